Background: an optimization exercise with open tools, aiming at small area and a short achievable clock period. Do not read the settings as production practice. At most, simulation tests tie the RTL to the original design; equivalence was not proved. Runs are listed by start time; runs that overlapped did not see each other's results, and the first one shown may already differ from the original design. Not every run is shown, and edits may drop behaviour that the tests do not exercise. No functional check of the RTL was part of runs 2 to 4, 6 and 17.

### flow/design.v
package fpmul_pkg;
	localparam int exp_w    = 8;                     
	localparam int frac_w   = 23;                    
	localparam int man_w    = 24;                    
	localparam int exp_bias = 127;
	localparam logic [31:0] qnan = 32'h7fc0_0000;    
	typedef enum logic [1:0] {
		class_zero,   
		class_norm,
		class_inf,
		class_nan
	} fp_class_e;
	typedef struct packed {
		logic invalid;
		logic overflow;
		logic underflow;
		logic inexact;
	} fp_flags_t;
	typedef struct packed {
		logic             sign;
		logic [exp_w-1:0] exp;
		logic [man_w-1:0] man;   
		fp_class_e        cls;
	} fp_operand_t;
	typedef struct packed {
		fp_operand_t a_op;
		fp_operand_t b_op;
	} prep_stage_t;
	typedef struct packed {
		logic                    sign;
		logic signed [exp_w+1:0] exp;    
		logic [2*man_w-1:0]      prod;   
		fp_class_e               cls_a;
		fp_class_e               cls_b;
	} exec_stage_t;
	typedef struct packed {
		logic                    sign;
		logic signed [exp_w+1:0] exp;
		logic [frac_w-1:0]       man;    
		logic                    guard;
		logic                    round;
		logic                    sticky;
		fp_class_e               cls_a;
		fp_class_e               cls_b;
	} norm_stage_t;
	typedef struct packed {
		logic [31:0] result;
		fp_flags_t   flags;
	} fpmul_out_t;
endpackage
`timescale 1ns/10ps
module fpmul_prep (
	input  logic [31:0]            a,
	input  logic [31:0]            b,
	output fpmul_pkg::prep_stage_t ops
);
	logic [fpmul_pkg::exp_w-1:0]  a_e, b_e;
	logic [fpmul_pkg::frac_w-1:0] a_f, b_f;
	assign a_e = a[fpmul_pkg::frac_w +: fpmul_pkg::exp_w];
	assign a_f = a[fpmul_pkg::frac_w-1:0];
	assign b_e = b[fpmul_pkg::frac_w +: fpmul_pkg::exp_w];
	assign b_f = b[fpmul_pkg::frac_w-1:0];
	always_comb begin
		ops.a_op.sign = a[31];
		ops.a_op.exp  = a_e;
		if (a_e == '0) begin
			ops.a_op.man = '0;
			ops.a_op.cls = fpmul_pkg::class_zero;
		end else if (a_e == '1) begin
			ops.a_op.man = {1'b1, a_f};
			ops.a_op.cls = (a_f != '0) ? fpmul_pkg::class_nan : fpmul_pkg::class_inf;
		end else begin
			ops.a_op.man = {1'b1, a_f};   
			ops.a_op.cls = fpmul_pkg::class_norm;
		end
	end
	always_comb begin
		ops.b_op.sign = b[31];
		ops.b_op.exp  = b_e;
		if (b_e == '0) begin
			ops.b_op.man = '0;
			ops.b_op.cls = fpmul_pkg::class_zero;
		end else if (b_e == '1) begin
			ops.b_op.man = {1'b1, b_f};
			ops.b_op.cls = (b_f != '0) ? fpmul_pkg::class_nan : fpmul_pkg::class_inf;
		end else begin
			ops.b_op.man = {1'b1, b_f};
			ops.b_op.cls = fpmul_pkg::class_norm;
		end
	end
endmodule
`timescale 1ns/10ps
module fpmul_execute (
	input  fpmul_pkg::prep_stage_t ops,
	output fpmul_pkg::exec_stage_t prod
);
	logic signed [fpmul_pkg::exp_w+1:0] exp_a;   
	logic signed [fpmul_pkg::exp_w+1:0] exp_b;
	assign exp_a = $signed({2'b00, ops.a_op.exp});
	assign exp_b = $signed({2'b00, ops.b_op.exp});
	always_comb begin
		prod.sign  = ops.a_op.sign ^ ops.b_op.sign;   
		prod.exp   = exp_a + exp_b - (fpmul_pkg::exp_w+2)'(fpmul_pkg::exp_bias);
		prod.prod  = ops.a_op.man * ops.b_op.man;
		prod.cls_a = ops.a_op.cls;   
		prod.cls_b = ops.b_op.cls;
	end
endmodule
`timescale 1ns/10ps
module fpmul_normalize (
	input  fpmul_pkg::exec_stage_t prod,
	output fpmul_pkg::norm_stage_t norm
);
	logic top;   
	assign top = prod.prod[2*fpmul_pkg::man_w-1];
	always_comb begin
		norm.sign  = prod.sign;
		norm.cls_a = prod.cls_a;
		norm.cls_b = prod.cls_b;
		if (top) begin
			norm.exp    = prod.exp + (fpmul_pkg::exp_w+2)'(1);
			norm.man    = prod.prod[46:24];
			norm.guard  = prod.prod[23];
			norm.round  = prod.prod[22];
			norm.sticky = |prod.prod[21:0];
		end else begin
			norm.exp    = prod.exp;
			norm.man    = prod.prod[45:23];
			norm.guard  = prod.prod[22];
			norm.round  = prod.prod[21];
			norm.sticky = |prod.prod[20:0];
		end
	end
endmodule
`timescale 1ns/10ps
module fpmul_round (
	input  fpmul_pkg::norm_stage_t norm,
	output fpmul_pkg::fpmul_out_t  res
);
	logic                    round_up;   
	logic [fpmul_pkg::frac_w:0]         man_rnd;    
	logic signed [fpmul_pkg::exp_w+1:0] exp_rnd;
	logic                    lost;       
	logic                    any_nan;
	logic                    any_inf;
	logic                    any_zero;
	assign round_up = norm.guard & (norm.round | norm.sticky | norm.man[0]);
	assign man_rnd  = {1'b0, norm.man} + (fpmul_pkg::frac_w+1)'(round_up);
	assign exp_rnd  = norm.exp + $signed({{(fpmul_pkg::exp_w+1){1'b0}}, man_rnd[fpmul_pkg::frac_w]});
	assign lost     = norm.guard | norm.round | norm.sticky;
	assign any_nan  = (norm.cls_a == fpmul_pkg::class_nan) || (norm.cls_b == fpmul_pkg::class_nan);
	assign any_inf  = (norm.cls_a == fpmul_pkg::class_inf) || (norm.cls_b == fpmul_pkg::class_inf);
	assign any_zero = (norm.cls_a == fpmul_pkg::class_zero) || (norm.cls_b == fpmul_pkg::class_zero);
	always_comb begin
		res.flags = '0;
		if (any_nan || (any_inf && any_zero)) begin
			res.result        = fpmul_pkg::qnan;   
			res.flags.invalid = 1'b1;
		end else if (any_inf) begin
			res.result = {norm.sign, {fpmul_pkg::exp_w{1'b1}}, {fpmul_pkg::frac_w{1'b0}}};
		end else if (any_zero) begin
			res.result = {norm.sign, 31'b0};   
		end else if (int'(exp_rnd) >= (2**fpmul_pkg::exp_w) - 1) begin
			res.result         = {norm.sign, {fpmul_pkg::exp_w{1'b1}}, {fpmul_pkg::frac_w{1'b0}}};
			res.flags.overflow = 1'b1;
			res.flags.inexact  = 1'b1;
		end else if (int'(exp_rnd) <= 0) begin
			res.result          = {norm.sign, 31'b0};
			res.flags.underflow = 1'b1;
			res.flags.inexact   = 1'b1;
		end else begin
			res.result        = {norm.sign, exp_rnd[fpmul_pkg::exp_w-1:0], man_rnd[fpmul_pkg::frac_w-1:0]};
			res.flags.inexact = lost;
		end
	end
endmodule
`timescale 1ns/10ps
module fpmul_top (
	input  logic                  clk,
	input  logic                  rst,
	input  logic                  in_valid,
	input  logic [31:0]           a,
	input  logic [31:0]           b,
	output logic                  out_valid,
	output fpmul_pkg::fpmul_out_t out
);
	logic [31:0] pipe_0_a;   
	logic [31:0] pipe_0_b;
	fpmul_pkg::prep_stage_t pipe_1;   
	fpmul_pkg::exec_stage_t pipe_2;   
	fpmul_pkg::norm_stage_t pipe_3;   
	fpmul_pkg::fpmul_out_t  pipe_4;   
	logic [4:0]  valid;    
	fpmul_pkg::prep_stage_t prep_ops;
	fpmul_pkg::exec_stage_t exec_prod;
	fpmul_pkg::norm_stage_t norm_res;
	fpmul_pkg::fpmul_out_t  round_res;
	fpmul_prep i_prep (
		.a   (pipe_0_a),
		.b   (pipe_0_b),
		.ops (prep_ops)
	);
	fpmul_execute i_execute (
		.ops  (pipe_1),
		.prod (exec_prod)
	);
	fpmul_normalize i_normalize (
		.prod (pipe_2),
		.norm (norm_res)
	);
	fpmul_round i_round (
		.norm (pipe_3),
		.res  (round_res)
	);
	always_ff @(posedge clk) begin
		if (rst) begin
			valid  <= '0;   
			pipe_0_a <= '0;
			pipe_0_b <= '0;
			pipe_1 <= '0;
			pipe_2 <= '0;
			pipe_3 <= '0;
			pipe_4 <= '0;
		end else begin
			valid    <= {valid[3:0], in_valid};   
			pipe_0_a <= a;
			pipe_0_b <= b;
			pipe_1   <= prep_ops;
			pipe_2   <= exec_prod;
			pipe_3   <= norm_res;
			pipe_4   <= round_res;
		end
	end
	assign out_valid = valid[4];
	assign out       = pipe_4;
endmodule
### flow/run.sh
#!/bin/bash
# synth_recipe.tcl (not shown) runs the flow's synth.tcl, then flattens the netlist and writes it again
# the make line also repeats each setting of config.mk as NAME=value (left out here)
make -C /OpenROAD-flow-scripts/flow DESIGN_CONFIG=/design/flow/config.mk WORK_HOME=/design/flow/orfs CLKGATE_MAP_FILE= SYNTH_SCRIPT=/design/flow/synth_recipe.tcl finish
### flow/config.mk
export PLATFORM = sky130hd
export DESIGN_NAME = fpmul_top
export DESIGN_NICKNAME = fpmul_top
export VERILOG_FILES = /design/flow/design.v
export SDC_FILE = /design/flow/constraint.sdc
export NUM_CORES = 4
export LEC_CHECK = 0
export CAP_MARGIN = 20
export CORE_MARGIN = 2
export CORE_UTILIZATION = 40
export SLEW_MARGIN = 20
### flow/constraint.sdc
create_clock -name core_clock -period 7.5 [get_ports {clk}]
set_input_delay 1.5000 -clock core_clock [delete_from_list [all_inputs] [get_ports {clk}]]
set_output_delay 1.5000 -clock core_clock [all_outputs]
set_load 0.01 [all_outputs]
==> results.py, run 1 <==
metrics = {
    "clocking": {
        "cts.htree.levels": 1,
        "post_cts_resize_count": 0,
        "cts-hold-fix-buffers": 0,
        "clk_pin_slew_worst_paths_ns": 0.06,
        "tritoncts": "built",
        "clockRootBuffer": "sky130_fd_sc_hd__clkbuf_16",
        "cts_post_setup_buffers_inserted": 0,
        "clkSinkCount": 279,
        "cts_max_path_buffers": 3,
        "cts_inserted_buffers": 30,
        "clkLatencyLatePin_ns": 0.60,
    },
    "placed_design": {
        "numPlacedInstances": 3965,
        "detailed_place_hpwl_um": 54880,
        "buffer_ports.inserted": 103,
        "routabilityCongestion": 0.8767,
    },
    "timing": {
        "clock-skew-final_ns": 0.01587,
        "finalCriticalPeriod_ns": 7.190,
        "clock.fmax_ghz": 0.1391,
        "worst_slew_pin_slew_ns": 0.9335,
        "final_slew_violations": 0,
        "setup_viol": 0,
        "final.setup.tns_ns": 0,
        "worst_slew_margin_rel_pct": 37.68,
        "min_period_over_period_pct": 95.87,
        "final-hold-violation-count": 0,
    },
    "synthesis": {
        "syn-cell-area_um2": 27830,
        "synthArstFlopShare_pct": 0,
        "synth_sequential_area_ratio_pct": 20.07,
        "synth.top_cell.area_share_pct": 34.74,
        "synthesis.instances": 2979,
        "synth_edf_count": 0,
        "yosysWarningCount": 5,
        "netlist-cell-type-count": 62,
        "yosys_register_bits": 279,
        "ys_top_cells_by_area": "sky130_fd_sc_hd__fa_1 (35%), sky130_fd_sc_hd__dfxtp_1 (20%), sky130_fd_sc_hd__ha_1 (8.4%)",
        "synthesis.area_per_instance_um2": 9.343,
        "synth_top_cell_by_area": "sky130_fd_sc_hd__fa_1",
        "synth_top_flop_cell": "sky130_fd_sc_hd__dfxtp_1",
    },
    "worst_setup_path": {
        "cp_data_required_time_ns": 7.97,
        "setup_slack_on_the_worst_flop_to_flop_path_ns": 0.31,
        "critPathMaxFanout": 13,
        "timing.critical_path.to": "pipe_2[47]",
        "timing.rr.start": "pipe_1[56]",
        "worstPathArrival_ns": 7.66,
        "category_of_the_worst_setup_path_launch_point": "flip-flop",
        "timing_startpoint_of_the_critical_path": "pipe_1[56]",
        "timing.reg2reg.worst_path_depth": 22,
        "timing.critical_path.to_type": "flip-flop",
        "critical_path.reg2reg.endpoint": "pipe_2[47]",
        "crit_type": "reg2reg",
    },
    "worst_hold_path": {
        "holdCritStartpoint": "valid[0]",
        "min-delay-path-class": "reg2reg",
    },
    "die": {
        "die_area_um2": 71710,
        "die_outline_width_um": 267.8,
        "initial_core_util_pct": 40.51,
        "die_h_um": 267.8,
        "rows": 96,
        "placeableCoreArea_um2": 68710,
        "io_pins": 104,
    },
    "layout": {
        "final_cell_count_no_fill": 4019,
        "nNetsFinal": 3803,
        "n_antenna_cell": 0,
        "n_fill_cell": 6687,
        "drive_above_1_share_pct": 6.056,
        "ff_latch_area_um2": 5609,
        "final_core_utilization_pct": 45.56,
        "multiInputGateArea_um2": 19690,
        "syn2layout_area_growth_pct": 12.47,
    },
    "global_route": {
        "gr-usage-met3_pct": 2.098,
        "groute.layer.met1.usage_pct": 25.00,
        "grt_start_max_net_pins": 95,
        "vias_in_the_first_global_route": 21000,
        "grt_busiest_layer": "met2",
        "grt_overflow_total": 0,
        "grt_pass1_wl_um": 110100,
        "antenna_violations_before_repair": 1,
        "met2_usage_pct": 34.80,
        "globalRouteTotalUtil_pct": 19.52,
    },
    "detailed_routing": {
        "routedWlPerCell_um": 16.32,
        "route.vias.total": 19200,
        "detailedRoute.firstIterationViolations": 815,
        "routed_via_density": 4.777,
        "drcViolationCount": 0,
        "drt_wirelength_um": 65580,
        "firstDrtPassIters": 5,
        "antenna_left": 0,
    },
    "run": {
        "maxCapViolations": 0,
    },
    "status": {
        "outcome": "no timing/DRC/antenna violations",
    },
}
[critical path, cell delays in order, from the launching register on]
cell	delay, ns
sky130_fd_sc_hd__dfxtp_1	0.69
sky130_fd_sc_hd__buf_4	0.32
sky130_fd_sc_hd__nand2_1	0.10
sky130_fd_sc_hd__fa_1	0.54
sky130_fd_sc_hd__inv_1	0.05
sky130_fd_sc_hd__fa_1	0.47
sky130_fd_sc_hd__inv_1	0.05
sky130_fd_sc_hd__fa_1	0.48
sky130_fd_sc_hd__fa_1	0.51
sky130_fd_sc_hd__fa_1	0.55
sky130_fd_sc_hd__inv_1	0.07
sky130_fd_sc_hd__fa_1	0.47
sky130_fd_sc_hd__ha_1	0.30
sky130_fd_sc_hd__ha_1	0.40
sky130_fd_sc_hd__a21oi_2	0.29
sky130_fd_sc_hd__inv_2	0.04
sky130_fd_sc_hd__a221o_1	0.28
sky130_fd_sc_hd__a31oi_1	0.24
sky130_fd_sc_hd__o32ai_1	0.14
sky130_fd_sc_hd__a211oi_2	0.33
sky130_fd_sc_hd__o21ai_2	0.12
sky130_fd_sc_hd__a221oi_2	0.27
sky130_fd_sc_hd__mux2_1	0.35
[synthesized netlist by cell type (all sizes together), types with 3 or more instances]
library cell  count
nand2b            3
a21oi            53
and3             15
nor3             10
nor2            142
o41ai             3
or4               3
inv             536
a31oi             9
o211ai            3
clkbuf          134
a221oi            3
nand4            27
nand3            27
a41oi             3
nor4             18
dfxtp           279
nor2b           115
fa              483
nand2           326
o21bai            5
o21a              8
ha              187
buf              10
or2               5
o31ai             4
o21ai            36
xnor2            54
xor2             39
mux2i            27
and2            356
a21o             26
a211oi            5
[registers in the layout (all words and copies together), names as in the netlist]
| register | flops |
|---|---|
| pipe_0_a | 32 |
| pipe_0_b | 32 |
| pipe_3 | 41 |
| pipe_4 | 36 |
| pipe_1 | 70 |
| pipe_2 | 63 |
| valid | 5 |
[routing by layer]
layer  wire length (um)  part of all wire [%]
met1              28120                    43
met2              32510                    50
met3               2906                   4.4
met4               2037                   3.1
met5                  0                     0
[stage by stage]
| step | area (um^2) | hold slack [ns] | setup slack [ns] |
|---|---|---|---|
| after floorplan | 27830 | 0.4138 | 0.7980 |
| after global placement | 30240 | 0.4186 | 0.3029 |
| after detailed placement | 30240 | 0.4204 | 0.2221 |
| after CTS | 31280 | 0.4340 | 0.2112 |
| after global routing | 31310 | 0.4557 | -0.009708 |
| final | 31310 | 0.4327 | 0.3100 |
[worst min path at each step]
stage                     cells past startpoint  slack [ns]    endpoint
after CTS                                     1        0.43  pipe_3[40]
final                                         1        0.43    valid[1]
after floorplan                               1        0.41  pipe_1[34]
after detailed placement                      1        0.42  pipe_3[40]
after global routing                          1        0.46    valid[1]
after global placement                        1        0.42    valid[1]
[logic make-up (layout without fill, tap and decap cells)]
kind of cell / Yosys count / after routing / synth area share [%]
AND/OR/NAND/NOR: 1054 / 1054 / 19.37
XOR/XNOR: 93 / 93 / 2.926
multiplexers: 29 / 29 / 1.052
flip-flops: 279 / 279 / 20.07
buffers and inverters: 680 / 789 / 9.202
adder cells (fa/ha/maj): 670 / 670 / 43.14
AO/OA/AOI/OAI: 174 / 174 / 4.239
[layout make-up]
type / instances / share of cell area [%]
Tap cell: 931 / 3.721
Timing Repair Buffer: 199 / 5.719
Sequential cell: 279 / 17.92
Clock buffer: 41 / 2.722
Clock inverter: 13 / 0.5835
Multi-Input combinational cell: 2020 / 62.91
Inverter: 536 / 6.427
[cells in the final DEF (no fill, tap or decap), drive strengths merged, types with 3 or more instances in the layout]
cell type and n:
nand3 27, a41oi 3, clkinv 8, nand4 27, o31ai 4, o211ai 3
o41ai 3, o21a 8, nor3 10, o21bai 5, nor2 142, nor2b 115
or2 5, a21o 26, xnor2 54, buf 97, clkdlybuf4s50 102, a221oi 3
clkbuf 41, inv 537, a211oi 5, nor4 18, o21ai 36, a31oi 9
ha 187, mux2i 27, and2 356, and3 15, xor2 39, bufinv 3
nand2b 3, a21oi 53, or4 3, dfxtp 279, nand2 326, fa 483
Power of run 1 is not shown: the default activity estimate is doubtful for this run.
==> run 2: too many edits to list; what changed since run 1 <==
flow/design.v: 236 -> 3034 lines; modules unchanged: 0
  fpmul_prep: edited, 40 -> 22 lines
  fpmul_execute: edited, 16 -> 2773 lines, shown in part
  fpmul_fa: new, 10 lines
  fpmul_ha: new, 9 lines
  fpmul_normalize: edited, 25 -> 28 lines
  fpmul_round: edited, 41 -> 54 lines
  fpmul_top: edited, 59 -> 83 lines
==> module fpmul_prep as of run 2 <==
module fpmul_prep (
	input  logic [31:0]       a,
	input  logic [31:0]       b,
	output logic              sign,
	output logic signed [9:0] exp,    
	output logic              nan,    
	output logic              inf,    
	output logic              zero    
);
	logic a_zero, b_zero, a_max, b_max, a_frac, b_frac;
	assign a_zero = (a[30:23] == 8'h00);
	assign b_zero = (b[30:23] == 8'h00);
	assign a_max  = (a[30:23] == 8'hff);
	assign b_max  = (b[30:23] == 8'hff);
	assign a_frac = (a[22:0] != '0);
	assign b_frac = (b[22:0] != '0);
	assign sign = a[31] ^ b[31];
	assign exp  = $signed({2'b00, a[30:23]}) + $signed({2'b00, b[30:23]}) - 10'sd127;
	assign nan  = (a_max & a_frac) | (b_max & b_frac) | (a_zero & b_max) | (b_zero & a_max);
	assign inf  = ~nan & (a_max | b_max);
	assign zero = ~nan & ~inf & (a_zero | b_zero);
endmodule
==> module fpmul_execute, changes in run 2, first 101 of 2787 lines <==
@@ -1,16 +1,2773 @@
 module fpmul_execute (
-	input  fpmul_pkg::prep_stage_t ops,
-	output fpmul_pkg::exec_stage_t prod
+	input  logic [23:0] x,
+	input  logic [23:0] y,
+	output logic [47:0] s,
+	output logic [47:0] c
 );
-	logic signed [fpmul_pkg::exp_w+1:0] exp_a;   
-	logic signed [fpmul_pkg::exp_w+1:0] exp_b;
-	assign exp_a = $signed({2'b00, ops.a_op.exp});
-	assign exp_b = $signed({2'b00, ops.b_op.exp});
-	always_comb begin
-		prod.sign  = ops.a_op.sign ^ ops.b_op.sign;   
-		prod.exp   = exp_a + exp_b - (fpmul_pkg::exp_w+2)'(fpmul_pkg::exp_bias);
-		prod.prod  = ops.a_op.man * ops.b_op.man;
-		prod.cls_a = ops.a_op.cls;   
-		prod.cls_b = ops.b_op.cls;
-	end
+	logic pp1;
+	logic pp2;
+	logic pp3;
+	logic pp4;
+	logic pp5;
+	logic pp6;
+	logic pp7;
+	logic pp8;
+	logic pp9;
+	logic pp10;
+	logic pp11;
+	logic pp12;
+	logic pp13;
+	logic pp14;
+	logic pp15;
+	logic pp16;
+	logic pp17;
+	logic pp18;
+	logic pp19;
+	logic pp20;
+	logic pp21;
+	logic pp22;
+	logic pp23;
+	logic pp24;
+	logic pp25;
+	logic pp26;
+	logic pp27;
+	logic pp28;
+	logic pp29;
+	logic pp30;
+	logic pp31;
+	logic pp32;
+	logic pp33;
+	logic pp34;
+	logic pp35;
+	logic pp36;
+	logic pp37;
+	logic pp38;
+	logic pp39;
+	logic pp40;
+	logic pp41;
+	logic pp42;
+	logic pp43;
+	logic pp44;
+	logic pp45;
+	logic pp46;
+	logic pp47;
+	logic pp48;
+	logic pp49;
+	logic pp50;
+	logic pp51;
+	logic pp52;
+	logic pp53;
+	logic pp54;
+	logic pp55;
+	logic pp56;
+	logic pp57;
+	logic pp58;
+	logic pp59;
+	logic pp60;
+	logic pp61;
+	logic pp62;
+	logic pp63;
+	logic pp64;
+	logic pp65;
+	logic pp66;
+	logic pp67;
+	logic pp68;
+	logic pp69;
+	logic pp70;
+	logic pp71;
+	logic pp72;
+	logic pp73;
+	logic pp74;
+	logic pp75;
+	logic pp76;
+	logic pp77;
+	logic pp78;
+	logic pp79;
+	logic pp80;
+	logic pp81;
==> module fpmul_fa as of run 2 <==
module fpmul_fa (
	input  logic a,
	input  logic b,
	input  logic c,
	output logic s,
	output logic co
);
	assign s  = a ^ b ^ c;
	assign co = (a & b) | (a & c) | (b & c);
endmodule
==> module fpmul_ha as of run 2 <==
module fpmul_ha (
	input  logic a,
	input  logic b,
	output logic s,
	output logic co
);
	assign s  = a ^ b;
	assign co = a & b;
endmodule
==> module fpmul_normalize as of run 2 <==
module fpmul_normalize (
	input  logic [47:0] s,
	input  logic [47:0] c,
	output logic        top,      
	output logic [22:0] man,      
	output logic        guard,
	output logic        sticky,
	output logic        lsb
);
	logic [47:0] p;
	logic        lo_zero;   
	assign p       = s + c;
	assign lo_zero = ((s[21:0] ^ c[21:0]) == {s[20:0] | c[20:0], 1'b0});
	assign top     = p[47];
	always_comb begin
		if (top) begin
			man    = p[46:24];
			guard  = p[23];
			sticky = p[22] | ~lo_zero;
			lsb    = p[24];
		end else begin
			man    = p[45:23];
			guard  = p[22];
			sticky = ~lo_zero;
			lsb    = p[23];
		end
	end
endmodule
==> module fpmul_round as of run 2 <==
module fpmul_round (
	input  logic              sign,
	input  logic signed [9:0] exp,
	input  logic              nan,
	input  logic              inf,
	input  logic              zero,
	input  logic              top,
	input  logic [22:0]       man,
	input  logic              guard,
	input  logic              sticky,
	input  logic              lsb,
	output fpmul_pkg::fpmul_out_t res
);
	logic        round_up;
	logic [23:0] man_rnd;   
	logic [1:0]  inc;       
	logic signed [9:0] e1, e2;
	logic [7:0]  exp_out;
	logic        ovf, unf;
	assign round_up = guard & (sticky | lsb);
	assign man_rnd  = {1'b0, man} + 24'(round_up);
	assign e1       = exp + 10'sd1;
	assign e2       = exp + 10'sd2;
	assign inc      = 2'(top) + 2'(man_rnd[23]);
	always_comb begin
		case (inc)
			2'd0:    begin exp_out = exp[7:0]; ovf = (exp >= 10'sd255); unf = (exp <= 10'sd0); end
			2'd1:    begin exp_out = e1[7:0];  ovf = (e1 >= 10'sd255);  unf = (e1 <= 10'sd0);  end
			default: begin exp_out = e2[7:0];  ovf = (e2 >= 10'sd255);  unf = (e2 <= 10'sd0);  end
		endcase
	end
	always_comb begin
		res.flags = '0;
		if (nan) begin
			res.result        = fpmul_pkg::qnan;
			res.flags.invalid = 1'b1;
		end else if (inf) begin
			res.result = {sign, 8'hff, 23'b0};
		end else if (zero) begin
			res.result = {sign, 31'b0};
		end else if (ovf) begin
			res.result         = {sign, 8'hff, 23'b0};
			res.flags.overflow = 1'b1;
			res.flags.inexact  = 1'b1;
		end else if (unf) begin
			res.result          = {sign, 31'b0};
			res.flags.underflow = 1'b1;
			res.flags.inexact   = 1'b1;
		end else begin
			res.result        = {sign, exp_out, man_rnd[22:0]};
			res.flags.inexact = guard | sticky;
		end
	end
endmodule
==> module fpmul_top as of run 2 <==
module fpmul_top (
	input  logic                  clk,
	input  logic                  rst,
	input  logic                  in_valid,
	input  logic [31:0]           a,
	input  logic [31:0]           b,
	output logic                  out_valid,
	output fpmul_pkg::fpmul_out_t out
);
	logic [2:0] valid;   
	logic              p_sign, p_nan, p_inf, p_zero;
	logic signed [9:0] p_exp;
	logic [22:0]       r1_fa, r1_fb;
	logic              r1_sign, r1_nan, r1_inf, r1_zero;
	logic signed [9:0] r1_exp;
	logic [47:0]       t_s, t_c;
	logic [47:0]       r2_s, r2_c;
	logic              r2_sign, r2_nan, r2_inf, r2_zero;
	logic signed [9:0] r2_exp;
	logic        n_top, n_guard, n_sticky, n_lsb;
	logic [22:0] n_man;
	fpmul_pkg::fpmul_out_t rnd, r3_out;
	fpmul_prep i_prep (
		.a    (a),
		.b    (b),
		.sign (p_sign),
		.exp  (p_exp),
		.nan  (p_nan),
		.inf  (p_inf),
		.zero (p_zero)
	);
	fpmul_execute i_execute (
		.x ({1'b1, r1_fa}),
		.y ({1'b1, r1_fb}),
		.s (t_s),
		.c (t_c)
	);
	fpmul_normalize i_normalize (
		.s      (r2_s),
		.c      (r2_c),
		.top    (n_top),
		.man    (n_man),
		.guard  (n_guard),
		.sticky (n_sticky),
		.lsb    (n_lsb)
	);
	fpmul_round i_round (
		.sign   (r2_sign),
		.exp    (r2_exp),
		.nan    (r2_nan),
		.inf    (r2_inf),
		.zero   (r2_zero),
		.top    (n_top),
		.man    (n_man),
		.guard  (n_guard),
		.sticky (n_sticky),
		.lsb    (n_lsb),
		.res    (rnd)
	);
	always_ff @(posedge clk) begin
		if (rst) valid <= '0;
		else     valid <= {valid[1:0], in_valid};
	end
	always_ff @(posedge clk) begin
		r1_fa   <= a[22:0];
		r1_fb   <= b[22:0];
		r1_sign <= p_sign;
		r1_exp  <= p_exp;
		r1_nan  <= p_nan;
		r1_inf  <= p_inf;
		r1_zero <= p_zero;
		r2_s    <= t_s;
		r2_c    <= t_c;
		r2_sign <= r1_sign;
		r2_exp  <= r1_exp;
		r2_nan  <= r1_nan;
		r2_inf  <= r1_inf;
		r2_zero <= r1_zero;
		r3_out  <= rnd;
	end
	assign out_valid = valid[2];
	assign out       = r3_out;
endmodule
--- a/flow/config.mk
+++ b/flow/config.mk
@@ -9,3 +9,5 @@
 export CORE_MARGIN = 2
 export CORE_UTILIZATION = 40
 export SLEW_MARGIN = 20
+export SYNTH_HIERARCHICAL = 1
+export SYNTH_MINIMUM_KEEP_SIZE = 0
==> results.py, run 2 <==
metrics = {
    "detailed_routing": {
        "drt_wirelength_um": 68060,
        "drcViolationCount": 0,
        "firstDrtPassIters": 6,
        "antenna_left": 0,
        "routedWlPerCell_um": 22.51,
        "route.vias.total": 16330,
        "routed_via_density": 5.400,
        "detailedRoute.firstIterationViolations": 1158,
    },
    "worst_setup_path": {
        "path_common_cell": "sky130_fd_sc_hd__nand2_1",
        "timing.rr.start": "r2_c[19]",
        "cp_data_required_time_ns": 7.91,
        "critical_path.reg2reg.endpoint": "r3_out[33]",
        "cp_cell_sequence": "inv_1, ha_1, nand2_1, nor3_2, nand2_1, a221o_1, a2111oi_4, o31a_1, and2_1, inv_4, a211oi_1, and4_1, and3_1, nand3_1, or2_2, ha_1, nand2b_1, nor2_1, o2111ai_1, o221a_2, nand2_1, buf_4, o221ai_1",
        "critPathMaxFanout": 30,
        "timing.reg2reg.worst_path_depth": 23,
        "timing.critical_path.to": "r3_out[33]",
        "category_of_the_worst_setup_path_launch_point": "flip-flop",
        "crit_slowest_cell": "sky130_fd_sc_hd__and2_1",
        "timing_startpoint_of_the_critical_path": "r2_c[19]",
        "critical_path.n_buffers_inverters": 3,
        "timing.critical_path.to_type": "flip-flop",
        "worstPathArrival_ns": 7.23,
        "crit_type": "reg2reg",
        "setup_slack_on_the_worst_flop_to_flop_path_ns": 0.68,
        "wp_depth": 23,
        "cp_top_family": "simple AND/OR/NAND/NOR gates",
        "cp_max_stage_delay_ns": 0.66,
    },
    "clocking": {
        "post_cts_resize_count": 0,
        "cts-hold-fix-buffers": 0,
        "cts_post_setup_buffers_inserted": 0,
        "tritoncts": "built",
        "clockRootBuffer": "sky130_fd_sc_hd__clkbuf_16",
        "cts_max_path_buffers": 3,
        "clk_pin_slew_worst_paths_ns": 0.06,
        "clkLatencyLatePin_ns": 0.58,
        "clkSinkCount": 209,
        "cts.htree.levels": 1,
        "cts_inserted_buffers": 25,
    },
    "layout": {
        "largest_registers": "r2_c x48, r2_s x48, r3_out x36",
        "layout.cells.most_common_list": "sky130_fd_sc_hd__and2_1 (582), sky130_fd_sc_hd__fa_1 (484), sky130_fd_sc_hd__dfxtp_1 (207)",
        "nNetsFinal": 2884,
        "syn2layout_area_growth_pct": 6.083,
        "drive_above_1_share_pct": 6.670,
        "most_common_cell_after_layout_fill_and_taps_aside": "sky130_fd_sc_hd__and2_1",
        "n_antenna_cell": 0,
    },
    "global_route": {
        "antenna_violations_before_repair": 4,
        "globalRouteTotalUtil_pct": 22.08,
        "grt_start_max_net_pins": 31,
        "grt_pass1_wl_um": 107800,
        "vias_in_the_first_global_route": 18380,
        "grt_overflow_total": 0,
    },
    "synthesis": {
        "syn-cell-area_um2": 24810,
        "synthArstFlopShare_pct": 0,
        "synth_edf_count": 0,
        "synth.top_cell.area_share_pct": 39.06,
        "netlist-cell-type-count": 74,
        "count_leader_synth": "sky130_fd_sc_hd__and2_1",
        "synth_top_flop_cell": "sky130_fd_sc_hd__dfxtp_1",
        "ys_top_cells_by_count": "sky130_fd_sc_hd__and2_1 (582), sky130_fd_sc_hd__fa_1 (484), sky130_fd_sc_hd__dfxtp_1 (209)",
        "synth_top_cell_by_area": "sky130_fd_sc_hd__fa_1",
        "ys_top_cells_by_area": "sky130_fd_sc_hd__fa_1 (39%), sky130_fd_sc_hd__dfxtp_1 (17%), sky130_fd_sc_hd__and2_1 (15%)",
        "synthesis.instances": 2258,
        "yosys_register_bits": 209,
        "synth_sequential_area_ratio_pct": 16.87,
        "yosysWarningCount": 9,
        "synthesis.area_per_instance_um2": 10.99,
    },
    "placed_design": {
        "routabilityCongestion": 0.8759,
        "buffer_ports.inserted": 103,
        "detailed_place_hpwl_um": 48670,
    },
    "timing": {
        "worst_slew_pin_slew_ns": 1.076,
        "worst_slew_margin_rel_pct": 28.19,
        "finalCriticalPeriod_ns": 6.818,
        "final-hold-violation-count": 0,
        "final.setup.tns_ns": 0,
        "clock-skew-final_ns": 0.02067,
        "final_slew_violations": 0,
        "clock.fmax_ghz": 0.1467,
        "min_period_over_period_pct": 90.91,
        "setup_viol": 0,
        "rsz0062_at_grt": "no",
    },
    "die": {
        "placeableCoreArea_um2": 61480,
        "die_h_um": 253.0,
        "rows": 91,
        "die_area_um2": 64030,
        "initial_core_util_pct": 40.35,
        "die_outline_width_um": 253.0,
        "io_pins": 104,
    },
    "run": {
        "maxCapViolations": 0,
    },
    "worst_hold_path": {
        "min-delay-path-class": "reg2reg",
    },
    "status": {
        "outcome": "no timing/DRC/antenna violations",
    },
}
run 2: metrics by stage:
stage	instance area (um^2)	instances	utilization (%)	setup slack [ns]	hold WS, ns
4_1_cts	26310	3024	42.79	0.5299	0.3281
2_1_floorplan	24860	2271	-	1.978	0.3096
6_report	26320	3024	42.80	0.6815	0.3273
3_5_place_dp	25460	2980	41.41	0.6072	0.3143
3_3_place_gp	25460	2980	41.41	0.8697	0.3168
5_1_grt	26320	3024	42.80	0.1905	0.3312
run 2: worst min path at each step:
stage,depth (start not counted),end,from,slack (ns)
4_1_cts,0,r2_exp[9],r1_exp[9],0.33
6_report,0,r2_nan,r1_nan,0.33
2_1_floorplan,0,r2_exp[0],r1_exp[0],0.31
3_5_place_dp,0,r2_exp[9],r1_exp[9],0.31
3_3_place_gp,0,r2_exp[3],r1_exp[3],0.32
5_1_grt,0,r2_nan,r1_nan,0.33
run 2: cell type report:
cell class / instances / area (um^2)
inverter: 67 / 254.0
multi-input combinational: 1764 / 18660
fill: 5797 / 35170
clock inverter: 15 / 187.7
sequential: 209 / 4187
tap: 790 / 988.4
timing repair buffer: 150 / 1384
clock buffer: 29 / 660.6
run 2: kinds of logic (layout without fill, tap and decap cells):
logic type,count (synthesis),after routing,share of synthesized area (%)
multiplexers,19,19,0.8473
flip-flops,209,209,16.87
buffers and inverters,298,261,8.176
AO/OA/AOI/OAI,205,205,5.750
other,2,15,0.03027
XOR/XNOR,82,82,2.895
adder cells (fa/ha/maj),600,600,44.91
AND/OR/NAND/NOR,843,843,20.53
run 2: layer usage:
metal  GRT usage (%)  part of all wire, %  vias to the layer above
met5               0                0.040                        -
met4           6.391                  3.1                        4
met3           4.153                  8.1                      128
met2           35.35                   45                      651
met1           30.51                   43                     8486
li1                -                    -                     7062
run 2: modules after synthesis (local to each module, per instance):
module,copies in the design,cells
fpmul_ha,23,1
fpmul_top,1,213
fpmul_fa,483,1
fpmul_round,1,246
fpmul_execute,1,769
fpmul_prep,1,87
fpmul_normalize,1,437
Power of run 2 is not shown: the default activity estimate is doubtful for this run.
==> run 3, diff against run 2 <==
--- a/flow/config.mk
+++ b/flow/config.mk
@@ -8,6 +8,7 @@
 export CAP_MARGIN = 20
 export CORE_MARGIN = 2
 export CORE_UTILIZATION = 40
+export SETUP_SLACK_MARGIN = 4.0
 export SLEW_MARGIN = 20
 export SYNTH_HIERARCHICAL = 1
 export SYNTH_MINIMUM_KEEP_SIZE = 0
==> results.py, run 3 <==
metrics = {
    "worst_setup_path": {
        "critical_path.n_buffers_inverters": 6,
        "cp_cell_sequence": "inv_2, ha_4, o21ai_2, o21bai_1, o221ai_2, a221o_1, a2111oi_4, o31a_1, and2_4, buf_8, mux2_2, and3_1, and4_4, nand3_4, or2_4, inv_2, ha_4, buf_4, buf_4, a31o_1, a2111o_1, buf_12, nor3_1",
        "setup_slack_on_the_worst_flop_to_flop_path_ns": 2.43,
        "wp_depth": 23,
        "timing.critical_path.to": "r3_out[7]",
        "critPathMaxFanout": 23,
        "timing.reg2reg.worst_path_depth": 23,
        "timing_startpoint_of_the_critical_path": "r2_s[2]",
        "cp_max_stage_delay_ns": 0.46,
        "crit_slowest_cell": "sky130_fd_sc_hd__a2111o_1",
        "category_of_the_worst_setup_path_launch_point": "flip-flop",
        "cp_top_family": "compound AO/OA/AOI/OAI gates",
        "timing.rr.start": "r2_s[2]",
        "timing.critical_path.to_type": "flip-flop",
        "cp_data_required_time_ns": 8.00,
        "critical_path.reg2reg.endpoint": "r3_out[7]",
        "crit_type": "reg2reg",
        "worstPathArrival_ns": 5.57,
    },
    "die": {
        "initial_core_util_pct": 40.35,
        "die_area_um2": 64030,
        "placeableCoreArea_um2": 61480,
        "die_h_um": 253.0,
        "rows": 91,
        "io_pins": 104,
        "die_outline_width_um": 253.0,
    },
    "timing": {
        "worst_slew_margin_rel_pct": 54.25,
        "rsz0062_at_grt": "yes",
        "min_period_over_period_pct": 67.54,
        "clock.fmax_ghz": 0.1974,
        "worst_slew_pin_slew_ns": 0.6812,
        "finalCriticalPeriod_ns": 5.066,
        "holdWs_ns": 0.3174,
        "final_slew_violations": 0,
        "setup_viol": 0,
        "final.setup.tns_ns": 0,
        "clock-skew-final_ns": 0.02687,
        "final-hold-violation-count": 0,
    },
    "detailed_routing": {
        "firstDrtPassIters": 5,
        "route.vias.total": 17460,
        "drt_wirelength_um": 79020,
        "drcViolationCount": 0,
        "routedWlPerCell_um": 24.79,
        "antenna_left": 0,
        "routed_via_density": 5.476,
        "detailedRoute.firstIterationViolations": 1141,
    },
    "synthesis": {
        "synthesis.instances": 2258,
        "yosysWarningCount": 9,
        "count_leader_synth": "sky130_fd_sc_hd__and2_1",
        "synth.top_cell.area_share_pct": 39.06,
        "ys_top_cells_by_area": "sky130_fd_sc_hd__fa_1 (39%), sky130_fd_sc_hd__dfxtp_1 (17%), sky130_fd_sc_hd__and2_1 (15%)",
        "syn-cell-area_um2": 24810,
        "synth_sequential_area_ratio_pct": 16.87,
        "synthesis.area_per_instance_um2": 10.99,
        "yosys_register_bits": 209,
        "ys_top_cells_by_count": "sky130_fd_sc_hd__and2_1 (582), sky130_fd_sc_hd__fa_1 (484), sky130_fd_sc_hd__dfxtp_1 (209)",
        "netlist-cell-type-count": 74,
        "synthArstFlopShare_pct": 0,
        "synth_edf_count": 0,
        "synth_top_cell_by_area": "sky130_fd_sc_hd__fa_1",
        "synth_top_flop_cell": "sky130_fd_sc_hd__dfxtp_1",
    },
    "layout": {
        "n_fill_cell": 5457,
        "n_antenna_cell": 0,
        "layout.cells.most_common_list": "sky130_fd_sc_hd__and2_1 (490), sky130_fd_sc_hd__fa_2 (251), sky130_fd_sc_hd__fa_1 (233)",
        "stdcell_area_um2": 30280,
        "multiInputGateArea_um2": 20200,
        "drive_above_1_share_pct": 33.07,
        "ff_latch_area_um2": 4328,
        "most_common_cell_after_layout_fill_and_taps_aside": "sky130_fd_sc_hd__and2_1",
        "syn2layout_area_growth_pct": 22.06,
        "largest_registers": "r2_c x48, r2_s x48, r3_out x36",
        "nNetsFinal": 3045,
    },
    "placed_design": {
        "routabilityCongestion": 0.8885,
        "buffer_ports.inserted": 103,
        "detailed_place_hpwl_um": 49370,
        "detailed_place.area_um2": 25970,
    },
    "clocking": {
        "cts-hold-fix-buffers": 0,
        "cts_inserted_buffers": 27,
        "cts.htree.levels": 1,
        "tritoncts": "built",
        "clockRootBuffer": "sky130_fd_sc_hd__clkbuf_16",
        "clkLatencyLatePin_ns": 0.59,
        "clkSinkCount": 209,
        "clk_pin_slew_worst_paths_ns": 0.06,
        "cts_max_path_buffers": 3,
    },
    "worst_hold_path": {
        "min-delay-path-class": "reg2reg",
        "holdCritStartpoint": "r1_nan",
    },
    "status": {
        "outcome": "no timing/DRC/antenna violations",
    },
    "global_route": {
        "grt_overflow_total": 0,
        "vias_in_the_first_global_route": 19170,
        "globalRouteTotalUtil_pct": 25.05,
        "antenna_violations_before_repair": 8,
        "grt_start_max_net_pins": 25,
        "grt_pass1_wl_um": 118900,
    },
    "run": {
        "maxCapViolations": 0,
    },
}
## run 3: cells by family after synthesis
logic type,share of synthesized area [%]
AO/OA/AOI/OAI,5.750
adder cells (fa/ha/maj),44.91
AND/OR/NAND/NOR,20.53
multiplexers,0.8473
buffers and inverters,8.176
XOR/XNOR,2.895
flip-flops,16.87
other,0.03027
## run 3: modules after synthesis (local to each module, per instance)
module           cell area (um^2)  flip-flops and latches
fpmul_execute                5165                       0
fpmul_top                    4207                     209
fpmul_normalize              3149                       0
fpmul_round                  1687                       0
fpmul_prep                  643.1                       0
fpmul_fa                    20.02                       0
fpmul_ha                    12.51                       0
## run 3: cell type report
type	count	area share [%]
inverter	67	0.8554
timing repair buffer	307	11.69
multi-input combinational	1765	66.71
clock buffer	37	2.554
timing repair inverter	1	0.05372
clock inverter	12	0.5744
sequential	209	14.29
tap	790	3.264
## run 3: how the worst min path moves through the flow
stage	to	slack (ns)	cells past startpoint
after floorplan	r2_exp[0]	0.31	0
after global placement	r2_sign	0.31	0
after detailed placement	r2_nan	0.31	0
after CTS	r2_nan	0.31	0
after global routing	r2_nan	0.31	0
final	r2_nan	0.32	0
## run 3: metrics by stage
step	std cells	setup WS, ns	util (%)
after floorplan	2271	2.642	-
after global placement	2958	1.404	42.23
after detailed placement	2958	1.185	42.23
after CTS	3155	2.461	48.05
after global routing	3188	2.232	49.25
final	3188	2.434	49.25
## run 3: routing by layer
metal,global-route usage (%),wire (um),share of wire [%],vias up
li1,-,-,-,7408
met1,32.93,32630,41,9001
met2,39.82,35530,45,811
met3,5.715,6914,8.7,228
met4,10.50,3895,4.9,8
met5,0,49,0.062,-
## run 3: timing repair
item / 4_1_cts / 5_1_grt
gates cloned: 12 / 2
resized for setup: 348 / 131
setup buffers: 136 / 31
setup endpoints to repair: 95 / 89
pin swaps: 174 / 132
Power of run 3 is not shown: the default activity estimate is doubtful for this run.
==> run 4, diff against run 3 <==
--- a/flow/design.v
+++ b/flow/design.v
@@ -44,6 +44,13 @@
 		fp_class_e               cls_b;
 	} norm_stage_t;
 	typedef struct packed {
+		logic                    sign;
+		logic signed [exp_w+1:0] exp;    
+		logic                    nan;    
+		logic                    inf;    
+		logic                    zero;   
+	} info_t;
+	typedef struct packed {
 		logic [31:0] result;
 		fp_flags_t   flags;
 	} fpmul_out_t;
@@ -72,11 +79,10 @@
 	assign zero = ~nan & ~inf & (a_zero | b_zero);
 endmodule
 `timescale 1ns/10ps
-module fpmul_execute (
+module fpmul_tree_a (
 	input  logic [23:0] x,
 	input  logic [23:0] y,
-	output logic [47:0] s,
-	output logic [47:0] c
+	output logic [176:0] mo
 );
 	logic pp1;
 	logic pp2;
@@ -1494,178 +1500,6 @@
 	logic c1414;
 	logic s1415;
 	logic c1416;
-	logic s1417;
-	logic c1418;
-	logic s1419;
-	logic c1420;
-	logic s1421;
-	logic c1422;
-	logic s1423;
-	logic c1424;
-	logic s1425;
-	logic c1426;
-	logic s1427;
-	logic c1428;
-	logic s1429;
-	logic c1430;
-	logic s1431;
-	logic c1432;
-	logic s1433;
-	logic c1434;
-	logic s1435;
-	logic c1436;
-	logic s1437;
-	logic c1438;
-	logic s1439;
-	logic c1440;
-	logic s1441;
-	logic c1442;
-	logic s1443;
-	logic c1444;
-	logic s1445;
-	logic c1446;
-	logic s1447;
-	logic c1448;
-	logic s1449;
-	logic c1450;
-	logic s1451;
-	logic c1452;
-	logic s1453;
-	logic c1454;
-	logic s1455;
-	logic c1456;
-	logic s1457;
-	logic c1458;
-	logic s1459;
-	logic c1460;
-	logic s1461;
-	logic c1462;
-	logic s1463;
-	logic c1464;
-	logic s1465;
-	logic c1466;
-	logic s1467;
-	logic c1468;
-	logic s1469;
-	logic c1470;
-	logic s1471;
-	logic c1472;
-	logic s1473;
-	logic c1474;
-	logic s1475;
-	logic c1476;
-	logic s1477;
-	logic c1478;
-	logic s1479;
-	logic c1480;
-	logic s1481;
-	logic c1482;
-	logic s1483;
-	logic c1484;
-	logic s1485;
-	logic c1486;
-	logic s1487;
-	logic c1488;
-	logic s1489;
-	logic c1490;
-	logic s1491;
-	logic c1492;
-	logic s1493;
-	logic c1494;
-	logic s1495;
-	logic c1496;
-	logic s1497;
-	logic c1498;
-	logic s1499;
-	logic c1500;
-	logic s1501;
-	logic c1502;
-	logic s1503;
-	logic c1504;
-	logic s1505;
-	logic c1506;
-	logic s1507;
-	logic c1508;
-	logic s1509;
-	logic c1510;
-	logic s1511;
-	logic c1512;
-	logic s1513;
-	logic c1514;
-	logic s1515;
-	logic c1516;
-	logic s1517;
-	logic c1518;
-	logic s1519;
-	logic c1520;
-	logic s1521;
-	logic c1522;
-	logic s1523;
-	logic c1524;
-	logic s1525;
-	logic c1526;
-	logic s1527;
-	logic c1528;
-	logic s1529;
-	logic c1530;
-	logic s1531;
-	logic c1532;
-	logic s1533;
-	logic c1534;
-	logic s1535;
-	logic c1536;
-	logic s1537;
-	logic c1538;
-	logic s1539;
-	logic c1540;
-	logic s1541;
-	logic c1542;
-	logic s1543;
-	logic c1544;
-	logic s1545;
-	logic c1546;
-	logic s1547;
-	logic c1548;
-	logic s1549;
-	logic c1550;
-	logic s1551;
-	logic c1552;
-	logic s1553;
-	logic c1554;
-	logic s1555;
-	logic c1556;
-	logic s1557;
-	logic c1558;
-	logic s1559;
-	logic c1560;
-	logic s1561;
-	logic c1562;
-	logic s1563;
-	logic c1564;
-	logic s1565;
-	logic c1566;
-	logic s1567;
-	logic c1568;
-	logic s1569;
-	logic c1570;
-	logic s1571;
-	logic c1572;
-	logic s1573;
-	logic c1574;
-	logic s1575;
-	logic c1576;
-	logic s1577;
-	logic c1578;
-	logic s1579;
-	logic c1580;
-	logic s1581;
-	logic c1582;
-	logic s1583;
-	logic c1584;
-	logic s1585;
-	logic c1586;
-	logic s1587;
-	logic c1588;
 	assign pp1 = x[0] & y[0];
 	assign pp2 = x[0] & y[1];
 	assign pp3 = x[0] & y[2];
@@ -2662,97 +2496,452 @@
 	fpmul_fa u_s1411 (.a(pp480), .b(pp503), .c(pp526), .s(s1411), .co(c1412));
 	fpmul_fa u_s1413 (.a(pp549), .b(pp572), .c(c1260), .s(s1413), .co(c1414));
 	fpmul_fa u_s1415 (.a(pp504), .b(pp527), .c(pp550), .s(s1415), .co(c1416));
-	fpmul_ha u_s1417 (.a(pp4), .b(pp27), .s(s1417), .co(c1418));
-	fpmul_fa u_s1419 (.a(pp51), .b(pp74), .c(pp97), .s(s1419), .co(c1420));
-	fpmul_fa u_s1421 (.a(pp121), .b(c1262), .c(s1263), .s(s1421), .co(c1422));
-	fpmul_fa u_s1423 (.a(c1264), .b(c1266), .c(s1267), .s(s1423), .co(c1424));
-	fpmul_fa u_s1425 (.a(c1268), .b(c1270), .c(s1271), .s(s1425), .co(c1426));
-	fpmul_fa u_s1427 (.a(c1272), .b(c1274), .c(s1275), .s(s1427), .co(c1428));
-	fpmul_fa u_s1429 (.a(c1276), .b(c1278), .c(s1279), .s(s1429), .co(c1430));
-	fpmul_fa u_s1431 (.a(c1280), .b(c1282), .c(s1283), .s(s1431), .co(c1432));
-	fpmul_fa u_s1433 (.a(c1284), .b(c1286), .c(s1287), .s(s1433), .co(c1434));
-	fpmul_fa u_s1435 (.a(c1288), .b(c1290), .c(s1291), .s(s1435), .co(c1436));
-	fpmul_fa u_s1437 (.a(c1292), .b(c1294), .c(s1295), .s(s1437), .co(c1438));
-	fpmul_fa u_s1439 (.a(c1296), .b(c1298), .c(s1299), .s(s1439), .co(c1440));
-	fpmul_fa u_s1441 (.a(c1300), .b(c1302), .c(s1303), .s(s1441), .co(c1442));
-	fpmul_fa u_s1443 (.a(c1304), .b(c1306), .c(s1307), .s(s1443), .co(c1444));
-	fpmul_fa u_s1445 (.a(c1308), .b(c1310), .c(s1311), .s(s1445), .co(c1446));
-	fpmul_fa u_s1447 (.a(c1312), .b(c1314), .c(s1315), .s(s1447), .co(c1448));
-	fpmul_fa u_s1449 (.a(c1316), .b(c1318), .c(s1319), .s(s1449), .co(c1450));
-	fpmul_fa u_s1451 (.a(c1320), .b(c1322), .c(s1323), .s(s1451), .co(c1452));
-	fpmul_fa u_s1453 (.a(c1324), .b(c1326), .c(s1327), .s(s1453), .co(c1454));
-	fpmul_fa u_s1455 (.a(c1328), .b(c1330), .c(s1331), .s(s1455), .co(c1456));
-	fpmul_fa u_s1457 (.a(c1332), .b(c1334), .c(s1335), .s(s1457), .co(c1458));
-	fpmul_fa u_s1459 (.a(c1336), .b(c1338), .c(s1339), .s(s1459), .co(c1460));
-	fpmul_fa u_s1461 (.a(c1340), .b(c1342), .c(s1343), .s(s1461), .co(c1462));
-	fpmul_fa u_s1463 (.a(c1344), .b(c1346), .c(s1347), .s(s1463), .co(c1464));
-	fpmul_fa u_s1465 (.a(c1348), .b(c1350), .c(s1351), .s(s1465), .co(c1466));
-	fpmul_fa u_s1467 (.a(c1352), .b(c1354), .c(s1355), .s(s1467), .co(c1468));
-	fpmul_fa u_s1469 (.a(c1356), .b(c1358), .c(s1359), .s(s1469), .co(c1470));
-	fpmul_fa u_s1471 (.a(c1360), .b(c1362), .c(s1363), .s(s1471), .co(c1472));
-	fpmul_fa u_s1473 (.a(c1364), .b(c1366), .c(s1367), .s(s1473), .co(c1474));
-	fpmul_fa u_s1475 (.a(c1368), .b(c1370), .c(s1371), .s(s1475), .co(c1476));
-	fpmul_fa u_s1477 (.a(c1372), .b(c1374), .c(s1375), .s(s1477), .co(c1478));
-	fpmul_fa u_s1479 (.a(c1376), .b(c1378), .c(s1379), .s(s1479), .co(c1480));
-	fpmul_fa u_s1481 (.a(c1380), .b(c1382), .c(s1383), .s(s1481), .co(c1482));
-	fpmul_fa u_s1483 (.a(c1384), .b(c1386), .c(s1387), .s(s1483), .co(c1484));
-	fpmul_fa u_s1485 (.a(c1388), .b(c1390), .c(s1391), .s(s1485), .co(c1486));
-	fpmul_fa u_s1487 (.a(c1392), .b(c1394), .c(s1395), .s(s1487), .co(c1488));
-	fpmul_fa u_s1489 (.a(c1396), .b(c1398), .c(s1399), .s(s1489), .co(c1490));
-	fpmul_fa u_s1491 (.a(c1400), .b(c1402), .c(s1403), .s(s1491), .co(c1492));
-	fpmul_fa u_s1493 (.a(c1404), .b(c1406), .c(s1407), .s(s1493), .co(c1494));
-	fpmul_fa u_s1495 (.a(c1408), .b(c1410), .c(s1411), .s(s1495), .co(c1496));
-	fpmul_fa u_s1497 (.a(pp573), .b(c1412), .c(c1414), .s(s1497), .co(c1498));
-	fpmul_fa u_s1499 (.a(pp528), .b(pp551), .c(pp574), .s(s1499), .co(c1500));
-	fpmul_ha u_s1501 (.a(pp3), .b(pp26), .s(s1501), .co(c1502));
-	fpmul_fa u_s1503 (.a(pp50), .b(pp73), .c(s1417), .s(s1503), .co(c1504));
-	fpmul_fa u_s1505 (.a(s1261), .b(c1418), .c(s1419), .s(s1505), .co(c1506));
-	fpmul_fa u_s1507 (.a(s1265), .b(c1420), .c(s1421), .s(s1507), .co(c1508));
-	fpmul_fa u_s1509 (.a(s1269), .b(c1422), .c(s1423), .s(s1509), .co(c1510));
-	fpmul_fa u_s1511 (.a(s1273), .b(c1424), .c(s1425), .s(s1511), .co(c1512));
-	fpmul_fa u_s1513 (.a(s1277), .b(c1426), .c(s1427), .s(s1513), .co(c1514));
-	fpmul_fa u_s1515 (.a(s1281), .b(c1428), .c(s1429), .s(s1515), .co(c1516));
-	fpmul_fa u_s1517 (.a(s1285), .b(c1430), .c(s1431), .s(s1517), .co(c1518));
-	fpmul_fa u_s1519 (.a(s1289), .b(c1432), .c(s1433), .s(s1519), .co(c1520));
-	fpmul_fa u_s1521 (.a(s1293), .b(c1434), .c(s1435), .s(s1521), .co(c1522));
-	fpmul_fa u_s1523 (.a(s1297), .b(c1436), .c(s1437), .s(s1523), .co(c1524));
-	fpmul_fa u_s1525 (.a(s1301), .b(c1438), .c(s1439), .s(s1525), .co(c1526));
-	fpmul_fa u_s1527 (.a(s1305), .b(c1440), .c(s1441), .s(s1527), .co(c1528));
-	fpmul_fa u_s1529 (.a(s1309), .b(c1442), .c(s1443), .s(s1529), .co(c1530));
-	fpmul_fa u_s1531 (.a(s1313), .b(c1444), .c(s1445), .s(s1531), .co(c1532));
-	fpmul_fa u_s1533 (.a(s1317), .b(c1446), .c(s1447), .s(s1533), .co(c1534));
-	fpmul_fa u_s1535 (.a(s1321), .b(c1448), .c(s1449), .s(s1535), .co(c1536));
-	fpmul_fa u_s1537 (.a(s1325), .b(c1450), .c(s1451), .s(s1537), .co(c1538));
-	fpmul_fa u_s1539 (.a(s1329), .b(c1452), .c(s1453), .s(s1539), .co(c1540));
-	fpmul_fa u_s1541 (.a(s1333), .b(c1454), .c(s1455), .s(s1541), .co(c1542));
-	fpmul_fa u_s1543 (.a(s1337), .b(c1456), .c(s1457), .s(s1543), .co(c1544));
-	fpmul_fa u_s1545 (.a(s1341), .b(c1458), .c(s1459), .s(s1545), .co(c1546));
-	fpmul_fa u_s1547 (.a(s1345), .b(c1460), .c(s1461), .s(s1547), .co(c1548));
-	fpmul_fa u_s1549 (.a(s1349), .b(c1462), .c(s1463), .s(s1549), .co(c1550));
-	fpmul_fa u_s1551 (.a(s1353), .b(c1464), .c(s1465), .s(s1551), .co(c1552));
-	fpmul_fa u_s1553 (.a(s1357), .b(c1466), .c(s1467), .s(s1553), .co(c1554));
-	fpmul_fa u_s1555 (.a(s1361), .b(c1468), .c(s1469), .s(s1555), .co(c1556));
-	fpmul_fa u_s1557 (.a(s1365), .b(c1470), .c(s1471), .s(s1557), .co(c1558));
-	fpmul_fa u_s1559 (.a(s1369), .b(c1472), .c(s1473), .s(s1559), .co(c1560));
-	fpmul_fa u_s1561 (.a(s1373), .b(c1474), .c(s1475), .s(s1561), .co(c1562));
-	fpmul_fa u_s1563 (.a(s1377), .b(c1476), .c(s1477), .s(s1563), .co(c1564));
-	fpmul_fa u_s1565 (.a(s1381), .b(c1478), .c(s1479), .s(s1565), .co(c1566));
-	fpmul_fa u_s1567 (.a(s1385), .b(c1480), .c(s1481), .s(s1567), .co(c1568));
-	fpmul_fa u_s1569 (.a(s1389), .b(c1482), .c(s1483), .s(s1569), .co(c1570));
-	fpmul_fa u_s1571 (.a(s1393), .b(c1484), .c(s1485), .s(s1571), .co(c1572));
-	fpmul_fa u_s1573 (.a(s1397), .b(c1486), .c(s1487), .s(s1573), .co(c1574));
-	fpmul_fa u_s1575 (.a(s1401), .b(c1488), .c(s1489), .s(s1575), .co(c1576));
-	fpmul_fa u_s1577 (.a(s1405), .b(c1490), .c(s1491), .s(s1577), .co(c1578));
-	fpmul_fa u_s1579 (.a(s1409), .b(c1492), .c(s1493), .s(s1579), .co(c1580));
-	fpmul_fa u_s1581 (.a(s1413), .b(c1494), .c(s1495), .s(s1581), .co(c1582));
-	fpmul_fa u_s1583 (.a(s1415), .b(c1496), .c(s1497), .s(s1583), .co(c1584));
-	fpmul_fa u_s1585 (.a(c1416), .b(c1498), .c(s1499), .s(s1585), .co(c1586));
-	fpmul_fa u_s1587 (.a(pp552), .b(pp575), .c(c1500), .s(s1587), .co(c1588));
-	assign s[0] = pp1;
+	assign mo[0] = pp1;
+	assign mo[1] = pp2;
+	assign mo[2] = pp25;
+	assign mo[3] = pp3;
+	assign mo[4] = pp26;
+	assign mo[5] = pp49;
+	assign mo[6] = pp4;
+	assign mo[7] = pp27;
+	assign mo[8] = pp50;
+	assign mo[9] = pp73;
+	assign mo[10] = pp51;
+	assign mo[11] = pp74;
+	assign mo[12] = pp97;
+	assign mo[13] = s1261;
+	assign mo[14] = pp121;
+	assign mo[15] = c1262;
+	assign mo[16] = s1263;
+	assign mo[17] = s1265;
+	assign mo[18] = c1264;
+	assign mo[19] = c1266;
+	assign mo[20] = s1267;
+	assign mo[21] = s1269;
+	assign mo[22] = c1268;
+	assign mo[23] = c1270;
+	assign mo[24] = s1271;
+	assign mo[25] = s1273;
+	assign mo[26] = c1272;
+	assign mo[27] = c1274;
+	assign mo[28] = s1275;
+	assign mo[29] = s1277;
+	assign mo[30] = c1276;
+	assign mo[31] = c1278;
+	assign mo[32] = s1279;
+	assign mo[33] = s1281;
+	assign mo[34] = c1280;
+	assign mo[35] = c1282;
+	assign mo[36] = s1283;
+	assign mo[37] = s1285;
+	assign mo[38] = c1284;
+	assign mo[39] = c1286;
+	assign mo[40] = s1287;
+	assign mo[41] = s1289;
+	assign mo[42] = c1288;
+	assign mo[43] = c1290;
+	assign mo[44] = s1291;
+	assign mo[45] = s1293;
+	assign mo[46] = c1292;
+	assign mo[47] = c1294;
+	assign mo[48] = s1295;
+	assign mo[49] = s1297;
+	assign mo[50] = c1296;
+	assign mo[51] = c1298;
+	assign mo[52] = s1299;
+	assign mo[53] = s1301;
+	assign mo[54] = c1300;
+	assign mo[55] = c1302;
+	assign mo[56] = s1303;
+	assign mo[57] = s1305;
+	assign mo[58] = c1304;
+	assign mo[59] = c1306;
+	assign mo[60] = s1307;
+	assign mo[61] = s1309;
+	assign mo[62] = c1308;
+	assign mo[63] = c1310;
+	assign mo[64] = s1311;
+	assign mo[65] = s1313;
+	assign mo[66] = c1312;
+	assign mo[67] = c1314;
+	assign mo[68] = s1315;
+	assign mo[69] = s1317;
+	assign mo[70] = c1316;
+	assign mo[71] = c1318;
+	assign mo[72] = s1319;
+	assign mo[73] = s1321;
+	assign mo[74] = c1320;
+	assign mo[75] = c1322;
+	assign mo[76] = s1323;
+	assign mo[77] = s1325;
+	assign mo[78] = c1324;
+	assign mo[79] = c1326;
+	assign mo[80] = s1327;
+	assign mo[81] = s1329;
+	assign mo[82] = c1328;
+	assign mo[83] = c1330;
+	assign mo[84] = s1331;
+	assign mo[85] = s1333;
+	assign mo[86] = c1332;
+	assign mo[87] = c1334;
+	assign mo[88] = s1335;
+	assign mo[89] = s1337;
+	assign mo[90] = c1336;
+	assign mo[91] = c1338;
+	assign mo[92] = s1339;
+	assign mo[93] = s1341;
+	assign mo[94] = c1340;
+	assign mo[95] = c1342;
+	assign mo[96] = s1343;
+	assign mo[97] = s1345;
+	assign mo[98] = c1344;
+	assign mo[99] = c1346;
+	assign mo[100] = s1347;
+	assign mo[101] = s1349;
+	assign mo[102] = c1348;
+	assign mo[103] = c1350;
+	assign mo[104] = s1351;
+	assign mo[105] = s1353;
+	assign mo[106] = c1352;
+	assign mo[107] = c1354;
+	assign mo[108] = s1355;
+	assign mo[109] = s1357;
+	assign mo[110] = c1356;
+	assign mo[111] = c1358;
+	assign mo[112] = s1359;
+	assign mo[113] = s1361;
+	assign mo[114] = c1360;
+	assign mo[115] = c1362;
+	assign mo[116] = s1363;
+	assign mo[117] = s1365;
+	assign mo[118] = c1364;
+	assign mo[119] = c1366;
+	assign mo[120] = s1367;
+	assign mo[121] = s1369;
+	assign mo[122] = c1368;
+	assign mo[123] = c1370;
+	assign mo[124] = s1371;
+	assign mo[125] = s1373;
+	assign mo[126] = c1372;
+	assign mo[127] = c1374;
+	assign mo[128] = s1375;
+	assign mo[129] = s1377;
+	assign mo[130] = c1376;
+	assign mo[131] = c1378;
+	assign mo[132] = s1379;
+	assign mo[133] = s1381;
+	assign mo[134] = c1380;
+	assign mo[135] = c1382;
+	assign mo[136] = s1383;
+	assign mo[137] = s1385;
+	assign mo[138] = c1384;
+	assign mo[139] = c1386;
+	assign mo[140] = s1387;
+	assign mo[141] = s1389;
+	assign mo[142] = c1388;
+	assign mo[143] = c1390;
+	assign mo[144] = s1391;
+	assign mo[145] = s1393;
+	assign mo[146] = c1392;
+	assign mo[147] = c1394;
+	assign mo[148] = s1395;
+	assign mo[149] = s1397;
+	assign mo[150] = c1396;
+	assign mo[151] = c1398;
+	assign mo[152] = s1399;
+	assign mo[153] = s1401;
+	assign mo[154] = c1400;
+	assign mo[155] = c1402;
+	assign mo[156] = s1403;
+	assign mo[157] = s1405;
+	assign mo[158] = c1404;
+	assign mo[159] = c1406;
+	assign mo[160] = s1407;
+	assign mo[161] = s1409;
+	assign mo[162] = c1408;
+	assign mo[163] = c1410;
+	assign mo[164] = s1411;
+	assign mo[165] = s1413;
+	assign mo[166] = pp573;
+	assign mo[167] = c1412;
+	assign mo[168] = c1414;
+	assign mo[169] = s1415;
+	assign mo[170] = pp528;
+	assign mo[171] = pp551;
+	assign mo[172] = pp574;
+	assign mo[173] = c1416;
+	assign mo[174] = pp552;
+	assign mo[175] = pp575;
+	assign mo[176] = pp576;
+endmodule
+module fpmul_tree_b (
+	input  logic [176:0] mi,
+	output logic [47:0] s,
+	output logic [47:0] c
+);
+	logic s1417;
+	logic c1418;
+	logic s1419;
+	logic c1420;
+	logic s1421;
+	logic c1422;
+	logic s1423;
+	logic c1424;
+	logic s1425;
+	logic c1426;
+	logic s1427;
+	logic c1428;
+	logic s1429;
+	logic c1430;
+	logic s1431;
+	logic c1432;
+	logic s1433;
+	logic c1434;
+	logic s1435;
+	logic c1436;
+	logic s1437;
+	logic c1438;
+	logic s1439;
+	logic c1440;
+	logic s1441;
+	logic c1442;
+	logic s1443;
+	logic c1444;
+	logic s1445;
+	logic c1446;
+	logic s1447;
+	logic c1448;
+	logic s1449;
+	logic c1450;
+	logic s1451;
+	logic c1452;
+	logic s1453;
+	logic c1454;
+	logic s1455;
+	logic c1456;
+	logic s1457;
+	logic c1458;
+	logic s1459;
+	logic c1460;
+	logic s1461;
+	logic c1462;
+	logic s1463;
+	logic c1464;
+	logic s1465;
+	logic c1466;
+	logic s1467;
+	logic c1468;
+	logic s1469;
+	logic c1470;
+	logic s1471;
+	logic c1472;
+	logic s1473;
+	logic c1474;
+	logic s1475;
+	logic c1476;
+	logic s1477;
+	logic c1478;
+	logic s1479;
+	logic c1480;
+	logic s1481;
+	logic c1482;
+	logic s1483;
+	logic c1484;
+	logic s1485;
+	logic c1486;
+	logic s1487;
+	logic c1488;
+	logic s1489;
+	logic c1490;
+	logic s1491;
+	logic c1492;
+	logic s1493;
+	logic c1494;
+	logic s1495;
+	logic c1496;
+	logic s1497;
+	logic c1498;
+	logic s1499;
+	logic c1500;
+	logic s1501;
+	logic c1502;
+	logic s1503;
+	logic c1504;
+	logic s1505;
+	logic c1506;
+	logic s1507;
+	logic c1508;
+	logic s1509;
+	logic c1510;
+	logic s1511;
+	logic c1512;
+	logic s1513;
+	logic c1514;
+	logic s1515;
+	logic c1516;
+	logic s1517;
+	logic c1518;
+	logic s1519;
+	logic c1520;
+	logic s1521;
+	logic c1522;
+	logic s1523;
+	logic c1524;
+	logic s1525;
+	logic c1526;
+	logic s1527;
+	logic c1528;
+	logic s1529;
+	logic c1530;
+	logic s1531;
+	logic c1532;
+	logic s1533;
+	logic c1534;
+	logic s1535;
+	logic c1536;
+	logic s1537;
+	logic c1538;
+	logic s1539;
+	logic c1540;
+	logic s1541;
+	logic c1542;
+	logic s1543;
+	logic c1544;
+	logic s1545;
+	logic c1546;
+	logic s1547;
+	logic c1548;
+	logic s1549;
+	logic c1550;
+	logic s1551;
+	logic c1552;
+	logic s1553;
+	logic c1554;
+	logic s1555;
+	logic c1556;
+	logic s1557;
+	logic c1558;
+	logic s1559;
+	logic c1560;
+	logic s1561;
+	logic c1562;
+	logic s1563;
+	logic c1564;
+	logic s1565;
+	logic c1566;
+	logic s1567;
+	logic c1568;
+	logic s1569;
+	logic c1570;
+	logic s1571;
+	logic c1572;
+	logic s1573;
+	logic c1574;
+	logic s1575;
+	logic c1576;
+	logic s1577;
+	logic c1578;
+	logic s1579;
+	logic c1580;
+	logic s1581;
+	logic c1582;
+	logic s1583;
+	logic c1584;
+	logic s1585;
+	logic c1586;
+	logic s1587;
+	logic c1588;
+	fpmul_ha u_s1417 (.a(mi[6]), .b(mi[7]), .s(s1417), .co(c1418));
+	fpmul_fa u_s1419 (.a(mi[10]), .b(mi[11]), .c(mi[12]), .s(s1419), .co(c1420));
+	fpmul_fa u_s1421 (.a(mi[14]), .b(mi[15]), .c(mi[16]), .s(s1421), .co(c1422));
+	fpmul_fa u_s1423 (.a(mi[18]), .b(mi[19]), .c(mi[20]), .s(s1423), .co(c1424));
+	fpmul_fa u_s1425 (.a(mi[22]), .b(mi[23]), .c(mi[24]), .s(s1425), .co(c1426));
+	fpmul_fa u_s1427 (.a(mi[26]), .b(mi[27]), .c(mi[28]), .s(s1427), .co(c1428));
+	fpmul_fa u_s1429 (.a(mi[30]), .b(mi[31]), .c(mi[32]), .s(s1429), .co(c1430));
+	fpmul_fa u_s1431 (.a(mi[34]), .b(mi[35]), .c(mi[36]), .s(s1431), .co(c1432));
+	fpmul_fa u_s1433 (.a(mi[38]), .b(mi[39]), .c(mi[40]), .s(s1433), .co(c1434));
+	fpmul_fa u_s1435 (.a(mi[42]), .b(mi[43]), .c(mi[44]), .s(s1435), .co(c1436));
+	fpmul_fa u_s1437 (.a(mi[46]), .b(mi[47]), .c(mi[48]), .s(s1437), .co(c1438));
+	fpmul_fa u_s1439 (.a(mi[50]), .b(mi[51]), .c(mi[52]), .s(s1439), .co(c1440));
+	fpmul_fa u_s1441 (.a(mi[54]), .b(mi[55]), .c(mi[56]), .s(s1441), .co(c1442));
+	fpmul_fa u_s1443 (.a(mi[58]), .b(mi[59]), .c(mi[60]), .s(s1443), .co(c1444));
+	fpmul_fa u_s1445 (.a(mi[62]), .b(mi[63]), .c(mi[64]), .s(s1445), .co(c1446));
+	fpmul_fa u_s1447 (.a(mi[66]), .b(mi[67]), .c(mi[68]), .s(s1447), .co(c1448));
+	fpmul_fa u_s1449 (.a(mi[70]), .b(mi[71]), .c(mi[72]), .s(s1449), .co(c1450));
+	fpmul_fa u_s1451 (.a(mi[74]), .b(mi[75]), .c(mi[76]), .s(s1451), .co(c1452));
+	fpmul_fa u_s1453 (.a(mi[78]), .b(mi[79]), .c(mi[80]), .s(s1453), .co(c1454));
+	fpmul_fa u_s1455 (.a(mi[82]), .b(mi[83]), .c(mi[84]), .s(s1455), .co(c1456));
+	fpmul_fa u_s1457 (.a(mi[86]), .b(mi[87]), .c(mi[88]), .s(s1457), .co(c1458));
+	fpmul_fa u_s1459 (.a(mi[90]), .b(mi[91]), .c(mi[92]), .s(s1459), .co(c1460));
+	fpmul_fa u_s1461 (.a(mi[94]), .b(mi[95]), .c(mi[96]), .s(s1461), .co(c1462));
+	fpmul_fa u_s1463 (.a(mi[98]), .b(mi[99]), .c(mi[100]), .s(s1463), .co(c1464));
+	fpmul_fa u_s1465 (.a(mi[102]), .b(mi[103]), .c(mi[104]), .s(s1465), .co(c1466));
+	fpmul_fa u_s1467 (.a(mi[106]), .b(mi[107]), .c(mi[108]), .s(s1467), .co(c1468));
+	fpmul_fa u_s1469 (.a(mi[110]), .b(mi[111]), .c(mi[112]), .s(s1469), .co(c1470));
+	fpmul_fa u_s1471 (.a(mi[114]), .b(mi[115]), .c(mi[116]), .s(s1471), .co(c1472));
+	fpmul_fa u_s1473 (.a(mi[118]), .b(mi[119]), .c(mi[120]), .s(s1473), .co(c1474));
+	fpmul_fa u_s1475 (.a(mi[122]), .b(mi[123]), .c(mi[124]), .s(s1475), .co(c1476));
+	fpmul_fa u_s1477 (.a(mi[126]), .b(mi[127]), .c(mi[128]), .s(s1477), .co(c1478));
+	fpmul_fa u_s1479 (.a(mi[130]), .b(mi[131]), .c(mi[132]), .s(s1479), .co(c1480));
+	fpmul_fa u_s1481 (.a(mi[134]), .b(mi[135]), .c(mi[136]), .s(s1481), .co(c1482));
+	fpmul_fa u_s1483 (.a(mi[138]), .b(mi[139]), .c(mi[140]), .s(s1483), .co(c1484));
+	fpmul_fa u_s1485 (.a(mi[142]), .b(mi[143]), .c(mi[144]), .s(s1485), .co(c1486));
+	fpmul_fa u_s1487 (.a(mi[146]), .b(mi[147]), .c(mi[148]), .s(s1487), .co(c1488));
+	fpmul_fa u_s1489 (.a(mi[150]), .b(mi[151]), .c(mi[152]), .s(s1489), .co(c1490));
+	fpmul_fa u_s1491 (.a(mi[154]), .b(mi[155]), .c(mi[156]), .s(s1491), .co(c1492));
+	fpmul_fa u_s1493 (.a(mi[158]), .b(mi[159]), .c(mi[160]), .s(s1493), .co(c1494));
+	fpmul_fa u_s1495 (.a(mi[162]), .b(mi[163]), .c(mi[164]), .s(s1495), .co(c1496));
+	fpmul_fa u_s1497 (.a(mi[166]), .b(mi[167]), .c(mi[168]), .s(s1497), .co(c1498));
+	fpmul_fa u_s1499 (.a(mi[170]), .b(mi[171]), .c(mi[172]), .s(s1499), .co(c1500));
+	fpmul_ha u_s1501 (.a(mi[3]), .b(mi[4]), .s(s1501), .co(c1502));
+	fpmul_fa u_s1503 (.a(mi[8]), .b(mi[9]), .c(s1417), .s(s1503), .co(c1504));
+	fpmul_fa u_s1505 (.a(mi[13]), .b(c1418), .c(s1419), .s(s1505), .co(c1506));
+	fpmul_fa u_s1507 (.a(mi[17]), .b(c1420), .c(s1421), .s(s1507), .co(c1508));
+	fpmul_fa u_s1509 (.a(mi[21]), .b(c1422), .c(s1423), .s(s1509), .co(c1510));
+	fpmul_fa u_s1511 (.a(mi[25]), .b(c1424), .c(s1425), .s(s1511), .co(c1512));
+	fpmul_fa u_s1513 (.a(mi[29]), .b(c1426), .c(s1427), .s(s1513), .co(c1514));
+	fpmul_fa u_s1515 (.a(mi[33]), .b(c1428), .c(s1429), .s(s1515), .co(c1516));
+	fpmul_fa u_s1517 (.a(mi[37]), .b(c1430), .c(s1431), .s(s1517), .co(c1518));
+	fpmul_fa u_s1519 (.a(mi[41]), .b(c1432), .c(s1433), .s(s1519), .co(c1520));
+	fpmul_fa u_s1521 (.a(mi[45]), .b(c1434), .c(s1435), .s(s1521), .co(c1522));
+	fpmul_fa u_s1523 (.a(mi[49]), .b(c1436), .c(s1437), .s(s1523), .co(c1524));
+	fpmul_fa u_s1525 (.a(mi[53]), .b(c1438), .c(s1439), .s(s1525), .co(c1526));
+	fpmul_fa u_s1527 (.a(mi[57]), .b(c1440), .c(s1441), .s(s1527), .co(c1528));
+	fpmul_fa u_s1529 (.a(mi[61]), .b(c1442), .c(s1443), .s(s1529), .co(c1530));
+	fpmul_fa u_s1531 (.a(mi[65]), .b(c1444), .c(s1445), .s(s1531), .co(c1532));
+	fpmul_fa u_s1533 (.a(mi[69]), .b(c1446), .c(s1447), .s(s1533), .co(c1534));
+	fpmul_fa u_s1535 (.a(mi[73]), .b(c1448), .c(s1449), .s(s1535), .co(c1536));
+	fpmul_fa u_s1537 (.a(mi[77]), .b(c1450), .c(s1451), .s(s1537), .co(c1538));
+	fpmul_fa u_s1539 (.a(mi[81]), .b(c1452), .c(s1453), .s(s1539), .co(c1540));
+	fpmul_fa u_s1541 (.a(mi[85]), .b(c1454), .c(s1455), .s(s1541), .co(c1542));
+	fpmul_fa u_s1543 (.a(mi[89]), .b(c1456), .c(s1457), .s(s1543), .co(c1544));
+	fpmul_fa u_s1545 (.a(mi[93]), .b(c1458), .c(s1459), .s(s1545), .co(c1546));
+	fpmul_fa u_s1547 (.a(mi[97]), .b(c1460), .c(s1461), .s(s1547), .co(c1548));
+	fpmul_fa u_s1549 (.a(mi[101]), .b(c1462), .c(s1463), .s(s1549), .co(c1550));
+	fpmul_fa u_s1551 (.a(mi[105]), .b(c1464), .c(s1465), .s(s1551), .co(c1552));
+	fpmul_fa u_s1553 (.a(mi[109]), .b(c1466), .c(s1467), .s(s1553), .co(c1554));
+	fpmul_fa u_s1555 (.a(mi[113]), .b(c1468), .c(s1469), .s(s1555), .co(c1556));
+	fpmul_fa u_s1557 (.a(mi[117]), .b(c1470), .c(s1471), .s(s1557), .co(c1558));
+	fpmul_fa u_s1559 (.a(mi[121]), .b(c1472), .c(s1473), .s(s1559), .co(c1560));
+	fpmul_fa u_s1561 (.a(mi[125]), .b(c1474), .c(s1475), .s(s1561), .co(c1562));
+	fpmul_fa u_s1563 (.a(mi[129]), .b(c1476), .c(s1477), .s(s1563), .co(c1564));
+	fpmul_fa u_s1565 (.a(mi[133]), .b(c1478), .c(s1479), .s(s1565), .co(c1566));
+	fpmul_fa u_s1567 (.a(mi[137]), .b(c1480), .c(s1481), .s(s1567), .co(c1568));
+	fpmul_fa u_s1569 (.a(mi[141]), .b(c1482), .c(s1483), .s(s1569), .co(c1570));
+	fpmul_fa u_s1571 (.a(mi[145]), .b(c1484), .c(s1485), .s(s1571), .co(c1572));
+	fpmul_fa u_s1573 (.a(mi[149]), .b(c1486), .c(s1487), .s(s1573), .co(c1574));
+	fpmul_fa u_s1575 (.a(mi[153]), .b(c1488), .c(s1489), .s(s1575), .co(c1576));
+	fpmul_fa u_s1577 (.a(mi[157]), .b(c1490), .c(s1491), .s(s1577), .co(c1578));
+	fpmul_fa u_s1579 (.a(mi[161]), .b(c1492), .c(s1493), .s(s1579), .co(c1580));
+	fpmul_fa u_s1581 (.a(mi[165]), .b(c1494), .c(s1495), .s(s1581), .co(c1582));
+	fpmul_fa u_s1583 (.a(mi[169]), .b(c1496), .c(s1497), .s(s1583), .co(c1584));
+	fpmul_fa u_s1585 (.a(mi[173]), .b(c1498), .c(s1499), .s(s1585), .co(c1586));
+	fpmul_fa u_s1587 (.a(mi[174]), .b(mi[175]), .c(c1500), .s(s1587), .co(c1588));
+	assign s[0] = mi[0];
 	assign c[0] = 1'b0;
-	assign s[1] = pp2;
-	assign c[1] = pp25;
-	assign s[2] = pp49;
+	assign s[1] = mi[1];
+	assign c[1] = mi[2];
+	assign s[2] = mi[5];
 	assign c[2] = s1501;
 	assign s[3] = c1502;
 	assign c[3] = s1503;
@@ -2840,7 +3029,7 @@
 	assign c[44] = s1585;
 	assign s[45] = c1586;
 	assign c[45] = s1587;
-	assign s[46] = pp576;
+	assign s[46] = mi[176];
 	assign c[46] = c1588;
 	assign s[47] = 1'b0;
 	assign c[47] = 1'b0;
@@ -2868,61 +3057,46 @@
 module fpmul_normalize (
 	input  logic [47:0] s,
 	input  logic [47:0] c,
-	output logic        top,      
-	output logic [22:0] man,      
-	output logic        guard,
-	output logic        sticky,
-	output logic        lsb
+	output logic [25:0] hi,      
+	output logic        lo_nz    
 );
 	logic [47:0] p;
-	logic        lo_zero;   
-	assign p       = s + c;
-	assign lo_zero = ((s[21:0] ^ c[21:0]) == {s[20:0] | c[20:0], 1'b0});
-	assign top     = p[47];
-	always_comb begin
-		if (top) begin
-			man    = p[46:24];
-			guard  = p[23];
-			sticky = p[22] | ~lo_zero;
-			lsb    = p[24];
-		end else begin
-			man    = p[45:23];
-			guard  = p[22];
-			sticky = ~lo_zero;
-			lsb    = p[23];
-		end
-	end
+	assign p  = s + c;
+	assign hi = p[47:22];
+	assign lo_nz = ((s[21:0] ^ c[21:0]) != {s[20:0] | c[20:0], 1'b0});
 endmodule
 `timescale 1ns/10ps
 module fpmul_round (
 	input  logic              sign,
-	input  logic signed [9:0] exp,
+	input  logic signed [9:0] exp,     
 	input  logic              nan,
 	input  logic              inf,
 	input  logic              zero,
-	input  logic              top,
-	input  logic [22:0]       man,
-	input  logic              guard,
-	input  logic              sticky,
-	input  logic              lsb,
+	input  logic [25:0]       hi,      
+	input  logic              lo_nz,   
 	output fpmul_pkg::fpmul_out_t res
 );
-	logic        round_up;
-	logic [23:0] man_rnd;   
-	logic [1:0]  inc;       
+	logic              top;   
+	logic [22:0]       man;
+	logic              lsb, guard, sticky, round_up;
+	logic [23:0]       man_rnd;   
 	logic signed [9:0] e1, e2;
-	logic [7:0]  exp_out;
-	logic        ovf, unf;
+	logic [7:0]        exp_out;
+	logic              ovf, unf;
+	assign top    = hi[25];
+	assign man    = top ? hi[24:2] : hi[23:1];
+	assign lsb    = top ? hi[2] : hi[1];
+	assign guard  = top ? hi[1] : hi[0];
+	assign sticky = top ? (hi[0] | lo_nz) : lo_nz;
 	assign round_up = guard & (sticky | lsb);
 	assign man_rnd  = {1'b0, man} + 24'(round_up);
 	assign e1       = exp + 10'sd1;
 	assign e2       = exp + 10'sd2;
-	assign inc      = 2'(top) + 2'(man_rnd[23]);
 	always_comb begin
-		case (inc)
-			2'd0:    begin exp_out = exp[7:0]; ovf = (exp >= 10'sd255); unf = (exp <= 10'sd0); end
-			2'd1:    begin exp_out = e1[7:0];  ovf = (e1 >= 10'sd255);  unf = (e1 <= 10'sd0);  end
-			default: begin exp_out = e2[7:0];  ovf = (e2 >= 10'sd255);  unf = (e2 <= 10'sd0);  end
+		case ({top, man_rnd[23]})
+			2'b00:   begin exp_out = exp[7:0]; ovf = (exp >= 10'sd255); unf = (exp <= 10'sd0); end
+			2'b11:   begin exp_out = e2[7:0];  ovf = (e2 >= 10'sd255);  unf = (e2 <= 10'sd0);  end
+			default: begin exp_out = e1[7:0];  ovf = (e1 >= 10'sd255);  unf = (e1 <= 10'sd0);  end
 		endcase
 	end
 	always_comb begin
@@ -2958,77 +3132,65 @@
 	output logic                  out_valid,
 	output fpmul_pkg::fpmul_out_t out
 );
-	logic [2:0] valid;   
-	logic              p_sign, p_nan, p_inf, p_zero;
-	logic signed [9:0] p_exp;
+	localparam int MID_W = 177;   
+	logic [3:0] valid;   
+	fpmul_pkg::info_t  p_info, r1_info, r2_info, r3_info;
 	logic [22:0]       r1_fa, r1_fb;
-	logic              r1_sign, r1_nan, r1_inf, r1_zero;
-	logic signed [9:0] r1_exp;
+	logic [MID_W-1:0]  t_mid, r2_mid;
 	logic [47:0]       t_s, t_c;
-	logic [47:0]       r2_s, r2_c;
-	logic              r2_sign, r2_nan, r2_inf, r2_zero;
-	logic signed [9:0] r2_exp;
-	logic        n_top, n_guard, n_sticky, n_lsb;
-	logic [22:0] n_man;
-	fpmul_pkg::fpmul_out_t rnd, r3_out;
+	logic [25:0]       n_hi, r3_hi;
+	logic              n_lo_nz, r3_lo_nz;
+	fpmul_pkg::fpmul_out_t rnd, r4_out;
 	fpmul_prep i_prep (
 		.a    (a),
 		.b    (b),
-		.sign (p_sign),
-		.exp  (p_exp),
-		.nan  (p_nan),
-		.inf  (p_inf),
-		.zero (p_zero)
+		.sign (p_info.sign),
+		.exp  (p_info.exp),
+		.nan  (p_info.nan),
+		.inf  (p_info.inf),
+		.zero (p_info.zero)
+	);
+	fpmul_tree_a i_tree_a (
+		.x  ({1'b1, r1_fa}),   
+		.y  ({1'b1, r1_fb}),
+		.mo (t_mid)
 	);
-	fpmul_execute i_execute (
-		.x ({1'b1, r1_fa}),
-		.y ({1'b1, r1_fb}),
-		.s (t_s),
-		.c (t_c)
+	fpmul_tree_b i_tree_b (
+		.mi (r2_mid),
+		.s  (t_s),
+		.c  (t_c)
 	);
 	fpmul_normalize i_normalize (
-		.s      (r2_s),
-		.c      (r2_c),
-		.top    (n_top),
-		.man    (n_man),
-		.guard  (n_guard),
-		.sticky (n_sticky),
-		.lsb    (n_lsb)
+		.s     (t_s),
+		.c     (t_c),
+		.hi    (n_hi),
+		.lo_nz (n_lo_nz)
 	);
 	fpmul_round i_round (
-		.sign   (r2_sign),
-		.exp    (r2_exp),
-		.nan    (r2_nan),
-		.inf    (r2_inf),
-		.zero   (r2_zero),
-		.top    (n_top),
-		.man    (n_man),
-		.guard  (n_guard),
-		.sticky (n_sticky),
-		.lsb    (n_lsb),
-		.res    (rnd)
+		.sign  (r3_info.sign),
+		.exp   (r3_info.exp),
+		.nan   (r3_info.nan),
+		.inf   (r3_info.inf),
+		.zero  (r3_info.zero),
+		.hi    (r3_hi),
+		.lo_nz (r3_lo_nz),
+		.res   (rnd)
 	);
 	always_ff @(posedge clk) begin
 		if (rst) valid <= '0;
-		else     valid <= {valid[1:0], in_valid};
+		else     valid <= {valid[2:0], in_valid};
 	end
 	always_ff @(posedge clk) begin
-		r1_fa   <= a[22:0];
-		r1_fb   <= b[22:0];
-		r1_sign <= p_sign;
-		r1_exp  <= p_exp;
-		r1_nan  <= p_nan;
-		r1_inf  <= p_inf;
-		r1_zero <= p_zero;
-		r2_s    <= t_s;
-		r2_c    <= t_c;
-		r2_sign <= r1_sign;
-		r2_exp  <= r1_exp;
-		r2_nan  <= r1_nan;
-		r2_inf  <= r1_inf;
-		r2_zero <= r1_zero;
-		r3_out  <= rnd;
+		r1_fa    <= a[22:0];
+		r1_fb    <= b[22:0];
+		r1_info  <= p_info;
+		r2_mid   <= t_mid;
+		r2_info  <= r1_info;
+		r3_hi    <= n_hi;
+		r3_lo_nz <= n_lo_nz;
+		r3_info  <= r2_info;
+		r4_out   <= rnd;
 	end
-	assign out_valid = valid[2];
-	assign out       = r3_out;
+	assign out_valid = valid[3];
+	assign out       = r4_out;
 endmodule
--- a/flow/config.mk
+++ b/flow/config.mk
@@ -8,7 +8,7 @@
 export CAP_MARGIN = 20
 export CORE_MARGIN = 2
 export CORE_UTILIZATION = 40
-export SETUP_SLACK_MARGIN = 4.0
+export SETUP_SLACK_MARGIN = 4.5
 export SLEW_MARGIN = 20
 export SYNTH_HIERARCHICAL = 1
 export SYNTH_MINIMUM_KEEP_SIZE = 0
==> results.py, run 4 <==
metrics = {
    "status": {
        "outcome": "no timing/DRC/antenna violations",
    },
    "worst_setup_path": {
        "critPathMaxFanout": 5,
        "category_of_the_worst_setup_path_launch_point": "flip-flop",
        "cp_data_required_time_ns": 8.00,
        "setup_slack_on_the_worst_flop_to_flop_path_ns": 4.12,
        "timing.critical_path.to_type": "flip-flop",
        "worstPathArrival_ns": 3.88,
        "crit_type": "reg2reg",
    },
    "layout": {
        "largest_register_ffs": 177,
        "layout.cells.most_common_list": "sky130_fd_sc_hd__and2_1 (547), sky130_fd_sc_hd__fa_1 (395), sky130_fd_sc_hd__dfxtp_1 (298)",
        "syn2layout_area_growth_pct": 15.39,
        "register_with_the_most_flip_flops": "r2_mid",
        "final_cell_count_no_fill": 3562,
        "final_core_utilization_pct": 46.44,
        "drive_above_1_share_pct": 23.40,
        "most_common_cell_after_layout_fill_and_taps_aside": "sky130_fd_sc_hd__and2_1",
        "n_fill_cell": 6554,
        "nNetsFinal": 3235,
        "largest_registers": "r2_mid x177, r4_out x36, r3_hi x26",
        "n_antenna_cell": 0,
    },
    "placed_design": {
        "buffer_ports.inserted": 103,
        "detailed_place_hpwl_um": 52880,
        "numPlacedInstances": 3340,
        "routabilityCongestion": 0.8897,
    },
    "timing": {
        "final-hold-violation-count": 0,
        "rsz0062_at_grt": "yes",
        "clock.fmax_ghz": 0.2961,
        "worst_slew_pin_slew_ns": 0.7427,
        "setup_viol": 0,
        "final_slew_violations": 0,
        "clock-skew-final_ns": 0.02692,
        "holdWs_ns": 0.3220,
        "min_period_over_period_pct": 45.04,
        "finalCriticalPeriod_ns": 3.378,
        "final.setup.tns_ns": 0,
        "worst_slew_margin_rel_pct": 50.31,
    },
    "clocking": {
        "cts_max_path_buffers": 3,
        "cts_inserted_buffers": 42,
        "clkLatencyLatePin_ns": 0.59,
        "clkSinkCount": 332,
        "clockRootBuffer": "sky130_fd_sc_hd__clkbuf_16",
        "cts.htree.levels": 2,
        "tritoncts": "built",
        "clk_pin_slew_worst_paths_ns": 0.06,
    },
    "synthesis": {
        "syn-cell-area_um2": 29210,
        "synth_edf_count": 0,
        "synth_top_cell_by_area": "sky130_fd_sc_hd__fa_1",
        "yosys_register_bits": 332,
        "synthArstFlopShare_pct": 0,
        "synth_sequential_area_ratio_pct": 22.75,
        "ys_top_cells_by_area": "sky130_fd_sc_hd__fa_1 (33%), sky130_fd_sc_hd__dfxtp_1 (23%), sky130_fd_sc_hd__and2_1 (12%)",
        "yosysWarningCount": 8,
        "ys_top_cells_by_count": "sky130_fd_sc_hd__and2_1 (582), sky130_fd_sc_hd__fa_1 (484), sky130_fd_sc_hd__dfxtp_1 (332)",
        "synth_top_flop_cell": "sky130_fd_sc_hd__dfxtp_1",
        "synthesis.area_per_instance_um2": 11.08,
        "netlist-cell-type-count": 87,
        "synthesis.instances": 2637,
        "synth.top_cell.area_share_pct": 33.17,
        "count_leader_synth": "sky130_fd_sc_hd__and2_1",
    },
    "die": {
        "die_outline_width_um": 274.2,
        "initial_core_util_pct": 40.25,
        "placeableCoreArea_um2": 72590,
        "die_h_um": 274.2,
        "io_pins": 104,
        "die_area_um2": 75210,
        "rows": 99,
    },
    "worst_hold_path": {
        "min-delay-path-class": "reg2reg",
    },
    "detailed_routing": {
        "detailedRoute.firstIterationViolations": 1332,
        "drcViolationCount": 0,
        "routedWlPerCell_um": 23.50,
        "route.vias.total": 18890,
        "antenna_left": 0,
        "firstDrtPassIters": 5,
        "routed_via_density": 5.303,
        "drt_wirelength_um": 83690,
    },
    "global_route": {
        "grt_overflow_total": 0,
        "antenna_violations_before_repair": 2,
        "grt_pass1_wl_um": 126600,
        "vias_in_the_first_global_route": 21030,
        "grt_start_max_net_pins": 25,
        "globalRouteTotalUtil_pct": 22.53,
    },
    "run": {
        "maxCapViolations": 0,
    },
}
run 4: changes by cell type in the layout (fill, tap and decap cells not counted), moves of 12 or more:
| cell | delta |
|---|---|
| sky130_fd_sc_hd__nand4_1 | +13 |
| sky130_fd_sc_hd__and2_4 | -57 |
| sky130_fd_sc_hd__fa_2 | -162 |
| sky130_fd_sc_hd__fa_1 | +162 |
| sky130_fd_sc_hd__clkbuf_16 | +15 |
| sky130_fd_sc_hd__clkdlybuf4s50_1 | -12 |
| sky130_fd_sc_hd__buf_8 | -15 |
| sky130_fd_sc_hd__nor2_1 | +21 |
| sky130_fd_sc_hd__xor2_1 | -24 |
| sky130_fd_sc_hd__nor3_2 | -13 |
| sky130_fd_sc_hd__dfxtp_1 | +138 |
| sky130_fd_sc_hd__xnor2_1 | +22 |
| sky130_fd_sc_hd__and2_1 | +57 |
run 4: final timing paths:
path / endpoint / start / cells after the start
worst max-delay path: r3_hi[7] / r2_mid[52] / 13
worst min-delay path: r3_info[10] / r2_info[10] / 0
worst max register to register: r3_hi[7] / r2_mid[52] / 13
worst min register to register: r3_info[10] / r2_info[10] / 0
run 4: per-stage QoR:
| step | setup slack, ns | area (um^2) |
|---|---|---|
| 5_1_grt | 3.981 | 33710 |
| 3_5_place_dp | 3.238 | 29070 |
| 6_report | 4.122 | 33710 |
| 2_1_floorplan | 4.359 | 29700 |
| 3_3_place_gp | 2.903 | 29050 |
| 4_1_cts | 4.161 | 32900 |
run 4: cells by family after synthesis:
family                   synth area share [%]
AND/OR/NAND/NOR                         17.85
adder cells (fa/ha/maj)                 38.05
buffers and inverters                   11.55
flip-flops                              22.75
AO/OA/AOI/OAI                           6.489
XOR/XNOR                                2.608
multiplexers                           0.6810
other                                 0.02571
run 4: layout make-up:
class                           count  area (um^2)  share of cell area [%]
Multi-Input combinational cell   1837        20700                   61.40
Sequential cell                   332         6751                   20.03
Timing Repair Buffer              288         3308                   9.814
Tap cell                          959         1200                   3.559
Clock buffer                       49         1139                   3.378
Clock inverter                     28        354.1                   1.050
Inverter                           69        259.0                  0.7683
run 4: worst max-delay path: stages, from the launching register on:
cell and delay (ns):
sky130_fd_sc_hd__dfxtp_2 0.32, sky130_fd_sc_hd__fa_1 0.52, sky130_fd_sc_hd__fa_2 0.59, sky130_fd_sc_hd__inv_2 0.06, sky130_fd_sc_hd__ha_4 0.33, sky130_fd_sc_hd__nand2_1 0.08
sky130_fd_sc_hd__o21ai_1 0.20, sky130_fd_sc_hd__a32oi_2 0.17, sky130_fd_sc_hd__a211oi_2 0.23, sky130_fd_sc_hd__buf_4 0.18, sky130_fd_sc_hd__nor2_4 0.05, sky130_fd_sc_hd__o21ba_4 0.24
sky130_fd_sc_hd__o21ai_2 0.14, sky130_fd_sc_hd__xor2_1 0.18
run 4: layer usage:
metal	vias up	global-route usage, %	routed length, um
met5	-	0	10
met4	2	9.425	3570
met3	209	5.622	6966
met2	856	37.21	39730
met1	9719	28.10	33410
li1	8104	-	-
run 4: per-module statistics from Yosys (local to each module, per instance):
module | flops+latches | cell area, um^2 | cells inside
fpmul_top | 332 | 6675 | 337
fpmul_tree_a | 0 | 5769 | 849
fpmul_normalize | 0 | 3102 | 433
fpmul_round | 0 | 2342 | 328
fpmul_tree_b | 0 | 724.4 | 97
fpmul_prep | 0 | 643.1 | 87
fpmul_fa | 0 | 20.02 | 1
fpmul_ha | 0 | 12.51 | 1
run 4: what timing repair did:
action / in CTS / in global routing
setup buffers: 98 / 27
pin swaps: 119 / 109
hold buffers: 0 / 0
gates resized for setup: 257 / 141
cloned: 19 / 1
endpoints found under the setup margin: 140 / 111
Power of run 4 is not shown: the default activity estimate is doubtful for this run.
==> run 5, diff against run 4 <==
--- a/flow/design.v
+++ b/flow/design.v
@@ -1500,602 +1500,602 @@
 	logic c1414;
 	logic s1415;
 	logic c1416;
-	assign pp1 = x[0] & y[0];
-	assign pp2 = x[0] & y[1];
-	assign pp3 = x[0] & y[2];
-	assign pp4 = x[0] & y[3];
-	assign pp5 = x[0] & y[4];
-	assign pp6 = x[0] & y[5];
-	assign pp7 = x[0] & y[6];
-	assign pp8 = x[0] & y[7];
-	assign pp9 = x[0] & y[8];
-	assign pp10 = x[0] & y[9];
-	assign pp11 = x[0] & y[10];
-	assign pp12 = x[0] & y[11];
-	assign pp13 = x[0] & y[12];
-	assign pp14 = x[0] & y[13];
-	assign pp15 = x[0] & y[14];
-	assign pp16 = x[0] & y[15];
-	assign pp17 = x[0] & y[16];
-	assign pp18 = x[0] & y[17];
-	assign pp19 = x[0] & y[18];
-	assign pp20 = x[0] & y[19];
-	assign pp21 = x[0] & y[20];
-	assign pp22 = x[0] & y[21];
-	assign pp23 = x[0] & y[22];
-	assign pp24 = x[0] & y[23];
-	assign pp25 = x[1] & y[0];
-	assign pp26 = x[1] & y[1];
-	assign pp27 = x[1] & y[2];
-	assign pp28 = x[1] & y[3];
-	assign pp29 = x[1] & y[4];
-	assign pp30 = x[1] & y[5];
-	assign pp31 = x[1] & y[6];
-	assign pp32 = x[1] & y[7];
-	assign pp33 = x[1] & y[8];
-	assign pp34 = x[1] & y[9];
-	assign pp35 = x[1] & y[10];
-	assign pp36 = x[1] & y[11];
-	assign pp37 = x[1] & y[12];
-	assign pp38 = x[1] & y[13];
-	assign pp39 = x[1] & y[14];
-	assign pp40 = x[1] & y[15];
-	assign pp41 = x[1] & y[16];
-	assign pp42 = x[1] & y[17];
-	assign pp43 = x[1] & y[18];
-	assign pp44 = x[1] & y[19];
-	assign pp45 = x[1] & y[20];
-	assign pp46 = x[1] & y[21];
-	assign pp47 = x[1] & y[22];
-	assign pp48 = x[1] & y[23];
-	assign pp49 = x[2] & y[0];
-	assign pp50 = x[2] & y[1];
-	assign pp51 = x[2] & y[2];
-	assign pp52 = x[2] & y[3];
-	assign pp53 = x[2] & y[4];
-	assign pp54 = x[2] & y[5];
-	assign pp55 = x[2] & y[6];
-	assign pp56 = x[2] & y[7];
-	assign pp57 = x[2] & y[8];
-	assign pp58 = x[2] & y[9];
-	assign pp59 = x[2] & y[10];
-	assign pp60 = x[2] & y[11];
-	assign pp61 = x[2] & y[12];
-	assign pp62 = x[2] & y[13];
-	assign pp63 = x[2] & y[14];
-	assign pp64 = x[2] & y[15];
-	assign pp65 = x[2] & y[16];
-	assign pp66 = x[2] & y[17];
-	assign pp67 = x[2] & y[18];
-	assign pp68 = x[2] & y[19];
-	assign pp69 = x[2] & y[20];
-	assign pp70 = x[2] & y[21];
-	assign pp71 = x[2] & y[22];
-	assign pp72 = x[2] & y[23];
-	assign pp73 = x[3] & y[0];
-	assign pp74 = x[3] & y[1];
-	assign pp75 = x[3] & y[2];
-	assign pp76 = x[3] & y[3];
-	assign pp77 = x[3] & y[4];
-	assign pp78 = x[3] & y[5];
-	assign pp79 = x[3] & y[6];
-	assign pp80 = x[3] & y[7];
-	assign pp81 = x[3] & y[8];
-	assign pp82 = x[3] & y[9];
-	assign pp83 = x[3] & y[10];
-	assign pp84 = x[3] & y[11];
-	assign pp85 = x[3] & y[12];
-	assign pp86 = x[3] & y[13];
-	assign pp87 = x[3] & y[14];
-	assign pp88 = x[3] & y[15];
-	assign pp89 = x[3] & y[16];
-	assign pp90 = x[3] & y[17];
-	assign pp91 = x[3] & y[18];
-	assign pp92 = x[3] & y[19];
-	assign pp93 = x[3] & y[20];
-	assign pp94 = x[3] & y[21];
-	assign pp95 = x[3] & y[22];
-	assign pp96 = x[3] & y[23];
-	assign pp97 = x[4] & y[0];
-	assign pp98 = x[4] & y[1];
-	assign pp99 = x[4] & y[2];
-	assign pp100 = x[4] & y[3];
-	assign pp101 = x[4] & y[4];
-	assign pp102 = x[4] & y[5];
-	assign pp103 = x[4] & y[6];
-	assign pp104 = x[4] & y[7];
-	assign pp105 = x[4] & y[8];
-	assign pp106 = x[4] & y[9];
-	assign pp107 = x[4] & y[10];
-	assign pp108 = x[4] & y[11];
-	assign pp109 = x[4] & y[12];
-	assign pp110 = x[4] & y[13];
-	assign pp111 = x[4] & y[14];
-	assign pp112 = x[4] & y[15];
-	assign pp113 = x[4] & y[16];
-	assign pp114 = x[4] & y[17];
-	assign pp115 = x[4] & y[18];
-	assign pp116 = x[4] & y[19];
-	assign pp117 = x[4] & y[20];
-	assign pp118 = x[4] & y[21];
-	assign pp119 = x[4] & y[22];
-	assign pp120 = x[4] & y[23];
-	assign pp121 = x[5] & y[0];
-	assign pp122 = x[5] & y[1];
-	assign pp123 = x[5] & y[2];
-	assign pp124 = x[5] & y[3];
-	assign pp125 = x[5] & y[4];
-	assign pp126 = x[5] & y[5];
-	assign pp127 = x[5] & y[6];
-	assign pp128 = x[5] & y[7];
-	assign pp129 = x[5] & y[8];
-	assign pp130 = x[5] & y[9];
-	assign pp131 = x[5] & y[10];
-	assign pp132 = x[5] & y[11];
-	assign pp133 = x[5] & y[12];
-	assign pp134 = x[5] & y[13];
-	assign pp135 = x[5] & y[14];
-	assign pp136 = x[5] & y[15];
-	assign pp137 = x[5] & y[16];
-	assign pp138 = x[5] & y[17];
-	assign pp139 = x[5] & y[18];
-	assign pp140 = x[5] & y[19];
-	assign pp141 = x[5] & y[20];
-	assign pp142 = x[5] & y[21];
-	assign pp143 = x[5] & y[22];
-	assign pp144 = x[5] & y[23];
-	assign pp145 = x[6] & y[0];
-	assign pp146 = x[6] & y[1];
-	assign pp147 = x[6] & y[2];
-	assign pp148 = x[6] & y[3];
-	assign pp149 = x[6] & y[4];
-	assign pp150 = x[6] & y[5];
-	assign pp151 = x[6] & y[6];
-	assign pp152 = x[6] & y[7];
-	assign pp153 = x[6] & y[8];
-	assign pp154 = x[6] & y[9];
-	assign pp155 = x[6] & y[10];
-	assign pp156 = x[6] & y[11];
-	assign pp157 = x[6] & y[12];
-	assign pp158 = x[6] & y[13];
-	assign pp159 = x[6] & y[14];
-	assign pp160 = x[6] & y[15];
-	assign pp161 = x[6] & y[16];
-	assign pp162 = x[6] & y[17];
-	assign pp163 = x[6] & y[18];
-	assign pp164 = x[6] & y[19];
-	assign pp165 = x[6] & y[20];
-	assign pp166 = x[6] & y[21];
-	assign pp167 = x[6] & y[22];
-	assign pp168 = x[6] & y[23];
-	assign pp169 = x[7] & y[0];
-	assign pp170 = x[7] & y[1];
-	assign pp171 = x[7] & y[2];
-	assign pp172 = x[7] & y[3];
-	assign pp173 = x[7] & y[4];
-	assign pp174 = x[7] & y[5];
-	assign pp175 = x[7] & y[6];
-	assign pp176 = x[7] & y[7];
-	assign pp177 = x[7] & y[8];
-	assign pp178 = x[7] & y[9];
-	assign pp179 = x[7] & y[10];
-	assign pp180 = x[7] & y[11];
-	assign pp181 = x[7] & y[12];
-	assign pp182 = x[7] & y[13];
-	assign pp183 = x[7] & y[14];
-	assign pp184 = x[7] & y[15];
-	assign pp185 = x[7] & y[16];
-	assign pp186 = x[7] & y[17];
-	assign pp187 = x[7] & y[18];
-	assign pp188 = x[7] & y[19];
-	assign pp189 = x[7] & y[20];
-	assign pp190 = x[7] & y[21];
-	assign pp191 = x[7] & y[22];
-	assign pp192 = x[7] & y[23];
-	assign pp193 = x[8] & y[0];
-	assign pp194 = x[8] & y[1];
-	assign pp195 = x[8] & y[2];
-	assign pp196 = x[8] & y[3];
-	assign pp197 = x[8] & y[4];
-	assign pp198 = x[8] & y[5];
-	assign pp199 = x[8] & y[6];
-	assign pp200 = x[8] & y[7];
-	assign pp201 = x[8] & y[8];
-	assign pp202 = x[8] & y[9];
-	assign pp203 = x[8] & y[10];
-	assign pp204 = x[8] & y[11];
-	assign pp205 = x[8] & y[12];
-	assign pp206 = x[8] & y[13];
-	assign pp207 = x[8] & y[14];
-	assign pp208 = x[8] & y[15];
-	assign pp209 = x[8] & y[16];
-	assign pp210 = x[8] & y[17];
-	assign pp211 = x[8] & y[18];
-	assign pp212 = x[8] & y[19];
-	assign pp213 = x[8] & y[20];
-	assign pp214 = x[8] & y[21];
-	assign pp215 = x[8] & y[22];
-	assign pp216 = x[8] & y[23];
-	assign pp217 = x[9] & y[0];
-	assign pp218 = x[9] & y[1];
-	assign pp219 = x[9] & y[2];
-	assign pp220 = x[9] & y[3];
-	assign pp221 = x[9] & y[4];
-	assign pp222 = x[9] & y[5];
-	assign pp223 = x[9] & y[6];
-	assign pp224 = x[9] & y[7];
-	assign pp225 = x[9] & y[8];
-	assign pp226 = x[9] & y[9];
-	assign pp227 = x[9] & y[10];
-	assign pp228 = x[9] & y[11];
-	assign pp229 = x[9] & y[12];
-	assign pp230 = x[9] & y[13];
-	assign pp231 = x[9] & y[14];
-	assign pp232 = x[9] & y[15];
-	assign pp233 = x[9] & y[16];
-	assign pp234 = x[9] & y[17];
-	assign pp235 = x[9] & y[18];
-	assign pp236 = x[9] & y[19];
-	assign pp237 = x[9] & y[20];
-	assign pp238 = x[9] & y[21];
-	assign pp239 = x[9] & y[22];
-	assign pp240 = x[9] & y[23];
-	assign pp241 = x[10] & y[0];
-	assign pp242 = x[10] & y[1];
-	assign pp243 = x[10] & y[2];
-	assign pp244 = x[10] & y[3];
-	assign pp245 = x[10] & y[4];
-	assign pp246 = x[10] & y[5];
-	assign pp247 = x[10] & y[6];
-	assign pp248 = x[10] & y[7];
-	assign pp249 = x[10] & y[8];
-	assign pp250 = x[10] & y[9];
-	assign pp251 = x[10] & y[10];
-	assign pp252 = x[10] & y[11];
-	assign pp253 = x[10] & y[12];
-	assign pp254 = x[10] & y[13];
-	assign pp255 = x[10] & y[14];
-	assign pp256 = x[10] & y[15];
-	assign pp257 = x[10] & y[16];
-	assign pp258 = x[10] & y[17];
-	assign pp259 = x[10] & y[18];
-	assign pp260 = x[10] & y[19];
-	assign pp261 = x[10] & y[20];
-	assign pp262 = x[10] & y[21];
-	assign pp263 = x[10] & y[22];
-	assign pp264 = x[10] & y[23];
-	assign pp265 = x[11] & y[0];
-	assign pp266 = x[11] & y[1];
-	assign pp267 = x[11] & y[2];
-	assign pp268 = x[11] & y[3];
-	assign pp269 = x[11] & y[4];
-	assign pp270 = x[11] & y[5];
-	assign pp271 = x[11] & y[6];
-	assign pp272 = x[11] & y[7];
-	assign pp273 = x[11] & y[8];
-	assign pp274 = x[11] & y[9];
-	assign pp275 = x[11] & y[10];
-	assign pp276 = x[11] & y[11];
-	assign pp277 = x[11] & y[12];
-	assign pp278 = x[11] & y[13];
-	assign pp279 = x[11] & y[14];
-	assign pp280 = x[11] & y[15];
-	assign pp281 = x[11] & y[16];
-	assign pp282 = x[11] & y[17];
-	assign pp283 = x[11] & y[18];
-	assign pp284 = x[11] & y[19];
-	assign pp285 = x[11] & y[20];
-	assign pp286 = x[11] & y[21];
-	assign pp287 = x[11] & y[22];
-	assign pp288 = x[11] & y[23];
-	assign pp289 = x[12] & y[0];
-	assign pp290 = x[12] & y[1];
-	assign pp291 = x[12] & y[2];
-	assign pp292 = x[12] & y[3];
-	assign pp293 = x[12] & y[4];
-	assign pp294 = x[12] & y[5];
-	assign pp295 = x[12] & y[6];
-	assign pp296 = x[12] & y[7];
-	assign pp297 = x[12] & y[8];
-	assign pp298 = x[12] & y[9];
-	assign pp299 = x[12] & y[10];
-	assign pp300 = x[12] & y[11];
-	assign pp301 = x[12] & y[12];
-	assign pp302 = x[12] & y[13];
-	assign pp303 = x[12] & y[14];
-	assign pp304 = x[12] & y[15];
-	assign pp305 = x[12] & y[16];
-	assign pp306 = x[12] & y[17];
-	assign pp307 = x[12] & y[18];
-	assign pp308 = x[12] & y[19];
-	assign pp309 = x[12] & y[20];
-	assign pp310 = x[12] & y[21];
-	assign pp311 = x[12] & y[22];
-	assign pp312 = x[12] & y[23];
-	assign pp313 = x[13] & y[0];
-	assign pp314 = x[13] & y[1];
-	assign pp315 = x[13] & y[2];
-	assign pp316 = x[13] & y[3];
-	assign pp317 = x[13] & y[4];
-	assign pp318 = x[13] & y[5];
-	assign pp319 = x[13] & y[6];
-	assign pp320 = x[13] & y[7];
-	assign pp321 = x[13] & y[8];
-	assign pp322 = x[13] & y[9];
-	assign pp323 = x[13] & y[10];
-	assign pp324 = x[13] & y[11];
-	assign pp325 = x[13] & y[12];
-	assign pp326 = x[13] & y[13];
-	assign pp327 = x[13] & y[14];
-	assign pp328 = x[13] & y[15];
-	assign pp329 = x[13] & y[16];
-	assign pp330 = x[13] & y[17];
-	assign pp331 = x[13] & y[18];
-	assign pp332 = x[13] & y[19];
-	assign pp333 = x[13] & y[20];
-	assign pp334 = x[13] & y[21];
-	assign pp335 = x[13] & y[22];
-	assign pp336 = x[13] & y[23];
-	assign pp337 = x[14] & y[0];
-	assign pp338 = x[14] & y[1];
-	assign pp339 = x[14] & y[2];
-	assign pp340 = x[14] & y[3];
-	assign pp341 = x[14] & y[4];
-	assign pp342 = x[14] & y[5];
-	assign pp343 = x[14] & y[6];
-	assign pp344 = x[14] & y[7];
-	assign pp345 = x[14] & y[8];
-	assign pp346 = x[14] & y[9];
-	assign pp347 = x[14] & y[10];
-	assign pp348 = x[14] & y[11];
-	assign pp349 = x[14] & y[12];
-	assign pp350 = x[14] & y[13];
-	assign pp351 = x[14] & y[14];
-	assign pp352 = x[14] & y[15];
-	assign pp353 = x[14] & y[16];
-	assign pp354 = x[14] & y[17];
-	assign pp355 = x[14] & y[18];
-	assign pp356 = x[14] & y[19];
-	assign pp357 = x[14] & y[20];
-	assign pp358 = x[14] & y[21];
-	assign pp359 = x[14] & y[22];
-	assign pp360 = x[14] & y[23];
-	assign pp361 = x[15] & y[0];
-	assign pp362 = x[15] & y[1];
-	assign pp363 = x[15] & y[2];
-	assign pp364 = x[15] & y[3];
-	assign pp365 = x[15] & y[4];
-	assign pp366 = x[15] & y[5];
-	assign pp367 = x[15] & y[6];
-	assign pp368 = x[15] & y[7];
-	assign pp369 = x[15] & y[8];
-	assign pp370 = x[15] & y[9];
-	assign pp371 = x[15] & y[10];
-	assign pp372 = x[15] & y[11];
-	assign pp373 = x[15] & y[12];
-	assign pp374 = x[15] & y[13];
-	assign pp375 = x[15] & y[14];
-	assign pp376 = x[15] & y[15];
-	assign pp377 = x[15] & y[16];
-	assign pp378 = x[15] & y[17];
-	assign pp379 = x[15] & y[18];
-	assign pp380 = x[15] & y[19];
-	assign pp381 = x[15] & y[20];
-	assign pp382 = x[15] & y[21];
-	assign pp383 = x[15] & y[22];
-	assign pp384 = x[15] & y[23];
-	assign pp385 = x[16] & y[0];
-	assign pp386 = x[16] & y[1];
-	assign pp387 = x[16] & y[2];
-	assign pp388 = x[16] & y[3];
-	assign pp389 = x[16] & y[4];
-	assign pp390 = x[16] & y[5];
-	assign pp391 = x[16] & y[6];
-	assign pp392 = x[16] & y[7];
-	assign pp393 = x[16] & y[8];
-	assign pp394 = x[16] & y[9];
-	assign pp395 = x[16] & y[10];
-	assign pp396 = x[16] & y[11];
-	assign pp397 = x[16] & y[12];
-	assign pp398 = x[16] & y[13];
-	assign pp399 = x[16] & y[14];
-	assign pp400 = x[16] & y[15];
-	assign pp401 = x[16] & y[16];
-	assign pp402 = x[16] & y[17];
-	assign pp403 = x[16] & y[18];
-	assign pp404 = x[16] & y[19];
-	assign pp405 = x[16] & y[20];
-	assign pp406 = x[16] & y[21];
-	assign pp407 = x[16] & y[22];
-	assign pp408 = x[16] & y[23];
-	assign pp409 = x[17] & y[0];
-	assign pp410 = x[17] & y[1];
-	assign pp411 = x[17] & y[2];
-	assign pp412 = x[17] & y[3];
-	assign pp413 = x[17] & y[4];
-	assign pp414 = x[17] & y[5];
-	assign pp415 = x[17] & y[6];
-	assign pp416 = x[17] & y[7];
-	assign pp417 = x[17] & y[8];
-	assign pp418 = x[17] & y[9];
-	assign pp419 = x[17] & y[10];
-	assign pp420 = x[17] & y[11];
-	assign pp421 = x[17] & y[12];
-	assign pp422 = x[17] & y[13];
-	assign pp423 = x[17] & y[14];
-	assign pp424 = x[17] & y[15];
-	assign pp425 = x[17] & y[16];
-	assign pp426 = x[17] & y[17];
-	assign pp427 = x[17] & y[18];
-	assign pp428 = x[17] & y[19];
-	assign pp429 = x[17] & y[20];
-	assign pp430 = x[17] & y[21];
-	assign pp431 = x[17] & y[22];
-	assign pp432 = x[17] & y[23];
-	assign pp433 = x[18] & y[0];
-	assign pp434 = x[18] & y[1];
-	assign pp435 = x[18] & y[2];
-	assign pp436 = x[18] & y[3];
-	assign pp437 = x[18] & y[4];
-	assign pp438 = x[18] & y[5];
-	assign pp439 = x[18] & y[6];
-	assign pp440 = x[18] & y[7];
-	assign pp441 = x[18] & y[8];
-	assign pp442 = x[18] & y[9];
-	assign pp443 = x[18] & y[10];
-	assign pp444 = x[18] & y[11];
-	assign pp445 = x[18] & y[12];
-	assign pp446 = x[18] & y[13];
-	assign pp447 = x[18] & y[14];
-	assign pp448 = x[18] & y[15];
-	assign pp449 = x[18] & y[16];
-	assign pp450 = x[18] & y[17];
-	assign pp451 = x[18] & y[18];
-	assign pp452 = x[18] & y[19];
-	assign pp453 = x[18] & y[20];
-	assign pp454 = x[18] & y[21];
-	assign pp455 = x[18] & y[22];
-	assign pp456 = x[18] & y[23];
-	assign pp457 = x[19] & y[0];
-	assign pp458 = x[19] & y[1];
-	assign pp459 = x[19] & y[2];
-	assign pp460 = x[19] & y[3];
-	assign pp461 = x[19] & y[4];
-	assign pp462 = x[19] & y[5];
-	assign pp463 = x[19] & y[6];
-	assign pp464 = x[19] & y[7];
-	assign pp465 = x[19] & y[8];
-	assign pp466 = x[19] & y[9];
-	assign pp467 = x[19] & y[10];
-	assign pp468 = x[19] & y[11];
-	assign pp469 = x[19] & y[12];
-	assign pp470 = x[19] & y[13];
-	assign pp471 = x[19] & y[14];
-	assign pp472 = x[19] & y[15];
-	assign pp473 = x[19] & y[16];
-	assign pp474 = x[19] & y[17];
-	assign pp475 = x[19] & y[18];
-	assign pp476 = x[19] & y[19];
-	assign pp477 = x[19] & y[20];
-	assign pp478 = x[19] & y[21];
-	assign pp479 = x[19] & y[22];
-	assign pp480 = x[19] & y[23];
-	assign pp481 = x[20] & y[0];
-	assign pp482 = x[20] & y[1];
-	assign pp483 = x[20] & y[2];
-	assign pp484 = x[20] & y[3];
-	assign pp485 = x[20] & y[4];
-	assign pp486 = x[20] & y[5];
-	assign pp487 = x[20] & y[6];
-	assign pp488 = x[20] & y[7];
-	assign pp489 = x[20] & y[8];
-	assign pp490 = x[20] & y[9];
-	assign pp491 = x[20] & y[10];
-	assign pp492 = x[20] & y[11];
-	assign pp493 = x[20] & y[12];
-	assign pp494 = x[20] & y[13];
-	assign pp495 = x[20] & y[14];
-	assign pp496 = x[20] & y[15];
-	assign pp497 = x[20] & y[16];
-	assign pp498 = x[20] & y[17];
-	assign pp499 = x[20] & y[18];
-	assign pp500 = x[20] & y[19];
-	assign pp501 = x[20] & y[20];
-	assign pp502 = x[20] & y[21];
-	assign pp503 = x[20] & y[22];
-	assign pp504 = x[20] & y[23];
-	assign pp505 = x[21] & y[0];
-	assign pp506 = x[21] & y[1];
-	assign pp507 = x[21] & y[2];
-	assign pp508 = x[21] & y[3];
-	assign pp509 = x[21] & y[4];
-	assign pp510 = x[21] & y[5];
-	assign pp511 = x[21] & y[6];
-	assign pp512 = x[21] & y[7];
-	assign pp513 = x[21] & y[8];
-	assign pp514 = x[21] & y[9];
-	assign pp515 = x[21] & y[10];
-	assign pp516 = x[21] & y[11];
-	assign pp517 = x[21] & y[12];
-	assign pp518 = x[21] & y[13];
-	assign pp519 = x[21] & y[14];
-	assign pp520 = x[21] & y[15];
-	assign pp521 = x[21] & y[16];
-	assign pp522 = x[21] & y[17];
-	assign pp523 = x[21] & y[18];
-	assign pp524 = x[21] & y[19];
-	assign pp525 = x[21] & y[20];
-	assign pp526 = x[21] & y[21];
-	assign pp527 = x[21] & y[22];
-	assign pp528 = x[21] & y[23];
-	assign pp529 = x[22] & y[0];
-	assign pp530 = x[22] & y[1];
-	assign pp531 = x[22] & y[2];
-	assign pp532 = x[22] & y[3];
-	assign pp533 = x[22] & y[4];
-	assign pp534 = x[22] & y[5];
-	assign pp535 = x[22] & y[6];
-	assign pp536 = x[22] & y[7];
-	assign pp537 = x[22] & y[8];
-	assign pp538 = x[22] & y[9];
-	assign pp539 = x[22] & y[10];
-	assign pp540 = x[22] & y[11];
-	assign pp541 = x[22] & y[12];
-	assign pp542 = x[22] & y[13];
-	assign pp543 = x[22] & y[14];
-	assign pp544 = x[22] & y[15];
-	assign pp545 = x[22] & y[16];
-	assign pp546 = x[22] & y[17];
-	assign pp547 = x[22] & y[18];
-	assign pp548 = x[22] & y[19];
-	assign pp549 = x[22] & y[20];
-	assign pp550 = x[22] & y[21];
-	assign pp551 = x[22] & y[22];
-	assign pp552 = x[22] & y[23];
-	assign pp553 = x[23] & y[0];
-	assign pp554 = x[23] & y[1];
-	assign pp555 = x[23] & y[2];
-	assign pp556 = x[23] & y[3];
-	assign pp557 = x[23] & y[4];
-	assign pp558 = x[23] & y[5];
-	assign pp559 = x[23] & y[6];
-	assign pp560 = x[23] & y[7];
-	assign pp561 = x[23] & y[8];
-	assign pp562 = x[23] & y[9];
-	assign pp563 = x[23] & y[10];
-	assign pp564 = x[23] & y[11];
-	assign pp565 = x[23] & y[12];
-	assign pp566 = x[23] & y[13];
-	assign pp567 = x[23] & y[14];
-	assign pp568 = x[23] & y[15];
-	assign pp569 = x[23] & y[16];
-	assign pp570 = x[23] & y[17];
-	assign pp571 = x[23] & y[18];
-	assign pp572 = x[23] & y[19];
-	assign pp573 = x[23] & y[20];
-	assign pp574 = x[23] & y[21];
-	assign pp575 = x[23] & y[22];
-	assign pp576 = x[23] & y[23];
-	fpmul_ha u_s577 (.a(pp20), .b(pp43), .s(s577), .co(c578));
+	assign pp1 = ~(x[0] & y[0]);
+	assign pp2 = ~(x[0] & y[1]);
+	assign pp3 = ~(x[0] & y[2]);
+	assign pp4 = ~(x[0] & y[3]);
+	assign pp5 = ~(x[0] & y[4]);
+	assign pp6 = ~(x[0] & y[5]);
+	assign pp7 = ~(x[0] & y[6]);
+	assign pp8 = ~(x[0] & y[7]);
+	assign pp9 = ~(x[0] & y[8]);
+	assign pp10 = ~(x[0] & y[9]);
+	assign pp11 = ~(x[0] & y[10]);
+	assign pp12 = ~(x[0] & y[11]);
+	assign pp13 = ~(x[0] & y[12]);
+	assign pp14 = ~(x[0] & y[13]);
+	assign pp15 = ~(x[0] & y[14]);
+	assign pp16 = ~(x[0] & y[15]);
+	assign pp17 = ~(x[0] & y[16]);
+	assign pp18 = ~(x[0] & y[17]);
+	assign pp19 = ~(x[0] & y[18]);
+	assign pp20 = ~(x[0] & y[19]);
+	assign pp21 = ~(x[0] & y[20]);
+	assign pp22 = ~(x[0] & y[21]);
+	assign pp23 = ~(x[0] & y[22]);
+	assign pp24 = ~(x[0] & y[23]);
+	assign pp25 = ~(x[1] & y[0]);
+	assign pp26 = ~(x[1] & y[1]);
+	assign pp27 = ~(x[1] & y[2]);
+	assign pp28 = ~(x[1] & y[3]);
+	assign pp29 = ~(x[1] & y[4]);
+	assign pp30 = ~(x[1] & y[5]);
+	assign pp31 = ~(x[1] & y[6]);
+	assign pp32 = ~(x[1] & y[7]);
+	assign pp33 = ~(x[1] & y[8]);
+	assign pp34 = ~(x[1] & y[9]);
+	assign pp35 = ~(x[1] & y[10]);
+	assign pp36 = ~(x[1] & y[11]);
+	assign pp37 = ~(x[1] & y[12]);
+	assign pp38 = ~(x[1] & y[13]);
+	assign pp39 = ~(x[1] & y[14]);
+	assign pp40 = ~(x[1] & y[15]);
+	assign pp41 = ~(x[1] & y[16]);
+	assign pp42 = ~(x[1] & y[17]);
+	assign pp43 = ~(x[1] & y[18]);
+	assign pp44 = ~(x[1] & y[19]);
+	assign pp45 = ~(x[1] & y[20]);
+	assign pp46 = ~(x[1] & y[21]);
+	assign pp47 = ~(x[1] & y[22]);
+	assign pp48 = ~(x[1] & y[23]);
+	assign pp49 = ~(x[2] & y[0]);
+	assign pp50 = ~(x[2] & y[1]);
+	assign pp51 = ~(x[2] & y[2]);
+	assign pp52 = ~(x[2] & y[3]);
+	assign pp53 = ~(x[2] & y[4]);
+	assign pp54 = ~(x[2] & y[5]);
+	assign pp55 = ~(x[2] & y[6]);
+	assign pp56 = ~(x[2] & y[7]);
+	assign pp57 = ~(x[2] & y[8]);
+	assign pp58 = ~(x[2] & y[9]);
+	assign pp59 = ~(x[2] & y[10]);
+	assign pp60 = ~(x[2] & y[11]);
+	assign pp61 = ~(x[2] & y[12]);
+	assign pp62 = ~(x[2] & y[13]);
+	assign pp63 = ~(x[2] & y[14]);
+	assign pp64 = ~(x[2] & y[15]);
+	assign pp65 = ~(x[2] & y[16]);
+	assign pp66 = ~(x[2] & y[17]);
+	assign pp67 = ~(x[2] & y[18]);
+	assign pp68 = ~(x[2] & y[19]);
+	assign pp69 = ~(x[2] & y[20]);
+	assign pp70 = ~(x[2] & y[21]);
+	assign pp71 = ~(x[2] & y[22]);
+	assign pp72 = ~(x[2] & y[23]);
+	assign pp73 = ~(x[3] & y[0]);
+	assign pp74 = ~(x[3] & y[1]);
+	assign pp75 = ~(x[3] & y[2]);
+	assign pp76 = ~(x[3] & y[3]);
+	assign pp77 = ~(x[3] & y[4]);
+	assign pp78 = ~(x[3] & y[5]);
+	assign pp79 = ~(x[3] & y[6]);
+	assign pp80 = ~(x[3] & y[7]);
+	assign pp81 = ~(x[3] & y[8]);
+	assign pp82 = ~(x[3] & y[9]);
+	assign pp83 = ~(x[3] & y[10]);
+	assign pp84 = ~(x[3] & y[11]);
+	assign pp85 = ~(x[3] & y[12]);
+	assign pp86 = ~(x[3] & y[13]);
+	assign pp87 = ~(x[3] & y[14]);
+	assign pp88 = ~(x[3] & y[15]);
+	assign pp89 = ~(x[3] & y[16]);
+	assign pp90 = ~(x[3] & y[17]);
+	assign pp91 = ~(x[3] & y[18]);
+	assign pp92 = ~(x[3] & y[19]);
+	assign pp93 = ~(x[3] & y[20]);
+	assign pp94 = ~(x[3] & y[21]);
+	assign pp95 = ~(x[3] & y[22]);
+	assign pp96 = ~(x[3] & y[23]);
+	assign pp97 = ~(x[4] & y[0]);
+	assign pp98 = ~(x[4] & y[1]);
+	assign pp99 = ~(x[4] & y[2]);
+	assign pp100 = ~(x[4] & y[3]);
+	assign pp101 = ~(x[4] & y[4]);
+	assign pp102 = ~(x[4] & y[5]);
+	assign pp103 = ~(x[4] & y[6]);
+	assign pp104 = ~(x[4] & y[7]);
+	assign pp105 = ~(x[4] & y[8]);
+	assign pp106 = ~(x[4] & y[9]);
+	assign pp107 = ~(x[4] & y[10]);
+	assign pp108 = ~(x[4] & y[11]);
+	assign pp109 = ~(x[4] & y[12]);
+	assign pp110 = ~(x[4] & y[13]);
+	assign pp111 = ~(x[4] & y[14]);
+	assign pp112 = ~(x[4] & y[15]);
+	assign pp113 = ~(x[4] & y[16]);
+	assign pp114 = ~(x[4] & y[17]);
+	assign pp115 = ~(x[4] & y[18]);
+	assign pp116 = ~(x[4] & y[19]);
+	assign pp117 = ~(x[4] & y[20]);
+	assign pp118 = ~(x[4] & y[21]);
+	assign pp119 = ~(x[4] & y[22]);
+	assign pp120 = ~(x[4] & y[23]);
+	assign pp121 = ~(x[5] & y[0]);
+	assign pp122 = ~(x[5] & y[1]);
+	assign pp123 = ~(x[5] & y[2]);
+	assign pp124 = ~(x[5] & y[3]);
+	assign pp125 = ~(x[5] & y[4]);
+	assign pp126 = ~(x[5] & y[5]);
+	assign pp127 = ~(x[5] & y[6]);
+	assign pp128 = ~(x[5] & y[7]);
+	assign pp129 = ~(x[5] & y[8]);
+	assign pp130 = ~(x[5] & y[9]);
+	assign pp131 = ~(x[5] & y[10]);
+	assign pp132 = ~(x[5] & y[11]);
+	assign pp133 = ~(x[5] & y[12]);
+	assign pp134 = ~(x[5] & y[13]);
+	assign pp135 = ~(x[5] & y[14]);
+	assign pp136 = ~(x[5] & y[15]);
+	assign pp137 = ~(x[5] & y[16]);
+	assign pp138 = ~(x[5] & y[17]);
+	assign pp139 = ~(x[5] & y[18]);
+	assign pp140 = ~(x[5] & y[19]);
+	assign pp141 = ~(x[5] & y[20]);
+	assign pp142 = ~(x[5] & y[21]);
+	assign pp143 = ~(x[5] & y[22]);
+	assign pp144 = ~(x[5] & y[23]);
+	assign pp145 = ~(x[6] & y[0]);
+	assign pp146 = ~(x[6] & y[1]);
+	assign pp147 = ~(x[6] & y[2]);
+	assign pp148 = ~(x[6] & y[3]);
+	assign pp149 = ~(x[6] & y[4]);
+	assign pp150 = ~(x[6] & y[5]);
+	assign pp151 = ~(x[6] & y[6]);
+	assign pp152 = ~(x[6] & y[7]);
+	assign pp153 = ~(x[6] & y[8]);
+	assign pp154 = ~(x[6] & y[9]);
+	assign pp155 = ~(x[6] & y[10]);
+	assign pp156 = ~(x[6] & y[11]);
+	assign pp157 = ~(x[6] & y[12]);
+	assign pp158 = ~(x[6] & y[13]);
+	assign pp159 = ~(x[6] & y[14]);
+	assign pp160 = ~(x[6] & y[15]);
+	assign pp161 = ~(x[6] & y[16]);
+	assign pp162 = ~(x[6] & y[17]);
+	assign pp163 = ~(x[6] & y[18]);
+	assign pp164 = ~(x[6] & y[19]);
+	assign pp165 = ~(x[6] & y[20]);
+	assign pp166 = ~(x[6] & y[21]);
+	assign pp167 = ~(x[6] & y[22]);
+	assign pp168 = ~(x[6] & y[23]);
+	assign pp169 = ~(x[7] & y[0]);
+	assign pp170 = ~(x[7] & y[1]);
+	assign pp171 = ~(x[7] & y[2]);
+	assign pp172 = ~(x[7] & y[3]);
+	assign pp173 = ~(x[7] & y[4]);
+	assign pp174 = ~(x[7] & y[5]);
+	assign pp175 = ~(x[7] & y[6]);
+	assign pp176 = ~(x[7] & y[7]);
+	assign pp177 = ~(x[7] & y[8]);
+	assign pp178 = ~(x[7] & y[9]);
+	assign pp179 = ~(x[7] & y[10]);
+	assign pp180 = ~(x[7] & y[11]);
+	assign pp181 = ~(x[7] & y[12]);
+	assign pp182 = ~(x[7] & y[13]);
+	assign pp183 = ~(x[7] & y[14]);
+	assign pp184 = ~(x[7] & y[15]);
+	assign pp185 = ~(x[7] & y[16]);
+	assign pp186 = ~(x[7] & y[17]);
+	assign pp187 = ~(x[7] & y[18]);
+	assign pp188 = ~(x[7] & y[19]);
+	assign pp189 = ~(x[7] & y[20]);
+	assign pp190 = ~(x[7] & y[21]);
+	assign pp191 = ~(x[7] & y[22]);
+	assign pp192 = ~(x[7] & y[23]);
+	assign pp193 = ~(x[8] & y[0]);
+	assign pp194 = ~(x[8] & y[1]);
+	assign pp195 = ~(x[8] & y[2]);
+	assign pp196 = ~(x[8] & y[3]);
+	assign pp197 = ~(x[8] & y[4]);
+	assign pp198 = ~(x[8] & y[5]);
+	assign pp199 = ~(x[8] & y[6]);
+	assign pp200 = ~(x[8] & y[7]);
+	assign pp201 = ~(x[8] & y[8]);
+	assign pp202 = ~(x[8] & y[9]);
+	assign pp203 = ~(x[8] & y[10]);
+	assign pp204 = ~(x[8] & y[11]);
+	assign pp205 = ~(x[8] & y[12]);
+	assign pp206 = ~(x[8] & y[13]);
+	assign pp207 = ~(x[8] & y[14]);
+	assign pp208 = ~(x[8] & y[15]);
+	assign pp209 = ~(x[8] & y[16]);
+	assign pp210 = ~(x[8] & y[17]);
+	assign pp211 = ~(x[8] & y[18]);
+	assign pp212 = ~(x[8] & y[19]);
+	assign pp213 = ~(x[8] & y[20]);
+	assign pp214 = ~(x[8] & y[21]);
+	assign pp215 = ~(x[8] & y[22]);
+	assign pp216 = ~(x[8] & y[23]);
+	assign pp217 = ~(x[9] & y[0]);
+	assign pp218 = ~(x[9] & y[1]);
+	assign pp219 = ~(x[9] & y[2]);
+	assign pp220 = ~(x[9] & y[3]);
+	assign pp221 = ~(x[9] & y[4]);
+	assign pp222 = ~(x[9] & y[5]);
+	assign pp223 = ~(x[9] & y[6]);
+	assign pp224 = ~(x[9] & y[7]);
+	assign pp225 = ~(x[9] & y[8]);
+	assign pp226 = ~(x[9] & y[9]);
+	assign pp227 = ~(x[9] & y[10]);
+	assign pp228 = ~(x[9] & y[11]);
+	assign pp229 = ~(x[9] & y[12]);
+	assign pp230 = ~(x[9] & y[13]);
+	assign pp231 = ~(x[9] & y[14]);
+	assign pp232 = ~(x[9] & y[15]);
+	assign pp233 = ~(x[9] & y[16]);
+	assign pp234 = ~(x[9] & y[17]);
+	assign pp235 = ~(x[9] & y[18]);
+	assign pp236 = ~(x[9] & y[19]);
+	assign pp237 = ~(x[9] & y[20]);
+	assign pp238 = ~(x[9] & y[21]);
+	assign pp239 = ~(x[9] & y[22]);
+	assign pp240 = ~(x[9] & y[23]);
+	assign pp241 = ~(x[10] & y[0]);
+	assign pp242 = ~(x[10] & y[1]);
+	assign pp243 = ~(x[10] & y[2]);
+	assign pp244 = ~(x[10] & y[3]);
+	assign pp245 = ~(x[10] & y[4]);
+	assign pp246 = ~(x[10] & y[5]);
+	assign pp247 = ~(x[10] & y[6]);
+	assign pp248 = ~(x[10] & y[7]);
+	assign pp249 = ~(x[10] & y[8]);
+	assign pp250 = ~(x[10] & y[9]);
+	assign pp251 = ~(x[10] & y[10]);
+	assign pp252 = ~(x[10] & y[11]);
+	assign pp253 = ~(x[10] & y[12]);
+	assign pp254 = ~(x[10] & y[13]);
+	assign pp255 = ~(x[10] & y[14]);
+	assign pp256 = ~(x[10] & y[15]);
+	assign pp257 = ~(x[10] & y[16]);
+	assign pp258 = ~(x[10] & y[17]);
+	assign pp259 = ~(x[10] & y[18]);
+	assign pp260 = ~(x[10] & y[19]);
+	assign pp261 = ~(x[10] & y[20]);
+	assign pp262 = ~(x[10] & y[21]);
+	assign pp263 = ~(x[10] & y[22]);
+	assign pp264 = ~(x[10] & y[23]);
+	assign pp265 = ~(x[11] & y[0]);
+	assign pp266 = ~(x[11] & y[1]);
+	assign pp267 = ~(x[11] & y[2]);
+	assign pp268 = ~(x[11] & y[3]);
+	assign pp269 = ~(x[11] & y[4]);
+	assign pp270 = ~(x[11] & y[5]);
+	assign pp271 = ~(x[11] & y[6]);
+	assign pp272 = ~(x[11] & y[7]);
+	assign pp273 = ~(x[11] & y[8]);
+	assign pp274 = ~(x[11] & y[9]);
+	assign pp275 = ~(x[11] & y[10]);
+	assign pp276 = ~(x[11] & y[11]);
+	assign pp277 = ~(x[11] & y[12]);
+	assign pp278 = ~(x[11] & y[13]);
+	assign pp279 = ~(x[11] & y[14]);
+	assign pp280 = ~(x[11] & y[15]);
+	assign pp281 = ~(x[11] & y[16]);
+	assign pp282 = ~(x[11] & y[17]);
+	assign pp283 = ~(x[11] & y[18]);
+	assign pp284 = ~(x[11] & y[19]);
+	assign pp285 = ~(x[11] & y[20]);
+	assign pp286 = ~(x[11] & y[21]);
+	assign pp287 = ~(x[11] & y[22]);
+	assign pp288 = ~(x[11] & y[23]);
+	assign pp289 = ~(x[12] & y[0]);
+	assign pp290 = ~(x[12] & y[1]);
+	assign pp291 = ~(x[12] & y[2]);
+	assign pp292 = ~(x[12] & y[3]);
+	assign pp293 = ~(x[12] & y[4]);
+	assign pp294 = ~(x[12] & y[5]);
+	assign pp295 = ~(x[12] & y[6]);
+	assign pp296 = ~(x[12] & y[7]);
+	assign pp297 = ~(x[12] & y[8]);
+	assign pp298 = ~(x[12] & y[9]);
+	assign pp299 = ~(x[12] & y[10]);
+	assign pp300 = ~(x[12] & y[11]);
+	assign pp301 = ~(x[12] & y[12]);
+	assign pp302 = ~(x[12] & y[13]);
+	assign pp303 = ~(x[12] & y[14]);
+	assign pp304 = ~(x[12] & y[15]);
+	assign pp305 = ~(x[12] & y[16]);
+	assign pp306 = ~(x[12] & y[17]);
+	assign pp307 = ~(x[12] & y[18]);
+	assign pp308 = ~(x[12] & y[19]);
+	assign pp309 = ~(x[12] & y[20]);
+	assign pp310 = ~(x[12] & y[21]);
+	assign pp311 = ~(x[12] & y[22]);
+	assign pp312 = ~(x[12] & y[23]);
+	assign pp313 = ~(x[13] & y[0]);
+	assign pp314 = ~(x[13] & y[1]);
+	assign pp315 = ~(x[13] & y[2]);
+	assign pp316 = ~(x[13] & y[3]);
+	assign pp317 = ~(x[13] & y[4]);
+	assign pp318 = ~(x[13] & y[5]);
+	assign pp319 = ~(x[13] & y[6]);
+	assign pp320 = ~(x[13] & y[7]);
+	assign pp321 = ~(x[13] & y[8]);
+	assign pp322 = ~(x[13] & y[9]);
+	assign pp323 = ~(x[13] & y[10]);
+	assign pp324 = ~(x[13] & y[11]);
+	assign pp325 = ~(x[13] & y[12]);
+	assign pp326 = ~(x[13] & y[13]);
+	assign pp327 = ~(x[13] & y[14]);
+	assign pp328 = ~(x[13] & y[15]);
+	assign pp329 = ~(x[13] & y[16]);
+	assign pp330 = ~(x[13] & y[17]);
+	assign pp331 = ~(x[13] & y[18]);
+	assign pp332 = ~(x[13] & y[19]);
+	assign pp333 = ~(x[13] & y[20]);
+	assign pp334 = ~(x[13] & y[21]);
+	assign pp335 = ~(x[13] & y[22]);
+	assign pp336 = ~(x[13] & y[23]);
+	assign pp337 = ~(x[14] & y[0]);
+	assign pp338 = ~(x[14] & y[1]);
+	assign pp339 = ~(x[14] & y[2]);
+	assign pp340 = ~(x[14] & y[3]);
+	assign pp341 = ~(x[14] & y[4]);
+	assign pp342 = ~(x[14] & y[5]);
+	assign pp343 = ~(x[14] & y[6]);
+	assign pp344 = ~(x[14] & y[7]);
+	assign pp345 = ~(x[14] & y[8]);
+	assign pp346 = ~(x[14] & y[9]);
+	assign pp347 = ~(x[14] & y[10]);
+	assign pp348 = ~(x[14] & y[11]);
+	assign pp349 = ~(x[14] & y[12]);
+	assign pp350 = ~(x[14] & y[13]);
+	assign pp351 = ~(x[14] & y[14]);
+	assign pp352 = ~(x[14] & y[15]);
+	assign pp353 = ~(x[14] & y[16]);
+	assign pp354 = ~(x[14] & y[17]);
+	assign pp355 = ~(x[14] & y[18]);
+	assign pp356 = ~(x[14] & y[19]);
+	assign pp357 = ~(x[14] & y[20]);
+	assign pp358 = ~(x[14] & y[21]);
+	assign pp359 = ~(x[14] & y[22]);
+	assign pp360 = ~(x[14] & y[23]);
+	assign pp361 = ~(x[15] & y[0]);
+	assign pp362 = ~(x[15] & y[1]);
+	assign pp363 = ~(x[15] & y[2]);
+	assign pp364 = ~(x[15] & y[3]);
+	assign pp365 = ~(x[15] & y[4]);
+	assign pp366 = ~(x[15] & y[5]);
+	assign pp367 = ~(x[15] & y[6]);
+	assign pp368 = ~(x[15] & y[7]);
+	assign pp369 = ~(x[15] & y[8]);
+	assign pp370 = ~(x[15] & y[9]);
+	assign pp371 = ~(x[15] & y[10]);
+	assign pp372 = ~(x[15] & y[11]);
+	assign pp373 = ~(x[15] & y[12]);
+	assign pp374 = ~(x[15] & y[13]);
+	assign pp375 = ~(x[15] & y[14]);
+	assign pp376 = ~(x[15] & y[15]);
+	assign pp377 = ~(x[15] & y[16]);
+	assign pp378 = ~(x[15] & y[17]);
+	assign pp379 = ~(x[15] & y[18]);
+	assign pp380 = ~(x[15] & y[19]);
+	assign pp381 = ~(x[15] & y[20]);
+	assign pp382 = ~(x[15] & y[21]);
+	assign pp383 = ~(x[15] & y[22]);
+	assign pp384 = ~(x[15] & y[23]);
+	assign pp385 = ~(x[16] & y[0]);
+	assign pp386 = ~(x[16] & y[1]);
+	assign pp387 = ~(x[16] & y[2]);
+	assign pp388 = ~(x[16] & y[3]);
+	assign pp389 = ~(x[16] & y[4]);
+	assign pp390 = ~(x[16] & y[5]);
+	assign pp391 = ~(x[16] & y[6]);
+	assign pp392 = ~(x[16] & y[7]);
+	assign pp393 = ~(x[16] & y[8]);
+	assign pp394 = ~(x[16] & y[9]);
+	assign pp395 = ~(x[16] & y[10]);
+	assign pp396 = ~(x[16] & y[11]);
+	assign pp397 = ~(x[16] & y[12]);
+	assign pp398 = ~(x[16] & y[13]);
+	assign pp399 = ~(x[16] & y[14]);
+	assign pp400 = ~(x[16] & y[15]);
+	assign pp401 = ~(x[16] & y[16]);
+	assign pp402 = ~(x[16] & y[17]);
+	assign pp403 = ~(x[16] & y[18]);
+	assign pp404 = ~(x[16] & y[19]);
+	assign pp405 = ~(x[16] & y[20]);
+	assign pp406 = ~(x[16] & y[21]);
+	assign pp407 = ~(x[16] & y[22]);
+	assign pp408 = ~(x[16] & y[23]);
+	assign pp409 = ~(x[17] & y[0]);
+	assign pp410 = ~(x[17] & y[1]);
+	assign pp411 = ~(x[17] & y[2]);
+	assign pp412 = ~(x[17] & y[3]);
+	assign pp413 = ~(x[17] & y[4]);
+	assign pp414 = ~(x[17] & y[5]);
+	assign pp415 = ~(x[17] & y[6]);
+	assign pp416 = ~(x[17] & y[7]);
+	assign pp417 = ~(x[17] & y[8]);
+	assign pp418 = ~(x[17] & y[9]);
+	assign pp419 = ~(x[17] & y[10]);
+	assign pp420 = ~(x[17] & y[11]);
+	assign pp421 = ~(x[17] & y[12]);
+	assign pp422 = ~(x[17] & y[13]);
+	assign pp423 = ~(x[17] & y[14]);
+	assign pp424 = ~(x[17] & y[15]);
+	assign pp425 = ~(x[17] & y[16]);
+	assign pp426 = ~(x[17] & y[17]);
+	assign pp427 = ~(x[17] & y[18]);
+	assign pp428 = ~(x[17] & y[19]);
+	assign pp429 = ~(x[17] & y[20]);
+	assign pp430 = ~(x[17] & y[21]);
+	assign pp431 = ~(x[17] & y[22]);
+	assign pp432 = ~(x[17] & y[23]);
+	assign pp433 = ~(x[18] & y[0]);
+	assign pp434 = ~(x[18] & y[1]);
+	assign pp435 = ~(x[18] & y[2]);
+	assign pp436 = ~(x[18] & y[3]);
+	assign pp437 = ~(x[18] & y[4]);
+	assign pp438 = ~(x[18] & y[5]);
+	assign pp439 = ~(x[18] & y[6]);
+	assign pp440 = ~(x[18] & y[7]);
+	assign pp441 = ~(x[18] & y[8]);
+	assign pp442 = ~(x[18] & y[9]);
+	assign pp443 = ~(x[18] & y[10]);
+	assign pp444 = ~(x[18] & y[11]);
+	assign pp445 = ~(x[18] & y[12]);
+	assign pp446 = ~(x[18] & y[13]);
+	assign pp447 = ~(x[18] & y[14]);
+	assign pp448 = ~(x[18] & y[15]);
+	assign pp449 = ~(x[18] & y[16]);
+	assign pp450 = ~(x[18] & y[17]);
+	assign pp451 = ~(x[18] & y[18]);
+	assign pp452 = ~(x[18] & y[19]);
+	assign pp453 = ~(x[18] & y[20]);
+	assign pp454 = ~(x[18] & y[21]);
+	assign pp455 = ~(x[18] & y[22]);
+	assign pp456 = ~(x[18] & y[23]);
+	assign pp457 = ~(x[19] & y[0]);
+	assign pp458 = ~(x[19] & y[1]);
+	assign pp459 = ~(x[19] & y[2]);
+	assign pp460 = ~(x[19] & y[3]);
+	assign pp461 = ~(x[19] & y[4]);
+	assign pp462 = ~(x[19] & y[5]);
+	assign pp463 = ~(x[19] & y[6]);
+	assign pp464 = ~(x[19] & y[7]);
+	assign pp465 = ~(x[19] & y[8]);
+	assign pp466 = ~(x[19] & y[9]);
+	assign pp467 = ~(x[19] & y[10]);
+	assign pp468 = ~(x[19] & y[11]);
+	assign pp469 = ~(x[19] & y[12]);
+	assign pp470 = ~(x[19] & y[13]);
+	assign pp471 = ~(x[19] & y[14]);
+	assign pp472 = ~(x[19] & y[15]);
+	assign pp473 = ~(x[19] & y[16]);
+	assign pp474 = ~(x[19] & y[17]);
+	assign pp475 = ~(x[19] & y[18]);
+	assign pp476 = ~(x[19] & y[19]);
+	assign pp477 = ~(x[19] & y[20]);
+	assign pp478 = ~(x[19] & y[21]);
+	assign pp479 = ~(x[19] & y[22]);
+	assign pp480 = ~(x[19] & y[23]);
+	assign pp481 = ~(x[20] & y[0]);
+	assign pp482 = ~(x[20] & y[1]);
+	assign pp483 = ~(x[20] & y[2]);
+	assign pp484 = ~(x[20] & y[3]);
+	assign pp485 = ~(x[20] & y[4]);
+	assign pp486 = ~(x[20] & y[5]);
+	assign pp487 = ~(x[20] & y[6]);
+	assign pp488 = ~(x[20] & y[7]);
+	assign pp489 = ~(x[20] & y[8]);
+	assign pp490 = ~(x[20] & y[9]);
+	assign pp491 = ~(x[20] & y[10]);
+	assign pp492 = ~(x[20] & y[11]);
+	assign pp493 = ~(x[20] & y[12]);
+	assign pp494 = ~(x[20] & y[13]);
+	assign pp495 = ~(x[20] & y[14]);
+	assign pp496 = ~(x[20] & y[15]);
+	assign pp497 = ~(x[20] & y[16]);
+	assign pp498 = ~(x[20] & y[17]);
+	assign pp499 = ~(x[20] & y[18]);
+	assign pp500 = ~(x[20] & y[19]);
+	assign pp501 = ~(x[20] & y[20]);
+	assign pp502 = ~(x[20] & y[21]);
+	assign pp503 = ~(x[20] & y[22]);
+	assign pp504 = ~(x[20] & y[23]);
+	assign pp505 = ~(x[21] & y[0]);
+	assign pp506 = ~(x[21] & y[1]);
+	assign pp507 = ~(x[21] & y[2]);
+	assign pp508 = ~(x[21] & y[3]);
+	assign pp509 = ~(x[21] & y[4]);
+	assign pp510 = ~(x[21] & y[5]);
+	assign pp511 = ~(x[21] & y[6]);
+	assign pp512 = ~(x[21] & y[7]);
+	assign pp513 = ~(x[21] & y[8]);
+	assign pp514 = ~(x[21] & y[9]);
+	assign pp515 = ~(x[21] & y[10]);
+	assign pp516 = ~(x[21] & y[11]);
+	assign pp517 = ~(x[21] & y[12]);
+	assign pp518 = ~(x[21] & y[13]);
+	assign pp519 = ~(x[21] & y[14]);
+	assign pp520 = ~(x[21] & y[15]);
+	assign pp521 = ~(x[21] & y[16]);
+	assign pp522 = ~(x[21] & y[17]);
+	assign pp523 = ~(x[21] & y[18]);
+	assign pp524 = ~(x[21] & y[19]);
+	assign pp525 = ~(x[21] & y[20]);
+	assign pp526 = ~(x[21] & y[21]);
+	assign pp527 = ~(x[21] & y[22]);
+	assign pp528 = ~(x[21] & y[23]);
+	assign pp529 = ~(x[22] & y[0]);
+	assign pp530 = ~(x[22] & y[1]);
+	assign pp531 = ~(x[22] & y[2]);
+	assign pp532 = ~(x[22] & y[3]);
+	assign pp533 = ~(x[22] & y[4]);
+	assign pp534 = ~(x[22] & y[5]);
+	assign pp535 = ~(x[22] & y[6]);
+	assign pp536 = ~(x[22] & y[7]);
+	assign pp537 = ~(x[22] & y[8]);
+	assign pp538 = ~(x[22] & y[9]);
+	assign pp539 = ~(x[22] & y[10]);
+	assign pp540 = ~(x[22] & y[11]);
+	assign pp541 = ~(x[22] & y[12]);
+	assign pp542 = ~(x[22] & y[13]);
+	assign pp543 = ~(x[22] & y[14]);
+	assign pp544 = ~(x[22] & y[15]);
+	assign pp545 = ~(x[22] & y[16]);
+	assign pp546 = ~(x[22] & y[17]);
+	assign pp547 = ~(x[22] & y[18]);
+	assign pp548 = ~(x[22] & y[19]);
+	assign pp549 = ~(x[22] & y[20]);
+	assign pp550 = ~(x[22] & y[21]);
+	assign pp551 = ~(x[22] & y[22]);
+	assign pp552 = ~(x[22] & y[23]);
+	assign pp553 = ~(x[23] & y[0]);
+	assign pp554 = ~(x[23] & y[1]);
+	assign pp555 = ~(x[23] & y[2]);
+	assign pp556 = ~(x[23] & y[3]);
+	assign pp557 = ~(x[23] & y[4]);
+	assign pp558 = ~(x[23] & y[5]);
+	assign pp559 = ~(x[23] & y[6]);
+	assign pp560 = ~(x[23] & y[7]);
+	assign pp561 = ~(x[23] & y[8]);
+	assign pp562 = ~(x[23] & y[9]);
+	assign pp563 = ~(x[23] & y[10]);
+	assign pp564 = ~(x[23] & y[11]);
+	assign pp565 = ~(x[23] & y[12]);
+	assign pp566 = ~(x[23] & y[13]);
+	assign pp567 = ~(x[23] & y[14]);
+	assign pp568 = ~(x[23] & y[15]);
+	assign pp569 = ~(x[23] & y[16]);
+	assign pp570 = ~(x[23] & y[17]);
+	assign pp571 = ~(x[23] & y[18]);
+	assign pp572 = ~(x[23] & y[19]);
+	assign pp573 = ~(x[23] & y[20]);
+	assign pp574 = ~(x[23] & y[21]);
+	assign pp575 = ~(x[23] & y[22]);
+	assign pp576 = ~(x[23] & y[23]);
+	fpmul_han u_s577 (.an(pp20), .bn(pp43), .sn(s577), .con(c578));
 	fpmul_fa u_s579 (.a(pp21), .b(pp44), .c(pp67), .s(s579), .co(c580));
-	fpmul_ha u_s581 (.a(pp90), .b(pp113), .s(s581), .co(c582));
+	fpmul_han u_s581 (.an(pp90), .bn(pp113), .sn(s581), .con(c582));
 	fpmul_fa u_s583 (.a(pp22), .b(pp45), .c(pp68), .s(s583), .co(c584));
 	fpmul_fa u_s585 (.a(pp91), .b(pp114), .c(pp137), .s(s585), .co(c586));
-	fpmul_ha u_s587 (.a(pp160), .b(pp183), .s(s587), .co(c588));
+	fpmul_han u_s587 (.an(pp160), .bn(pp183), .sn(s587), .con(c588));
 	fpmul_fa u_s589 (.a(pp23), .b(pp46), .c(pp69), .s(s589), .co(c590));
 	fpmul_fa u_s591 (.a(pp92), .b(pp115), .c(pp138), .s(s591), .co(c592));
 	fpmul_fa u_s593 (.a(pp161), .b(pp184), .c(pp207), .s(s593), .co(c594));
-	fpmul_ha u_s595 (.a(pp230), .b(pp253), .s(s595), .co(c596));
+	fpmul_han u_s595 (.an(pp230), .bn(pp253), .sn(s595), .con(c596));
 	fpmul_fa u_s597 (.a(pp24), .b(pp47), .c(pp70), .s(s597), .co(c598));
 	fpmul_fa u_s599 (.a(pp93), .b(pp116), .c(pp139), .s(s599), .co(c600));
 	fpmul_fa u_s601 (.a(pp162), .b(pp185), .c(pp208), .s(s601), .co(c602));
 	fpmul_fa u_s603 (.a(pp231), .b(pp254), .c(pp277), .s(s603), .co(c604));
-	fpmul_ha u_s605 (.a(pp300), .b(pp323), .s(s605), .co(c606));
+	fpmul_han u_s605 (.an(pp300), .bn(pp323), .sn(s605), .con(c606));
 	fpmul_fa u_s607 (.a(pp48), .b(pp71), .c(pp94), .s(s607), .co(c608));
 	fpmul_fa u_s609 (.a(pp117), .b(pp140), .c(pp163), .s(s609), .co(c610));
 	fpmul_fa u_s611 (.a(pp186), .b(pp209), .c(pp232), .s(s611), .co(c612));
 	fpmul_fa u_s613 (.a(pp255), .b(pp278), .c(pp301), .s(s613), .co(c614));
-	fpmul_ha u_s615 (.a(pp324), .b(pp347), .s(s615), .co(c616));
+	fpmul_han u_s615 (.an(pp324), .bn(pp347), .sn(s615), .con(c616));
 	fpmul_fa u_s617 (.a(pp72), .b(pp95), .c(pp118), .s(s617), .co(c618));
 	fpmul_fa u_s619 (.a(pp141), .b(pp164), .c(pp187), .s(s619), .co(c620));
 	fpmul_fa u_s621 (.a(pp210), .b(pp233), .c(pp256), .s(s621), .co(c622));
@@ -2106,27 +2106,27 @@
 	fpmul_fa u_s631 (.a(pp120), .b(pp143), .c(pp166), .s(s631), .co(c632));
 	fpmul_fa u_s633 (.a(pp189), .b(pp212), .c(pp235), .s(s633), .co(c634));
 	fpmul_fa u_s635 (.a(pp144), .b(pp167), .c(pp190), .s(s635), .co(c636));
-	fpmul_ha u_s637 (.a(pp14), .b(pp37), .s(s637), .co(c638));
+	fpmul_han u_s637 (.an(pp14), .bn(pp37), .sn(s637), .con(c638));
 	fpmul_fa u_s639 (.a(pp15), .b(pp38), .c(pp61), .s(s639), .co(c640));
-	fpmul_ha u_s641 (.a(pp84), .b(pp107), .s(s641), .co(c642));
+	fpmul_han u_s641 (.an(pp84), .bn(pp107), .sn(s641), .con(c642));
 	fpmul_fa u_s643 (.a(pp16), .b(pp39), .c(pp62), .s(s643), .co(c644));
 	fpmul_fa u_s645 (.a(pp85), .b(pp108), .c(pp131), .s(s645), .co(c646));
-	fpmul_ha u_s647 (.a(pp154), .b(pp177), .s(s647), .co(c648));
+	fpmul_han u_s647 (.an(pp154), .bn(pp177), .sn(s647), .con(c648));
 	fpmul_fa u_s649 (.a(pp17), .b(pp40), .c(pp63), .s(s649), .co(c650));
 	fpmul_fa u_s651 (.a(pp86), .b(pp109), .c(pp132), .s(s651), .co(c652));
 	fpmul_fa u_s653 (.a(pp155), .b(pp178), .c(pp201), .s(s653), .co(c654));
-	fpmul_ha u_s655 (.a(pp224), .b(pp247), .s(s655), .co(c656));
+	fpmul_han u_s655 (.an(pp224), .bn(pp247), .sn(s655), .con(c656));
 	fpmul_fa u_s657 (.a(pp18), .b(pp41), .c(pp64), .s(s657), .co(c658));
 	fpmul_fa u_s659 (.a(pp87), .b(pp110), .c(pp133), .s(s659), .co(c660));
 	fpmul_fa u_s661 (.a(pp156), .b(pp179), .c(pp202), .s(s661), .co(c662));
 	fpmul_fa u_s663 (.a(pp225), .b(pp248), .c(pp271), .s(s663), .co(c664));
-	fpmul_ha u_s665 (.a(pp294), .b(pp317), .s(s665), .co(c666));
+	fpmul_han u_s665 (.an(pp294), .bn(pp317), .sn(s665), .con(c666));
 	fpmul_fa u_s667 (.a(pp19), .b(pp42), .c(pp65), .s(s667), .co(c668));
 	fpmul_fa u_s669 (.a(pp88), .b(pp111), .c(pp134), .s(s669), .co(c670));
 	fpmul_fa u_s671 (.a(pp157), .b(pp180), .c(pp203), .s(s671), .co(c672));
 	fpmul_fa u_s673 (.a(pp226), .b(pp249), .c(pp272), .s(s673), .co(c674));
 	fpmul_fa u_s675 (.a(pp295), .b(pp318), .c(pp341), .s(s675), .co(c676));
-	fpmul_ha u_s677 (.a(pp364), .b(pp387), .s(s677), .co(c678));
+	fpmul_han u_s677 (.an(pp364), .bn(pp387), .sn(s677), .con(c678));
 	fpmul_fa u_s679 (.a(pp66), .b(pp89), .c(pp112), .s(s679), .co(c680));
 	fpmul_fa u_s681 (.a(pp135), .b(pp158), .c(pp181), .s(s681), .co(c682));
 	fpmul_fa u_s683 (.a(pp204), .b(pp227), .c(pp250), .s(s683), .co(c684));
@@ -2208,16 +2208,16 @@
 	fpmul_fa u_s835 (.a(pp264), .b(pp287), .c(pp310), .s(s835), .co(c836));
 	fpmul_fa u_s837 (.a(pp333), .b(pp356), .c(pp379), .s(s837), .co(c838));
 	fpmul_fa u_s839 (.a(pp288), .b(pp311), .c(pp334), .s(s839), .co(c840));
-	fpmul_ha u_s841 (.a(pp10), .b(pp33), .s(s841), .co(c842));
+	fpmul_han u_s841 (.an(pp10), .bn(pp33), .sn(s841), .con(c842));
 	fpmul_fa u_s843 (.a(pp11), .b(pp34), .c(pp57), .s(s843), .co(c844));
-	fpmul_ha u_s845 (.a(pp80), .b(pp103), .s(s845), .co(c846));
+	fpmul_han u_s845 (.an(pp80), .bn(pp103), .sn(s845), .con(c846));
 	fpmul_fa u_s847 (.a(pp12), .b(pp35), .c(pp58), .s(s847), .co(c848));
 	fpmul_fa u_s849 (.a(pp81), .b(pp104), .c(pp127), .s(s849), .co(c850));
-	fpmul_ha u_s851 (.a(pp150), .b(pp173), .s(s851), .co(c852));
+	fpmul_han u_s851 (.an(pp150), .bn(pp173), .sn(s851), .con(c852));
 	fpmul_fa u_s853 (.a(pp13), .b(pp36), .c(pp59), .s(s853), .co(c854));
 	fpmul_fa u_s855 (.a(pp82), .b(pp105), .c(pp128), .s(s855), .co(c856));
 	fpmul_fa u_s857 (.a(pp151), .b(pp174), .c(pp197), .s(s857), .co(c858));
-	fpmul_ha u_s859 (.a(pp220), .b(pp243), .s(s859), .co(c860));
+	fpmul_han u_s859 (.an(pp220), .bn(pp243), .sn(s859), .con(c860));
 	fpmul_fa u_s861 (.a(pp60), .b(pp83), .c(pp106), .s(s861), .co(c862));
 	fpmul_fa u_s863 (.a(pp129), .b(pp152), .c(pp175), .s(s863), .co(c864));
 	fpmul_fa u_s865 (.a(pp198), .b(pp221), .c(pp244), .s(s865), .co(c866));
@@ -2316,12 +2316,12 @@
 	fpmul_fa u_s1051 (.a(pp360), .b(pp383), .c(pp406), .s(s1051), .co(c1052));
 	fpmul_fa u_s1053 (.a(pp429), .b(pp452), .c(pp475), .s(s1053), .co(c1054));
 	fpmul_fa u_s1055 (.a(pp384), .b(pp407), .c(pp430), .s(s1055), .co(c1056));
-	fpmul_ha u_s1057 (.a(pp7), .b(pp30), .s(s1057), .co(c1058));
+	fpmul_han u_s1057 (.an(pp7), .bn(pp30), .sn(s1057), .con(c1058));
 	fpmul_fa u_s1059 (.a(pp8), .b(pp31), .c(pp54), .s(s1059), .co(c1060));
-	fpmul_ha u_s1061 (.a(pp77), .b(pp100), .s(s1061), .co(c1062));
+	fpmul_han u_s1061 (.an(pp77), .bn(pp100), .sn(s1061), .con(c1062));
 	fpmul_fa u_s1063 (.a(pp9), .b(pp32), .c(pp55), .s(s1063), .co(c1064));
 	fpmul_fa u_s1065 (.a(pp78), .b(pp101), .c(pp124), .s(s1065), .co(c1066));
-	fpmul_ha u_s1067 (.a(pp147), .b(pp170), .s(s1067), .co(c1068));
+	fpmul_han u_s1067 (.an(pp147), .bn(pp170), .sn(s1067), .con(c1068));
 	fpmul_fa u_s1069 (.a(pp56), .b(pp79), .c(pp102), .s(s1069), .co(c1070));
 	fpmul_fa u_s1071 (.a(pp125), .b(pp148), .c(pp171), .s(s1071), .co(c1072));
 	fpmul_fa u_s1073 (.a(pp194), .b(pp217), .c(s841), .s(s1073), .co(c1074));
@@ -2418,9 +2418,9 @@
 	fpmul_fa u_s1255 (.a(pp432), .b(pp455), .c(pp478), .s(s1255), .co(c1256));
 	fpmul_fa u_s1257 (.a(pp501), .b(pp524), .c(pp547), .s(s1257), .co(c1258));
 	fpmul_fa u_s1259 (.a(pp456), .b(pp479), .c(pp502), .s(s1259), .co(c1260));
-	fpmul_ha u_s1261 (.a(pp5), .b(pp28), .s(s1261), .co(c1262));
+	fpmul_han u_s1261 (.an(pp5), .bn(pp28), .sn(s1261), .con(c1262));
 	fpmul_fa u_s1263 (.a(pp6), .b(pp29), .c(pp52), .s(s1263), .co(c1264));
-	fpmul_ha u_s1265 (.a(pp75), .b(pp98), .s(s1265), .co(c1266));
+	fpmul_han u_s1265 (.an(pp75), .bn(pp98), .sn(s1265), .con(c1266));
 	fpmul_fa u_s1267 (.a(pp53), .b(pp76), .c(pp99), .s(s1267), .co(c1268));
 	fpmul_fa u_s1269 (.a(pp122), .b(pp145), .c(s1057), .s(s1269), .co(c1270));
 	fpmul_fa u_s1271 (.a(pp123), .b(pp146), .c(pp169), .s(s1271), .co(c1272));
@@ -2851,7 +2851,7 @@
 	logic c1586;
 	logic s1587;
 	logic c1588;
-	fpmul_ha u_s1417 (.a(mi[6]), .b(mi[7]), .s(s1417), .co(c1418));
+	fpmul_han u_s1417 (.an(mi[6]), .bn(mi[7]), .sn(s1417), .con(c1418));
 	fpmul_fa u_s1419 (.a(mi[10]), .b(mi[11]), .c(mi[12]), .s(s1419), .co(c1420));
 	fpmul_fa u_s1421 (.a(mi[14]), .b(mi[15]), .c(mi[16]), .s(s1421), .co(c1422));
 	fpmul_fa u_s1423 (.a(mi[18]), .b(mi[19]), .c(mi[20]), .s(s1423), .co(c1424));
@@ -2893,7 +2893,7 @@
 	fpmul_fa u_s1495 (.a(mi[162]), .b(mi[163]), .c(mi[164]), .s(s1495), .co(c1496));
 	fpmul_fa u_s1497 (.a(mi[166]), .b(mi[167]), .c(mi[168]), .s(s1497), .co(c1498));
 	fpmul_fa u_s1499 (.a(mi[170]), .b(mi[171]), .c(mi[172]), .s(s1499), .co(c1500));
-	fpmul_ha u_s1501 (.a(mi[3]), .b(mi[4]), .s(s1501), .co(c1502));
+	fpmul_han u_s1501 (.an(mi[3]), .bn(mi[4]), .sn(s1501), .con(c1502));
 	fpmul_fa u_s1503 (.a(mi[8]), .b(mi[9]), .c(s1417), .s(s1503), .co(c1504));
 	fpmul_fa u_s1505 (.a(mi[13]), .b(c1418), .c(s1419), .s(s1505), .co(c1506));
 	fpmul_fa u_s1507 (.a(mi[17]), .b(c1420), .c(s1421), .s(s1507), .co(c1508));
@@ -2938,7 +2938,7 @@
 	fpmul_fa u_s1585 (.a(mi[173]), .b(c1498), .c(s1499), .s(s1585), .co(c1586));
 	fpmul_fa u_s1587 (.a(mi[174]), .b(mi[175]), .c(c1500), .s(s1587), .co(c1588));
 	assign s[0] = mi[0];
-	assign c[0] = 1'b0;
+	assign c[0] = 1'b1;
 	assign s[1] = mi[1];
 	assign c[1] = mi[2];
 	assign s[2] = mi[5];
@@ -3031,8 +3031,8 @@
 	assign c[45] = s1587;
 	assign s[46] = mi[176];
 	assign c[46] = c1588;
-	assign s[47] = 1'b0;
-	assign c[47] = 1'b0;
+	assign s[47] = 1'b1;
+	assign c[47] = 1'b1;
 endmodule
 module fpmul_fa (
 	input  logic a,
@@ -3053,14 +3053,39 @@
 	assign s  = a ^ b;
 	assign co = a & b;
 endmodule
+module fpmul_han (
+	input  logic an,
+	input  logic bn,
+	output logic sn,
+	output logic con
+);
+	fpmul_xnor2 u_s (.a(an), .b(bn), .y(sn));
+	fpmul_or2   u_c (.a(an), .b(bn), .y(con));
+endmodule
+module fpmul_xnor2 (
+	input  logic a,
+	input  logic b,
+	output logic y
+);
+	assign y = ~(a ^ b);
+endmodule
+module fpmul_or2 (
+	input  logic a,
+	input  logic b,
+	output logic y
+);
+	assign y = a | b;
+endmodule
 `timescale 1ns/10ps
 module fpmul_normalize (
-	input  logic [47:0] s,
-	input  logic [47:0] c,
+	input  logic [47:0] sn,
+	input  logic [47:0] cn,
 	output logic [25:0] hi,      
 	output logic        lo_nz    
 );
-	logic [47:0] p;
+	logic [47:0] s, c, p;
+	assign s  = ~sn;
+	assign c  = ~cn;
 	assign p  = s + c;
 	assign hi = p[47:22];
 	assign lo_nz = ((s[21:0] ^ c[21:0]) != {s[20:0] | c[20:0], 1'b0});
@@ -3137,7 +3162,7 @@
 	fpmul_pkg::info_t  p_info, r1_info, r2_info, r3_info;
 	logic [22:0]       r1_fa, r1_fb;
 	logic [MID_W-1:0]  t_mid, r2_mid;
-	logic [47:0]       t_s, t_c;
+	logic [47:0]       t_s, t_c;      
 	logic [25:0]       n_hi, r3_hi;
 	logic              n_lo_nz, r3_lo_nz;
 	fpmul_pkg::fpmul_out_t rnd, r4_out;
@@ -3161,8 +3186,8 @@
 		.c  (t_c)
 	);
 	fpmul_normalize i_normalize (
-		.s     (t_s),
-		.c     (t_c),
+		.sn    (t_s),
+		.cn    (t_c),
 		.hi    (n_hi),
 		.lo_nz (n_lo_nz)
 	);
--- a/flow/config.mk
+++ b/flow/config.mk
@@ -7,7 +7,7 @@
 export LEC_CHECK = 0
 export CAP_MARGIN = 20
 export CORE_MARGIN = 2
-export CORE_UTILIZATION = 40
+export CORE_UTILIZATION = 65
 export SETUP_SLACK_MARGIN = 4.5
 export SLEW_MARGIN = 20
 export SYNTH_HIERARCHICAL = 1
==> results.py, run 5 <==
metrics = {
    "status": {
        "outcome": "no timing/DRC/antenna violations",
    },
    "worst_setup_path": {
        "critPathMaxFanout": 6,
        "timing.critical_path.to": "r3_hi[14]",
        "setup_slack_on_the_worst_flop_to_flop_path_ns": 4.08,
        "critical_path.reg2reg.endpoint": "r3_hi[14]",
        "crit_type": "reg2reg",
        "cp_data_required_time_ns": 7.93,
        "worstPathArrival_ns": 3.85,
        "timing_startpoint_of_the_critical_path": "r2_mid[64]",
        "timing.critical_path.to_type": "flip-flop",
        "timing.reg2reg.worst_path_depth": 12,
        "category_of_the_worst_setup_path_launch_point": "flip-flop",
        "timing.rr.start": "r2_mid[64]",
    },
    "timing": {
        "clock-skew-final_ns": 0.03468,
        "setup_viol": 0,
        "min_period_over_period_pct": 45.56,
        "clock.fmax_ghz": 0.2927,
        "worst_slew_margin_rel_pct": 56.39,
        "rsz0062_at_grt": "yes",
        "final-hold-violation-count": 0,
        "final.setup.tns_ns": 0,
        "finalCriticalPeriod_ns": 3.417,
        "worst_slew_pin_slew_ns": 0.6517,
        "final_slew_violations": 0,
    },
    "placed_design": {
        "routabilityCongestion": 0.8737,
        "detailed_place_hpwl_um": 50260,
        "buffer_ports.inserted": 103,
    },
    "detailed_routing": {
        "detailedRoute.firstIterationViolations": 2008,
        "firstDrtPassIters": 7,
        "antenna_left": 0,
        "routedWlPerCell_um": 25.15,
        "route.vias.total": 20290,
        "drcViolationCount": 0,
        "routed_via_density": 6.060,
        "wl_met3_um": 10050,
        "met2_wirelength_um": 38490,
        "top_signal_layer_used": "met5",
        "drt_wirelength_um": 84200,
        "wl_met1_um": 30200,
    },
    "synthesis": {
        "syn-cell-area_um2": 28250,
        "synth_sequential_area_ratio_pct": 23.53,
        "synth_compound_area_share_pct": 6.608,
        "synth_edf_count": 0,
        "synth.top_cell.area_share_pct": 34.30,
        "post_synth_and_or_nand_nor_area_fraction_pct": 13.98,
        "ys_top_cells_by_area": "sky130_fd_sc_hd__fa_1 (34%), sky130_fd_sc_hd__dfxtp_1 (24%), sky130_fd_sc_hd__nand2_1 (8.5%)",
        "yosysWarningCount": 8,
        "synth-adder-area-share_pct": 38.33,
        "largest_family_of_logic_cells_by_synthesized_area": "adder cells",
        "synthesis.instances": 2726,
        "count_leader_synth": "sky130_fd_sc_hd__nand2_1",
        "synth_top_cell_by_area": "sky130_fd_sc_hd__fa_1",
        "yosys_register_bits": 332,
        "synthesis.area_per_instance_um2": 10.36,
        "synthArstFlopShare_pct": 0,
        "synthMuxAreaShare_pct": 0.7042,
        "ys_top_cells_by_count": "sky130_fd_sc_hd__nand2_1 (641), sky130_fd_sc_hd__fa_1 (484), sky130_fd_sc_hd__dfxtp_1 (332)",
        "synth_top_flop_cell": "sky130_fd_sc_hd__dfxtp_1",
        "netlist-cell-type-count": 86,
        "synth-xor-area-share_pct": 3.410,
    },
    "clocking": {
        "cts.htree.levels": 2,
        "cts_inserted_buffers": 38,
        "clockRootBuffer": "sky130_fd_sc_hd__clkbuf_16",
        "tritoncts": "built",
        "clk_pin_slew_worst_paths_ns": 0.06,
        "cts-hold-fix-buffers": 0,
        "clkSinkCount": 332,
        "clkLatencyLatePin_ns": 0.58,
        "cts_max_path_buffers": 3,
    },
    "die": {
        "placeableCoreArea_um2": 42980,
        "die_outline_width_um": 212.5,
        "die_h_um": 212.5,
        "initial_core_util_pct": 65.73,
        "rows": 76,
        "die_area_um2": 45140,
        "io_pins": 104,
    },
    "worst_hold_path": {
        "min-delay-path-class": "reg2reg",
        "min_delay_path_depth": 0,
    },
    "global_route": {
        "vias_in_the_first_global_route": 21250,
        "globalRouteTotalUtil_pct": 36.81,
        "grt_start_max_net_pins": 25,
        "grt_pass1_wl_um": 122700,
        "antenna_violations_before_repair": 1,
        "grt_overflow_total": 0,
    },
    "layout": {
        "layout.cells.most_common_list": "sky130_fd_sc_hd__nand2_1 (607), sky130_fd_sc_hd__fa_1 (405), sky130_fd_sc_hd__dfxtp_1 (288)",
        "largest_registers": "r2_mid x177, r4_out x36, r3_hi x26",
        "most_common_cell_after_layout_fill_and_taps_aside": "sky130_fd_sc_hd__nand2_1",
        "n_antenna_cell": 0,
        "syn2layout_area_growth_pct": 15.34,
        "largest_register_ffs": 177,
        "register_with_the_most_flip_flops": "r2_mid",
        "drive_above_1_share_pct": 24.21,
        "nNetsFinal": 3375,
    },
    "run": {
        "maxCapViolations": 0,
    },
}
## run 5: changes by cell type after synthesis, moves of 8 or more
cell                       change
sky130_fd_sc_hd__a21oi_1      +12
sky130_fd_sc_hd__and2_1      -572
sky130_fd_sc_hd__buf_2        -41
sky130_fd_sc_hd__buf_6        +38
sky130_fd_sc_hd__ha_1         -23
sky130_fd_sc_hd__inv_1        +54
sky130_fd_sc_hd__nand2_1     +576
sky130_fd_sc_hd__o21bai_1      +8
sky130_fd_sc_hd__or2_1        +23
sky130_fd_sc_hd__xnor2_1      +21
## run 5: critical path: stages, from the launching register on
cell	delay, ns
sky130_fd_sc_hd__dfxtp_2	0.32
sky130_fd_sc_hd__fa_1	0.49
sky130_fd_sc_hd__fa_2	0.59
sky130_fd_sc_hd__inv_2	0.05
sky130_fd_sc_hd__ha_4	0.25
sky130_fd_sc_hd__buf_4	0.15
sky130_fd_sc_hd__nand4_1	0.23
sky130_fd_sc_hd__nor2_1	0.14
sky130_fd_sc_hd__nand4b_1	0.31
sky130_fd_sc_hd__buf_4	0.22
sky130_fd_sc_hd__a221oi_4	0.26
sky130_fd_sc_hd__o21bai_1	0.11
sky130_fd_sc_hd__xor2_1	0.15
## run 5: stage by stage
step           setup WS [ns]  instance area (um^2)  utilization [%]  hold WS (ns)  std cells
6_report               4.083                 32580            75.81        0.3246       3348
5_1_grt                4.014                 32580            75.81        0.3249       3348
4_1_cts                4.146                 31300            72.83        0.3250       3282
3_5_place_dp           3.307                 27430            63.82        0.3121       3043
3_3_place_gp           3.119                 27420            63.79        0.3125       3043
2_1_floorplan          4.411                 28830                -        0.3096       2739
## run 5: final cells by class
class                   count  area (um^2)
flip-flops and latches    332         6787
multi-input cells        1874        19330
well taps                 585        732.0
clock buffers              52         1129
inverters                 123        461.7
clock inverters            18        186.4
fillers                  2791        10400
repair buffers            364         3961
## run 5: timing repair
item	4_1_cts	5_1_grt
setup buffers	162	64
gates resized for setup	226	161
gates cloned	7	2
setup endpoints to repair	143	115
pin swaps	91	103
## run 5: Yosys stat by module, one instance, submodules excluded, a selection
module,copies in the design,cell area (um^2)
fpmul_top,1,6675
fpmul_tree_a,1,4572
fpmul_tree_b,1,724.4
fpmul_prep,1,643.1
fpmul_fa,483,20.02
fpmul_xnor2,23,8.758
## run 5: worst min-delay path by stage
stage | slack [ns] | from | end
2_1_floorplan | 0.31 | r1_info[0] | r2_info[0]
3_3_place_gp | 0.31 | r1_info[0] | r2_info[0]
3_5_place_dp | 0.31 | r1_info[1] | r2_info[1]
4_1_cts | 0.32 | r2_info[8] | r3_info[8]
5_1_grt | 0.32 | r2_info[8] | r3_info[8]
6_report | 0.32 | r1_info[0] | r2_info[0]
## run 5: logic make-up after synthesis
group	count (synthesis)
AO/OA/AOI/OAI	248
XOR/XNOR	110
adder cells (fa/ha/maj)	575
buffers and inverters	534
flip-flops	332
multiplexers	19
other	2
AND/OR/NAND/NOR	906
## run 5: per-layer routing
metal | vias to the layer above | track usage (%)
li1 | 8436 | -
met1 | 10090 | 45.44
met2 | 1364 | 58.74
met3 | 401 | 11.62
met4 | 2 | 18.21
met5 | - | 0
Power of run 5 is not shown: the default activity estimate is doubtful for this run.
==> run 6: too many edits to list; what changed since run 5 <==
flow/design.v: 3221 -> 3332 lines; modules unchanged: 5
  fpmul_tree_0: new, 2437 lines, shown in part
  fpmul_tree_1: new, 594 lines, not shown
  fpmul_cpa_lo: new, 14 lines
  fpmul_normalize: edited, 13 -> 23 lines
  fpmul_round: edited, 56 -> 50 lines
  fpmul_top: edited, 71 -> 97 lines
  removed: fpmul_tree_a, fpmul_tree_b, fpmul_ha
==> module fpmul_tree_0 as of run 6, first 134 of 2437 lines <==
module fpmul_tree_0 (
	input  logic [23:0] x,
	input  logic [23:0] y,
	output logic [252:0] mo
);
	logic pp1;
	logic pp2;
	logic pp3;
	logic pp4;
	logic pp5;
	logic pp6;
	logic pp7;
	logic pp8;
	logic pp9;
	logic pp10;
	logic pp11;
	logic pp12;
	logic pp13;
	logic pp14;
	logic pp15;
	logic pp16;
	logic pp17;
	logic pp18;
	logic pp19;
	logic pp20;
	logic pp21;
	logic pp22;
	logic pp23;
	logic pp24;
	logic pp25;
	logic pp26;
	logic pp27;
	logic pp28;
	logic pp29;
	logic pp30;
	logic pp31;
	logic pp32;
	logic pp33;
	logic pp34;
	logic pp35;
	logic pp36;
	logic pp37;
	logic pp38;
	logic pp39;
	logic pp40;
	logic pp41;
	logic pp42;
	logic pp43;
	logic pp44;
	logic pp45;
	logic pp46;
	logic pp47;
	logic pp48;
	logic pp49;
	logic pp50;
	logic pp51;
	logic pp52;
	logic pp53;
	logic pp54;
	logic pp55;
	logic pp56;
	logic pp57;
	logic pp58;
	logic pp59;
	logic pp60;
	logic pp61;
	logic pp62;
	logic pp63;
	logic pp64;
	logic pp65;
	logic pp66;
	logic pp67;
	logic pp68;
	logic pp69;
	logic pp70;
	logic pp71;
	logic pp72;
	logic pp73;
	logic pp74;
	logic pp75;
	logic pp76;
	logic pp77;
	logic pp78;
	logic pp79;
	logic pp80;
	logic pp81;
	logic pp82;
	logic pp83;
	logic pp84;
	logic pp85;
	logic pp86;
	logic pp87;
	logic pp88;
	logic pp89;
	logic pp90;
	logic pp91;
	logic pp92;
	logic pp93;
	logic pp94;
	logic pp95;
	logic pp96;
	logic pp97;
	logic pp98;
	logic pp99;
	logic pp100;
	logic pp101;
	logic pp102;
	logic pp103;
	logic pp104;
	logic pp105;
	logic pp106;
	logic pp107;
	logic pp108;
	logic pp109;
	logic pp110;
	logic pp111;
	logic pp112;
	logic pp113;
	logic pp114;
	logic pp115;
	logic pp116;
	logic pp117;
	logic pp118;
	logic pp119;
	logic pp120;
	logic pp121;
	logic pp122;
	logic pp123;
	logic pp124;
	logic pp125;
	logic pp126;
	logic pp127;
	logic pp128;
	logic pp129;
==> module fpmul_cpa_lo as of run 6 <==
module fpmul_cpa_lo (
	input  logic [21:0] sn,
	input  logic [21:0] cn,
	output logic        cout,    
	output logic        lo_nz    
);
	logic [21:0] s, c;
	logic [22:0] sum;
	assign s     = ~sn;
	assign c     = ~cn;
	assign sum   = {1'b0, s} + {1'b0, c};
	assign cout  = sum[22];
	assign lo_nz = ((s ^ c) != {s[20:0] | c[20:0], 1'b0});
endmodule
==> module fpmul_normalize as of run 6 <==
module fpmul_normalize (
	input  logic [25:0] sn,
	input  logic [25:0] cn,
	input  logic        cin,        
	input  logic        lo_nz,      
	output logic        top,        
	output logic [22:0] man,        
	output logic        round_up,
	output logic        carry,      
	output logic        inexact
);
	logic [25:0] hi;   
	logic        lsb, guard, sticky;
	assign hi     = ~sn + ~cn + 26'(cin);
	assign top    = hi[25];
	assign man    = top ? hi[24:2] : hi[23:1];
	assign lsb    = top ? hi[2] : hi[1];
	assign guard  = top ? hi[1] : hi[0];
	assign sticky = top ? (hi[0] | lo_nz) : lo_nz;
	assign round_up = guard & (sticky | lsb);
	assign carry    = round_up & (&man);
	assign inexact  = guard | sticky;
endmodule
==> module fpmul_round as of run 6 <==
module fpmul_round (
	input  logic              sign,
	input  logic signed [9:0] exp,        
	input  logic              nan,
	input  logic              inf,
	input  logic              zero,
	input  logic              top,        
	input  logic [22:0]       man,
	input  logic              round_up,
	input  logic              carry,      
	input  logic              inexact,
	output fpmul_pkg::fpmul_out_t res
);
	logic [22:0]       man_rnd;
	logic signed [9:0] e1, e2;
	logic [7:0]        exp_out;
	logic              ovf, unf;
	assign man_rnd = man + 23'(round_up);
	assign e1      = exp + 10'sd1;
	assign e2      = exp + 10'sd2;
	always_comb begin
		case ({top, carry})
			2'b00:   begin exp_out = exp[7:0]; ovf = (exp >= 10'sd255); unf = (exp <= 10'sd0); end
			2'b11:   begin exp_out = e2[7:0];  ovf = (e2 >= 10'sd255);  unf = (e2 <= 10'sd0);  end
			default: begin exp_out = e1[7:0];  ovf = (e1 >= 10'sd255);  unf = (e1 <= 10'sd0);  end
		endcase
	end
	always_comb begin
		res.flags = '0;
		if (nan) begin
			res.result        = fpmul_pkg::qnan;
			res.flags.invalid = 1'b1;
		end else if (inf) begin
			res.result = {sign, 8'hff, 23'b0};
		end else if (zero) begin
			res.result = {sign, 31'b0};
		end else if (ovf) begin
			res.result         = {sign, 8'hff, 23'b0};
			res.flags.overflow = 1'b1;
			res.flags.inexact  = 1'b1;
		end else if (unf) begin
			res.result          = {sign, 31'b0};
			res.flags.underflow = 1'b1;
			res.flags.inexact   = 1'b1;
		end else begin
			res.result        = {sign, exp_out, man_rnd[22:0]};
			res.flags.inexact = inexact;
		end
	end
endmodule
==> module fpmul_top as of run 6 <==
module fpmul_top (
	input  logic                  clk,
	input  logic                  rst,
	input  logic                  in_valid,
	input  logic [31:0]           a,
	input  logic [31:0]           b,
	output logic                  out_valid,
	output fpmul_pkg::fpmul_out_t out
);
	localparam int MID_W = 253;   
	logic [4:0] valid;   
	fpmul_pkg::info_t  p_info, r2_info, r3_info, r4_info;
	logic [31:0]       r1_a, r1_b;
	logic [MID_W-1:0]  t_mid, r2_mid;
	logic [47:0]       t_sn, t_cn;       
	logic              l_cout, l_nz;
	logic [25:0]       r3_sn, r3_cn;
	logic              r3_cin, r3_lo_nz;
	logic              n_top, n_round_up, n_carry, n_inexact;
	logic [22:0]       n_man;
	logic              r4_top, r4_round_up, r4_carry, r4_inexact;
	logic [22:0]       r4_man;
	fpmul_pkg::fpmul_out_t rnd, r5_out;
	fpmul_prep i_prep (
		.a    (r1_a),
		.b    (r1_b),
		.sign (p_info.sign),
		.exp  (p_info.exp),
		.nan  (p_info.nan),
		.inf  (p_info.inf),
		.zero (p_info.zero)
	);
	fpmul_tree_0 i_tree_0 (
		.x  ({1'b1, r1_a[22:0]}),   
		.y  ({1'b1, r1_b[22:0]}),
		.mo (t_mid)
	);
	fpmul_tree_1 i_tree_1 (
		.mi (r2_mid),
		.sn (t_sn),
		.cn (t_cn)
	);
	fpmul_cpa_lo i_cpa_lo (
		.sn    (t_sn[21:0]),
		.cn    (t_cn[21:0]),
		.cout  (l_cout),
		.lo_nz (l_nz)
	);
	fpmul_normalize i_normalize (
		.sn       (r3_sn),
		.cn       (r3_cn),
		.cin      (r3_cin),
		.lo_nz    (r3_lo_nz),
		.top      (n_top),
		.man      (n_man),
		.round_up (n_round_up),
		.carry    (n_carry),
		.inexact  (n_inexact)
	);
	fpmul_round i_round (
		.sign     (r4_info.sign),
		.exp      (r4_info.exp),
		.nan      (r4_info.nan),
		.inf      (r4_info.inf),
		.zero     (r4_info.zero),
		.top      (r4_top),
		.man      (r4_man),
		.round_up (r4_round_up),
		.carry    (r4_carry),
		.inexact  (r4_inexact),
		.res      (rnd)
	);
	always_ff @(posedge clk) begin
		if (rst) valid <= '0;
		else     valid <= {valid[3:0], in_valid};
	end
	always_ff @(posedge clk) begin
		r1_a        <= a;
		r1_b        <= b;
		r2_mid      <= t_mid;
		r2_info     <= p_info;
		r3_sn       <= t_sn[47:22];
		r3_cn       <= t_cn[47:22];
		r3_cin      <= l_cout;
		r3_lo_nz    <= l_nz;
		r3_info     <= r2_info;
		r4_top      <= n_top;
		r4_man      <= n_man;
		r4_round_up <= n_round_up;
		r4_carry    <= n_carry;
		r4_inexact  <= n_inexact;
		r4_info     <= r3_info;
		r5_out      <= rnd;
	end
	assign out_valid = valid[4];
	assign out       = r5_out;
endmodule
--- a/flow/config.mk
+++ b/flow/config.mk
@@ -7,8 +7,8 @@
 export LEC_CHECK = 0
 export CAP_MARGIN = 20
 export CORE_MARGIN = 2
-export CORE_UTILIZATION = 65
-export SETUP_SLACK_MARGIN = 4.5
+export CORE_UTILIZATION = 40
+export SETUP_SLACK_MARGIN = 5.0
 export SLEW_MARGIN = 20
 export SYNTH_HIERARCHICAL = 1
 export SYNTH_MINIMUM_KEEP_SIZE = 0
==> results.py, run 6 <==
metrics = {
    "worst_hold_path": {
        "min-delay-path-class": "reg2reg",
        "holdCritStartpoint": "r3_info[2]",
        "hold_endpoint": "r4_info[2]",
        "min_delay_path_depth": 0,
    },
    "die": {
        "io_pins": 104,
        "initial_core_util_pct": 40.43,
        "placeableCoreArea_um2": 76080,
        "rows": 101,
        "die_outline_width_um": 281.3,
        "die_area_um2": 79130,
        "die_h_um": 281.3,
    },
    "worst_setup_path": {
        "cp_cell_sequence": "fa_2, fa_1, fa_1, inv_1, ha_4, xnor2_2, nor4_2, nand4_1, or4_1",
        "path_common_cell": "sky130_fd_sc_hd__fa_1",
        "timing.rr.start": "r2_mid[83]",
        "setup_slack_on_the_worst_flop_to_flop_path_ns": 4.15,
        "cp_data_required_time_ns": 8.00,
        "critPathMaxFanout": 3,
        "timing.critical_path.to_type": "flip-flop",
        "crit_slowest_cell": "sky130_fd_sc_hd__fa_2",
        "worstPathArrival_ns": 3.86,
        "timing.reg2reg.worst_path_depth": 9,
        "crit_type": "reg2reg",
        "cp_max_stage_delay_ns": 0.57,
        "critical_path.reg2reg.endpoint": "r3_lo_nz",
        "category_of_the_worst_setup_path_launch_point": "flip-flop",
    },
    "synthesis": {
        "synth.top_cell.area_share_pct": 31.63,
        "synth_top_flop_cell": "sky130_fd_sc_hd__dfxtp_1",
        "synth_top_cell_by_area": "sky130_fd_sc_hd__fa_1",
        "yosysWarningCount": 8,
        "netlist-cell-type-count": 82,
        "count_leader_synth": "sky130_fd_sc_hd__nand2_1",
        "synth_sequential_area_ratio_pct": 31.31,
        "synth_edf_count": 0,
        "synthesis.instances": 2813,
        "synthesis.area_per_instance_um2": 10.93,
        "ys_top_cells_by_area": "sky130_fd_sc_hd__fa_1 (32%), sky130_fd_sc_hd__dfxtp_1 (31%), sky130_fd_sc_hd__buf_4 (8.6%)",
        "ys_top_cells_by_count": "sky130_fd_sc_hd__nand2_1 (637), sky130_fd_sc_hd__fa_1 (486), sky130_fd_sc_hd__dfxtp_1 (481)",
        "syn-cell-area_um2": 30760,
        "synthArstFlopShare_pct": 0,
        "yosys_register_bits": 481,
    },
    "layout": {
        "stdcell_area_um2": 34870,
        "final_core_utilization_pct": 45.84,
        "largest_register_ffs": 253,
        "register_with_the_most_flip_flops": "r2_mid",
        "drive_above_1_share_pct": 22.47,
        "layout.cells.most_common_list": "sky130_fd_sc_hd__nand2_1 (589), sky130_fd_sc_hd__dfxtp_1 (420), sky130_fd_sc_hd__fa_1 (405)",
        "largest_registers": "r2_mid x253, r5_out x36",
        "syn2layout_area_growth_pct": 13.39,
        "n_fill_cell": 6764,
        "n_antenna_cell": 0,
        "nNetsFinal": 3372,
        "most_common_cell_after_layout_fill_and_taps_aside": "sky130_fd_sc_hd__nand2_1",
    },
    "clocking": {
        "clkSinkCount": 481,
        "cts.htree.levels": 2,
        "tritoncts": "built",
        "clockRootBuffer": "sky130_fd_sc_hd__clkbuf_16",
        "cts_inserted_buffers": 54,
        "cts_max_path_buffers": 3,
        "clk_pin_slew_worst_paths_ns": 0.06,
        "clkLatencyLatePin_ns": 0.64,
    },
    "timing": {
        "clock-skew-final_ns": 0.04081,
        "worst_slew_pin_slew_ns": 1.013,
        "final_slew_violations": 0,
        "clock.fmax_ghz": 0.2982,
        "worst_slew_margin_rel_pct": 31.82,
        "setup_viol": 0,
        "final-hold-violation-count": 0,
        "final.setup.tns_ns": 0,
        "finalCriticalPeriod_ns": 3.354,
        "min_period_over_period_pct": 44.72,
        "rsz0062_at_grt": "yes",
        "holdWs_ns": 0.3170,
    },
    "detailed_routing": {
        "firstDrtPassIters": 6,
        "drt_wirelength_um": 84190,
        "drcViolationCount": 0,
        "route.vias.total": 19480,
        "detailedRoute.firstIterationViolations": 1958,
        "routed_via_density": 5.125,
        "routedWlPerCell_um": 22.14,
        "antenna_left": 0,
    },
    "global_route": {
        "grt_pass1_wl_um": 125300,
        "grt_overflow_total": 0,
        "antenna_violations_before_repair": 1,
        "grt_start_max_net_pins": 26,
        "vias_in_the_first_global_route": 20840,
        "globalRouteTotalUtil_pct": 21.15,
    },
    "placed_design": {
        "buffer_ports.inserted": 103,
        "detailed_place_hpwl_um": 48740,
        "detailed_place.area_um2": 29810,
        "routabilityCongestion": 0.8531,
    },
    "run": {
        "maxCapViolations": 0,
    },
    "status": {
        "outcome": "no timing/DRC/antenna violations",
    },
}
run 6: changes by cell type in the layout (fill, tap and decap cells not counted), moves of 11 or more:
cell / previous run / this run
sky130_fd_sc_hd__clkdlybuf4s50_1: 97 / 66
sky130_fd_sc_hd__o21bai_1: 15 / 2
sky130_fd_sc_hd__dfxtp_2: 10 / 26
sky130_fd_sc_hd__ha_1: 57 / 73
sky130_fd_sc_hd__nand2_1: 607 / 589
sky130_fd_sc_hd__a21oi_2: 21 / 6
sky130_fd_sc_hd__ha_4: 27 / 16
sky130_fd_sc_hd__buf_4: 155 / 115
sky130_fd_sc_hd__clkbuf_16: 43 / 57
sky130_fd_sc_hd__nand4_1: 31 / 20
sky130_fd_sc_hd__dfxtp_1: 288 / 420
sky130_fd_sc_hd__xnor2_1: 76 / 58
sky130_fd_sc_hd__a21o_1: 20 / 5
sky130_fd_sc_hd__buf_2: 0 / 18
run 6: critical path, delay by kind of cell (launching register included):
kind | cells | cell delay [ns]
xor gates and xnor gates | 1 | 0.15
adders and majority gates | 4 | 1.77
buffers and inverters | 1 | 0.07
DFF | 1 | 0.32
and+or+nand+nor | 3 | 0.91
run 6: layout make-up:
type | count | area [um^2] | share of cell area (%)
Timing Repair Buffer | 320 | 3535 | 10.14
Clock buffer | 69 | 1489 | 4.269
Multi-Input combinational cell | 1742 | 17730 | 50.85
Clock inverter | 31 | 539.3 | 1.546
Inverter | 128 | 489.2 | 1.403
Tap cell | 1030 | 1289 | 3.695
Timing Repair inverter | 1 | 6.256 | 0.01794
Sequential cell | 481 | 9793 | 28.08
run 6: cells by family after synthesis:
family / after synthesis / share of synthesized area [%]
flops: 481 / 31.31
fa+ha+maj: 577 / 35.33
xor+xnor: 94 / 2.701
compound gates: 166 / 3.564
mux: 20 / 0.6712
simple gates: 869 / 12.24
buf+inv: 604 / 14.15
other cells: 2 / 0.02442
run 6: per-layer routing:
layer	routed length [um]	track usage, %	share of wire (%)
met1	32890	27.08	39
met2	38090	33.12	45
met3	9188	6.518	11
met4	4022	9.015	4.8
met5	11	0	0.013
run 6: Yosys stat by module (local to each module, per instance), excerpt:
module / area, um^2 / flip-flops and latches / times used
fpmul_xnor2: 8.758 / 0 / 23
fpmul_cpa_lo: 1104 / 0 / 1
fpmul_fa: 20.02 / 0 / 483
fpmul_or2: 6.256 / 0 / 23
fpmul_prep: 643.1 / 0 / 1
fpmul_tree_1: 724.4 / 0 / 1
fpmul_normalize: 1967 / 0 / 1
fpmul_round: 1498 / 0 / 1
fpmul_top: 9664 / 481 / 1
fpmul_tree_0: 5142 / 0 / 1
run 6: how the worst max path moves through the flow:
stage | startpoint | slack [ns] | end | cells after the start
after floorplan | r2_mid[89] | 4.32 | r3_lo_nz | 10
after global placement | r3_cin | 4.03 | r4_carry | 11
after detailed placement | r3_cin | 3.99 | r4_carry | 11
after CTS | r2_mid[39] | 4.16 | r3_lo_nz | 9
after global routing | r2_mid[105] | 4.04 | r3_lo_nz | 9
final | r2_mid[83] | 4.15 | r3_lo_nz | 9
run 6: stage by stage:
stage               cells  setup WS, ns
CTS                  3741         4.157
finish               3802         4.146
global placement     3499         4.028
detailed placement   3499         3.995
floorplan            2826         4.315
global route         3802         4.039
run 6: what timing repair did:
action                                  4_1_cts  5_1_grt
gates resized for setup                     297      169
gates cloned                                  4        1
endpoints found under the setup margin      197      146
hold buffers                                  0        0
pin swaps                                    44       76
setup buffers                               138       60
Power of run 6 is not shown: the default activity estimate is doubtful for this run.
==> run 7, diff against run 6 <==
==> flow/design.v: back to that of run 5 <==
--- a/flow/config.mk
+++ b/flow/config.mk
@@ -8,7 +8,7 @@
 export CAP_MARGIN = 20
 export CORE_MARGIN = 2
 export CORE_UTILIZATION = 40
-export SETUP_SLACK_MARGIN = 5.0
+export SETUP_SLACK_MARGIN = 4.5
 export SLEW_MARGIN = 20
 export SYNTH_HIERARCHICAL = 1
 export SYNTH_MINIMUM_KEEP_SIZE = 0
==> results.py, run 7 <==
metrics = {
    "placed_design": {
        "buffer_ports.inserted": 103,
        "routabilityCongestion": 0.8891,
        "detailed_place_hpwl_um": 51880,
    },
    "synthesis": {
        "synth_sequential_area_ratio_pct": 23.53,
        "synth-xor-area-share_pct": 3.410,
        "synthArstFlopShare_pct": 0,
        "synth-adder-area-share_pct": 38.33,
        "netlist-cell-type-count": 86,
        "count_leader_synth": "sky130_fd_sc_hd__nand2_1",
        "synth_top_cell_by_area": "sky130_fd_sc_hd__fa_1",
        "synthesis.instances": 2726,
        "synth_edf_count": 0,
        "ys_top_cells_by_count": "sky130_fd_sc_hd__nand2_1 (641), sky130_fd_sc_hd__fa_1 (484), sky130_fd_sc_hd__dfxtp_1 (332)",
        "largest_family_of_logic_cells_by_synthesized_area": "adder cells",
        "synth_compound_area_share_pct": 6.608,
        "yosys_register_bits": 332,
        "synthesis.area_per_instance_um2": 10.36,
        "yosysWarningCount": 8,
        "synth.top_cell.area_share_pct": 34.30,
        "syn-cell-area_um2": 28250,
        "ys_top_cells_by_area": "sky130_fd_sc_hd__fa_1 (34%), sky130_fd_sc_hd__dfxtp_1 (24%), sky130_fd_sc_hd__nand2_1 (8.5%)",
        "synth_top_flop_cell": "sky130_fd_sc_hd__dfxtp_1",
        "post_synth_and_or_nand_nor_area_fraction_pct": 13.98,
        "synthMuxAreaShare_pct": 0.7042,
    },
    "detailed_routing": {
        "routedWlPerCell_um": 22.89,
        "drcViolationCount": 0,
        "route.vias.total": 20090,
        "firstDrtPassIters": 6,
        "routed_via_density": 5.453,
        "antenna_left": 0,
        "detailedRoute.firstIterationViolations": 2049,
        "drt_wirelength_um": 84310,
    },
    "layout": {
        "drive_above_1_share_pct": 24.03,
        "n_fill_cell": 6204,
        "largest_register_ffs": 177,
        "layout.cells.most_common_list": "sky130_fd_sc_hd__nand2_1 (617), sky130_fd_sc_hd__fa_1 (407), sky130_fd_sc_hd__dfxtp_1 (291)",
        "register_with_the_most_flip_flops": "r2_mid",
        "nNetsFinal": 3353,
        "most_common_cell_after_layout_fill_and_taps_aside": "sky130_fd_sc_hd__nand2_1",
        "ff_latch_area_um2": 6775,
        "syn2layout_area_growth_pct": 17.19,
        "multiInputGateArea_um2": 19440,
        "largest_registers": "r2_mid x177, r4_out x36, r3_hi x26",
    },
    "timing": {
        "worst_slew_pin_slew_ns": 0.6677,
        "worst_slew_margin_rel_pct": 55.43,
        "rsz0062_at_grt": "yes",
        "min_period_over_period_pct": 44.92,
        "clock.fmax_ghz": 0.2968,
        "setup_viol": 0,
        "clock-skew-final_ns": 0.02249,
        "final-hold-violation-count": 0,
        "finalCriticalPeriod_ns": 3.369,
        "final.setup.tns_ns": 0,
        "final_slew_violations": 0,
    },
    "global_route": {
        "antenna_violations_before_repair": 2,
        "vias_in_the_first_global_route": 21500,
        "grt_overflow_total": 0,
        "groute.layer.met1.usage_pct": 28.70,
        "globalRouteTotalUtil_pct": 22.64,
        "met2_usage_pct": 34.73,
        "grt_pass1_wl_um": 126000,
        "grt_start_max_net_pins": 25,
        "grt_busiest_layer": "met2",
        "gr-usage-met3_pct": 6.928,
    },
    "clocking": {
        "clkLatencyLatePin_ns": 0.58,
        "tritoncts": "built",
        "clkSinkCount": 332,
        "clk_pin_slew_worst_paths_ns": 0.06,
        "cts.htree.levels": 2,
        "cts_inserted_buffers": 40,
        "clockRootBuffer": "sky130_fd_sc_hd__clkbuf_16",
        "cts-hold-fix-buffers": 0,
        "cts_max_path_buffers": 3,
    },
    "run": {
        "maxCapViolations": 0,
    },
    "worst_hold_path": {
        "min-delay-path-class": "reg2reg",
        "hold_endpoint": "r2_info[8]",
        "min_delay_path_depth": 0,
        "holdCritStartpoint": "r1_info[8]",
    },
    "die": {
        "rows": 97,
        "die_h_um": 269.8,
        "die_area_um2": 72770,
        "placeableCoreArea_um2": 70030,
        "die_outline_width_um": 269.8,
        "io_pins": 104,
        "initial_core_util_pct": 40.34,
    },
    "worst_setup_path": {
        "critPathMaxFanout": 2,
        "critical_path.reg2reg.endpoint": "r3_hi[14]",
        "timing.reg2reg.worst_path_depth": 12,
        "timing.critical_path.to_type": "flip-flop",
        "crit_type": "reg2reg",
        "timing.rr.start": "r2_mid[22]",
        "setup_slack_on_the_worst_flop_to_flop_path_ns": 4.13,
        "category_of_the_worst_setup_path_launch_point": "flip-flop",
        "cp_data_required_time_ns": 7.96,
        "worstPathArrival_ns": 3.83,
    },
    "status": {
        "outcome": "no timing/DRC/antenna violations",
    },
}
[run 7: changes by cell type after synthesis, sizes merged, moves of 9 or more]
cell,change
a21o,+16
a21oi,+20
nor2,+9
dfxtp,-149
nand4,+11
o21bai,+15
nor3,+14
o21ai,+9
xnor2,+15
buf,-69
a2111oi,+9
[run 7: layout make-up]
class                      count  area share (%)
sequential                   332           20.46
antenna                        2         0.01512
clock buffer                  47           3.258
tap                          940           3.553
clock inverter                26           1.107
inverter                     123           1.395
multi-input combinational   1873           58.73
timing repair buffer         341           11.47
[run 7: through the flow]
stage / worst slack, ns / util [%] / hold WS [ns] / cells / instance area, um^2
final: 4.131 / 47.28 / 0.3166 / 3684 / 33110
after global routing: 3.975 / 47.27 / 0.3298 / 3683 / 33100
after CTS: 4.121 / 45.04 / 0.3174 / 3613 / 31540
after detailed placement: 3.231 / 39.78 / 0.3128 / 3394 / 27860
after global placement: 2.610 / 39.76 / 0.3134 / 3393 / 27840
after floorplan: 4.411 / - / 0.3096 / 2739 / 28830
[run 7: cells by family (layout without fill, tap and decap cells)]
family                   Yosys count  in the layout
flip-flops                       332            332
AO/OA/AOI/OAI                    248            248
buffers and inverters            534            537
XOR/XNOR                         110            110
multiplexers                      19             19
adder cells (fa/ha/maj)          575            575
other                              2             17
AND/OR/NAND/NOR                  906            906
[run 7: modules after synthesis, one instance, submodules excluded, a selection]
module | cells | times used | cell area [um^2] | flip-flops and latches
fpmul_fa | 1 | 483 | 20.02 | 0
fpmul_normalize | 499 | 1 | 3278 | 0
fpmul_or2 | 1 | 23 | 6.256 | 0
fpmul_prep | 87 | 1 | 643.1 | 0
fpmul_round | 328 | 1 | 2342 | 0
fpmul_top | 337 | 1 | 6675 | 332
fpmul_tree_a | 849 | 1 | 4572 | 0
fpmul_tree_b | 97 | 1 | 724.4 | 0
fpmul_xnor2 | 1 | 23 | 8.758 | 0
[run 7: worst max-delay path by stage]
stage / to / slack, ns / start / cells past startpoint
floorplan: r2_mid[97] / 4.41 / r1_fa[7] / 8
global placement: r1_info[1] / 2.61 / b[1] / 5
detailed placement: r4_out[8] / 3.23 / r3_hi[25] / 11
CTS: r3_hi[19] / 4.12 / r2_mid[10] / 12
global route: r3_hi[22] / 3.97 / r2_mid[22] / 12
finish: r3_hi[14] / 4.13 / r2_mid[22] / 12
[run 7: what timing repair did]
action | 4_1_cts | 5_1_grt
setup buffers | 140 | 68
gates cloned | 6 | 1
setup endpoints to repair | 159 | 110
gates resized for setup | 198 | 204
pin swaps | 97 | 130
[run 7: worst max-delay path: stages (launching register included)]
cell	delay, ns
sky130_fd_sc_hd__dfxtp_2	0.32
sky130_fd_sc_hd__fa_1	0.50
sky130_fd_sc_hd__fa_1	0.54
sky130_fd_sc_hd__inv_2	0.06
sky130_fd_sc_hd__ha_4	0.21
sky130_fd_sc_hd__a21o_1	0.19
sky130_fd_sc_hd__o21bai_4	0.17
sky130_fd_sc_hd__a32oi_2	0.24
sky130_fd_sc_hd__nand4b_1	0.27
sky130_fd_sc_hd__buf_4	0.23
sky130_fd_sc_hd__a221oi_4	0.26
sky130_fd_sc_hd__o21bai_1	0.12
sky130_fd_sc_hd__xor2_1	0.15
[run 7: per-layer routing]
layer	wire length, um	vias to the layer above
met5	7	-
met4	4496	2
met3	9438	318
met2	37370	1276
met1	33000	10110
li1	-	8381
Power of run 7 is not shown: the default activity estimate is doubtful for this run.
==> run 8, diff against run 7 <==
--- a/flow/config.mk
+++ b/flow/config.mk
@@ -8,7 +8,7 @@
 export CAP_MARGIN = 20
 export CORE_MARGIN = 2
 export CORE_UTILIZATION = 40
-export SETUP_SLACK_MARGIN = 4.5
+export SETUP_SLACK_MARGIN = 5.0
 export SLEW_MARGIN = 20
 export SYNTH_HIERARCHICAL = 1
 export SYNTH_MINIMUM_KEEP_SIZE = 0
==> results.py, run 8 <==
metrics = {
    "clocking": {
        "clkLatencyLatePin_ns": 0.58,
        "cts-hold-fix-buffers": 0,
        "cts_max_path_buffers": 3,
        "tritoncts": "built",
        "cts.htree.levels": 2,
        "clkSinkCount": 332,
        "clk_pin_slew_worst_paths_ns": 0.06,
        "cts_inserted_buffers": 42,
        "clockRootBuffer": "sky130_fd_sc_hd__clkbuf_16",
    },
    "synthesis": {
        "synthesis.area_per_instance_um2": 10.36,
        "synth_edf_count": 0,
        "synth_sequential_area_ratio_pct": 23.53,
        "synthArstFlopShare_pct": 0,
        "count_leader_synth": "sky130_fd_sc_hd__nand2_1",
        "synth.top_cell.area_share_pct": 34.30,
        "ys_top_cells_by_area": "sky130_fd_sc_hd__fa_1 (34%), sky130_fd_sc_hd__dfxtp_1 (24%), sky130_fd_sc_hd__nand2_1 (8.5%)",
        "ys_top_cells_by_count": "sky130_fd_sc_hd__nand2_1 (641), sky130_fd_sc_hd__fa_1 (484), sky130_fd_sc_hd__dfxtp_1 (332)",
        "syn-cell-area_um2": 28250,
        "synth_top_flop_cell": "sky130_fd_sc_hd__dfxtp_1",
        "yosys_register_bits": 332,
        "synth_top_cell_by_area": "sky130_fd_sc_hd__fa_1",
        "synthesis.instances": 2726,
        "netlist-cell-type-count": 86,
        "yosysWarningCount": 8,
    },
    "layout": {
        "n_fill_cell": 6090,
        "largest_register_ffs": 177,
        "largest_registers": "r2_mid x177, r4_out x36, r3_hi x26",
        "multiInputGateArea_um2": 20260,
        "syn2layout_area_growth_pct": 22.71,
        "ff_latch_area_um2": 6854,
        "final_cell_count_no_fill": 3746,
        "layout.cells.most_common_list": "sky130_fd_sc_hd__nand2_1 (542), sky130_fd_sc_hd__fa_1 (285), sky130_fd_sc_hd__dfxtp_1 (254)",
        "nNetsFinal": 3413,
        "drive_above_1_share_pct": 36.38,
        "most_common_cell_after_layout_fill_and_taps_aside": "sky130_fd_sc_hd__nand2_1",
        "register_with_the_most_flip_flops": "r2_mid",
    },
    "global_route": {
        "grt_start_max_net_pins": 25,
        "antenna_violations_before_repair": 0,
        "grt_overflow_total": 0,
        "globalRouteTotalUtil_pct": 23.69,
        "groute.layer.met1.usage_pct": 30.71,
        "vias_in_the_first_global_route": 21460,
        "gr-usage-met3_pct": 7.570,
        "grt_pass1_wl_um": 130200,
        "grt_busiest_layer": "met2",
        "met2_usage_pct": 35.76,
    },
    "placed_design": {
        "buffer_ports.inserted": 103,
        "routabilityCongestion": 0.8962,
        "detailed_place_hpwl_um": 52390,
        "numPlacedInstances": 3381,
    },
    "worst_setup_path": {
        "critical_path.n_buffers_inverters": 1,
        "critPathMaxFanout": 8,
        "timing_startpoint_of_the_critical_path": "r2_mid[38]",
        "category_of_the_worst_setup_path_launch_point": "flip-flop",
        "cp_cell_sequence": "fa_1, fa_1, inv_2, ha_4, nand4_1, nor3_1, a32oi_2, nand4b_1, a21oi_2, nor2_1, o41ai_2, xnor2_1",
        "crit_slowest_cell": "sky130_fd_sc_hd__fa_1",
        "cp_max_stage_delay_ns": 0.55,
        "path_common_cell": "sky130_fd_sc_hd__fa_1",
        "crit_type": "reg2reg",
        "cp_top_family": "adder cells",
        "cp_data_required_time_ns": 7.98,
        "worstPathArrival_ns": 3.89,
        "timing.rr.start": "r2_mid[38]",
        "timing.critical_path.to_type": "flip-flop",
    },
    "die": {
        "die_area_um2": 72770,
        "io_pins": 104,
        "die_h_um": 269.8,
        "placeableCoreArea_um2": 70030,
        "die_outline_width_um": 269.8,
        "initial_core_util_pct": 40.34,
        "rows": 97,
    },
    "detailed_routing": {
        "firstDrtPassIters": 6,
        "routed_via_density": 5.371,
        "routedWlPerCell_um": 23.50,
        "antenna_left": 0,
        "detailedRoute.firstIterationViolations": 1880,
        "route.vias.total": 20120,
        "drt_wirelength_um": 88030,
        "drcViolationCount": 0,
    },
    "timing": {
        "min_period_over_period_pct": 45.43,
        "final-hold-violation-count": 0,
        "clock-skew-final_ns": 0.03417,
        "final.setup.tns_ns": 0,
        "clock.fmax_ghz": 0.2935,
        "finalCriticalPeriod_ns": 3.407,
        "worst_slew_margin_rel_pct": 54.02,
        "rsz0062_at_grt": "yes",
        "final_slew_violations": 0,
        "worst_slew_pin_slew_ns": 0.6888,
        "setup_viol": 0,
    },
    "worst_hold_path": {
        "min-delay-path-class": "reg2reg",
        "holdCritStartpoint": "r2_info[4]",
    },
    "run": {
        "maxCapViolations": 0,
    },
    "status": {
        "outcome": "no timing/DRC/antenna violations",
    },
}
run 8: final timing paths:
kind         cells past startpoint          to  slack [ns]
min reg2reg                      0  r3_info[4]        0.32
max                             12   r3_hi[22]        4.09
max reg2reg                     12   r3_hi[22]        4.09
min                              0  r3_info[4]        0.32
run 8: logic make-up after synthesis:
logic type / count (synthesis) / share of synthesized area, %
AND/OR/NAND/NOR: 906 / 13.98
adder cells (fa/ha/maj): 575 / 38.33
flip-flops: 332 / 23.53
other: 2 / 0.02658
buffers and inverters: 534 / 13.42
AO/OA/AOI/OAI: 248 / 6.608
XOR/XNOR: 110 / 3.410
multiplexers: 19 / 0.7042
run 8: layer usage:
metal  part of all wire [%]  wire length [um]
met1                     39             34720
met2                     44             38740
met3                     11              9780
met4                    5.4              4782
met5                      0                 0
run 8: through the flow:
stage / utilization (%) / worst slack (ns) / area (um^2) / hold slack [ns]
final: 49.50 / 4.093 / 34660 / 0.3228
after global routing: 49.49 / 3.974 / 34660 / 0.3278
after CTS: 47.62 / 4.126 / 33340 / 0.3222
after detailed placement: 40.61 / 2.957 / 28440 / 0.3121
after global placement: 40.59 / 2.528 / 28420 / 0.3105
after floorplan: - / 4.411 / 29570 / 0.3096
run 8: repair_timing:
item	in CTS	in global routing
resized for setup	572	218
pin swaps	143	125
setup buffers	216	66
cloned	4	0
setup endpoints to repair	215	218
run 8: worst register-to-register path, cell delays in order, from the launching register on:
cell,delay (ns)
sky130_fd_sc_hd__dfxtp_2,0.33
sky130_fd_sc_hd__fa_1,0.52
sky130_fd_sc_hd__fa_1,0.55
sky130_fd_sc_hd__inv_2,0.06
sky130_fd_sc_hd__ha_4,0.25
sky130_fd_sc_hd__nand4_1,0.17
sky130_fd_sc_hd__nor3_1,0.08
sky130_fd_sc_hd__a32oi_2,0.30
sky130_fd_sc_hd__nand4b_1,0.26
sky130_fd_sc_hd__a21oi_2,0.27
sky130_fd_sc_hd__nor2_1,0.12
sky130_fd_sc_hd__o41ai_2,0.25
sky130_fd_sc_hd__xnor2_1,0.17
run 8: per-module statistics from Yosys (local to each module, per instance), excerpt:
module / cells / copies in the design / cell area (um^2) / flops+latches
fpmul_top: 337 / 1 / 6675 / 332
fpmul_tree_a: 849 / 1 / 4572 / 0
fpmul_normalize: 499 / 1 / 3278 / 0
fpmul_round: 328 / 1 / 2342 / 0
fpmul_tree_b: 97 / 1 / 724.4 / 0
fpmul_prep: 87 / 1 / 643.1 / 0
fpmul_fa: 1 / 483 / 20.02 / 0
fpmul_xnor2: 1 / 23 / 8.758 / 0
fpmul_or2: 1 / 23 / 6.256 / 0
run 8: final cells by class:
class / count / share of cell area [%]
well taps: 940 / 3.393
clock buffers: 57 / 3.490
clock inverters: 20 / 0.7327
repair buffers: 399 / 12.82
flip-flops and latches: 332 / 19.77
diodes: 2 / 0.01444
multi-input cells: 1873 / 58.45
inverters: 123 / 1.332
Power of run 8 is not shown: the default activity estimate is doubtful for this run.
==> run 9: too many edits to list; what changed since run 8 <==
flow/design.v: 3221 -> 3153 lines; modules unchanged: 7
  fpmul_tree_0: new, 2656 lines, shown in part
  fpmul_tree_1: new, 240 lines
  fpmul_top: edited, 71 -> 71 lines
  removed: fpmul_tree_a, fpmul_tree_b, fpmul_ha
==> module fpmul_tree_0 as of run 9, first 134 of 2656 lines <==
module fpmul_tree_0 (
	input  logic [23:0] x,
	input  logic [23:0] y,
	output logic [117:0] mo
);
	logic pp1;
	logic pp2;
	logic pp3;
	logic pp4;
	logic pp5;
	logic pp6;
	logic pp7;
	logic pp8;
	logic pp9;
	logic pp10;
	logic pp11;
	logic pp12;
	logic pp13;
	logic pp14;
	logic pp15;
	logic pp16;
	logic pp17;
	logic pp18;
	logic pp19;
	logic pp20;
	logic pp21;
	logic pp22;
	logic pp23;
	logic pp24;
	logic pp25;
	logic pp26;
	logic pp27;
	logic pp28;
	logic pp29;
	logic pp30;
	logic pp31;
	logic pp32;
	logic pp33;
	logic pp34;
	logic pp35;
	logic pp36;
	logic pp37;
	logic pp38;
	logic pp39;
	logic pp40;
	logic pp41;
	logic pp42;
	logic pp43;
	logic pp44;
	logic pp45;
	logic pp46;
	logic pp47;
	logic pp48;
	logic pp49;
	logic pp50;
	logic pp51;
	logic pp52;
	logic pp53;
	logic pp54;
	logic pp55;
	logic pp56;
	logic pp57;
	logic pp58;
	logic pp59;
	logic pp60;
	logic pp61;
	logic pp62;
	logic pp63;
	logic pp64;
	logic pp65;
	logic pp66;
	logic pp67;
	logic pp68;
	logic pp69;
	logic pp70;
	logic pp71;
	logic pp72;
	logic pp73;
	logic pp74;
	logic pp75;
	logic pp76;
	logic pp77;
	logic pp78;
	logic pp79;
	logic pp80;
	logic pp81;
	logic pp82;
	logic pp83;
	logic pp84;
	logic pp85;
	logic pp86;
	logic pp87;
	logic pp88;
	logic pp89;
	logic pp90;
	logic pp91;
	logic pp92;
	logic pp93;
	logic pp94;
	logic pp95;
	logic pp96;
	logic pp97;
	logic pp98;
	logic pp99;
	logic pp100;
	logic pp101;
	logic pp102;
	logic pp103;
	logic pp104;
	logic pp105;
	logic pp106;
	logic pp107;
	logic pp108;
	logic pp109;
	logic pp110;
	logic pp111;
	logic pp112;
	logic pp113;
	logic pp114;
	logic pp115;
	logic pp116;
	logic pp117;
	logic pp118;
	logic pp119;
	logic pp120;
	logic pp121;
	logic pp122;
	logic pp123;
	logic pp124;
	logic pp125;
	logic pp126;
	logic pp127;
	logic pp128;
	logic pp129;
==> module fpmul_tree_1 as of run 9 <==
module fpmul_tree_1 (
	input  logic [117:0] mi,
	output logic [47:0] sn,
	output logic [47:0] cn
);
	logic s1497;
	logic c1498;
	logic s1499;
	logic c1500;
	logic s1501;
	logic c1502;
	logic s1503;
	logic c1504;
	logic s1505;
	logic c1506;
	logic s1507;
	logic c1508;
	logic s1509;
	logic c1510;
	logic s1511;
	logic c1512;
	logic s1513;
	logic c1514;
	logic s1515;
	logic c1516;
	logic s1517;
	logic c1518;
	logic s1519;
	logic c1520;
	logic s1521;
	logic c1522;
	logic s1523;
	logic c1524;
	logic s1525;
	logic c1526;
	logic s1527;
	logic c1528;
	logic s1529;
	logic c1530;
	logic s1531;
	logic c1532;
	logic s1533;
	logic c1534;
	logic s1535;
	logic c1536;
	logic s1537;
	logic c1538;
	logic s1539;
	logic c1540;
	logic s1541;
	logic c1542;
	logic s1543;
	logic c1544;
	logic s1545;
	logic c1546;
	logic s1547;
	logic c1548;
	logic s1549;
	logic c1550;
	logic s1551;
	logic c1552;
	logic s1553;
	logic c1554;
	logic s1555;
	logic c1556;
	logic s1557;
	logic c1558;
	logic s1559;
	logic c1560;
	logic s1561;
	logic c1562;
	logic s1563;
	logic c1564;
	logic s1565;
	logic c1566;
	logic s1567;
	logic c1568;
	logic s1569;
	logic c1570;
	logic s1571;
	logic c1572;
	logic s1573;
	logic c1574;
	logic s1575;
	logic c1576;
	logic s1577;
	logic c1578;
	logic s1579;
	logic c1580;
	logic s1581;
	logic c1582;
	logic s1583;
	logic c1584;
	logic s1585;
	logic c1586;
	logic s1587;
	logic c1588;
	fpmul_fa u_s1497 (.a(mi[8]), .b(mi[9]), .c(mi[10]), .s(s1497), .co(c1498));
	fpmul_fa u_s1499 (.a(mi[27]), .b(mi[28]), .c(mi[29]), .s(s1499), .co(c1500));
	fpmul_fa u_s1501 (.a(mi[31]), .b(mi[32]), .c(mi[33]), .s(s1501), .co(c1502));
	fpmul_fa u_s1503 (.a(mi[34]), .b(mi[35]), .c(mi[36]), .s(s1503), .co(c1504));
	fpmul_fa u_s1505 (.a(mi[37]), .b(mi[38]), .c(mi[39]), .s(s1505), .co(c1506));
	fpmul_fa u_s1507 (.a(mi[40]), .b(mi[41]), .c(mi[42]), .s(s1507), .co(c1508));
	fpmul_fa u_s1509 (.a(mi[43]), .b(mi[44]), .c(mi[45]), .s(s1509), .co(c1510));
	fpmul_fa u_s1511 (.a(mi[46]), .b(mi[47]), .c(mi[48]), .s(s1511), .co(c1512));
	fpmul_fa u_s1513 (.a(mi[49]), .b(mi[50]), .c(mi[51]), .s(s1513), .co(c1514));
	fpmul_fa u_s1515 (.a(mi[53]), .b(mi[54]), .c(mi[55]), .s(s1515), .co(c1516));
	fpmul_fa u_s1517 (.a(mi[57]), .b(mi[58]), .c(mi[59]), .s(s1517), .co(c1518));
	fpmul_fa u_s1519 (.a(mi[61]), .b(mi[62]), .c(mi[63]), .s(s1519), .co(c1520));
	fpmul_fa u_s1521 (.a(mi[65]), .b(mi[66]), .c(mi[67]), .s(s1521), .co(c1522));
	fpmul_fa u_s1523 (.a(mi[69]), .b(mi[70]), .c(mi[71]), .s(s1523), .co(c1524));
	fpmul_fa u_s1525 (.a(mi[73]), .b(mi[74]), .c(mi[75]), .s(s1525), .co(c1526));
	fpmul_fa u_s1527 (.a(mi[77]), .b(mi[78]), .c(mi[79]), .s(s1527), .co(c1528));
	fpmul_fa u_s1529 (.a(mi[83]), .b(mi[84]), .c(mi[85]), .s(s1529), .co(c1530));
	fpmul_fa u_s1531 (.a(mi[86]), .b(mi[87]), .c(mi[88]), .s(s1531), .co(c1532));
	fpmul_fa u_s1533 (.a(mi[89]), .b(mi[90]), .c(mi[91]), .s(s1533), .co(c1534));
	fpmul_fa u_s1535 (.a(mi[92]), .b(mi[93]), .c(mi[94]), .s(s1535), .co(c1536));
	fpmul_fa u_s1537 (.a(mi[95]), .b(mi[96]), .c(mi[97]), .s(s1537), .co(c1538));
	fpmul_fa u_s1539 (.a(mi[98]), .b(mi[99]), .c(mi[100]), .s(s1539), .co(c1540));
	fpmul_fa u_s1541 (.a(mi[11]), .b(mi[12]), .c(c1498), .s(s1541), .co(c1542));
	fpmul_han u_s1543 (.an(mi[13]), .bn(mi[14]), .sn(s1543), .con(c1544));
	fpmul_han u_s1545 (.an(mi[15]), .bn(mi[16]), .sn(s1545), .con(c1546));
	fpmul_han u_s1547 (.an(mi[17]), .bn(mi[18]), .sn(s1547), .con(c1548));
	fpmul_han u_s1549 (.an(mi[19]), .bn(mi[20]), .sn(s1549), .con(c1550));
	fpmul_han u_s1551 (.an(mi[21]), .bn(mi[22]), .sn(s1551), .con(c1552));
	fpmul_han u_s1553 (.an(mi[23]), .bn(mi[24]), .sn(s1553), .con(c1554));
	fpmul_han u_s1555 (.an(mi[25]), .bn(mi[26]), .sn(s1555), .con(c1556));
	fpmul_han u_s1557 (.an(mi[30]), .bn(s1499), .sn(s1557), .con(c1558));
	fpmul_han u_s1559 (.an(c1500), .bn(s1501), .sn(s1559), .con(c1560));
	fpmul_han u_s1561 (.an(c1502), .bn(s1503), .sn(s1561), .con(c1562));
	fpmul_han u_s1563 (.an(c1504), .bn(s1505), .sn(s1563), .con(c1564));
	fpmul_han u_s1565 (.an(c1506), .bn(s1507), .sn(s1565), .con(c1566));
	fpmul_han u_s1567 (.an(c1508), .bn(s1509), .sn(s1567), .con(c1568));
	fpmul_han u_s1569 (.an(c1510), .bn(s1511), .sn(s1569), .con(c1570));
	fpmul_fa u_s1571 (.a(mi[52]), .b(c1512), .c(s1513), .s(s1571), .co(c1572));
	fpmul_fa u_s1573 (.a(mi[56]), .b(c1514), .c(s1515), .s(s1573), .co(c1574));
	fpmul_fa u_s1575 (.a(mi[60]), .b(c1516), .c(s1517), .s(s1575), .co(c1576));
	fpmul_fa u_s1577 (.a(mi[64]), .b(c1518), .c(s1519), .s(s1577), .co(c1578));
	fpmul_fa u_s1579 (.a(mi[68]), .b(c1520), .c(s1521), .s(s1579), .co(c1580));
	fpmul_fa u_s1581 (.a(mi[72]), .b(c1522), .c(s1523), .s(s1581), .co(c1582));
	fpmul_fa u_s1583 (.a(mi[76]), .b(c1524), .c(s1525), .s(s1583), .co(c1584));
	fpmul_fa u_s1585 (.a(mi[80]), .b(c1526), .c(s1527), .s(s1585), .co(c1586));
	fpmul_fa u_s1587 (.a(mi[81]), .b(mi[82]), .c(c1528), .s(s1587), .co(c1588));
	assign sn[0] = mi[0];
	assign cn[0] = 1'b1;
	assign sn[1] = mi[1];
	assign cn[1] = mi[2];
	assign sn[2] = mi[3];
	assign cn[2] = 1'b1;
	assign sn[3] = mi[4];
	assign cn[3] = 1'b1;
	assign sn[4] = mi[5];
	assign cn[4] = 1'b1;
	assign sn[5] = mi[6];
	assign cn[5] = 1'b1;
	assign sn[6] = mi[7];
	assign cn[6] = 1'b1;
	assign sn[7] = s1497;
	assign cn[7] = 1'b1;
	assign sn[8] = s1541;
	assign cn[8] = 1'b1;
	assign sn[9] = c1542;
	assign cn[9] = s1543;
	assign sn[10] = c1544;
	assign cn[10] = s1545;
	assign sn[11] = c1546;
	assign cn[11] = s1547;
	assign sn[12] = c1548;
	assign cn[12] = s1549;
	assign sn[13] = c1550;
	assign cn[13] = s1551;
	assign sn[14] = c1552;
	assign cn[14] = s1553;
	assign sn[15] = c1554;
	assign cn[15] = s1555;
	assign sn[16] = c1556;
	assign cn[16] = s1557;
	assign sn[17] = c1558;
	assign cn[17] = s1559;
	assign sn[18] = c1560;
	assign cn[18] = s1561;
	assign sn[19] = c1562;
	assign cn[19] = s1563;
	assign sn[20] = c1564;
	assign cn[20] = s1565;
	assign sn[21] = c1566;
	assign cn[21] = s1567;
	assign sn[22] = c1568;
	assign cn[22] = s1569;
	assign sn[23] = c1570;
	assign cn[23] = s1571;
	assign sn[24] = c1572;
	assign cn[24] = s1573;
	assign sn[25] = c1574;
	assign cn[25] = s1575;
	assign sn[26] = c1576;
	assign cn[26] = s1577;
	assign sn[27] = c1578;
	assign cn[27] = s1579;
	assign sn[28] = c1580;
	assign cn[28] = s1581;
	assign sn[29] = c1582;
	assign cn[29] = s1583;
	assign sn[30] = c1584;
	assign cn[30] = s1585;
	assign sn[31] = c1586;
	assign cn[31] = s1587;
	assign sn[32] = s1529;
	assign cn[32] = c1588;
	assign sn[33] = c1530;
	assign cn[33] = s1531;
	assign sn[34] = c1532;
	assign cn[34] = s1533;
	assign sn[35] = c1534;
	assign cn[35] = s1535;
	assign sn[36] = c1536;
	assign cn[36] = s1537;
	assign sn[37] = c1538;
	assign cn[37] = s1539;
	assign sn[38] = mi[101];
	assign cn[38] = c1540;
	assign sn[39] = mi[102];
	assign cn[39] = mi[103];
	assign sn[40] = mi[104];
	assign cn[40] = mi[105];
	assign sn[41] = mi[106];
	assign cn[41] = mi[107];
	assign sn[42] = mi[108];
	assign cn[42] = mi[109];
	assign sn[43] = mi[110];
	assign cn[43] = mi[111];
	assign sn[44] = mi[112];
	assign cn[44] = mi[113];
	assign sn[45] = mi[114];
	assign cn[45] = mi[115];
	assign sn[46] = mi[116];
	assign cn[46] = mi[117];
	assign sn[47] = 1'b1;
	assign cn[47] = 1'b1;
endmodule
==> module fpmul_top, changes in run 9 <==
@@ -7,7 +7,7 @@
 	output logic                  out_valid,
 	output fpmul_pkg::fpmul_out_t out
 );
-	localparam int MID_W = 177;   
+	localparam int MID_W = 118;   
 	logic [3:0] valid;   
 	fpmul_pkg::info_t  p_info, r1_info, r2_info, r3_info;
 	logic [22:0]       r1_fa, r1_fb;
@@ -25,15 +25,15 @@
 		.inf  (p_info.inf),
 		.zero (p_info.zero)
 	);
-	fpmul_tree_a i_tree_a (
+	fpmul_tree_0 i_tree_0 (
 		.x  ({1'b1, r1_fa}),   
 		.y  ({1'b1, r1_fb}),
 		.mo (t_mid)
 	);
-	fpmul_tree_b i_tree_b (
+	fpmul_tree_1 i_tree_1 (
 		.mi (r2_mid),
-		.s  (t_s),
-		.c  (t_c)
+		.sn (t_s),
+		.cn (t_c)
 	);
 	fpmul_normalize i_normalize (
 		.sn    (t_s),
--- a/flow/config.mk
+++ b/flow/config.mk
@@ -8,7 +8,7 @@
 export CAP_MARGIN = 20
 export CORE_MARGIN = 2
 export CORE_UTILIZATION = 40
-export SETUP_SLACK_MARGIN = 5.0
+export SETUP_SLACK_MARGIN = 4.5
 export SLEW_MARGIN = 20
 export SYNTH_HIERARCHICAL = 1
 export SYNTH_MINIMUM_KEEP_SIZE = 0
==> results.py, run 9 <==
metrics = {
    "layout": {
        "largest_register_ffs": 118,
        "largest_registers": "r2_mid x118, r4_out x36, r3_hi x26",
        "n_fill_cell": 5441,
        "final_core_utilization_pct": 52.55,
        "multiInputGateArea_um2": 19990,
        "most_common_cell_after_layout_fill_and_taps_aside": "sky130_fd_sc_hd__nand2_1",
        "syn2layout_area_growth_pct": 29.82,
        "nNetsFinal": 3472,
        "drive_above_1_share_pct": 37.36,
        "final_cell_count_no_fill": 3718,
        "register_with_the_most_flip_flops": "r2_mid",
        "layout.cells.most_common_list": "sky130_fd_sc_hd__nand2_1 (556), sky130_fd_sc_hd__fa_2 (282), sky130_fd_sc_hd__buf_4 (210), sky130_fd_sc_hd__dfxtp_1 (210), sky130_fd_sc_hd__fa_1 (209)",
        "ff_latch_area_um2": 5662,
    },
    "clocking": {
        "cts_max_path_buffers": 3,
        "tritoncts": "built",
        "cts_inserted_buffers": 31,
        "cts-hold-fix-buffers": 0,
        "cts.htree.levels": 1,
        "clk_pin_slew_worst_paths_ns": 0.07,
        "clockRootBuffer": "sky130_fd_sc_hd__clkbuf_16",
        "clkLatencyLatePin_ns": 0.61,
        "clkSinkCount": 273,
    },
    "run": {
        "maxCapViolations": 0,
    },
    "synthesis": {
        "syn-cell-area_um2": 26660,
        "synthMuxAreaShare_pct": 0.7462,
        "synth_top_flop_cell": "sky130_fd_sc_hd__dfxtp_1",
        "count_leader_synth": "sky130_fd_sc_hd__nand2_1",
        "synthesis.instances": 2601,
        "ys_top_cells_by_count": "sky130_fd_sc_hd__nand2_1 (641), sky130_fd_sc_hd__fa_1 (491), sky130_fd_sc_hd__dfxtp_1 (273)",
        "netlist-cell-type-count": 86,
        "yosys_register_bits": 273,
        "synth_edf_count": 0,
        "synth-xor-area-share_pct": 3.384,
        "synth.top_cell.area_share_pct": 36.87,
        "post_synth_and_or_nand_nor_area_fraction_pct": 14.65,
        "synth-adder-area-share_pct": 41.14,
        "synthesis.area_per_instance_um2": 10.25,
        "synth_compound_area_share_pct": 7.002,
        "synth_sequential_area_ratio_pct": 20.50,
        "ys_top_cells_by_area": "sky130_fd_sc_hd__fa_1 (37%), sky130_fd_sc_hd__dfxtp_1 (20%), sky130_fd_sc_hd__nand2_1 (9.0%)",
        "synth_top_cell_by_area": "sky130_fd_sc_hd__fa_1",
        "yosysWarningCount": 8,
        "synthArstFlopShare_pct": 0,
        "largest_family_of_logic_cells_by_synthesized_area": "adder cells",
    },
    "worst_setup_path": {
        "crit_type": "reg2reg",
        "cp_data_required_time_ns": 7.97,
        "critPathMaxFanout": 5,
        "category_of_the_worst_setup_path_launch_point": "flip-flop",
        "timing.critical_path.to_type": "flip-flop",
        "timing.reg2reg.worst_path_depth": 7,
        "worstPathArrival_ns": 3.82,
        "setup_slack_on_the_worst_flop_to_flop_path_ns": 4.15,
    },
    "timing": {
        "rsz0062_at_grt": "yes",
        "min_period_over_period_pct": 44.65,
        "final_slew_violations": 0,
        "clock.fmax_ghz": 0.2986,
        "clock-skew-final_ns": 0.02616,
        "final.setup.tns_ns": 0,
        "holdWs_ns": 0.3254,
        "setup_viol": 0,
        "worst_slew_pin_slew_ns": 0.6600,
        "finalCriticalPeriod_ns": 3.349,
        "worst_slew_margin_rel_pct": 55.67,
        "final-hold-violation-count": 0,
    },
    "worst_hold_path": {
        "min-delay-path-class": "reg2reg",
        "min_delay_path_depth": 0,
    },
    "die": {
        "die_outline_width_um": 262.2,
        "die_h_um": 262.2,
        "placeableCoreArea_um2": 65860,
        "rows": 94,
        "io_pins": 104,
        "initial_core_util_pct": 40.48,
        "die_area_um2": 68730,
    },
    "global_route": {
        "grt_pass1_wl_um": 136500,
        "vias_in_the_first_global_route": 22110,
        "globalRouteTotalUtil_pct": 27.06,
        "antenna_violations_before_repair": 1,
        "grt_overflow_total": 0,
        "grt_start_max_net_pins": 25,
    },
    "detailed_routing": {
        "routed_via_density": 5.658,
        "firstDrtPassIters": 6,
        "antenna_left": 0,
        "drt_wirelength_um": 96140,
        "route.vias.total": 21040,
        "drcViolationCount": 0,
        "detailedRoute.firstIterationViolations": 2051,
        "routedWlPerCell_um": 25.86,
    },
    "status": {
        "outcome": "no timing/DRC/antenna violations",
    },
    "placed_design": {
        "routabilityCongestion": 0.8973,
        "buffer_ports.inserted": 103,
        "detailed_place_hpwl_um": 50030,
        "numPlacedInstances": 3241,
    },
}
## run 9: cell count changes after synthesis, sizes merged
| cell | before | now |
|---|---|---|
| buf | 392 | 333 |
| dfxtp | 332 | 273 |
| fa | 484 | 491 |
| or2 | 24 | 17 |
| xnor2 | 78 | 71 |
## run 9: per-stage QoR
step                cell area [um^2]  setup WS (ns)
floorplan                      27240          4.383
detailed placement             26480          2.926
finish                         34610          4.151
global placement               26470          2.728
CTS                            32480          4.277
global route                   34600          4.135
## run 9: layout make-up
cell class / instances / share of cell area, %
multi-input combinational: 1873 / 57.76
timing repair buffer: 521 / 18.07
sequential: 273 / 16.36
tap: 864 / 3.123
clock buffer: 38 / 2.498
inverter: 123 / 1.334
clock inverter: 20 / 0.8170
antenna: 6 / 0.04338
## run 9: worst paths after layout
| path | start | end |
|---|---|---|
| max | r1_fb[17] | r2_mid[82] |
| min | r1_info[7] | r2_info[7] |
| max reg2reg | r1_fb[17] | r2_mid[82] |
| min reg2reg | r1_info[7] | r2_info[7] |
## run 9: logic make-up after synthesis
group	count (synthesis)
AO/OA/AOI/OAI	248
AND/OR/NAND/NOR	899
XOR/XNOR	103
buffers and inverters	475
multiplexers	19
other	2
flip-flops	273
adder cells (fa/ha/maj)	582
## run 9: what timing repair did
action | CTS | global route
cloned | 11 | 1
pin swaps | 121 | 211
setup buffers | 292 | 109
resized for setup | 349 | 321
endpoints found under the setup margin | 163 | 130
## run 9: layer usage
metal / routed length [um] / up-vias / global-route usage (%)
li1: - / 8530 / -
met1: 34630 / 10470 / 32.55
met2: 41850 / 1507 / 41.80
met3: 12290 / 525 / 9.954
met4: 7297 / 4 / 15.40
met5: 71 / - / 0.6250
## run 9: Yosys stat by module (local to each module, per instance), a selection
module / flops+latches / cells / cell area, um^2 / times used
fpmul_or2: 0 / 1 / 6.256 / 16
fpmul_tree_0: 0 / 790 / 4129 / 1
fpmul_round: 0 / 328 / 2342 / 1
fpmul_xnor2: 0 / 1 / 8.758 / 16
fpmul_tree_1: 0 / 97 / 724.4 / 1
fpmul_normalize: 0 / 499 / 3278 / 1
fpmul_fa: 0 / 1 / 20.02 / 490
fpmul_prep: 0 / 87 / 643.1 / 1
## run 9: critical path: stages (launching register included)
cell	delay [ns]
sky130_fd_sc_hd__dfxtp_4	0.40
sky130_fd_sc_hd__buf_8	0.15
sky130_fd_sc_hd__nand2_1	0.10
sky130_fd_sc_hd__fa_2	0.42
sky130_fd_sc_hd__fa_1	0.62
sky130_fd_sc_hd__fa_1	0.48
sky130_fd_sc_hd__fa_2	0.57
sky130_fd_sc_hd__fa_2	0.46
Power of run 9 is not shown: the default activity estimate is doubtful for this run.
==> run 10, diff against run 9 <==
--- a/flow/config.mk
+++ b/flow/config.mk
@@ -8,7 +8,7 @@
 export CAP_MARGIN = 20
 export CORE_MARGIN = 2
 export CORE_UTILIZATION = 40
-export SETUP_SLACK_MARGIN = 4.5
+export SETUP_SLACK_MARGIN = 3.6
 export SLEW_MARGIN = 20
 export SYNTH_HIERARCHICAL = 1
 export SYNTH_MINIMUM_KEEP_SIZE = 0
==> results.py, run 10 <==
metrics = {
    "status": {
        "outcome": "no timing/DRC/antenna violations",
    },
    "layout": {
        "final_core_utilization_pct": 41.99,
        "stdcell_area_um2": 27660,
        "largest_register_ffs": 118,
        "nNetsFinal": 3109,
        "largest_registers": "r2_mid x118, r4_out x36, r3_hi x26",
        "n_antenna_cell": 0,
        "syn2layout_area_growth_pct": 3.736,
        "n_fill_cell": 6257,
        "layout.cells.most_common_list": "sky130_fd_sc_hd__nand2_1 (641), sky130_fd_sc_hd__fa_1 (491), sky130_fd_sc_hd__dfxtp_1 (267)",
        "most_common_cell_after_layout_fill_and_taps_aside": "sky130_fd_sc_hd__nand2_1",
        "drive_above_1_share_pct": 6.640,
        "register_with_the_most_flip_flops": "r2_mid",
    },
    "synthesis": {
        "netlist-cell-type-count": 86,
        "largest_family_of_logic_cells_by_synthesized_area": "adder cells",
        "synth_edf_count": 0,
        "yosysWarningCount": 8,
        "synth_sequential_area_ratio_pct": 20.50,
        "synth_compound_area_share_pct": 7.002,
        "ys_top_cells_by_count": "sky130_fd_sc_hd__nand2_1 (641), sky130_fd_sc_hd__fa_1 (491), sky130_fd_sc_hd__dfxtp_1 (273)",
        "synth_top_cell_by_area": "sky130_fd_sc_hd__fa_1",
        "synth_top_flop_cell": "sky130_fd_sc_hd__dfxtp_1",
        "synthesis.instances": 2601,
        "count_leader_synth": "sky130_fd_sc_hd__nand2_1",
        "yosys_register_bits": 273,
        "syn-cell-area_um2": 26660,
        "synth-xor-area-share_pct": 3.384,
        "synthesis.area_per_instance_um2": 10.25,
        "post_synth_and_or_nand_nor_area_fraction_pct": 14.65,
        "synth.top_cell.area_share_pct": 36.87,
        "synthArstFlopShare_pct": 0,
        "ys_top_cells_by_area": "sky130_fd_sc_hd__fa_1 (37%), sky130_fd_sc_hd__dfxtp_1 (20%), sky130_fd_sc_hd__nand2_1 (9.0%)",
        "synth-adder-area-share_pct": 41.14,
        "synthMuxAreaShare_pct": 0.7462,
    },
    "global_route": {
        "vias_in_the_first_global_route": 19940,
        "grt_start_max_net_pins": 27,
        "grt_pass1_wl_um": 111500,
        "antenna_violations_before_repair": 1,
        "globalRouteTotalUtil_pct": 21.26,
        "grt_overflow_total": 0,
    },
    "worst_setup_path": {
        "critPathMaxFanout": 26,
        "critical_path.reg2reg.endpoint": "r4_out[17]",
        "worstPathArrival_ns": 4.11,
        "category_of_the_worst_setup_path_launch_point": "flip-flop",
        "timing.reg2reg.worst_path_depth": 13,
        "cp_data_required_time_ns": 7.90,
        "crit_type": "reg2reg",
        "timing_startpoint_of_the_critical_path": "r3_hi[25]",
        "setup_slack_on_the_worst_flop_to_flop_path_ns": 3.79,
        "timing.critical_path.to_type": "flip-flop",
        "timing.rr.start": "r3_hi[25]",
    },
    "timing": {
        "clock-skew-final_ns": 0.01902,
        "holdWs_ns": 0.3197,
        "final-hold-violation-count": 0,
        "finalCriticalPeriod_ns": 3.707,
        "min_period_over_period_pct": 49.43,
        "rsz0062_at_grt": "no",
        "worst_slew_margin_rel_pct": 17.85,
        "clock.fmax_ghz": 0.2697,
        "setup_viol": 0,
        "worst_slew_pin_slew_ns": 1.221,
        "final_slew_violations": 0,
        "final.setup.tns_ns": 0,
    },
    "die": {
        "rows": 94,
        "die_area_um2": 68730,
        "initial_core_util_pct": 40.48,
        "io_pins": 104,
        "placeableCoreArea_um2": 65860,
        "die_outline_width_um": 262.2,
        "die_h_um": 262.2,
    },
    "detailed_routing": {
        "firstDrtPassIters": 6,
        "detailedRoute.firstIterationViolations": 1568,
        "routedWlPerCell_um": 21.20,
        "route.vias.total": 18060,
        "drt_wirelength_um": 71010,
        "routed_via_density": 5.391,
        "antenna_left": 0,
        "drcViolationCount": 0,
    },
    "worst_hold_path": {
        "holdCritStartpoint": "r1_info[2]",
        "hold_endpoint": "r2_info[2]",
        "min-delay-path-class": "reg2reg",
        "min_delay_path_depth": 0,
    },
    "placed_design": {
        "detailed_place.area_um2": 26330,
        "detailed_place_hpwl_um": 50480,
        "routabilityCongestion": 0.8990,
        "buffer_ports.inserted": 103,
    },
    "clocking": {
        "cts_max_path_buffers": 3,
        "cts.htree.levels": 2,
        "cts_inserted_buffers": 34,
        "clk_pin_slew_worst_paths_ns": 0.06,
        "tritoncts": "built",
        "clockRootBuffer": "sky130_fd_sc_hd__clkbuf_16",
        "clkSinkCount": 273,
        "clkLatencyLatePin_ns": 0.55,
    },
    "run": {
        "maxCapViolations": 0,
    },
}
[run 10: cell counts after synthesis]
No cell type changed its count.
[run 10: worst max-delay path by stage]
stage                 end  slack [ns]
2_1_floorplan  r4_out[24]        4.24
3_3_place_gp   r1_info[1]        2.86
3_5_place_dp    r4_out[8]        2.79
4_1_cts         r4_out[8]        3.60
5_1_grt         r4_out[8]        3.60
6_report       r4_out[17]        3.79
[run 10: Yosys stat by module, one instance, submodules excluded, excerpt]
module / flops+latches / cells / copies in the design
fpmul_normalize: 0 / 499 / 1
fpmul_fa: 0 / 1 / 490
fpmul_tree_0: 0 / 790 / 1
fpmul_prep: 0 / 87 / 1
fpmul_tree_1: 0 / 97 / 1
fpmul_or2: 0 / 1 / 16
fpmul_top: 273 / 278 / 1
fpmul_round: 0 / 328 / 1
fpmul_xnor2: 0 / 1 / 16
[run 10: stage by stage]
step / cells / setup WS, ns
4_1_cts: 3345 / 3.597
2_1_floorplan: 2621 / 4.237
3_5_place_dp: 3283 / 2.794
5_1_grt: 3349 / 3.601
6_report: 3349 / 3.793
3_3_place_gp: 3282 / 2.862
[run 10: cell families after synthesis]
group / count (synthesis)
and+or+nand+nor: 899
muxes: 19
other: 2
xor gates and xnor gates: 103
AOI/OAI and AO/OA: 248
DFF: 273
adders and majority gates: 582
buffers and inverters: 475
[run 10: area by class of cell]
class,count,area [um^2],area share [%]
multi-input cells,1873,18000,65.07
well taps,864,1081,3.909
clock inverters,16,190.2,0.6877
inverters,123,461.7,1.669
repair buffers,155,1445,5.225
flip-flops and latches,273,5475,19.80
clock buffers,45,1006,3.637
[run 10: what timing repair did]
item	in CTS	in global routing
setup buffers	1	4
hold buffers	0	0
cloned	0	0
endpoints found under the hold margin	0	0
endpoints found under the setup margin	39	24
gates resized for setup	14	5
[run 10: critical path, stage by stage (launching register included)]
cell and delay [ns]:
sky130_fd_sc_hd__dfxtp_4 0.47, sky130_fd_sc_hd__buf_8 0.24, sky130_fd_sc_hd__mux2i_2 0.13, sky130_fd_sc_hd__or4b_4 0.59
sky130_fd_sc_hd__nor4_4 0.29, sky130_fd_sc_hd__nand3_1 0.21, sky130_fd_sc_hd__inv_1 0.14, sky130_fd_sc_hd__ha_4 0.24
sky130_fd_sc_hd__nand2_1 0.11, sky130_fd_sc_hd__a2111oi_4 0.38, sky130_fd_sc_hd__a221oi_4 0.14, sky130_fd_sc_hd__o2111ai_2 0.28
sky130_fd_sc_hd__buf_12 0.24, sky130_fd_sc_hd__nor3_1 0.09
[run 10: layer usage]
metal	up-vias	global-route usage (%)	wire [um]
li1	7761	-	-
met1	9047	27.43	28440
met2	959	34.18	32280
met3	286	5.112	6895
met4	2	9.071	3379
met5	-	0	12
Power of run 10 is not shown: the default activity estimate is doubtful for this run.
==> run 11, diff against run 10 <==
--- a/flow/config.mk
+++ b/flow/config.mk
@@ -8,7 +8,7 @@
 export CAP_MARGIN = 20
 export CORE_MARGIN = 2
 export CORE_UTILIZATION = 40
-export SETUP_SLACK_MARGIN = 3.6
+export SETUP_SLACK_MARGIN = 3.0
 export SLEW_MARGIN = 20
 export SYNTH_HIERARCHICAL = 1
 export SYNTH_MINIMUM_KEEP_SIZE = 0
==> results.py, run 11 <==
metrics = {
    "timing": {
        "final.setup.tns_ns": 0,
        "clock.fmax_ghz": 0.2401,
        "worst_slew_pin_slew_ns": 1.226,
        "setup_viol": 0,
        "worst_slew_margin_rel_pct": 17.51,
        "finalCriticalPeriod_ns": 4.166,
        "rsz0062_at_grt": "no",
        "clock-skew-final_ns": 0.01983,
        "final-hold-violation-count": 0,
        "min_period_over_period_pct": 55.54,
        "final_slew_violations": 0,
    },
    "worst_setup_path": {
        "crit_slowest_cell": "sky130_fd_sc_hd__or4b_4",
        "cp_max_stage_delay_ns": 0.59,
        "timing.rr.start": "r3_hi[25]",
        "critical_path.reg2reg.endpoint": "r4_out[8]",
        "cp_data_required_time_ns": 7.90,
        "category_of_the_worst_setup_path_launch_point": "flip-flop",
        "setup_slack_on_the_worst_flop_to_flop_path_ns": 3.33,
        "timing.reg2reg.worst_path_depth": 13,
        "timing.critical_path.to_type": "flip-flop",
        "critPathMaxFanout": 26,
        "timing_startpoint_of_the_critical_path": "r3_hi[25]",
        "worstPathArrival_ns": 4.56,
        "cp_cell_sequence": "buf_6, mux2i_2, or4b_4, nor4_4, nand3_1, inv_1, ha_2, nand2_1, a2111oi_1, a221oi_2, o2111ai_2, buf_6, a2111oi_0",
        "timing.critical_path.to": "r4_out[8]",
        "crit_type": "reg2reg",
        "path_common_cell": "sky130_fd_sc_hd__buf_6",
    },
    "worst_hold_path": {
        "holdCritStartpoint": "r1_info[2]",
        "min-delay-path-class": "reg2reg",
        "min_delay_path_depth": 0,
    },
    "detailed_routing": {
        "firstDrtPassIters": 5,
        "drt_wirelength_um": 71060,
        "route.vias.total": 18040,
        "antenna_left": 0,
        "routed_via_density": 5.394,
        "drcViolationCount": 0,
        "routedWlPerCell_um": 21.25,
        "detailedRoute.firstIterationViolations": 1659,
    },
    "die": {
        "initial_core_util_pct": 40.48,
        "io_pins": 104,
        "die_area_um2": 68730,
        "die_outline_width_um": 262.2,
        "die_h_um": 262.2,
        "placeableCoreArea_um2": 65860,
        "rows": 94,
    },
    "synthesis": {
        "synth.top_cell.area_share_pct": 36.87,
        "synthesis.instances": 2601,
        "ys_top_cells_by_area": "sky130_fd_sc_hd__fa_1 (37%), sky130_fd_sc_hd__dfxtp_1 (20%), sky130_fd_sc_hd__nand2_1 (9.0%)",
        "count_leader_synth": "sky130_fd_sc_hd__nand2_1",
        "synth_edf_count": 0,
        "synthesis.area_per_instance_um2": 10.25,
        "netlist-cell-type-count": 86,
        "synth_sequential_area_ratio_pct": 20.50,
        "synth_top_flop_cell": "sky130_fd_sc_hd__dfxtp_1",
        "synthArstFlopShare_pct": 0,
        "syn-cell-area_um2": 26660,
        "yosys_register_bits": 273,
        "yosysWarningCount": 8,
        "ys_top_cells_by_count": "sky130_fd_sc_hd__nand2_1 (641), sky130_fd_sc_hd__fa_1 (491), sky130_fd_sc_hd__dfxtp_1 (273)",
        "synth_top_cell_by_area": "sky130_fd_sc_hd__fa_1",
    },
    "placed_design": {
        "detailed_place.area_um2": 26330,
        "routabilityCongestion": 0.8990,
        "buffer_ports.inserted": 103,
        "detailed_place_hpwl_um": 50480,
    },
    "clocking": {
        "clkSinkCount": 273,
        "clk_pin_slew_worst_paths_ns": 0.06,
        "clkLatencyLatePin_ns": 0.55,
        "cts.htree.levels": 2,
        "cts_inserted_buffers": 34,
        "cts_max_path_buffers": 3,
        "tritoncts": "built",
        "cts_post_setup_buffers_inserted": 0,
        "clockRootBuffer": "sky130_fd_sc_hd__clkbuf_16",
        "cts-hold-fix-buffers": 0,
    },
    "layout": {
        "n_antenna_cell": 0,
        "layout.cells.most_common_list": "sky130_fd_sc_hd__nand2_1 (641), sky130_fd_sc_hd__fa_1 (491), sky130_fd_sc_hd__dfxtp_1 (268)",
        "largest_registers": "r2_mid x118, r4_out x36, r3_hi x26",
        "stdcell_area_um2": 27550,
        "drive_above_1_share_pct": 6.371,
        "largest_register_ffs": 118,
        "register_with_the_most_flip_flops": "r2_mid",
        "final_core_utilization_pct": 41.83,
        "syn2layout_area_growth_pct": 3.337,
        "nNetsFinal": 3104,
        "n_fill_cell": 6268,
        "most_common_cell_after_layout_fill_and_taps_aside": "sky130_fd_sc_hd__nand2_1",
    },
    "status": {
        "outcome": "no timing/DRC/antenna violations",
    },
    "global_route": {
        "grt_pass1_wl_um": 111300,
        "vias_in_the_first_global_route": 19920,
        "globalRouteTotalUtil_pct": 21.24,
        "grt_start_max_net_pins": 27,
        "antenna_violations_before_repair": 1,
        "grt_overflow_total": 0,
    },
    "run": {
        "maxCapViolations": 0,
    },
}
[run 11: worst min path at each step]
stage                             to
final                     r2_info[2]
after global routing      r2_info[0]
after CTS                 r2_info[2]
after detailed placement  r3_info[4]
after global placement    r3_info[4]
after floorplan           r2_info[0]
[run 11: final cells by class]
class	instances	area [um^2]	area share [%]
Clock inverter	16	190.2	0.6903
Timing Repair Buffer	150	1391	5.050
Sequential cell	273	5474	19.87
Tap cell	864	1081	3.924
Clock buffer	45	1006	3.651
Multi-Input combinational cell	1873	17950	65.14
Inverter	123	461.7	1.676
[run 11: cell families (layout without fill, tap and decap cells)]
group                      after synthesis  in the layout  share of synthesized area (%)
and+or+nand+nor                        899            899                          14.65
adders and majority gates              582            582                          41.14
buffers and inverters                  475            334                          12.55
DFF                                    273            273                          20.50
AOI/OAI and AO/OA                      248            248                          7.002
xor gates and xnor gates               103            103                          3.384
muxes                                   19             19                         0.7462
other                                    2             22                        0.02817
[run 11: modules after synthesis, one instance, submodules excluded, excerpt]
module | area (um^2) | cells | copies in the design
fpmul_prep | 643.1 | 87 | 1
fpmul_normalize | 3278 | 499 | 1
fpmul_xnor2 | 8.758 | 1 | 16
fpmul_top | 5494 | 278 | 1
fpmul_round | 2342 | 328 | 1
fpmul_or2 | 6.256 | 1 | 16
fpmul_tree_0 | 4129 | 790 | 1
fpmul_tree_1 | 724.4 | 97 | 1
fpmul_fa | 20.02 | 1 | 490
[run 11: what timing repair did]
action	4_1_cts	5_1_grt
gates resized for setup	2	5
setup endpoints to repair	21	21
cloned	0	0
[run 11: critical path: cells and delay by family, from the launching register on]
kind	cells	cell delay, ns
buffers and inverters	3	0.69
AOI/OAI and AO/OA	4	1.08
adders and majority gates	1	0.34
muxes	1	0.14
DFF	1	0.57
and+or+nand+nor	4	1.17
[run 11: metrics by stage]
stage,worst slack (ns),hold WS (ns),cells
2_1_floorplan,4.237,0.3096,2621
3_3_place_gp,2.862,0.3135,3282
3_5_place_dp,2.794,0.3121,3283
4_1_cts,3.004,0.3210,3344
5_1_grt,3.083,0.3295,3344
6_report,3.334,0.3224,3344
[run 11: layer usage]
layer	wire length (um)	GRT usage [%]	part of all wire (%)
met1	28540	27.48	40
met2	32350	34.09	46
met3	6998	5.122	9.8
met4	3160	8.992	4.4
met5	12	0	0.017
Power of run 11 is not shown: the default activity estimate is doubtful for this run.
==> run 12, diff against run 11 <==
--- a/flow/config.mk
+++ b/flow/config.mk
@@ -8,7 +8,7 @@
 export CAP_MARGIN = 20
 export CORE_MARGIN = 2
 export CORE_UTILIZATION = 40
-export SETUP_SLACK_MARGIN = 3.0
+export SETUP_SLACK_MARGIN = 4.0
 export SLEW_MARGIN = 20
 export SYNTH_HIERARCHICAL = 1
 export SYNTH_MINIMUM_KEEP_SIZE = 0
==> results.py, run 12 <==
metrics = {
    "worst_setup_path": {
        "timing.critical_path.to_type": "flip-flop",
        "cp_max_stage_delay_ns": 0.59,
        "cp_data_required_time_ns": 7.93,
        "crit_slowest_cell": "sky130_fd_sc_hd__fa_1",
        "worstPathArrival_ns": 3.87,
        "path_common_cell": "sky130_fd_sc_hd__fa_1",
        "category_of_the_worst_setup_path_launch_point": "flip-flop",
        "critical_path.n_buffers_inverters": 1,
        "crit_type": "reg2reg",
        "critPathMaxFanout": 24,
        "cp_cell_sequence": "buf_4, nand2_1, fa_1, fa_1, fa_1, fa_1, fa_1",
        "cp_top_family": "adder cells",
    },
    "synthesis": {
        "yosys_register_bits": 273,
        "netlist-cell-type-count": 86,
        "synth_top_cell_by_area": "sky130_fd_sc_hd__fa_1",
        "syn-cell-area_um2": 26660,
        "count_leader_synth": "sky130_fd_sc_hd__nand2_1",
        "synth_top_flop_cell": "sky130_fd_sc_hd__dfxtp_1",
        "synthesis.area_per_instance_um2": 10.25,
        "yosysWarningCount": 8,
        "ys_top_cells_by_area": "sky130_fd_sc_hd__fa_1 (37%), sky130_fd_sc_hd__dfxtp_1 (20%), sky130_fd_sc_hd__nand2_1 (9.0%)",
        "synth_edf_count": 0,
        "synth.top_cell.area_share_pct": 36.87,
        "synthesis.instances": 2601,
        "ys_top_cells_by_count": "sky130_fd_sc_hd__nand2_1 (641), sky130_fd_sc_hd__fa_1 (491), sky130_fd_sc_hd__dfxtp_1 (273)",
        "synth_sequential_area_ratio_pct": 20.50,
        "synthArstFlopShare_pct": 0,
    },
    "layout": {
        "nNetsFinal": 3120,
        "final_cell_count_no_fill": 3360,
        "final_core_utilization_pct": 42.64,
        "syn2layout_area_growth_pct": 5.350,
        "largest_registers": "r2_mid x118, r4_out x36, r3_hi x26",
        "largest_register_ffs": 118,
        "layout.cells.most_common_list": "sky130_fd_sc_hd__nand2_1 (639), sky130_fd_sc_hd__fa_1 (488), sky130_fd_sc_hd__dfxtp_1 (267)",
        "n_antenna_cell": 0,
        "most_common_cell_after_layout_fill_and_taps_aside": "sky130_fd_sc_hd__nand2_1",
        "drive_above_1_share_pct": 8.454,
        "register_with_the_most_flip_flops": "r2_mid",
    },
    "die": {
        "placeableCoreArea_um2": 65860,
        "io_pins": 104,
        "die_area_um2": 68730,
        "die_outline_width_um": 262.2,
        "rows": 94,
        "die_h_um": 262.2,
        "initial_core_util_pct": 40.48,
    },
    "clocking": {
        "tritoncts": "built",
        "cts_max_path_buffers": 3,
        "clockRootBuffer": "sky130_fd_sc_hd__clkbuf_16",
        "clkSinkCount": 273,
        "clkLatencyLatePin_ns": 0.55,
        "cts_inserted_buffers": 34,
        "clk_pin_slew_worst_paths_ns": 0.06,
        "cts.htree.levels": 2,
        "cts-hold-fix-buffers": 0,
    },
    "placed_design": {
        "numPlacedInstances": 3283,
        "buffer_ports.inserted": 103,
        "dpl_worst_slack_ns": 2.794,
        "routabilityCongestion": 0.8990,
        "detailed_place_hpwl_um": 50480,
    },
    "status": {
        "outcome": "no timing/DRC/antenna violations",
    },
    "timing": {
        "finalCriticalPeriod_ns": 3.437,
        "final.setup.tns_ns": 0,
        "setup_viol": 0,
        "final_slew_violations": 0,
        "min_period_over_period_pct": 45.83,
        "worst_slew_margin_rel_pct": 10.90,
        "clock.fmax_ghz": 0.2910,
        "clock-skew-final_ns": 0.02182,
        "final.setup.worst_slack_ns": 4.063,
        "rsz0062_at_grt": "no",
        "worst_slew_pin_slew_ns": 1.324,
        "final-hold-violation-count": 0,
    },
    "detailed_routing": {
        "detailedRoute.firstIterationViolations": 1481,
        "route.vias.total": 18180,
        "routed_via_density": 5.410,
        "drcViolationCount": 0,
        "firstDrtPassIters": 6,
        "routedWlPerCell_um": 21.30,
        "drt_wirelength_um": 71570,
        "antenna_left": 0,
    },
    "global_route": {
        "grt_start_max_net_pins": 27,
        "vias_in_the_first_global_route": 19940,
        "antenna_violations_before_repair": 1,
        "globalRouteTotalUtil_pct": 21.34,
        "grt_overflow_total": 0,
        "grt_pass1_wl_um": 111800,
    },
    "run": {
        "maxCapViolations": 0,
    },
    "worst_hold_path": {
        "min-delay-path-class": "reg2reg",
    },
}
==> run 12: repair_timing <==
action | in CTS | in global routing
endpoints found under the setup margin | 90 | 62
cloned | 1 | 1
pin swaps | 2 | 18
setup buffers | 5 | 9
resized for setup | 29 | 70
==> run 12: cell type report <==
cell class	count	area [um^2]
Sequential cell	273	5488
Multi-Input combinational cell	1873	18200
Inverter	123	461.7
Clock inverter	16	190.2
Clock buffer	45	1006
Fill cell	6209	37780
Tap cell	864	1081
Timing Repair Buffer	166	1663
==> run 12: Yosys stat by module, one instance, submodules excluded, a selection <==
module | cell area [um^2] | times used | flops+latches
fpmul_normalize | 3278 | 1 | 0
fpmul_top | 5494 | 1 | 273
fpmul_tree_0 | 4129 | 1 | 0
fpmul_fa | 20.02 | 490 | 0
fpmul_xnor2 | 8.758 | 16 | 0
fpmul_or2 | 6.256 | 16 | 0
fpmul_prep | 643.1 | 1 | 0
fpmul_round | 2342 | 1 | 0
fpmul_tree_1 | 724.4 | 1 | 0
==> run 12: final timing paths <==
path / start / endpoint / slack [ns] / cells after the start
worst max-delay path: r1_fb[12] / r2_mid[48] / 4.06 / 7
worst min-delay path: r1_info[2] / r2_info[2] / 0.32 / 0
worst max register to register: r1_fb[12] / r2_mid[48] / 4.06 / 7
worst min register to register: r1_info[2] / r2_info[2] / 0.32 / 0
==> run 12: per-stage QoR <==
| step | cell area [um^2] | hold WS, ns |
|---|---|---|
| after CTS | 27730 | 0.3210 |
| final | 28090 | 0.3210 |
| after global routing | 28090 | 0.3295 |
| after detailed placement | 26330 | 0.3121 |
| after floorplan | 26740 | 0.3096 |
| after global placement | 26310 | 0.3135 |
==> run 12: logic make-up after synthesis <==
logic type	count (synthesis)	synth area share [%]
fa+ha+maj	582	41.14
simple gates	899	14.65
compound gates	248	7.002
buf+inv	475	12.55
mux	19	0.7462
other cells	2	0.02817
xor+xnor	103	3.384
flops	273	20.50
==> run 12: routing by layer <==
metal | GRT usage [%] | vias to the layer above | part of all wire, %
li1 | - | 7793 | -
met1 | 27.50 | 9093 | 40
met2 | 34.42 | 984 | 45
met3 | 5.102 | 306 | 9.7
met4 | 9.040 | 2 | 5.0
met5 | 0 | - | 0.017
Power of run 12 is not shown: the default activity estimate is doubtful for this run.
==> run 13, diff against run 12 <==
--- a/flow/config.mk
+++ b/flow/config.mk
@@ -8,7 +8,8 @@
 export CAP_MARGIN = 20
 export CORE_MARGIN = 2
 export CORE_UTILIZATION = 40
-export SETUP_SLACK_MARGIN = 4.0
+export SETUP_SLACK_MARGIN = 4.5
 export SLEW_MARGIN = 20
 export SYNTH_HIERARCHICAL = 1
 export SYNTH_MINIMUM_KEEP_SIZE = 0
+export TNS_END_PERCENT = 5
==> results.py, run 13 <==
metrics = {
    "timing": {
        "rsz0062_at_grt": "yes",
        "worst_slew_pin_slew_ns": 0.6847,
        "final-hold-violation-count": 0,
        "clock-skew-final_ns": 0.02898,
        "clock.fmax_ghz": 0.3037,
        "finalCriticalPeriod_ns": 3.293,
        "final_slew_violations": 0,
        "final.setup.tns_ns": 0,
        "setup_viol": 0,
        "holdWs_ns": 0.3254,
        "min_period_over_period_pct": 43.90,
        "final.setup.worst_slack_ns": 4.207,
        "worst_slew_margin_rel_pct": 54.29,
    },
    "clocking": {
        "clk_pin_slew_worst_paths_ns": 0.06,
        "clkSinkCount": 273,
        "clkLatencyLatePin_ns": 0.59,
        "cts_max_path_buffers": 3,
        "clockRootBuffer": "sky130_fd_sc_hd__clkbuf_16",
        "cts_inserted_buffers": 30,
        "tritoncts": "built",
        "cts.htree.levels": 1,
    },
    "global_route": {
        "grt_overflow_total": 0,
        "globalRouteTotalUtil_pct": 24.70,
        "grt_pass1_wl_um": 126300,
        "grt_start_max_net_pins": 25,
        "antenna_violations_before_repair": 1,
        "vias_in_the_first_global_route": 20920,
    },
    "layout": {
        "drive_above_1_share_pct": 16.81,
        "most_common_cell_after_layout_fill_and_taps_aside": "sky130_fd_sc_hd__nand2_1",
        "stdcell_area_um2": 30510,
        "ff_latch_area_um2": 5638,
        "nNetsFinal": 3237,
        "register_with_the_most_flip_flops": "r2_mid",
        "n_fill_cell": 5897,
        "largest_registers": "r2_mid x118, r4_out x36, r3_hi x26",
        "layout.cells.most_common_list": "sky130_fd_sc_hd__nand2_1 (634), sky130_fd_sc_hd__fa_1 (475), sky130_fd_sc_hd__dfxtp_1 (221)",
        "multiInputGateArea_um2": 18760,
        "syn2layout_area_growth_pct": 14.44,
        "largest_register_ffs": 118,
        "n_antenna_cell": 0,
    },
    "worst_hold_path": {
        "holdCritStartpoint": "r2_info[7]",
        "min_delay_path_depth": 0,
        "hold_endpoint": "r3_info[7]",
        "min-delay-path-class": "reg2reg",
    },
    "detailed_routing": {
        "drt_wirelength_um": 83790,
        "routedWlPerCell_um": 24.11,
        "drcViolationCount": 0,
        "routed_via_density": 5.556,
        "antenna_left": 0,
        "detailedRoute.firstIterationViolations": 1740,
        "firstDrtPassIters": 7,
        "route.vias.total": 19310,
    },
    "synthesis": {
        "ys_top_cells_by_area": "sky130_fd_sc_hd__fa_1 (37%), sky130_fd_sc_hd__dfxtp_1 (20%), sky130_fd_sc_hd__nand2_1 (9.0%)",
        "synthesis.instances": 2601,
        "yosysWarningCount": 8,
        "ys_top_cells_by_count": "sky130_fd_sc_hd__nand2_1 (641), sky130_fd_sc_hd__fa_1 (491), sky130_fd_sc_hd__dfxtp_1 (273)",
        "synth_top_flop_cell": "sky130_fd_sc_hd__dfxtp_1",
        "count_leader_synth": "sky130_fd_sc_hd__nand2_1",
        "synthesis.area_per_instance_um2": 10.25,
        "synth_sequential_area_ratio_pct": 20.50,
        "synth_edf_count": 0,
        "yosys_register_bits": 273,
        "netlist-cell-type-count": 86,
        "synth.top_cell.area_share_pct": 36.87,
        "synthArstFlopShare_pct": 0,
        "syn-cell-area_um2": 26660,
        "synth_top_cell_by_area": "sky130_fd_sc_hd__fa_1",
    },
    "placed_design": {
        "detailed_place.area_um2": 26180,
        "buffer_ports.inserted": 103,
        "routabilityCongestion": 0.8980,
        "detailed_place_hpwl_um": 50050,
        "dpl_worst_slack_ns": 3.297,
    },
    "die": {
        "rows": 94,
        "io_pins": 104,
        "initial_core_util_pct": 40.48,
        "die_area_um2": 68730,
        "die_outline_width_um": 262.2,
        "placeableCoreArea_um2": 65860,
        "die_h_um": 262.2,
    },
    "worst_setup_path": {
        "cp_cell_sequence": "fa_2, fa_2, inv_1, ha_4, a21o_1, o21bai_4, nor3_2, nand4b_1, buf_6, a21oi_4, nor2_2, o41ai_2, xnor2_1",
        "timing.rr.start": "r2_mid[79]",
        "timing_startpoint_of_the_critical_path": "r2_mid[79]",
        "setup_slack_on_the_worst_flop_to_flop_path_ns": 4.21,
        "crit_type": "reg2reg",
        "cp_data_required_time_ns": 7.94,
        "path_common_cell": "sky130_fd_sc_hd__fa_2",
        "category_of_the_worst_setup_path_launch_point": "flip-flop",
        "timing.reg2reg.worst_path_depth": 13,
        "critical_path.reg2reg.endpoint": "r3_hi[22]",
        "cp_top_family": "adder cells",
        "timing.critical_path.to_type": "flip-flop",
        "critPathMaxFanout": 3,
        "cp_max_stage_delay_ns": 0.53,
        "worstPathArrival_ns": 3.74,
        "crit_slowest_cell": "sky130_fd_sc_hd__fa_2",
        "critical_path.n_buffers_inverters": 2,
    },
    "run": {
        "maxCapViolations": 0,
    },
    "status": {
        "outcome": "no timing/DRC/antenna violations",
    },
}
[run 13: cell counts after synthesis]
Identical to the previous run, type by type.
[run 13: worst reg2reg max path: cells and delay by family, from the launching register on]
kind | cells | cell delay, ns
fa+ha+maj | 3 | 1.18
xor+xnor | 1 | 0.11
flops | 1 | 0.32
buf+inv | 2 | 0.24
compound gates | 4 | 0.91
simple gates | 3 | 0.41
[run 13: modules after synthesis, one instance, submodules excluded, a selection]
module,cells inside,times used,flops+latches,cell area (um^2)
fpmul_or2,1,16,0,6.256
fpmul_round,328,1,0,2342
fpmul_top,278,1,273,5494
fpmul_tree_0,790,1,0,4129
fpmul_tree_1,97,1,0,724.4
fpmul_xnor2,1,16,0,8.758
[run 13: cells by family after synthesis]
family | share of synthesized area (%)
simple gates | 14.65
fa+ha+maj | 41.14
buf+inv | 12.55
other cells | 0.02817
xor+xnor | 3.384
flops | 20.50
compound gates | 7.002
mux | 0.7462
[run 13: stage by stage]
step	util, %	std cells
floorplan	-	2621
global placement	39.73	3247
detailed placement	39.75	3248
CTS	45.24	3445
global route	46.32	3476
finish	46.32	3476
[run 13: worst max-delay path by stage]
stage                 endpoint  slack (ns)  depth (start not counted)
floorplan           r2_mid[82]        4.37                          8
global placement    r1_info[1]        2.73                          5
detailed placement   r4_out[8]        3.30                         11
CTS                 r2_mid[60]        4.25                          7
global route        r4_out[23]        4.14                         13
finish               r3_hi[22]        4.21                         13
[run 13: area by class of cell]
cell class                      count  area share [%]
Sequential cell                   273           18.48
Timing Repair Buffer              287           11.55
Clock inverter                     21          0.7423
Inverter                          123           1.513
Multi-Input combinational cell   1873           61.48
Clock buffer                       35           2.690
Tap cell                          864           3.543
[run 13: what timing repair did]
action                     CTS  global route
setup endpoints to repair  159           146
gates cloned                 5             0
setup buffers              136            31
hold buffers                 0             0
resized for setup          117            96
pin swaps                   21            62
[run 13: per-layer routing]
layer | GRT usage, % | up-vias | routed length (um)
li1 | - | 8035 | -
met1 | 31.13 | 9661 | 31800
met2 | 38.49 | 1267 | 36510
met3 | 7.890 | 349 | 10360
met4 | 11.85 | 0 | 5132
met5 | 0 | - | 0
Power of run 13 is not shown: the default activity estimate is doubtful for this run.
==> run 14, diff against run 13 <==
--- a/flow/config.mk
+++ b/flow/config.mk
@@ -8,7 +8,7 @@
 export CAP_MARGIN = 20
 export CORE_MARGIN = 2
 export CORE_UTILIZATION = 40
-export SETUP_SLACK_MARGIN = 4.5
+export SETUP_SLACK_MARGIN = 4.0
 export SLEW_MARGIN = 20
 export SYNTH_HIERARCHICAL = 1
 export SYNTH_MINIMUM_KEEP_SIZE = 0
==> results.py, run 14 <==
metrics = {
    "die": {
        "die_h_um": 262.2,
        "die_area_um2": 68730,
        "io_pins": 104,
        "rows": 94,
        "die_outline_width_um": 262.2,
        "placeableCoreArea_um2": 65860,
        "initial_core_util_pct": 40.48,
    },
    "layout": {
        "multiInputGateArea_um2": 18060,
        "n_fill_cell": 6245,
        "largest_register_ffs": 118,
        "ff_latch_area_um2": 5485,
        "register_with_the_most_flip_flops": "r2_mid",
        "largest_registers": "r2_mid x118, r4_out x36, r3_hi x26",
        "drive_above_1_share_pct": 7.229,
        "n_antenna_cell": 0,
        "layout.cells.most_common_list": "sky130_fd_sc_hd__nand2_1 (641), sky130_fd_sc_hd__fa_1 (491), sky130_fd_sc_hd__dfxtp_1 (267)",
        "nNetsFinal": 3114,
        "syn2layout_area_growth_pct": 4.243,
        "most_common_cell_after_layout_fill_and_taps_aside": "sky130_fd_sc_hd__nand2_1",
    },
    "synthesis": {
        "syn-cell-area_um2": 26660,
        "synth_top_cell_by_area": "sky130_fd_sc_hd__fa_1",
        "synthesis.instances": 2601,
        "synth_sequential_area_ratio_pct": 20.50,
        "synthesis.area_per_instance_um2": 10.25,
        "count_leader_synth": "sky130_fd_sc_hd__nand2_1",
        "synth.top_cell.area_share_pct": 36.87,
        "ys_top_cells_by_count": "sky130_fd_sc_hd__nand2_1 (641), sky130_fd_sc_hd__fa_1 (491), sky130_fd_sc_hd__dfxtp_1 (273)",
        "ys_top_cells_by_area": "sky130_fd_sc_hd__fa_1 (37%), sky130_fd_sc_hd__dfxtp_1 (20%), sky130_fd_sc_hd__nand2_1 (9.0%)",
        "synthArstFlopShare_pct": 0,
        "netlist-cell-type-count": 86,
        "yosysWarningCount": 8,
        "synth_top_flop_cell": "sky130_fd_sc_hd__dfxtp_1",
        "yosys_register_bits": 273,
        "synth_edf_count": 0,
    },
    "detailed_routing": {
        "wl_met3_um": 7072,
        "routedWlPerCell_um": 21.31,
        "top_signal_layer_used": "met5",
        "drcViolationCount": 0,
        "routed_via_density": 5.408,
        "drt_wirelength_um": 71470,
        "route.vias.total": 18140,
        "antenna_left": 0,
        "met2_wirelength_um": 32660,
        "detailedRoute.firstIterationViolations": 1514,
        "firstDrtPassIters": 5,
        "wl_met1_um": 28440,
    },
    "clocking": {
        "cts.htree.levels": 2,
        "cts-hold-fix-buffers": 0,
        "tritoncts": "built",
        "clkSinkCount": 273,
        "cts_max_path_buffers": 3,
        "cts_inserted_buffers": 34,
        "clk_pin_slew_worst_paths_ns": 0.06,
        "clockRootBuffer": "sky130_fd_sc_hd__clkbuf_16",
        "clkLatencyLatePin_ns": 0.55,
    },
    "worst_setup_path": {
        "worstPathArrival_ns": 3.93,
        "critical_path.n_buffers_inverters": 1,
        "category_of_the_worst_setup_path_launch_point": "flip-flop",
        "cp_max_stage_delay_ns": 0.59,
        "critPathMaxFanout": 24,
        "path_common_cell": "sky130_fd_sc_hd__fa_1",
        "timing.critical_path.to_type": "flip-flop",
        "crit_type": "reg2reg",
        "cp_cell_sequence": "buf_4, nand2_1, fa_1, fa_1, fa_1, fa_1, fa_1",
        "cp_top_family": "adder cells",
        "cp_data_required_time_ns": 7.92,
        "crit_slowest_cell": "sky130_fd_sc_hd__fa_1",
    },
    "placed_design": {
        "detailed_place_hpwl_um": 50480,
        "buffer_ports.inserted": 103,
        "routabilityCongestion": 0.8990,
    },
    "run": {
        "maxCapViolations": 0,
    },
    "timing": {
        "rsz0062_at_grt": "yes",
        "finalCriticalPeriod_ns": 3.510,
        "worst_slew_pin_slew_ns": 1.217,
        "final-hold-violation-count": 0,
        "final_slew_violations": 0,
        "worst_slew_margin_rel_pct": 18.09,
        "clock-skew-final_ns": 0.02003,
        "clock.fmax_ghz": 0.2849,
        "setup_viol": 0,
        "min_period_over_period_pct": 46.80,
        "final.setup.tns_ns": 0,
    },
    "global_route": {
        "grt_pass1_wl_um": 111800,
        "globalRouteTotalUtil_pct": 21.33,
        "grt_overflow_total": 0,
        "grt_start_max_net_pins": 27,
        "antenna_violations_before_repair": 1,
        "vias_in_the_first_global_route": 19920,
    },
    "worst_hold_path": {
        "min-delay-path-class": "reg2reg",
    },
    "status": {
        "outcome": "no timing/DRC/antenna violations",
    },
}
[run 14: timing repair]
action,CTS,global route
setup buffers,3,6
resized for setup,22,15
endpoints found under the setup margin,90,74
pin swaps,1,4
gates cloned,1,0
[run 14: kinds of logic after synthesis]
family                   Yosys count  synth area share (%)
AO/OA/AOI/OAI                    248                 7.002
other                              2               0.02817
XOR/XNOR                         103                 3.384
multiplexers                      19                0.7462
AND/OR/NAND/NOR                  899                 14.65
adder cells (fa/ha/maj)          582                 41.14
flip-flops                       273                 20.50
buffers and inverters            475                 12.55
[run 14: area by class of cell]
class | count | share of cell area [%]
clock inverter | 16 | 0.6843
timing repair buffer | 160 | 5.438
clock buffer | 45 | 3.620
tap | 864 | 3.890
inverter | 123 | 1.661
sequential | 273 | 19.74
multi-input combinational | 1873 | 64.97
[run 14: Yosys stat by module (local to each module, per instance), a selection]
module | area, um^2 | cells inside | flops+latches
fpmul_fa | 20.02 | 1 | 0
fpmul_or2 | 6.256 | 1 | 0
fpmul_round | 2342 | 328 | 0
fpmul_tree_0 | 4129 | 790 | 0
fpmul_tree_1 | 724.4 | 97 | 0
fpmul_xnor2 | 8.758 | 1 | 0
[run 14: layer usage]
metal | vias up | global-route usage (%)
met5 | - | 0
met4 | 2 | 9.040
met3 | 269 | 5.102
met2 | 983 | 34.40
met1 | 9112 | 27.48
li1 | 7773 | -
[run 14: through the flow]
| stage | hold slack [ns] | worst slack, ns | utilization [%] | area [um^2] | std cells |
|---|---|---|---|---|---|
| floorplan | 0.3096 | 4.237 | - | 26740 | 2621 |
| global placement | 0.3135 | 2.862 | 39.94 | 26310 | 3282 |
| global route | 0.3295 | 3.913 | 42.20 | 27790 | 3354 |
| finish | 0.3215 | 3.990 | 42.20 | 27790 | 3354 |
| CTS | 0.3210 | 3.826 | 42.05 | 27700 | 3348 |
| detailed placement | 0.3121 | 2.794 | 39.97 | 26330 | 3283 |
[run 14: final timing paths]
kind | from | endpoint | slack, ns | cells past startpoint
worst min-delay path | r1_info[2] | r2_info[2] | 0.32 | 0
worst min register to register | r1_info[2] | r2_info[2] | 0.32 | 0
worst max-delay path | r1_fa[14] | r2_mid[82] | 3.99 | 7
worst max register to register | r1_fa[14] | r2_mid[82] | 3.99 | 7
Power of run 14 is not shown: the default activity estimate is doubtful for this run.
==> run 15, diff against run 14 <==
--- a/flow/config.mk
+++ b/flow/config.mk
@@ -8,8 +8,8 @@
 export CAP_MARGIN = 20
 export CORE_MARGIN = 2
 export CORE_UTILIZATION = 40
+export CTS_BUF_LIST = sky130_fd_sc_hd__clkbuf_4 sky130_fd_sc_hd__clkbuf_8
 export SETUP_SLACK_MARGIN = 4.0
 export SLEW_MARGIN = 20
 export SYNTH_HIERARCHICAL = 1
 export SYNTH_MINIMUM_KEEP_SIZE = 0
-export TNS_END_PERCENT = 5
==> results.py, run 15 <==
metrics = {
    "synthesis": {
        "yosysWarningCount": 8,
        "count_leader_synth": "sky130_fd_sc_hd__nand2_1",
        "synth_edf_count": 0,
        "synthArstFlopShare_pct": 0,
        "synth.top_cell.area_share_pct": 36.87,
        "largest_family_of_logic_cells_by_synthesized_area": "adder cells",
        "yosys_register_bits": 273,
        "synthesis.instances": 2601,
        "ys_top_cells_by_area": "sky130_fd_sc_hd__fa_1 (37%), sky130_fd_sc_hd__dfxtp_1 (20%), sky130_fd_sc_hd__nand2_1 (9.0%)",
        "synthMuxAreaShare_pct": 0.7462,
        "synthesis.area_per_instance_um2": 10.25,
        "syn-cell-area_um2": 26660,
        "synth_compound_area_share_pct": 7.002,
        "synth_top_flop_cell": "sky130_fd_sc_hd__dfxtp_1",
        "synth_sequential_area_ratio_pct": 20.50,
        "netlist-cell-type-count": 86,
        "synth-xor-area-share_pct": 3.384,
        "post_synth_and_or_nand_nor_area_fraction_pct": 14.65,
        "ys_top_cells_by_count": "sky130_fd_sc_hd__nand2_1 (641), sky130_fd_sc_hd__fa_1 (491), sky130_fd_sc_hd__dfxtp_1 (273)",
        "synth_top_cell_by_area": "sky130_fd_sc_hd__fa_1",
        "synth-adder-area-share_pct": 41.14,
    },
    "detailed_routing": {
        "routedWlPerCell_um": 21.18,
        "route.vias.total": 18320,
        "drcViolationCount": 0,
        "routed_via_density": 5.409,
        "detailedRoute.firstIterationViolations": 1430,
        "firstDrtPassIters": 6,
        "drt_wirelength_um": 71720,
        "antenna_left": 0,
    },
    "placed_design": {
        "buffer_ports.inserted": 103,
        "dpl_worst_slack_ns": 2.794,
        "routabilityCongestion": 0.8990,
        "detailed_place_hpwl_um": 50480,
    },
    "worst_setup_path": {
        "critPathMaxFanout": 24,
        "timing.critical_path.to_type": "flip-flop",
        "worstPathArrival_ns": 3.93,
        "crit_slowest_cell": "sky130_fd_sc_hd__fa_1",
        "cp_max_stage_delay_ns": 0.56,
        "cp_data_required_time_ns": 8.00,
        "cp_cell_sequence": "buf_4, nand2_1, fa_1, fa_1, fa_1, fa_1, fa_1",
        "path_common_cell": "sky130_fd_sc_hd__fa_1",
        "timing.rr.start": "r1_fb[20]",
        "timing.reg2reg.worst_path_depth": 7,
        "category_of_the_worst_setup_path_launch_point": "flip-flop",
        "crit_type": "reg2reg",
        "timing_startpoint_of_the_critical_path": "r1_fb[20]",
    },
    "die": {
        "die_outline_width_um": 262.2,
        "die_h_um": 262.2,
        "initial_core_util_pct": 40.48,
        "io_pins": 104,
        "placeableCoreArea_um2": 65860,
        "rows": 94,
        "die_area_um2": 68730,
    },
    "timing": {
        "final_slew_violations": 0,
        "worst_slew_margin_rel_pct": 23.08,
        "clock-skew-final_ns": 0.04350,
        "finalCriticalPeriod_ns": 3.431,
        "final-hold-violation-count": 0,
        "final.setup.worst_slack_ns": 4.069,
        "clock.fmax_ghz": 0.2915,
        "setup_viol": 0,
        "min_period_over_period_pct": 45.75,
        "rsz0062_at_grt": "yes",
        "final.setup.tns_ns": 0,
        "worst_slew_pin_slew_ns": 1.143,
    },
    "layout": {
        "final_core_utilization_pct": 42.36,
        "layout.cells.most_common_list": "sky130_fd_sc_hd__nand2_1 (640), sky130_fd_sc_hd__fa_1 (489), sky130_fd_sc_hd__dfxtp_1 (267)",
        "largest_registers": "r2_mid x118, r4_out x36, r3_hi x26",
        "nNetsFinal": 3134,
        "syn2layout_area_growth_pct": 4.641,
        "n_fill_cell": 6243,
        "most_common_cell_after_layout_fill_and_taps_aside": "sky130_fd_sc_hd__nand2_1",
        "register_with_the_most_flip_flops": "r2_mid",
        "largest_register_ffs": 118,
        "drive_above_1_share_pct": 9.159,
    },
    "status": {
        "outcome": "no timing/DRC/antenna violations",
    },
    "global_route": {
        "grt_pass1_wl_um": 112200,
        "globalRouteTotalUtil_pct": 21.39,
        "grt_start_max_net_pins": 27,
        "grt_overflow_total": 0,
        "antenna_violations_before_repair": 2,
        "vias_in_the_first_global_route": 20090,
    },
    "clocking": {
        "cts_inserted_buffers": 51,
        "clkLatencyLatePin_ns": 0.64,
        "cts.htree.levels": 2,
        "clk_pin_slew_worst_paths_ns": 0.06,
        "clkSinkCount": 273,
        "cts_max_path_buffers": 3,
        "tritoncts": "built",
        "clockRootBuffer": "sky130_fd_sc_hd__clkbuf_8",
    },
    "run": {
        "maxCapViolations": 0,
    },
    "worst_hold_path": {
        "min_delay_path_depth": 0,
        "holdCritStartpoint": "r2_info[5]",
        "min-delay-path-class": "reg2reg",
    },
}
-- run 15: cell families (layout without fill, tap and decap cells) --
group           Yosys count  after routing
compound gates          248            248
fa+ha+maj               582            582
buf+inv                 475            376
simple gates            899            899
xor+xnor                103            103
flops                   273            273
mux                      19             19
other cells               2             23
-- run 15: critical path, delay by kind of cell, from the launching register on --
kind	cells	cell delay (ns)
fa+ha+maj	5	2.49
simple gates	1	0.14
buf+inv	1	0.36
flops	1	0.31
-- run 15: path summary, 6_finish.rpt --
check / end / slack, ns
min: r3_info[5] / 0.29
max: r2_mid[82] / 4.07
max reg2reg: r2_mid[82] / 4.07
min reg2reg: r3_info[5] / 0.29
-- run 15: layout make-up --
cell class | instances | area (um^2) | share of cell area [%]
multi-input combinational | 1873 | 18120 | 64.94
sequential | 273 | 5488 | 19.67
timing repair buffer | 163 | 1624 | 5.821
tap | 864 | 1081 | 3.875
clock buffer | 74 | 955.9 | 3.426
inverter | 123 | 461.7 | 1.655
clock inverter | 16 | 168.9 | 0.6055
antenna | 1 | 2.502 | 0.008970
-- run 15: repair_timing --
| item | CTS | global route |
|---|---|---|
| endpoints found under the hold margin | 0 | 0 |
| setup buffers | 7 | 5 |
| setup endpoints to repair | 88 | 57 |
| cloned | 1 | 0 |
| resized for setup | 36 | 44 |
| hold buffers | 0 | 0 |
| pin swaps | 6 | 7 |
-- run 15: metrics by stage --
| stage | cell area [um^2] | hold slack, ns | instances |
|---|---|---|---|
| global placement | 26310 | 0.3135 | 3282 |
| detailed placement | 26330 | 0.3121 | 3283 |
| finish | 27900 | 0.2922 | 3387 |
| CTS | 27700 | 0.2920 | 3381 |
| global route | 27900 | 0.3088 | 3387 |
| floorplan | 26740 | 0.3096 | 2621 |
-- run 15: per-module statistics from Yosys (local to each module, per instance), a selection --
module | area, um^2 | cells
fpmul_fa | 20.02 | 1
fpmul_normalize | 3278 | 499
fpmul_or2 | 6.256 | 1
fpmul_prep | 643.1 | 87
fpmul_round | 2342 | 328
fpmul_top | 5494 | 278
fpmul_tree_0 | 4129 | 790
fpmul_tree_1 | 724.4 | 97
fpmul_xnor2 | 8.758 | 1
-- run 15: metal layers --
layer,wire [um],up-vias,part of all wire [%],track usage [%]
li1,-,7826,-,-
met1,28070,9199,39,27.02
met2,32890,986,46,34.75
met3,7125,308,9.9,5.102
met4,3618,2,5.0,9.903
met5,12,-,0.017,0
Power of run 15 is not shown: the default activity estimate is doubtful for this run.
==> run 16, diff against run 15 <==
--- a/flow/config.mk
+++ b/flow/config.mk
@@ -8,7 +8,7 @@
 export CAP_MARGIN = 20
 export CORE_MARGIN = 2
 export CORE_UTILIZATION = 40
-export CTS_BUF_LIST = sky130_fd_sc_hd__clkbuf_4 sky130_fd_sc_hd__clkbuf_8
+export PLACE_DENSITY = 0.75
 export SETUP_SLACK_MARGIN = 4.0
 export SLEW_MARGIN = 20
 export SYNTH_HIERARCHICAL = 1
==> results.py, run 16 <==
metrics = {
    "status": {
        "outcome": "no timing/DRC/antenna violations",
    },
    "synthesis": {
        "synth_sequential_area_ratio_pct": 20.50,
        "synth.top_cell.area_share_pct": 36.87,
        "yosysWarningCount": 8,
        "syn-cell-area_um2": 26660,
        "synthesis.area_per_instance_um2": 10.25,
        "ys_top_cells_by_area": "sky130_fd_sc_hd__fa_1 (37%), sky130_fd_sc_hd__dfxtp_1 (20%), sky130_fd_sc_hd__nand2_1 (9.0%)",
        "synth_top_cell_by_area": "sky130_fd_sc_hd__fa_1",
        "yosys_register_bits": 273,
        "netlist-cell-type-count": 86,
        "count_leader_synth": "sky130_fd_sc_hd__nand2_1",
        "synth_top_flop_cell": "sky130_fd_sc_hd__dfxtp_1",
        "ys_top_cells_by_count": "sky130_fd_sc_hd__nand2_1 (641), sky130_fd_sc_hd__fa_1 (491), sky130_fd_sc_hd__dfxtp_1 (273)",
        "synth_edf_count": 0,
        "synthesis.instances": 2601,
        "synthArstFlopShare_pct": 0,
    },
    "clocking": {
        "clkSinkCount": 273,
        "cts-hold-fix-buffers": 0,
        "cts.htree.levels": 1,
        "clk_pin_slew_worst_paths_ns": 0.06,
        "cts_inserted_buffers": 30,
        "clockRootBuffer": "sky130_fd_sc_hd__clkbuf_16",
        "clkLatencyLatePin_ns": 0.59,
        "cts_max_path_buffers": 3,
        "tritoncts": "built",
    },
    "worst_setup_path": {
        "cp_cell_sequence": "buf_4, nand2_1, fa_1, fa_1, fa_1, fa_1, fa_1",
        "critPathMaxFanout": 24,
        "crit_slowest_cell": "sky130_fd_sc_hd__fa_1",
        "cp_top_family": "adder cells",
        "path_common_cell": "sky130_fd_sc_hd__fa_1",
        "cp_data_required_time_ns": 7.97,
        "critical_path.n_buffers_inverters": 1,
        "crit_type": "reg2reg",
        "timing.critical_path.to_type": "flip-flop",
        "cp_max_stage_delay_ns": 0.54,
        "category_of_the_worst_setup_path_launch_point": "flip-flop",
        "worstPathArrival_ns": 3.90,
    },
    "global_route": {
        "gr-usage-met3_pct": 5.903,
        "globalRouteTotalUtil_pct": 19.69,
        "grt_overflow_total": 0,
        "vias_in_the_first_global_route": 19570,
        "grt_pass1_wl_um": 105500,
        "groute.layer.met1.usage_pct": 24.68,
        "grt_start_max_net_pins": 25,
        "antenna_violations_before_repair": 1,
        "grt_busiest_layer": "met2",
        "met2_usage_pct": 31.77,
    },
    "detailed_routing": {
        "route.vias.total": 18310,
        "antenna_left": 0,
        "firstDrtPassIters": 8,
        "routedWlPerCell_um": 19.86,
        "drt_wirelength_um": 66560,
        "detailedRoute.firstIterationViolations": 1674,
        "routed_via_density": 5.461,
        "drcViolationCount": 0,
    },
    "timing": {
        "holdWs_ns": 0.3211,
        "final_slew_violations": 0,
        "rsz0062_at_grt": "yes",
        "final.setup.worst_slack_ns": 4.067,
        "final.setup.tns_ns": 0,
        "min_period_over_period_pct": 45.77,
        "final-hold-violation-count": 0,
        "finalCriticalPeriod_ns": 3.433,
        "worst_slew_pin_slew_ns": 0.9802,
        "setup_viol": 0,
        "worst_slew_margin_rel_pct": 34.41,
        "clock.fmax_ghz": 0.2913,
        "clock-skew-final_ns": 0.02445,
    },
    "die": {
        "io_pins": 104,
        "die_h_um": 262.2,
        "die_area_um2": 68730,
        "initial_core_util_pct": 40.48,
        "die_outline_width_um": 262.2,
        "rows": 94,
        "placeableCoreArea_um2": 65860,
    },
    "layout": {
        "register_with_the_most_flip_flops": "r2_mid",
        "syn2layout_area_growth_pct": 4.332,
        "drive_above_1_share_pct": 7.918,
        "nNetsFinal": 3115,
        "largest_register_ffs": 118,
        "n_antenna_cell": 0,
        "most_common_cell_after_layout_fill_and_taps_aside": "sky130_fd_sc_hd__nand2_1",
        "largest_registers": "r2_mid x118, r4_out x36, r3_hi x26",
        "final_core_utilization_pct": 42.23,
        "layout.cells.most_common_list": "sky130_fd_sc_hd__nand2_1 (639), sky130_fd_sc_hd__fa_1 (489), sky130_fd_sc_hd__dfxtp_1 (269)",
    },
    "placed_design": {
        "detailed_place_hpwl_um": 46150,
        "dpl_worst_slack_ns": 3.114,
        "buffer_ports.inserted": 103,
        "routabilityCongestion": 0.9158,
    },
    "run": {
        "maxCapViolations": 0,
    },
    "worst_hold_path": {
        "min-delay-path-class": "reg2reg",
    },
}
## run 16: per-module statistics from Yosys, one instance, submodules excluded, excerpt
module,cells,cell area (um^2),flip-flops and latches
fpmul_fa,1,20.02,0
fpmul_normalize,499,3278,0
fpmul_or2,1,6.256,0
fpmul_prep,87,643.1,0
fpmul_round,328,2342,0
fpmul_top,278,5494,273
fpmul_tree_0,790,4129,0
fpmul_tree_1,97,724.4,0
fpmul_xnor2,1,8.758,0
## run 16: worst paths after layout
path,startpoint,to,slack (ns),depth (start not counted)
hold reg to reg,r2_info[6],r3_info[6],0.32,0
hold / removal,r2_info[6],r3_info[6],0.32,0
setup reg to reg,r1_fb[16],r2_mid[82],4.07,7
setup / recovery,r1_fb[16],r2_mid[82],4.07,7
## run 16: stage by stage
| step | instance area [um^2] | std cells |
|---|---|---|
| floorplan | 26740 | 2621 |
| global placement | 26320 | 3283 |
| detailed placement | 26320 | 3283 |
| CTS | 27570 | 3344 |
| global route | 27820 | 3352 |
| finish | 27820 | 3352 |
## run 16: cells by family (layout without fill, tap and decap cells)
| family | Yosys count | after routing | share of synthesized area [%] |
|---|---|---|---|
| simple gates | 899 | 899 | 14.65 |
| xor+xnor | 103 | 103 | 3.384 |
| flops | 273 | 273 | 20.50 |
| compound gates | 248 | 248 | 7.002 |
| mux | 19 | 19 | 0.7462 |
| other cells | 2 | 22 | 0.02817 |
| buf+inv | 475 | 342 | 12.55 |
| fa+ha+maj | 582 | 582 | 41.14 |
## run 16: cell type report
class / count / area (um^2)
Clock inverter: 14 / 166.4
Sequential cell: 273 / 5478
Tap cell: 864 / 1081
Multi-Input combinational cell: 1873 / 18150
Timing Repair Buffer: 165 / 1619
Inverter: 123 / 461.7
Fill cell: 6160 / 38050
Clock buffer: 40 / 859.6
## run 16: what timing repair did
| item | in CTS | in global routing |
|---|---|---|
| pin swaps | 1 | 17 |
| setup buffers | 5 | 8 |
| endpoints found under the setup margin | 111 | 57 |
| gates cloned | 2 | 0 |
| gates resized for setup | 23 | 49 |
## run 16: layer usage
layer  wire, um  up-vias
li1           -     7781
met1      25160     9031
met2      29660     1200
met3       8327      289
met4       3340        4
met5         80        -
Power of run 16 is not shown: the default activity estimate is doubtful for this run.
==> run 17, diff against run 16 <==
--- a/flow/design.v
+++ b/flow/design.v
@@ -3018,7 +3018,7 @@
 	logic [47:0] s, c, p;
 	assign s  = ~sn;
 	assign c  = ~cn;
-	assign p  = s + c;
+	assign p  = ~(sn + cn + 48'd1);
 	assign hi = p[47:22];
 	assign lo_nz = ((s[21:0] ^ c[21:0]) != {s[20:0] | c[20:0], 1'b0});
 endmodule
--- a/flow/config.mk
+++ b/flow/config.mk
@@ -8,7 +8,6 @@
 export CAP_MARGIN = 20
 export CORE_MARGIN = 2
 export CORE_UTILIZATION = 40
-export PLACE_DENSITY = 0.75
 export SETUP_SLACK_MARGIN = 4.0
 export SLEW_MARGIN = 20
 export SYNTH_HIERARCHICAL = 1
==> results.py, run 17 <==
metrics = {
    "synthesis": {
        "synthesis.area_per_instance_um2": 10.66,
        "synthArstFlopShare_pct": 0,
        "yosys_register_bits": 273,
        "synth.top_cell.area_share_pct": 39.09,
        "synth_top_cell_by_area": "sky130_fd_sc_hd__fa_1",
        "synth_top_flop_cell": "sky130_fd_sc_hd__dfxtp_1",
        "netlist-cell-type-count": 81,
        "synth_edf_count": 0,
        "synth_sequential_area_ratio_pct": 20.88,
        "syn-cell-area_um2": 26170,
        "ys_top_cells_by_count": "sky130_fd_sc_hd__nand2_1 (631), sky130_fd_sc_hd__fa_1 (511), sky130_fd_sc_hd__dfxtp_1 (273)",
        "ys_top_cells_by_area": "sky130_fd_sc_hd__fa_1 (39%), sky130_fd_sc_hd__dfxtp_1 (21%), sky130_fd_sc_hd__nand2_1 (9.0%)",
        "synthesis.instances": 2455,
        "count_leader_synth": "sky130_fd_sc_hd__nand2_1",
        "yosysWarningCount": 8,
    },
    "timing": {
        "final-hold-violation-count": 0,
        "rsz0062_at_grt": "yes",
        "final_slew_violations": 0,
        "finalCriticalPeriod_ns": 3.662,
        "final.setup.tns_ns": 0,
        "clock-skew-final_ns": 0.02484,
        "worst_slew_pin_slew_ns": 0.7942,
        "holdWs_ns": 0.3251,
        "setup_viol": 0,
        "clock.fmax_ghz": 0.2731,
        "worst_slew_margin_rel_pct": 46.61,
        "min_period_over_period_pct": 48.83,
    },
    "layout": {
        "final_cell_count_no_fill": 3221,
        "stdcell_area_um2": 27660,
        "layout.cells.most_common_list": "sky130_fd_sc_hd__nand2_1 (631), sky130_fd_sc_hd__fa_1 (505), sky130_fd_sc_hd__dfxtp_1 (269)",
        "drive_above_1_share_pct": 9.218,
        "syn2layout_area_growth_pct": 5.670,
        "register_with_the_most_flip_flops": "r2_mid",
        "largest_registers": "r2_mid x118, r4_out x36, r3_hi x26",
        "largest_register_ffs": 118,
        "most_common_cell_after_layout_fill_and_taps_aside": "sky130_fd_sc_hd__nand2_1",
        "nNetsFinal": 2989,
    },
    "worst_hold_path": {
        "min-delay-path-class": "reg2reg",
    },
    "placed_design": {
        "detailed_place_hpwl_um": 49010,
        "detailed_place.area_um2": 25820,
        "routabilityCongestion": 0.8937,
        "buffer_ports.inserted": 103,
        "numPlacedInstances": 3131,
    },
    "worst_setup_path": {
        "timing.critical_path.to_type": "flip-flop",
        "worstPathArrival_ns": 4.08,
        "category_of_the_worst_setup_path_launch_point": "flip-flop",
        "cp_max_stage_delay_ns": 0.55,
        "crit_type": "reg2reg",
        "cp_cell_sequence": "fa_1, fa_1, ha_4, nand4_4, or4_4, or3_4, o41ai_4, buf_4, nor3_4, o41ai_4, a31oi_1, xor2_1",
        "cp_data_required_time_ns": 7.92,
        "crit_slowest_cell": "sky130_fd_sc_hd__fa_1",
        "critPathMaxFanout": 3,
    },
    "detailed_routing": {
        "detailedRoute.firstIterationViolations": 1207,
        "antenna_left": 0,
        "routedWlPerCell_um": 21.88,
        "routed_via_density": 5.478,
        "drt_wirelength_um": 70470,
        "route.vias.total": 17650,
        "drcViolationCount": 0,
        "firstDrtPassIters": 5,
    },
    "clocking": {
        "cts-hold-fix-buffers": 0,
        "clk_pin_slew_worst_paths_ns": 0.06,
        "tritoncts": "built",
        "cts_max_path_buffers": 3,
        "clockRootBuffer": "sky130_fd_sc_hd__clkbuf_16",
        "cts.htree.levels": 2,
        "clkSinkCount": 273,
        "cts_inserted_buffers": 35,
        "clkLatencyLatePin_ns": 0.56,
    },
    "die": {
        "die_outline_width_um": 259.8,
        "rows": 93,
        "placeableCoreArea_um2": 64580,
        "initial_core_util_pct": 40.53,
        "die_h_um": 259.8,
        "io_pins": 104,
        "die_area_um2": 67490,
    },
    "global_route": {
        "grt_overflow_total": 0,
        "vias_in_the_first_global_route": 19920,
        "antenna_violations_before_repair": 0,
        "grt_start_max_net_pins": 25,
        "globalRouteTotalUtil_pct": 21.49,
        "grt_pass1_wl_um": 111200,
    },
    "run": {
        "maxCapViolations": 0,
    },
    "status": {
        "outcome": "no timing/DRC/antenna violations",
    },
}
-- run 17: cell types whose count changed after synthesis, moves of 6 or more --
cell and delta:
sky130_fd_sc_hd__xnor2_1 -20, sky130_fd_sc_hd__fa_1 +20, sky130_fd_sc_hd__ha_1 -20, sky130_fd_sc_hd__a31oi_1 +9, sky130_fd_sc_hd__o21ai_1 -8, sky130_fd_sc_hd__inv_1 -94, sky130_fd_sc_hd__nand4_1 +6, sky130_fd_sc_hd__nand2_1 -10
sky130_fd_sc_hd__o21bai_1 -7, sky130_fd_sc_hd__nor4_1 -6, sky130_fd_sc_hd__a21oi_1 -21
-- run 17: worst paths after layout --
kind,slack (ns),cells past startpoint,end,from
setup reg to reg,3.84,12,r3_hi[22],r2_mid[49]
setup / recovery,3.84,12,r3_hi[22],r2_mid[49]
hold reg to reg,0.33,0,r3_info[3],r2_info[3]
hold / removal,0.33,0,r3_info[3],r2_info[3]
-- run 17: layout make-up --
cell class                 count  area (um^2)
timing repair buffer         181         1815
fill                        6045        36920
multi-input combinational   1820        18070
clock buffer                  47        980.9
sequential                   273         5473
clock inverter                15        137.6
antenna                        1        2.502
inverter                      29        108.9
tap                          855         1070
-- run 17: cells by family after synthesis --
family                     share of synthesized area [%]
DFF                                                20.88
other                                            0.02869
xor gates and xnor gates                           2.778
AOI/OAI and AO/OA                                  6.545
muxes                                             0.7983
adders and majority gates                          42.48
and+or+nand+nor                                    14.81
buffers and inverters                              11.67
-- run 17: per-stage QoR --
step	utilization, %	setup slack (ns)
CTS	42.24	3.831
global placement	39.97	2.895
floorplan	-	3.894
detailed placement	39.99	3.064
finish	42.82	3.838
global route	42.82	3.729
-- run 17: metal layers --
metal | GRT usage, % | vias up | wire [um]
li1 | - | 7492 | -
met3 | 5.400 | 235 | 6771
met2 | 34.88 | 911 | 32520
met1 | 27.40 | 9007 | 28300
met4 | 8.812 | 0 | 2874
met5 | 0 | - | 0
-- run 17: critical path: cells and delay by family (launching register included) --
| kind | cells | cell delay (ns) |
|---|---|---|
| AOI/OAI and AO/OA | 3 | 0.62 |
| xor gates and xnor gates | 1 | 0.15 |
| adders and majority gates | 3 | 1.31 |
| buffers and inverters | 1 | 0.19 |
| DFF | 1 | 0.32 |
| and+or+nand+nor | 4 | 0.96 |
-- run 17: per-module statistics from Yosys (local to each module, per instance), excerpt --
module,flops+latches,area (um^2),cells inside,times used
fpmul_tree_0,0,4129,790,1
fpmul_round,0,2342,328,1
fpmul_xnor2,0,8.758,1,16
fpmul_prep,0,643.1,87,1
fpmul_top,273,5494,278,1
fpmul_normalize,0,2790,353,1
fpmul_fa,0,20.02,1,490
fpmul_or2,0,6.256,1,16
fpmul_tree_1,0,724.4,97,1
-- run 17: repair_timing --
action                     CTS  global route
setup endpoints to repair   76            51
cloned                       2             1
pin swaps                   14            15
setup buffers                8            16
gates resized for setup     46            60
Power of run 17 is not shown: the default activity estimate is doubtful for this run.
==> run 18, diff against run 17 <==
--- a/flow/design.v
+++ b/flow/design.v
@@ -82,7 +82,7 @@
 module fpmul_tree_0 (
 	input  logic [23:0] x,
 	input  logic [23:0] y,
-	output logic [117:0] mo
+	output logic [151:0] mo
 );
 	logic pp1;
 	logic pp2;
@@ -1508,78 +1508,6 @@
 	logic c1422;
 	logic s1423;
 	logic c1424;
-	logic s1425;
-	logic c1426;
-	logic s1427;
-	logic c1428;
-	logic s1429;
-	logic c1430;
-	logic s1431;
-	logic c1432;
-	logic s1433;
-	logic c1434;
-	logic s1435;
-	logic c1436;
-	logic s1437;
-	logic c1438;
-	logic s1439;
-	logic c1440;
-	logic s1441;
-	logic c1442;
-	logic s1443;
-	logic c1444;
-	logic s1445;
-	logic c1446;
-	logic s1447;
-	logic c1448;
-	logic s1449;
-	logic c1450;
-	logic s1451;
-	logic c1452;
-	logic s1453;
-	logic c1454;
-	logic s1455;
-	logic c1456;
-	logic s1457;
-	logic c1458;
-	logic s1459;
-	logic c1460;
-	logic s1461;
-	logic c1462;
-	logic s1463;
-	logic c1464;
-	logic s1465;
-	logic c1466;
-	logic s1467;
-	logic c1468;
-	logic s1469;
-	logic c1470;
-	logic s1471;
-	logic c1472;
-	logic s1473;
-	logic c1474;
-	logic s1475;
-	logic c1476;
-	logic s1477;
-	logic c1478;
-	logic s1479;
-	logic c1480;
-	logic s1481;
-	logic c1482;
-	logic s1483;
-	logic c1484;
-	logic s1485;
-	logic c1486;
-	logic s1487;
-	logic c1488;
-	logic s1489;
-	logic c1490;
-	logic s1491;
-	logic c1492;
-	logic s1493;
-	logic c1494;
-	logic s1495;
-	logic c1496;
 	assign pp1 = ~(x[0] & y[0]);
 	assign pp2 = ~(x[0] & y[1]);
 	assign pp3 = ~(x[0] & y[2]);
@@ -2580,42 +2508,6 @@
 	fpmul_fa u_s1419 (.a(c1154), .b(s1155), .c(c1312), .s(s1419), .co(c1420));
 	fpmul_fa u_s1421 (.a(s1159), .b(c1316), .c(s1317), .s(s1421), .co(c1422));
 	fpmul_fa u_s1423 (.a(c1160), .b(s1161), .c(c1318), .s(s1423), .co(c1424));
-	fpmul_fa u_s1425 (.a(s935), .b(s1167), .c(c1322), .s(s1425), .co(c1426));
-	fpmul_fa u_s1427 (.a(c1178), .b(s1179), .c(c1328), .s(s1427), .co(c1428));
-	fpmul_fa u_s1429 (.a(s1181), .b(c1330), .c(s1331), .s(s1429), .co(c1430));
-	fpmul_fa u_s1431 (.a(s1185), .b(c1332), .c(s1333), .s(s1431), .co(c1432));
-	fpmul_fa u_s1433 (.a(s1189), .b(c1334), .c(s1335), .s(s1433), .co(c1434));
-	fpmul_fa u_s1435 (.a(c1336), .b(s1337), .c(s1339), .s(s1435), .co(c1436));
-	fpmul_fa u_s1437 (.a(s1195), .b(s1197), .c(c1338), .s(s1437), .co(c1438));
-	fpmul_fa u_s1439 (.a(s1201), .b(s1203), .c(c1342), .s(s1439), .co(c1440));
-	fpmul_fa u_s1441 (.a(s1207), .b(c1344), .c(s1345), .s(s1441), .co(c1442));
-	fpmul_fa u_s1443 (.a(c1346), .b(c1348), .c(s1349), .s(s1443), .co(c1444));
-	fpmul_fa u_s1445 (.a(c1350), .b(c1352), .c(s1353), .s(s1445), .co(c1446));
-	fpmul_fa u_s1447 (.a(c1354), .b(c1356), .c(s1357), .s(s1447), .co(c1448));
-	fpmul_fa u_s1449 (.a(s1229), .b(s1231), .c(c1358), .s(s1449), .co(c1450));
-	fpmul_fa u_s1451 (.a(c1360), .b(s1361), .c(s1363), .s(s1451), .co(c1452));
-	fpmul_fa u_s1453 (.a(s1237), .b(c1362), .c(c1364), .s(s1453), .co(c1454));
-	fpmul_han u_s1455 (.an(s1365), .bn(s1367), .sn(s1455), .con(c1456));
-	fpmul_fa u_s1457 (.a(s1245), .b(c1366), .c(c1368), .s(s1457), .co(c1458));
-	fpmul_han u_s1459 (.an(s1369), .bn(s1371), .sn(s1459), .con(c1460));
-	fpmul_fa u_s1461 (.a(s1249), .b(s1251), .c(c1370), .s(s1461), .co(c1462));
-	fpmul_fa u_s1463 (.a(c1372), .b(s1373), .c(s1375), .s(s1463), .co(c1464));
-	fpmul_fa u_s1465 (.a(s1255), .b(s1257), .c(c1374), .s(s1465), .co(c1466));
-	fpmul_fa u_s1467 (.a(c1376), .b(s1377), .c(s1379), .s(s1467), .co(c1468));
-	fpmul_fa u_s1469 (.a(c1378), .b(c1380), .c(s1381), .s(s1469), .co(c1470));
-	fpmul_fa u_s1471 (.a(s1269), .b(c1382), .c(c1384), .s(s1471), .co(c1472));
-	fpmul_fa u_s1473 (.a(s1273), .b(c1386), .c(c1388), .s(s1473), .co(c1474));
-	fpmul_fa u_s1475 (.a(s1277), .b(s1279), .c(c1390), .s(s1475), .co(c1476));
-	fpmul_fa u_s1477 (.a(c1394), .b(s1395), .c(s1397), .s(s1477), .co(c1478));
-	fpmul_fa u_s1479 (.a(c1396), .b(c1398), .c(s1399), .s(s1479), .co(c1480));
-	fpmul_fa u_s1481 (.a(c1400), .b(c1402), .c(s1403), .s(s1481), .co(c1482));
-	fpmul_fa u_s1483 (.a(s1297), .b(c1404), .c(c1406), .s(s1483), .co(c1484));
-	fpmul_fa u_s1485 (.a(s1299), .b(s1301), .c(c1408), .s(s1485), .co(c1486));
-	fpmul_fa u_s1487 (.a(c1302), .b(s1303), .c(c1410), .s(s1487), .co(c1488));
-	fpmul_fa u_s1489 (.a(s1309), .b(c1414), .c(s1415), .s(s1489), .co(c1490));
-	fpmul_fa u_s1491 (.a(s1311), .b(c1416), .c(s1417), .s(s1491), .co(c1492));
-	fpmul_fa u_s1493 (.a(s1313), .b(c1418), .c(s1419), .s(s1493), .co(c1494));
-	fpmul_fa u_s1495 (.a(c1314), .b(s1315), .c(c1420), .s(s1495), .co(c1496));
 	assign mo[0] = pp1;
 	assign mo[1] = pp2;
 	assign mo[2] = pp25;
@@ -2623,123 +2515,229 @@
 	assign mo[4] = s929;
 	assign mo[5] = s1165;
 	assign mo[6] = s1321;
-	assign mo[7] = s1425;
-	assign mo[8] = c1168;
-	assign mo[9] = s1169;
-	assign mo[10] = c1426;
-	assign mo[11] = s1171;
-	assign mo[12] = s1323;
-	assign mo[13] = c1324;
-	assign mo[14] = s1325;
-	assign mo[15] = c1326;
-	assign mo[16] = s1327;
-	assign mo[17] = s1329;
-	assign mo[18] = s1427;
-	assign mo[19] = c1428;
-	assign mo[20] = s1429;
-	assign mo[21] = c1430;
-	assign mo[22] = s1431;
-	assign mo[23] = c1432;
-	assign mo[24] = s1433;
-	assign mo[25] = c1434;
-	assign mo[26] = s1435;
-	assign mo[27] = c1340;
-	assign mo[28] = s1341;
-	assign mo[29] = c1436;
-	assign mo[30] = s1437;
-	assign mo[31] = s1343;
-	assign mo[32] = c1438;
-	assign mo[33] = s1439;
-	assign mo[34] = s1347;
-	assign mo[35] = c1440;
-	assign mo[36] = s1441;
-	assign mo[37] = s1351;
-	assign mo[38] = c1442;
-	assign mo[39] = s1443;
-	assign mo[40] = s1355;
-	assign mo[41] = c1444;
-	assign mo[42] = s1445;
-	assign mo[43] = s1359;
-	assign mo[44] = c1446;
-	assign mo[45] = s1447;
-	assign mo[46] = c1448;
-	assign mo[47] = s1449;
-	assign mo[48] = s1451;
-	assign mo[49] = c1450;
-	assign mo[50] = c1452;
-	assign mo[51] = s1453;
-	assign mo[52] = s1455;
-	assign mo[53] = c1454;
-	assign mo[54] = c1456;
-	assign mo[55] = s1457;
-	assign mo[56] = s1459;
-	assign mo[57] = c1458;
-	assign mo[58] = c1460;
-	assign mo[59] = s1461;
-	assign mo[60] = s1463;
-	assign mo[61] = c1462;
-	assign mo[62] = c1464;
-	assign mo[63] = s1465;
-	assign mo[64] = s1467;
-	assign mo[65] = s1383;
-	assign mo[66] = c1466;
-	assign mo[67] = c1468;
-	assign mo[68] = s1469;
-	assign mo[69] = s1385;
-	assign mo[70] = s1387;
-	assign mo[71] = c1470;
-	assign mo[72] = s1471;
-	assign mo[73] = s1389;
-	assign mo[74] = s1391;
-	assign mo[75] = c1472;
-	assign mo[76] = s1473;
-	assign mo[77] = c1392;
-	assign mo[78] = s1393;
-	assign mo[79] = c1474;
-	assign mo[80] = s1475;
-	assign mo[81] = c1476;
-	assign mo[82] = s1477;
-	assign mo[83] = s1401;
-	assign mo[84] = c1478;
-	assign mo[85] = s1479;
-	assign mo[86] = s1405;
-	assign mo[87] = c1480;
-	assign mo[88] = s1481;
-	assign mo[89] = s1407;
-	assign mo[90] = c1482;
-	assign mo[91] = s1483;
-	assign mo[92] = s1409;
-	assign mo[93] = c1484;
-	assign mo[94] = s1485;
-	assign mo[95] = s1411;
-	assign mo[96] = c1486;
-	assign mo[97] = s1487;
-	assign mo[98] = c1412;
-	assign mo[99] = s1413;
-	assign mo[100] = c1488;
-	assign mo[101] = s1489;
-	assign mo[102] = c1490;
-	assign mo[103] = s1491;
-	assign mo[104] = c1492;
-	assign mo[105] = s1493;
-	assign mo[106] = c1494;
-	assign mo[107] = s1495;
-	assign mo[108] = s1421;
-	assign mo[109] = c1496;
-	assign mo[110] = c1422;
-	assign mo[111] = s1423;
-	assign mo[112] = s1319;
-	assign mo[113] = c1424;
-	assign mo[114] = s1163;
-	assign mo[115] = c1320;
-	assign mo[116] = pp576;
-	assign mo[117] = c1164;
+	assign mo[7] = s935;
+	assign mo[8] = s1167;
+	assign mo[9] = c1322;
+	assign mo[10] = c1168;
+	assign mo[11] = s1169;
+	assign mo[12] = s1171;
+	assign mo[13] = s1323;
+	assign mo[14] = c1324;
+	assign mo[15] = s1325;
+	assign mo[16] = c1326;
+	assign mo[17] = s1327;
+	assign mo[18] = c1178;
+	assign mo[19] = s1179;
+	assign mo[20] = c1328;
+	assign mo[21] = s1329;
+	assign mo[22] = s1181;
+	assign mo[23] = c1330;
+	assign mo[24] = s1331;
+	assign mo[25] = s1185;
+	assign mo[26] = c1332;
+	assign mo[27] = s1333;
+	assign mo[28] = s1189;
+	assign mo[29] = c1334;
+	assign mo[30] = s1335;
+	assign mo[31] = c1336;
+	assign mo[32] = s1337;
+	assign mo[33] = s1339;
+	assign mo[34] = s1195;
+	assign mo[35] = s1197;
+	assign mo[36] = c1338;
+	assign mo[37] = c1340;
+	assign mo[38] = s1341;
+	assign mo[39] = s1201;
+	assign mo[40] = s1203;
+	assign mo[41] = c1342;
+	assign mo[42] = s1343;
+	assign mo[43] = s1207;
+	assign mo[44] = c1344;
+	assign mo[45] = s1345;
+	assign mo[46] = s1347;
+	assign mo[47] = c1346;
+	assign mo[48] = c1348;
+	assign mo[49] = s1349;
+	assign mo[50] = s1351;
+	assign mo[51] = c1350;
+	assign mo[52] = c1352;
+	assign mo[53] = s1353;
+	assign mo[54] = s1355;
+	assign mo[55] = c1354;
+	assign mo[56] = c1356;
+	assign mo[57] = s1357;
+	assign mo[58] = s1359;
+	assign mo[59] = s1229;
+	assign mo[60] = s1231;
+	assign mo[61] = c1358;
+	assign mo[62] = c1360;
+	assign mo[63] = s1361;
+	assign mo[64] = s1363;
+	assign mo[65] = s1237;
+	assign mo[66] = c1362;
+	assign mo[67] = c1364;
+	assign mo[68] = s1365;
+	assign mo[69] = s1367;
+	assign mo[70] = s1245;
+	assign mo[71] = c1366;
+	assign mo[72] = c1368;
+	assign mo[73] = s1369;
+	assign mo[74] = s1371;
+	assign mo[75] = s1249;
+	assign mo[76] = s1251;
+	assign mo[77] = c1370;
+	assign mo[78] = c1372;
+	assign mo[79] = s1373;
+	assign mo[80] = s1375;
+	assign mo[81] = s1255;
+	assign mo[82] = s1257;
+	assign mo[83] = c1374;
+	assign mo[84] = c1376;
+	assign mo[85] = s1377;
+	assign mo[86] = s1379;
+	assign mo[87] = c1378;
+	assign mo[88] = c1380;
+	assign mo[89] = s1381;
+	assign mo[90] = s1383;
+	assign mo[91] = s1269;
+	assign mo[92] = c1382;
+	assign mo[93] = c1384;
+	assign mo[94] = s1385;
+	assign mo[95] = s1387;
+	assign mo[96] = s1273;
+	assign mo[97] = c1386;
+	assign mo[98] = c1388;
+	assign mo[99] = s1389;
+	assign mo[100] = s1391;
+	assign mo[101] = s1277;
+	assign mo[102] = s1279;
+	assign mo[103] = c1390;
+	assign mo[104] = c1392;
+	assign mo[105] = s1393;
+	assign mo[106] = c1394;
+	assign mo[107] = s1395;
+	assign mo[108] = s1397;
+	assign mo[109] = c1396;
+	assign mo[110] = c1398;
+	assign mo[111] = s1399;
+	assign mo[112] = s1401;
+	assign mo[113] = c1400;
+	assign mo[114] = c1402;
+	assign mo[115] = s1403;
+	assign mo[116] = s1405;
+	assign mo[117] = s1297;
+	assign mo[118] = c1404;
+	assign mo[119] = c1406;
+	assign mo[120] = s1407;
+	assign mo[121] = s1299;
+	assign mo[122] = s1301;
+	assign mo[123] = c1408;
+	assign mo[124] = s1409;
+	assign mo[125] = c1302;
+	assign mo[126] = s1303;
+	assign mo[127] = c1410;
+	assign mo[128] = s1411;
+	assign mo[129] = c1412;
+	assign mo[130] = s1413;
+	assign mo[131] = s1309;
+	assign mo[132] = c1414;
+	assign mo[133] = s1415;
+	assign mo[134] = s1311;
+	assign mo[135] = c1416;
+	assign mo[136] = s1417;
+	assign mo[137] = s1313;
+	assign mo[138] = c1418;
+	assign mo[139] = s1419;
+	assign mo[140] = c1314;
+	assign mo[141] = s1315;
+	assign mo[142] = c1420;
+	assign mo[143] = s1421;
+	assign mo[144] = c1422;
+	assign mo[145] = s1423;
+	assign mo[146] = s1319;
+	assign mo[147] = c1424;
+	assign mo[148] = s1163;
+	assign mo[149] = c1320;
+	assign mo[150] = pp576;
+	assign mo[151] = c1164;
 endmodule
 module fpmul_tree_1 (
-	input  logic [117:0] mi,
+	input  logic [151:0] mi,
 	output logic [47:0] sn,
 	output logic [47:0] cn
 );
+	logic s1425;
+	logic c1426;
+	logic s1427;
+	logic c1428;
+	logic s1429;
+	logic c1430;
+	logic s1431;
+	logic c1432;
+	logic s1433;
+	logic c1434;
+	logic s1435;
+	logic c1436;
+	logic s1437;
+	logic c1438;
+	logic s1439;
+	logic c1440;
+	logic s1441;
+	logic c1442;
+	logic s1443;
+	logic c1444;
+	logic s1445;
+	logic c1446;
+	logic s1447;
+	logic c1448;
+	logic s1449;
+	logic c1450;
+	logic s1451;
+	logic c1452;
+	logic s1453;
+	logic c1454;
+	logic s1455;
+	logic c1456;
+	logic s1457;
+	logic c1458;
+	logic s1459;
+	logic c1460;
+	logic s1461;
+	logic c1462;
+	logic s1463;
+	logic c1464;
+	logic s1465;
+	logic c1466;
+	logic s1467;
+	logic c1468;
+	logic s1469;
+	logic c1470;
+	logic s1471;
+	logic c1472;
+	logic s1473;
+	logic c1474;
+	logic s1475;
+	logic c1476;
+	logic s1477;
+	logic c1478;
+	logic s1479;
+	logic c1480;
+	logic s1481;
+	logic c1482;
+	logic s1483;
+	logic c1484;
+	logic s1485;
+	logic c1486;
+	logic s1487;
+	logic c1488;
+	logic s1489;
+	logic c1490;
+	logic s1491;
+	logic c1492;
+	logic s1493;
+	logic c1494;
+	logic s1495;
+	logic c1496;
 	logic s1497;
 	logic c1498;
 	logic s1499;
@@ -2832,52 +2830,88 @@
 	logic c1586;
 	logic s1587;
 	logic c1588;
-	fpmul_fa u_s1497 (.a(mi[8]), .b(mi[9]), .c(mi[10]), .s(s1497), .co(c1498));
-	fpmul_fa u_s1499 (.a(mi[27]), .b(mi[28]), .c(mi[29]), .s(s1499), .co(c1500));
-	fpmul_fa u_s1501 (.a(mi[31]), .b(mi[32]), .c(mi[33]), .s(s1501), .co(c1502));
-	fpmul_fa u_s1503 (.a(mi[34]), .b(mi[35]), .c(mi[36]), .s(s1503), .co(c1504));
-	fpmul_fa u_s1505 (.a(mi[37]), .b(mi[38]), .c(mi[39]), .s(s1505), .co(c1506));
-	fpmul_fa u_s1507 (.a(mi[40]), .b(mi[41]), .c(mi[42]), .s(s1507), .co(c1508));
-	fpmul_fa u_s1509 (.a(mi[43]), .b(mi[44]), .c(mi[45]), .s(s1509), .co(c1510));
-	fpmul_fa u_s1511 (.a(mi[46]), .b(mi[47]), .c(mi[48]), .s(s1511), .co(c1512));
-	fpmul_fa u_s1513 (.a(mi[49]), .b(mi[50]), .c(mi[51]), .s(s1513), .co(c1514));
-	fpmul_fa u_s1515 (.a(mi[53]), .b(mi[54]), .c(mi[55]), .s(s1515), .co(c1516));
-	fpmul_fa u_s1517 (.a(mi[57]), .b(mi[58]), .c(mi[59]), .s(s1517), .co(c1518));
-	fpmul_fa u_s1519 (.a(mi[61]), .b(mi[62]), .c(mi[63]), .s(s1519), .co(c1520));
-	fpmul_fa u_s1521 (.a(mi[65]), .b(mi[66]), .c(mi[67]), .s(s1521), .co(c1522));
-	fpmul_fa u_s1523 (.a(mi[69]), .b(mi[70]), .c(mi[71]), .s(s1523), .co(c1524));
-	fpmul_fa u_s1525 (.a(mi[73]), .b(mi[74]), .c(mi[75]), .s(s1525), .co(c1526));
-	fpmul_fa u_s1527 (.a(mi[77]), .b(mi[78]), .c(mi[79]), .s(s1527), .co(c1528));
-	fpmul_fa u_s1529 (.a(mi[83]), .b(mi[84]), .c(mi[85]), .s(s1529), .co(c1530));
-	fpmul_fa u_s1531 (.a(mi[86]), .b(mi[87]), .c(mi[88]), .s(s1531), .co(c1532));
-	fpmul_fa u_s1533 (.a(mi[89]), .b(mi[90]), .c(mi[91]), .s(s1533), .co(c1534));
-	fpmul_fa u_s1535 (.a(mi[92]), .b(mi[93]), .c(mi[94]), .s(s1535), .co(c1536));
-	fpmul_fa u_s1537 (.a(mi[95]), .b(mi[96]), .c(mi[97]), .s(s1537), .co(c1538));
-	fpmul_fa u_s1539 (.a(mi[98]), .b(mi[99]), .c(mi[100]), .s(s1539), .co(c1540));
-	fpmul_fa u_s1541 (.a(mi[11]), .b(mi[12]), .c(c1498), .s(s1541), .co(c1542));
-	fpmul_han u_s1543 (.an(mi[13]), .bn(mi[14]), .sn(s1543), .con(c1544));
-	fpmul_han u_s1545 (.an(mi[15]), .bn(mi[16]), .sn(s1545), .con(c1546));
-	fpmul_han u_s1547 (.an(mi[17]), .bn(mi[18]), .sn(s1547), .con(c1548));
-	fpmul_han u_s1549 (.an(mi[19]), .bn(mi[20]), .sn(s1549), .con(c1550));
-	fpmul_han u_s1551 (.an(mi[21]), .bn(mi[22]), .sn(s1551), .con(c1552));
-	fpmul_han u_s1553 (.an(mi[23]), .bn(mi[24]), .sn(s1553), .con(c1554));
-	fpmul_han u_s1555 (.an(mi[25]), .bn(mi[26]), .sn(s1555), .con(c1556));
-	fpmul_han u_s1557 (.an(mi[30]), .bn(s1499), .sn(s1557), .con(c1558));
+	fpmul_fa u_s1425 (.a(mi[7]), .b(mi[8]), .c(mi[9]), .s(s1425), .co(c1426));
+	fpmul_fa u_s1427 (.a(mi[18]), .b(mi[19]), .c(mi[20]), .s(s1427), .co(c1428));
+	fpmul_fa u_s1429 (.a(mi[22]), .b(mi[23]), .c(mi[24]), .s(s1429), .co(c1430));
+	fpmul_fa u_s1431 (.a(mi[25]), .b(mi[26]), .c(mi[27]), .s(s1431), .co(c1432));
+	fpmul_fa u_s1433 (.a(mi[28]), .b(mi[29]), .c(mi[30]), .s(s1433), .co(c1434));
+	fpmul_fa u_s1435 (.a(mi[31]), .b(mi[32]), .c(mi[33]), .s(s1435), .co(c1436));
+	fpmul_fa u_s1437 (.a(mi[34]), .b(mi[35]), .c(mi[36]), .s(s1437), .co(c1438));
+	fpmul_fa u_s1439 (.a(mi[39]), .b(mi[40]), .c(mi[41]), .s(s1439), .co(c1440));
+	fpmul_fa u_s1441 (.a(mi[43]), .b(mi[44]), .c(mi[45]), .s(s1441), .co(c1442));
+	fpmul_fa u_s1443 (.a(mi[47]), .b(mi[48]), .c(mi[49]), .s(s1443), .co(c1444));
+	fpmul_fa u_s1445 (.a(mi[51]), .b(mi[52]), .c(mi[53]), .s(s1445), .co(c1446));
+	fpmul_fa u_s1447 (.a(mi[55]), .b(mi[56]), .c(mi[57]), .s(s1447), .co(c1448));
+	fpmul_fa u_s1449 (.a(mi[59]), .b(mi[60]), .c(mi[61]), .s(s1449), .co(c1450));
+	fpmul_fa u_s1451 (.a(mi[62]), .b(mi[63]), .c(mi[64]), .s(s1451), .co(c1452));
+	fpmul_fa u_s1453 (.a(mi[65]), .b(mi[66]), .c(mi[67]), .s(s1453), .co(c1454));
+	fpmul_han u_s1455 (.an(mi[68]), .bn(mi[69]), .sn(s1455), .con(c1456));
+	fpmul_fa u_s1457 (.a(mi[70]), .b(mi[71]), .c(mi[72]), .s(s1457), .co(c1458));
+	fpmul_han u_s1459 (.an(mi[73]), .bn(mi[74]), .sn(s1459), .con(c1460));
+	fpmul_fa u_s1461 (.a(mi[75]), .b(mi[76]), .c(mi[77]), .s(s1461), .co(c1462));
+	fpmul_fa u_s1463 (.a(mi[78]), .b(mi[79]), .c(mi[80]), .s(s1463), .co(c1464));
+	fpmul_fa u_s1465 (.a(mi[81]), .b(mi[82]), .c(mi[83]), .s(s1465), .co(c1466));
+	fpmul_fa u_s1467 (.a(mi[84]), .b(mi[85]), .c(mi[86]), .s(s1467), .co(c1468));
+	fpmul_fa u_s1469 (.a(mi[87]), .b(mi[88]), .c(mi[89]), .s(s1469), .co(c1470));
+	fpmul_fa u_s1471 (.a(mi[91]), .b(mi[92]), .c(mi[93]), .s(s1471), .co(c1472));
+	fpmul_fa u_s1473 (.a(mi[96]), .b(mi[97]), .c(mi[98]), .s(s1473), .co(c1474));
+	fpmul_fa u_s1475 (.a(mi[101]), .b(mi[102]), .c(mi[103]), .s(s1475), .co(c1476));
+	fpmul_fa u_s1477 (.a(mi[106]), .b(mi[107]), .c(mi[108]), .s(s1477), .co(c1478));
+	fpmul_fa u_s1479 (.a(mi[109]), .b(mi[110]), .c(mi[111]), .s(s1479), .co(c1480));
+	fpmul_fa u_s1481 (.a(mi[113]), .b(mi[114]), .c(mi[115]), .s(s1481), .co(c1482));
+	fpmul_fa u_s1483 (.a(mi[117]), .b(mi[118]), .c(mi[119]), .s(s1483), .co(c1484));
+	fpmul_fa u_s1485 (.a(mi[121]), .b(mi[122]), .c(mi[123]), .s(s1485), .co(c1486));
+	fpmul_fa u_s1487 (.a(mi[125]), .b(mi[126]), .c(mi[127]), .s(s1487), .co(c1488));
+	fpmul_fa u_s1489 (.a(mi[131]), .b(mi[132]), .c(mi[133]), .s(s1489), .co(c1490));
+	fpmul_fa u_s1491 (.a(mi[134]), .b(mi[135]), .c(mi[136]), .s(s1491), .co(c1492));
+	fpmul_fa u_s1493 (.a(mi[137]), .b(mi[138]), .c(mi[139]), .s(s1493), .co(c1494));
+	fpmul_fa u_s1495 (.a(mi[140]), .b(mi[141]), .c(mi[142]), .s(s1495), .co(c1496));
+	fpmul_fa u_s1497 (.a(mi[10]), .b(mi[11]), .c(c1426), .s(s1497), .co(c1498));
+	fpmul_fa u_s1499 (.a(mi[37]), .b(mi[38]), .c(c1436), .s(s1499), .co(c1500));
+	fpmul_fa u_s1501 (.a(mi[42]), .b(c1438), .c(s1439), .s(s1501), .co(c1502));
+	fpmul_fa u_s1503 (.a(mi[46]), .b(c1440), .c(s1441), .s(s1503), .co(c1504));
+	fpmul_fa u_s1505 (.a(mi[50]), .b(c1442), .c(s1443), .s(s1505), .co(c1506));
+	fpmul_fa u_s1507 (.a(mi[54]), .b(c1444), .c(s1445), .s(s1507), .co(c1508));
+	fpmul_fa u_s1509 (.a(mi[58]), .b(c1446), .c(s1447), .s(s1509), .co(c1510));
+	fpmul_fa u_s1511 (.a(c1448), .b(s1449), .c(s1451), .s(s1511), .co(c1512));
+	fpmul_fa u_s1513 (.a(c1450), .b(c1452), .c(s1453), .s(s1513), .co(c1514));
+	fpmul_fa u_s1515 (.a(c1454), .b(c1456), .c(s1457), .s(s1515), .co(c1516));
+	fpmul_fa u_s1517 (.a(c1458), .b(c1460), .c(s1461), .s(s1517), .co(c1518));
+	fpmul_fa u_s1519 (.a(c1462), .b(c1464), .c(s1465), .s(s1519), .co(c1520));
+	fpmul_fa u_s1521 (.a(mi[90]), .b(c1466), .c(c1468), .s(s1521), .co(c1522));
+	fpmul_fa u_s1523 (.a(mi[94]), .b(mi[95]), .c(c1470), .s(s1523), .co(c1524));
+	fpmul_fa u_s1525 (.a(mi[99]), .b(mi[100]), .c(c1472), .s(s1525), .co(c1526));
+	fpmul_fa u_s1527 (.a(mi[104]), .b(mi[105]), .c(c1474), .s(s1527), .co(c1528));
+	fpmul_fa u_s1529 (.a(mi[112]), .b(c1478), .c(s1479), .s(s1529), .co(c1530));
+	fpmul_fa u_s1531 (.a(mi[116]), .b(c1480), .c(s1481), .s(s1531), .co(c1532));
+	fpmul_fa u_s1533 (.a(mi[120]), .b(c1482), .c(s1483), .s(s1533), .co(c1534));
+	fpmul_fa u_s1535 (.a(mi[124]), .b(c1484), .c(s1485), .s(s1535), .co(c1536));
+	fpmul_fa u_s1537 (.a(mi[128]), .b(c1486), .c(s1487), .s(s1537), .co(c1538));
+	fpmul_fa u_s1539 (.a(mi[129]), .b(mi[130]), .c(c1488), .s(s1539), .co(c1540));
+	fpmul_fa u_s1541 (.a(mi[12]), .b(mi[13]), .c(c1498), .s(s1541), .co(c1542));
+	fpmul_han u_s1543 (.an(mi[14]), .bn(mi[15]), .sn(s1543), .con(c1544));
+	fpmul_han u_s1545 (.an(mi[16]), .bn(mi[17]), .sn(s1545), .con(c1546));
+	fpmul_han u_s1547 (.an(mi[21]), .bn(s1427), .sn(s1547), .con(c1548));
+	fpmul_han u_s1549 (.an(c1428), .bn(s1429), .sn(s1549), .con(c1550));
+	fpmul_han u_s1551 (.an(c1430), .bn(s1431), .sn(s1551), .con(c1552));
+	fpmul_han u_s1553 (.an(c1432), .bn(s1433), .sn(s1553), .con(c1554));
+	fpmul_han u_s1555 (.an(c1434), .bn(s1435), .sn(s1555), .con(c1556));
+	fpmul_han u_s1557 (.an(s1437), .bn(s1499), .sn(s1557), .con(c1558));
 	fpmul_han u_s1559 (.an(c1500), .bn(s1501), .sn(s1559), .con(c1560));
 	fpmul_han u_s1561 (.an(c1502), .bn(s1503), .sn(s1561), .con(c1562));
 	fpmul_han u_s1563 (.an(c1504), .bn(s1505), .sn(s1563), .con(c1564));
 	fpmul_han u_s1565 (.an(c1506), .bn(s1507), .sn(s1565), .con(c1566));
 	fpmul_han u_s1567 (.an(c1508), .bn(s1509), .sn(s1567), .con(c1568));
 	fpmul_han u_s1569 (.an(c1510), .bn(s1511), .sn(s1569), .con(c1570));
-	fpmul_fa u_s1571 (.a(mi[52]), .b(c1512), .c(s1513), .s(s1571), .co(c1572));
-	fpmul_fa u_s1573 (.a(mi[56]), .b(c1514), .c(s1515), .s(s1573), .co(c1574));
-	fpmul_fa u_s1575 (.a(mi[60]), .b(c1516), .c(s1517), .s(s1575), .co(c1576));
-	fpmul_fa u_s1577 (.a(mi[64]), .b(c1518), .c(s1519), .s(s1577), .co(c1578));
-	fpmul_fa u_s1579 (.a(mi[68]), .b(c1520), .c(s1521), .s(s1579), .co(c1580));
-	fpmul_fa u_s1581 (.a(mi[72]), .b(c1522), .c(s1523), .s(s1581), .co(c1582));
-	fpmul_fa u_s1583 (.a(mi[76]), .b(c1524), .c(s1525), .s(s1583), .co(c1584));
-	fpmul_fa u_s1585 (.a(mi[80]), .b(c1526), .c(s1527), .s(s1585), .co(c1586));
-	fpmul_fa u_s1587 (.a(mi[81]), .b(mi[82]), .c(c1528), .s(s1587), .co(c1588));
+	fpmul_fa u_s1571 (.a(s1455), .b(c1512), .c(s1513), .s(s1571), .co(c1572));
+	fpmul_fa u_s1573 (.a(s1459), .b(c1514), .c(s1515), .s(s1573), .co(c1574));
+	fpmul_fa u_s1575 (.a(s1463), .b(c1516), .c(s1517), .s(s1575), .co(c1576));
+	fpmul_fa u_s1577 (.a(s1467), .b(c1518), .c(s1519), .s(s1577), .co(c1578));
+	fpmul_fa u_s1579 (.a(s1469), .b(c1520), .c(s1521), .s(s1579), .co(c1580));
+	fpmul_fa u_s1581 (.a(s1471), .b(c1522), .c(s1523), .s(s1581), .co(c1582));
+	fpmul_fa u_s1583 (.a(s1473), .b(c1524), .c(s1525), .s(s1583), .co(c1584));
+	fpmul_fa u_s1585 (.a(s1475), .b(c1526), .c(s1527), .s(s1585), .co(c1586));
+	fpmul_fa u_s1587 (.a(c1476), .b(s1477), .c(c1528), .s(s1587), .co(c1588));
 	assign sn[0] = mi[0];
 	assign cn[0] = 1'b1;
 	assign sn[1] = mi[1];
@@ -2890,7 +2924,7 @@
 	assign cn[4] = 1'b1;
 	assign sn[5] = mi[6];
 	assign cn[5] = 1'b1;
-	assign sn[6] = mi[7];
+	assign sn[6] = s1425;
 	assign cn[6] = 1'b1;
 	assign sn[7] = s1497;
 	assign cn[7] = 1'b1;
@@ -2954,24 +2988,24 @@
 	assign cn[36] = s1537;
 	assign sn[37] = c1538;
 	assign cn[37] = s1539;
-	assign sn[38] = mi[101];
+	assign sn[38] = s1489;
 	assign cn[38] = c1540;
-	assign sn[39] = mi[102];
-	assign cn[39] = mi[103];
-	assign sn[40] = mi[104];
-	assign cn[40] = mi[105];
-	assign sn[41] = mi[106];
-	assign cn[41] = mi[107];
-	assign sn[42] = mi[108];
-	assign cn[42] = mi[109];
-	assign sn[43] = mi[110];
-	assign cn[43] = mi[111];
-	assign sn[44] = mi[112];
-	assign cn[44] = mi[113];
-	assign sn[45] = mi[114];
-	assign cn[45] = mi[115];
-	assign sn[46] = mi[116];
-	assign cn[46] = mi[117];
+	assign sn[39] = c1490;
+	assign cn[39] = s1491;
+	assign sn[40] = c1492;
+	assign cn[40] = s1493;
+	assign sn[41] = c1494;
+	assign cn[41] = s1495;
+	assign sn[42] = mi[143];
+	assign cn[42] = c1496;
+	assign sn[43] = mi[144];
+	assign cn[43] = mi[145];
+	assign sn[44] = mi[146];
+	assign cn[44] = mi[147];
+	assign sn[45] = mi[148];
+	assign cn[45] = mi[149];
+	assign sn[46] = mi[150];
+	assign cn[46] = mi[151];
 	assign sn[47] = 1'b1;
 	assign cn[47] = 1'b1;
 endmodule
@@ -3009,48 +3043,66 @@
 	assign y = a | b;
 endmodule
 `timescale 1ns/10ps
-module fpmul_normalize (
-	input  logic [47:0] sn,
-	input  logic [47:0] cn,
-	output logic [25:0] hi,      
+module fpmul_cpa_lo (
+	input  logic [21:0] sn,
+	input  logic [21:0] cn,
+	output logic        cout,    
 	output logic        lo_nz    
 );
-	logic [47:0] s, c, p;
-	assign s  = ~sn;
-	assign c  = ~cn;
-	assign p  = ~(sn + cn + 48'd1);
-	assign hi = p[47:22];
-	assign lo_nz = ((s[21:0] ^ c[21:0]) != {s[20:0] | c[20:0], 1'b0});
+	logic [21:0] s, c;
+	logic [22:0] sum;
+	assign s     = ~sn;
+	assign c     = ~cn;
+	assign sum   = {1'b0, s} + {1'b0, c};
+	assign cout  = sum[22];
+	assign lo_nz = ((s ^ c) != {s[20:0] | c[20:0], 1'b0});
+endmodule
+module fpmul_normalize (
+	input  logic [25:0] sn,
+	input  logic [25:0] cn,
+	input  logic        cin,        
+	input  logic        lo_nz,      
+	output logic        top,        
+	output logic [22:0] man,        
+	output logic        round_up,
+	output logic        carry,      
+	output logic        inexact
+);
+	logic [25:0] hi;   
+	logic        lsb, guard, sticky;
+	assign hi     = ~sn + ~cn + 26'(cin);
+	assign top    = hi[25];
+	assign man    = top ? hi[24:2] : hi[23:1];
+	assign lsb    = top ? hi[2] : hi[1];
+	assign guard  = top ? hi[1] : hi[0];
+	assign sticky = top ? (hi[0] | lo_nz) : lo_nz;
+	assign round_up = guard & (sticky | lsb);
+	assign carry    = round_up & (&man);
+	assign inexact  = guard | sticky;
 endmodule
 `timescale 1ns/10ps
 module fpmul_round (
 	input  logic              sign,
-	input  logic signed [9:0] exp,     
+	input  logic signed [9:0] exp,        
 	input  logic              nan,
 	input  logic              inf,
 	input  logic              zero,
-	input  logic [25:0]       hi,      
-	input  logic              lo_nz,   
+	input  logic              top,        
+	input  logic [22:0]       man,
+	input  logic              round_up,
+	input  logic              carry,      
+	input  logic              inexact,
 	output fpmul_pkg::fpmul_out_t res
 );
-	logic              top;   
-	logic [22:0]       man;
-	logic              lsb, guard, sticky, round_up;
-	logic [23:0]       man_rnd;   
+	logic [22:0]       man_rnd;
 	logic signed [9:0] e1, e2;
 	logic [7:0]        exp_out;
 	logic              ovf, unf;
-	assign top    = hi[25];
-	assign man    = top ? hi[24:2] : hi[23:1];
-	assign lsb    = top ? hi[2] : hi[1];
-	assign guard  = top ? hi[1] : hi[0];
-	assign sticky = top ? (hi[0] | lo_nz) : lo_nz;
-	assign round_up = guard & (sticky | lsb);
-	assign man_rnd  = {1'b0, man} + 24'(round_up);
-	assign e1       = exp + 10'sd1;
-	assign e2       = exp + 10'sd2;
+	assign man_rnd = man + 23'(round_up);
+	assign e1      = exp + 10'sd1;
+	assign e2      = exp + 10'sd2;
 	always_comb begin
-		case ({top, man_rnd[23]})
+		case ({top, carry})
 			2'b00:   begin exp_out = exp[7:0]; ovf = (exp >= 10'sd255); unf = (exp <= 10'sd0); end
 			2'b11:   begin exp_out = e2[7:0];  ovf = (e2 >= 10'sd255);  unf = (e2 <= 10'sd0);  end
 			default: begin exp_out = e1[7:0];  ovf = (e1 >= 10'sd255);  unf = (e1 <= 10'sd0);  end
@@ -3075,7 +3127,7 @@
 			res.flags.inexact   = 1'b1;
 		end else begin
 			res.result        = {sign, exp_out, man_rnd[22:0]};
-			res.flags.inexact = guard | sticky;
+			res.flags.inexact = inexact;
 		end
 	end
 endmodule
@@ -3089,18 +3141,23 @@
 	output logic                  out_valid,
 	output fpmul_pkg::fpmul_out_t out
 );
-	localparam int MID_W = 118;   
-	logic [3:0] valid;   
-	fpmul_pkg::info_t  p_info, r1_info, r2_info, r3_info;
-	logic [22:0]       r1_fa, r1_fb;
+	localparam int MID_W = 152;   
+	logic [4:0] valid;   
+	fpmul_pkg::info_t  p_info, r2_info, r3_info, r4_info;
+	logic [31:0]       r1_a, r1_b;
 	logic [MID_W-1:0]  t_mid, r2_mid;
-	logic [47:0]       t_s, t_c;      
-	logic [25:0]       n_hi, r3_hi;
-	logic              n_lo_nz, r3_lo_nz;
-	fpmul_pkg::fpmul_out_t rnd, r4_out;
+	logic [47:0]       t_sn, t_cn;       
+	logic              l_cout, l_nz;
+	logic [25:0]       r3_sn, r3_cn;
+	logic              r3_cin, r3_lo_nz;
+	logic              n_top, n_round_up, n_carry, n_inexact;
+	logic [22:0]       n_man;
+	logic              r4_top, r4_round_up, r4_carry, r4_inexact;
+	logic [22:0]       r4_man;
+	fpmul_pkg::fpmul_out_t rnd, r5_out;
 	fpmul_prep i_prep (
-		.a    (a),
-		.b    (b),
+		.a    (r1_a),
+		.b    (r1_b),
 		.sign (p_info.sign),
 		.exp  (p_info.exp),
 		.nan  (p_info.nan),
@@ -3108,46 +3165,67 @@
 		.zero (p_info.zero)
 	);
 	fpmul_tree_0 i_tree_0 (
-		.x  ({1'b1, r1_fa}),   
-		.y  ({1'b1, r1_fb}),
+		.x  ({1'b1, r1_a[22:0]}),   
+		.y  ({1'b1, r1_b[22:0]}),
 		.mo (t_mid)
 	);
 	fpmul_tree_1 i_tree_1 (
 		.mi (r2_mid),
-		.sn (t_s),
-		.cn (t_c)
+		.sn (t_sn),
+		.cn (t_cn)
+	);
+	fpmul_cpa_lo i_cpa_lo (
+		.sn    (t_sn[21:0]),
+		.cn    (t_cn[21:0]),
+		.cout  (l_cout),
+		.lo_nz (l_nz)
 	);
 	fpmul_normalize i_normalize (
-		.sn    (t_s),
-		.cn    (t_c),
-		.hi    (n_hi),
-		.lo_nz (n_lo_nz)
+		.sn       (r3_sn),
+		.cn       (r3_cn),
+		.cin      (r3_cin),
+		.lo_nz    (r3_lo_nz),
+		.top      (n_top),
+		.man      (n_man),
+		.round_up (n_round_up),
+		.carry    (n_carry),
+		.inexact  (n_inexact)
 	);
 	fpmul_round i_round (
-		.sign  (r3_info.sign),
-		.exp   (r3_info.exp),
-		.nan   (r3_info.nan),
-		.inf   (r3_info.inf),
-		.zero  (r3_info.zero),
-		.hi    (r3_hi),
-		.lo_nz (r3_lo_nz),
-		.res   (rnd)
+		.sign     (r4_info.sign),
+		.exp      (r4_info.exp),
+		.nan      (r4_info.nan),
+		.inf      (r4_info.inf),
+		.zero     (r4_info.zero),
+		.top      (r4_top),
+		.man      (r4_man),
+		.round_up (r4_round_up),
+		.carry    (r4_carry),
+		.inexact  (r4_inexact),
+		.res      (rnd)
 	);
 	always_ff @(posedge clk) begin
 		if (rst) valid <= '0;
-		else     valid <= {valid[2:0], in_valid};
+		else     valid <= {valid[3:0], in_valid};
 	end
 	always_ff @(posedge clk) begin
-		r1_fa    <= a[22:0];
-		r1_fb    <= b[22:0];
-		r1_info  <= p_info;
-		r2_mid   <= t_mid;
-		r2_info  <= r1_info;
-		r3_hi    <= n_hi;
-		r3_lo_nz <= n_lo_nz;
-		r3_info  <= r2_info;
-		r4_out   <= rnd;
+		r1_a        <= a;
+		r1_b        <= b;
+		r2_mid      <= t_mid;
+		r2_info     <= p_info;
+		r3_sn       <= t_sn[47:22];
+		r3_cn       <= t_cn[47:22];
+		r3_cin      <= l_cout;
+		r3_lo_nz    <= l_nz;
+		r3_info     <= r2_info;
+		r4_top      <= n_top;
+		r4_man      <= n_man;
+		r4_round_up <= n_round_up;
+		r4_carry    <= n_carry;
+		r4_inexact  <= n_inexact;
+		r4_info     <= r3_info;
+		r5_out      <= rnd;
 	end
-	assign out_valid = valid[3];
-	assign out       = r4_out;
+	assign out_valid = valid[4];
+	assign out       = r5_out;
 endmodule
--- a/flow/config.mk
+++ b/flow/config.mk
@@ -8,7 +8,7 @@
 export CAP_MARGIN = 20
 export CORE_MARGIN = 2
 export CORE_UTILIZATION = 40
-export SETUP_SLACK_MARGIN = 4.0
+export SETUP_SLACK_MARGIN = 4.3
 export SLEW_MARGIN = 20
 export SYNTH_HIERARCHICAL = 1
 export SYNTH_MINIMUM_KEEP_SIZE = 0
==> results.py, run 18 <==
metrics = {
    "synthesis": {
        "synthArstFlopShare_pct": 0,
        "syn-cell-area_um2": 28010,
        "yosys_register_bits": 380,
        "synth_sequential_area_ratio_pct": 27.16,
        "netlist-cell-type-count": 82,
        "yosysWarningCount": 8,
        "ys_top_cells_by_area": "sky130_fd_sc_hd__fa_1 (35%), sky130_fd_sc_hd__dfxtp_1 (27%), sky130_fd_sc_hd__nand2_1 (8.5%)",
        "ys_top_cells_by_count": "sky130_fd_sc_hd__nand2_1 (637), sky130_fd_sc_hd__fa_1 (493), sky130_fd_sc_hd__dfxtp_1 (380)",
        "synthesis.area_per_instance_um2": 10.76,
        "count_leader_synth": "sky130_fd_sc_hd__nand2_1",
        "synth_top_flop_cell": "sky130_fd_sc_hd__dfxtp_1",
        "synth_edf_count": 0,
        "synth.top_cell.area_share_pct": 35.23,
        "synthesis.instances": 2604,
        "synth_top_cell_by_area": "sky130_fd_sc_hd__fa_1",
    },
    "worst_setup_path": {
        "cp_top_family": "adder cells",
        "cp_max_stage_delay_ns": 0.61,
        "crit_slowest_cell": "sky130_fd_sc_hd__fa_1",
        "wp_depth": 9,
        "category_of_the_worst_setup_path_launch_point": "flip-flop",
        "cp_cell_sequence": "fa_1, fa_2, or2_4, inv_2, ha_4, xnor2_2, nor4_2, nand4_1, or4_4",
        "critical_path.n_buffers_inverters": 1,
        "crit_type": "reg2reg",
        "critical_path.reg2reg.endpoint": "r3_lo_nz",
        "timing.critical_path.to_type": "flip-flop",
        "setup_slack_on_the_worst_flop_to_flop_path_ns": 4.31,
        "cp_data_required_time_ns": 7.95,
        "timing.reg2reg.worst_path_depth": 9,
        "timing.rr.start": "r2_mid[49]",
        "worstPathArrival_ns": 3.64,
        "critPathMaxFanout": 4,
    },
    "layout": {
        "most_common_cell_after_layout_fill_and_taps_aside": "sky130_fd_sc_hd__nand2_1",
        "largest_registers": "r2_mid x152, r5_out x36",
        "syn2layout_area_growth_pct": 5.168,
        "largest_register_ffs": 152,
        "nNetsFinal": 3096,
        "drive_above_1_share_pct": 7.974,
        "register_with_the_most_flip_flops": "r2_mid",
        "layout.cells.most_common_list": "sky130_fd_sc_hd__nand2_1 (637), sky130_fd_sc_hd__fa_1 (490), sky130_fd_sc_hd__dfxtp_1 (370)",
    },
    "placed_design": {
        "buffer_ports.inserted": 103,
        "routabilityCongestion": 0.8896,
        "detailed_place_hpwl_um": 46880,
    },
    "global_route": {
        "grt_start_max_net_pins": 26,
        "vias_in_the_first_global_route": 19340,
        "globalRouteTotalUtil_pct": 19.51,
        "antenna_violations_before_repair": 2,
        "grt_overflow_total": 0,
        "grt_pass1_wl_um": 107900,
    },
    "clocking": {
        "cts.htree.levels": 2,
        "clkLatencyLatePin_ns": 0.61,
        "cts_max_path_buffers": 3,
        "clk_pin_slew_worst_paths_ns": 0.07,
        "cts_inserted_buffers": 46,
        "clockRootBuffer": "sky130_fd_sc_hd__clkbuf_16",
        "clkSinkCount": 380,
        "tritoncts": "built",
    },
    "timing": {
        "final_slew_violations": 0,
        "holdWs_ns": 0.3235,
        "worst_slew_pin_slew_ns": 0.9646,
        "final-hold-violation-count": 0,
        "setup_viol": 0,
        "final.setup.tns_ns": 0,
        "rsz0062_at_grt": "yes",
        "worst_slew_margin_rel_pct": 35.10,
        "clock.fmax_ghz": 0.3134,
        "min_period_over_period_pct": 42.54,
        "finalCriticalPeriod_ns": 3.190,
        "clock-skew-final_ns": 0.04667,
    },
    "die": {
        "die_area_um2": 72160,
        "die_h_um": 268.6,
        "io_pins": 104,
        "initial_core_util_pct": 40.21,
        "rows": 97,
        "placeableCoreArea_um2": 69660,
        "die_outline_width_um": 268.6,
    },
    "detailed_routing": {
        "routedWlPerCell_um": 19.93,
        "route.vias.total": 17430,
        "firstDrtPassIters": 5,
        "drcViolationCount": 0,
        "antenna_left": 0,
        "top_signal_layer_used": "met5",
        "routed_via_density": 5.089,
        "drt_wirelength_um": 68260,
        "met2_wirelength_um": 30360,
        "wl_met3_um": 7146,
        "detailedRoute.firstIterationViolations": 1425,
        "wl_met1_um": 27970,
    },
    "worst_hold_path": {
        "hold_endpoint": "r3_cn[21]",
        "min_delay_path_depth": 0,
        "min-delay-path-class": "reg2reg",
        "holdCritStartpoint": "r2_mid[145]",
    },
    "status": {
        "outcome": "no timing/DRC/antenna violations",
    },
    "run": {
        "maxCapViolations": 0,
    },
}
run 18: changes by cell type in the layout (fill, tap and decap cells not counted), sizes merged, moves of 11 or more:
cell	delta
fa	-18
dfxtp	+107
clkinv	+11
inv	+102
ha	+20
a21o	-22
a31oi	-16
nand4	-18
buf	-30
run 18: per-module statistics from Yosys, one instance, submodules excluded, a selection:
module | cells inside | flops+latches | cell area, um^2
fpmul_tree_1 | 97 | 0 | 724.4
fpmul_fa | 1 | 0 | 20.02
fpmul_cpa_lo | 146 | 0 | 1104
fpmul_tree_0 | 824 | 0 | 4384
fpmul_round | 238 | 0 | 1498
fpmul_prep | 87 | 0 | 643.1
fpmul_top | 386 | 380 | 7642
fpmul_or2 | 1 | 0 | 6.256
fpmul_xnor2 | 1 | 0 | 8.758
run 18: what timing repair did:
action | in CTS | in global routing
hold buffers | 0 | 0
gates resized for setup | 27 | 22
setup endpoints to repair | 102 | 14
pin swaps | 14 | 21
hold endpoints to repair | 0 | 0
setup buffers | 1 | 6
run 18: cells by family after synthesis:
family                   Yosys count  share of synthesized area (%)
AO/OA/AOI/OAI                    166                          3.913
XOR/XNOR                          87                          2.747
adder cells (fa/ha/maj)          584                          39.30
buffers and inverters            503                          12.83
flip-flops                       380                          27.16
multiplexers                      20                         0.7370
other                              2                        0.02681
AND/OR/NAND/NOR                  862                          13.29
run 18: layout make-up:
cell class / instances / area (um^2)
antenna: 1 / 2.502
clock buffer: 50 / 1196
clock inverter: 36 / 518.0
fill: 6546 / 40200
inverter: 128 / 480.5
multi-input combinational: 1741 / 17100
sequential: 380 / 7620
tap: 940 / 1176
timing repair buffer: 148 / 1369
run 18: per-layer routing:
layer,vias up,global-route usage (%)
met2,969,30.08
met3,241,5.242
li1,7586,-
met1,8628,26.11
met4,2,7.838
met5,-,0
run 18: through the flow:
step / instance area, um^2 / worst slack, ns / std cells / utilization [%]
after floorplan: 28090 / 4.510 / 2624 / -
after global placement: 27470 / 4.036 / 3330 / 39.42
after detailed placement: 27470 / 3.977 / 3330 / 39.42
after CTS: 29310 / 4.097 / 3417 / 42.08
after global routing: 29460 / 4.218 / 3424 / 42.29
final: 29460 / 4.310 / 3424 / 42.29
run 18: how the worst max path moves through the flow:
stage / to / startpoint
2_1_floorplan: r3_lo_nz / r2_mid[39]
5_1_grt: r3_lo_nz / r2_mid[51]
6_report: r3_lo_nz / r2_mid[49]
4_1_cts: r4_carry / r3_cin
3_3_place_gp: r2_mid[90] / r1_a[4]
3_5_place_dp: r2_mid[90] / r1_a[4]
run 18: worst register-to-register path: stages (launching register included):
cell and delay [ns]:
sky130_fd_sc_hd__dfxtp_2 0.32, sky130_fd_sc_hd__fa_1 0.61, sky130_fd_sc_hd__fa_2 0.45, sky130_fd_sc_hd__or2_4 0.25
sky130_fd_sc_hd__inv_2 0.07, sky130_fd_sc_hd__ha_4 0.21, sky130_fd_sc_hd__xnor2_2 0.14, sky130_fd_sc_hd__nor4_2 0.29
sky130_fd_sc_hd__nand4_1 0.15, sky130_fd_sc_hd__or4_4 0.56
Power of run 18 is not shown: the default activity estimate is doubtful for this run.
==> run 19, diff against run 18 <==
--- a/flow/config.mk
+++ b/flow/config.mk
@@ -8,7 +8,7 @@
 export CAP_MARGIN = 20
 export CORE_MARGIN = 2
 export CORE_UTILIZATION = 40
-export SETUP_SLACK_MARGIN = 4.3
+export SETUP_SLACK_MARGIN = 4.5
 export SLEW_MARGIN = 20
 export SYNTH_HIERARCHICAL = 1
 export SYNTH_MINIMUM_KEEP_SIZE = 0
==> results.py, run 19 <==
metrics = {
    "status": {
        "outcome": "no timing/DRC/antenna violations",
    },
    "detailed_routing": {
        "routed_via_density": 5.097,
        "drt_wirelength_um": 68630,
        "detailedRoute.firstIterationViolations": 1358,
        "antenna_left": 0,
        "routedWlPerCell_um": 20.03,
        "drcViolationCount": 0,
        "route.vias.total": 17470,
        "firstDrtPassIters": 6,
    },
    "layout": {
        "syn2layout_area_growth_pct": 6.298,
        "largest_registers": "r2_mid x152, r5_out x36",
        "layout.cells.most_common_list": "sky130_fd_sc_hd__nand2_1 (637), sky130_fd_sc_hd__fa_1 (486), sky130_fd_sc_hd__dfxtp_1 (368)",
        "nNetsFinal": 3099,
        "largest_register_ffs": 152,
        "most_common_cell_after_layout_fill_and_taps_aside": "sky130_fd_sc_hd__nand2_1",
        "drive_above_1_share_pct": 8.890,
        "final_cell_count_no_fill": 3427,
        "register_with_the_most_flip_flops": "r2_mid",
    },
    "timing": {
        "min_period_over_period_pct": 42.66,
        "worst_slew_margin_rel_pct": 34.87,
        "final.setup.worst_slack_ns": 4.300,
        "final_slew_violations": 0,
        "rsz0062_at_grt": "yes",
        "final-hold-violation-count": 0,
        "final.setup.tns_ns": 0,
        "setup_viol": 0,
        "clock-skew-final_ns": 0.04540,
        "clock.fmax_ghz": 0.3125,
        "worst_slew_pin_slew_ns": 0.9681,
        "finalCriticalPeriod_ns": 3.200,
    },
    "placed_design": {
        "routabilityCongestion": 0.8896,
        "buffer_ports.inserted": 103,
        "numPlacedInstances": 3330,
        "dpl_worst_slack_ns": 3.977,
        "detailed_place_hpwl_um": 46880,
    },
    "run": {
        "maxCapViolations": 0,
    },
    "worst_setup_path": {
        "critPathMaxFanout": 4,
        "timing_startpoint_of_the_critical_path": "r2_mid[7]",
        "timing.critical_path.to_type": "flip-flop",
        "timing.rr.start": "r2_mid[7]",
        "worstPathArrival_ns": 3.65,
        "cp_max_stage_delay_ns": 0.56,
        "timing.critical_path.to": "r3_lo_nz",
        "timing.reg2reg.worst_path_depth": 9,
        "cp_cell_sequence": "fa_1, fa_2, fa_2, inv_1, ha_2, xnor2_2, nor4_2, nand4_1, or4_4",
        "path_common_cell": "sky130_fd_sc_hd__fa_2",
        "setup_slack_on_the_worst_flop_to_flop_path_ns": 4.30,
        "crit_type": "reg2reg",
        "cp_data_required_time_ns": 7.95,
        "crit_slowest_cell": "sky130_fd_sc_hd__or4_4",
        "category_of_the_worst_setup_path_launch_point": "flip-flop",
        "critical_path.reg2reg.endpoint": "r3_lo_nz",
    },
    "clocking": {
        "clkLatencyLatePin_ns": 0.61,
        "cts-hold-fix-buffers": 0,
        "tritoncts": "built",
        "cts_inserted_buffers": 46,
        "clk_pin_slew_worst_paths_ns": 0.07,
        "clkSinkCount": 380,
        "cts_max_path_buffers": 3,
        "clockRootBuffer": "sky130_fd_sc_hd__clkbuf_16",
        "cts.htree.levels": 2,
    },
    "synthesis": {
        "synthArstFlopShare_pct": 0,
        "synth.top_cell.area_share_pct": 35.23,
        "ys_top_cells_by_area": "sky130_fd_sc_hd__fa_1 (35%), sky130_fd_sc_hd__dfxtp_1 (27%), sky130_fd_sc_hd__nand2_1 (8.5%)",
        "syn-cell-area_um2": 28010,
        "synth_sequential_area_ratio_pct": 27.16,
        "count_leader_synth": "sky130_fd_sc_hd__nand2_1",
        "synthesis.instances": 2604,
        "synth_top_cell_by_area": "sky130_fd_sc_hd__fa_1",
        "synth_edf_count": 0,
        "yosysWarningCount": 8,
        "synthesis.area_per_instance_um2": 10.76,
        "netlist-cell-type-count": 82,
        "ys_top_cells_by_count": "sky130_fd_sc_hd__nand2_1 (637), sky130_fd_sc_hd__fa_1 (493), sky130_fd_sc_hd__dfxtp_1 (380)",
        "yosys_register_bits": 380,
        "synth_top_flop_cell": "sky130_fd_sc_hd__dfxtp_1",
    },
    "global_route": {
        "grt_start_max_net_pins": 26,
        "globalRouteTotalUtil_pct": 19.56,
        "grt_pass1_wl_um": 108200,
        "antenna_violations_before_repair": 2,
        "grt_overflow_total": 0,
        "vias_in_the_first_global_route": 19360,
    },
    "die": {
        "die_h_um": 268.6,
        "initial_core_util_pct": 40.21,
        "io_pins": 104,
        "die_area_um2": 72160,
        "rows": 97,
        "die_outline_width_um": 268.6,
        "placeableCoreArea_um2": 69660,
    },
    "worst_hold_path": {
        "min-delay-path-class": "reg2reg",
    },
}
-- run 19: cell counts after synthesis --
No cell type changed its count.
-- run 19: metal layers --
metal  part of all wire (%)  wire (um)  global-route usage (%)
met3                     10       7196                   5.215
met5                  0.019         13                       0
met2                     45      30620                   30.39
met1                     41      28200                   26.16
met4                    3.8       2609                   7.492
-- run 19: final cells by class --
cell class              instances  area [um^2]
clock buffers                  50         1196
diodes                          1        2.502
inverters                     128        486.7
multi-input cells            1741        17200
repair buffers                151         1556
flip-flops and latches        380         7642
fillers                      6514        39890
clock inverters                36        518.0
well taps                     940         1176
-- run 19: repair_timing --
| action | in CTS | in global routing |
|---|---|---|
| endpoints found under the setup margin | 140 | 92 |
| pin swaps | 19 | 25 |
| gates resized for setup | 62 | 79 |
| setup buffers | 4 | 6 |
-- run 19: worst min-delay path by stage --
| stage | from | endpoint | slack (ns) | depth (start not counted) |
|---|---|---|---|---|
| floorplan | r2_info[0] | r3_info[0] | 0.31 | 0 |
| global placement | r2_info[11] | r3_info[11] | 0.31 | 0 |
| detailed placement | r3_info[6] | r4_info[6] | 0.31 | 0 |
| CTS | r3_info[6] | r4_info[6] | 0.32 | 0 |
| global route | r3_info[6] | r4_info[6] | 0.32 | 0 |
| finish | r2_mid[145] | r3_cn[21] | 0.32 | 0 |
-- run 19: critical path: cells and delay by family (launching register included) --
family,cells,cell delay (ns)
flops,1,0.31
buf+inv,1,0.07
fa+ha+maj,4,1.46
xor+xnor,1,0.17
simple gates,3,1.04
-- run 19: kinds of logic (layout without fill, tap and decap cells) --
| family | after synthesis | in the layout | synth area share, % |
|---|---|---|---|
| flip-flops | 380 | 380 | 27.16 |
| XOR/XNOR | 87 | 87 | 2.747 |
| AND/OR/NAND/NOR | 862 | 862 | 13.29 |
| AO/OA/AOI/OAI | 166 | 166 | 3.913 |
| other | 2 | 23 | 0.02681 |
| adder cells (fa/ha/maj) | 584 | 584 | 39.30 |
| buffers and inverters | 503 | 365 | 12.83 |
| multiplexers | 20 | 20 | 0.7370 |
-- run 19: Yosys stat by module, one instance, submodules excluded, a selection --
module	area [um^2]	cells inside	copies in the design
fpmul_cpa_lo	1104	146	1
fpmul_fa	20.02	1	490
fpmul_or2	6.256	1	16
fpmul_prep	643.1	87	1
fpmul_top	7642	386	1
fpmul_tree_0	4384	824	1
fpmul_tree_1	724.4	97	1
fpmul_xnor2	8.758	1	16
-- run 19: stage by stage --
| step | util, % | instance area, um^2 | hold WS, ns |
|---|---|---|---|
| floorplan | - | 28090 | 0.3096 |
| finish | 42.74 | 29780 | 0.3231 |
| detailed placement | 39.42 | 27470 | 0.3121 |
| CTS | 42.23 | 29420 | 0.3245 |
| global route | 42.74 | 29780 | 0.3247 |
| global placement | 39.42 | 27470 | 0.3117 |
Power of run 19 is not shown: the default activity estimate is doubtful for this run.
==> run 20, diff against run 19 <==
--- a/flow/config.mk
+++ b/flow/config.mk
@@ -8,7 +8,7 @@
 export CAP_MARGIN = 20
 export CORE_MARGIN = 2
 export CORE_UTILIZATION = 40
-export SETUP_SLACK_MARGIN = 4.5
+export SETUP_SLACK_MARGIN = 4.4
 export SLEW_MARGIN = 20
 export SYNTH_HIERARCHICAL = 1
 export SYNTH_MINIMUM_KEEP_SIZE = 0
==> results.py, run 20 <==
metrics = {
    "status": {
        "outcome": "no timing/DRC/antenna violations",
    },
    "synthesis": {
        "count_leader_synth": "sky130_fd_sc_hd__nand2_1",
        "yosysWarningCount": 8,
        "ys_top_cells_by_area": "sky130_fd_sc_hd__fa_1 (35%), sky130_fd_sc_hd__dfxtp_1 (27%), sky130_fd_sc_hd__nand2_1 (8.5%)",
        "synthArstFlopShare_pct": 0,
        "synth.top_cell.area_share_pct": 35.23,
        "synth_sequential_area_ratio_pct": 27.16,
        "syn-cell-area_um2": 28010,
        "netlist-cell-type-count": 82,
        "synthesis.instances": 2604,
        "ys_top_cells_by_count": "sky130_fd_sc_hd__nand2_1 (637), sky130_fd_sc_hd__fa_1 (493), sky130_fd_sc_hd__dfxtp_1 (380)",
        "synthesis.area_per_instance_um2": 10.76,
        "synth_edf_count": 0,
        "yosys_register_bits": 380,
        "synth_top_flop_cell": "sky130_fd_sc_hd__dfxtp_1",
        "synth_top_cell_by_area": "sky130_fd_sc_hd__fa_1",
    },
    "timing": {
        "worst_slew_margin_rel_pct": 35.10,
        "clock.fmax_ghz": 0.3137,
        "final.setup.tns_ns": 0,
        "rsz0062_at_grt": "yes",
        "setup_viol": 0,
        "worst_slew_pin_slew_ns": 0.9646,
        "holdWs_ns": 0.3240,
        "clock-skew-final_ns": 0.04635,
        "finalCriticalPeriod_ns": 3.187,
        "min_period_over_period_pct": 42.50,
        "final-hold-violation-count": 0,
        "final_slew_violations": 0,
    },
    "placed_design": {
        "buffer_ports.inserted": 103,
        "detailed_place_hpwl_um": 46880,
        "detailed_place.area_um2": 27470,
        "routabilityCongestion": 0.8896,
    },
    "worst_setup_path": {
        "cp_cell_sequence": "fa_1, fa_2, fa_2, inv_1, ha_2, xnor2_2, nor4_2, nand4_1, or4_4",
        "critical_path.reg2reg.endpoint": "r3_lo_nz",
        "timing.reg2reg.worst_path_depth": 9,
        "timing.critical_path.to_type": "flip-flop",
        "path_common_cell": "sky130_fd_sc_hd__fa_2",
        "crit_type": "reg2reg",
        "setup_slack_on_the_worst_flop_to_flop_path_ns": 4.31,
        "wp_depth": 9,
        "crit_slowest_cell": "sky130_fd_sc_hd__or4_4",
        "cp_data_required_time_ns": 7.95,
        "cp_top_family": "adder cells",
        "critical_path.n_buffers_inverters": 1,
        "timing.rr.start": "r2_mid[7]",
        "cp_max_stage_delay_ns": 0.56,
        "category_of_the_worst_setup_path_launch_point": "flip-flop",
        "critPathMaxFanout": 4,
        "worstPathArrival_ns": 3.64,
    },
    "global_route": {
        "grt_pass1_wl_um": 108100,
        "antenna_violations_before_repair": 2,
        "vias_in_the_first_global_route": 19390,
        "grt_start_max_net_pins": 26,
        "grt_overflow_total": 0,
        "globalRouteTotalUtil_pct": 19.55,
    },
    "detailed_routing": {
        "route.vias.total": 17470,
        "detailedRoute.firstIterationViolations": 1470,
        "routed_via_density": 5.098,
        "antenna_left": 0,
        "firstDrtPassIters": 6,
        "drt_wirelength_um": 68380,
        "drcViolationCount": 0,
        "routedWlPerCell_um": 19.95,
    },
    "layout": {
        "nNetsFinal": 3099,
        "stdcell_area_um2": 29550,
        "largest_register_ffs": 152,
        "most_common_cell_after_layout_fill_and_taps_aside": "sky130_fd_sc_hd__nand2_1",
        "n_fill_cell": 6543,
        "final_core_utilization_pct": 42.42,
        "layout.cells.most_common_list": "sky130_fd_sc_hd__nand2_1 (637), sky130_fd_sc_hd__fa_1 (486), sky130_fd_sc_hd__dfxtp_1 (369)",
        "largest_registers": "r2_mid x152, r5_out x36",
        "register_with_the_most_flip_flops": "r2_mid",
        "drive_above_1_share_pct": 8.488,
        "syn2layout_area_growth_pct": 5.503,
    },
    "clocking": {
        "cts.htree.levels": 2,
        "tritoncts": "built",
        "cts_inserted_buffers": 46,
        "cts_max_path_buffers": 3,
        "clkSinkCount": 380,
        "clk_pin_slew_worst_paths_ns": 0.06,
        "cts-hold-fix-buffers": 0,
        "clockRootBuffer": "sky130_fd_sc_hd__clkbuf_16",
        "clkLatencyLatePin_ns": 0.61,
    },
    "die": {
        "initial_core_util_pct": 40.21,
        "io_pins": 104,
        "die_outline_width_um": 268.6,
        "die_area_um2": 72160,
        "rows": 97,
        "die_h_um": 268.6,
        "placeableCoreArea_um2": 69660,
    },
    "worst_hold_path": {
        "hold_endpoint": "r3_cn[21]",
        "holdCritStartpoint": "r2_mid[145]",
        "min-delay-path-class": "reg2reg",
        "min_delay_path_depth": 0,
    },
    "run": {
        "maxCapViolations": 0,
    },
}
-- run 20: cell count changes in the layout (fill, tap and decap cells not counted), sizes merged --
| cell | delta |
|---|---|
| clkinv | +1 |
| buf | +2 |
| clkbuf | -2 |
| clkinvlp | -1 |
| dlymetal6s2s | -7 |
| dlygate4sd2 | -8 |
| clkdlybuf4s50 | +15 |
-- run 20: final cells by class --
type | instances | area (um^2) | share of cell area, %
Antenna cell | 1 | 2.502 | 0.008467
Clock buffer | 50 | 1196 | 4.047
Clock inverter | 36 | 518.0 | 1.753
Inverter | 128 | 480.5 | 1.626
Multi-Input combinational cell | 1741 | 17130 | 57.96
Sequential cell | 380 | 7636 | 25.84
Tap cell | 940 | 1176 | 3.980
Timing Repair Buffer | 151 | 1414 | 4.784
-- run 20: metrics by stage --
| step | worst slack, ns | instances |
|---|---|---|
| global route | 4.227 | 3427 |
| floorplan | 4.510 | 2624 |
| finish | 4.313 | 3427 |
| detailed placement | 3.977 | 3330 |
| CTS | 4.097 | 3419 |
| global placement | 4.036 | 3330 |
-- run 20: worst max path at each step --
stage,from,to
4_1_cts,r3_cin,r4_carry
3_5_place_dp,r1_a[4],r2_mid[90]
2_1_floorplan,r2_mid[39],r3_lo_nz
5_1_grt,r3_cin,r4_carry
6_report,r2_mid[7],r3_lo_nz
3_3_place_gp,r1_a[4],r2_mid[90]
-- run 20: layer usage --
layer | vias to the layer above | global-route usage, % | share of wire (%)
li1 | 7596 | - | -
met1 | 8673 | 26.12 | 41
met2 | 980 | 30.22 | 45
met3 | 221 | 5.242 | 11
met4 | 2 | 7.838 | 3.9
met5 | - | 0 | 0.019
-- run 20: logic make-up (layout without fill, tap and decap cells) --
group                    after synthesis  count (layout)  share of synthesized area (%)
buffers and inverters                503             365                          12.83
AO/OA/AOI/OAI                        166             166                          3.913
other                                  2              23                        0.02681
AND/OR/NAND/NOR                      862             862                          13.29
XOR/XNOR                              87              87                          2.747
multiplexers                          20              20                         0.7370
adder cells (fa/ha/maj)              584             584                          39.30
flip-flops                           380             380                          27.16
-- run 20: worst register-to-register path, cell delays in order, from the launching register on --
cell and delay (ns):
sky130_fd_sc_hd__dfxtp_1 0.31, sky130_fd_sc_hd__fa_1 0.45, sky130_fd_sc_hd__fa_2 0.36, sky130_fd_sc_hd__fa_2 0.35, sky130_fd_sc_hd__inv_1 0.07, sky130_fd_sc_hd__ha_2 0.31, sky130_fd_sc_hd__xnor2_2 0.17, sky130_fd_sc_hd__nor4_2 0.31
sky130_fd_sc_hd__nand4_1 0.16, sky130_fd_sc_hd__or4_4 0.56
-- run 20: what timing repair did --
item,4_1_cts,5_1_grt
hold endpoints to repair,0,0
pin swaps,18,20
setup buffers,3,7
resized for setup,37,34
endpoints found under the setup margin,122,59
-- run 20: modules after synthesis (local to each module, per instance), a selection --
module	cells inside	cell area, um^2
fpmul_fa	1	20.02
fpmul_tree_0	824	4384
fpmul_tree_1	97	724.4
fpmul_or2	1	6.256
fpmul_xnor2	1	8.758
fpmul_top	386	7642
Power of run 20 is not shown: the default activity estimate is doubtful for this run.
==> run 21, diff against run 20 <==
--- a/flow/design.v
+++ b/flow/design.v
@@ -3064,21 +3064,15 @@
 	input  logic        lo_nz,      
 	output logic        top,        
 	output logic [22:0] man,        
-	output logic        round_up,
-	output logic        carry,      
-	output logic        inexact
+	output logic        guard,
+	output logic        sticky
 );
 	logic [25:0] hi;   
-	logic        lsb, guard, sticky;
 	assign hi     = ~sn + ~cn + 26'(cin);
 	assign top    = hi[25];
 	assign man    = top ? hi[24:2] : hi[23:1];
-	assign lsb    = top ? hi[2] : hi[1];
 	assign guard  = top ? hi[1] : hi[0];
 	assign sticky = top ? (hi[0] | lo_nz) : lo_nz;
-	assign round_up = guard & (sticky | lsb);
-	assign carry    = round_up & (&man);
-	assign inexact  = guard | sticky;
 endmodule
 `timescale 1ns/10ps
 module fpmul_round (
@@ -3089,16 +3083,19 @@
 	input  logic              zero,
 	input  logic              top,        
 	input  logic [22:0]       man,
-	input  logic              round_up,
-	input  logic              carry,      
-	input  logic              inexact,
+	input  logic              guard,
+	input  logic              sticky,
 	output fpmul_pkg::fpmul_out_t res
 );
+	logic              round_up;
+	logic              carry;     
 	logic [22:0]       man_rnd;
 	logic signed [9:0] e1, e2;
 	logic [7:0]        exp_out;
 	logic              ovf, unf;
-	assign man_rnd = man + 23'(round_up);
+	assign round_up = guard & (sticky | man[0]);
+	assign carry    = round_up & (&man);
+	assign man_rnd  = man + 23'(round_up);
 	assign e1      = exp + 10'sd1;
 	assign e2      = exp + 10'sd2;
 	always_comb begin
@@ -3127,7 +3124,7 @@
 			res.flags.inexact   = 1'b1;
 		end else begin
 			res.result        = {sign, exp_out, man_rnd[22:0]};
-			res.flags.inexact = inexact;
+			res.flags.inexact = guard | sticky;
 		end
 	end
 endmodule
@@ -3150,9 +3147,9 @@
 	logic              l_cout, l_nz;
 	logic [25:0]       r3_sn, r3_cn;
 	logic              r3_cin, r3_lo_nz;
-	logic              n_top, n_round_up, n_carry, n_inexact;
+	logic              n_top, n_guard, n_sticky;
 	logic [22:0]       n_man;
-	logic              r4_top, r4_round_up, r4_carry, r4_inexact;
+	logic              r4_top, r4_guard, r4_sticky;
 	logic [22:0]       r4_man;
 	fpmul_pkg::fpmul_out_t rnd, r5_out;
 	fpmul_prep i_prep (
@@ -3187,9 +3184,8 @@
 		.lo_nz    (r3_lo_nz),
 		.top      (n_top),
 		.man      (n_man),
-		.round_up (n_round_up),
-		.carry    (n_carry),
-		.inexact  (n_inexact)
+		.guard    (n_guard),
+		.sticky   (n_sticky)
 	);
 	fpmul_round i_round (
 		.sign     (r4_info.sign),
@@ -3199,9 +3195,8 @@
 		.zero     (r4_info.zero),
 		.top      (r4_top),
 		.man      (r4_man),
-		.round_up (r4_round_up),
-		.carry    (r4_carry),
-		.inexact  (r4_inexact),
+		.guard    (r4_guard),
+		.sticky   (r4_sticky),
 		.res      (rnd)
 	);
 	always_ff @(posedge clk) begin
@@ -3220,9 +3215,8 @@
 		r3_info     <= r2_info;
 		r4_top      <= n_top;
 		r4_man      <= n_man;
-		r4_round_up <= n_round_up;
-		r4_carry    <= n_carry;
-		r4_inexact  <= n_inexact;
+		r4_guard    <= n_guard;
+		r4_sticky   <= n_sticky;
 		r4_info     <= r3_info;
 		r5_out      <= rnd;
 	end
--- a/flow/config.mk
+++ b/flow/config.mk
@@ -8,7 +8,7 @@
 export CAP_MARGIN = 20
 export CORE_MARGIN = 2
 export CORE_UTILIZATION = 40
-export SETUP_SLACK_MARGIN = 4.4
+export SETUP_SLACK_MARGIN = 4.3
 export SLEW_MARGIN = 20
 export SYNTH_HIERARCHICAL = 1
 export SYNTH_MINIMUM_KEEP_SIZE = 0
==> results.py, run 21 <==
metrics = {
    "worst_setup_path": {
        "setup_slack_on_the_worst_flop_to_flop_path_ns": 4.37,
        "cp_cell_sequence": "nand2_1, fa_1, fa_1, fa_1, fa_1",
        "category_of_the_worst_setup_path_launch_point": "flip-flop",
        "critical_path.reg2reg.endpoint": "r2_mid[69]",
        "cp_max_stage_delay_ns": 0.82,
        "crit_type": "reg2reg",
        "crit_slowest_cell": "sky130_fd_sc_hd__dfxtp_2",
        "timing_startpoint_of_the_critical_path": "r1_b[21]",
        "timing.rr.start": "r1_b[21]",
        "cp_data_required_time_ns": 7.95,
        "path_common_cell": "sky130_fd_sc_hd__fa_1",
        "timing.critical_path.to_type": "flip-flop",
        "worstPathArrival_ns": 3.58,
        "critPathMaxFanout": 25,
        "timing.reg2reg.worst_path_depth": 5,
    },
    "global_route": {
        "grt_overflow_total": 0,
        "gr-usage-met3_pct": 4.441,
        "vias_in_the_first_global_route": 19560,
        "groute.layer.met1.usage_pct": 25.42,
        "grt_busiest_layer": "met2",
        "met2_usage_pct": 33.37,
        "antenna_violations_before_repair": 0,
        "globalRouteTotalUtil_pct": 20.12,
        "grt_start_max_net_pins": 26,
        "grt_pass1_wl_um": 110000,
    },
    "timing": {
        "final.setup.tns_ns": 0,
        "final-hold-violation-count": 0,
        "clock.fmax_ghz": 0.3193,
        "finalCriticalPeriod_ns": 3.132,
        "clock-skew-final_ns": 0.03149,
        "worst_slew_margin_rel_pct": 47.59,
        "rsz0062_at_grt": "yes",
        "min_period_over_period_pct": 41.76,
        "setup_viol": 0,
        "final_slew_violations": 0,
        "worst_slew_pin_slew_ns": 0.7834,
    },
    "detailed_routing": {
        "drt_wirelength_um": 69980,
        "drcViolationCount": 0,
        "firstDrtPassIters": 6,
        "route.vias.total": 17350,
        "detailedRoute.firstIterationViolations": 1377,
        "antenna_left": 0,
        "routed_via_density": 5.150,
        "routedWlPerCell_um": 20.78,
    },
    "layout": {
        "n_antenna_cell": 0,
        "syn2layout_area_growth_pct": 5.118,
        "most_common_cell_after_layout_fill_and_taps_aside": "sky130_fd_sc_hd__nand2_1",
        "layout.cells.most_common_list": "sky130_fd_sc_hd__nand2_1 (614), sky130_fd_sc_hd__fa_1 (488), sky130_fd_sc_hd__dfxtp_1 (372)",
        "register_with_the_most_flip_flops": "r2_mid",
        "final_cell_count_no_fill": 3368,
        "nNetsFinal": 3055,
        "largest_registers": "r2_mid x152, r5_out x36",
        "final_core_utilization_pct": 42.53,
        "largest_register_ffs": 152,
        "drive_above_1_share_pct": 8.002,
    },
    "synthesis": {
        "synth_edf_count": 0,
        "synthMuxAreaShare_pct": 1.105,
        "synth-xor-area-share_pct": 3.035,
        "synth_sequential_area_ratio_pct": 27.34,
        "ys_top_cells_by_count": "sky130_fd_sc_hd__nand2_1 (614), sky130_fd_sc_hd__fa_1 (493), sky130_fd_sc_hd__dfxtp_1 (379)",
        "post_synth_and_or_nand_nor_area_fraction_pct": 12.65,
        "syn-cell-area_um2": 27750,
        "yosysWarningCount": 8,
        "netlist-cell-type-count": 78,
        "synth_top_cell_by_area": "sky130_fd_sc_hd__fa_1",
        "synthesis.instances": 2540,
        "yosys_register_bits": 379,
        "synthesis.area_per_instance_um2": 10.92,
        "synth.top_cell.area_share_pct": 35.57,
        "synth_compound_area_share_pct": 3.661,
        "synth_top_flop_cell": "sky130_fd_sc_hd__dfxtp_1",
        "synth-adder-area-share_pct": 39.67,
        "count_leader_synth": "sky130_fd_sc_hd__nand2_1",
        "synthArstFlopShare_pct": 0,
        "ys_top_cells_by_area": "sky130_fd_sc_hd__fa_1 (36%), sky130_fd_sc_hd__dfxtp_1 (27%), sky130_fd_sc_hd__nand2_1 (8.3%)",
        "largest_family_of_logic_cells_by_synthesized_area": "adder cells",
    },
    "status": {
        "outcome": "no timing/DRC/antenna violations",
    },
    "placed_design": {
        "detailed_place_hpwl_um": 46890,
        "numPlacedInstances": 3273,
        "buffer_ports.inserted": 103,
        "routabilityCongestion": 0.8492,
    },
    "die": {
        "die_h_um": 267.4,
        "rows": 96,
        "initial_core_util_pct": 40.46,
        "die_area_um2": 71490,
        "placeableCoreArea_um2": 68590,
        "io_pins": 104,
        "die_outline_width_um": 267.4,
    },
    "clocking": {
        "clk_pin_slew_worst_paths_ns": 0.07,
        "clockRootBuffer": "sky130_fd_sc_hd__clkbuf_16",
        "cts_max_path_buffers": 3,
        "clkSinkCount": 379,
        "tritoncts": "built",
        "cts_inserted_buffers": 43,
        "cts.htree.levels": 2,
        "clkLatencyLatePin_ns": 0.59,
    },
    "worst_hold_path": {
        "holdCritStartpoint": "r2_mid[148]",
        "min-delay-path-class": "reg2reg",
        "hold_endpoint": "r3_sn[23]",
        "min_delay_path_depth": 0,
    },
    "run": {
        "maxCapViolations": 0,
    },
}
-- run 21: changes by cell type after synthesis, sizes merged, moves of 7 or more --
cell | previous run | this run
o311ai | 7 | 0
clkbuf | 15 | 6
a21oi | 56 | 46
nand2 | 638 | 614
nor2 | 53 | 66
mux2i | 15 | 4
inv | 127 | 116
a21o | 5 | 12
o211ai | 9 | 1
mux2 | 5 | 23
-- run 21: Yosys stat by module, one instance, submodules excluded, a selection --
module,times used,flip-flops and latches,cell area (um^2)
fpmul_tree_1,1,0,724.4
fpmul_normalize,1,0,1757
fpmul_round,1,0,1465
fpmul_prep,1,0,643.1
fpmul_tree_0,1,0,4384
fpmul_top,1,379,7622
fpmul_cpa_lo,1,0,1104
fpmul_xnor2,16,0,8.758
fpmul_or2,16,0,6.256
fpmul_fa,490,0,20.02
-- run 21: worst max path at each step --
stage | to | slack (ns) | cells past startpoint
after global routing | r4_man[17] | 4.28 | 11
after CTS | r2_mid[58] | 4.30 | 5
final | r2_mid[69] | 4.37 | 5
after floorplan | r5_out[30] | 4.42 | 11
after global placement | r5_out[20] | 3.80 | 10
after detailed placement | r5_out[8] | 3.60 | 10
-- run 21: final cells by class --
| type | instances | area [um^2] |
|---|---|---|
| Clock inverter | 17 | 221.5 |
| Tap cell | 931 | 1165 |
| Inverter | 116 | 435.4 |
| Multi-Input combinational cell | 1705 | 17000 |
| Fill cell | 6358 | 39420 |
| Clock buffer | 61 | 1254 |
| Timing Repair Buffer | 159 | 1486 |
| Sequential cell | 379 | 7606 |
-- run 21: cells by family after synthesis --
family	after synthesis
compound gates	146
xor+xnor	94
fa+ha+maj	584
buf+inv	478
flops	379
mux	27
other cells	2
simple gates	830
-- run 21: through the flow --
stage	hold WS, ns	worst slack (ns)	instance area, um^2
2_1_floorplan	0.3096	4.418	27820
5_1_grt	0.3073	4.283	29170
3_3_place_gp	0.3102	3.797	27300
3_5_place_dp	0.3121	3.601	27300
6_report	0.3046	4.368	29170
4_1_cts	0.3028	4.302	29000
-- run 21: per-layer routing --
layer | part of all wire, % | vias to the layer above
met4 | 4.1 | 0
met3 | 9.2 | 258
met1 | 40 | 8799
met5 | 0 | -
met2 | 47 | 904
li1 | - | 7385
-- run 21: repair_timing --
| action | CTS | global route |
|---|---|---|
| cloned | 2 | 0 |
| resized for setup | 13 | 29 |
| setup buffers | 11 | 4 |
| hold buffers | 0 | 0 |
| pin swaps | 6 | 15 |
| setup endpoints to repair | 63 | 93 |
-- run 21: worst max-delay path, delay by kind of cell, from the launching register on --
kind / cells / cell delay (ns)
fa+ha+maj: 4 / 2.01
simple gates: 1 / 0.17
flops: 1 / 0.82
Power of run 21 is not shown: the default activity estimate is doubtful for this run.
==> run 22, diff against run 21 <==
--- a/flow/config.mk
+++ b/flow/config.mk
@@ -8,7 +8,7 @@
 export CAP_MARGIN = 20
 export CORE_MARGIN = 2
 export CORE_UTILIZATION = 40
-export SETUP_SLACK_MARGIN = 4.3
+export SETUP_SLACK_MARGIN = 4.0
 export SLEW_MARGIN = 20
 export SYNTH_HIERARCHICAL = 1
 export SYNTH_MINIMUM_KEEP_SIZE = 0
==> results.py, run 22 <==
metrics = {
    "placed_design": {
        "routabilityCongestion": 0.8492,
        "detailed_place.area_um2": 27300,
        "buffer_ports.inserted": 103,
        "detailed_place_hpwl_um": 46890,
    },
    "clocking": {
        "clkSinkCount": 379,
        "cts_max_path_buffers": 3,
        "tritoncts": "built",
        "clockRootBuffer": "sky130_fd_sc_hd__clkbuf_16",
        "cts_inserted_buffers": 43,
        "cts.htree.levels": 2,
        "clkLatencyLatePin_ns": 0.59,
        "clk_pin_slew_worst_paths_ns": 0.06,
    },
    "layout": {
        "n_fill_cell": 6372,
        "nNetsFinal": 3049,
        "drive_above_1_share_pct": 6.623,
        "syn2layout_area_growth_pct": 4.351,
        "n_antenna_cell": 0,
        "layout.cells.most_common_list": "sky130_fd_sc_hd__nand2_1 (614), sky130_fd_sc_hd__fa_1 (493), sky130_fd_sc_hd__dfxtp_1 (374)",
        "most_common_cell_after_layout_fill_and_taps_aside": "sky130_fd_sc_hd__nand2_1",
        "largest_register_ffs": 152,
        "register_with_the_most_flip_flops": "r2_mid",
        "largest_registers": "r2_mid x152, r5_out x36",
        "stdcell_area_um2": 28960,
    },
    "detailed_routing": {
        "antenna_left": 0,
        "firstDrtPassIters": 6,
        "route.vias.total": 17170,
        "routed_via_density": 5.107,
        "drcViolationCount": 0,
        "drt_wirelength_um": 69550,
        "detailedRoute.firstIterationViolations": 1317,
        "routedWlPerCell_um": 20.69,
    },
    "timing": {
        "clock.fmax_ghz": 0.2965,
        "worst_slew_margin_rel_pct": 36.46,
        "finalCriticalPeriod_ns": 3.373,
        "final.setup.tns_ns": 0,
        "worst_slew_pin_slew_ns": 0.9530,
        "setup_viol": 0,
        "final-hold-violation-count": 0,
        "rsz0062_at_grt": "no",
        "min_period_over_period_pct": 44.97,
        "final_slew_violations": 0,
        "clock-skew-final_ns": 0.03015,
    },
    "global_route": {
        "grt_pass1_wl_um": 109700,
        "globalRouteTotalUtil_pct": 20.05,
        "grt_overflow_total": 0,
        "grt_start_max_net_pins": 26,
        "vias_in_the_first_global_route": 19500,
        "antenna_violations_before_repair": 0,
    },
    "worst_hold_path": {
        "min-delay-path-class": "reg2reg",
    },
    "worst_setup_path": {
        "path_common_cell": "sky130_fd_sc_hd__and3_1",
        "cp_max_stage_delay_ns": 0.61,
        "crit_type": "reg2reg",
        "timing.critical_path.to_type": "flip-flop",
        "category_of_the_worst_setup_path_launch_point": "flip-flop",
        "crit_slowest_cell": "sky130_fd_sc_hd__or4_1",
        "setup_slack_on_the_worst_flop_to_flop_path_ns": 4.13,
        "critPathMaxFanout": 11,
        "worstPathArrival_ns": 3.85,
        "cp_data_required_time_ns": 7.97,
        "cp_cell_sequence": "and3_1, and3_1, and4_1, nand3_1, or4_1, ha_4, nor4b_1, a211oi_4, nor2b_1, a31o_2",
    },
    "synthesis": {
        "synthArstFlopShare_pct": 0,
        "yosysWarningCount": 8,
        "synthesis.instances": 2540,
        "synth.top_cell.area_share_pct": 35.57,
        "netlist-cell-type-count": 78,
        "syn-cell-area_um2": 27750,
        "synth_sequential_area_ratio_pct": 27.34,
        "ys_top_cells_by_count": "sky130_fd_sc_hd__nand2_1 (614), sky130_fd_sc_hd__fa_1 (493), sky130_fd_sc_hd__dfxtp_1 (379)",
        "synth_top_cell_by_area": "sky130_fd_sc_hd__fa_1",
        "yosys_register_bits": 379,
        "synth_edf_count": 0,
        "ys_top_cells_by_area": "sky130_fd_sc_hd__fa_1 (36%), sky130_fd_sc_hd__dfxtp_1 (27%), sky130_fd_sc_hd__nand2_1 (8.3%)",
        "count_leader_synth": "sky130_fd_sc_hd__nand2_1",
        "synth_top_flop_cell": "sky130_fd_sc_hd__dfxtp_1",
        "synthesis.area_per_instance_um2": 10.92,
    },
    "die": {
        "die_outline_width_um": 267.4,
        "initial_core_util_pct": 40.46,
        "placeableCoreArea_um2": 68590,
        "rows": 96,
        "io_pins": 104,
        "die_area_um2": 71490,
        "die_h_um": 267.4,
    },
    "run": {
        "maxCapViolations": 0,
    },
    "status": {
        "outcome": "no timing/DRC/antenna violations",
    },
}
==> run 22: changes by cell type in the layout (fill, tap and decap cells not counted), moves of 4 or more <==
cell and delta:
sky130_fd_sc_hd__fa_1 +5, sky130_fd_sc_hd__ha_4 -4, sky130_fd_sc_hd__dfxtp_4 -4, sky130_fd_sc_hd__xnor2_2 -5, sky130_fd_sc_hd__xnor2_1 +5, sky130_fd_sc_hd__buf_4 -6
sky130_fd_sc_hd__ha_1 +5, sky130_fd_sc_hd__fa_2 -5
==> run 22: logic make-up after synthesis <==
group           count (synthesis)  share of synthesized area [%]
flops                         379                          27.34
simple gates                  830                          12.65
compound gates                146                          3.661
mux                            27                          1.105
xor+xnor                       94                          3.035
buf+inv                       478                          12.51
other cells                     2                        0.02706
fa+ha+maj                     584                          39.67
==> run 22: critical path: cells and delay by family, from the launching register on <==
family,cells,cell delay (ns)
AO/OA/AOI/OAI,2,0.35
adder cells (fa/ha/maj),1,0.33
flip-flops,1,0.41
AND/OR/NAND/NOR,7,2.18
==> run 22: cell type report <==
| class | count | area, um^2 | area share, % |
|---|---|---|---|
| clock buffer | 61 | 1254 | 4.330 |
| clock inverter | 17 | 221.5 | 0.7648 |
| inverter | 116 | 435.4 | 1.504 |
| multi-input combinational | 1705 | 16840 | 58.17 |
| sequential | 379 | 7594 | 26.22 |
| tap | 931 | 1165 | 4.023 |
| timing repair buffer | 153 | 1444 | 4.986 |
==> run 22: per-layer routing <==
metal / vias up / track usage, % / share of wire (%)
li1: 7371 / - / -
met2: 875 / 33.18 / 47
met3: 230 / 4.432 / 8.8
met5: - / 0.1386 / 0
met1: 8693 / 25.36 / 40
met4: 0 / 8.381 / 3.9
==> run 22: final timing paths <==
path                              endpoint   startpoint  cells past startpoint
worst max-delay path            r5_out[26]   r4_man[12]                     10
worst min-delay path             r3_sn[23]  r2_mid[148]                      0
worst max register to register  r5_out[26]   r4_man[12]                     10
worst min register to register   r3_sn[23]  r2_mid[148]                      0
==> run 22: metrics by stage <==
stage / setup slack [ns] / hold slack, ns / cells / utilization (%)
floorplan: 4.418 / 0.3096 / 2560 / -
global placement: 3.797 / 0.3102 / 3273 / 39.80
detailed placement: 3.601 / 0.3121 / 3273 / 39.80
CTS: 4.039 / 0.3028 / 3356 / 42.06
global route: 3.953 / 0.3073 / 3362 / 42.22
finish: 4.127 / 0.3039 / 3362 / 42.22
==> run 22: Yosys stat by module (local to each module, per instance), a selection <==
module,flip-flops and latches,cells inside,area [um^2],copies in the design
fpmul_prep,0,87,643.1,1
fpmul_xnor2,0,1,8.758,16
fpmul_fa,0,1,20.02,490
fpmul_top,379,385,7622,1
fpmul_tree_1,0,97,724.4,1
fpmul_cpa_lo,0,146,1104,1
fpmul_or2,0,1,6.256,16
fpmul_normalize,0,242,1757,1
fpmul_tree_0,0,824,4384,1
fpmul_round,0,237,1465,1
==> run 22: timing repair <==
item	in CTS	in global routing
endpoints found under the setup margin	49	55
setup buffers	3	6
hold buffers	0	0
resized for setup	2	6
pin swaps	0	5
cloned	2	0
Power of run 22 is not shown: the default activity estimate is doubtful for this run.
==> run 23, diff against run 22 <==
==> flow/flow/run.sh (new file) <==
#!/bin/bash
# The standard layout, with smaller port buffers: every input and output
# port still gets a buffer (buf_2 instead of the flow's default choice).
set -e
export BUFFER_PORTS_ARGS="-buffer_cell sky130_fd_sc_hd__buf_2"
cp standard.sh standard.sh.log
bash standard.sh > standard.log 2>&1
==> flow/standard.sh (new file) <==
#!/bin/bash
# synth_recipe.tcl (not shown) runs the flow's synth.tcl, then flattens the netlist and writes it again
# the make line also repeats each setting of config.mk as NAME=value (left out here)
make -C /OpenROAD-flow-scripts/flow DESIGN_CONFIG=/design/flow/config.mk WORK_HOME=/design/flow/orfs CLKGATE_MAP_FILE= SYNTH_SCRIPT=/design/flow/synth_recipe.tcl "${@:-finish}"
--- a/flow/config.mk
+++ b/flow/config.mk
@@ -8,7 +8,7 @@
 export CAP_MARGIN = 20
 export CORE_MARGIN = 2
 export CORE_UTILIZATION = 40
-export SETUP_SLACK_MARGIN = 4.0
+export SETUP_SLACK_MARGIN = 4.3
 export SLEW_MARGIN = 20
 export SYNTH_HIERARCHICAL = 1
 export SYNTH_MINIMUM_KEEP_SIZE = 0
removed: flow/run.sh
==> results.py, run 23 <==
metrics = {
    "layout": {
        "register_with_the_most_flip_flops": "r2_mid",
        "n_antenna_cell": 0,
        "largest_registers": "r2_mid x152, r5_out x36",
        "drive_above_1_share_pct": 12.12,
        "multiInputGateArea_um2": 17010,
        "most_common_cell_after_layout_fill_and_taps_aside": "sky130_fd_sc_hd__nand2_1",
        "nNetsFinal": 3052,
        "layout.cells.most_common_list": "sky130_fd_sc_hd__nand2_1 (614), sky130_fd_sc_hd__fa_1 (491), sky130_fd_sc_hd__dfxtp_1 (372)",
        "syn2layout_area_growth_pct": 3.364,
        "ff_latch_area_um2": 7604,
        "n_fill_cell": 6422,
        "largest_register_ffs": 152,
    },
    "die": {
        "die_area_um2": 71490,
        "initial_core_util_pct": 40.46,
        "io_pins": 104,
        "placeableCoreArea_um2": 68590,
        "rows": 96,
        "die_h_um": 267.4,
        "die_outline_width_um": 267.4,
    },
    "synthesis": {
        "synth_top_flop_cell": "sky130_fd_sc_hd__dfxtp_1",
        "synthArstFlopShare_pct": 0,
        "yosys_register_bits": 379,
        "synth.top_cell.area_share_pct": 35.57,
        "ys_top_cells_by_area": "sky130_fd_sc_hd__fa_1 (36%), sky130_fd_sc_hd__dfxtp_1 (27%), sky130_fd_sc_hd__nand2_1 (8.3%)",
        "ys_top_cells_by_count": "sky130_fd_sc_hd__nand2_1 (614), sky130_fd_sc_hd__fa_1 (493), sky130_fd_sc_hd__dfxtp_1 (379)",
        "synthesis.instances": 2540,
        "synthesis.area_per_instance_um2": 10.92,
        "synth_edf_count": 0,
        "synth_top_cell_by_area": "sky130_fd_sc_hd__fa_1",
        "count_leader_synth": "sky130_fd_sc_hd__nand2_1",
        "netlist-cell-type-count": 78,
        "syn-cell-area_um2": 27750,
        "yosysWarningCount": 8,
        "synth_sequential_area_ratio_pct": 27.34,
    },
    "global_route": {
        "grt_overflow_total": 0,
        "antenna_violations_before_repair": 0,
        "grt_start_max_net_pins": 26,
        "grt_pass1_wl_um": 108100,
        "vias_in_the_first_global_route": 19310,
        "globalRouteTotalUtil_pct": 19.80,
    },
    "timing": {
        "rsz0062_at_grt": "yes",
        "final_slew_violations": 0,
        "finalCriticalPeriod_ns": 3.156,
        "worst_slew_margin_rel_pct": 46.70,
        "final-hold-violation-count": 0,
        "setup_viol": 0,
        "clock-skew-final_ns": 0.02197,
        "worst_slew_pin_slew_ns": 0.7968,
        "min_period_over_period_pct": 42.08,
        "clock.fmax_ghz": 0.3169,
        "final.setup.tns_ns": 0,
    },
    "detailed_routing": {
        "detailedRoute.firstIterationViolations": 1252,
        "routedWlPerCell_um": 20.38,
        "routed_via_density": 5.122,
        "drcViolationCount": 0,
        "route.vias.total": 17240,
        "firstDrtPassIters": 5,
        "antenna_left": 0,
        "drt_wirelength_um": 68580,
    },
    "worst_hold_path": {
        "min_delay_path_depth": 0,
        "holdCritStartpoint": "r3_info[0]",
        "min-delay-path-class": "reg2reg",
        "hold_endpoint": "r4_info[0]",
    },
    "worst_setup_path": {
        "critPathMaxFanout": 4,
        "cp_max_stage_delay_ns": 0.57,
        "setup_slack_on_the_worst_flop_to_flop_path_ns": 4.34,
        "timing.reg2reg.worst_path_depth": 9,
        "crit_type": "reg2reg",
        "worstPathArrival_ns": 3.62,
        "crit_slowest_cell": "sky130_fd_sc_hd__fa_1",
        "cp_top_family": "adder cells",
        "timing.critical_path.to_type": "flip-flop",
        "timing.rr.start": "r2_mid[41]",
        "cp_cell_sequence": "fa_1, fa_1, xnor2_2, inv_1, ha_4, xnor2_1, nor4_1, nand4_1, or4_1",
        "category_of_the_worst_setup_path_launch_point": "flip-flop",
        "critical_path.n_buffers_inverters": 1,
        "path_common_cell": "sky130_fd_sc_hd__fa_1",
        "critical_path.reg2reg.endpoint": "r3_lo_nz",
        "cp_data_required_time_ns": 7.96,
    },
    "placed_design": {
        "detailed_place_hpwl_um": 46420,
        "routabilityCongestion": 0.8831,
        "buffer_ports.inserted": 103,
    },
    "clocking": {
        "clk_pin_slew_worst_paths_ns": 0.06,
        "cts_inserted_buffers": 43,
        "tritoncts": "built",
        "cts.htree.levels": 2,
        "clkSinkCount": 379,
        "cts_max_path_buffers": 3,
        "clkLatencyLatePin_ns": 0.59,
        "clockRootBuffer": "sky130_fd_sc_hd__clkbuf_16",
    },
    "run": {
        "maxCapViolations": 0,
    },
    "status": {
        "outcome": "no timing/DRC/antenna violations",
    },
}
run 23: cell counts after synthesis:
Identical to the previous run, type by type.
run 23: cells by family after synthesis:
kind of cell | count (synthesis) | synth area share (%)
and+or+nand+nor | 830 | 12.65
muxes | 27 | 1.105
buffers and inverters | 478 | 12.51
adders and majority gates | 584 | 39.67
DFF | 379 | 27.34
AOI/OAI and AO/OA | 146 | 3.661
other | 2 | 0.02706
xor gates and xnor gates | 94 | 3.035
run 23: timing repair:
item                                    CTS  global route
setup buffers                            10             2
endpoints found under the setup margin   66            76
resized for setup                        20            19
pin swaps                                13            14
cloned                                    2             0
hold buffers                              0             0
run 23: per-stage QoR:
step	setup WS, ns	hold WS, ns	cell area [um^2]	instances	util [%]
after floorplan	4.418	0.3096	27820	2560	-
after global placement	3.794	0.3102	26780	3273	39.05
after detailed placement	3.659	0.3128	26780	3273	39.05
after CTS	4.301	0.3204	28560	3363	41.64
after global routing	4.256	0.3243	28680	3365	41.82
final	4.344	0.3155	28680	3365	41.82
run 23: worst max-delay path by stage:
stage	end	startpoint	cells past startpoint	slack, ns
floorplan	r5_out[30]	r4_man[12]	11	4.42
global placement	r5_out[17]	r4_man[12]	10	3.79
detailed placement	r5_out[9]	r4_man[12]	10	3.66
CTS	r3_lo_nz	r2_mid[41]	9	4.30
global route	r3_lo_nz	r2_mid[41]	9	4.26
finish	r3_lo_nz	r2_mid[41]	9	4.34
run 23: per-layer routing:
metal / global-route usage [%] / routed length [um]
met5: 0 / 0
met4: 7.850 / 2821
met3: 5.186 / 6800
met2: 32.47 / 32140
met1: 24.94 / 26830
run 23: per-module statistics from Yosys (local to each module, per instance), excerpt:
module	cell area (um^2)	copies in the design	flops+latches	cells
fpmul_tree_1	724.4	1	0	97
fpmul_xnor2	8.758	16	0	1
fpmul_or2	6.256	16	0	1
fpmul_fa	20.02	490	0	1
fpmul_top	7622	1	379	385
fpmul_round	1465	1	0	237
fpmul_normalize	1757	1	0	242
fpmul_prep	643.1	1	0	87
fpmul_cpa_lo	1104	1	0	146
fpmul_tree_0	4384	1	0	824
run 23: area by class of cell:
class / instances / area share [%]
clock buffer: 52 / 4.079
clock inverter: 26 / 1.217
inverter: 116 / 1.518
multi-input combinational: 1705 / 59.31
sequential: 379 / 26.51
tap: 931 / 4.061
timing repair buffer: 156 / 3.307
Power of run 23 is not shown: the default activity estimate is doubtful for this run.
==> run 24, diff against run 23 <==
==> flow/run.sh (new file) <==
#!/bin/bash
# synth_recipe.tcl (not shown) runs the flow's synth.tcl, then flattens the netlist and writes it again
# the make line also repeats each setting of config.mk as NAME=value (left out here)
make -C /OpenROAD-flow-scripts/flow DESIGN_CONFIG=/design/flow/config.mk WORK_HOME=/design/flow/orfs CLKGATE_MAP_FILE= SYNTH_SCRIPT=/design/flow/synth_recipe.tcl finish
--- a/flow/config.mk
+++ b/flow/config.mk
@@ -8,7 +8,7 @@
 export CAP_MARGIN = 20
 export CORE_MARGIN = 2
 export CORE_UTILIZATION = 40
-export SETUP_SLACK_MARGIN = 4.3
+export SETUP_SLACK_MARGIN = 4.5
 export SLEW_MARGIN = 20
 export SYNTH_HIERARCHICAL = 1
 export SYNTH_MINIMUM_KEEP_SIZE = 0
removed: flow/flow/run.sh
removed: flow/standard.sh
==> results.py, run 24 <==
metrics = {
    "die": {
        "rows": 96,
        "die_outline_width_um": 267.4,
        "die_area_um2": 71490,
        "die_h_um": 267.4,
        "initial_core_util_pct": 40.46,
        "placeableCoreArea_um2": 68590,
        "io_pins": 104,
    },
    "worst_setup_path": {
        "timing.critical_path.to_type": "flip-flop",
        "cp_cell_sequence": "and3_4, and3_4, and4_4, nand3_2, or4_4, inv_4, ha_4, and3b_1, nand4_1, a32oi_4, nand3b_1, clkbuf_16, nor2_4",
        "category_of_the_worst_setup_path_launch_point": "flip-flop",
        "worstPathArrival_ns": 3.49,
        "cp_data_required_time_ns": 7.96,
        "path_common_cell": "sky130_fd_sc_hd__and3_4",
        "crit_slowest_cell": "sky130_fd_sc_hd__or4_4",
        "critical_path.n_buffers_inverters": 2,
        "critPathMaxFanout": 5,
        "setup_slack_on_the_worst_flop_to_flop_path_ns": 4.47,
        "cp_top_family": "simple AND/OR/NAND/NOR gates",
        "cp_max_stage_delay_ns": 0.48,
        "crit_type": "reg2reg",
    },
    "global_route": {
        "globalRouteTotalUtil_pct": 19.91,
        "vias_in_the_first_global_route": 19500,
        "grt_start_max_net_pins": 26,
        "grt_pass1_wl_um": 108900,
        "grt_overflow_total": 0,
        "antenna_violations_before_repair": 1,
    },
    "synthesis": {
        "synthesis.area_per_instance_um2": 10.92,
        "yosysWarningCount": 8,
        "ys_top_cells_by_count": "sky130_fd_sc_hd__nand2_1 (614), sky130_fd_sc_hd__fa_1 (493), sky130_fd_sc_hd__dfxtp_1 (379)",
        "synth_edf_count": 0,
        "yosys_register_bits": 379,
        "syn-cell-area_um2": 27750,
        "synth_top_cell_by_area": "sky130_fd_sc_hd__fa_1",
        "synthArstFlopShare_pct": 0,
        "ys_top_cells_by_area": "sky130_fd_sc_hd__fa_1 (36%), sky130_fd_sc_hd__dfxtp_1 (27%), sky130_fd_sc_hd__nand2_1 (8.3%)",
        "synth_top_flop_cell": "sky130_fd_sc_hd__dfxtp_1",
        "netlist-cell-type-count": 78,
        "synthesis.instances": 2540,
        "synth_sequential_area_ratio_pct": 27.34,
        "synth.top_cell.area_share_pct": 35.57,
        "count_leader_synth": "sky130_fd_sc_hd__nand2_1",
    },
    "layout": {
        "most_common_cell_after_layout_fill_and_taps_aside": "sky130_fd_sc_hd__nand2_1",
        "layout.cells.most_common_list": "sky130_fd_sc_hd__nand2_1 (614), sky130_fd_sc_hd__fa_1 (485), sky130_fd_sc_hd__dfxtp_1 (359)",
        "largest_register_ffs": 152,
        "n_antenna_cell": 0,
        "register_with_the_most_flip_flops": "r2_mid",
        "drive_above_1_share_pct": 11.67,
        "syn2layout_area_growth_pct": 8.251,
        "ff_latch_area_um2": 7627,
        "nNetsFinal": 3084,
        "multiInputGateArea_um2": 17340,
        "n_fill_cell": 6271,
        "largest_registers": "r2_mid x152, r5_out x36",
        "stdcell_area_um2": 30040,
    },
    "timing": {
        "final-hold-violation-count": 0,
        "min_period_over_period_pct": 40.34,
        "final.setup.tns_ns": 0,
        "clock.fmax_ghz": 0.3306,
        "finalCriticalPeriod_ns": 3.025,
        "setup_viol": 0,
        "final_slew_violations": 0,
        "rsz0062_at_grt": "yes",
        "holdWs_ns": 0.3248,
        "worst_slew_pin_slew_ns": 0.8389,
        "worst_slew_margin_rel_pct": 43.89,
        "clock-skew-final_ns": 0.03231,
    },
    "placed_design": {
        "detailed_place.area_um2": 27300,
        "routabilityCongestion": 0.8301,
        "buffer_ports.inserted": 103,
        "detailed_place_hpwl_um": 46540,
    },
    "clocking": {
        "clkLatencyLatePin_ns": 0.60,
        "clkSinkCount": 379,
        "cts.htree.levels": 2,
        "cts_max_path_buffers": 3,
        "clk_pin_slew_worst_paths_ns": 0.06,
        "clockRootBuffer": "sky130_fd_sc_hd__clkbuf_16",
        "cts_inserted_buffers": 44,
        "tritoncts": "built",
    },
    "detailed_routing": {
        "drcViolationCount": 0,
        "drt_wirelength_um": 70420,
        "route.vias.total": 17440,
        "routed_via_density": 5.133,
        "antenna_left": 0,
        "detailedRoute.firstIterationViolations": 1207,
        "routedWlPerCell_um": 20.72,
        "firstDrtPassIters": 8,
    },
    "run": {
        "maxCapViolations": 0,
    },
    "status": {
        "outcome": "no timing/DRC/antenna violations",
    },
    "worst_hold_path": {
        "min-delay-path-class": "reg2reg",
    },
}
## run 24: cell counts after synthesis
Identical to the previous run, type by type.
## run 24: path summary, 6_finish.rpt
path,start,end,cells past startpoint
min reg2reg,r3_info[10],r4_info[10],0
max reg2reg,r4_man[12],r5_out[22],13
max,r4_man[12],r5_out[22],13
min,r3_info[10],r4_info[10],0
## run 24: what timing repair did
action,in CTS,in global routing
endpoints found under the setup margin,145,94
gates resized for setup,75,112
setup buffers,25,16
gates cloned,2,2
hold buffers,0,0
pin swaps,39,34
## run 24: area by class of cell
| type | count | share of cell area (%) |
|---|---|---|
| Clock inverter | 22 | 1.029 |
| Multi-Input combinational cell | 1705 | 57.71 |
| Tap cell | 931 | 3.878 |
| Timing Repair Buffer | 187 | 6.460 |
| Clock buffer | 58 | 4.074 |
| Sequential cell | 379 | 25.39 |
| Inverter | 116 | 1.458 |
## run 24: logic make-up after synthesis
family | after synthesis | synth area share (%)
AOI/OAI and AO/OA | 146 | 3.661
xor gates and xnor gates | 94 | 3.035
adders and majority gates | 584 | 39.67
buffers and inverters | 478 | 12.51
DFF | 379 | 27.34
muxes | 27 | 1.105
other | 2 | 0.02706
and+or+nand+nor | 830 | 12.65
## run 24: layer usage
metal  routed length [um]  vias up  share of wire [%]  GRT usage, %
met2                32950      998                 47         32.43
met4                 2847        2                4.0         7.835
li1                     -     7437                  -             -
met1                27450     8778                 39         25.64
met5                   13        -              0.018             0
met3                 7155      227                 10         4.708
## run 24: modules after synthesis (local to each module, per instance), excerpt
module           copies in the design  flops+latches  cell area, um^2
fpmul_top                           1            379             7622
fpmul_tree_0                        1              0             4384
fpmul_normalize                     1              0             1757
fpmul_round                         1              0             1465
fpmul_cpa_lo                        1              0             1104
fpmul_tree_1                        1              0            724.4
fpmul_prep                          1              0            643.1
fpmul_fa                          490              0            20.02
fpmul_xnor2                        16              0            8.758
fpmul_or2                          16              0            6.256
## run 24: per-stage QoR
stage	cells	setup WS (ns)	util, %
finish	3398	4.475	43.80
floorplan	2560	4.510	-
global placement	3273	3.727	39.81
global route	3398	4.371	43.80
detailed placement	3273	3.550	39.81
CTS	3380	4.484	42.85
Power of run 24 is not shown: the default activity estimate is doubtful for this run.
==> run 25, diff against run 24 <==
==> flow/flow/run.sh (new file) <==
#!/bin/bash
# The standard layout, with smaller port buffers: every input and output
# port still gets a buffer (buf_2 instead of the flow's default choice).
set -e
export BUFFER_PORTS_ARGS="-buffer_cell sky130_fd_sc_hd__buf_2"
cp standard.sh standard.sh.log
bash standard.sh > standard.log 2>&1
==> flow/standard.sh (new file) <==
#!/bin/bash
# synth_recipe.tcl (not shown) runs the flow's synth.tcl, then flattens the netlist and writes it again
# the make line also repeats each setting of config.mk as NAME=value (left out here)
make -C /OpenROAD-flow-scripts/flow DESIGN_CONFIG=/design/flow/config.mk WORK_HOME=/design/flow/orfs CLKGATE_MAP_FILE= SYNTH_SCRIPT=/design/flow/synth_recipe.tcl "${@:-finish}"
removed: flow/run.sh
==> results.py, run 25 <==
metrics = {
    "status": {
        "outcome": "no timing/DRC/antenna violations",
    },
    "worst_setup_path": {
        "critPathMaxFanout": 5,
        "cp_data_required_time_ns": 7.97,
        "timing.reg2reg.worst_path_depth": 13,
        "crit_type": "reg2reg",
        "category_of_the_worst_setup_path_launch_point": "flip-flop",
        "worstPathArrival_ns": 3.48,
        "timing.critical_path.to_type": "flip-flop",
        "crit_slowest_cell": "sky130_fd_sc_hd__or4_4",
        "cp_cell_sequence": "and3_4, and3_4, and4_4, nand3_2, or4_4, inv_2, ha_4, and3b_1, nand4_1, a32oi_4, nand3b_1, clkbuf_16, nor2_2",
        "setup_slack_on_the_worst_flop_to_flop_path_ns": 4.48,
        "cp_max_stage_delay_ns": 0.46,
        "path_common_cell": "sky130_fd_sc_hd__and3_4",
        "timing.rr.start": "r4_man[12]",
        "critical_path.reg2reg.endpoint": "r5_out[22]",
    },
    "die": {
        "rows": 96,
        "initial_core_util_pct": 40.46,
        "placeableCoreArea_um2": 68590,
        "io_pins": 104,
        "die_area_um2": 71490,
        "die_h_um": 267.4,
        "die_outline_width_um": 267.4,
    },
    "clocking": {
        "tritoncts": "built",
        "clkSinkCount": 379,
        "cts-hold-fix-buffers": 0,
        "cts.htree.levels": 2,
        "clk_pin_slew_worst_paths_ns": 0.06,
        "clkLatencyLatePin_ns": 0.58,
        "clockRootBuffer": "sky130_fd_sc_hd__clkbuf_16",
        "cts_max_path_buffers": 3,
        "cts_inserted_buffers": 43,
    },
    "layout": {
        "most_common_cell_after_layout_fill_and_taps_aside": "sky130_fd_sc_hd__nand2_1",
        "drive_above_1_share_pct": 15.69,
        "n_fill_cell": 6316,
        "syn2layout_area_growth_pct": 6.439,
        "largest_registers": "r2_mid x152, r5_out x36",
        "register_with_the_most_flip_flops": "r2_mid",
        "n_antenna_cell": 0,
        "nNetsFinal": 3084,
        "largest_register_ffs": 152,
        "layout.cells.most_common_list": "sky130_fd_sc_hd__nand2_1 (614), sky130_fd_sc_hd__fa_1 (488), sky130_fd_sc_hd__dfxtp_1 (363)",
    },
    "timing": {
        "worst_slew_margin_rel_pct": 50.03,
        "final_slew_violations": 0,
        "worst_slew_pin_slew_ns": 0.7470,
        "min_period_over_period_pct": 40.21,
        "final.setup.worst_slack_ns": 4.484,
        "rsz0062_at_grt": "yes",
        "clock-skew-final_ns": 0.01479,
        "finalCriticalPeriod_ns": 3.016,
        "holdWs_ns": 0.3233,
        "final-hold-violation-count": 0,
        "setup_viol": 0,
        "clock.fmax_ghz": 0.3316,
        "final.setup.tns_ns": 0,
    },
    "synthesis": {
        "synth_sequential_area_ratio_pct": 27.34,
        "synthesis.area_per_instance_um2": 10.92,
        "ys_top_cells_by_count": "sky130_fd_sc_hd__nand2_1 (614), sky130_fd_sc_hd__fa_1 (493), sky130_fd_sc_hd__dfxtp_1 (379)",
        "synthesis.instances": 2540,
        "synth_top_flop_cell": "sky130_fd_sc_hd__dfxtp_1",
        "yosysWarningCount": 8,
        "syn-cell-area_um2": 27750,
        "synth_edf_count": 0,
        "ys_top_cells_by_area": "sky130_fd_sc_hd__fa_1 (36%), sky130_fd_sc_hd__dfxtp_1 (27%), sky130_fd_sc_hd__nand2_1 (8.3%)",
        "netlist-cell-type-count": 78,
        "synthArstFlopShare_pct": 0,
        "synth.top_cell.area_share_pct": 35.57,
        "yosys_register_bits": 379,
        "synth_top_cell_by_area": "sky130_fd_sc_hd__fa_1",
        "count_leader_synth": "sky130_fd_sc_hd__nand2_1",
    },
    "worst_hold_path": {
        "min_delay_path_depth": 0,
        "min-delay-path-class": "reg2reg",
        "hold_endpoint": "r4_info[2]",
        "holdCritStartpoint": "r3_info[2]",
    },
    "placed_design": {
        "dpl_worst_slack_ns": 3.627,
        "buffer_ports.inserted": 103,
        "routabilityCongestion": 0.8732,
        "detailed_place_hpwl_um": 46020,
    },
    "detailed_routing": {
        "route.vias.total": 17400,
        "antenna_left": 0,
        "drcViolationCount": 0,
        "detailedRoute.firstIterationViolations": 1235,
        "routed_via_density": 5.122,
        "routedWlPerCell_um": 20.40,
        "drt_wirelength_um": 69310,
        "firstDrtPassIters": 7,
    },
    "global_route": {
        "grt_start_max_net_pins": 26,
        "globalRouteTotalUtil_pct": 19.67,
        "vias_in_the_first_global_route": 19410,
        "antenna_violations_before_repair": 1,
        "grt_pass1_wl_um": 107600,
        "grt_overflow_total": 0,
    },
    "run": {
        "maxCapViolations": 0,
    },
}
run 25: Yosys stat by module (local to each module, per instance), excerpt:
module / flip-flops and latches / copies in the design / cells inside / cell area (um^2)
fpmul_top: 379 / 1 / 385 / 7622
fpmul_tree_0: 0 / 1 / 824 / 4384
fpmul_normalize: 0 / 1 / 242 / 1757
fpmul_round: 0 / 1 / 237 / 1465
fpmul_tree_1: 0 / 1 / 97 / 724.4
fpmul_fa: 0 / 490 / 1 / 20.02
fpmul_xnor2: 0 / 16 / 1 / 8.758
fpmul_or2: 0 / 16 / 1 / 6.256
run 25: area by class of cell:
class	count	area, um^2	area share, %
well taps	931	1165	3.944
clock buffers	55	1171	3.965
multi-input cells	1705	17340	58.72
repair buffers	188	1476	4.999
clock inverters	23	327.8	1.110
inverters	116	435.4	1.474
flip-flops and latches	379	7617	25.79
run 25: timing repair:
action	4_1_cts	5_1_grt
gates resized for setup	51	132
cloned	2	2
pin swaps	26	47
setup endpoints to repair	124	108
setup buffers	15	25
run 25: routing by layer:
metal	vias to the layer above	routed length, um	track usage [%]
li1	7462	-	-
met1	8731	27190	25.00
met2	966	32380	31.79
met3	239	6700	4.698
met4	2	3027	8.928
met5	-	13	0
run 25: how the worst max path moves through the flow:
stage | startpoint | to | slack, ns | depth (start not counted)
2_1_floorplan | r2_mid[39] | r3_lo_nz | 4.51 | 10
4_1_cts | r2_mid[55] | r3_lo_nz | 4.44 | 9
5_1_grt | r4_man[12] | r5_out[22] | 4.34 | 13
3_5_place_dp | r4_man[12] | r5_out[7] | 3.63 | 10
3_3_place_gp | r4_man[12] | r5_out[18] | 3.75 | 10
6_report | r4_man[12] | r5_out[22] | 4.48 | 13
run 25: worst max-delay path: cells and delay by family, from the launching register on:
kind | cells | cell delay, ns
buf+inv | 2 | 0.31
fa+ha+maj | 1 | 0.13
flops | 1 | 0.37
compound gates | 1 | 0.28
simple gates | 9 | 1.82
run 25: logic make-up (layout without fill, tap and decap cells):
family | after synthesis | after routing | synth area share [%]
AO/OA/AOI/OAI | 146 | 146 | 3.661
flip-flops | 379 | 379 | 27.34
adder cells (fa/ha/maj) | 584 | 584 | 39.67
other | 2 | 22 | 0.02706
multiplexers | 27 | 27 | 1.105
buffers and inverters | 478 | 382 | 12.51
AND/OR/NAND/NOR | 830 | 831 | 12.65
XOR/XNOR | 94 | 95 | 3.035
run 25: stage by stage:
step	area, um^2	instances	util (%)
2_1_floorplan	27830	2560	-
3_3_place_gp	26800	3275	39.08
3_5_place_dp	26800	3275	39.08
4_1_cts	28750	3370	41.92
5_1_grt	29540	3397	43.06
6_report	29540	3397	43.06
Power of run 25 is not shown: the default activity estimate is doubtful for this run.
==> run 26, diff against run 25 <==
--- a/flow/config.mk
+++ b/flow/config.mk
@@ -8,6 +8,7 @@
 export CAP_MARGIN = 20
 export CORE_MARGIN = 2
 export CORE_UTILIZATION = 40
+export CTS_BUF_LIST = sky130_fd_sc_hd__clkbuf_4 sky130_fd_sc_hd__clkbuf_8
 export SETUP_SLACK_MARGIN = 4.5
 export SLEW_MARGIN = 20
 export SYNTH_HIERARCHICAL = 1
==> results.py, run 26 <==
metrics = {
    "status": {
        "outcome": "no timing/DRC/antenna violations",
    },
    "worst_setup_path": {
        "cp_max_stage_delay_ns": 0.57,
        "crit_slowest_cell": "sky130_fd_sc_hd__fa_1",
        "crit_type": "reg2reg",
        "worstPathArrival_ns": 3.59,
        "critical_path.reg2reg.endpoint": "r3_cin",
        "critPathMaxFanout": 2,
        "timing.rr.start": "r2_mid[55]",
        "critical_path.n_buffers_inverters": 2,
        "category_of_the_worst_setup_path_launch_point": "flip-flop",
        "timing.critical_path.to_type": "flip-flop",
        "cp_cell_sequence": "fa_1, fa_1, xnor2_1, inv_1, ha_4, buf_4, nand4_1, or4_1, o211ai_1",
        "timing.reg2reg.worst_path_depth": 9,
        "setup_slack_on_the_worst_flop_to_flop_path_ns": 4.43,
        "cp_top_family": "adder cells",
        "path_common_cell": "sky130_fd_sc_hd__fa_1",
        "wp_depth": 9,
        "timing.critical_path.to": "r3_cin",
        "timing_startpoint_of_the_critical_path": "r2_mid[55]",
        "cp_data_required_time_ns": 8.01,
    },
    "synthesis": {
        "netlist-cell-type-count": 78,
        "yosys_register_bits": 379,
        "count_leader_synth": "sky130_fd_sc_hd__nand2_1",
        "synthArstFlopShare_pct": 0,
        "ys_top_cells_by_area": "sky130_fd_sc_hd__fa_1 (36%), sky130_fd_sc_hd__dfxtp_1 (27%), sky130_fd_sc_hd__nand2_1 (8.3%)",
        "synth_edf_count": 0,
        "syn-cell-area_um2": 27750,
        "synth.top_cell.area_share_pct": 35.57,
        "synthesis.instances": 2540,
        "synthesis.area_per_instance_um2": 10.92,
        "yosysWarningCount": 8,
        "ys_top_cells_by_count": "sky130_fd_sc_hd__nand2_1 (614), sky130_fd_sc_hd__fa_1 (493), sky130_fd_sc_hd__dfxtp_1 (379)",
        "synth_sequential_area_ratio_pct": 27.34,
        "synth_top_cell_by_area": "sky130_fd_sc_hd__fa_1",
        "synth_top_flop_cell": "sky130_fd_sc_hd__dfxtp_1",
    },
    "clocking": {
        "tritoncts": "built",
        "cts-hold-fix-buffers": 0,
        "clkSinkCount": 379,
        "cts_inserted_buffers": 69,
        "clkLatencyLatePin_ns": 0.65,
        "clk_pin_slew_worst_paths_ns": 0.06,
        "clockRootBuffer": "sky130_fd_sc_hd__clkbuf_8",
        "cts_max_path_buffers": 3,
        "cts.htree.levels": 3,
    },
    "detailed_routing": {
        "drcViolationCount": 0,
        "route.vias.total": 17420,
        "routedWlPerCell_um": 20.19,
        "detailedRoute.firstIterationViolations": 1271,
        "firstDrtPassIters": 5,
        "routed_via_density": 5.066,
        "antenna_left": 0,
        "drt_wirelength_um": 69400,
    },
    "placed_design": {
        "detailed_place_hpwl_um": 46020,
        "buffer_ports.inserted": 103,
        "routabilityCongestion": 0.8732,
        "detailed_place.area_um2": 26800,
        "dpl_worst_slack_ns": 3.627,
    },
    "die": {
        "die_h_um": 267.4,
        "die_area_um2": 71490,
        "rows": 96,
        "io_pins": 104,
        "initial_core_util_pct": 40.46,
        "die_outline_width_um": 267.4,
        "placeableCoreArea_um2": 68590,
    },
    "timing": {
        "final-hold-violation-count": 0,
        "clock.fmax_ghz": 0.3253,
        "final.setup.tns_ns": 0,
        "rsz0062_at_grt": "yes",
        "worst_slew_pin_slew_ns": 0.7798,
        "min_period_over_period_pct": 40.99,
        "finalCriticalPeriod_ns": 3.074,
        "setup_viol": 0,
        "final.setup.worst_slack_ns": 4.426,
        "final_slew_violations": 0,
        "clock-skew-final_ns": 0.03436,
        "worst_slew_margin_rel_pct": 47.84,
        "holdWs_ns": 0.3231,
    },
    "global_route": {
        "antenna_violations_before_repair": 2,
        "grt_start_max_net_pins": 26,
        "globalRouteTotalUtil_pct": 19.83,
        "vias_in_the_first_global_route": 19650,
        "grt_pass1_wl_um": 108200,
        "grt_overflow_total": 0,
    },
    "layout": {
        "drive_above_1_share_pct": 16.65,
        "layout.cells.most_common_list": "sky130_fd_sc_hd__nand2_1 (614), sky130_fd_sc_hd__fa_1 (487), sky130_fd_sc_hd__dfxtp_1 (362)",
        "nNetsFinal": 3105,
        "syn2layout_area_growth_pct": 5.947,
        "largest_registers": "r2_mid x152, r5_out x36",
        "stdcell_area_um2": 29400,
        "largest_register_ffs": 152,
        "register_with_the_most_flip_flops": "r2_mid",
        "most_common_cell_after_layout_fill_and_taps_aside": "sky130_fd_sc_hd__nand2_1",
    },
    "run": {
        "maxCapViolations": 0,
    },
    "worst_hold_path": {
        "holdCritStartpoint": "r2_mid[151]",
        "min-delay-path-class": "reg2reg",
    },
}
-- run 26: cell counts after synthesis --
No cell type changed its count.
-- run 26: metal layers --
metal | vias up | share of wire (%) | track usage [%]
li1 | 7514 | - | -
met1 | 8701 | 39 | 24.99
met2 | 945 | 46 | 31.58
met3 | 254 | 10 | 5.177
met4 | 2 | 4.5 | 9.930
met5 | - | 0.019 | 0
-- run 26: per-module statistics from Yosys (local to each module, per instance), excerpt --
module | area [um^2] | times used | cells inside | flops+latches
fpmul_or2 | 6.256 | 16 | 1 | 0
fpmul_fa | 20.02 | 490 | 1 | 0
fpmul_xnor2 | 8.758 | 16 | 1 | 0
fpmul_tree_1 | 724.4 | 1 | 97 | 0
fpmul_round | 1465 | 1 | 237 | 0
fpmul_top | 7622 | 1 | 385 | 379
fpmul_cpa_lo | 1104 | 1 | 146 | 0
-- run 26: kinds of logic (layout without fill, tap and decap cells) --
logic type	Yosys count	in the layout	synth area share (%)
simple gates	830	831	12.65
fa+ha+maj	584	584	39.67
buf+inv	478	421	12.51
flops	379	379	27.34
compound gates	146	146	3.661
xor+xnor	94	95	3.035
mux	27	27	1.105
other cells	2	24	0.02706
-- run 26: area by class of cell --
class / count / area [um^2]
Clock buffer: 99 / 1237
Multi-Input combinational cell: 1705 / 17220
Sequential cell: 379 / 7621
Inverter: 116 / 435.4
Fill cell: 6355 / 39190
Antenna cell: 2 / 5.005
Clock inverter: 23 / 341.6
Tap cell: 931 / 1165
Timing Repair Buffer: 183 / 1375
-- run 26: how the worst min path moves through the flow --
| stage | to | depth (start not counted) |
|---|---|---|
| 5_1_grt | r3_cn[24] | 0 |
| 3_3_place_gp | r3_sn[23] | 0 |
| 2_1_floorplan | r3_info[0] | 0 |
| 6_report | r3_cn[24] | 0 |
| 3_5_place_dp | r4_info[3] | 0 |
| 4_1_cts | r3_cn[24] | 0 |
-- run 26: stage by stage --
step,util [%],instances
finish,42.87,3438
global route,42.86,3437
CTS,42.07,3418
detailed placement,39.08,3275
global placement,39.08,3275
floorplan,-,2560
-- run 26: repair_timing --
| action | CTS | global route |
|---|---|---|
| resized for setup | 49 | 107 |
| gates cloned | 2 | 1 |
| endpoints found under the setup margin | 125 | 104 |
| setup buffers | 19 | 17 |
| endpoints found under the hold margin | 0 | 0 |
| pin swaps | 25 | 34 |
Power of run 26 is not shown: the default activity estimate is doubtful for this run.
==> run 27, diff against run 26 <==
--- a/flow/config.mk
+++ b/flow/config.mk
@@ -8,8 +8,7 @@
 export CAP_MARGIN = 20
 export CORE_MARGIN = 2
 export CORE_UTILIZATION = 40
-export CTS_BUF_LIST = sky130_fd_sc_hd__clkbuf_4 sky130_fd_sc_hd__clkbuf_8
-export SETUP_SLACK_MARGIN = 4.5
+export SETUP_SLACK_MARGIN = 4.6
 export SLEW_MARGIN = 20
 export SYNTH_HIERARCHICAL = 1
 export SYNTH_MINIMUM_KEEP_SIZE = 0
==> results.py, run 27 <==
metrics = {
    "layout": {
        "largest_register_ffs": 152,
        "syn2layout_area_growth_pct": 9.275,
        "drive_above_1_share_pct": 17.71,
        "register_with_the_most_flip_flops": "r2_mid",
        "most_common_cell_after_layout_fill_and_taps_aside": "sky130_fd_sc_hd__nand2_1",
        "layout.cells.most_common_list": "sky130_fd_sc_hd__nand2_1 (614), sky130_fd_sc_hd__fa_1 (487), sky130_fd_sc_hd__dfxtp_1 (349)",
        "nNetsFinal": 3112,
        "largest_registers": "r2_mid x152, r5_out x36",
        "stdcell_area_um2": 30320,
    },
    "worst_setup_path": {
        "cp_data_required_time_ns": 7.93,
        "setup_slack_on_the_worst_flop_to_flop_path_ns": 4.44,
        "crit_type": "reg2reg",
        "timing_startpoint_of_the_critical_path": "r2_mid[47]",
        "timing.rr.start": "r2_mid[47]",
        "timing.critical_path.to_type": "flip-flop",
        "timing.reg2reg.worst_path_depth": 8,
        "timing.critical_path.to": "r3_lo_nz",
        "worstPathArrival_ns": 3.49,
        "critical_path.reg2reg.endpoint": "r3_lo_nz",
        "category_of_the_worst_setup_path_launch_point": "flip-flop",
        "critPathMaxFanout": 2,
    },
    "global_route": {
        "globalRouteTotalUtil_pct": 19.74,
        "antenna_violations_before_repair": 2,
        "grt_start_max_net_pins": 26,
        "grt_overflow_total": 0,
        "vias_in_the_first_global_route": 19420,
        "grt_pass1_wl_um": 107800,
    },
    "detailed_routing": {
        "routedWlPerCell_um": 21.39,
        "routed_via_density": 5.162,
        "detailedRoute.firstIterationViolations": 1381,
        "drt_wirelength_um": 73310,
        "antenna_left": 0,
        "firstDrtPassIters": 5,
        "route.vias.total": 17700,
        "drcViolationCount": 0,
    },
    "synthesis": {
        "synthArstFlopShare_pct": 0,
        "synth_sequential_area_ratio_pct": 27.34,
        "yosys_register_bits": 379,
        "synthesis.area_per_instance_um2": 10.92,
        "synth_top_flop_cell": "sky130_fd_sc_hd__dfxtp_1",
        "netlist-cell-type-count": 78,
        "ys_top_cells_by_count": "sky130_fd_sc_hd__nand2_1 (614), sky130_fd_sc_hd__fa_1 (493), sky130_fd_sc_hd__dfxtp_1 (379)",
        "count_leader_synth": "sky130_fd_sc_hd__nand2_1",
        "synth_edf_count": 0,
        "synth_top_cell_by_area": "sky130_fd_sc_hd__fa_1",
        "synthesis.instances": 2540,
        "yosysWarningCount": 8,
        "synth.top_cell.area_share_pct": 35.57,
        "syn-cell-area_um2": 27750,
        "ys_top_cells_by_area": "sky130_fd_sc_hd__fa_1 (36%), sky130_fd_sc_hd__dfxtp_1 (27%), sky130_fd_sc_hd__nand2_1 (8.3%)",
    },
    "clocking": {
        "tritoncts": "built",
        "clk_pin_slew_worst_paths_ns": 0.06,
        "clockRootBuffer": "sky130_fd_sc_hd__clkbuf_16",
        "cts-hold-fix-buffers": 0,
        "clkSinkCount": 379,
        "clkLatencyLatePin_ns": 0.60,
        "cts.htree.levels": 2,
        "cts_max_path_buffers": 3,
        "cts_inserted_buffers": 44,
    },
    "timing": {
        "setup_viol": 0,
        "worst_slew_pin_slew_ns": 0.8289,
        "final_slew_violations": 0,
        "min_period_over_period_pct": 40.75,
        "clock-skew-final_ns": 0.03859,
        "clock.fmax_ghz": 0.3272,
        "final.setup.tns_ns": 0,
        "final-hold-violation-count": 0,
        "finalCriticalPeriod_ns": 3.056,
        "worst_slew_margin_rel_pct": 44.55,
        "rsz0062_at_grt": "yes",
    },
    "die": {
        "rows": 96,
        "die_h_um": 267.4,
        "io_pins": 104,
        "die_area_um2": 71490,
        "initial_core_util_pct": 40.46,
        "placeableCoreArea_um2": 68590,
        "die_outline_width_um": 267.4,
    },
    "run": {
        "maxCapViolations": 0,
    },
    "placed_design": {
        "detailed_place.area_um2": 26850,
        "detailed_place_hpwl_um": 46410,
        "buffer_ports.inserted": 103,
        "routabilityCongestion": 0.8247,
    },
    "worst_hold_path": {
        "min-delay-path-class": "reg2reg",
    },
    "status": {
        "outcome": "no timing/DRC/antenna violations",
    },
}
## run 27: cell counts after synthesis
No cell type changed its count.
## run 27: logic make-up (layout without fill, tap and decap cells)
logic type	Yosys count	in the layout	share of synthesized area (%)
AND/OR/NAND/NOR	830	831	12.65
XOR/XNOR	94	95	3.035
AO/OA/AOI/OAI	146	146	3.661
multiplexers	27	27	1.105
buffers and inverters	478	412	12.51
flip-flops	379	379	27.34
other	2	23	0.02706
adder cells (fa/ha/maj)	584	584	39.67
## run 27: how the worst min path moves through the flow
stage,start,endpoint,slack [ns],cells after the start
finish,r2_info[3],r3_info[3],0.30,0
global route,r2_info[3],r3_info[3],0.32,0
CTS,r2_info[3],r3_info[3],0.31,0
detailed placement,r3_info[0],r4_info[0],0.31,0
global placement,r2_mid[150],r3_sn[24],0.31,0
floorplan,r2_info[0],r3_info[0],0.31,0
## run 27: Yosys stat by module, one instance, submodules excluded, excerpt
| module | area, um^2 | flip-flops and latches | cells |
|---|---|---|---|
| fpmul_tree_0 | 4384 | 0 | 824 |
| fpmul_normalize | 1757 | 0 | 242 |
| fpmul_top | 7622 | 379 | 385 |
| fpmul_prep | 643.1 | 0 | 87 |
| fpmul_cpa_lo | 1104 | 0 | 146 |
| fpmul_or2 | 6.256 | 0 | 1 |
| fpmul_fa | 20.02 | 0 | 1 |
| fpmul_tree_1 | 724.4 | 0 | 97 |
| fpmul_xnor2 | 8.758 | 0 | 1 |
| fpmul_round | 1465 | 0 | 237 |
## run 27: critical path, stage by stage, from the launching register on
cell                      delay (ns)
sky130_fd_sc_hd__dfxtp_1        0.31
sky130_fd_sc_hd__fa_1           0.56
sky130_fd_sc_hd__fa_1           0.46
sky130_fd_sc_hd__or2_1          0.29
sky130_fd_sc_hd__ha_1           0.25
sky130_fd_sc_hd__xnor2_2        0.16
sky130_fd_sc_hd__nor4_2         0.24
sky130_fd_sc_hd__nand4_1        0.11
sky130_fd_sc_hd__or4_4          0.53
## run 27: metal layers
| layer | global-route usage [%] | vias up | wire length (um) |
|---|---|---|---|
| met4 | 9.247 | 2 | 3663 |
| met5 | 0 | - | 13 |
| met2 | 32.20 | 991 | 33880 |
| met1 | 24.78 | 8917 | 28230 |
| li1 | - | 7521 | - |
| met3 | 4.643 | 265 | 7522 |
## run 27: repair_timing
item | in CTS | in global routing
gates cloned | 2 | 14
pin swaps | 30 | 47
setup endpoints to repair | 165 | 95
hold endpoints to repair | 0 | 0
resized for setup | 88 | 192
setup buffers | 29 | 28
## run 27: through the flow
stage	hold WS, ns	worst slack (ns)	utilization, %	instances
floorplan	0.3096	4.592	-	2560
global placement	0.3119	3.832	39.15	3273
detailed placement	0.3121	3.724	39.15	3273
CTS	0.3066	4.379	42.29	3385
global route	0.3193	4.336	44.21	3427
finish	0.3043	4.444	44.21	3428
## run 27: cell type report
cell class	count	area, um^2
Fill cell	6243	38260
Timing Repair Buffer	215	2167
Clock inverter	24	235.2
Multi-Input combinational cell	1705	17430
Antenna cell	1	2.502
Tap cell	931	1165
Inverter	116	435.4
Clock buffer	57	1221
Sequential cell	379	7665
Power of run 27 is not shown: the default activity estimate is doubtful for this run.
==> run 28, diff against run 27 <==
--- a/flow/config.mk
+++ b/flow/config.mk
@@ -8,7 +8,7 @@
 export CAP_MARGIN = 20
 export CORE_MARGIN = 2
 export CORE_UTILIZATION = 40
-export SETUP_SLACK_MARGIN = 4.6
+export SETUP_SLACK_MARGIN = 4.7
 export SLEW_MARGIN = 20
 export SYNTH_HIERARCHICAL = 1
 export SYNTH_MINIMUM_KEEP_SIZE = 0
==> results.py, run 28 <==
metrics = {
    "status": {
        "outcome": "no timing/DRC/antenna violations",
    },
    "synthesis": {
        "yosysWarningCount": 8,
        "synth_edf_count": 0,
        "syn-cell-area_um2": 27750,
        "ys_top_cells_by_area": "sky130_fd_sc_hd__fa_1 (36%), sky130_fd_sc_hd__dfxtp_1 (27%), sky130_fd_sc_hd__nand2_1 (8.3%)",
        "synth_top_cell_by_area": "sky130_fd_sc_hd__fa_1",
        "synthArstFlopShare_pct": 0,
        "synthesis.area_per_instance_um2": 10.92,
        "synth.top_cell.area_share_pct": 35.57,
        "count_leader_synth": "sky130_fd_sc_hd__nand2_1",
        "yosys_register_bits": 379,
        "ys_top_cells_by_count": "sky130_fd_sc_hd__nand2_1 (614), sky130_fd_sc_hd__fa_1 (493), sky130_fd_sc_hd__dfxtp_1 (379)",
        "synth_top_flop_cell": "sky130_fd_sc_hd__dfxtp_1",
        "synth_sequential_area_ratio_pct": 27.34,
        "synthesis.instances": 2540,
        "netlist-cell-type-count": 78,
    },
    "detailed_routing": {
        "routed_via_density": 5.499,
        "routedWlPerCell_um": 24.94,
        "firstDrtPassIters": 13,
        "antenna_left": 0,
        "detailedRoute.firstIterationViolations": 2159,
        "drcViolationCount": 0,
        "wl_met3_um": 12580,
        "route.vias.total": 19690,
        "met2_wirelength_um": 38750,
        "drt_wirelength_um": 89280,
        "top_signal_layer_used": "met5",
        "wl_met1_um": 31080,
    },
    "global_route": {
        "globalRouteTotalUtil_pct": 22.36,
        "antenna_violations_before_repair": 4,
        "grt_pass1_wl_um": 119600,
        "vias_in_the_first_global_route": 20280,
        "grt_start_max_net_pins": 26,
        "grt_overflow_total": 0,
    },
    "worst_setup_path": {
        "cp_cell_sequence": "fa_1, fa_1, xnor2_2, inv_1, ha_4, nand4_1, or4_1, o211ai_1",
        "crit_type": "reg2reg",
        "setup_slack_on_the_worst_flop_to_flop_path_ns": 4.34,
        "crit_slowest_cell": "sky130_fd_sc_hd__fa_1",
        "critical_path.reg2reg.endpoint": "r3_cin",
        "critPathMaxFanout": 2,
        "cp_top_family": "adder cells",
        "timing.rr.start": "r2_mid[45]",
        "timing.reg2reg.worst_path_depth": 8,
        "critical_path.n_buffers_inverters": 1,
        "worstPathArrival_ns": 3.57,
        "timing.critical_path.to_type": "flip-flop",
        "cp_max_stage_delay_ns": 0.57,
        "path_common_cell": "sky130_fd_sc_hd__fa_1",
        "category_of_the_worst_setup_path_launch_point": "flip-flop",
        "cp_data_required_time_ns": 7.91,
    },
    "layout": {
        "most_common_cell_after_layout_fill_and_taps_aside": "sky130_fd_sc_hd__nand2_1",
        "syn2layout_area_growth_pct": 19.92,
        "drive_above_1_share_pct": 27.13,
        "largest_register_ffs": 152,
        "largest_registers": "r2_mid x152, r5_out x36",
        "register_with_the_most_flip_flops": "r2_mid",
        "layout.cells.most_common_list": "sky130_fd_sc_hd__nand2_1 (602), sky130_fd_sc_hd__fa_1 (408), sky130_fd_sc_hd__dfxtp_1 (323)",
        "nNetsFinal": 3263,
        "n_fill_cell": 5871,
    },
    "run": {
        "maxCapViolations": 0,
    },
    "clocking": {
        "clockRootBuffer": "sky130_fd_sc_hd__clkbuf_16",
        "cts_inserted_buffers": 45,
        "cts.htree.levels": 2,
        "tritoncts": "built",
        "clkLatencyLatePin_ns": 0.63,
        "clkSinkCount": 379,
        "clk_pin_slew_worst_paths_ns": 0.06,
        "cts_max_path_buffers": 3,
        "cts-hold-fix-buffers": 0,
    },
    "timing": {
        "final_slew_violations": 0,
        "worst_slew_pin_slew_ns": 0.8716,
        "finalCriticalPeriod_ns": 3.160,
        "final.setup.tns_ns": 0,
        "clock-skew-final_ns": 0.06208,
        "final-hold-violation-count": 0,
        "min_period_over_period_pct": 42.13,
        "setup_viol": 0,
        "clock.fmax_ghz": 0.3165,
        "rsz0062_at_grt": "yes",
        "worst_slew_margin_rel_pct": 41.69,
    },
    "die": {
        "rows": 96,
        "initial_core_util_pct": 40.46,
        "die_outline_width_um": 267.4,
        "io_pins": 104,
        "die_h_um": 267.4,
        "placeableCoreArea_um2": 68590,
        "die_area_um2": 71490,
    },
    "placed_design": {
        "routabilityCongestion": 0.8354,
        "buffer_ports.inserted": 103,
        "detailed_place_hpwl_um": 45160,
    },
    "worst_hold_path": {
        "min_delay_path_depth": 0,
        "hold_endpoint": "r4_info[9]",
        "holdCritStartpoint": "r3_info[9]",
        "min-delay-path-class": "reg2reg",
    },
}
## run 28: cell counts after synthesis
Identical to the previous run, type by type.
## run 28: per-layer routing
layer | up-vias | track usage [%]
li1 | 7851 | -
met1 | 9707 | 27.18
met2 | 1524 | 34.84
met3 | 595 | 7.622
met4 | 10 | 12.34
met5 | - | 0
## run 28: per-module statistics from Yosys (local to each module, per instance), excerpt
module / flops+latches / cells
fpmul_round: 0 / 237
fpmul_normalize: 0 / 242
fpmul_top: 379 / 385
fpmul_xnor2: 0 / 1
fpmul_or2: 0 / 1
fpmul_prep: 0 / 87
fpmul_tree_1: 0 / 97
fpmul_fa: 0 / 1
fpmul_cpa_lo: 0 / 146
fpmul_tree_0: 0 / 824
## run 28: layout make-up
| class | count | area (um^2) | area share, % |
|---|---|---|---|
| Multi-Input combinational cell | 1705 | 17710 | 53.23 |
| Sequential cell | 379 | 7760 | 23.32 |
| Antenna cell | 2 | 5.005 | 0.01504 |
| Timing Repair Buffer | 365 | 4618 | 13.88 |
| Clock inverter | 27 | 365.4 | 1.098 |
| Inverter | 116 | 435.4 | 1.309 |
| Tap cell | 931 | 1165 | 3.501 |
| Clock buffer | 55 | 1214 | 3.647 |
## run 28: timing repair
item	CTS	global route
resized for setup	243	219
setup buffers	101	74
endpoints found under the setup margin	196	113
gates cloned	27	26
pin swaps	63	94
## run 28: through the flow
stage	instance area, um^2	hold slack (ns)	utilization [%]	cells	setup WS, ns
after global placement	26900	0.3110	39.22	3268	4.001
final	33280	0.3237	48.52	3580	4.340
after global routing	33270	0.3267	48.51	3578	4.270
after CTS	31180	0.3248	45.47	3478	4.392
after floorplan	28010	0.3096	-	2560	4.592
after detailed placement	26900	0.3121	39.22	3268	3.877
## run 28: cell families after synthesis
kind of cell | after synthesis | synth area share, %
AOI/OAI and AO/OA | 146 | 3.661
xor gates and xnor gates | 94 | 3.035
adders and majority gates | 584 | 39.67
buffers and inverters | 478 | 12.51
DFF | 379 | 27.34
muxes | 27 | 1.105
other | 2 | 0.02706
and+or+nand+nor | 830 | 12.65
## run 28: worst max-delay path by stage
| stage | start | endpoint | cells past startpoint |
|---|---|---|---|
| floorplan | r2_mid[53] | r3_lo_nz | 10 |
| global placement | r4_man[14] | r5_out[19] | 12 |
| detailed placement | r4_man[4] | r5_out[20] | 11 |
| CTS | r2_mid[51] | r3_cin | 8 |
| global route | r2_mid[31] | r3_lo_nz | 9 |
| finish | r2_mid[45] | r3_cin | 8 |
Power of run 28 is not shown: the default activity estimate is doubtful for this run.
==> run 29, diff against run 28 <==
--- a/flow/design.v
+++ b/flow/design.v
@@ -3140,8 +3140,8 @@
 );
 	localparam int MID_W = 152;   
 	logic [4:0] valid;   
-	fpmul_pkg::info_t  p_info, r2_info, r3_info, r4_info;
-	logic [31:0]       r1_a, r1_b;
+	fpmul_pkg::info_t  p_info, r1_info, r2_info, r3_info, r4_info;
+	logic [22:0]       r1_fa, r1_fb;
 	logic [MID_W-1:0]  t_mid, r2_mid;
 	logic [47:0]       t_sn, t_cn;       
 	logic              l_cout, l_nz;
@@ -3153,8 +3153,8 @@
 	logic [22:0]       r4_man;
 	fpmul_pkg::fpmul_out_t rnd, r5_out;
 	fpmul_prep i_prep (
-		.a    (r1_a),
-		.b    (r1_b),
+		.a    (a),
+		.b    (b),
 		.sign (p_info.sign),
 		.exp  (p_info.exp),
 		.nan  (p_info.nan),
@@ -3162,8 +3162,8 @@
 		.zero (p_info.zero)
 	);
 	fpmul_tree_0 i_tree_0 (
-		.x  ({1'b1, r1_a[22:0]}),   
-		.y  ({1'b1, r1_b[22:0]}),
+		.x  ({1'b1, r1_fa}),   
+		.y  ({1'b1, r1_fb}),
 		.mo (t_mid)
 	);
 	fpmul_tree_1 i_tree_1 (
@@ -3204,10 +3204,11 @@
 		else     valid <= {valid[3:0], in_valid};
 	end
 	always_ff @(posedge clk) begin
-		r1_a        <= a;
-		r1_b        <= b;
+		r1_fa       <= a[22:0];
+		r1_fb       <= b[22:0];
+		r1_info     <= p_info;
 		r2_mid      <= t_mid;
-		r2_info     <= p_info;
+		r2_info     <= r1_info;
 		r3_sn       <= t_sn[47:22];
 		r3_cn       <= t_cn[47:22];
 		r3_cin      <= l_cout;
--- a/flow/config.mk
+++ b/flow/config.mk
@@ -8,7 +8,7 @@
 export CAP_MARGIN = 20
 export CORE_MARGIN = 2
 export CORE_UTILIZATION = 40
-export SETUP_SLACK_MARGIN = 4.7
+export SETUP_SLACK_MARGIN = 4.5
 export SLEW_MARGIN = 20
 export SYNTH_HIERARCHICAL = 1
 export SYNTH_MINIMUM_KEEP_SIZE = 0
==> results.py, run 29 <==
metrics = {
    "layout": {
        "largest_register_ffs": 152,
        "n_fill_cell": 6370,
        "n_antenna_cell": 0,
        "largest_registers": "r2_mid x152, r5_out x36",
        "syn2layout_area_growth_pct": 5.390,
        "nNetsFinal": 3068,
        "most_common_cell_after_layout_fill_and_taps_aside": "sky130_fd_sc_hd__nand2_1",
        "drive_above_1_share_pct": 15.37,
        "register_with_the_most_flip_flops": "r2_mid",
        "layout.cells.most_common_list": "sky130_fd_sc_hd__nand2_1 (614), sky130_fd_sc_hd__fa_1 (487), sky130_fd_sc_hd__dfxtp_1 (355)",
    },
    "detailed_routing": {
        "antenna_left": 0,
        "route.vias.total": 17220,
        "routed_via_density": 5.099,
        "detailedRoute.firstIterationViolations": 1332,
        "drcViolationCount": 0,
        "firstDrtPassIters": 5,
        "routedWlPerCell_um": 19.90,
        "drt_wirelength_um": 67210,
    },
    "synthesis": {
        "synth_top_flop_cell": "sky130_fd_sc_hd__dfxtp_1",
        "synth_sequential_area_ratio_pct": 27.13,
        "synthesis.area_per_instance_um2": 10.91,
        "count_leader_synth": "sky130_fd_sc_hd__nand2_1",
        "synthesis.instances": 2536,
        "ys_top_cells_by_area": "sky130_fd_sc_hd__fa_1 (36%), sky130_fd_sc_hd__dfxtp_1 (27%), sky130_fd_sc_hd__nand2_1 (8.3%)",
        "synthArstFlopShare_pct": 0,
        "synth-adder-area-share_pct": 39.78,
        "synthMuxAreaShare_pct": 1.108,
        "synth_compound_area_share_pct": 3.672,
        "syn-cell-area_um2": 27670,
        "synth_edf_count": 0,
        "synth-xor-area-share_pct": 3.043,
        "ys_top_cells_by_count": "sky130_fd_sc_hd__nand2_1 (614), sky130_fd_sc_hd__fa_1 (493), sky130_fd_sc_hd__dfxtp_1 (375)",
        "largest_family_of_logic_cells_by_synthesized_area": "adder cells",
        "yosys_register_bits": 375,
        "yosysWarningCount": 8,
        "post_synth_and_or_nand_nor_area_fraction_pct": 12.68,
        "netlist-cell-type-count": 78,
        "synth.top_cell.area_share_pct": 35.67,
        "synth_top_cell_by_area": "sky130_fd_sc_hd__fa_1",
    },
    "timing": {
        "clock-skew-final_ns": 0.03492,
        "worst_slew_pin_slew_ns": 0.7655,
        "rsz0062_at_grt": "yes",
        "final-hold-violation-count": 0,
        "clock.fmax_ghz": 0.3211,
        "min_period_over_period_pct": 41.52,
        "finalCriticalPeriod_ns": 3.114,
        "setup_viol": 0,
        "final_slew_violations": 0,
        "final.setup.tns_ns": 0,
        "worst_slew_margin_rel_pct": 48.80,
    },
    "die": {
        "die_outline_width_um": 267.0,
        "die_area_um2": 71290,
        "io_pins": 104,
        "placeableCoreArea_um2": 68590,
        "initial_core_util_pct": 40.34,
        "die_h_um": 267.0,
        "rows": 96,
    },
    "placed_design": {
        "routabilityCongestion": 0.8309,
        "buffer_ports.inserted": 103,
        "detailed_place_hpwl_um": 45860,
    },
    "global_route": {
        "vias_in_the_first_global_route": 19180,
        "antenna_violations_before_repair": 5,
        "grt_pass1_wl_um": 105300,
        "grt_start_max_net_pins": 25,
        "globalRouteTotalUtil_pct": 19.32,
        "grt_overflow_total": 0,
    },
    "worst_setup_path": {
        "critical_path.reg2reg.endpoint": "r3_lo_nz",
        "crit_type": "reg2reg",
        "critPathMaxFanout": 4,
        "timing.critical_path.to_type": "flip-flop",
        "category_of_the_worst_setup_path_launch_point": "flip-flop",
        "timing.critical_path.to": "r3_lo_nz",
        "timing.rr.start": "r2_mid[47]",
        "timing_startpoint_of_the_critical_path": "r2_mid[47]",
        "cp_data_required_time_ns": 7.93,
        "worstPathArrival_ns": 3.55,
        "timing.reg2reg.worst_path_depth": 9,
        "setup_slack_on_the_worst_flop_to_flop_path_ns": 4.39,
    },
    "run": {
        "maxCapViolations": 0,
    },
    "worst_hold_path": {
        "min-delay-path-class": "reg2reg",
    },
    "clocking": {
        "cts.htree.levels": 2,
        "clkSinkCount": 375,
        "cts_max_path_buffers": 3,
        "tritoncts": "built",
        "clk_pin_slew_worst_paths_ns": 0.06,
        "clkLatencyLatePin_ns": 0.58,
        "cts_inserted_buffers": 43,
        "cts-hold-fix-buffers": 0,
        "clockRootBuffer": "sky130_fd_sc_hd__clkbuf_16",
    },
    "status": {
        "outcome": "no timing/DRC/antenna violations",
    },
}
==> run 29: cell type report <==
type | count | area, um^2 | share of cell area, %
clock buffers | 57 | 1239 | 4.248
clock inverters | 17 | 202.7 | 0.6951
inverters | 116 | 435.4 | 1.493
multi-input cells | 1705 | 17290 | 59.28
flip-flops and latches | 375 | 7557 | 25.92
well taps | 931 | 1165 | 3.995
repair buffers | 176 | 1276 | 4.377
==> run 29: how the worst min path moves through the flow <==
stage | startpoint | end | slack (ns) | cells past startpoint
3_5_place_dp | r2_info[1] | r3_info[1] | 0.31 | 0
4_1_cts | r1_info[8] | r2_info[8] | 0.32 | 0
6_report | r2_mid[148] | r3_sn[23] | 0.32 | 0
5_1_grt | r2_mid[148] | r3_sn[23] | 0.32 | 0
3_3_place_gp | r1_info[10] | r2_info[10] | 0.31 | 0
2_1_floorplan | r1_info[0] | r2_info[0] | 0.31 | 0
==> run 29: logic make-up after synthesis <==
logic type / count (synthesis)
simple gates: 830
fa+ha+maj: 584
buf+inv: 478
flops: 375
compound gates: 146
xor+xnor: 94
mux: 27
other cells: 2
==> run 29: stage by stage <==
stage	utilization (%)	area (um^2)	hold WS [ns]	cells	setup WS [ns]
global route	42.52	29160	0.3224	3377	4.286
finish	42.52	29160	0.3186	3377	4.386
global placement	38.90	26680	0.3129	3265	3.652
detailed placement	38.90	26680	0.3121	3265	3.556
CTS	41.65	28570	0.3199	3360	4.418
floorplan	-	27760	0.3096	2556	4.510
==> run 29: per-module statistics from Yosys (local to each module, per instance), excerpt <==
module           cells inside  flops+latches  times used  area, um^2
fpmul_top                 381            375           1        7542
fpmul_tree_0              824              0           1        4384
fpmul_normalize           242              0           1        1757
fpmul_round               237              0           1        1465
fpmul_cpa_lo              146              0           1        1104
fpmul_prep                 87              0           1       643.1
fpmul_fa                    1              0         490       20.02
fpmul_xnor2                 1              0          16       8.758
fpmul_or2                   1              0          16       6.256
==> run 29: what timing repair did <==
action                                 CTS  global route
cloned                                   2             2
pin swaps                               30            44
endpoints found under the hold margin    0             0
setup buffers                           19            15
setup endpoints to repair              170            86
resized for setup                       52           112
==> run 29: worst max-delay path, stage by stage, from the launching register on <==
cell and delay, ns:
sky130_fd_sc_hd__dfxtp_1 0.31, sky130_fd_sc_hd__fa_1 0.55, sky130_fd_sc_hd__fa_1 0.46, sky130_fd_sc_hd__or2_1 0.28, sky130_fd_sc_hd__inv_1 0.10, sky130_fd_sc_hd__ha_4 0.22
sky130_fd_sc_hd__xnor2_1 0.12, sky130_fd_sc_hd__nor4_1 0.25, sky130_fd_sc_hd__nand4_1 0.13, sky130_fd_sc_hd__or4_4 0.54
==> run 29: routing by layer <==
| metal | share of wire [%] | track usage [%] | vias to the layer above | routed length (um) |
|---|---|---|---|---|
| met1 | 38 | 23.74 | 8584 | 25780 |
| met5 | 0.077 | 0 | - | 52 |
| li1 | - | - | 7409 | - |
| met2 | 47 | 31.95 | 959 | 31650 |
| met3 | 10 | 5.185 | 260 | 6883 |
| met4 | 4.2 | 8.397 | 8 | 2848 |
Power of run 29 is not shown: the default activity estimate is doubtful for this run.
==> run 30, diff against run 29 <==
--- a/flow/design.v
+++ b/flow/design.v
@@ -3140,8 +3140,8 @@
 );
 	localparam int MID_W = 152;   
 	logic [4:0] valid;   
-	fpmul_pkg::info_t  p_info, r1_info, r2_info, r3_info, r4_info;
-	logic [22:0]       r1_fa, r1_fb;
+	fpmul_pkg::info_t  p_info, r2_info, r3_info, r4_info;
+	logic [31:0]       r1_a, r1_b;
 	logic [MID_W-1:0]  t_mid, r2_mid;
 	logic [47:0]       t_sn, t_cn;       
 	logic              l_cout, l_nz;
@@ -3153,8 +3153,8 @@
 	logic [22:0]       r4_man;
 	fpmul_pkg::fpmul_out_t rnd, r5_out;
 	fpmul_prep i_prep (
-		.a    (a),
-		.b    (b),
+		.a    (r1_a),
+		.b    (r1_b),
 		.sign (p_info.sign),
 		.exp  (p_info.exp),
 		.nan  (p_info.nan),
@@ -3162,8 +3162,8 @@
 		.zero (p_info.zero)
 	);
 	fpmul_tree_0 i_tree_0 (
-		.x  ({1'b1, r1_fa}),   
-		.y  ({1'b1, r1_fb}),
+		.x  ({1'b1, r1_a[22:0]}),   
+		.y  ({1'b1, r1_b[22:0]}),
 		.mo (t_mid)
 	);
 	fpmul_tree_1 i_tree_1 (
@@ -3204,11 +3204,10 @@
 		else     valid <= {valid[3:0], in_valid};
 	end
 	always_ff @(posedge clk) begin
-		r1_fa       <= a[22:0];
-		r1_fb       <= b[22:0];
-		r1_info     <= p_info;
+		r1_a        <= a;
+		r1_b        <= b;
 		r2_mid      <= t_mid;
-		r2_info     <= r1_info;
+		r2_info     <= p_info;
 		r3_sn       <= t_sn[47:22];
 		r3_cn       <= t_cn[47:22];
 		r3_cin      <= l_cout;
--- a/flow/config.mk
+++ b/flow/config.mk
@@ -8,6 +8,8 @@
 export CAP_MARGIN = 20
 export CORE_MARGIN = 2
 export CORE_UTILIZATION = 40
+export CTS_CLUSTER_DIAMETER = 200
+export CTS_CLUSTER_SIZE = 30
 export SETUP_SLACK_MARGIN = 4.5
 export SLEW_MARGIN = 20
 export SYNTH_HIERARCHICAL = 1
==> results.py, run 30 <==
metrics = {
    "global_route": {
        "grt_pass1_wl_um": 106400,
        "grt_overflow_total": 0,
        "grt_start_max_net_pins": 31,
        "globalRouteTotalUtil_pct": 19.35,
        "vias_in_the_first_global_route": 19150,
        "antenna_violations_before_repair": 1,
    },
    "synthesis": {
        "synth_edf_count": 0,
        "largest_family_of_logic_cells_by_synthesized_area": "adder cells",
        "synth-adder-area-share_pct": 39.67,
        "synth-xor-area-share_pct": 3.035,
        "synth_compound_area_share_pct": 3.661,
        "ys_top_cells_by_count": "sky130_fd_sc_hd__nand2_1 (614), sky130_fd_sc_hd__fa_1 (493), sky130_fd_sc_hd__dfxtp_1 (379)",
        "yosys_register_bits": 379,
        "count_leader_synth": "sky130_fd_sc_hd__nand2_1",
        "yosysWarningCount": 8,
        "synth.top_cell.area_share_pct": 35.57,
        "post_synth_and_or_nand_nor_area_fraction_pct": 12.65,
        "synth_sequential_area_ratio_pct": 27.34,
        "synthesis.area_per_instance_um2": 10.92,
        "synth_top_cell_by_area": "sky130_fd_sc_hd__fa_1",
        "synth_top_flop_cell": "sky130_fd_sc_hd__dfxtp_1",
        "netlist-cell-type-count": 78,
        "synthArstFlopShare_pct": 0,
        "ys_top_cells_by_area": "sky130_fd_sc_hd__fa_1 (36%), sky130_fd_sc_hd__dfxtp_1 (27%), sky130_fd_sc_hd__nand2_1 (8.3%)",
        "synthesis.instances": 2540,
        "synthMuxAreaShare_pct": 1.105,
        "syn-cell-area_um2": 27750,
    },
    "worst_setup_path": {
        "timing.rr.start": "r3_cin",
        "critical_path.reg2reg.endpoint": "r4_man[22]",
        "path_common_cell": "sky130_fd_sc_hd__fa_2",
        "cp_max_stage_delay_ns": 0.48,
        "cp_data_required_time_ns": 7.93,
        "crit_slowest_cell": "sky130_fd_sc_hd__or4_4",
        "setup_slack_on_the_worst_flop_to_flop_path_ns": 4.42,
        "worstPathArrival_ns": 3.51,
        "timing.critical_path.to_type": "flip-flop",
        "category_of_the_worst_setup_path_launch_point": "flip-flop",
        "cp_top_family": "compound AO/OA/AOI/OAI gates",
        "crit_type": "reg2reg",
        "cp_cell_sequence": "inv_2, fa_2, fa_2, nor2b_4, o31a_1, o41a_1, or4_4, nand3_4, a21boi_4, buf_6, a221oi_4, xnor2_1, mux2_4",
        "timing.reg2reg.worst_path_depth": 13,
        "critPathMaxFanout": 3,
        "critical_path.n_buffers_inverters": 2,
    },
    "worst_hold_path": {
        "holdCritStartpoint": "r2_info[12]",
        "min_delay_path_depth": 0,
        "hold_endpoint": "r3_info[12]",
        "min-delay-path-class": "reg2reg",
    },
    "layout": {
        "nNetsFinal": 3061,
        "drive_above_1_share_pct": 13.89,
        "largest_register_ffs": 152,
        "register_with_the_most_flip_flops": "r2_mid",
        "syn2layout_area_growth_pct": 2.741,
        "most_common_cell_after_layout_fill_and_taps_aside": "sky130_fd_sc_hd__nand2_1",
        "largest_registers": "r2_mid x152, r5_out x36",
        "n_fill_cell": 6411,
        "final_core_utilization_pct": 41.57,
        "layout.cells.most_common_list": "sky130_fd_sc_hd__nand2_1 (614), sky130_fd_sc_hd__fa_1 (488), sky130_fd_sc_hd__dfxtp_1 (361)",
    },
    "timing": {
        "clock-skew-final_ns": 0.02205,
        "final.setup.worst_slack_ns": 4.416,
        "final_slew_violations": 0,
        "final.setup.tns_ns": 0,
        "worst_slew_margin_rel_pct": 46.08,
        "worst_slew_pin_slew_ns": 0.8061,
        "final-hold-violation-count": 0,
        "clock.fmax_ghz": 0.3243,
        "rsz0062_at_grt": "yes",
        "setup_viol": 0,
        "min_period_over_period_pct": 41.12,
        "finalCriticalPeriod_ns": 3.084,
    },
    "placed_design": {
        "buffer_ports.inserted": 103,
        "detailed_place_hpwl_um": 46020,
        "dpl_worst_slack_ns": 3.627,
        "routabilityCongestion": 0.8732,
    },
    "detailed_routing": {
        "firstDrtPassIters": 6,
        "route.vias.total": 17150,
        "drcViolationCount": 0,
        "routedWlPerCell_um": 20.51,
        "antenna_left": 0,
        "routed_via_density": 5.130,
        "detailedRoute.firstIterationViolations": 1211,
        "drt_wirelength_um": 68570,
    },
    "clocking": {
        "clockRootBuffer": "sky130_fd_sc_hd__clkbuf_16",
        "tritoncts": "built",
        "clkLatencyLatePin_ns": 0.55,
        "clkSinkCount": 379,
        "clk_pin_slew_worst_paths_ns": 0.11,
        "cts.htree.levels": 1,
        "cts_max_path_buffers": 3,
        "cts-hold-fix-buffers": 0,
        "cts_inserted_buffers": 16,
    },
    "die": {
        "die_outline_width_um": 267.4,
        "placeableCoreArea_um2": 68590,
        "io_pins": 104,
        "initial_core_util_pct": 40.46,
        "die_area_um2": 71490,
        "die_h_um": 267.4,
        "rows": 96,
    },
    "status": {
        "outcome": "no timing/DRC/antenna violations",
    },
    "run": {
        "maxCapViolations": 0,
    },
}
## run 30: changes by cell type after synthesis, sizes merged
cell	previous run	this run
dfxtp	375	379
## run 30: per-module statistics from Yosys (local to each module, per instance), excerpt
module           area (um^2)  copies in the design  cells inside
fpmul_cpa_lo            1104                     1           146
fpmul_prep             643.1                     1            87
fpmul_round             1465                     1           237
fpmul_tree_0            4384                     1           824
fpmul_tree_1           724.4                     1            97
fpmul_normalize         1757                     1           242
fpmul_fa               20.02                   490             1
fpmul_xnor2            8.758                    16             1
fpmul_or2              6.256                    16             1
fpmul_top               7622                     1           385
## run 30: kinds of logic after synthesis
logic type,count (synthesis)
other,2
buffers and inverters,478
flip-flops,379
multiplexers,27
AO/OA/AOI/OAI,146
XOR/XNOR,94
AND/OR/NAND/NOR,830
adder cells (fa/ha/maj),584
## run 30: worst max path at each step
stage,start,endpoint,slack [ns],depth (start not counted)
global route,r2_mid[51],r3_lo_nz,4.33,9
floorplan,r2_mid[39],r3_lo_nz,4.51,10
finish,r3_cin,r4_man[22],4.42,13
global placement,r4_man[12],r5_out[18],3.75,10
CTS,r2_mid[55],r3_lo_nz,4.40,9
detailed placement,r4_man[12],r5_out[7],3.63,10
## run 30: per-layer routing
metal	GRT usage, %	share of wire, %	wire length [um]	up-vias
met5	0	0.019	13	-
met1	25.10	40	27550	8663
met2	31.77	47	32460	898
li1	-	-	-	7366
met4	7.516	3.7	2505	2
met3	3.972	8.8	6034	220
## run 30: layout make-up
cell class	count	area, um^2	share of cell area [%]
multi-input combinational	1705	17300	60.70
sequential	379	7617	26.72
timing repair buffer	192	1544	5.416
tap	931	1165	4.086
inverter	116	435.4	1.527
clock buffer	17	425.4	1.492
clock inverter	2	16.27	0.05705
antenna	1	2.502	0.008777
## run 30: stage by stage
| stage | instance area [um^2] | std cells | hold slack [ns] |
|---|---|---|---|
| after floorplan | 27830 | 2560 | 0.3096 |
| after global placement | 26800 | 3275 | 0.3107 |
| after detailed placement | 26800 | 3275 | 0.3121 |
| after CTS | 27740 | 3314 | 0.3384 |
| after global routing | 28510 | 3342 | 0.3410 |
| final | 28510 | 3343 | 0.3350 |
## run 30: what timing repair did
item,4_1_cts,5_1_grt
pin swaps,29,37
gates cloned,2,3
setup buffers,18,25
gates resized for setup,58,123
setup endpoints to repair,129,108
hold endpoints to repair,0,0
Power of run 30 is not shown: the default activity estimate is doubtful for this run.
==> run 31, diff against run 30 <==
--- a/flow/config.mk
+++ b/flow/config.mk
@@ -8,8 +8,8 @@
 export CAP_MARGIN = 20
 export CORE_MARGIN = 2
 export CORE_UTILIZATION = 40
-export CTS_CLUSTER_DIAMETER = 200
-export CTS_CLUSTER_SIZE = 30
+export CTS_CLUSTER_DIAMETER = 100
+export CTS_CLUSTER_SIZE = 24
 export SETUP_SLACK_MARGIN = 4.5
 export SLEW_MARGIN = 20
 export SYNTH_HIERARCHICAL = 1
==> results.py, run 31 <==
metrics = {
    "synthesis": {
        "ys_top_cells_by_area": "sky130_fd_sc_hd__fa_1 (36%), sky130_fd_sc_hd__dfxtp_1 (27%), sky130_fd_sc_hd__nand2_1 (8.3%)",
        "synthArstFlopShare_pct": 0,
        "synth.top_cell.area_share_pct": 35.57,
        "ys_top_cells_by_count": "sky130_fd_sc_hd__nand2_1 (614), sky130_fd_sc_hd__fa_1 (493), sky130_fd_sc_hd__dfxtp_1 (379)",
        "synth_edf_count": 0,
        "netlist-cell-type-count": 78,
        "syn-cell-area_um2": 27750,
        "synthesis.instances": 2540,
        "synth_sequential_area_ratio_pct": 27.34,
        "yosys_register_bits": 379,
        "synth_top_flop_cell": "sky130_fd_sc_hd__dfxtp_1",
        "yosysWarningCount": 8,
        "count_leader_synth": "sky130_fd_sc_hd__nand2_1",
        "synthesis.area_per_instance_um2": 10.92,
        "synth_top_cell_by_area": "sky130_fd_sc_hd__fa_1",
    },
    "worst_setup_path": {
        "cp_max_stage_delay_ns": 0.56,
        "critPathMaxFanout": 5,
        "cp_cell_sequence": "and3_4, and3_4, and4_4, nand3_2, or4_4, inv_2, ha_4, and3b_1, nand4_1, a32oi_4, nand3b_1, buf_4, buf_12, nor2_4",
        "path_common_cell": "sky130_fd_sc_hd__and3_4",
        "timing.critical_path.to_type": "flip-flop",
        "category_of_the_worst_setup_path_launch_point": "flip-flop",
        "cp_data_required_time_ns": 7.95,
        "crit_slowest_cell": "sky130_fd_sc_hd__or4_4",
        "crit_type": "reg2reg",
        "worstPathArrival_ns": 3.51,
    },
    "timing": {
        "min_period_over_period_pct": 40.78,
        "finalCriticalPeriod_ns": 3.058,
        "holdWs_ns": 0.3188,
        "final-hold-violation-count": 0,
        "setup_viol": 0,
        "rsz0062_at_grt": "yes",
        "clock.fmax_ghz": 0.3270,
        "final.setup.tns_ns": 0,
        "worst_slew_pin_slew_ns": 0.7939,
        "final_slew_violations": 0,
        "clock-skew-final_ns": 0.02420,
        "worst_slew_margin_rel_pct": 46.89,
    },
    "layout": {
        "drive_above_1_share_pct": 14.19,
        "nNetsFinal": 3062,
        "largest_register_ffs": 152,
        "n_antenna_cell": 0,
        "layout.cells.most_common_list": "sky130_fd_sc_hd__nand2_1 (613), sky130_fd_sc_hd__fa_1 (489), sky130_fd_sc_hd__dfxtp_1 (363)",
        "n_fill_cell": 6407,
        "register_with_the_most_flip_flops": "r2_mid",
        "most_common_cell_after_layout_fill_and_taps_aside": "sky130_fd_sc_hd__nand2_1",
        "final_core_utilization_pct": 41.79,
        "syn2layout_area_growth_pct": 3.287,
        "largest_registers": "r2_mid x152, r5_out x36",
    },
    "status": {
        "outcome": "no timing/DRC/antenna violations",
    },
    "global_route": {
        "grt_pass1_wl_um": 106600,
        "antenna_violations_before_repair": 1,
        "globalRouteTotalUtil_pct": 19.39,
        "vias_in_the_first_global_route": 19170,
        "grt_overflow_total": 0,
        "grt_start_max_net_pins": 26,
    },
    "detailed_routing": {
        "route.vias.total": 17190,
        "routedWlPerCell_um": 20.40,
        "antenna_left": 0,
        "detailedRoute.firstIterationViolations": 1257,
        "drt_wirelength_um": 68290,
        "drcViolationCount": 0,
        "routed_via_density": 5.134,
        "firstDrtPassIters": 7,
    },
    "clocking": {
        "tritoncts": "built",
        "clkLatencyLatePin_ns": 0.57,
        "clk_pin_slew_worst_paths_ns": 0.09,
        "cts-hold-fix-buffers": 0,
        "cts.htree.levels": 1,
        "clockRootBuffer": "sky130_fd_sc_hd__clkbuf_16",
        "clkSinkCount": 379,
        "cts_max_path_buffers": 3,
        "cts_inserted_buffers": 21,
    },
    "die": {
        "die_outline_width_um": 267.4,
        "die_h_um": 267.4,
        "rows": 96,
        "initial_core_util_pct": 40.46,
        "placeableCoreArea_um2": 68590,
        "io_pins": 104,
        "die_area_um2": 71490,
    },
    "placed_design": {
        "buffer_ports.inserted": 103,
        "routabilityCongestion": 0.8732,
        "detailed_place_hpwl_um": 46020,
    },
    "worst_hold_path": {
        "min-delay-path-class": "reg2reg",
    },
    "run": {
        "maxCapViolations": 0,
    },
}
-- run 31: cell types whose count changed in the layout (fill, tap and decap cells not counted), moves of 3 or more --
cell / before / now
sky130_fd_sc_hd__mux2_1: 1 / 7
sky130_fd_sc_hd__buf_6: 35 / 45
sky130_fd_sc_hd__nor2_4: 8 / 11
sky130_fd_sc_hd__o21ai_2: 0 / 4
sky130_fd_sc_hd__mux2_4: 21 / 13
sky130_fd_sc_hd__nor2_1: 50 / 47
sky130_fd_sc_hd__o21ai_0: 23 / 19
sky130_fd_sc_hd__buf_4: 33 / 24
-- run 31: timing repair --
action | 4_1_cts | 5_1_grt
gates cloned | 3 | 1
setup buffers | 19 | 21
pin swaps | 29 | 54
resized for setup | 53 | 141
endpoints found under the setup margin | 129 | 98
hold endpoints to repair | 0 | 0
-- run 31: layer usage --
layer	track usage (%)	wire length (um)	vias to the layer above
met1	25.19	27280	8666
met5	0	13	-
met3	4.064	6238	231
met2	31.61	31830	911
met4	7.820	2918	2
li1	-	-	7380
-- run 31: per-stage QoR --
step	instances	cell area, um^2	setup WS, ns
3_3_place_gp	3275	26800	3.749
5_1_grt	3348	28660	4.306
2_1_floorplan	2560	27830	4.510
6_report	3348	28660	4.442
4_1_cts	3326	27950	4.411
3_5_place_dp	3275	26800	3.627
-- run 31: Yosys stat by module (local to each module, per instance), excerpt --
module,copies in the design,flops+latches
fpmul_xnor2,16,0
fpmul_prep,1,0
fpmul_cpa_lo,1,0
fpmul_normalize,1,0
fpmul_tree_0,1,0
fpmul_tree_1,1,0
fpmul_top,1,379
fpmul_or2,16,0
fpmul_fa,490,0
fpmul_round,1,0
-- run 31: path summary, 6_finish.rpt --
path	from	end	slack [ns]	depth (start not counted)
hold / removal	r2_info[2]	r3_info[2]	0.32	0
setup reg to reg	r4_man[13]	r5_out[20]	4.44	14
setup / recovery	r4_man[13]	r5_out[20]	4.44	14
hold reg to reg	r2_info[2]	r3_info[2]	0.32	0
-- run 31: layout make-up --
class / instances / area [um^2] / area share, %
sequential: 379 / 7615 / 26.57
tap: 931 / 1165 / 4.064
timing repair buffer: 188 / 1494 / 5.212
inverter: 116 / 435.4 / 1.519
multi-input combinational: 1705 / 17340 / 60.49
clock buffer: 23 / 543.0 / 1.895
clock inverter: 6 / 71.32 / 0.2488
-- run 31: cells by family (layout without fill, tap and decap cells) --
family | count (synthesis) | after routing | share of synthesized area [%]
and+or+nand+nor | 830 | 831 | 12.65
AOI/OAI and AO/OA | 146 | 146 | 3.661
xor gates and xnor gates | 94 | 95 | 3.035
buffers and inverters | 478 | 333 | 12.51
adders and majority gates | 584 | 584 | 39.67
DFF | 379 | 379 | 27.34
other | 2 | 22 | 0.02706
muxes | 27 | 27 | 1.105
-- run 31: worst max-delay path, delay by kind of cell, from the launching register on --
kind                       cells  cell delay, ns
and+or+nand+nor                9            1.79
DFF                            1            0.35
adders and majority gates      1            0.13
buffers and inverters          3            0.36
AOI/OAI and AO/OA              1            0.30
Power of run 31 is not shown: the default activity estimate is doubtful for this run.
==> run 32, diff against run 31 <==
--- a/flow/config.mk
+++ b/flow/config.mk
@@ -8,8 +8,8 @@
 export CAP_MARGIN = 20
 export CORE_MARGIN = 2
 export CORE_UTILIZATION = 40
-export CTS_CLUSTER_DIAMETER = 100
-export CTS_CLUSTER_SIZE = 24
+export CTS_CLUSTER_DIAMETER = 200
+export CTS_CLUSTER_SIZE = 20
 export SETUP_SLACK_MARGIN = 4.5
 export SLEW_MARGIN = 20
 export SYNTH_HIERARCHICAL = 1
==> results.py, run 32 <==
metrics = {
    "layout": {
        "n_antenna_cell": 0,
        "layout.cells.most_common_list": "sky130_fd_sc_hd__nand2_1 (614), sky130_fd_sc_hd__fa_1 (488), sky130_fd_sc_hd__dfxtp_1 (359)",
        "ff_latch_area_um2": 7620,
        "drive_above_1_share_pct": 14.16,
        "syn2layout_area_growth_pct": 3.080,
        "nNetsFinal": 3066,
        "register_with_the_most_flip_flops": "r2_mid",
        "most_common_cell_after_layout_fill_and_taps_aside": "sky130_fd_sc_hd__nand2_1",
        "final_cell_count_no_fill": 3346,
        "stdcell_area_um2": 28600,
        "largest_registers": "r2_mid x152, r5_out x36",
        "largest_register_ffs": 152,
        "multiInputGateArea_um2": 17310,
        "n_fill_cell": 6399,
    },
    "synthesis": {
        "netlist-cell-type-count": 78,
        "synthesis.instances": 2540,
        "count_leader_synth": "sky130_fd_sc_hd__nand2_1",
        "synth_edf_count": 0,
        "ys_top_cells_by_count": "sky130_fd_sc_hd__nand2_1 (614), sky130_fd_sc_hd__fa_1 (493), sky130_fd_sc_hd__dfxtp_1 (379)",
        "synthesis.area_per_instance_um2": 10.92,
        "syn-cell-area_um2": 27750,
        "synth_top_flop_cell": "sky130_fd_sc_hd__dfxtp_1",
        "synthArstFlopShare_pct": 0,
        "synth_sequential_area_ratio_pct": 27.34,
        "synth.top_cell.area_share_pct": 35.57,
        "ys_top_cells_by_area": "sky130_fd_sc_hd__fa_1 (36%), sky130_fd_sc_hd__dfxtp_1 (27%), sky130_fd_sc_hd__nand2_1 (8.3%)",
        "synth_top_cell_by_area": "sky130_fd_sc_hd__fa_1",
        "yosys_register_bits": 379,
        "yosysWarningCount": 8,
    },
    "clocking": {
        "cts_inserted_buffers": 22,
        "clockRootBuffer": "sky130_fd_sc_hd__clkbuf_16",
        "tritoncts": "built",
        "clk_pin_slew_worst_paths_ns": 0.09,
        "cts_max_path_buffers": 3,
        "clkLatencyLatePin_ns": 0.57,
        "cts-hold-fix-buffers": 0,
        "cts.htree.levels": 1,
        "clkSinkCount": 379,
    },
    "timing": {
        "clock.fmax_ghz": 0.3286,
        "holdWs_ns": 0.3282,
        "final-hold-violation-count": 0,
        "clock-skew-final_ns": 0.01878,
        "rsz0062_at_grt": "yes",
        "min_period_over_period_pct": 40.58,
        "finalCriticalPeriod_ns": 3.044,
        "worst_slew_margin_rel_pct": 47.93,
        "final.setup.tns_ns": 0,
        "setup_viol": 0,
        "worst_slew_pin_slew_ns": 0.7784,
        "final_slew_violations": 0,
    },
    "worst_setup_path": {
        "cp_cell_sequence": "inv_2, fa_2, fa_2, nor2b_4, o31a_1, o41a_1, or4_4, nand3_4, a21boi_4, buf_6, a221oi_4, xnor2_1, mux2_4",
        "timing.rr.start": "r3_cin",
        "crit_type": "reg2reg",
        "path_common_cell": "sky130_fd_sc_hd__fa_2",
        "critical_path.n_buffers_inverters": 2,
        "category_of_the_worst_setup_path_launch_point": "flip-flop",
        "critical_path.reg2reg.endpoint": "r4_man[22]",
        "cp_max_stage_delay_ns": 0.48,
        "crit_slowest_cell": "sky130_fd_sc_hd__or4_4",
        "timing.reg2reg.worst_path_depth": 13,
        "worstPathArrival_ns": 3.50,
        "timing.critical_path.to_type": "flip-flop",
        "cp_data_required_time_ns": 7.95,
        "cp_top_family": "compound AO/OA/AOI/OAI gates",
        "setup_slack_on_the_worst_flop_to_flop_path_ns": 4.46,
        "critPathMaxFanout": 3,
    },
    "worst_hold_path": {
        "hold_endpoint": "r4_info[12]",
        "min_delay_path_depth": 0,
        "holdCritStartpoint": "r3_info[12]",
        "min-delay-path-class": "reg2reg",
    },
    "detailed_routing": {
        "route.vias.total": 17160,
        "routedWlPerCell_um": 20.55,
        "antenna_left": 0,
        "firstDrtPassIters": 5,
        "drt_wirelength_um": 68760,
        "drcViolationCount": 0,
        "routed_via_density": 5.129,
        "detailedRoute.firstIterationViolations": 1198,
    },
    "placed_design": {
        "numPlacedInstances": 3275,
        "routabilityCongestion": 0.8732,
        "detailed_place.area_um2": 26800,
        "detailed_place_hpwl_um": 46020,
        "buffer_ports.inserted": 103,
    },
    "global_route": {
        "grt_overflow_total": 0,
        "globalRouteTotalUtil_pct": 19.40,
        "grt_pass1_wl_um": 106700,
        "grt_start_max_net_pins": 26,
        "vias_in_the_first_global_route": 19110,
        "antenna_violations_before_repair": 2,
    },
    "die": {
        "placeableCoreArea_um2": 68590,
        "initial_core_util_pct": 40.46,
        "rows": 96,
        "die_h_um": 267.4,
        "io_pins": 104,
        "die_outline_width_um": 267.4,
        "die_area_um2": 71490,
    },
    "status": {
        "outcome": "no timing/DRC/antenna violations",
    },
    "run": {
        "maxCapViolations": 0,
    },
}
run 32: kinds of logic after synthesis:
group                      count (synthesis)  share of synthesized area [%]
muxes                                     27                          1.105
xor gates and xnor gates                  94                          3.035
and+or+nand+nor                          830                          12.65
other                                      2                        0.02706
AOI/OAI and AO/OA                        146                          3.661
adders and majority gates                584                          39.67
DFF                                      379                          27.34
buffers and inverters                    478                          12.51
run 32: Yosys stat by module, one instance, submodules excluded, a selection:
module / times used / flip-flops and latches / area, um^2
fpmul_tree_1: 1 / 0 / 724.4
fpmul_prep: 1 / 0 / 643.1
fpmul_top: 1 / 379 / 7622
fpmul_round: 1 / 0 / 1465
fpmul_fa: 490 / 0 / 20.02
fpmul_cpa_lo: 1 / 0 / 1104
run 32: worst max-delay path by stage:
stage	start	to	slack, ns	cells past startpoint
final	r3_cin	r4_man[22]	4.46	13
after global routing	r3_sn[0]	r4_man[4]	4.35	13
after CTS	r3_cin	r4_man[22]	4.41	13
after detailed placement	r4_man[12]	r5_out[7]	3.63	10
after global placement	r4_man[12]	r5_out[18]	3.75	10
after floorplan	r2_mid[39]	r3_lo_nz	4.51	10
run 32: repair_timing:
| action | in CTS | in global routing |
|---|---|---|
| cloned | 2 | 2 |
| gates resized for setup | 61 | 119 |
| pin swaps | 30 | 35 |
| setup endpoints to repair | 130 | 108 |
| setup buffers | 18 | 25 |
run 32: layout make-up:
| cell class | instances | share of cell area (%) |
|---|---|---|
| clock buffer | 23 | 1.938 |
| clock inverter | 1 | 0.05687 |
| inverter | 116 | 1.522 |
| multi-input combinational | 1705 | 60.52 |
| sequential | 379 | 26.64 |
| tap | 931 | 4.072 |
| timing repair buffer | 191 | 5.253 |
run 32: layer usage:
metal  wire [um]  vias to the layer above  GRT usage [%]
li1            -                     7374              -
met2       32230                      946          32.01
met4        2856                        4          7.516
met3        6721                      227          4.046
met5          23                        -              0
met1       26930                     8610          25.01
run 32: metrics by stage:
| stage | utilization, % | setup slack, ns |
|---|---|---|
| 6_report | 41.71 | 4.457 |
| 5_1_grt | 41.71 | 4.347 |
| 4_1_cts | 40.63 | 4.410 |
| 3_5_place_dp | 39.08 | 3.627 |
| 3_3_place_gp | 39.08 | 3.749 |
| 2_1_floorplan | - | 4.510 |
Power of run 32 is not shown: the default activity estimate is doubtful for this run.
==> run 33, diff against run 32 <==
--- a/flow/design.v
+++ b/flow/design.v
@@ -3140,8 +3140,8 @@
 );
 	localparam int MID_W = 152;   
 	logic [4:0] valid;   
-	fpmul_pkg::info_t  p_info, r2_info, r3_info, r4_info;
-	logic [31:0]       r1_a, r1_b;
+	fpmul_pkg::info_t  p_info, r1_info, r2_info, r3_info, r4_info;
+	logic [22:0]       r1_fa, r1_fb;
 	logic [MID_W-1:0]  t_mid, r2_mid;
 	logic [47:0]       t_sn, t_cn;       
 	logic              l_cout, l_nz;
@@ -3153,8 +3153,8 @@
 	logic [22:0]       r4_man;
 	fpmul_pkg::fpmul_out_t rnd, r5_out;
 	fpmul_prep i_prep (
-		.a    (r1_a),
-		.b    (r1_b),
+		.a    (a),
+		.b    (b),
 		.sign (p_info.sign),
 		.exp  (p_info.exp),
 		.nan  (p_info.nan),
@@ -3162,8 +3162,8 @@
 		.zero (p_info.zero)
 	);
 	fpmul_tree_0 i_tree_0 (
-		.x  ({1'b1, r1_a[22:0]}),   
-		.y  ({1'b1, r1_b[22:0]}),
+		.x  ({1'b1, r1_fa}),   
+		.y  ({1'b1, r1_fb}),
 		.mo (t_mid)
 	);
 	fpmul_tree_1 i_tree_1 (
@@ -3204,10 +3204,11 @@
 		else     valid <= {valid[3:0], in_valid};
 	end
 	always_ff @(posedge clk) begin
-		r1_a        <= a;
-		r1_b        <= b;
+		r1_fa       <= a[22:0];
+		r1_fb       <= b[22:0];
+		r1_info     <= p_info;
 		r2_mid      <= t_mid;
-		r2_info     <= p_info;
+		r2_info     <= r1_info;
 		r3_sn       <= t_sn[47:22];
 		r3_cn       <= t_cn[47:22];
 		r3_cin      <= l_cout;
==> results.py, run 33 <==
metrics = {
    "layout": {
        "nNetsFinal": 3047,
        "largest_registers": "r2_mid x152, r5_out x36",
        "n_fill_cell": 6473,
        "drive_above_1_share_pct": 13.11,
        "n_antenna_cell": 0,
        "register_with_the_most_flip_flops": "r2_mid",
        "ff_latch_area_um2": 7555,
        "most_common_cell_after_layout_fill_and_taps_aside": "sky130_fd_sc_hd__nand2_1",
        "largest_register_ffs": 152,
        "syn2layout_area_growth_pct": 1.985,
        "layout.cells.most_common_list": "sky130_fd_sc_hd__nand2_1 (614), sky130_fd_sc_hd__fa_1 (488), sky130_fd_sc_hd__dfxtp_1 (357)",
        "multiInputGateArea_um2": 17220,
    },
    "placed_design": {
        "routabilityCongestion": 0.8309,
        "buffer_ports.inserted": 103,
        "detailed_place_hpwl_um": 45860,
    },
    "synthesis": {
        "netlist-cell-type-count": 78,
        "synth_top_cell_by_area": "sky130_fd_sc_hd__fa_1",
        "ys_top_cells_by_count": "sky130_fd_sc_hd__nand2_1 (614), sky130_fd_sc_hd__fa_1 (493), sky130_fd_sc_hd__dfxtp_1 (375)",
        "synthesis.instances": 2536,
        "synthesis.area_per_instance_um2": 10.91,
        "count_leader_synth": "sky130_fd_sc_hd__nand2_1",
        "synth_top_flop_cell": "sky130_fd_sc_hd__dfxtp_1",
        "yosys_register_bits": 375,
        "synthArstFlopShare_pct": 0,
        "ys_top_cells_by_area": "sky130_fd_sc_hd__fa_1 (36%), sky130_fd_sc_hd__dfxtp_1 (27%), sky130_fd_sc_hd__nand2_1 (8.3%)",
        "synth_sequential_area_ratio_pct": 27.13,
        "synth_edf_count": 0,
        "syn-cell-area_um2": 27670,
        "synth.top_cell.area_share_pct": 35.67,
        "yosysWarningCount": 8,
    },
    "worst_setup_path": {
        "cp_top_family": "adder cells",
        "cp_data_required_time_ns": 7.94,
        "critical_path.n_buffers_inverters": 1,
        "path_common_cell": "sky130_fd_sc_hd__fa_1",
        "timing.rr.start": "r2_mid[51]",
        "worstPathArrival_ns": 3.51,
        "crit_type": "reg2reg",
        "timing.critical_path.to_type": "flip-flop",
        "timing.reg2reg.worst_path_depth": 9,
        "category_of_the_worst_setup_path_launch_point": "flip-flop",
        "cp_max_stage_delay_ns": 0.55,
        "crit_slowest_cell": "sky130_fd_sc_hd__fa_1",
        "critical_path.reg2reg.endpoint": "r3_lo_nz",
        "cp_cell_sequence": "fa_1, fa_1, or2_1, inv_1, ha_4, xnor2_1, nor4_1, nand4_1, or4_4",
        "critPathMaxFanout": 3,
        "setup_slack_on_the_worst_flop_to_flop_path_ns": 4.43,
    },
    "run": {
        "maxCapViolations": 0,
    },
    "detailed_routing": {
        "detailedRoute.firstIterationViolations": 1447,
        "routed_via_density": 5.129,
        "routedWlPerCell_um": 20.10,
        "drcViolationCount": 0,
        "route.vias.total": 17060,
        "antenna_left": 0,
        "drt_wirelength_um": 66890,
        "firstDrtPassIters": 6,
    },
    "worst_hold_path": {
        "min-delay-path-class": "reg2reg",
        "min_delay_path_depth": 0,
        "hold_endpoint": "r3_info[9]",
        "holdCritStartpoint": "r2_info[9]",
    },
    "die": {
        "die_area_um2": 71290,
        "die_h_um": 267.0,
        "io_pins": 104,
        "initial_core_util_pct": 40.34,
        "rows": 96,
        "placeableCoreArea_um2": 68590,
        "die_outline_width_um": 267.0,
    },
    "global_route": {
        "vias_in_the_first_global_route": 18880,
        "grt_pass1_wl_um": 104600,
        "grt_overflow_total": 0,
        "globalRouteTotalUtil_pct": 19.09,
        "antenna_violations_before_repair": 4,
        "grt_start_max_net_pins": 25,
    },
    "timing": {
        "worst_slew_pin_slew_ns": 0.7692,
        "final.setup.tns_ns": 0,
        "setup_viol": 0,
        "clock.fmax_ghz": 0.3254,
        "final-hold-violation-count": 0,
        "final_slew_violations": 0,
        "worst_slew_margin_rel_pct": 48.54,
        "min_period_over_period_pct": 40.98,
        "rsz0062_at_grt": "yes",
        "clock-skew-final_ns": 0.02315,
        "finalCriticalPeriod_ns": 3.073,
    },
    "clocking": {
        "cts_max_path_buffers": 3,
        "clk_pin_slew_worst_paths_ns": 0.09,
        "clkSinkCount": 375,
        "clkLatencyLatePin_ns": 0.57,
        "cts-hold-fix-buffers": 0,
        "cts.htree.levels": 1,
        "clockRootBuffer": "sky130_fd_sc_hd__clkbuf_16",
        "tritoncts": "built",
        "cts_inserted_buffers": 22,
    },
    "status": {
        "outcome": "no timing/DRC/antenna violations",
    },
}
run 33: changes by cell type after synthesis, sizes merged:
cell	change
dfxtp	-4
run 33: per-module statistics from Yosys (local to each module, per instance), excerpt:
module           copies in the design  flops+latches  cells inside
fpmul_tree_0                        1              0           824
fpmul_fa                          490              0             1
fpmul_tree_1                        1              0            97
fpmul_top                           1            375           381
fpmul_xnor2                        16              0             1
fpmul_normalize                     1              0           242
fpmul_or2                          16              0             1
fpmul_cpa_lo                        1              0           146
fpmul_prep                          1              0            87
fpmul_round                         1              0           237
run 33: layout make-up:
class	count	share of cell area [%]
clock buffers	22	1.951
clock inverters	2	0.08425
inverters	116	1.543
multi-input cells	1705	61.02
flip-flops and latches	375	26.77
well taps	931	4.128
repair buffers	176	4.501
run 33: what timing repair did:
item,in CTS,in global routing
endpoints found under the setup margin,169,87
gates cloned,2,2
pin swaps,25,41
setup buffers,18,16
gates resized for setup,49,96
run 33: worst register-to-register path, cell delays in order, from the launching register on:
cell                      delay (ns)
sky130_fd_sc_hd__dfxtp_1        0.33
sky130_fd_sc_hd__fa_1           0.55
sky130_fd_sc_hd__fa_1           0.44
sky130_fd_sc_hd__or2_1          0.24
sky130_fd_sc_hd__inv_1          0.09
sky130_fd_sc_hd__ha_4           0.22
sky130_fd_sc_hd__xnor2_1        0.12
sky130_fd_sc_hd__nor4_1         0.29
sky130_fd_sc_hd__nand4_1        0.13
sky130_fd_sc_hd__or4_4          0.54
run 33: kinds of logic after synthesis:
| logic type | count (synthesis) | share of synthesized area, % |
|---|---|---|
| AND/OR/NAND/NOR | 830 | 12.68 |
| adder cells (fa/ha/maj) | 584 | 39.78 |
| buffers and inverters | 478 | 12.55 |
| flip-flops | 375 | 27.13 |
| AO/OA/AOI/OAI | 146 | 3.672 |
| XOR/XNOR | 94 | 3.043 |
| multiplexers | 27 | 1.108 |
| other | 2 | 0.02714 |
run 33: worst max-delay path by stage:
stage / startpoint / to / slack [ns] / cells after the start
6_report: r2_mid[51] / r3_lo_nz / 4.43 / 9
5_1_grt: r4_man[12] / r5_out[23] / 4.32 / 13
4_1_cts: r3_cin / r4_man[17] / 4.44 / 12
3_5_place_dp: r4_man[12] / r5_out[20] / 3.56 / 10
3_3_place_gp: r4_man[12] / r5_out[19] / 3.65 / 10
2_1_floorplan: r2_mid[39] / r3_lo_nz / 4.51 / 10
run 33: routing by layer:
metal	vias to the layer above	share of wire, %	global-route usage [%]
met5	-	0.057	0
met4	6	4.4	7.227
met3	257	10	4.696
met2	939	47	31.72
met1	8526	39	24.02
li1	7335	-	-
run 33: metrics by stage:
stage / worst slack [ns] / cell area [um^2] / util (%) / hold WS, ns / instances
final: 4.427 / 28220 / 41.14 / 0.3219 / 3327
after global routing: 4.322 / 28220 / 41.14 / 0.3266 / 3327
after CTS: 4.436 / 27710 / 40.40 / 0.3273 / 3309
after detailed placement: 3.556 / 26680 / 38.90 / 0.3121 / 3265
after global placement: 3.652 / 26680 / 38.90 / 0.3129 / 3265
after floorplan: 4.510 / 27760 / - / 0.3096 / 2556
Power of run 33 is not shown: the default activity estimate is doubtful for this run.

[re-timing with driven ports]
Ports are ideal in the flow. The routed layouts listed here were re-timed in OpenROAD. Step 1 (the two cells are an assumption about what drives the block):
set clk [get_ports {clk}]
set_driving_cell -lib_cell sky130_fd_sc_hd__clkbuf_16 $clk
set_driving_cell -lib_cell sky130_fd_sc_hd__buf_2 [delete_from_list [all_inputs] $clk]
Step 2 moves the port delays by t, midway between the first and last clock arrival at a register: inputs arrive t later, outputs are due t later. That takes back most of the time a late clock gives input paths. Three values: ideal ports, drivers, drivers and shift; two values: the first two.
| run | t, ns | setup slack, ns | clock arrival spread, ns | slew at the worst register clock pin (ns) | worst slew at a driven data input, ns |
|---|---|---|---|---|---|
| run 1 | 0.643 | 0.310 / 0.310 / 0.310 | 0.017 / 0.017 | 0.07 / 0.07 | 0.05 |
| run 2 | 0.633 | 0.682 / 0.682 / 0.682 | 0.021 / 0.021 | 0.06 / 0.06 | 0.06 |
| run 3 | 0.639 | 2.434 / 2.434 / 2.434 | 0.027 / 0.027 | 0.07 / 0.07 | 0.07 |
| run 4 | 0.633 | 4.122 / 4.122 / 3.959 | 0.028 / 0.028 | 0.06 / 0.06 | 0.05 |
| run 5 | 0.627 | 4.083 / 4.083 / 3.911 | 0.035 / 0.035 | 0.07 / 0.07 | 0.05 |
| run 6 | 0.674 | 4.146 / 4.146 / 4.146 | 0.044 / 0.044 | 0.07 / 0.07 | 0.05 |
| run 7 | 0.625 | 4.131 / 4.131 / 3.962 | 0.023 / 0.023 | 0.07 / 0.07 | 0.05 |
| run 8 | 0.621 | 4.093 / 4.093 / 4.093 | 0.035 / 0.035 | 0.06 / 0.06 | 0.06 |
| run 9 | 0.659 | 4.151 / 4.151 / 3.786 | 0.027 / 0.027 | 0.07 / 0.07 | 0.09 |
| run 10 | 0.595 | 3.793 / 3.793 / 3.758 | 0.020 / 0.021 | 0.07 / 0.07 | 0.11 |
| run 11 | 0.597 | 3.334 / 3.334 / 3.334 | 0.021 / 0.021 | 0.07 / 0.07 | 0.10 |
| run 12 | 0.599 | 4.063 / 4.063 / 3.655 | 0.023 / 0.023 | 0.07 / 0.07 | 0.10 |
| run 13 | 0.633 | 4.207 / 4.207 / 3.791 | 0.029 / 0.029 | 0.07 / 0.07 | 0.07 |
| run 14 | 0.597 | 3.990 / 3.990 / 3.739 | 0.023 / 0.023 | 0.07 / 0.07 | 0.11 |
| run 15 | 0.668 | 4.069 / 4.069 / 3.772 | 0.044 / 0.044 | 0.07 / 0.07 | 0.11 |
| run 16 | 0.633 | 4.067 / 4.067 / 3.505 | 0.028 / 0.027 | 0.07 / 0.07 | 0.04 |
| run 17 | 0.599 | 3.838 / 3.838 / 3.733 | 0.025 / 0.024 | 0.06 / 0.06 | 0.09 |
| run 18 | 0.639 | 4.310 / 4.310 / 4.310 | 0.047 / 0.047 | 0.07 / 0.07 | 0.04 |
| run 19 | 0.641 | 4.300 / 4.300 / 4.300 | 0.045 / 0.045 | 0.07 / 0.07 | 0.04 |
| run 20 | 0.641 | 4.313 / 4.313 / 4.313 | 0.046 / 0.047 | 0.07 / 0.07 | 0.04 |
| run 21 | 0.636 | 4.368 / 4.368 / 4.368 | 0.032 / 0.032 | 0.07 / 0.07 | 0.09 |
| run 22 | 0.635 | 4.127 / 4.127 / 4.127 | 0.033 / 0.033 | 0.07 / 0.07 | 0.09 |
| run 23 | 0.641 | 4.344 / 4.344 / 4.344 | 0.023 / 0.023 | 0.07 / 0.07 | 0.07 |
| run 24 | 0.637 | 4.475 / 4.475 / 4.475 | 0.039 / 0.039 | 0.07 / 0.07 | 0.09 |
| run 25 | 0.634 | 4.484 / 4.484 / 4.484 | 0.015 / 0.014 | 0.06 / 0.06 | 0.08 |
| run 26 | 0.696 | 4.426 / 4.426 / 4.426 | 0.037 / 0.037 | 0.06 / 0.06 | 0.08 |
| run 27 | 0.635 | 4.444 / 4.444 / 4.444 | 0.046 / 0.047 | 0.06 / 0.06 | 0.08 |
| run 28 | 0.659 | 4.340 / 4.340 / 4.340 | 0.062 / 0.062 | 0.07 / 0.07 | 0.04 |
| run 29 | 0.618 | 4.386 / 4.386 / 4.154 | 0.035 / 0.034 | 0.07 / 0.07 | 0.04 |
| run 30 | 0.601 | 4.416 / 4.416 / 4.416 | 0.033 / 0.033 | 0.12 / 0.12 | 0.07 |
| run 31 | 0.626 | 4.442 / 4.442 / 4.442 | 0.025 / 0.024 | 0.10 / 0.10 | 0.08 |
| run 32 | 0.617 | 4.457 / 4.457 / 4.457 | 0.020 / 0.021 | 0.10 / 0.10 | 0.08 |
| run 33 | 0.617 | 4.427 / 4.427 / 4.175 | 0.026 / 0.027 | 0.10 / 0.10 | 0.04 |
After both steps setup and hold are still met in every run listed. The setup slack of run 16, which loses most, moves by 0.000 ns with the drivers and by -0.562 ns with both steps.
